Context: an optimization exercise on an open-source flow, tuned for small area, a short achievable clock period and few clock cycles per item. The choices shown serve that exercise and are no tape-out recipe. RTL that was checked went through simulation tests only; none was proved equivalent to the original. Order is by start time. A run may have started before the one above it ended, and the first run may already hold edits. Not every run is shown, and edits may drop behaviour that the tests do not exercise. No functional check of the RTL was part of runs 1 to 6, 9, 12, 25, 28, 34 and 41. The flow treats the clock pin as an ideal source, which a real chip does not have.

--- config.mk ---
export PLATFORM = sky130hd
export DESIGN_NAME = ppm_pulse_train_decoder_top
export DESIGN_NICKNAME = ppm_pulse_train_decoder_top
export VERILOG_FILES = /design/flow/design.v
export SDC_FILE = /design/flow/constraint.sdc
export NUM_CORES = 4
export LEC_CHECK = 0
export CAP_MARGIN = 20
export CORE_MARGIN = 2
export CORE_UTILIZATION = 40
export SLEW_MARGIN = 20
--- constraint.sdc ---
create_clock -name core_clock -period 8.0 [get_ports {clock}]
set_input_delay 1.6000 -clock core_clock [delete_from_list [all_inputs] [get_ports {clock}]]
set_output_delay 1.6000 -clock core_clock [all_outputs]
set_load 0.01 [all_outputs]
--- design.v ---
package ppmd_pkg;
   localparam int unsigned TS_W     = 24;
   localparam int unsigned WIDTH_W  = 16;
   localparam int unsigned THR_W    = 16;
   localparam int unsigned COUNT_W  = 4;
   localparam int unsigned CHAN_W   = 3;
   localparam int unsigned FRAME_W  = 32;
   localparam int unsigned RESYNC_W = 16;
   localparam int unsigned CSR_INDEX_W = 2;
   localparam int unsigned CSR_DATA_W  = 24;
   localparam logic [TS_W-1:0]    PERIOD_RESET    = 24'hFF_FFFF;
   localparam logic [THR_W-1:0]   THRESHOLD_RESET = 16'd3000;
   localparam logic [COUNT_W-1:0] COUNT_RESET     = 4'd7;
   localparam logic [1:0] CSR_TIMER_PERIOD    = 2'd0;
   localparam logic [1:0] CSR_FRAME_THRESHOLD = 2'd1;
   localparam logic [1:0] CSR_CHANNEL_COUNT   = 2'd2;
endpackage
module ppmd_div (
   input  logic [19:0] x,
   output logic [15:0] q,
   output logic        big
);
   function automatic logic [4:0] step(input logic [2:0] r, input logic [3:0] d);
      logic [4:0] s;
      logic [1:0] c;
      logic [2:0] m;
      s = {2'b0, r} + {1'b0, d};
      if (s >= 5'd15)      begin c = 2'd3; m = 3'(s - 5'd15); end
      else if (s >= 5'd10) begin c = 2'd2; m = 3'(s - 5'd10); end
      else if (s >= 5'd5)  begin c = 2'd1; m = 3'(s - 5'd5);  end
      else                 begin c = 2'd0; m = 3'(s);         end
      step = {c, m};
   endfunction
   logic [2:0] r4, r3, r2, r1;
   logic [4:0] s3, s2, s1, s0;
   always_comb begin
      big = (x[19:16] >= 4'd5);
      r4  = x[18:16];
      s3  = step(r4, x[15:12]);
      r3  = s3[2:0];
      s2  = step(r3, x[11:8]);
      r2  = s2[2:0];
      s1  = step(r2, x[7:4]);
      r1  = s1[2:0];
      s0  = step(r1, x[3:0]);
      q[15:12] = 4'({r4, 1'b0} + r4) + 4'(s3[4:3]);
      q[11:8]  = 4'({r3, 1'b0} + r3) + 4'(s2[4:3]);
      q[7:4]   = 4'({r2, 1'b0} + r2) + 4'(s1[4:3]);
      q[3:0]   = 4'({r1, 1'b0} + r1) + 4'(s0[4:3]);
   end
endmodule
import ppmd_pkg::*;
module ppm_pulse_train_decoder_top #(
   parameter int unsigned MAX_CHANNELS  = 8,
   parameter int unsigned CYCLES_PER_US = 80
) (
   input  logic                                 clock,
   input  logic                                 reset,
   input  logic                                 req_valid,
   output logic                                 req_ready,
   input  logic                                 req_edge_rising,
   input  logic [ppmd_pkg::TS_W-1:0]            req_timestamp,
   output logic                                 rsp_valid,
   input  logic                                 rsp_ready,
   output logic [ppmd_pkg::CHAN_W-1:0]          rsp_channel,
   output logic [ppmd_pkg::WIDTH_W-1:0]         rsp_width_us,
   output logic [ppmd_pkg::FRAME_W-1:0]         rsp_frame_number,
   output logic [ppmd_pkg::RESYNC_W-1:0]        rsp_resync_total,
   output logic                                 rsp_last,
   input  logic                                 csr_valid,
   output logic                                 csr_ready,
   input  logic [ppmd_pkg::CSR_INDEX_W-1:0]     csr_index,
   input  logic [ppmd_pkg::CSR_DATA_W-1:0]      csr_wdata
);
   logic [TS_W-1:0]     period_ff;
   logic [19:0]         thr5_ff;
   logic                thr_max_ff;
   logic [COUNT_W-1:0]  count_ff;
   logic [3:0]          n_chan;
   logic                v1_ff, rise1_ff;
   logic [TS_W-1:0]     t1_ff;
   logic [TS_W-1:0]     rise_ff, fall_ff;
   logic                v2_ff, slip1_ff, sat_ff;
   logic [19:0]         x_ff;
   logic                rv_ff;           
   logic                hunt_ff;         
   logic                gap_ff;          
   logic [3:0]          chan_ff;
   logic [FRAME_W-1:0]  frame_ff;
   logic [RESYNC_W-1:0] resync_ff;
   logic [WIDTH_W-1:0]  store_ff [8];
   logic                emit_ff, last_ff;
   logic [2:0]          eidx_ff;
   logic                ready_ff;
   assign n_chan    = (count_ff > 4'd8) ? 4'd8 : count_ff;
   assign csr_ready = 1'b1;
   assign req_ready = ready_ff;
   logic            cr, cf, sn, ln;
   logic [TS_W:0]   tp;
   logic [TS_W:0]   d0, dp, dm, diff;
   logic            slip1_in, sat_in;
   always_comb begin
      cr   = (t1_ff < rise_ff);
      cf   = (t1_ff < fall_ff);
      tp   = {1'b0, t1_ff} + {1'b0, period_ff};
      sn   = (tp < {1'b0, rise_ff});
      ln   = (tp < {1'b0, fall_ff});
      d0   = {1'b0, fall_ff} - {1'b0, rise_ff};
      dp   = {1'b0, fall_ff} - {1'b0, rise_ff} + {1'b0, period_ff};
      dm   = {1'b0, fall_ff} - {1'b0, rise_ff} - {1'b0, period_ff};
      if (cr && !cf)      diff = dp;
      else if (!cr && cf) diff = dm;
      else                diff = d0;
      sat_in   = sn && !ln;
      slip1_in = (!sn && ln) || (!(sn ^ ln) && diff[TS_W]);
   end
   logic [15:0] dq;
   logic        dbig;
   logic [15:0] w;
   logic        above;
   logic [3:0]  widx, nidx;
   logic        measured, lslip, slip, complete, store_we, hold;
   ppmd_div u_div (
      .x   (x_ff),
      .q   (dq),
      .big (dbig)
   );
   always_comb begin
      w        = (sat_ff || dbig) ? 16'hFFFF : dq;
      above    = !thr_max_ff && (sat_ff || (x_ff >= thr5_ff));
      widx     = gap_ff ? 4'd0 : chan_ff;
      measured = v2_ff && rv_ff && !slip1_ff;
      if (above) begin
         lslip = (widx != n_chan);
         nidx  = 4'd0;
      end else begin
         lslip = (widx >= n_chan);
         nidx  = widx + 4'd1;
      end
      slip     = v2_ff && rv_ff && (slip1_ff || (!hunt_ff && lslip));
      complete = measured && !hunt_ff && !lslip && (nidx == n_chan);
      store_we = measured && !hunt_ff && !widx[3];
      hold     = emit_ff && (slip || complete ||
                             (store_we && (widx < n_chan) && (widx[2:0] >= eidx_ff)));
   end
   logic accept, s1_move, v2_in, emit_in;
   always_comb begin
      accept  = req_valid && ready_ff;
      s1_move = v1_ff && (!rise1_ff || !hold);
      v2_in   = hold || (v1_ff && rise1_ff);
      emit_in = emit_ff ? !(rsp_ready && last_ff) : (complete && !hold && (n_chan != 4'd0));
   end
   always_ff @(posedge clock) begin
      if (reset) begin
         period_ff  <= PERIOD_RESET;
         thr5_ff    <= 20'(5 * (32'(THRESHOLD_RESET) + 1));
         thr_max_ff <= 1'b0;
         count_ff   <= COUNT_RESET;
         v1_ff      <= 1'b0;
         v2_ff      <= 1'b0;
         rv_ff      <= 1'b0;
         hunt_ff    <= 1'b1;
         gap_ff     <= 1'b0;
         chan_ff    <= '0;
         frame_ff   <= '0;
         resync_ff  <= '0;
         emit_ff    <= 1'b0;
         eidx_ff    <= '0;
         last_ff    <= 1'b0;
         ready_ff   <= 1'b1;
      end else begin
         if (csr_valid) begin
            case (csr_index)
               CSR_TIMER_PERIOD: period_ff <= csr_wdata[TS_W-1:0];
               CSR_FRAME_THRESHOLD: begin
                  thr5_ff    <= {2'b0, csr_wdata[15:0], 2'b0} + {4'b0, csr_wdata[15:0]} + 20'd5;
                  thr_max_ff <= &csr_wdata[15:0];
               end
               CSR_CHANNEL_COUNT: count_ff <= csr_wdata[COUNT_W-1:0];
               default: ;
            endcase
         end
         if (accept) begin
            v1_ff <= 1'b1;
         end else if (s1_move) begin
            v1_ff <= 1'b0;
         end
         v2_ff <= v2_in;
         if (v2_ff && !hold) begin
            if (!rv_ff) begin
               rv_ff <= 1'b1;
            end else if (slip) begin
               rv_ff <= 1'b0;
            end
            if (rv_ff && !slip1_ff) begin
               if (hunt_ff) begin
                  if (above) begin
                     hunt_ff <= 1'b0;
                     gap_ff  <= 1'b1;
                  end
               end else begin
                  gap_ff  <= 1'b0;
                  chan_ff <= lslip ? widx : nidx;
               end
            end
         end
         if (slip && !hold) begin
            resync_ff <= resync_ff + RESYNC_W'(1);
         end
         if (complete && !hold) begin
            frame_ff <= frame_ff + FRAME_W'(1);
         end
         emit_ff <= emit_in;
         if (!emit_ff) begin
            eidx_ff <= '0;
            last_ff <= (n_chan == 4'd1);
         end else if (rsp_ready) begin
            eidx_ff <= eidx_ff + 3'd1;
            last_ff <= ({1'b0, eidx_ff} + 4'd2 == n_chan);
         end
         ready_ff <= !((accept ? req_edge_rising : (v1_ff && rise1_ff && !s1_move)) &&
                       v2_in && emit_in);
      end
   end
   always_ff @(posedge clock) begin
      if (accept) begin
         t1_ff    <= req_timestamp;
         rise1_ff <= req_edge_rising;
      end
      if (v1_ff && !rise1_ff) begin
         fall_ff <= t1_ff;
      end
      if (v1_ff && rise1_ff && !hold) begin
         rise_ff  <= t1_ff;
         x_ff     <= diff[23:4];
         slip1_ff <= slip1_in;
         sat_ff   <= sat_in;
      end
      if (store_we && !hold) begin
         store_ff[widx[2:0]] <= w;
      end
   end
   assign rsp_valid        = emit_ff;
   assign rsp_channel      = eidx_ff;
   assign rsp_width_us     = store_ff[eidx_ff];
   assign rsp_frame_number = frame_ff;
   assign rsp_resync_total = resync_ff;
   assign rsp_last         = last_ff;
endmodule
--- run.sh ---
#!/bin/bash
# synth_recipe.tcl (not shown) runs the flow's synth.tcl, then flattens the netlist and writes it again
# the make line also repeats each setting of config.mk as NAME=value (left out here)
make -C /OpenROAD-flow-scripts/flow DESIGN_CONFIG=/design/flow/config.mk WORK_HOME=/design/flow/orfs CLKGATE_MAP_FILE= SYNTH_SCRIPT=/design/flow/synth_recipe.tcl finish
==> impl_results.rst, run 1 <==
.. list-table::
   :header-rows: 1

   * - Metric
     - Value
   * - Hold-fix buffer count after cts
     - 0
   * - Total of buffers placed on input and output ports
     - 125
   * - Final worst-path cycle share
     - 106.6%
   * - Starting density of the core
     - around two fifths
   * - IO Count
     - 127
   * - Cell taking the most area after synthesis
     - edfxtp_1
   * - Critical setup path kind
     - reg2reg
   * - Depth of the CTS H-tree
     - 2
   * - Launching element type of the critical path
     - flip-flop
   * - Routed len/inst
     - 17.28 µm
   * - TritonCTS buffer count
     - 40
   * - Part of the Yosys area used for sequential elements
     - around two fifths
   * - Final nets
     - 2753
   * - Core area
     - 55090 µm²
   * - Clk Latency, worst-skew pair
     - 0.59 ns
   * - Commonest cells post-synth
     - 296 x ha_1, 223 x edfxtp_1, 172 x inv_1, 167 x a21oi_1, 167 x nand2_1
   * - Total of warnings raised by yosys
     - 2
   * - Crit-path max cell delay
     - approximately 0.60 ns
   * - Routing usage on met1
     - 24.33%
   * - Post-route clock skew
     - between 0.015 and 0.02 ns
   * - Area contributors post-synth
     - edfxtp_1 30%, ha_1 17%, dfxtp_1 10%
   * - Global-route wire length before repair
     - 88630 µm
   * - Synthesized netlist cell count
     - 2173
   * - Slew at the pin with the worst max-slew slack
     - 1.061 ns
   * - Met2 Usage GRT
     - around 33%
   * - CTS sink count
     - roughly 340
   * - Largest net degree at the start of global routing
     - 48
   * - Proportion of synthesized flip-flops having asynchronous set or reset
     - 0%
   * - CTS clk-pin slew, worst paths
     - 0.06 ns
   * - Antenna violations before repair
     - 2
   * - Most Crowded Layer GR
     - met2
   * - Wire length reported by the detailed router
     - 54750 µm
   * - Most used DFF post-synth
     - edfxtp_1
   * - Reasons for failing layout checks
     - negative setup slack
   * - Critical path peak fanout
     - 8
   * - Fmax
     - 117.2 MHz
   * - Via count of the first global-routing pass
     - 17380
   * - Run status
     - complete, but fails checks
   * - Arr. time, crit path
     - slightly below 9 ns
   * - Remaining max-slew budget at the tightest pin
     - 29.03%
   * - Final ANT Viol Nets
     - 0
   * - Cell at the slowest stage of the critical path
     - fa_2
   * - Most repeated cell in the gate-level netlist after synthesis
     - ha_1
   * - Remaining global-route overflow
     - 0
   * - Clock tree buffer depth
     - 3
   * - TritonCTS clock tree
     - built
   * - Endpoint class of the critical path
     - flip-flop
   * - Count of cell types in the netlist
     - slightly above 90
   * - Class of the worst hold path
     - reg2reg
   * - Final Hold Fails
     - 0
   * - Vertical extent of the die
     - about 240 µm
   * - Fin util
     - 48.90%
   * - Root cell of the clock tree
     - clkbuf_16
   * - Via density
     - 5.381
   * - Final-report setup violation count
     - 24
   * - Syn Std Cell Area
     - between 20000 and 25000 µm²
   * - Signed area change from the synthesized netlist to the final layout
     - 20.67%
   * - Count of final max-slew check failures
     - 0
   * - RD Place Congestion
     - between 0.8 and 0.9
   * - Number of design rule violations left after detail routing
     - 0
   * - Area share of the largest cell type after synthesis
     - approximately 30%
   * - Mapped Nets
     - about 2500
   * - Total iterations of the first detailed-routing run
     - 6
   * - Average cell area after synthesis
     - 10.27 µm²
   * - HPWL reported at the end of detailed placement
     - 41040 µm
   * - Max Cap Violations
     - 0
   * - RSZ-0062 raised after global routing
     - true
   * - Final critical path time including I/O delays and setup
     - 8.529 ns
   * - Met3 Resource Use GR
     - under 10%
   * - Vias after detailed routing
     - 17050
   * - Die extent in x
     - 240.3 µm
   * - Die Outline Area
     - 57720 µm²
   * - Layout cell share with drive strength beyond 1
     - 14.39%
   * - DRC marker count from the first detailed-route iteration
     - 948
   * - Post-synthesis sequential element count
     - 337
   * - Number of enable flip-flop cells after synthesis
     - 223
   * - Row count
     - 86
   * - Required arrival time at the worst endpoint
     - 8.26 ns
   * - Final setup slack of the worst path
     - -0.5292 ns
   * - Overall routing resource usage
     - 19.09%
flip-flops by register name (all words and copies together), names as in the netlist, 3 cells and up, named ones only:
name and count:
fall_ff 24, t1_ff 24, resync_ff 16, thr5_ff 19, eidx_ff 3, store_ff 128, chan_ff 4, x_ff 20
frame_ff 32, rise_ff 24, period_ff 24, count_ff 4
repair_timing:
item	in CTS	in global routing
gates cloned	0	0
gates resized for setup	36	12
setup buffers	24	9
setup endpoints to repair	32	32
pin swaps	27	13
through the flow:
stage          setup slack [ns]  area [µm²]  setup TNS [ns]  instances  hold WS [ns]
3_5_place_dp            -0.9428       25120          -21.15       3060        0.4464
2_1_floorplan           -0.6485       22520          -12.82       2173        0.4250
3_3_place_gp            -0.5777       25120          -10.72       3060        0.4462
5_1_grt                 -0.8966       26940          -21.84       3169        0.4794
6_report                -0.5292       26940          -10.01       3169        0.4568
4_1_cts                 -0.3693       26790          -6.051       3158        0.4590
worst paths after layout:
| check | start | to | slack (ns) | cells past startpoint |
|---|---|---|---|---|
| min | thr5_ff[15] | thr5_ff[15] | 0.46 | 2 |
| min reg2reg | thr5_ff[15] | thr5_ff[15] | 0.46 | 2 |
| max | x_ff[16] | store_ff[2][3] | -0.53 | 43 |
| max reg2reg | x_ff[16] | store_ff[2][3] | -0.53 | 43 |
per-layer routing:
| metal | share of wire [%] | vias to the layer above | wire (µm) |
|---|---|---|---|
| met5 | 0 | - | 0 |
| met4 | 2.6 | 0 | 1411 |
| met3 | 3.5 | 85 | 1929 |
| met2 | 49 | 278 | 26760 |
| met1 | 45 | 8217 | 24650 |
| li1 | - | 8472 | - |
critical path: cells and delay by family, from the launching register on:
| kind | cells | cell delay, ns |
|---|---|---|
| XOR/XNOR | 5 | 0.81 |
| flip-flops | 1 | 0.39 |
| buffers and inverters | 9 | 0.78 |
| adder cells (fa/ha/maj) | 14 | 4.50 |
| AO/OA/AOI/OAI | 6 | 0.79 |
| AND/OR/NAND/NOR | 9 | 0.91 |
cell type report:
cell class	count	area (µm²)
diodes	2	5.005
clock buffers	47	1037
clock inverters	27	316.6
fillers	5085	28150
inverters	173	659.4
multi-input cells	1601	12920
flip-flops and latches	337	8981
well taps	748	935.9
repair buffers	234	2081
logic make-up (layout without fill, tap and decap cells):
| group | count (synthesis) | count (layout) | synth area share, % |
|---|---|---|---|
| and+or+nand+nor | 584 | 584 | 12.90 |
| AOI/OAI and AO/OA | 531 | 531 | 15.88 |
| adders and majority gates | 310 | 310 | 17.84 |
| muxes | 65 | 65 | 4.842 |
| xor gates and xnor gates | 110 | 110 | 4.315 |
| DFF | 337 | 337 | 40.22 |
| buffers and inverters | 235 | 481 | 3.985 |
| other | 1 | 3 | 0.01680 |
layout by cell type (no fill, tap or decap), drive strengths merged, types with 11 or more instances in the layout:
| master | n |
|---|---|
| ha | 296 |
| clkbuf | 47 |
| edfxtp | 223 |
| nor4 | 11 |
| nand2b | 30 |
| buf | 110 |
| fa | 14 |
| nand2 | 168 |
| o21ai | 83 |
| clkdlybuf4s50 | 124 |
| nor3 | 50 |
| dfxtp | 114 |
| nor2b | 33 |
| xor2 | 43 |
| inv | 176 |
| nand3 | 45 |
| mux4 | 32 |
| nand4 | 34 |
| o21a | 18 |
| xnor2 | 67 |
| nor2 | 133 |
| clkinv | 16 |
| a21oi | 169 |
| and3 | 20 |
| a211oi | 18 |
| a21o | 49 |
| a31oi | 19 |
| o211ai | 42 |
| o21bai | 19 |
| o22ai | 19 |
| o31ai | 13 |
| or3 | 18 |
| mux2 | 24 |
Power of run 1 is not shown: the default activity estimate is doubtful for this run.
==> run 2, diff against run 1 <==
--- a/design.v
+++ b/design.v
@@ -20,33 +20,99 @@
    output logic [15:0] q,
    output logic        big
 );
-   function automatic logic [4:0] step(input logic [2:0] r, input logic [3:0] d);
-      logic [4:0] s;
-      logic [1:0] c;
-      logic [2:0] m;
-      s = {2'b0, r} + {1'b0, d};
-      if (s >= 5'd15)      begin c = 2'd3; m = 3'(s - 5'd15); end
-      else if (s >= 5'd10) begin c = 2'd2; m = 3'(s - 5'd10); end
-      else if (s >= 5'd5)  begin c = 2'd1; m = 3'(s - 5'd5);  end
-      else                 begin c = 2'd0; m = 3'(s);         end
-      step = {c, m};
+   function automatic logic [6:0] digit(input logic [2:0] r, input logic [3:0] d);
+      case ({r, d})
+         7'd0  : digit = {4'd0, 3'd0};
+         7'd1  : digit = {4'd0, 3'd1};
+         7'd2  : digit = {4'd0, 3'd2};
+         7'd3  : digit = {4'd0, 3'd3};
+         7'd4  : digit = {4'd0, 3'd4};
+         7'd5  : digit = {4'd1, 3'd0};
+         7'd6  : digit = {4'd1, 3'd1};
+         7'd7  : digit = {4'd1, 3'd2};
+         7'd8  : digit = {4'd1, 3'd3};
+         7'd9  : digit = {4'd1, 3'd4};
+         7'd10 : digit = {4'd2, 3'd0};
+         7'd11 : digit = {4'd2, 3'd1};
+         7'd12 : digit = {4'd2, 3'd2};
+         7'd13 : digit = {4'd2, 3'd3};
+         7'd14 : digit = {4'd2, 3'd4};
+         7'd15 : digit = {4'd3, 3'd0};
+         7'd16 : digit = {4'd3, 3'd1};
+         7'd17 : digit = {4'd3, 3'd2};
+         7'd18 : digit = {4'd3, 3'd3};
+         7'd19 : digit = {4'd3, 3'd4};
+         7'd20 : digit = {4'd4, 3'd0};
+         7'd21 : digit = {4'd4, 3'd1};
+         7'd22 : digit = {4'd4, 3'd2};
+         7'd23 : digit = {4'd4, 3'd3};
+         7'd24 : digit = {4'd4, 3'd4};
+         7'd25 : digit = {4'd5, 3'd0};
+         7'd26 : digit = {4'd5, 3'd1};
+         7'd27 : digit = {4'd5, 3'd2};
+         7'd28 : digit = {4'd5, 3'd3};
+         7'd29 : digit = {4'd5, 3'd4};
+         7'd30 : digit = {4'd6, 3'd0};
+         7'd31 : digit = {4'd6, 3'd1};
+         7'd32 : digit = {4'd6, 3'd2};
+         7'd33 : digit = {4'd6, 3'd3};
+         7'd34 : digit = {4'd6, 3'd4};
+         7'd35 : digit = {4'd7, 3'd0};
+         7'd36 : digit = {4'd7, 3'd1};
+         7'd37 : digit = {4'd7, 3'd2};
+         7'd38 : digit = {4'd7, 3'd3};
+         7'd39 : digit = {4'd7, 3'd4};
+         7'd40 : digit = {4'd8, 3'd0};
+         7'd41 : digit = {4'd8, 3'd1};
+         7'd42 : digit = {4'd8, 3'd2};
+         7'd43 : digit = {4'd8, 3'd3};
+         7'd44 : digit = {4'd8, 3'd4};
+         7'd45 : digit = {4'd9, 3'd0};
+         7'd46 : digit = {4'd9, 3'd1};
+         7'd47 : digit = {4'd9, 3'd2};
+         7'd48 : digit = {4'd9, 3'd3};
+         7'd49 : digit = {4'd9, 3'd4};
+         7'd50 : digit = {4'd10, 3'd0};
+         7'd51 : digit = {4'd10, 3'd1};
+         7'd52 : digit = {4'd10, 3'd2};
+         7'd53 : digit = {4'd10, 3'd3};
+         7'd54 : digit = {4'd10, 3'd4};
+         7'd55 : digit = {4'd11, 3'd0};
+         7'd56 : digit = {4'd11, 3'd1};
+         7'd57 : digit = {4'd11, 3'd2};
+         7'd58 : digit = {4'd11, 3'd3};
+         7'd59 : digit = {4'd11, 3'd4};
+         7'd60 : digit = {4'd12, 3'd0};
+         7'd61 : digit = {4'd12, 3'd1};
+         7'd62 : digit = {4'd12, 3'd2};
+         7'd63 : digit = {4'd12, 3'd3};
+         7'd64 : digit = {4'd12, 3'd4};
+         7'd65 : digit = {4'd13, 3'd0};
+         7'd66 : digit = {4'd13, 3'd1};
+         7'd67 : digit = {4'd13, 3'd2};
+         7'd68 : digit = {4'd13, 3'd3};
+         7'd69 : digit = {4'd13, 3'd4};
+         7'd70 : digit = {4'd14, 3'd0};
+         7'd71 : digit = {4'd14, 3'd1};
+         7'd72 : digit = {4'd14, 3'd2};
+         7'd73 : digit = {4'd14, 3'd3};
+         7'd74 : digit = {4'd14, 3'd4};
+         7'd75 : digit = {4'd15, 3'd0};
+         7'd76 : digit = {4'd15, 3'd1};
+         7'd77 : digit = {4'd15, 3'd2};
+         7'd78 : digit = {4'd15, 3'd3};
+         7'd79 : digit = {4'd15, 3'd4};
+         default: digit = 7'd0;
+      endcase
    endfunction
-   logic [2:0] r4, r3, r2, r1;
-   logic [4:0] s3, s2, s1, s0;
+   logic [6:0] s3, s2, s1, s0;
    always_comb begin
       big = (x[19:16] >= 4'd5);
-      r4  = x[18:16];
-      s3  = step(r4, x[15:12]);
-      r3  = s3[2:0];
-      s2  = step(r3, x[11:8]);
-      r2  = s2[2:0];
-      s1  = step(r2, x[7:4]);
-      r1  = s1[2:0];
-      s0  = step(r1, x[3:0]);
-      q[15:12] = 4'({r4, 1'b0} + r4) + 4'(s3[4:3]);
-      q[11:8]  = 4'({r3, 1'b0} + r3) + 4'(s2[4:3]);
-      q[7:4]   = 4'({r2, 1'b0} + r2) + 4'(s1[4:3]);
-      q[3:0]   = 4'({r1, 1'b0} + r1) + 4'(s0[4:3]);
+      s3  = digit(x[18:16], x[15:12]);
+      s2  = digit(s3[2:0], x[11:8]);
+      s1  = digit(s2[2:0], x[7:4]);
+      s0  = digit(s1[2:0], x[3:0]);
+      q   = {s3[6:3], s2[6:3], s1[6:3], s0[6:3]};
    end
 endmodule
 import ppmd_pkg::*;
==> impl_results.rst, run 2 <==
.. list-table::
   :header-rows: 1

   * - Metric
     - Value
   * - Largest register FFs
     - 128 (unchanged)
   * - Vias after detailed routing
     - 18300 (+7.3%)
   * - Die Outline Area
     - 60400 µm² (+4.6%)
   * - Endpoint of the lowest-slack register-to-register path
     - u_div.s3[1]
   * - Antenna violations before repair
     - 0 (-2)
   * - Average cell area after synthesis
     - 9.907 µm² (-3.6%)
   * - Global-route wire length before repair
     - 96950 µm (+9.4%)
   * - IO Count
     - 127 (unchanged)
   * - Number of design rule violations left after detail routing
     - 0 (unchanged)
   * - Chain of cells forming the critical path
     - ha_1, fa_1, nor2b_1, o31a_1, o2111a_1, nor4_1, or2_2, or4b_2, nand4_1, ha_1, inv_1, or3_1, or3_1, o221ai_1, a21oi_1, o2bb2ai_1, o31ai_1, a222oi_1, a31oi_2, or2_1, nor2_1, a32o_1, a211o_1
   * - Total of warnings raised by yosys
     - 2 (unchanged)
   * - Wire length reported by the detailed router
     - 60170 µm (+9.9%)
   * - Part of the Yosys area used for sequential elements
     - 39.00% (-1.2 points)
   * - Clock tree buffer depth
     - 3 (unchanged)
   * - Post-CTS resize count
     - 0 (-100%)
   * - Final-layout fill cell count
     - 5427 (+6.7%)
   * - Slew at the pin with the worst max-slew slack
     - 0.9798 ns (-0.08076 ns)
   * - Footprint of the multi-input gates
     - 13320 µm² (+3.1%)
   * - Starting density of the core
     - 40.52% (about the same)
   * - Final Hold Fails
     - 0 (unchanged)
   * - Most repeated cell in the gate-level netlist after synthesis
     - ha_1
   * - Buffer and inverter count on the worst path
     - 1 (-8)
   * - Post-CTS setup buffer count
     - 0 (-100%)
   * - TritonCTS buffer count
     - 43 (+7.5%)
   * - Endpoint class of the critical path
     - flip-flop
   * - Design Area, Final
     - 26870 µm² (-0.26%)
   * - Root cell of the clock tree
     - clkbuf_16
   * - Crit-path max cell delay
     - 0.61 ns (about the same)
   * - Cell at the slowest stage of the critical path
     - or4b_2
   * - Final ANT Viol Nets
     - 0 (unchanged)
   * - Mapped Nets
     - 2680 (+5.6%)
   * - Launching element type of the critical path
     - flip-flop
   * - Fmax
     - 151.9 MHz (+30%)
   * - Layout cell share with drive strength beyond 1
     - 8.437% (-5.9 points)
   * - Die extent in x
     - 245.8 µm (+2.3%)
   * - Run status
     - finished clean
   * - Depth of the CTS H-tree
     - 2 (unchanged)
   * - Commonest cells after routing, fill and taps aside
     - 262 x ha_1, 223 x edfxtp_1, 176 x nor2_1
   * - Critical path's top delay family
     - compound AO/OA/AOI/OAI gates
   * - Total iterations of the first detailed-routing run
     - 6 (unchanged)
   * - Most common cell after layout, fill and taps aside
     - ha_1
   * - Core area
     - 57700 µm² (+4.7%)
   * - Remaining max-slew budget at the tightest pin
     - 34.47% (+5.4 points)
   * - Most used DFF post-synth
     - edfxtp_1
   * - Final setup slack of the worst path
     - 1.415 ns (+1.944 ns)
   * - Cell taking the most area after synthesis
     - edfxtp_1
   * - Hold-fix buffer count after cts
     - 0 (unchanged)
   * - Origin of the critical flop-to-flop path
     - rise_ff[0]
   * - Count of cell types in the netlist
     - 110 (+21%)
   * - Max Cap Violations
     - 0 (unchanged)
   * - Post-route clock skew
     - 0.02000 ns (+0.002546 ns)
   * - Timing endpoint of the critical path
     - u_div.s3[1]
   * - Overall routing resource usage
     - 19.88% (+0.78 points)
   * - Remaining global-route overflow
     - 0 (unchanged)
   * - Syn Std Cell Area
     - 23380 µm² (+4.7%)
   * - Count of final max-slew check failures
     - 0 (unchanged)
   * - Area share of the largest cell type after synthesis
     - 28.64% (-1.4 points)
   * - Arr. time, crit path
     - 7.04 ns (-1.75 ns)
   * - Synthesized netlist cell count
     - 2360 (+8.6%)
   * - Class of the worst hold path
     - reg2reg
   * - TritonCTS clock tree
     - built
   * - Crit path depth
     - 23 (-47%)
   * - Routed len/inst
     - 18.42 µm (+6.6%)
   * - CTS clk-pin slew, worst paths
     - 0.06 ns (about the same)
   * - RD Place Congestion
     - 0.9138 (+6.2%)
   * - Setup TNS
     - 0 ns (+10.01 ns)
   * - HPWL reported at the end of detailed placement
     - 45130 µm (+10%)
   * - Critical setup path kind
     - reg2reg
   * - Final critical path time including I/O delays and setup
     - 6.585 ns (-1.944 ns)
   * - Vertical extent of the die
     - 245.8 µm (+2.3%)
   * - Total of buffers placed on input and output ports
     - 125 (unchanged)
   * - Origin of the worst setup path
     - rise_ff[0]
   * - Final worst-path cycle share
     - 82.31% (-24 points)
   * - Total area of sequential cells
     - 9121 µm² (+1.6%)
   * - Post-synthesis sequential element count
     - 344 (+2.1%)
   * - CTS sink count
     - 344 (+2.1%)
   * - Critical path peak fanout
     - 10 (+2)
   * - Proportion of synthesized flip-flops having asynchronous set or reset
     - 0% (unchanged)
   * - DRC marker count from the first detailed-route iteration
     - 1116 (+18%)
   * - RSZ-0062 raised after global routing
     - false
   * - Final-report setup violation count
     - 0 (-100%)
   * - Antenna diode instance count
     - 0 (-2)
   * - Worst Hold Launch
     - thr5_ff[15]
   * - Final nets
     - 2787 (+1.2%)
   * - Clk Latency, worst-skew pair
     - 0.57 ns (-0.02 ns)
   * - Area contributors post-synth
     - edfxtp_1 29%, ha_1 14%, dfxtp_1 10%
   * - Standard cell area after detailed placement
     - 25440 µm² (+1.3%)
   * - Required arrival time at the worst endpoint
     - 8.46 ns (+0.20 ns)
   * - Largest net degree at the start of global routing
     - 76 (+58%)
   * - Commonest cells post-synth
     - 262 x ha_1, 223 x edfxtp_1, 176 x nor2_1, 167 x inv_1, 165 x nand2_1
   * - Via count of the first global-routing pass
     - 18330 (+5.5%)
   * - Number of enable flip-flop cells after synthesis
     - 223 (unchanged)
   * - Row count
     - 88 (+2.3%)
   * - Setup slack on the worst flop-to-flop path
     - 1.41 ns (+1.94 ns)
   * - Via density
     - 5.603 (+4.1%)
   * - Cells on worst reg2reg path
     - 23 (-47%)
   * - Post-placement setup slack
     - 1.492 ns (+2.435 ns)
   * - Signed area change from the synthesized netlist to the final layout
     - 14.93%
-- run 2: how the worst min path moves through the flow --
stage,endpoint,slack [ns],cells past startpoint
after floorplan,thr5_ff[15],0.43,2
after global routing,thr5_ff[14],0.48,2
after detailed placement,thr5_ff[5],0.45,2
after CTS,thr5_ff[15],0.46,2
after global placement,thr5_ff[14],0.44,2
final,thr5_ff[15],0.46,2
-- run 2: cell families (layout without fill, tap and decap cells) --
logic type                 Yosys count  count (layout)  synth area share, %
buffers and inverters              256             397                4.313
DFF                                344             344                39.00
muxes                               84              84                5.598
xor gates and xnor gates           105             105                3.933
and+or+nand+nor                    678             678                14.25
AOI/OAI and AO/OA                  622             622                18.44
adders and majority gates          270             270                14.45
other                                1               1              0.01604
-- run 2: area by class of cell --
type,count,area share (%)
Inverter,172,2.403
Sequential cell,344,33.95
Clock buffer,53,4.293
Timing Repair Buffer,146,5.267
Multi-Input combinational cell,1760,49.59
Clock inverter,26,0.9406
Tap cell,765,3.562
-- run 2: stage by stage --
stage / instances / util, % / hold slack [ns]
6_report: 3266 / 46.57 / 0.4563
5_1_grt: 3266 / 46.57 / 0.4817
4_1_cts: 3264 / 46.53 / 0.4581
3_5_place_dp: 3185 / 44.09 / 0.4482
3_3_place_gp: 3185 / 44.09 / 0.4403
2_1_floorplan: 2360 / - / 0.4319
-- run 2: worst reg2reg max path: stages (launching register included) --
cell and delay [ns]:
edfxtp_1 0.43, ha_1 0.26, fa_1 0.41, nor2b_1 0.16, o31a_1 0.23, o2111a_1 0.27
nor4_1 0.09, or2_2 0.33, or4b_2 0.61, nand4_1 0.18, ha_1 0.28, inv_1 0.10
or3_1 0.40, or3_1 0.39, o221ai_1 0.16, a21oi_1 0.11, o2bb2ai_1 0.21, o31ai_1 0.40
a222oi_1 0.22, a31oi_2 0.46, or2_1 0.21, nor2_1 0.08, a32o_1 0.26, a211o_1 0.23
-- run 2: layer usage --
metal	track usage, %	vias up	wire [µm]
met5	0	-	0
met4	6.649	0	1808
met3	2.456	113	2271
met2	34.43	383	29020
met1	25.57	8761	27070
li1	-	9042	-
Power of run 2 is not shown: the default activity estimate is doubtful for this run.
==> run 3, diff against run 2 <==
--- a/design.v
+++ b/design.v
@@ -20,99 +20,39 @@
    output logic [15:0] q,
    output logic        big
 );
-   function automatic logic [6:0] digit(input logic [2:0] r, input logic [3:0] d);
-      case ({r, d})
-         7'd0  : digit = {4'd0, 3'd0};
-         7'd1  : digit = {4'd0, 3'd1};
-         7'd2  : digit = {4'd0, 3'd2};
-         7'd3  : digit = {4'd0, 3'd3};
-         7'd4  : digit = {4'd0, 3'd4};
-         7'd5  : digit = {4'd1, 3'd0};
-         7'd6  : digit = {4'd1, 3'd1};
-         7'd7  : digit = {4'd1, 3'd2};
-         7'd8  : digit = {4'd1, 3'd3};
-         7'd9  : digit = {4'd1, 3'd4};
-         7'd10 : digit = {4'd2, 3'd0};
-         7'd11 : digit = {4'd2, 3'd1};
-         7'd12 : digit = {4'd2, 3'd2};
-         7'd13 : digit = {4'd2, 3'd3};
-         7'd14 : digit = {4'd2, 3'd4};
-         7'd15 : digit = {4'd3, 3'd0};
-         7'd16 : digit = {4'd3, 3'd1};
-         7'd17 : digit = {4'd3, 3'd2};
-         7'd18 : digit = {4'd3, 3'd3};
-         7'd19 : digit = {4'd3, 3'd4};
-         7'd20 : digit = {4'd4, 3'd0};
-         7'd21 : digit = {4'd4, 3'd1};
-         7'd22 : digit = {4'd4, 3'd2};
-         7'd23 : digit = {4'd4, 3'd3};
-         7'd24 : digit = {4'd4, 3'd4};
-         7'd25 : digit = {4'd5, 3'd0};
-         7'd26 : digit = {4'd5, 3'd1};
-         7'd27 : digit = {4'd5, 3'd2};
-         7'd28 : digit = {4'd5, 3'd3};
-         7'd29 : digit = {4'd5, 3'd4};
-         7'd30 : digit = {4'd6, 3'd0};
-         7'd31 : digit = {4'd6, 3'd1};
-         7'd32 : digit = {4'd6, 3'd2};
-         7'd33 : digit = {4'd6, 3'd3};
-         7'd34 : digit = {4'd6, 3'd4};
-         7'd35 : digit = {4'd7, 3'd0};
-         7'd36 : digit = {4'd7, 3'd1};
-         7'd37 : digit = {4'd7, 3'd2};
-         7'd38 : digit = {4'd7, 3'd3};
-         7'd39 : digit = {4'd7, 3'd4};
-         7'd40 : digit = {4'd8, 3'd0};
-         7'd41 : digit = {4'd8, 3'd1};
-         7'd42 : digit = {4'd8, 3'd2};
-         7'd43 : digit = {4'd8, 3'd3};
-         7'd44 : digit = {4'd8, 3'd4};
-         7'd45 : digit = {4'd9, 3'd0};
-         7'd46 : digit = {4'd9, 3'd1};
-         7'd47 : digit = {4'd9, 3'd2};
-         7'd48 : digit = {4'd9, 3'd3};
-         7'd49 : digit = {4'd9, 3'd4};
-         7'd50 : digit = {4'd10, 3'd0};
-         7'd51 : digit = {4'd10, 3'd1};
-         7'd52 : digit = {4'd10, 3'd2};
-         7'd53 : digit = {4'd10, 3'd3};
-         7'd54 : digit = {4'd10, 3'd4};
-         7'd55 : digit = {4'd11, 3'd0};
-         7'd56 : digit = {4'd11, 3'd1};
-         7'd57 : digit = {4'd11, 3'd2};
-         7'd58 : digit = {4'd11, 3'd3};
-         7'd59 : digit = {4'd11, 3'd4};
-         7'd60 : digit = {4'd12, 3'd0};
-         7'd61 : digit = {4'd12, 3'd1};
-         7'd62 : digit = {4'd12, 3'd2};
-         7'd63 : digit = {4'd12, 3'd3};
-         7'd64 : digit = {4'd12, 3'd4};
-         7'd65 : digit = {4'd13, 3'd0};
-         7'd66 : digit = {4'd13, 3'd1};
-         7'd67 : digit = {4'd13, 3'd2};
-         7'd68 : digit = {4'd13, 3'd3};
-         7'd69 : digit = {4'd13, 3'd4};
-         7'd70 : digit = {4'd14, 3'd0};
-         7'd71 : digit = {4'd14, 3'd1};
-         7'd72 : digit = {4'd14, 3'd2};
-         7'd73 : digit = {4'd14, 3'd3};
-         7'd74 : digit = {4'd14, 3'd4};
-         7'd75 : digit = {4'd15, 3'd0};
-         7'd76 : digit = {4'd15, 3'd1};
-         7'd77 : digit = {4'd15, 3'd2};
-         7'd78 : digit = {4'd15, 3'd3};
-         7'd79 : digit = {4'd15, 3'd4};
-         default: digit = 7'd0;
-      endcase
+   function automatic logic [8:0] step(input logic [4:0] r, input logic [3:0] d);
+      logic [4:0] m;
+      logic [4:0] s;
+      logic       cy;
+      logic [1:0] dd;
+      logic [3:0] r3;
+      m[0] = d == 4'd0 || d == 4'd5 || d == 4'd10 || d == 4'd15;
+      m[1] = d == 4'd1 || d == 4'd6 || d == 4'd11;
+      m[2] = d == 4'd2 || d == 4'd7 || d == 4'd12;
+      m[3] = d == 4'd3 || d == 4'd8 || d == 4'd13;
+      m[4] = d == 4'd4 || d == 4'd9 || d == 4'd14;
+      dd = (d >= 4'd15) ? 2'd3 : (d >= 4'd10) ? 2'd2 : (d >= 4'd5) ? 2'd1 : 2'd0;
+      s[0] = (r[0] && m[0]) || (r[1] && m[4]) || (r[2] && m[3]) || (r[3] && m[2]) || (r[4] && m[1]);
+      s[1] = (r[0] && m[1]) || (r[1] && m[0]) || (r[2] && m[4]) || (r[3] && m[3]) || (r[4] && m[2]);
+      s[2] = (r[0] && m[2]) || (r[1] && m[1]) || (r[2] && m[0]) || (r[3] && m[4]) || (r[4] && m[3]);
+      s[3] = (r[0] && m[3]) || (r[1] && m[2]) || (r[2] && m[1]) || (r[3] && m[0]) || (r[4] && m[4]);
+      s[4] = (r[0] && m[4]) || (r[1] && m[3]) || (r[2] && m[2]) || (r[3] && m[1]) || (r[4] && m[0]);
+      cy = (r[1] && m[4]) || (r[2] && m[3]) || (r[2] && m[4]) || (r[3] && m[2]) || (r[3] && m[3]) || (r[3] && m[4]) || (r[4] && m[1]) || (r[4] && m[2]) || (r[4] && m[3]) || (r[4] && m[4]);
+      r3 = {r[3] || r[4], r[2] || r[4], r[1] || r[2], r[1] || r[3]};
+      step = {r3 + {2'b0, dd} + {3'b0, cy}, s};
    endfunction
-   logic [6:0] s3, s2, s1, s0;
+   logic [4:0] r4;
+   logic [8:0] s3, s2, s1, s0;
    always_comb begin
       big = (x[19:16] >= 4'd5);
-      s3  = digit(x[18:16], x[15:12]);
-      s2  = digit(s3[2:0], x[11:8]);
-      s1  = digit(s2[2:0], x[7:4]);
-      s0  = digit(s1[2:0], x[3:0]);
-      q   = {s3[6:3], s2[6:3], s1[6:3], s0[6:3]};
+      for (int k = 0; k < 5; k++) begin
+         r4[k] = (x[19:16] == 4'(k));
+      end
+      s3 = step(r4, x[15:12]);
+      s2 = step(s3[4:0], x[11:8]);
+      s1 = step(s2[4:0], x[7:4]);
+      s0 = step(s1[4:0], x[3:0]);
+      q  = {s3[8:5], s2[8:5], s1[8:5], s0[8:5]};
    end
 endmodule
 import ppmd_pkg::*;
==> impl_results.rst, run 3 <==
.. list-table::
   :header-rows: 1

   * - Metric
     - Value
   * - Crit-path max cell delay
     - 0.82 ns (+0.21 ns)
   * - Global-route wire length before repair
     - 92260 µm (-4.8%)
   * - Number of enable flip-flop cells after synthesis
     - 223 (unchanged)
   * - Post-CTS resize count
     - 0 (unchanged)
   * - Count of cell types in the netlist
     - 100 (-9.1%)
   * - Required arrival time at the worst endpoint
     - 8.28 ns (-0.18 ns)
   * - Synthesized netlist cell count
     - 2272 (-3.7%)
   * - IO Count
     - 127 (unchanged)
   * - Slew at the pin with the worst max-slew slack
     - 1.060 ns (+0.08058 ns)
   * - Timing endpoint of the critical path
     - store_ff[1][3]
   * - Proportion of synthesized flip-flops having asynchronous set or reset
     - 0% (unchanged)
   * - Crit path depth
     - 16 (-30%)
   * - DRC marker count from the first detailed-route iteration
     - 1015 (-9.1%)
   * - Depth of the CTS H-tree
     - 2 (unchanged)
   * - Endpoint of the lowest-slack register-to-register path
     - store_ff[1][3]
   * - RSZ-0062 raised after global routing
     - false
   * - Number of design rule violations left after detail routing
     - 0 (unchanged)
   * - Routed len/inst
     - 18.10 µm (-1.8%)
   * - Post-route clock skew
     - 0.01469 ns (-0.005313 ns)
   * - Antenna violations before repair
     - 2 (+2)
   * - Syn Std Cell Area
     - 22740 µm² (-2.8%)
   * - Via density
     - 5.609 (+0.11%)
   * - Fmax
     - 158.8 MHz (+4.6%)
   * - Setup TNS
     - 0 ns (unchanged)
   * - Layout cell share with drive strength beyond 1
     - 7.935% (-0.50 points)
   * - Count of final max-slew check failures
     - 0 (unchanged)
   * - Post-CTS setup buffer count
     - 0 (unchanged)
   * - Cells on worst reg2reg path
     - 16 (-30%)
   * - Core area
     - 56280 µm² (-2.5%)
   * - Commonest cells post-synth
     - 253 x ha_1, 223 x edfxtp_1, 170 x nor2_1, 160 x nand2_1, 149 x inv_1
   * - Largest register FFs
     - 128 (unchanged)
   * - Clock tree buffer depth
     - 3 (unchanged)
   * - Origin of the worst setup path
     - x_ff[15]
   * - Arr. time, crit path
     - 6.58 ns (-0.46 ns)
   * - Critical path peak fanout
     - 25 (+15)
   * - Row count
     - 87 (-1.1%)
   * - Root cell of the clock tree
     - clkbuf_16
   * - Class of the worst hold path
     - reg2reg
   * - Post-synthesis sequential element count
     - 337 (-2.0%)
   * - Final nets
     - 2695 (-3.3%)
   * - Part of the Yosys area used for sequential elements
     - 39.49% (+0.49 points)
   * - Run status
     - finished clean
   * - Largest net degree at the start of global routing
     - 78 (+2.6%)
   * - Critical setup path kind
     - reg2reg
   * - Signed area change from the synthesized netlist to the final layout
     - 15.14%
   * - Cell at the slowest stage of the critical path
     - edfxtp_1
   * - RD Place Congestion
     - 0.8925 (-2.3%)
   * - Final-report setup violation count
     - 0 (unchanged)
   * - Area share of the largest cell type after synthesis
     - 29.45% (+0.81 points)
   * - Commonest cells after routing, fill and taps aside
     - 253 x ha_1, 223 x edfxtp_1, 170 x nor2_1
   * - Max Cap Violations
     - 0 (unchanged)
   * - Most used DFF post-synth
     - edfxtp_1
   * - Most repeated cell in the gate-level netlist after synthesis
     - ha_1
   * - Endpoint class of the critical path
     - flip-flop
   * - Vias after detailed routing
     - 17750 (-3.0%)
   * - Mapped Nets
     - 2591 (-3.3%)
   * - Final Hold Fails
     - 0 (unchanged)
   * - Chain of cells forming the critical path
     - xnor2_1, a2111oi_4, nor3_1, or2_1, a221o_1, nor3_2, a211oi_1, or4_1, nor4_2, o31a_1, a21oi_1, a211o_1, fa_1, a21oi_1, a21oi_1, o21ai_0
   * - Final ANT Viol Nets
     - 0 (unchanged)
   * - TritonCTS buffer count
     - 40 (-7.0%)
   * - Starting density of the core
     - 40.40% (-0.12 points)
   * - Total of buffers placed on input and output ports
     - 125 (unchanged)
   * - Final worst-path cycle share
     - 78.71% (-3.6 points)
   * - Area contributors post-synth
     - edfxtp_1 29%, ha_1 14%, dfxtp_1 10%
   * - Launching element type of the critical path
     - flip-flop
   * - Total iterations of the first detailed-routing run
     - 5 (-1)
   * - Die extent in x
     - 242.4 µm (-1.4%)
   * - CTS sink count
     - 337 (-2.0%)
   * - CTS clk-pin slew, worst paths
     - 0.06 ns (about the same)
   * - Buffer and inverter count on the worst path
     - 0 (-1)
   * - HPWL reported at the end of detailed placement
     - 42450 µm (-5.9%)
   * - Cell taking the most area after synthesis
     - edfxtp_1
   * - TritonCTS clock tree
     - built
   * - Average cell area after synthesis
     - 10.01 µm² (+1.0%)
   * - Remaining global-route overflow
     - 0 (unchanged)
   * - Overall routing resource usage
     - 19.19% (-0.69 points)
   * - Vertical extent of the die
     - 242.4 µm (-1.4%)
   * - Die Outline Area
     - 58770 µm² (-2.7%)
   * - Total of warnings raised by yosys
     - 2 (unchanged)
   * - Final critical path time including I/O delays and setup
     - 6.297 ns (-0.2880 ns)
   * - Setup slack on the worst flop-to-flop path
     - 1.70 ns (+0.29 ns)
   * - Wire length reported by the detailed router
     - 57250 µm (-4.9%)
   * - Remaining max-slew budget at the tightest pin
     - 29.05% (-5.4 points)
   * - Hold-fix buffer count after cts
     - 0 (unchanged)
   * - Via count of the first global-routing pass
     - 17740 (-3.2%)
   * - Most frequent cell on the critical path
     - a21oi_1
   * - Clk Latency, worst-skew pair
     - 0.59 ns (+0.02 ns)
   * - Most common cell after layout, fill and taps aside
     - ha_1
   * - Origin of the critical flop-to-flop path
     - x_ff[15]
   * - Critical path's top delay family
     - compound AO/OA/AOI/OAI gates
## run 3: cell count changes in the layout (fill, tap and decap cells not counted), sizes merged, moves of 12 or more
cell    delta
nand2b    +14
nor3      -12
mux2i     -24
or3       -19
inv       -25
a31oi     -16
nor4      +18
nand3     -12
o21ai     -19
a221o     +15
o22ai     +13
## run 3: cells by family (layout without fill, tap and decap cells)
kind of cell | Yosys count | count (layout) | share of synthesized area, %
AO/OA/AOI/OAI | 584 | 584 | 17.73
XOR/XNOR | 103 | 103 | 4.001
adder cells (fa/ha/maj) | 263 | 263 | 14.80
buffers and inverters | 232 | 367 | 3.951
flip-flops | 337 | 337 | 39.49
multiplexers | 58 | 58 | 4.468
other | 1 | 2 | 0.01649
AND/OR/NAND/NOR | 694 | 694 | 15.54
## run 3: through the flow
| stage | area, µm² | std cells | utilization, % | hold WS, ns | setup WS (ns) |
|---|---|---|---|---|---|
| 6_report | 26180 | 3164 | 46.52 | 0.4502 | 1.703 |
| 5_1_grt | 26180 | 3164 | 46.52 | 0.4759 | 1.265 |
| 4_1_cts | 26180 | 3163 | 46.51 | 0.4523 | 1.707 |
| 3_5_place_dp | 24800 | 3090 | 44.07 | 0.4462 | 1.691 |
| 3_3_place_gp | 24800 | 3090 | 44.07 | 0.4492 | 2.040 |
| 2_1_floorplan | 22740 | 2272 | - | 0.4319 | 2.600 |
## run 3: per-layer routing
layer | GRT usage, % | up-vias | part of all wire (%)
li1 | - | 8735 | -
met1 | 24.31 | 8587 | 45
met2 | 33.36 | 331 | 49
met3 | 3.035 | 94 | 3.8
met4 | 6.137 | 0 | 2.9
met5 | 0 | - | 0
## run 3: layout make-up
type                       count  area (µm²)
antenna                        1       2.502
clock buffer                  48        1052
clock inverter                25       325.3
fill                        5216       30100
inverter                     150       563.0
multi-input combinational   1703       12920
sequential                   337        8980
tap                          756       945.9
timing repair buffer         144        1389
## run 3: worst reg2reg max path: stages (launching register included)
cell	delay (ns)
edfxtp_1	0.82
xnor2_1	0.39
a2111oi_4	0.43
nor3_1	0.15
or2_1	0.29
a221o_1	0.41
nor3_2	0.67
a211oi_1	0.12
or4_1	0.55
nor4_2	0.36
o31a_1	0.18
a21oi_1	0.04
a211o_1	0.30
fa_1	0.41
a21oi_1	0.19
a21oi_1	0.05
o21ai_0	0.63
## run 3: how the worst min path moves through the flow
stage                 from           to  cells past startpoint
2_1_floorplan   thr5_ff[5]   thr5_ff[5]                      2
3_3_place_gp   thr5_ff[16]  thr5_ff[16]                      2
3_5_place_dp   thr5_ff[10]  thr5_ff[10]                      2
4_1_cts        thr5_ff[10]  thr5_ff[10]                      2
5_1_grt        thr5_ff[10]  thr5_ff[10]                      2
6_report       thr5_ff[10]  thr5_ff[10]                      2
Power of run 3 is not shown: the default activity estimate is doubtful for this run.
==> run 4, diff against run 3 <==
--- a/design.v
+++ b/design.v
@@ -103,7 +103,7 @@
    assign req_ready = ready_ff;
    logic            cr, cf, sn, ln;
    logic [TS_W:0]   tp;
-   logic [TS_W:0]   d0, dp, dm, diff;
+   logic [TS_W:0]   d0, off, diff;
    logic            slip1_in, sat_in;
    always_comb begin
       cr   = (t1_ff < rise_ff);
@@ -112,11 +112,10 @@
       sn   = (tp < {1'b0, rise_ff});
       ln   = (tp < {1'b0, fall_ff});
       d0   = {1'b0, fall_ff} - {1'b0, rise_ff};
-      dp   = {1'b0, fall_ff} - {1'b0, rise_ff} + {1'b0, period_ff};
-      dm   = {1'b0, fall_ff} - {1'b0, rise_ff} - {1'b0, period_ff};
-      if (cr && !cf)      diff = dp;
-      else if (!cr && cf) diff = dm;
-      else                diff = d0;
+      if (cr && !cf)      off = {1'b0, period_ff};
+      else if (!cr && cf) off = -{1'b0, period_ff};
+      else                off = '0;
+      diff = d0 + off;
       sat_in   = sn && !ln;
       slip1_in = (!sn && ln) || (!(sn ^ ln) && diff[TS_W]);
    end
--- a/config.mk
+++ b/config.mk
@@ -5,7 +5,9 @@
 export SDC_FILE = /design/flow/constraint.sdc
 export NUM_CORES = 4
 export LEC_CHECK = 0
+export ABC_CLOCK_PERIOD_IN_PS = 4000
 export CAP_MARGIN = 20
 export CORE_MARGIN = 2
 export CORE_UTILIZATION = 40
+export SETUP_SLACK_MARGIN = 3.5
 export SLEW_MARGIN = 20
==> impl_results.rst, run 4 <==
.. list-table::
   :header-rows: 1

   * - Metric
     - Value
   * - Area contributors post-synth
     - edfxtp_1 31%, ha_1 12%, dfxtp_1 11%
   * - RSZ-0062 raised after global routing
     - true
   * - Final worst-path cycle share
     - 71.25% (-7.5 points)
   * - Vias after detailed routing
     - 17050 (-4.0%)
   * - Most repeated cell in the gate-level netlist after synthesis
     - edfxtp_1
   * - Clk Latency, worst-skew pair
     - 0.59 ns (about the same)
   * - Clock tree buffer depth
     - 3 (unchanged)
   * - TritonCTS buffer count
     - 40 (unchanged)
   * - Wire length reported by the detailed router
     - 56340 µm (-1.6%)
   * - Via density
     - 5.561 (-0.85%)
   * - Critical path peak fanout
     - 5 (-80%)
   * - Syn Std Cell Area
     - 21600 µm² (-5.0%)
   * - Signed area change from the synthesized netlist to the final layout
     - 25.56%
   * - Most common cell after layout, fill and taps aside
     - edfxtp_1
   * - Global-route wire length before repair
     - 87810 µm (-4.8%)
   * - Synthesized netlist cell count
     - 2099 (-7.6%)
   * - Row count
     - 85 (-2.3%)
   * - Remaining max-slew budget at the tightest pin
     - 37.79% (+8.7 points)
   * - Setup TNS
     - 0 ns (unchanged)
   * - IO Count
     - 127 (unchanged)
   * - Average cell area after synthesis
     - 10.29 µm² (+2.8%)
   * - DRC marker count from the first detailed-route iteration
     - 878 (-13%)
   * - Count of cell types in the netlist
     - 92 (-8.0%)
   * - Post-route clock skew
     - 0.02654 ns (+0.01185 ns)
   * - CTS clk-pin slew, worst paths
     - 0.06 ns (about the same)
   * - Commonest cells after routing, fill and taps aside
     - 223 x edfxtp_1, 198 x ha_1, 152 x nand2_1
   * - Endpoint class of the critical path
     - flip-flop
   * - Hold-fix buffer count after cts
     - 0 (unchanged)
   * - Largest net degree at the start of global routing
     - 84 (+7.7%)
   * - Count of final max-slew check failures
     - 0 (unchanged)
   * - Layout cell share with drive strength beyond 1
     - 18.08% (+10 points)
   * - Fmax
     - 175.4 MHz (+10%)
   * - Core area
     - 53600 µm² (-4.8%)
   * - Overall routing resource usage
     - 19.58% (+0.40 points)
   * - Depth of the CTS H-tree
     - 2 (unchanged)
   * - Final ANT Viol Nets
     - 0 (unchanged)
   * - Final critical path time including I/O delays and setup
     - 5.700 ns (-0.5973 ns)
   * - Root cell of the clock tree
     - clkbuf_16
   * - Critical setup path kind
     - reg2reg
   * - Vertical extent of the die
     - 236.4 µm (-2.5%)
   * - Commonest cells post-synth
     - 223 x edfxtp_1, 208 x ha_1, 156 x inv_1, 155 x nand2_1, 142 x nor2_1
   * - Run status
     - finished clean
   * - Final-report setup violation count
     - 0 (unchanged)
   * - Largest register FFs
     - 128 (unchanged)
   * - TritonCTS clock tree
     - built
   * - Class of the worst hold path
     - reg2reg
   * - Worst Hold Launch
     - thr5_ff[16]
   * - Antenna violations before repair
     - 2 (unchanged)
   * - CTS sink count
     - 337 (unchanged)
   * - Arr. time, crit path
     - 6.05 ns (-0.53 ns)
   * - Total of warnings raised by yosys
     - 2 (unchanged)
   * - Number of design rule violations left after detail routing
     - 0 (unchanged)
   * - Required arrival time at the worst endpoint
     - 8.35 ns (+0.07 ns)
   * - Met3 Resource Use GR
     - 2.294% (-0.74 points)
   * - Origin of the critical flop-to-flop path
     - t1_ff[10]
   * - HPWL reported at the end of detailed placement
     - 39160 µm (-7.8%)
   * - Total of buffers placed on input and output ports
     - 125 (unchanged)
   * - Total iterations of the first detailed-routing run
     - 5 (unchanged)
   * - Die Outline Area
     - 55860 µm² (-4.9%)
   * - Proportion of synthesized flip-flops having asynchronous set or reset
     - 0% (unchanged)
   * - Final Hold Fails
     - 0 (unchanged)
   * - Remaining global-route overflow
     - 0 (unchanged)
   * - Routing usage on met1
     - 24.74% (+0.43 points)
   * - Post-synthesis sequential element count
     - 337 (unchanged)
   * - Die extent in x
     - 236.4 µm (-2.5%)
   * - Slew at the pin with the worst max-slew slack
     - 0.9260 ns (-0.1344 ns)
   * - Cell taking the most area after synthesis
     - edfxtp_1
   * - Via count of the first global-routing pass
     - 16590 (-6.5%)
   * - Launching element type of the critical path
     - flip-flop
   * - Area share of the largest cell type after synthesis
     - 31.01% (+1.6 points)
   * - Part of the Yosys area used for sequential elements
     - 41.58% (+2.1 points)
   * - Met2 Usage GRT
     - 34.28% (+0.91 points)
   * - Most used DFF post-synth
     - edfxtp_1
   * - Origin of the worst setup path
     - t1_ff[10]
   * - Starting density of the core
     - 40.29% (-0.11 points)
   * - Final nets
     - 2634 (-2.3%)
   * - Most Crowded Layer GR
     - met2
   * - Max Cap Violations
     - 0 (unchanged)
   * - RD Place Congestion
     - 0.8992 (+0.75%)
   * - Mapped Nets
     - 2395 (-7.6%)
   * - Routed len/inst
     - 18.38 µm (+1.6%)
   * - Number of enable flip-flop cells after synthesis
     - 223 (unchanged)
-- run 4: worst paths after layout --
path,slack (ns),to,cells after the start
setup / recovery,2.30,slip1_ff,24
hold / removal,0.46,thr5_ff[16],2
setup reg to reg,2.30,slip1_ff,24
hold reg to reg,0.46,thr5_ff[16],2
-- run 4: cells by family after synthesis --
family	share of synthesized area [%]
muxes	5.973
adders and majority gates	15.02
and+or+nand+nor	15.21
xor gates and xnor gates	3.720
buffers and inverters	4.061
other	0.01736
AOI/OAI and AO/OA	14.43
DFF	41.58
-- run 4: area by class of cell --
class                      instances  area, µm²
fill                            4854      26490
multi-input combinational       1535      12850
sequential                       337       8980
timing repair buffer             267       2490
clock buffer                      59       1180
tap                              696      870.8
inverter                         157      589.3
clock inverter                    12      151.4
antenna                            2      5.005
-- run 4: critical path: stages, from the launching register on --
cell       delay, ns
edfxtp_1        0.49
ha_1            0.36
nor2b_4         0.13
o21ai_2         0.15
a21oi_2         0.07
a221oi_2        0.23
o22ai_1         0.11
o31a_1          0.36
a21o_4          0.29
and2_4          0.17
a22oi_2         0.18
fa_1            0.44
inv_1           0.07
ha_1            0.21
and3b_1         0.16
o21a_1          0.19
o2111ai_2       0.21
a21oi_2         0.11
a311o_1         0.32
a41o_1          0.26
a41oi_2         0.20
o211ai_1        0.13
a31oi_1         0.18
xor3_1          0.23
a21o_1          0.18
-- run 4: stage by stage --
step           worst slack (ns)  area [µm²]  std cells  hold WS [ns]  utilization, %
2_1_floorplan             2.496       21830       2099        0.4302               -
3_3_place_gp              1.714       23770       2863        0.4456           44.35
3_5_place_dp              1.646       23770       2863        0.4492           44.35
4_1_cts                   2.222       26130       3007        0.4585           48.75
5_1_grt                   2.043       27110       3065        0.4920           50.59
6_report                  2.300       27110       3065        0.4565           50.59
-- run 4: per-layer routing --
layer  vias to the layer above  wire, µm
met4                         0      1836
met5                         -         0
li1                       8275         -
met3                       112      2175
met1                      8242     24800
met2                       416     27530
-- run 4: repair_timing --
item | CTS | global route
gates resized for setup | 90 | 113
setup buffers | 70 | 55
endpoints found under the setup margin | 308 | 230
gates cloned | 3 | 1
pin swaps | 61 | 53
Power of run 4 is not shown: the default activity estimate is doubtful for this run.
==> run 5, diff against run 4 <==
--- a/design.v
+++ b/design.v
@@ -20,39 +20,43 @@
    output logic [15:0] q,
    output logic        big
 );
-   function automatic logic [8:0] step(input logic [4:0] r, input logic [3:0] d);
-      logic [4:0] m;
-      logic [4:0] s;
+   function automatic logic [4:0] res5(input logic [3:0] d);
+      res5[0] = d == 4'd0 || d == 4'd5 || d == 4'd10 || d == 4'd15;
+      res5[1] = d == 4'd1 || d == 4'd6 || d == 4'd11;
+      res5[2] = d == 4'd2 || d == 4'd7 || d == 4'd12;
+      res5[3] = d == 4'd3 || d == 4'd8 || d == 4'd13;
+      res5[4] = d == 4'd4 || d == 4'd9 || d == 4'd14;
+   endfunction
+   function automatic logic [4:0] add5(input logic [4:0] a, input logic [4:0] b);
+      add5[0] = (a[0] && b[0]) || (a[1] && b[4]) || (a[2] && b[3]) || (a[3] && b[2]) || (a[4] && b[1]);
+      add5[1] = (a[0] && b[1]) || (a[1] && b[0]) || (a[2] && b[4]) || (a[3] && b[3]) || (a[4] && b[2]);
+      add5[2] = (a[0] && b[2]) || (a[1] && b[1]) || (a[2] && b[0]) || (a[3] && b[4]) || (a[4] && b[3]);
+      add5[3] = (a[0] && b[3]) || (a[1] && b[2]) || (a[2] && b[1]) || (a[3] && b[0]) || (a[4] && b[4]);
+      add5[4] = (a[0] && b[4]) || (a[1] && b[3]) || (a[2] && b[2]) || (a[3] && b[1]) || (a[4] && b[0]);
+   endfunction
+   function automatic logic [3:0] qdig(input logic [4:0] r, input logic [3:0] d);
+      logic [4:0] a, b;
       logic       cy;
       logic [1:0] dd;
       logic [3:0] r3;
-      m[0] = d == 4'd0 || d == 4'd5 || d == 4'd10 || d == 4'd15;
-      m[1] = d == 4'd1 || d == 4'd6 || d == 4'd11;
-      m[2] = d == 4'd2 || d == 4'd7 || d == 4'd12;
-      m[3] = d == 4'd3 || d == 4'd8 || d == 4'd13;
-      m[4] = d == 4'd4 || d == 4'd9 || d == 4'd14;
+      a  = r;
+      b  = res5(d);
+      cy = (a[1] && b[4]) || (a[2] && b[3]) || (a[2] && b[4]) || (a[3] && b[2]) || (a[3] && b[3]) || (a[3] && b[4]) || (a[4] && b[1]) || (a[4] && b[2]) || (a[4] && b[3]) || (a[4] && b[4]);
       dd = (d >= 4'd15) ? 2'd3 : (d >= 4'd10) ? 2'd2 : (d >= 4'd5) ? 2'd1 : 2'd0;
-      s[0] = (r[0] && m[0]) || (r[1] && m[4]) || (r[2] && m[3]) || (r[3] && m[2]) || (r[4] && m[1]);
-      s[1] = (r[0] && m[1]) || (r[1] && m[0]) || (r[2] && m[4]) || (r[3] && m[3]) || (r[4] && m[2]);
-      s[2] = (r[0] && m[2]) || (r[1] && m[1]) || (r[2] && m[0]) || (r[3] && m[4]) || (r[4] && m[3]);
-      s[3] = (r[0] && m[3]) || (r[1] && m[2]) || (r[2] && m[1]) || (r[3] && m[0]) || (r[4] && m[4]);
-      s[4] = (r[0] && m[4]) || (r[1] && m[3]) || (r[2] && m[2]) || (r[3] && m[1]) || (r[4] && m[0]);
-      cy = (r[1] && m[4]) || (r[2] && m[3]) || (r[2] && m[4]) || (r[3] && m[2]) || (r[3] && m[3]) || (r[3] && m[4]) || (r[4] && m[1]) || (r[4] && m[2]) || (r[4] && m[3]) || (r[4] && m[4]);
       r3 = {r[3] || r[4], r[2] || r[4], r[1] || r[2], r[1] || r[3]};
-      step = {r3 + {2'b0, dd} + {3'b0, cy}, s};
+      qdig = r3 + {2'b0, dd} + {3'b0, cy};
    endfunction
-   logic [4:0] r4;
-   logic [8:0] s3, s2, s1, s0;
+   logic [4:0] r4, r3, r2, r1, m21;
    always_comb begin
       big = (x[19:16] >= 4'd5);
       for (int k = 0; k < 5; k++) begin
          r4[k] = (x[19:16] == 4'(k));
       end
-      s3 = step(r4, x[15:12]);
-      s2 = step(s3[4:0], x[11:8]);
-      s1 = step(s2[4:0], x[7:4]);
-      s0 = step(s1[4:0], x[3:0]);
-      q  = {s3[8:5], s2[8:5], s1[8:5], s0[8:5]};
+      r3  = add5(r4, res5(x[15:12]));
+      m21 = add5(res5(x[11:8]), res5(x[7:4]));
+      r2  = add5(r3, res5(x[11:8]));
+      r1  = add5(r3, m21);
+      q   = {qdig(r4, x[15:12]), qdig(r3, x[11:8]), qdig(r2, x[7:4]), qdig(r1, x[3:0])};
    end
 endmodule
 import ppmd_pkg::*;
@@ -83,10 +87,9 @@
    logic                thr_max_ff;
    logic [COUNT_W-1:0]  count_ff;
    logic [3:0]          n_chan;
-   logic                v1_ff, rise1_ff;
-   logic [TS_W-1:0]     t1_ff;
+   logic                v1_ff;
    logic [TS_W-1:0]     rise_ff, fall_ff;
-   logic                v2_ff, slip1_ff, sat_ff;
+   logic                v2_ff, slip1_ff, sat_ff, ge_ff;
    logic [19:0]         x_ff;
    logic                rv_ff;           
    logic                hunt_ff;         
@@ -102,22 +105,29 @@
    assign csr_ready = 1'b1;
    assign req_ready = ready_ff;
    logic            cr, cf, sn, ln;
-   logic [TS_W:0]   tp;
-   logic [TS_W:0]   d0, off, diff;
-   logic            slip1_in, sat_in;
-   always_comb begin
-      cr   = (t1_ff < rise_ff);
-      cf   = (t1_ff < fall_ff);
-      tp   = {1'b0, t1_ff} + {1'b0, period_ff};
-      sn   = (tp < {1'b0, rise_ff});
-      ln   = (tp < {1'b0, fall_ff});
-      d0   = {1'b0, fall_ff} - {1'b0, rise_ff};
-      if (cr && !cf)      off = {1'b0, period_ff};
-      else if (!cr && cf) off = -{1'b0, period_ff};
-      else                off = '0;
-      diff = d0 + off;
-      sat_in   = sn && !ln;
-      slip1_in = (!sn && ln) || (!(sn ^ ln) && diff[TS_W]);
+   logic [TS_W:0]   rp, fp, d0;
+   always_comb begin
+      cr = (req_timestamp < rise_ff);
+      cf = (req_timestamp < fall_ff);
+      rp = {1'b0, rise_ff} - {1'b0, period_ff};
+      fp = {1'b0, fall_ff} - {1'b0, period_ff};
+      sn = !rp[TS_W] && (req_timestamp < rp[TS_W-1:0]);
+      ln = !fp[TS_W] && (req_timestamp < fp[TS_W-1:0]);
+      d0 = {1'b0, fall_ff} - {1'b0, rise_ff};
+   end
+   logic            cr1_ff, cf1_ff, sn1_ff, ln1_ff;
+   logic [TS_W:0]   d01_ff;
+   logic [TS_W+1:0] off, diff, over;
+   logic            slip1_in, sat_in, ge_in;
+   always_comb begin
+      if (cr1_ff && !cf1_ff)      off = {2'b0, period_ff};
+      else if (!cr1_ff && cf1_ff) off = -{2'b0, period_ff};
+      else                        off = '0;
+      diff = {d01_ff[TS_W], d01_ff} + off;
+      over = {d01_ff[TS_W], d01_ff} + off - {2'b0, thr5_ff, 4'b0};
+      sat_in   = sn1_ff && !ln1_ff;
+      slip1_in = (!sn1_ff && ln1_ff) || (!(sn1_ff ^ ln1_ff) && diff[TS_W+1]);
+      ge_in    = !over[TS_W+1];
    end
    logic [15:0] dq;
    logic        dbig;
@@ -132,7 +142,7 @@
    );
    always_comb begin
       w        = (sat_ff || dbig) ? 16'hFFFF : dq;
-      above    = !thr_max_ff && (sat_ff || (x_ff >= thr5_ff));
+      above    = !thr_max_ff && (sat_ff || ge_ff);
       widx     = gap_ff ? 4'd0 : chan_ff;
       measured = v2_ff && rv_ff && !slip1_ff;
       if (above) begin
@@ -148,11 +158,11 @@
       hold     = emit_ff && (slip || complete ||
                              (store_we && (widx < n_chan) && (widx[2:0] >= eidx_ff)));
    end
-   logic accept, s1_move, v2_in, emit_in;
+   logic accept, v1_in, v2_in, emit_in;
    always_comb begin
       accept  = req_valid && ready_ff;
-      s1_move = v1_ff && (!rise1_ff || !hold);
-      v2_in   = hold || (v1_ff && rise1_ff);
+      v1_in   = (accept && req_edge_rising) || (v1_ff && hold);
+      v2_in   = hold || v1_ff;
       emit_in = emit_ff ? !(rsp_ready && last_ff) : (complete && !hold && (n_chan != 4'd0));
    end
    always_ff @(posedge clock) begin
@@ -185,11 +195,7 @@
                default: ;
             endcase
          end
-         if (accept) begin
-            v1_ff <= 1'b1;
-         end else if (s1_move) begin
-            v1_ff <= 1'b0;
-         end
+         v1_ff <= v1_in;
          v2_ff <= v2_in;
          if (v2_ff && !hold) begin
             if (!rv_ff) begin
@@ -223,23 +229,26 @@
             eidx_ff <= eidx_ff + 3'd1;
             last_ff <= ({1'b0, eidx_ff} + 4'd2 == n_chan);
          end
-         ready_ff <= !((accept ? req_edge_rising : (v1_ff && rise1_ff && !s1_move)) &&
-                       v2_in && emit_in);
+         ready_ff <= !(v1_in && v2_in && emit_in);
       end
    end
    always_ff @(posedge clock) begin
-      if (accept) begin
-         t1_ff    <= req_timestamp;
-         rise1_ff <= req_edge_rising;
-      end
-      if (v1_ff && !rise1_ff) begin
-         fall_ff <= t1_ff;
-      end
-      if (v1_ff && rise1_ff && !hold) begin
-         rise_ff  <= t1_ff;
+      if (accept && !req_edge_rising) begin
+         fall_ff <= req_timestamp;
+      end
+      if (accept && req_edge_rising) begin
+         rise_ff <= req_timestamp;
+         cr1_ff  <= cr;
+         cf1_ff  <= cf;
+         sn1_ff  <= sn;
+         ln1_ff  <= ln;
+         d01_ff  <= d0;
+      end
+      if (v1_ff && !hold) begin
          x_ff     <= diff[23:4];
          slip1_ff <= slip1_in;
          sat_ff   <= sat_in;
+         ge_ff    <= ge_in;
       end
       if (store_we && !hold) begin
          store_ff[widx[2:0]] <= w;
--- a/config.mk
+++ b/config.mk
@@ -5,9 +5,8 @@
 export SDC_FILE = /design/flow/constraint.sdc
 export NUM_CORES = 4
 export LEC_CHECK = 0
-export ABC_CLOCK_PERIOD_IN_PS = 4000
 export CAP_MARGIN = 20
 export CORE_MARGIN = 2
 export CORE_UTILIZATION = 40
-export SETUP_SLACK_MARGIN = 3.5
+export SETUP_SLACK_MARGIN = 4.0
 export SLEW_MARGIN = 20
==> impl_results.rst, run 5 <==
.. list-table::
   :header-rows: 1

   * - Metric
     - Value
   * - Post-route clock skew
     - 0.03316 ns (+0.006622 ns)
   * - TritonCTS buffer count
     - 41 (+2.5%)
   * - Routed len/inst
     - 18.16 µm (-1.2%)
   * - Setup slack on the worst flop-to-flop path
     - 2.08 ns (-0.22 ns)
   * - CTS sink count
     - 342 (+1.5%)
   * - Final critical path time including I/O delays and setup
     - 5.920 ns (+0.2204 ns)
   * - Endpoint, Worst Hold
     - thr5_ff[17]
   * - TritonCTS clock tree
     - built
   * - Layout cell share with drive strength beyond 1
     - 20.32% (+2.2 points)
   * - Endpoint class of the critical path
     - flip-flop
   * - Total area of sequential cells
     - 9148 µm² (+1.9%)
   * - Non-filler cells in the finished layout
     - 3399 (+11%)
   * - Final worst-path cycle share
     - 74.00% (+2.8 points)
   * - Number of enable flip-flop cells after synthesis
     - 228 (+2.2%)
   * - RD Place Congestion
     - 0.8728 (-2.9%)
   * - Count of final max-slew check failures
     - 0 (unchanged)
   * - Via count of the first global-routing pass
     - 18890 (+14%)
   * - Setup TNS
     - 0 ns (unchanged)
   * - Post-placement setup slack
     - 1.666 ns (+0.01986 ns)
   * - Total of buffers placed on input and output ports
     - 125 (unchanged)
   * - Class of the worst hold path
     - reg2reg
   * - Proportion of synthesized flip-flops having asynchronous set or reset
     - 0% (unchanged)
   * - Starting density of the core
     - 40.64% (+0.35 points)
   * - Antenna diode instance count
     - 0 (-2)
   * - Row count
     - 87 (+2.4%)
   * - Core area
     - 56600 µm² (+5.6%)
   * - Post-synthesis sequential element count
     - 342 (+1.5%)
   * - Number of cells in the design after placement
     - 3146 (+9.9%)
   * - Average cell area after synthesis
     - 9.933 µm² (-3.5%)
   * - Part of the Yosys area used for sequential elements
     - 39.68% (-1.9 points)
   * - CTS clk-pin slew, worst paths
     - 0.06 ns (about the same)
   * - Count of cell types in the netlist
     - 84 (-8.7%)
   * - RSZ-0062 raised after global routing
     - true
   * - Signed area change from the synthesized netlist to the final layout
     - 26.84%
   * - Number of design rule violations left after detail routing
     - 0 (unchanged)
   * - Via density
     - 5.512 (-0.88%)
   * - Launching element type of the critical path
     - flip-flop
   * - Largest register FFs
     - 128 (unchanged)
   * - Most used DFF post-synth
     - edfxtp_1
   * - Final setup slack of the worst path
     - 2.080 ns (-0.2204 ns)
   * - Footprint of the multi-input gates
     - 14210 µm² (+11%)
   * - Final ANT Viol Nets
     - 0 (unchanged)
   * - Max Cap Violations
     - 0 (unchanged)
   * - Total iterations of the first detailed-routing run
     - 7 (+2)
   * - Final-report setup violation count
     - 0 (unchanged)
   * - IO Count
     - 127 (unchanged)
   * - Largest net degree at the start of global routing
     - 72 (-14%)
   * - Root cell of the clock tree
     - clkbuf_16
   * - Slew at the pin with the worst max-slew slack
     - 1.006 ns (+0.08048 ns)
   * - Vias after detailed routing
     - 18740 (+9.9%)
   * - Remaining global-route overflow
     - 0 (unchanged)
   * - Syn Std Cell Area
     - 23010 µm² (+6.5%)
   * - Vertical extent of the die
     - 243.8 µm (+3.2%)
   * - Remaining max-slew budget at the tightest pin
     - 32.90% (-4.9 points)
   * - Endpoint of the lowest-slack register-to-register path
     - ge_ff
   * - Fmax
     - 168.9 MHz (-3.7%)
   * - Most common cell after layout, fill and taps aside
     - ha_1
   * - Arr. time, crit path
     - 6.24 ns (+0.19 ns)
   * - Antenna violations before repair
     - 3 (+1)
   * - Area contributors post-synth
     - edfxtp_1 30%, ha_1 14%, dfxtp_1 9.9%
   * - Most repeated cell in the gate-level netlist after synthesis
     - ha_1
   * - Depth of the CTS H-tree
     - 2 (unchanged)
   * - Commonest cells post-synth
     - 255 x ha_1, 228 x edfxtp_1, 174 x nand2_1, 168 x nor2_1, 159 x inv_1
   * - Required arrival time at the worst endpoint
     - 8.32 ns (-0.03 ns)
   * - Cell at the slowest stage of the critical path
     - or4b_4
   * - Origin of the critical flop-to-flop path
     - period_ff[0]
   * - HPWL reported at the end of detailed placement
     - 42960 µm (+9.7%)
   * - Synthesized netlist cell count
     - 2316 (+10%)
   * - Chain of cells forming the critical path
     - buf_4, nor3_1, nand4_1, or3_4, or3_1, or3_1, nand2_1, o21ai_0, ha_1, nand4_1, a21oi_2, nor2b_4, a31oi_4, and2_4, o21ai_1, a221oi_2, ha_1, a21oi_2, o31ai_4, a2111oi_4, mux2i_1, or4b_4, xnor2_1
   * - Die extent in x
     - 243.8 µm (+3.2%)
   * - Critical path peak fanout
     - 4 (-1)
   * - Final-layout fill cell count
     - 4988 (+2.8%)
   * - Hold path depth
     - 2 (unchanged)
   * - Commonest cells after routing, fill and taps aside
     - 246 x ha_1, 228 x edfxtp_1, 170 x buf_4
   * - Cells on worst reg2reg path
     - 23 (-4.2%)
   * - Cell taking the most area after synthesis
     - edfxtp_1
   * - Wire length reported by the detailed router
     - 61720 µm (+9.6%)
   * - Crit-path max cell delay
     - 0.47 ns (-0.02 ns)
   * - DRC marker count from the first detailed-route iteration
     - 1107 (+26%)
   * - Hold-fix buffer count after cts
     - 0 (unchanged)
   * - Total of warnings raised by yosys
     - 2 (unchanged)
   * - Mapped Nets
     - 2638 (+10%)
   * - Origin of the worst setup path
     - period_ff[0]
   * - Run status
     - finished clean
   * - Die Outline Area
     - 59450 µm² (+6.4%)
   * - Final Hold Fails
     - 0 (unchanged)
   * - Global-route wire length before repair
     - 97100 µm (+11%)
   * - Worst Hold Launch
     - thr5_ff[17]
   * - Clock tree buffer depth
     - 3 (unchanged)
   * - Overall routing resource usage
     - 20.13% (+0.54 points)
   * - Final nets
     - 2932 (+11%)
   * - Critical setup path kind
     - reg2reg
   * - Area share of the largest cell type after synthesis
     - 29.76% (-1.2 points)
   * - Clk Latency, worst-skew pair
     - 0.60 ns (about the same)
-- run 5: cell count changes in the layout (fill, tap and decap cells not counted), moves of 23 or more --
cell	change
nor3_1	-25
nor2_1	+31
ha_1	+48
buf_4	+62
o21ai_0	+36
fa_1	-24
nand2b_1	+23
xor2_1	+48
-- run 5: kinds of logic (layout without fill, tap and decap cells) --
family / Yosys count / after routing / share of synthesized area, %
and+or+nand+nor: 696 / 696 / 15.38
xor gates and xnor gates: 146 / 146 / 5.558
buffers and inverters: 227 / 553 / 3.829
adders and majority gates: 267 / 267 / 14.87
other: 1 / 1 / 0.01630
AOI/OAI and AO/OA: 577 / 578 / 16.21
muxes: 60 / 60 / 4.454
DFF: 342 / 342 / 39.68
-- run 5: final cells by class --
class	count	share of cell area [%]
inverter	159	2.062
timing repair buffer	318	9.750
multi-input combinational	1748	48.71
sequential	342	31.35
clock buffer	51	3.825
clock inverter	25	1.059
tap	756	3.242
-- run 5: stage by stage --
stage	util (%)	hold WS, ns	area (µm²)
floorplan	-	0.4319	23190
global placement	44.58	0.4435	25240
detailed placement	44.58	0.4455	25240
CTS	49.87	0.4523	28230
global route	51.55	0.4788	29180
finish	51.55	0.4507	29180
-- run 5: metal layers --
metal	wire length [µm]	global-route usage (%)	up-vias
li1	-	-	9177
met1	26620	24.83	9061
met2	30880	35.79	381
met3	2342	2.985	111
met4	1837	6.779	6
met5	39	0	-
-- run 5: what timing repair did --
action | 4_1_cts | 5_1_grt
setup buffers | 107 | 66
endpoints found under the setup margin | 285 | 275
endpoints found under the hold margin | 0 | 0
gates cloned | 3 | 1
pin swaps | 95 | 95
gates resized for setup | 186 | 124
-- run 5: worst max-delay path, delay by kind of cell (launching register included) --
| kind | cells | cell delay [ns] |
|---|---|---|
| simple gates | 10 | 2.71 |
| buf+inv | 1 | 0.13 |
| flops | 1 | 0.36 |
| mux | 1 | 0.21 |
| compound gates | 8 | 1.47 |
| fa+ha+maj | 2 | 0.68 |
| xor+xnor | 1 | 0.13 |
-- run 5: worst max path at each step --
stage,to,slack [ns]
floorplan,ge_ff,2.22
global placement,ge_ff,1.78
detailed placement,ge_ff,1.67
CTS,ge_ff,2.20
global route,ge_ff,1.75
finish,ge_ff,2.08
Power of run 5 is not shown: the default activity estimate is doubtful for this run.
==> run 6, diff against run 5 <==
--- a/config.mk
+++ b/config.mk
@@ -8,5 +8,4 @@
 export CAP_MARGIN = 20
 export CORE_MARGIN = 2
 export CORE_UTILIZATION = 40
-export SETUP_SLACK_MARGIN = 4.0
 export SLEW_MARGIN = 20
==> impl_results.rst, run 6 <==
.. list-table::
   :header-rows: 1

   * - Metric
     - Value
   * - Run status
     - finished clean
   * - Antenna diode instance count
     - 0 (unchanged)
   * - HPWL reported at the end of detailed placement
     - 42550 µm (-0.96%)
   * - Post-CTS setup buffer count
     - 0 (-100%)
   * - Area share of the largest cell type after synthesis
     - 29.76% (unchanged)
   * - Root cell of the clock tree
     - clkbuf_16
   * - Footprint of the multi-input gates
     - 13050 µm² (-8.2%)
   * - Max Cap Violations
     - 0 (unchanged)
   * - IO Count
     - 127 (unchanged)
   * - Final critical path time including I/O delays and setup
     - 6.869 ns (+0.9486 ns)
   * - Starting density of the core
     - 40.64% (unchanged)
   * - Commonest cells post-synth
     - 255 x ha_1, 228 x edfxtp_1, 174 x nand2_1, 168 x nor2_1, 159 x inv_1
   * - Signed area change from the synthesized netlist to the final layout
     - 14.78%
   * - Cell taking the most area after synthesis
     - edfxtp_1
   * - Layout cell share with drive strength beyond 1
     - 7.102% (-13 points)
   * - Largest register FFs
     - 128 (unchanged)
   * - Routed len/inst
     - 17.56 µm (-3.3%)
   * - Crit-path max cell delay
     - 0.61 ns (+0.14 ns)
   * - Class of the worst hold path
     - reg2reg
   * - Largest net degree at the start of global routing
     - 72 (unchanged)
   * - Syn Std Cell Area
     - 23010 µm² (unchanged)
   * - TritonCTS clock tree
     - built
   * - RSZ-0062 raised after global routing
     - false
   * - Global-route wire length before repair
     - 91730 µm (-5.5%)
   * - Number of cells in the design after placement
     - 3147 (+0.032%)
   * - Hold-fix buffer count after cts
     - 0 (unchanged)
   * - Total of buffers placed on input and output ports
     - 125 (unchanged)
   * - Core area
     - 56600 µm² (unchanged)
   * - Row count
     - 87 (unchanged)
   * - Most used DFF post-synth
     - edfxtp_1
   * - Critical setup path kind
     - reg2reg
   * - Proportion of synthesized flip-flops having asynchronous set or reset
     - 0% (unchanged)
   * - RD Place Congestion
     - 0.8800 (+0.82%)
   * - Number of design rule violations left after detail routing
     - 0 (unchanged)
   * - Count of final max-slew check failures
     - 0 (unchanged)
   * - Detail Route met3 WL
     - 2489 µm (+6.3%)
   * - Met1 routed wirelength after detailed routing
     - 24470 µm (-8.1%)
   * - Vertical extent of the die
     - 243.8 µm (unchanged)
   * - Final nets
     - 2755 (-6.0%)
   * - Critical path's top delay family
     - simple AND/OR/NAND/NOR gates
   * - Mapped Nets
     - 2638 (unchanged)
   * - Setup slack on the worst flop-to-flop path
     - 1.13 ns (-0.95 ns)
   * - Critical path peak fanout
     - 6 (+2)
   * - Total area of sequential cells
     - 9130 µm² (-0.19%)
   * - Fmax
     - 145.6 MHz (-14%)
   * - Die extent in x
     - 243.8 µm (unchanged)
   * - Launching element type of the critical path
     - flip-flop
   * - DRC marker count from the first detailed-route iteration
     - 1197 (+8.1%)
   * - Final-layout fill cell count
     - 5233 (+4.9%)
   * - Arr. time, crit path
     - 7.17 ns (+0.93 ns)
   * - Met2 wire length
     - 27520 µm (-11%)
   * - Via count of the first global-routing pass
     - 17890 (-5.3%)
   * - Required arrival time at the worst endpoint
     - 8.30 ns (-0.02 ns)
   * - Post-CTS resize count
     - 0 (-100%)
   * - Remaining global-route overflow
     - 0 (unchanged)
   * - Die Outline Area
     - 59450 µm² (unchanged)
   * - Number of enable flip-flop cells after synthesis
     - 228 (unchanged)
   * - Most common cell after layout, fill and taps aside
     - ha_1
   * - TritonCTS buffer count
     - 40 (-2.4%)
   * - Overall routing resource usage
     - 18.87% (-1.3 points)
   * - Depth of the CTS H-tree
     - 2 (unchanged)
   * - Final worst-path cycle share
     - 85.86% (+12 points)
   * - Total iterations of the first detailed-routing run
     - 7 (unchanged)
   * - Part of the Yosys area used for sequential elements
     - 39.68% (unchanged)
   * - CTS clk-pin slew, worst paths
     - 0.06 ns (about the same)
   * - Design Area, Final
     - 26410 µm² (-9.5%)
   * - Area contributors post-synth
     - edfxtp_1 30%, ha_1 14%, dfxtp_1 9.9%
   * - Non-filler cells in the finished layout
     - 3220 (-5.3%)
   * - Commonest cells after routing, fill and taps aside
     - 255 x ha_1, 228 x edfxtp_1, 174 x nand2_1
   * - Final-report setup violation count
     - 0 (unchanged)
   * - Uppermost layer routed
     - met5
   * - Standard cell area after detailed placement
     - 25100 µm² (-0.53%)
   * - Synthesized netlist cell count
     - 2316 (unchanged)
   * - Wire length reported by the detailed router
     - 56530 µm (-8.4%)
   * - Final ANT Viol Nets
     - 0 (unchanged)
   * - Most repeated cell in the gate-level netlist after synthesis
     - ha_1
   * - Clock tree buffer depth
     - 3 (unchanged)
   * - Buffer and inverter count on the worst path
     - 1 (unchanged)
   * - Total of warnings raised by yosys
     - 2 (unchanged)
   * - Slew at the pin with the worst max-slew slack
     - 1.007 ns (+0.0002432 ns)
   * - Vias after detailed routing
     - 17890 (-4.5%)
   * - Post-route clock skew
     - 0.02567 ns (-0.007498 ns)
   * - Clk Latency, worst-skew pair
     - 0.57 ns (-0.03 ns)
   * - Remaining max-slew budget at the tightest pin
     - 32.89% (about the same)
   * - Most frequent cell on the critical path
     - a21o_1
   * - Count of cell types in the netlist
     - 84 (unchanged)
   * - Setup TNS
     - 0 ns (unchanged)
   * - Endpoint class of the critical path
     - flip-flop
   * - Antenna violations before repair
     - 3 (unchanged)
   * - Average cell area after synthesis
     - 9.933 µm² (unchanged)
   * - Post-synthesis sequential element count
     - 342 (unchanged)
   * - Via density
     - 5.555 (+0.77%)
   * - Final Hold Fails
     - 0 (unchanged)
   * - Cell at the slowest stage of the critical path
     - or4b_2
   * - CTS sink count
     - 342 (unchanged)
## run 6: cell type report
| class | count | share of cell area (%) |
|---|---|---|
| Clock buffer | 53 | 4.373 |
| Multi-Input combinational cell | 1747 | 49.41 |
| Clock inverter | 20 | 0.5686 |
| Tap cell | 756 | 3.582 |
| Timing Repair Buffer | 143 | 5.231 |
| Inverter | 159 | 2.260 |
| Sequential cell | 342 | 34.57 |
## run 6: worst register-to-register path: cells and delay by family, from the launching register on
family | cells | cell delay (ns)
flip-flops | 1 | 0.33
buffers and inverters | 1 | 0.21
XOR/XNOR | 2 | 0.30
AND/OR/NAND/NOR | 9 | 2.40
multiplexers | 1 | 0.23
adder cells (fa/ha/maj) | 3 | 0.83
AO/OA/AOI/OAI | 12 | 2.33
## run 6: metrics by stage
stage / utilization [%] / setup slack [ns] / hold WS, ns
floorplan: - / 1.732 / 0.4319
finish: 46.65 / 1.131 / 0.4526
global placement: 44.35 / 1.226 / 0.4455
CTS: 46.65 / 1.177 / 0.4566
global route: 46.65 / 0.5024 / 0.4747
detailed placement: 44.35 / 1.188 / 0.4497
## run 6: cells by family after synthesis
logic type / count (synthesis) / share of synthesized area [%]
flops: 342 / 39.68
xor+xnor: 146 / 5.558
buf+inv: 227 / 3.829
other cells: 1 / 0.01630
fa+ha+maj: 267 / 14.87
compound gates: 577 / 16.21
simple gates: 696 / 15.38
mux: 60 / 4.454
## run 6: metal layers
layer	GRT usage [%]	vias to the layer above
met3	2.886	111
met4	7.138	4
met1	23.60	8555
met5	0	-
li1	-	8788
met2	32.74	428
## run 6: path summary, 6_finish.rpt
path / from / end / cells past startpoint
setup / recovery: period_ff[1] / ge_ff / 28
hold / removal: thr5_ff[18] / thr5_ff[18] / 2
setup reg to reg: period_ff[1] / ge_ff / 28
hold reg to reg: thr5_ff[18] / thr5_ff[18] / 2
Power of run 6 is not shown: the default activity estimate is doubtful for this run.
==> run 7, diff against run 6 <==
--- a/design.v
+++ b/design.v
@@ -89,7 +89,7 @@
    logic [3:0]          n_chan;
    logic                v1_ff;
    logic [TS_W-1:0]     rise_ff, fall_ff;
-   logic                v2_ff, slip1_ff, sat_ff, ge_ff;
+   logic                v2_ff, slip1_ff, sat_ff;
    logic [19:0]         x_ff;
    logic                rv_ff;           
    logic                hunt_ff;         
@@ -117,17 +117,16 @@
    end
    logic            cr1_ff, cf1_ff, sn1_ff, ln1_ff;
    logic [TS_W:0]   d01_ff;
-   logic [TS_W+1:0] off, diff, over;
-   logic            slip1_in, sat_in, ge_in;
-   always_comb begin
-      if (cr1_ff && !cf1_ff)      off = {2'b0, period_ff};
-      else if (!cr1_ff && cf1_ff) off = -{2'b0, period_ff};
-      else                        off = '0;
-      diff = {d01_ff[TS_W], d01_ff} + off;
-      over = {d01_ff[TS_W], d01_ff} + off - {2'b0, thr5_ff, 4'b0};
+   logic [TS_W:0]   dp, dm, diff;
+   logic            slip1_in, sat_in;
+   always_comb begin
+      dp = d01_ff + {1'b0, period_ff};
+      dm = d01_ff - {1'b0, period_ff};
+      if (cr1_ff && !cf1_ff)      diff = dp;
+      else if (!cr1_ff && cf1_ff) diff = dm;
+      else                        diff = d01_ff;
       sat_in   = sn1_ff && !ln1_ff;
-      slip1_in = (!sn1_ff && ln1_ff) || (!(sn1_ff ^ ln1_ff) && diff[TS_W+1]);
-      ge_in    = !over[TS_W+1];
+      slip1_in = (!sn1_ff && ln1_ff) || (!(sn1_ff ^ ln1_ff) && diff[TS_W]);
    end
    logic [15:0] dq;
    logic        dbig;
@@ -142,7 +141,7 @@
    );
    always_comb begin
       w        = (sat_ff || dbig) ? 16'hFFFF : dq;
-      above    = !thr_max_ff && (sat_ff || ge_ff);
+      above    = !thr_max_ff && (sat_ff || (x_ff >= thr5_ff));
       widx     = gap_ff ? 4'd0 : chan_ff;
       measured = v2_ff && rv_ff && !slip1_ff;
       if (above) begin
@@ -159,6 +158,15 @@
                              (store_we && (widx < n_chan) && (widx[2:0] >= eidx_ff)));
    end
    logic accept, v1_in, v2_in, emit_in;
+   logic [19:0] thr5_a, thr5_b, thr5_s, thr5_c, thr5_in;
+   always_comb begin
+      thr5_a  = {2'b0, csr_wdata[15:0], 2'b0};
+      thr5_b  = {4'b0, csr_wdata[15:0]};
+      thr5_s  = thr5_a ^ thr5_b ^ 20'd5;
+      thr5_c  = {(thr5_a[18:0] & thr5_b[18:0]) | (thr5_a[18:0] & 19'd5) |
+                 (thr5_b[18:0] & 19'd5), 1'b0};
+      thr5_in = thr5_s + thr5_c;
+   end
    always_comb begin
       accept  = req_valid && ready_ff;
       v1_in   = (accept && req_edge_rising) || (v1_ff && hold);
@@ -188,7 +196,7 @@
             case (csr_index)
                CSR_TIMER_PERIOD: period_ff <= csr_wdata[TS_W-1:0];
                CSR_FRAME_THRESHOLD: begin
-                  thr5_ff    <= {2'b0, csr_wdata[15:0], 2'b0} + {4'b0, csr_wdata[15:0]} + 20'd5;
+                  thr5_ff    <= thr5_in;
                   thr_max_ff <= &csr_wdata[15:0];
                end
                CSR_CHANNEL_COUNT: count_ff <= csr_wdata[COUNT_W-1:0];
@@ -248,7 +256,6 @@
          x_ff     <= diff[23:4];
          slip1_ff <= slip1_in;
          sat_ff   <= sat_in;
-         ge_ff    <= ge_in;
       end
       if (store_we && !hold) begin
          store_ff[widx[2:0]] <= w;
==> impl_results.rst, run 7 <==
.. list-table::
   :header-rows: 1

   * - Metric
     - Value
   * - Run status
     - finished clean
   * - Final Hold Fails
     - 0 (unchanged)
   * - RSZ-0062 raised after global routing
     - false
   * - Fmax
     - 187.7 MHz (+29%)
   * - Remaining max-slew budget at the tightest pin
     - 34.94% (+2.1 points)
   * - Clk Latency, worst-skew pair
     - 0.58 ns (about the same)
   * - Final ANT Viol Nets
     - 0 (unchanged)
   * - Largest net degree at the start of global routing
     - 72 (unchanged)
   * - Routed len/inst
     - 17.94 µm (+2.2%)
   * - Final-layout fill cell count
     - 5521 (+5.5%)
   * - Total of warnings raised by yosys
     - 2 (unchanged)
   * - Required arrival time at the worst endpoint
     - 8.25 ns (-0.05 ns)
   * - TritonCTS buffer count
     - 40 (unchanged)
   * - Via density
     - 5.619 (+1.2%)
   * - Largest register FFs
     - 128 (unchanged)
   * - Origin of the worst setup path
     - x_ff[14]
   * - Cell at the slowest stage of the critical path
     - edfxtp_1
   * - Vias after detailed routing
     - 18620 (+4.1%)
   * - Signed area change from the synthesized netlist to the final layout
     - 14.50%
   * - CTS clk-pin slew, worst paths
     - 0.05 ns (about the same)
   * - Commonest cells post-synth
     - 277 x ha_1, 227 x edfxtp_1, 168 x nand2_1, 167 x nor2_1, 162 x a21oi_1
   * - Number of design rule violations left after detail routing
     - 0 (unchanged)
   * - Commonest cells after routing, fill and taps aside
     - 277 x ha_1, 227 x edfxtp_1, 168 x nand2_1
   * - Die Outline Area
     - 61170 µm² (+2.9%)
   * - Timing endpoint of the critical path
     - store_ff[2][7]
   * - Most used DFF post-synth
     - edfxtp_1
   * - Cell taking the most area after synthesis
     - edfxtp_1
   * - Total of buffers placed on input and output ports
     - 125 (unchanged)
   * - Arr. time, crit path
     - 5.57 ns (-1.60 ns)
   * - Most repeated cell in the gate-level netlist after synthesis
     - ha_1
   * - Max Cap Violations
     - 0 (unchanged)
   * - HPWL reported at the end of detailed placement
     - 44410 µm (+4.4%)
   * - Post-synthesis sequential element count
     - 341 (-0.29%)
   * - Post-route clock skew
     - 0.01111 ns (-0.01456 ns)
   * - Proportion of synthesized flip-flops having asynchronous set or reset
     - 0% (unchanged)
   * - Die extent in x
     - 247.3 µm (+1.4%)
   * - Clock tree buffer depth
     - 3 (unchanged)
   * - Count of final max-slew check failures
     - 0 (unchanged)
   * - Syn Std Cell Area
     - 23680 µm² (+2.9%)
   * - Synthesized netlist cell count
     - 2404 (+3.8%)
   * - TritonCTS clock tree
     - built
   * - Part of the Yosys area used for sequential elements
     - 38.42% (-1.3 points)
   * - CTS sink count
     - 341 (-0.29%)
   * - Total iterations of the first detailed-routing run
     - 8 (+1)
   * - Root cell of the clock tree
     - clkbuf_16
   * - Endpoint of the lowest-slack register-to-register path
     - store_ff[2][7]
   * - Launching element type of the critical path
     - flip-flop
   * - Final worst-path cycle share
     - 66.60% (-19 points)
   * - Cells on worst reg2reg path
     - 15 (-46%)
   * - Crit-path max cell delay
     - 0.65 ns (+0.04 ns)
   * - Core area
     - 58800 µm² (+3.9%)
   * - Footprint of the multi-input gates
     - 13720 µm² (+5.1%)
   * - Origin of the critical flop-to-flop path
     - x_ff[14]
   * - Antenna violations before repair
     - 0 (-3)
   * - Via count of the first global-routing pass
     - 18560 (+3.8%)
   * - Mapped Nets
     - 2748 (+4.2%)
   * - Buffer and inverter count on the worst path
     - 0 (-1)
   * - Number of enable flip-flop cells after synthesis
     - 227 (-0.44%)
   * - Post-CTS resize count
     - 0 (unchanged)
   * - Chain of cells forming the critical path
     - xor2_1, o32ai_1, a22oi_1, nand3_1, a222oi_1, nand2_1, a221oi_1, o21ai_0, a222oi_1, o21ai_0, fa_1, a21oi_1, mux2_2, o22ai_1, nand2_1
   * - Final-report setup violation count
     - 0 (unchanged)
   * - Global-route wire length before repair
     - 95570 µm (+4.2%)
   * - IO Count
     - 127 (unchanged)
   * - Vertical extent of the die
     - 247.3 µm (+1.4%)
   * - RD Place Congestion
     - 0.8632 (-1.9%)
   * - Critical path's top delay family
     - compound AO/OA/AOI/OAI gates
   * - Area contributors post-synth
     - edfxtp_1 29%, ha_1 15%, dfxtp_1 9.6%
   * - Average cell area after synthesis
     - 9.852 µm² (-0.82%)
   * - Hold-fix buffer count after cts
     - 0 (unchanged)
   * - Remaining global-route overflow
     - 0 (unchanged)
   * - Crit path depth
     - 15 (-46%)
   * - Critical path peak fanout
     - 17 (+11)
   * - Slew at the pin with the worst max-slew slack
     - 0.9749 ns (-0.03185 ns)
   * - DRC marker count from the first detailed-route iteration
     - 1113 (-7.0%)
   * - Setup TNS
     - 0 ns (unchanged)
   * - Most common cell after layout, fill and taps aside
     - ha_1
   * - Count of cell types in the netlist
     - 86 (+2.4%)
   * - Endpoint class of the critical path
     - flip-flop
   * - Post-CTS setup buffer count
     - 0 (unchanged)
   * - Starting density of the core
     - 40.28% (-0.36 points)
   * - Critical setup path kind
     - reg2reg
   * - Area share of the largest cell type after synthesis
     - 28.78% (-0.98 points)
   * - Depth of the CTS H-tree
     - 2 (unchanged)
   * - Total area of sequential cells
     - 9100 µm² (-0.33%)
   * - Overall routing resource usage
     - 19.28% (+0.41 points)
   * - Antenna diode instance count
     - 0 (unchanged)
   * - Row count
     - 89 (+2.3%)
   * - Layout cell share with drive strength beyond 1
     - 7.359% (+0.26 points)
   * - Wire length reported by the detailed router
     - 59460 µm (+5.2%)
   * - Setup slack on the worst flop-to-flop path
     - 2.67 ns (+1.54 ns)
   * - Class of the worst hold path
     - reg2reg
   * - Final nets
     - 2853 (+3.6%)
   * - Final critical path time including I/O delays and setup
     - 5.328 ns (-1.541 ns)
## run 7: cell count changes after synthesis, sizes merged, moves of 12 or more
cell,before,now
nor4b,3,15
nand2b,64,51
a22oi,5,33
a21oi,147,162
xor2,73,45
clkbuf,56,72
ha,255,277
o21ai,140,93
o22ai,11,39
nor2b,29,47
nand3,36,50
## run 7: area by class of cell
cell class              instances  area share, %
well taps                     773          3.567
clock inverters                22         0.8444
multi-input cells            1817          50.59
clock buffers                  52          3.982
repair buffers                148          5.232
inverters                     161          2.229
flip-flops and latches        341          33.56
## run 7: cell families after synthesis
| family | count (synthesis) | synth area share [%] |
|---|---|---|
| compound gates | 618 | 17.25 |
| xor+xnor | 120 | 4.438 |
| fa+ha+maj | 289 | 15.61 |
| buf+inv | 246 | 3.925 |
| flops | 341 | 38.42 |
| mux | 60 | 4.327 |
| other cells | 1 | 0.01583 |
| simple gates | 729 | 16.02 |
## run 7: worst min path at each step
stage                            from          end  slack [ns]  cells after the start
after floorplan           thr5_ff[10]  thr5_ff[10]        0.43                      2
after global placement     thr5_ff[5]   thr5_ff[5]        0.45                      2
after detailed placement   thr5_ff[5]   thr5_ff[5]        0.45                      2
after CTS                 thr5_ff[10]  thr5_ff[10]        0.46                      2
after global routing      thr5_ff[10]  thr5_ff[10]        0.48                      2
final                     thr5_ff[10]  thr5_ff[10]        0.46                      2
## run 7: layer usage
layer / wire length, µm / vias to the layer above / GRT usage, %
met3: 2283 / 101 / 2.260
met4: 1586 / 0 / 6.499
li1: - / 9203 / -
met5: 0 / - / 0
met2: 29030 / 390 / 33.83
met1: 26550 / 8926 / 24.57
## run 7: metrics by stage
stage	instance area (µm²)	setup WS [ns]	instances	util, %	hold WS [ns]
CTS	27110	2.761	3314	46.11	0.4627
finish	27120	2.672	3314	46.12	0.4634
floorplan	23680	3.030	2404	-	0.4319
global route	27120	2.156	3314	46.12	0.4786
detailed placement	25800	2.547	3240	43.89	0.4470
global placement	25800	2.625	3240	43.89	0.4499
## run 7: worst register-to-register path, stage by stage, from the launching register on
cell and delay [ns]:
edfxtp_1 0.65, xor2_1 0.41, o32ai_1 0.27, a22oi_1 0.29, nand3_1 0.28, a222oi_1 0.40
nand2_1 0.17, a221oi_1 0.47, o21ai_0 0.21, a222oi_1 0.31, o21ai_0 0.17, fa_1 0.43
a21oi_1 0.21, mux2_2 0.37, o22ai_1 0.18, nand2_1 0.20
Testbench counts for the RTL of run 7, summed over its fixed seeds: cycles 5,896, items 2,560.
Power of run 7 is not shown: the default activity estimate is doubtful for this run.
==> run 8, diff against run 7 <==
--- a/config.mk
+++ b/config.mk
@@ -8,4 +8,5 @@
 export CAP_MARGIN = 20
 export CORE_MARGIN = 2
 export CORE_UTILIZATION = 40
+export SETUP_SLACK_MARGIN = 3.0
 export SLEW_MARGIN = 20
==> impl_results.rst, run 8 <==
.. list-table::
   :header-rows: 1

   * - Metric
     - Value
   * - Buffer and inverter count on the worst path
     - 2 (+2)
   * - Total of buffers placed on input and output ports
     - 125 (unchanged)
   * - Synthesized netlist cell count
     - 2404 (unchanged)
   * - Root cell of the clock tree
     - clkbuf_16
   * - Timing endpoint of the critical path
     - store_ff[2][7]
   * - Most common cell after layout, fill and taps aside
     - ha_1
   * - Final worst-path cycle share
     - 60.04% (-6.6 points)
   * - Cells on worst reg2reg path
     - 17 (+2)
   * - Clk Latency, worst-skew pair
     - 0.58 ns (about the same)
   * - Number of enable flip-flop cells after synthesis
     - 227 (unchanged)
   * - Die extent in x
     - 247.3 µm (unchanged)
   * - Class of the worst hold path
     - reg2reg
   * - Slew at the pin with the worst max-slew slack
     - 0.9023 ns (-0.07251 ns)
   * - CTS sink count
     - 341 (unchanged)
   * - Wire length reported by the detailed router
     - 60220 µm (+1.3%)
   * - Via density
     - 5.635 (+0.28%)
   * - Proportion of synthesized flip-flops having asynchronous set or reset
     - 0% (unchanged)
   * - Syn Std Cell Area
     - 23680 µm² (unchanged)
   * - Chain of cells forming the critical path
     - buf_4, or4b_2, nand3_1, a22oi_2, o211ai_1, buf_4, a222oi_1, nand2_2, a221oi_4, o22ai_1, a222oi_1, o21ai_1, fa_1, a21oi_1, mux2_2, o22ai_1, nand2_2
   * - Average cell area after synthesis
     - 9.852 µm² (unchanged)
   * - Clock tree buffer depth
     - 3 (unchanged)
   * - Layout cell share with drive strength beyond 1
     - 9.324% (+2.0 points)
   * - Final critical path time including I/O delays and setup
     - 4.803 ns (-0.5248 ns)
   * - Most repeated cell in the gate-level netlist after synthesis
     - ha_1
   * - Fin util
     - 46.81% (+0.69 points)
   * - Run status
     - finished clean
   * - Final nets
     - 2886 (+1.2%)
   * - Met2 wire length
     - 29460 µm (+1.5%)
   * - Mapped Nets
     - 2748 (unchanged)
   * - Remaining global-route overflow
     - 0 (unchanged)
   * - Uppermost layer routed
     - met4
   * - Overall routing resource usage
     - 19.34% (+0.058 points)
   * - Launching element type of the critical path
     - flip-flop
   * - TritonCTS clock tree
     - built
   * - CTS clk-pin slew, worst paths
     - 0.06 ns (about the same)
   * - Core area
     - 58800 µm² (unchanged)
   * - Vertical extent of the die
     - 247.3 µm (unchanged)
   * - Cell at the slowest stage of the critical path
     - edfxtp_1
   * - Vias after detailed routing
     - 18860 (+1.3%)
   * - Commonest cells post-synth
     - 277 x ha_1, 227 x edfxtp_1, 168 x nand2_1, 167 x nor2_1, 162 x a21oi_1
   * - Area share of the largest cell type after synthesis
     - 28.78% (unchanged)
   * - Total area of sequential cells
     - 9101 µm² (about the same)
   * - HPWL reported at the end of detailed placement
     - 44410 µm (unchanged)
   * - Fmax
     - 208.2 MHz (+11%)
   * - Number of design rule violations left after detail routing
     - 0 (unchanged)
   * - IO Count
     - 127 (unchanged)
   * - Critical setup path kind
     - reg2reg
   * - Arr. time, crit path
     - 5.07 ns (-0.50 ns)
   * - Remaining max-slew budget at the tightest pin
     - 39.76% (+4.8 points)
   * - Count of cell types in the netlist
     - 86 (unchanged)
   * - Largest register FFs
     - 128 (unchanged)
   * - Count of final max-slew check failures
     - 0 (unchanged)
   * - Final-report setup violation count
     - 0 (unchanged)
   * - Antenna violations before repair
     - 0 (unchanged)
   * - Cell taking the most area after synthesis
     - edfxtp_1
   * - Die Outline Area
     - 61170 µm² (unchanged)
   * - RD Place Congestion
     - 0.8632 (unchanged)
   * - Commonest cells after routing, fill and taps aside
     - 277 x ha_1, 227 x edfxtp_1, 166 x nand2_1, 166 x nor2_1
   * - Antenna diode instance count
     - 0 (unchanged)
   * - Setup slack on the worst flop-to-flop path
     - 3.20 ns (+0.52 ns)
   * - TritonCTS buffer count
     - 40 (unchanged)
   * - Total iterations of the first detailed-routing run
     - 5 (-3)
   * - Final ANT Viol Nets
     - 0 (unchanged)
   * - RSZ-0062 raised after global routing
     - false
   * - Total of warnings raised by yosys
     - 2 (unchanged)
   * - Part of the Yosys area used for sequential elements
     - 38.42% (unchanged)
   * - Post-synthesis sequential element count
     - 341 (unchanged)
   * - Critical path peak fanout
     - 9 (-8)
   * - Detail Route met3 WL
     - 2383 µm (+4.4%)
   * - Signed area change from the synthesized netlist to the final layout
     - 16.21%
   * - Footprint of the multi-input gates
     - 13840 µm² (+0.87%)
   * - Crit path depth
     - 17 (+2)
   * - Most used DFF post-synth
     - edfxtp_1
   * - Starting density of the core
     - 40.28% (unchanged)
   * - DRC marker count from the first detailed-route iteration
     - 1092 (-1.9%)
   * - Area contributors post-synth
     - edfxtp_1 29%, ha_1 15%, dfxtp_1 9.6%
   * - Final-layout fill cell count
     - 5506 (-0.27%)
   * - Row count
     - 89 (unchanged)
   * - Origin of the worst setup path
     - x_ff[14]
   * - Max Cap Violations
     - 0 (unchanged)
   * - Setup TNS
     - 0 ns (unchanged)
   * - Routed len/inst
     - 17.99 µm (+0.28%)
   * - Largest net degree at the start of global routing
     - 72 (unchanged)
   * - Crit-path max cell delay
     - 0.48 ns (-0.17 ns)
   * - Required arrival time at the worst endpoint
     - 8.26 ns (about the same)
   * - Via count of the first global-routing pass
     - 18630 (+0.36%)
   * - Design Area, Final
     - 27520 µm² (+1.5%)
   * - Standard cell area after detailed placement
     - 25800 µm² (unchanged)
   * - Endpoint class of the critical path
     - flip-flop
   * - Met1 routed wirelength after detailed routing
     - 26770 µm (+0.80%)
   * - Post-route clock skew
     - 0.009178 ns (-0.001932 ns)
   * - Global-route wire length before repair
     - 95770 µm (+0.22%)
   * - Endpoint of the lowest-slack register-to-register path
     - store_ff[2][7]
   * - Origin of the critical flop-to-flop path
     - x_ff[14]
   * - Critical path's top delay family
     - compound AO/OA/AOI/OAI gates
   * - Final Hold Fails
     - 0 (unchanged)
   * - Depth of the CTS H-tree
     - 2 (unchanged)
run 8: area by class of cell:
class / count / area share (%)
repair buffers: 181 / 6.192
well taps: 773 / 3.514
clock buffers: 52 / 3.923
multi-input cells: 1817 / 50.28
flip-flops and latches: 341 / 33.07
inverters: 161 / 2.196
clock inverters: 22 / 0.8319
run 8: per-stage QoR:
stage / std cells / hold WS, ns / setup WS, ns
detailed placement: 3240 / 0.4470 / 2.547
global route: 3347 / 0.4786 / 2.986
global placement: 3240 / 0.4499 / 2.625
CTS: 3327 / 0.4627 / 3.001
floorplan: 2404 / 0.4319 / 3.030
finish: 3347 / 0.4671 / 3.197
run 8: cell families (layout without fill, tap and decap cells):
logic type      count (synthesis)  in the layout  share of synthesized area (%)
other cells                     1              1                        0.01583
xor+xnor                      120            120                          4.438
flops                         341            341                          38.42
fa+ha+maj                     289            289                          15.61
mux                            60             60                          4.327
simple gates                  729            729                          16.02
buf+inv                       246            416                          3.925
compound gates                618            618                          17.25
run 8: worst min-delay path, stage by stage (launching register included):
cell and delay, ns:
dfxtp_1 0.31, nand2_1 0.06, a21oi_1 0.05
run 8: timing repair:
| item | 4_1_cts | 5_1_grt |
|---|---|---|
| setup endpoints to repair | 56 | 68 |
| gates resized for setup | 2 | 24 |
| pin swaps | 2 | 9 |
| setup buffers | 13 | 20 |
| endpoints found under the hold margin | 0 | 0 |
| hold buffers | 0 | 0 |
run 8: layer usage:
metal  GRT usage [%]  up-vias
met4           6.569        0
met3           2.314      104
met2           33.93      405
met1           24.60     9075
met5               0        -
li1                -     9275
run 8: worst min path at each step:
stage,cells after the start,startpoint,to
final,2,thr5_ff[5],thr5_ff[5]
after detailed placement,2,thr5_ff[5],thr5_ff[5]
after global placement,2,thr5_ff[5],thr5_ff[5]
after floorplan,2,thr5_ff[10],thr5_ff[10]
after global routing,2,thr5_ff[10],thr5_ff[10]
after CTS,2,thr5_ff[10],thr5_ff[10]
Power of run 8 is not shown: the default activity estimate is doubtful for this run.
==> run 9, diff against run 8 <==
--- a/design.v
+++ b/design.v
@@ -35,16 +35,29 @@
       add5[4] = (a[0] && b[4]) || (a[1] && b[3]) || (a[2] && b[2]) || (a[3] && b[1]) || (a[4] && b[0]);
    endfunction
    function automatic logic [3:0] qdig(input logic [4:0] r, input logic [3:0] d);
-      logic [4:0] a, b;
-      logic       cy;
-      logic [1:0] dd;
-      logic [3:0] r3;
-      a  = r;
-      b  = res5(d);
-      cy = (a[1] && b[4]) || (a[2] && b[3]) || (a[2] && b[4]) || (a[3] && b[2]) || (a[3] && b[3]) || (a[3] && b[4]) || (a[4] && b[1]) || (a[4] && b[2]) || (a[4] && b[3]) || (a[4] && b[4]);
-      dd = (d >= 4'd15) ? 2'd3 : (d >= 4'd10) ? 2'd2 : (d >= 4'd5) ? 2'd1 : 2'd0;
-      r3 = {r[3] || r[4], r[2] || r[4], r[1] || r[2], r[1] || r[3]};
-      qdig = r3 + {2'b0, dd} + {3'b0, cy};
+      logic [3:0] c0, c1, c2, c3, c4;
+      c0[0] = d == 4'd5 || d == 4'd6 || d == 4'd7 || d == 4'd8 || d == 4'd9 || d == 4'd15;
+      c0[1] = d == 4'd10 || d == 4'd11 || d == 4'd12 || d == 4'd13 || d == 4'd14 || d == 4'd15;
+      c0[2] = 1'b0;
+      c0[3] = 1'b0;
+      c1[0] = d == 4'd0 || d == 4'd1 || d == 4'd2 || d == 4'd3 || d == 4'd9 || d == 4'd10 || d == 4'd11 || d == 4'd12 || d == 4'd13;
+      c1[1] = d == 4'd0 || d == 4'd1 || d == 4'd2 || d == 4'd3 || d == 4'd14 || d == 4'd15;
+      c1[2] = d == 4'd4 || d == 4'd5 || d == 4'd6 || d == 4'd7 || d == 4'd8 || d == 4'd9 || d == 4'd10 || d == 4'd11 || d == 4'd12 || d == 4'd13 || d == 4'd14 || d == 4'd15;
+      c1[3] = 1'b0;
+      c2[0] = d == 4'd3 || d == 4'd4 || d == 4'd5 || d == 4'd6 || d == 4'd7 || d == 4'd13 || d == 4'd14 || d == 4'd15;
+      c2[1] = d == 4'd0 || d == 4'd1 || d == 4'd2 || d == 4'd3 || d == 4'd4 || d == 4'd5 || d == 4'd6 || d == 4'd7;
+      c2[2] = d == 4'd0 || d == 4'd1 || d == 4'd2 || d == 4'd3 || d == 4'd4 || d == 4'd5 || d == 4'd6 || d == 4'd7;
+      c2[3] = d == 4'd8 || d == 4'd9 || d == 4'd10 || d == 4'd11 || d == 4'd12 || d == 4'd13 || d == 4'd14 || d == 4'd15;
+      c3[0] = d == 4'd0 || d == 4'd1 || d == 4'd7 || d == 4'd8 || d == 4'd9 || d == 4'd10 || d == 4'd11;
+      c3[1] = d == 4'd2 || d == 4'd3 || d == 4'd4 || d == 4'd5 || d == 4'd6 || d == 4'd7 || d == 4'd8 || d == 4'd9 || d == 4'd10 || d == 4'd11;
+      c3[2] = d == 4'd12 || d == 4'd13 || d == 4'd14 || d == 4'd15;
+      c3[3] = d == 4'd0 || d == 4'd1 || d == 4'd2 || d == 4'd3 || d == 4'd4 || d == 4'd5 || d == 4'd6 || d == 4'd7 || d == 4'd8 || d == 4'd9 || d == 4'd10 || d == 4'd11 || d == 4'd12 || d == 4'd13 || d == 4'd14 || d == 4'd15;
+      c4[0] = d == 4'd1 || d == 4'd2 || d == 4'd3 || d == 4'd4 || d == 4'd5 || d == 4'd11 || d == 4'd12 || d == 4'd13 || d == 4'd14 || d == 4'd15;
+      c4[1] = d == 4'd6 || d == 4'd7 || d == 4'd8 || d == 4'd9 || d == 4'd10 || d == 4'd11 || d == 4'd12 || d == 4'd13 || d == 4'd14 || d == 4'd15;
+      c4[2] = d == 4'd0 || d == 4'd1 || d == 4'd2 || d == 4'd3 || d == 4'd4 || d == 4'd5 || d == 4'd6 || d == 4'd7 || d == 4'd8 || d == 4'd9 || d == 4'd10 || d == 4'd11 || d == 4'd12 || d == 4'd13 || d == 4'd14 || d == 4'd15;
+      c4[3] = d == 4'd0 || d == 4'd1 || d == 4'd2 || d == 4'd3 || d == 4'd4 || d == 4'd5 || d == 4'd6 || d == 4'd7 || d == 4'd8 || d == 4'd9 || d == 4'd10 || d == 4'd11 || d == 4'd12 || d == 4'd13 || d == 4'd14 || d == 4'd15;
+      qdig = ({4{r[0]}} & c0) | ({4{r[1]}} & c1) | ({4{r[2]}} & c2) |
+             ({4{r[3]}} & c3) | ({4{r[4]}} & c4);
    endfunction
    logic [4:0] r4, r3, r2, r1, m21;
    always_comb begin
@@ -85,6 +98,7 @@
    logic [TS_W-1:0]     period_ff;
    logic [19:0]         thr5_ff;
    logic                thr_max_ff;
+   logic                thr_raw_ff;      
    logic [COUNT_W-1:0]  count_ff;
    logic [3:0]          n_chan;
    logic                v1_ff;
@@ -133,7 +147,7 @@
    logic [15:0] w;
    logic        above;
    logic [3:0]  widx, nidx;
-   logic        measured, lslip, slip, complete, store_we, hold;
+   logic        measured, lslip, slip, complete, store_we, clash, hold;
    ppmd_div u_div (
       .x   (x_ff),
       .q   (dq),
@@ -154,14 +168,14 @@
       slip     = v2_ff && rv_ff && (slip1_ff || (!hunt_ff && lslip));
       complete = measured && !hunt_ff && !lslip && (nidx == n_chan);
       store_we = measured && !hunt_ff && !widx[3];
-      hold     = emit_ff && (slip || complete ||
-                             (store_we && (widx < n_chan) && (widx[2:0] >= eidx_ff)));
+      clash    = emit_ff && store_we && (widx < n_chan) && (widx[2:0] >= eidx_ff);
+      hold     = clash || (emit_ff && (slip || complete));
    end
    logic accept, v1_in, v2_in, emit_in;
    logic [19:0] thr5_a, thr5_b, thr5_s, thr5_c, thr5_in;
    always_comb begin
-      thr5_a  = {2'b0, csr_wdata[15:0], 2'b0};
-      thr5_b  = {4'b0, csr_wdata[15:0]};
+      thr5_a  = {thr5_ff[17:0], 2'b0};
+      thr5_b  = thr5_ff;
       thr5_s  = thr5_a ^ thr5_b ^ 20'd5;
       thr5_c  = {(thr5_a[18:0] & thr5_b[18:0]) | (thr5_a[18:0] & 19'd5) |
                  (thr5_b[18:0] & 19'd5), 1'b0};
@@ -177,6 +191,7 @@
       if (reset) begin
          period_ff  <= PERIOD_RESET;
          thr5_ff    <= 20'(5 * (32'(THRESHOLD_RESET) + 1));
+         thr_raw_ff <= 1'b0;
          thr_max_ff <= 1'b0;
          count_ff   <= COUNT_RESET;
          v1_ff      <= 1'b0;
@@ -192,11 +207,15 @@
          last_ff    <= 1'b0;
          ready_ff   <= 1'b1;
       end else begin
+         thr_raw_ff <= csr_valid && (csr_index == CSR_FRAME_THRESHOLD);
+         if (thr_raw_ff) begin
+            thr5_ff <= thr5_in;
+         end
          if (csr_valid) begin
             case (csr_index)
                CSR_TIMER_PERIOD: period_ff <= csr_wdata[TS_W-1:0];
                CSR_FRAME_THRESHOLD: begin
-                  thr5_ff    <= thr5_in;
+                  thr5_ff    <= {4'b0, csr_wdata[15:0]};
                   thr_max_ff <= &csr_wdata[15:0];
                end
                CSR_CHANNEL_COUNT: count_ff <= csr_wdata[COUNT_W-1:0];
@@ -257,7 +276,7 @@
          slip1_ff <= slip1_in;
          sat_ff   <= sat_in;
       end
-      if (store_we && !hold) begin
+      if (store_we && !clash) begin
          store_ff[widx[2:0]] <= w;
       end
    end
--- a/config.mk
+++ b/config.mk
@@ -8,5 +8,5 @@
 export CAP_MARGIN = 20
 export CORE_MARGIN = 2
 export CORE_UTILIZATION = 40
-export SETUP_SLACK_MARGIN = 3.0
+export SETUP_SLACK_MARGIN = 3.5
 export SLEW_MARGIN = 20
==> impl_results.rst, run 9 <==
.. list-table::
   :header-rows: 1

   * - Metric
     - Value
   * - Run status
     - finished clean
   * - Chain of cells forming the critical path
     - inv_2, ha_4, o21ai_0, a21oi_1, o41ai_2, buf_4, a211oi_2, o31a_1, o22a_1, a21o_1, a21o_1, a21oi_1, xor2_1, ha_1, a21o_1, a21oi_1, nor2b_1, o21ai_1, nand2b_1, a21oi_1, nor2b_1, o21ai_0, nand2_1, a221oi_2
   * - Proportion of synthesized flip-flops having asynchronous set or reset
     - 0% (unchanged)
   * - IO Count
     - 127 (unchanged)
   * - Mapped Nets
     - 2934 (+6.8%)
   * - Count of final max-slew check failures
     - 0 (unchanged)
   * - Endpoint class of the critical path
     - flip-flop
   * - Design Area, Final
     - 28880 µm² (+4.9%)
   * - Vias after detailed routing
     - 20470 (+8.6%)
   * - HPWL reported at the end of detailed placement
     - 49180 µm (+11%)
   * - Number of enable flip-flop cells after synthesis
     - 227 (unchanged)
   * - Area share of the largest cell type after synthesis
     - 27.20% (-1.6 points)
   * - Multiplexer fraction of the synthesized cell area
     - 5.557% (+1.2 points)
   * - Simple-gate share of the synthesized area
     - 14.71% (-1.3 points)
   * - Signed area change from the synthesized netlist to the final layout
     - 15.26%
   * - Row count
     - 91 (+2.2%)
   * - Clock tree buffer depth
     - 3 (unchanged)
   * - Final worst-path cycle share
     - 55.21% (-4.8 points)
   * - Part of the Yosys area used for sequential elements
     - 36.47% (-1.9 points)
   * - Setup slack on the worst flop-to-flop path
     - 3.58 ns (+0.39 ns)
   * - Average cell area after synthesis
     - 9.653 µm² (-2.0%)
   * - Fmax
     - 226.4 MHz (+8.8%)
   * - Via count of the first global-routing pass
     - 20100 (+7.9%)
   * - Total of buffers placed on input and output ports
     - 125 (unchanged)
   * - Critical path peak fanout
     - 4 (-5)
   * - Class of the worst hold path
     - reg2reg
   * - Launching element type of the critical path
     - flip-flop
   * - Final critical path time including I/O delays and setup
     - 4.417 ns (-0.3865 ns)
   * - Final ANT Viol Nets
     - 0 (unchanged)
   * - Fin util
     - 46.72% (-0.094 points)
   * - Die Outline Area
     - 64670 µm² (+5.7%)
   * - Commonest cells post-synth
     - 279 x ha_1, 227 x edfxtp_1, 188 x nor2_1, 186 x a21oi_1, 178 x inv_1
   * - Clk Latency, worst-skew pair
     - 0.58 ns (about the same)
   * - Final-report setup violation count
     - 0 (unchanged)
   * - Standard cell area after detailed placement
     - 27060 µm² (+4.9%)
   * - Die extent in x
     - 254.3 µm (+2.8%)
   * - Post-route clock skew
     - 0.02371 ns (+0.01453 ns)
   * - RSZ-0062 raised after global routing
     - true
   * - Worst Hold Launch
     - chan_ff[3]
   * - Setup TNS
     - 0 ns (unchanged)
   * - Hold path depth
     - 2 (unchanged)
   * - Largest net degree at the start of global routing
     - 57 (-21%)
   * - CTS sink count
     - 343 (+0.59%)
   * - Global-route wire length before repair
     - 105900 µm (+11%)
   * - Area contributors post-synth
     - edfxtp_1 27%, ha_1 14%, dfxtp_1 9.3%
   * - Antenna violations before repair
     - 2 (+2)
   * - Cell taking the most area after synthesis
     - edfxtp_1
   * - Synthesized netlist cell count
     - 2596 (+8.0%)
   * - Max Cap Violations
     - 0 (unchanged)
   * - Overall routing resource usage
     - 20.37% (+1.0 points)
   * - Core area
     - 61830 µm² (+5.2%)
   * - Most repeated cell in the gate-level netlist after synthesis
     - ha_1
   * - Arr. time, crit path
     - 4.83 ns (-0.24 ns)
   * - Most common cell after layout, fill and taps aside
     - ha_1
   * - TritonCTS buffer count
     - 41 (+2.5%)
   * - CTS clk-pin slew, worst paths
     - 0.06 ns (about the same)
   * - Post-synthesis sequential element count
     - 343 (+0.59%)
   * - Most frequent cell on the critical path
     - a21oi_1
   * - Via density
     - 5.738 (+1.8%)
   * - Layout cell share with drive strength beyond 1
     - 9.670% (+0.35 points)
   * - Routed len/inst
     - 18.91 µm (+5.1%)
   * - Origin of the worst setup path
     - period_ff[2]
   * - Starting density of the core
     - 40.53% (+0.25 points)
   * - Area share of fa/ha/maj cells after synthesis
     - 14.25% (-1.4 points)
   * - DRC marker count from the first detailed-route iteration
     - 1532 (+40%)
   * - Area fraction in compound gates after synthesis
     - 19.72% (+2.5 points)
   * - Endpoint of the lowest-slack register-to-register path
     - sn1_ff
   * - Fraction of synthesized cell area in xor and xnor cells
     - 4.469% (+0.031 points)
   * - Endpoint, Worst Hold
     - chan_ff[3]
   * - Syn Std Cell Area
     - 25060 µm² (+5.8%)
   * - Final nets
     - 3037 (+5.2%)
   * - Vertical extent of the die
     - 254.3 µm (+2.8%)
   * - Required arrival time at the worst endpoint
     - 8.41 ns (+0.15 ns)
   * - Final Hold Fails
     - 0 (unchanged)
   * - Crit-path max cell delay
     - 0.35 ns (-0.13 ns)
   * - Cells on worst reg2reg path
     - 24 (+7)
   * - Critical setup path kind
     - reg2reg
   * - Wire length reported by the detailed router
     - 67480 µm (+12%)
   * - Origin of the critical flop-to-flop path
     - period_ff[2]
   * - Number of design rule violations left after detail routing
     - 0 (unchanged)
   * - Main combinational cell family by area after synthesis
     - compound AO/OA/AOI/OAI gates
   * - Total iterations of the first detailed-routing run
     - 7 (+2)
   * - Root cell of the clock tree
     - clkbuf_16
   * - Count of cell types in the netlist
     - 106 (+23%)
   * - Final hold slack
     - 0.4539 ns (-0.01314 ns)
   * - Commonest cells after routing, fill and taps aside
     - 275 x ha_1, 227 x edfxtp_1, 185 x nor2_1
   * - Depth of the CTS H-tree
     - 2 (unchanged)
   * - Cell at the slowest stage of the critical path
     - o41ai_2
   * - Largest register FFs
     - 128 (unchanged)
   * - RD Place Congestion
     - 0.8965 (+3.9%)
   * - Remaining max-slew budget at the tightest pin
     - 30.03% (-9.7 points)
   * - Slew at the pin with the worst max-slew slack
     - 1.046 ns (+0.1437 ns)
   * - Remaining global-route overflow
     - 0 (unchanged)
   * - Total of warnings raised by yosys
     - 2 (unchanged)
   * - TritonCTS clock tree
     - built
   * - Most used DFF post-synth
     - edfxtp_1
-- run 9: routing by layer --
layer / part of all wire (%) / routed length (µm) / global-route usage [%] / up-vias
met3: 4.7 / 3146 / 2.868 / 95
met2: 48 / 32410 / 34.82 / 508
met5: 0.037 / 25 / 0 / -
met1: 45 / 30270 / 26.55 / 9908
li1: - / - / - / 9959
met4: 2.4 / 1625 / 6.487 / 4
-- run 9: metrics by stage --
stage,setup WS [ns],instances
global route,3.212,3567
finish,3.583,3568
detailed placement,3.158,3463
global placement,3.154,3463
CTS,3.478,3539
floorplan,3.770,2596
-- run 9: area by class of cell --
| class | instances | area, µm² |
|---|---|---|
| clock buffers | 48 | 1094 |
| clock inverters | 26 | 257.7 |
| diodes | 1 | 2.502 |
| repair buffers | 177 | 1683 |
| multi-input cells | 1955 | 14970 |
| well taps | 837 | 1047 |
| inverters | 181 | 681.9 |
| fillers | 5760 | 32940 |
| flip-flops and latches | 343 | 9143 |
-- run 9: cells by family after synthesis --
family,count (synthesis)
xor+xnor,127
compound gates,718
mux,94
other cells,1
fa+ha+maj,284
simple gates,731
flops,343
buf+inv,298
-- run 9: how the worst max path moves through the flow --
| stage | end | slack [ns] | cells after the start |
|---|---|---|---|
| floorplan | sn1_ff | 3.77 | 23 |
| global placement | sn1_ff | 3.15 | 23 |
| finish | sn1_ff | 3.58 | 24 |
| global route | sn1_ff | 3.21 | 24 |
| CTS | sn1_ff | 3.48 | 23 |
| detailed placement | sn1_ff | 3.16 | 23 |
-- run 9: what timing repair did --
item / CTS / global route
endpoints found under the setup margin: 2 / 77
resized for setup: 7 / 33
hold buffers: 0 / 0
pin swaps: 2 / 15
setup buffers: 2 / 28
-- run 9: worst max-delay path: cells and delay by family, from the launching register on --
family / cells / cell delay, ns
compound gates: 15 / 2.65
fa+ha+maj: 2 / 0.51
buf+inv: 2 / 0.33
flops: 1 / 0.31
simple gates: 4 / 0.29
xor+xnor: 1 / 0.17
Power of run 9 is not shown: the default activity estimate is doubtful for this run.
==> run 10, diff against run 9 <==
--- a/design.v
+++ b/design.v
@@ -119,26 +119,37 @@
    assign csr_ready = 1'b1;
    assign req_ready = ready_ff;
    logic            cr, cf, sn, ln;
-   logic [TS_W:0]   rp, fp, d0;
+   logic [TS_W:0]   d0;
+   function automatic logic wrap_neg(input logic [TS_W-1:0] t, input logic [TS_W-1:0] p,
+                                     input logic [TS_W-1:0] ref_t);
+      logic [TS_W+1:0] a, b, c, s, cy;
+      logic [TS_W+2:0] v;
+      a  = {2'b0, t};
+      b  = {2'b0, p};
+      c  = ~{2'b0, ref_t};
+      s  = a ^ b ^ c;
+      cy = {(a[TS_W:0] & b[TS_W:0]) | (a[TS_W:0] & c[TS_W:0]) | (b[TS_W:0] & c[TS_W:0]), 1'b0};
+      v  = {s, 1'b1} + {cy, 1'b1};
+      wrap_neg = v[TS_W+2];
+   endfunction
    always_comb begin
       cr = (req_timestamp < rise_ff);
       cf = (req_timestamp < fall_ff);
-      rp = {1'b0, rise_ff} - {1'b0, period_ff};
-      fp = {1'b0, fall_ff} - {1'b0, period_ff};
-      sn = !rp[TS_W] && (req_timestamp < rp[TS_W-1:0]);
-      ln = !fp[TS_W] && (req_timestamp < fp[TS_W-1:0]);
+      sn = wrap_neg(req_timestamp, period_ff, rise_ff);
+      ln = wrap_neg(req_timestamp, period_ff, fall_ff);
       d0 = {1'b0, fall_ff} - {1'b0, rise_ff};
    end
    logic            cr1_ff, cf1_ff, sn1_ff, ln1_ff;
    logic [TS_W:0]   d01_ff;
-   logic [TS_W:0]   dp, dm, diff;
+   logic [TS_W:0]   off, diff;
+   logic            sub;
    logic            slip1_in, sat_in;
    always_comb begin
-      dp = d01_ff + {1'b0, period_ff};
-      dm = d01_ff - {1'b0, period_ff};
-      if (cr1_ff && !cf1_ff)      diff = dp;
-      else if (!cr1_ff && cf1_ff) diff = dm;
-      else                        diff = d01_ff;
+      sub = !cr1_ff && cf1_ff;
+      if (cr1_ff && !cf1_ff) off = {1'b0, period_ff};
+      else if (sub)          off = ~{1'b0, period_ff};
+      else                   off = '0;
+      diff = d01_ff + off + {{TS_W{1'b0}}, sub};
       sat_in   = sn1_ff && !ln1_ff;
       slip1_in = (!sn1_ff && ln1_ff) || (!(sn1_ff ^ ln1_ff) && diff[TS_W]);
    end
--- a/config.mk
+++ b/config.mk
@@ -8,5 +8,5 @@
 export CAP_MARGIN = 20
 export CORE_MARGIN = 2
 export CORE_UTILIZATION = 40
-export SETUP_SLACK_MARGIN = 3.5
+export SETUP_SLACK_MARGIN = 4.5
 export SLEW_MARGIN = 20
==> impl_results.rst, run 10 <==
.. list-table::
   :header-rows: 1

   * - Metric
     - Value
   * - Core area
     - 56170 µm² (-9.1%)
   * - Vias after detailed routing
     - 18320 (-11%)
   * - RD Place Congestion
     - 0.8754 (-2.4%)
   * - Area share of the largest cell type after synthesis
     - 30.10% (+2.9 points)
   * - Worst Hold Launch
     - count_ff[0]
   * - DRC marker count from the first detailed-route iteration
     - 1187 (-23%)
   * - Final setup slack of the worst path
     - 4.186 ns (+0.6027 ns)
   * - TritonCTS clock tree
     - built
   * - Number of cells in the design after placement
     - 3052 (-12%)
   * - Via count of the first global-routing pass
     - 18110 (-9.9%)
   * - Post-synthesis sequential element count
     - 343 (unchanged)
   * - CTS sink count
     - 343 (unchanged)
   * - Vertical extent of the die
     - 241.9 µm (-4.9%)
   * - Cell taking the most area after synthesis
     - edfxtp_1
   * - Final ANT Viol Nets
     - 0 (unchanged)
   * - IO Count
     - 127 (unchanged)
   * - Number of enable flip-flop cells after synthesis
     - 227 (unchanged)
   * - Critical path peak fanout
     - 4 (unchanged)
   * - Largest register FFs
     - 128 (unchanged)
   * - Commonest cells post-synth
     - 243 x inv_1, 227 x edfxtp_1, 209 x ha_1, 161 x nand2_1, 136 x nor2_1
   * - Routed len/inst
     - 18.98 µm (+0.36%)
   * - Clk Latency, worst-skew pair
     - 0.58 ns (about the same)
   * - Hold-fix buffer count after cts
     - 0 (unchanged)
   * - TritonCTS buffer count
     - 41 (unchanged)
   * - Antenna diode instance count
     - 0 (-1)
   * - RSZ-0062 raised after global routing
     - true
   * - Die Outline Area
     - 58530 µm² (-9.5%)
   * - Area contributors post-synth
     - edfxtp_1 30%, ha_1 12%, dfxtp_1 10%
   * - Most repeated cell in the gate-level netlist after synthesis
     - inv_1
   * - Final Hold Fails
     - 0 (unchanged)
   * - Root cell of the clock tree
     - clkbuf_16
   * - Part of the Yosys area used for sequential elements
     - 40.36% (+3.9 points)
   * - Most used DFF post-synth
     - edfxtp_1
   * - Proportion of synthesized flip-flops having asynchronous set or reset
     - 0% (unchanged)
   * - Antenna violations before repair
     - 0 (-2)
   * - Post-placement setup slack
     - 2.979 ns (-0.1790 ns)
   * - Arr. time, crit path
     - 2.21 ns (-2.62 ns)
   * - HPWL reported at the end of detailed placement
     - 41740 µm (-15%)
   * - Overall routing resource usage
     - 20.54% (+0.16 points)
   * - Wire length reported by the detailed router
     - 62940 µm (-6.7%)
   * - Final-layout fill cell count
     - 4992 (-13%)
   * - CTS clk-pin slew, worst paths
     - 0.06 ns (about the same)
   * - Setup TNS
     - 0 ns (unchanged)
   * - Slew at the pin with the worst max-slew slack
     - 0.9008 ns (-0.1452 ns)
   * - Signed area change from the synthesized netlist to the final layout
     - 27.94%
   * - Fmax
     - 262.2 MHz (+16%)
   * - Critical setup path kind
     - reg2out
   * - Required arrival time at the worst endpoint
     - 6.40 ns (-2.01 ns)
   * - Most common cell after layout, fill and taps aside
     - inv_1
   * - Launching element type of the critical path
     - flip-flop
   * - Class of the worst hold path
     - reg2reg
   * - Largest net degree at the start of global routing
     - 60 (+5.3%)
   * - Run status
     - finished clean
   * - Total of warnings raised by yosys
     - 2 (unchanged)
   * - Synthesized netlist cell count
     - 2242 (-14%)
   * - Cell at the slowest stage of the critical path
     - mux4_2
   * - Origin of the critical flop-to-flop path
     - x_ff[15]
   * - Commonest cells after routing, fill and taps aside
     - 230 x inv_1, 227 x edfxtp_1, 197 x ha_1
   * - Count of final max-slew check failures
     - 0 (unchanged)
   * - Final worst-path cycle share
     - 47.68% (-7.5 points)
   * - Final-report setup violation count
     - 0 (unchanged)
   * - Max Cap Violations
     - 0 (unchanged)
   * - Crit-path max cell delay
     - 0.51 ns (+0.16 ns)
   * - Average cell area after synthesis
     - 10.10 µm² (+4.6%)
   * - Die extent in x
     - 241.9 µm (-4.9%)
   * - Endpoint class of the critical path
     - output pin
   * - Chain of cells forming the critical path
     - buf_16, buf_12, mux4_2, mux2_4, buf_6
   * - Total iterations of the first detailed-routing run
     - 7 (unchanged)
   * - Critical path's top delay family
     - multiplexers
   * - Clock tree buffer depth
     - 3 (unchanged)
   * - Layout cell share with drive strength beyond 1
     - 21.60% (+12 points)
   * - Post-route clock skew
     - 0.02888 ns (+0.005176 ns)
   * - Count of cell types in the netlist
     - 96 (-9.4%)
   * - Depth of the CTS H-tree
     - 2 (unchanged)
   * - Mapped Nets
     - 2556 (-13%)
   * - Via density
     - 5.524 (-3.7%)
   * - Global-route wire length before repair
     - 96930 µm (-8.5%)
   * - Final critical path time including I/O delays and setup
     - 3.814 ns (-0.6027 ns)
   * - Row count
     - 87 (-4.4%)
   * - Starting density of the core
     - 40.31% (-0.22 points)
   * - Remaining max-slew budget at the tightest pin
     - 39.18% (+9.1 points)
   * - Buffer and inverter count on the worst path
     - 3 (+1)
   * - Syn Std Cell Area
     - 22640 µm² (-9.6%)
   * - Number of design rule violations left after detail routing
     - 0 (unchanged)
   * - Remaining global-route overflow
     - 0 (unchanged)
   * - Total of buffers placed on input and output ports
     - 125 (unchanged)
   * - Non-filler cells in the finished layout
     - 3316 (-7.1%)
   * - Final nets
     - 2842 (-6.4%)
-- run 10: changes by cell type in the layout (fill, tap and decap cells not counted), sizes merged, moves of 46 or more --
cell / before / now
a21oi: 186 / 119
buf: 51 / 229
fa: 3 / 49
ha: 279 / 209
inv: 183 / 246
nor2: 189 / 136
-- run 10: cell type report --
cell class	count	area (µm²)	share of cell area, %
clock buffers	53	1124	3.878
clock inverters	22	203.9	0.7040
inverters	246	935.9	3.231
multi-input cells	1565	13370	46.14
flip-flops and latches	343	9146	31.57
well taps	756	945.9	3.265
repair buffers	331	3248	11.21
-- run 10: stage by stage --
step	instance area (µm²)	utilization [%]	hold slack, ns
floorplan	22660	-	0.4511
global placement	24690	43.96	0.4689
detailed placement	24690	43.96	0.4732
CTS	27680	49.27	0.4889
global route	28970	51.58	0.5255
finish	28970	51.58	0.4927
-- run 10: worst register-to-register path, stage by stage (launching register included) --
cell and delay [ns]:
edfxtp_1 0.43, buf_12 0.15, ha_4 0.26, nand4_1 0.15
or4_4 0.58, buf_6 0.13, o32a_1 0.34, o221ai_2 0.25
nor3_4 0.07, buf_4 0.14, buf_6 0.12, o32ai_4 0.25
a211oi_2 0.09, buf_4 0.18, buf_6 0.11, nor4b_4 0.12
a311o_1 0.27
-- run 10: layer usage --
metal | vias up | share of wire (%) | track usage [%]
met1 | 8957 | 42 | 25.63
met3 | 116 | 3.7 | 2.204
met5 | - | 0 | 0
met2 | 451 | 51 | 36.94
li1 | 8792 | - | -
met4 | 0 | 3.2 | 6.881
-- run 10: final timing paths --
check / slack [ns] / to / cells after the start
min reg2reg: 0.49 / count_ff[0] / 2
min: 0.49 / count_ff[0] / 2
max reg2reg: 4.21 / chan_ff[2] / 16
max: 4.19 / rsp_width_us[9] / 5
-- run 10: repair_timing --
action,in CTS,in global routing
setup endpoints to repair,177,229
endpoints found under the hold margin,0,0
setup buffers,100,72
gates resized for setup,290,188
pin swaps,72,95
gates cloned,13,4
-- run 10: cells by family (layout without fill, tap and decap cells) --
logic type	count (synthesis)	after routing	share of synthesized area, %
AOI/OAI and AO/OA	517	517	15.28
xor gates and xnor gates	93	93	3.597
adders and majority gates	260	260	15.97
buffers and inverters	341	652	5.736
DFF	343	343	40.36
muxes	68	68	4.896
other	1	1	0.01656
and+or+nand+nor	619	626	14.14
Testbench counts for the RTL of run 10, summed over its fixed seeds: cycles 5,896, items 2,560.
Power of run 10 is not shown: the default activity estimate is doubtful for this run.
==> run 11, diff against run 10 <==
--- a/config.mk
+++ b/config.mk
@@ -8,5 +8,5 @@
 export CAP_MARGIN = 20
 export CORE_MARGIN = 2
 export CORE_UTILIZATION = 40
-export SETUP_SLACK_MARGIN = 4.5
+export SETUP_SLACK_MARGIN = 4.0
 export SLEW_MARGIN = 20
==> impl_results.rst, run 11 <==
.. list-table::
   :header-rows: 1

   * - Metric
     - Value
   * - Required arrival time at the worst endpoint
     - 6.40 ns (about the same)
   * - IO Count
     - 127 (unchanged)
   * - Setup TNS
     - 0 ns (unchanged)
   * - Part of the Yosys area used for sequential elements
     - 40.36% (unchanged)
   * - Endpoint, Worst Hold
     - thr5_ff[19]
   * - Via density
     - 5.469 (-0.98%)
   * - Root cell of the clock tree
     - clkbuf_16
   * - Synthesized netlist cell count
     - 2242 (unchanged)
   * - Area contributors post-synth
     - edfxtp_1 30%, ha_1 12%, dfxtp_1 10%
   * - Critical setup path kind
     - reg2out
   * - Commonest cells after routing, fill and taps aside
     - 241 x inv_1, 227 x edfxtp_1, 209 x ha_1
   * - Class of the worst hold path
     - reg2reg
   * - Post-synthesis sequential element count
     - 343 (unchanged)
   * - Largest register FFs
     - 128 (unchanged)
   * - Signed area change from the synthesized netlist to the final layout
     - 17.75%
   * - Syn Std Cell Area
     - 22640 µm² (unchanged)
   * - Die extent in x
     - 241.9 µm (unchanged)
   * - Number of enable flip-flop cells after synthesis
     - 227 (unchanged)
   * - Arr. time, crit path
     - 2.34 ns (+0.13 ns)
   * - Wire length reported by the detailed router
     - 55220 µm (-12%)
   * - Mapped Nets
     - 2556 (unchanged)
   * - Remaining global-route overflow
     - 0 (unchanged)
   * - Depth of the CTS H-tree
     - 2 (unchanged)
   * - Fin util
     - 47.47% (-4.1 points)
   * - Largest net degree at the start of global routing
     - 77 (+28%)
   * - Cells on worst reg2reg path
     - 8 (-8)
   * - Most repeated cell in the gate-level netlist after synthesis
     - inv_1
   * - CTS sink count
     - 343 (unchanged)
   * - Die Outline Area
     - 58530 µm² (unchanged)
   * - Launching element type of the critical path
     - flip-flop
   * - Antenna violations before repair
     - 0 (unchanged)
   * - TritonCTS buffer count
     - 41 (unchanged)
   * - Endpoint class of the critical path
     - output pin
   * - Average cell area after synthesis
     - 10.10 µm² (unchanged)
   * - Final worst-path cycle share
     - 49.29% (+1.6 points)
   * - Slew at the pin with the worst max-slew slack
     - 1.025 ns (+0.1242 ns)
   * - Vias after detailed routing
     - 17320 (-5.4%)
   * - Final nets
     - 2695 (-5.2%)
   * - Footprint of the multi-input gates
     - 12510 µm² (-6.4%)
   * - Area share of the largest cell type after synthesis
     - 30.10% (unchanged)
   * - Global-route wire length before repair
     - 89500 µm (-7.7%)
   * - Post-route clock skew
     - 0.01930 ns (-0.009583 ns)
   * - Standard cell area after detailed placement
     - 24640 µm² (-0.20%)
   * - Via count of the first global-routing pass
     - 17420 (-3.8%)
   * - Antenna diode instance count
     - 0 (unchanged)
   * - Non-filler cells in the finished layout
     - 3167 (-4.5%)
   * - Vertical extent of the die
     - 241.9 µm (unchanged)
   * - RSZ-0062 raised after global routing
     - true
   * - Final-layout fill cell count
     - 5256 (+5.3%)
   * - Setup slack on the worst flop-to-flop path
     - 4.16 ns (-0.05 ns)
   * - Most used DFF post-synth
     - edfxtp_1
   * - CTS clk-pin slew, worst paths
     - 0.06 ns (about the same)
   * - Cell taking the most area after synthesis
     - edfxtp_1
   * - Final ANT Viol Nets
     - 0 (unchanged)
   * - Total of buffers placed on input and output ports
     - 125 (unchanged)
   * - Final critical path time including I/O delays and setup
     - 3.944 ns (+0.1295 ns)
   * - Commonest cells post-synth
     - 243 x inv_1, 227 x edfxtp_1, 209 x ha_1, 161 x nand2_1, 136 x nor2_1
   * - Remaining max-slew budget at the tightest pin
     - 31.51% (-7.7 points)
   * - Max Cap Violations
     - 0 (unchanged)
   * - Starting density of the core
     - 40.31% (unchanged)
   * - Final-report setup violation count
     - 0 (unchanged)
   * - Count of cell types in the netlist
     - 96 (unchanged)
   * - Count of final max-slew check failures
     - 0 (unchanged)
   * - Run status
     - finished clean
   * - Hold path depth
     - 2 (unchanged)
   * - Core area
     - 56170 µm² (unchanged)
   * - Total area of sequential cells
     - 9146 µm² (unchanged)
   * - Routed len/inst
     - 17.44 µm (-8.1%)
   * - Number of design rule violations left after detail routing
     - 0 (unchanged)
   * - Row count
     - 87 (unchanged)
   * - Clock tree buffer depth
     - 3 (unchanged)
   * - TritonCTS clock tree
     - built
   * - Fmax
     - 253.6 MHz (-3.3%)
   * - Clk Latency, worst-skew pair
     - 0.57 ns (about the same)
   * - RD Place Congestion
     - 0.8694 (-0.69%)
   * - Proportion of synthesized flip-flops having asynchronous set or reset
     - 0% (unchanged)
   * - Worst Hold Launch
     - thr5_ff[19]
   * - Total of warnings raised by yosys
     - 2 (unchanged)
   * - Overall routing resource usage
     - 18.63% (-1.9 points)
   * - Origin of the critical flop-to-flop path
     - x_ff[8]
   * - Design Area, Final
     - 26660 µm² (-8.0%)
   * - Number of cells in the design after placement
     - 3044 (-0.26%)
   * - Most common cell after layout, fill and taps aside
     - inv_1
   * - Layout cell share with drive strength beyond 1
     - 9.913% (-12 points)
   * - HPWL reported at the end of detailed placement
     - 39280 µm (-5.9%)
   * - DRC marker count from the first detailed-route iteration
     - 1014 (-15%)
   * - Final Hold Fails
     - 0 (unchanged)
   * - Total iterations of the first detailed-routing run
     - 7 (unchanged)
   * - Critical path peak fanout
     - 10 (+6)
   * - Endpoint of the lowest-slack register-to-register path
     - store_ff[0][0]
[run 11: cell count changes in the layout (fill, tap and decap cells not counted), sizes merged, moves of 3 or more]
cell,previous run,this run
buf,229,65
dlygate4sd2,5,14
dlymetal6s2s,2,11
clkdlybuf4s50,84,92
clkinv,16,12
clkinvlp,3,0
[run 11: critical path, cell delays in order (launching register included)]
cell,delay [ns]
dfxtp_4,0.38
buf_12,0.11
buf_16,0.12
buf_12,0.13
mux4_2,0.49
mux2_2,0.27
dlygate4sd2_1,0.28
[run 11: how the worst max path moves through the flow]
stage,end,cells after the start
after floorplan,sn1_ff,13
after global placement,ln1_ff,10
after detailed placement,ln1_ff,10
after CTS,rsp_width_us[14],4
after global routing,resync_ff[10],11
final,rsp_width_us[9],6
[run 11: repair_timing]
item / CTS / global route
hold buffers: 0 / 0
gates resized for setup: 58 / 39
hold endpoints to repair: 0 / 0
gates cloned: 3 / 1
endpoints found under the setup margin: 122 / 105
setup buffers: 34 / 12
pin swaps: 6 / 8
[run 11: cell type report]
class	count	share of cell area (%)
Clock buffer	58	4.402
Clock inverter	15	0.4224
Inverter	246	3.463
Multi-Input combinational cell	1560	46.92
Sequential cell	343	34.30
Tap cell	756	3.548
Timing Repair Buffer	189	6.941
[run 11: kinds of logic after synthesis]
logic type / synth area share [%]
other: 0.01656
multiplexers: 4.896
adder cells (fa/ha/maj): 15.97
flip-flops: 40.36
buffers and inverters: 5.736
AO/OA/AOI/OAI: 15.28
XOR/XNOR: 3.597
AND/OR/NAND/NOR: 14.14
[run 11: routing by layer]
metal	up-vias	GRT usage (%)	routed length, µm
met5	-	0	0
li1	8489	-	-
met2	379	32.89	27160
met3	92	2.249	2062
met4	0	5.465	1404
met1	8361	23.94	24590
[run 11: stage by stage]
stage / setup slack [ns] / hold WS, ns
final: 4.056 / 0.5025
after global routing: 3.925 / 0.5268
after CTS: 3.841 / 0.4962
after detailed placement: 2.615 / 0.4869
after global placement: 2.623 / 0.4680
after floorplan: 4.002 / 0.4511
Power of run 11 is not shown: the default activity estimate is doubtful for this run.
==> run 12, diff against run 11 <==
--- a/design.v
+++ b/design.v
@@ -103,7 +103,7 @@
    logic [3:0]          n_chan;
    logic                v1_ff;
    logic [TS_W-1:0]     rise_ff, fall_ff;
-   logic                v2_ff, slip1_ff, sat_ff;
+   logic                v2_ff, slip1_ff, sat_ff, ge_ff;
    logic [19:0]         x_ff;
    logic                rv_ff;           
    logic                hunt_ff;         
@@ -113,6 +113,7 @@
    logic [RESYNC_W-1:0] resync_ff;
    logic [WIDTH_W-1:0]  store_ff [8];
    logic                emit_ff, last_ff;
+   logic [WIDTH_W-1:0]  width_ff;        
    logic [2:0]          eidx_ff;
    logic                ready_ff;
    assign n_chan    = (count_ff > 4'd8) ? 4'd8 : count_ff;
@@ -142,6 +143,9 @@
    logic            cr1_ff, cf1_ff, sn1_ff, ln1_ff;
    logic [TS_W:0]   d01_ff;
    logic [TS_W:0]   off, diff;
+   logic [TS_W+1:0] ga, gb, gc, gs, gy;
+   logic [TS_W+2:0] gv;
+   logic            ge_in;
    logic            sub;
    logic            slip1_in, sat_in;
    always_comb begin
@@ -152,6 +156,13 @@
       diff = d01_ff + off + {{TS_W{1'b0}}, sub};
       sat_in   = sn1_ff && !ln1_ff;
       slip1_in = (!sn1_ff && ln1_ff) || (!(sn1_ff ^ ln1_ff) && diff[TS_W]);
+      ga = {d01_ff[TS_W], d01_ff};
+      gb = {off[TS_W], off};
+      gc = ~{2'b0, thr5_ff, 4'b0};
+      gs = ga ^ gb ^ gc;
+      gy = {(ga[TS_W:0] & gb[TS_W:0]) | (ga[TS_W:0] & gc[TS_W:0]) | (gb[TS_W:0] & gc[TS_W:0]), sub};
+      gv = {gs, 1'b1} + {gy, 1'b1};
+      ge_in = !gv[TS_W+2];
    end
    logic [15:0] dq;
    logic        dbig;
@@ -166,7 +177,7 @@
    );
    always_comb begin
       w        = (sat_ff || dbig) ? 16'hFFFF : dq;
-      above    = !thr_max_ff && (sat_ff || (x_ff >= thr5_ff));
+      above    = !thr_max_ff && (sat_ff || ge_ff);
       widx     = gap_ff ? 4'd0 : chan_ff;
       measured = v2_ff && rv_ff && !slip1_ff;
       if (above) begin
@@ -286,6 +297,12 @@
          x_ff     <= diff[23:4];
          slip1_ff <= slip1_in;
          sat_ff   <= sat_in;
+         ge_ff    <= ge_in;
+      end
+      if (!emit_ff) begin
+         width_ff <= (n_chan == 4'd1) ? w : store_ff[0];
+      end else if (rsp_ready) begin
+         width_ff <= store_ff[eidx_ff + 3'd1];
       end
       if (store_we && !clash) begin
          store_ff[widx[2:0]] <= w;
@@ -293,7 +310,7 @@
    end
    assign rsp_valid        = emit_ff;
    assign rsp_channel      = eidx_ff;
-   assign rsp_width_us     = store_ff[eidx_ff];
+   assign rsp_width_us     = width_ff;
    assign rsp_frame_number = frame_ff;
    assign rsp_resync_total = resync_ff;
    assign rsp_last         = last_ff;
--- a/config.mk
+++ b/config.mk
@@ -8,5 +8,5 @@
 export CAP_MARGIN = 20
 export CORE_MARGIN = 2
 export CORE_UTILIZATION = 40
-export SETUP_SLACK_MARGIN = 4.0
+export SETUP_SLACK_MARGIN = 4.5
 export SLEW_MARGIN = 20
==> impl_results.rst, run 12 <==
.. list-table::
   :header-rows: 1

   * - Metric
     - Value
   * - Die extent in x
     - 249.5 µm (+3.1%)
   * - Synthesized netlist cell count
     - 2381 (+6.2%)
   * - Arr. time, crit path
     - 4.09 ns (+1.75 ns)
   * - Total iterations of the first detailed-routing run
     - 8 (+1)
   * - Count of final max-slew check failures
     - 0 (unchanged)
   * - RSZ-0062 raised after global routing
     - true
   * - Mapped Nets
     - 2724 (+6.6%)
   * - Signed area change from the synthesized netlist to the final layout
     - 24.21%
   * - Class of the worst hold path
     - reg2reg
   * - HPWL reported at the end of detailed placement
     - 44690 µm (+14%)
   * - Crit-path max cell delay
     - 0.48 ns (about the same)
   * - Root cell of the clock tree
     - clkbuf_16
   * - DRC marker count from the first detailed-route iteration
     - 1264 (+25%)
   * - Required arrival time at the worst endpoint
     - 8.38 ns (+1.98 ns)
   * - Clk Latency, worst-skew pair
     - 0.57 ns (about the same)
   * - Number of enable flip-flop cells after synthesis
     - 244 (+7.5%)
   * - Remaining max-slew budget at the tightest pin
     - 44.47% (+13 points)
   * - Most frequent cell on the critical path
     - o21a_1
   * - TritonCTS clock tree
     - built
   * - Total of warnings raised by yosys
     - 2 (unchanged)
   * - Global-route wire length before repair
     - 103400 µm (+16%)
   * - Detail Route met3 WL
     - 2572 µm (+25%)
   * - Cell taking the most area after synthesis
     - edfxtp_1
   * - Vertical extent of the die
     - 249.5 µm (+3.1%)
   * - Layout cell share with drive strength beyond 1
     - 18.42% (+8.5 points)
   * - Area fraction in compound gates after synthesis
     - 14.51% (-0.78 points)
   * - Most common cell after layout, fill and taps aside
     - inv_1
   * - Row count
     - 89 (+2.3%)
   * - Number of design rule violations left after detail routing
     - 0 (unchanged)
   * - Area share of the largest cell type after synthesis
     - 30.40% (+0.29 points)
   * - Wire length reported by the detailed router
     - 65150 µm (+18%)
   * - Fmax
     - 269.3 MHz (+6.2%)
   * - IO Count
     - 127 (unchanged)
   * - Main combinational cell family by area after synthesis
     - adder cells
   * - Area contributors post-synth
     - edfxtp_1 30%, ha_1 11%, dfxtp_1 9.4%
   * - Uppermost layer routed
     - met4
   * - Final worst-path cycle share
     - 46.42% (-2.9 points)
   * - TritonCTS buffer count
     - 42 (+2.4%)
   * - Clock tree buffer depth
     - 3 (unchanged)
   * - Met2 wire length
     - 32010 µm (+18%)
   * - Final-report setup violation count
     - 0 (unchanged)
   * - Most repeated cell in the gate-level netlist after synthesis
     - inv_1
   * - Antenna violations before repair
     - 0 (unchanged)
   * - Fraction of synthesized cell area in xor and xnor cells
     - 4.137% (+0.54 points)
   * - Proportion of synthesized flip-flops having asynchronous set or reset
     - 0% (unchanged)
   * - CTS sink count
     - 357 (+4.1%)
   * - Core area
     - 59350 µm² (+5.7%)
   * - Critical path peak fanout
     - 2 (-8)
   * - Die Outline Area
     - 62240 µm² (+6.3%)
   * - Largest net degree at the start of global routing
     - 71 (-7.8%)
   * - Multiplexer fraction of the synthesized cell area
     - 4.931% (+0.035 points)
   * - Post-route clock skew
     - 0.01825 ns (-0.001053 ns)
   * - Antenna diode instance count
     - 0 (unchanged)
   * - Syn Std Cell Area
     - 24100 µm² (+6.5%)
   * - Final ANT Viol Nets
     - 0 (unchanged)
   * - Cell at the slowest stage of the critical path
     - fa_1
   * - Part of the Yosys area used for sequential elements
     - 39.78% (-0.58 points)
   * - Endpoint class of the critical path
     - flip-flop
   * - Via density
     - 5.483 (+0.24%)
   * - Setup TNS
     - 0 ns (unchanged)
   * - Final nets
     - 2981 (+11%)
   * - Simple-gate share of the synthesized area
     - 13.64% (-0.50 points)
   * - Overall routing resource usage
     - 20.66% (+2.0 points)
   * - RD Place Congestion
     - 0.8794 (+1.2%)
   * - Total of buffers placed on input and output ports
     - 125 (unchanged)
   * - Chain of cells forming the critical path
     - buf_12, inv_12, fa_1, inv_2, ha_4, nor2b_2, o21a_1, o21a_1, o21a_1, o21a_1, o21ai_1, nand2b_1, a21oi_2, o2111ai_2, a2111oi_2
   * - Met1 routed wirelength after detailed routing
     - 28760 µm (+17%)
   * - Via count of the first global-routing pass
     - 19130 (+9.8%)
   * - Commonest cells post-synth
     - 275 x inv_1, 244 x edfxtp_1, 218 x ha_1, 203 x nor2_1, 150 x nand2_1
   * - Vias after detailed routing
     - 18880 (+9.0%)
   * - Largest register FFs
     - 128 (unchanged)
   * - Launching element type of the critical path
     - primary input
   * - CTS clk-pin slew, worst paths
     - 0.05 ns (about the same)
   * - Most used DFF post-synth
     - edfxtp_1
   * - Final critical path time including I/O delays and setup
     - 3.714 ns (-0.2295 ns)
   * - Critical setup path kind
     - in2reg
   * - Remaining global-route overflow
     - 0 (unchanged)
   * - Average cell area after synthesis
     - 10.12 µm² (+0.24%)
   * - Depth of the CTS H-tree
     - 2 (unchanged)
   * - Routed len/inst
     - 18.92 µm (+8.5%)
   * - Starting density of the core
     - 40.61% (+0.30 points)
   * - Slew at the pin with the worst max-slew slack
     - 0.8242 ns (-0.2009 ns)
   * - Run status
     - finished clean
   * - Count of cell types in the netlist
     - 81 (-16%)
   * - Final Hold Fails
     - 0 (unchanged)
   * - Post-synthesis sequential element count
     - 357 (+4.1%)
   * - Commonest cells after routing, fill and taps aside
     - 264 x inv_1, 244 x edfxtp_1, 210 x ha_1
   * - Max Cap Violations
     - 0 (unchanged)
   * - Area share of fa/ha/maj cells after synthesis
     - 17.13% (+1.2 points)
## run 12: cell types whose count changed after synthesis, sizes merged, moves of 13 or more
cell,delta
mux2i,+14
edfxtp,+17
buf,+14
clkbuf,-18
nand3,-13
o211ai,-27
a21o,+15
a211o,+37
nor2,+67
a21oi,-16
or3,-16
fa,+20
inv,+32
## run 12: worst max-delay path, delay by kind of cell
kind,cells,cell delay (ns)
compound gates,8,1.41
buf+inv,3,0.17
simple gates,2,0.23
fa+ha+maj,2,0.68
## run 12: layout make-up
class | instances | area [µm²]
flip-flops and latches | 357 | 9590
fillers | 5382 | 29410
repair buffers | 303 | 2749
clock inverters | 17 | 206.4
inverters | 275 | 1049
multi-input cells | 1659 | 14180
well taps | 773 | 967.2
clock buffers | 60 | 1199
## run 12: kinds of logic (layout without fill, tap and decap cells)
group / count (synthesis) / in the layout
buffers and inverters: 366 / 655
other: 1 / 1
AO/OA/AOI/OAI: 521 / 521
AND/OR/NAND/NOR: 657 / 658
multiplexers: 77 / 77
flip-flops: 357 / 357
adder cells (fa/ha/maj): 289 / 289
XOR/XNOR: 113 / 113
## run 12: layer usage
layer,vias to the layer above,GRT usage (%)
met5,-,0
met4,0,6.024
met3,101,2.628
met2,457,36.21
met1,9243,26.66
li1,9081,-
## run 12: per-stage QoR
stage / hold WS (ns) / cell area (µm²) / setup slack (ns) / utilization [%] / cells
after floorplan: 0.4587 / 24130 / 3.954 / - / 2381
after global placement: 0.4744 / 26180 / 2.891 / 44.11 / 3212
after detailed placement: 0.4834 / 26190 / 2.879 / 44.12 / 3212
after CTS: 0.4997 / 29010 / 4.124 / 48.87 / 3403
after global routing: 0.5411 / 29940 / 4.144 / 50.45 / 3444
final: 0.4972 / 29940 / 4.286 / 50.45 / 3444
## run 12: path summary, 6_finish.rpt
check | startpoint | endpoint | slack [ns] | cells past startpoint
hold / removal | frame_ff[18] | frame_ff[18] | 0.50 | 2
setup / recovery | req_timestamp[1] | sn1_ff | 4.29 | 15
hold reg to reg | frame_ff[18] | frame_ff[18] | 0.50 | 2
setup reg to reg | cf1_ff | x_ff[18] | 4.29 | 18
## run 12: what timing repair did
item	CTS	global route
setup buffers	110	40
resized for setup	170	148
gates cloned	4	1
setup endpoints to repair	170	126
hold buffers	0	0
pin swaps	65	86
Power of run 12 is not shown: the default activity estimate is doubtful for this run.
==> run 13, diff against run 12 <==
==> design.v: back to that of run 10 <==
--- a/config.mk
+++ b/config.mk
@@ -7,6 +7,6 @@
 export LEC_CHECK = 0
 export CAP_MARGIN = 20
 export CORE_MARGIN = 2
-export CORE_UTILIZATION = 40
-export SETUP_SLACK_MARGIN = 4.5
+export CORE_UTILIZATION = 60
+export SETUP_SLACK_MARGIN = 4.0
 export SLEW_MARGIN = 20
==> impl_results.rst, run 13 <==
.. list-table::
   :header-rows: 1

   * - Metric
     - Value
   * - Run status
     - finished clean
   * - TritonCTS clock tree
     - built
   * - Count of final max-slew check failures
     - 0 (unchanged)
   * - Depth of the CTS H-tree
     - 2 (unchanged)
   * - Hold-fix buffer count after cts
     - 0 (unchanged)
   * - Core area
     - 37400 µm² (-37%)
   * - Final nets
     - 2690 (-9.8%)
   * - Arr. time, crit path
     - 2.47 ns (-1.62 ns)
   * - Final hold slack
     - 0.4765 ns (-0.02065 ns)
   * - DRC marker count from the first detailed-route iteration
     - 1070 (-15%)
   * - Global-route wire length before repair
     - 86730 µm (-16%)
   * - Total of buffers placed on input and output ports
     - 125 (unchanged)
   * - Count of cell types in the netlist
     - 96 (+19%)
   * - Setup TNS
     - 0 ns (unchanged)
   * - Critical path peak fanout
     - 16 (+14)
   * - Via count of the first global-routing pass
     - 17030 (-11%)
   * - Number of cells in the design after placement
     - 2800 (-13%)
   * - Launching element type of the critical path
     - flip-flop
   * - Number of enable flip-flop cells after synthesis
     - 227 (-7.0%)
   * - Synthesized netlist cell count
     - 2242 (-5.8%)
   * - TritonCTS buffer count
     - 38 (-9.5%)
   * - Routed len/inst
     - 18.56 µm (-1.9%)
   * - Syn Std Cell Area
     - 22640 µm² (-6.1%)
   * - Largest net degree at the start of global routing
     - 77 (+8.5%)
   * - Total iterations of the first detailed-routing run
     - 9 (+1)
   * - Vias after detailed routing
     - 17450 (-7.6%)
   * - Total of warnings raised by yosys
     - 2 (unchanged)
   * - Final Hold Fails
     - 0 (unchanged)
   * - Post-synthesis sequential element count
     - 343 (-3.9%)
   * - Area contributors post-synth
     - edfxtp_1 30%, ha_1 12%, dfxtp_1 10%
   * - Largest register FFs
     - 128 (unchanged)
   * - Fmax
     - 245.9 MHz (-8.7%)
   * - Commonest cells after routing, fill and taps aside
     - 242 x inv_1, 227 x edfxtp_1, 209 x ha_1
   * - Via density
     - 5.989 (+9.2%)
   * - Clock tree buffer depth
     - 3 (unchanged)
   * - Starting density of the core
     - 60.54% (+20 points)
   * - Commonest cells post-synth
     - 243 x inv_1, 227 x edfxtp_1, 209 x ha_1, 161 x nand2_1, 136 x nor2_1
   * - Die extent in x
     - 198.3 µm (-21%)
   * - Slew at the pin with the worst max-slew slack
     - 1.016 ns (+0.1913 ns)
   * - Max Cap Violations
     - 0 (unchanged)
   * - Post-route clock skew
     - 0.01566 ns (-0.002590 ns)
   * - Critical setup path kind
     - reg2out
   * - Antenna violations before repair
     - 0 (unchanged)
   * - Die Outline Area
     - 39310 µm² (-37%)
   * - Overall routing resource usage
     - 27.80% (+7.1 points)
   * - Vertical extent of the die
     - 198.3 µm (-21%)
   * - Final ANT Viol Nets
     - 0 (unchanged)
   * - Area share of the largest cell type after synthesis
     - 30.10% (-0.29 points)
   * - CTS clk-pin slew, worst paths
     - 0.06 ns (about the same)
   * - Remaining global-route overflow
     - 0 (unchanged)
   * - Wire length reported by the detailed router
     - 54090 µm (-17%)
   * - HPWL reported at the end of detailed placement
     - 38540 µm (-14%)
   * - CTS sink count
     - 343 (-3.9%)
   * - Most repeated cell in the gate-level netlist after synthesis
     - inv_1
   * - Average cell area after synthesis
     - 10.10 µm² (-0.24%)
   * - Final critical path time including I/O delays and setup
     - 4.066 ns (+0.3524 ns)
   * - Clk Latency, worst-skew pair
     - 0.55 ns (-0.02 ns)
   * - Most common cell after layout, fill and taps aside
     - inv_1
   * - Row count
     - 71 (-20%)
   * - Remaining max-slew budget at the tightest pin
     - 31.44% (-13 points)
   * - Most used DFF post-synth
     - edfxtp_1
   * - RD Place Congestion
     - 0.8871 (+0.88%)
   * - Class of the worst hold path
     - reg2reg
   * - RSZ-0062 raised after global routing
     - true
   * - Endpoint class of the critical path
     - output pin
   * - IO Count
     - 127 (unchanged)
   * - Cell taking the most area after synthesis
     - edfxtp_1
   * - Root cell of the clock tree
     - clkbuf_16
   * - Fin util
     - 69.89% (+19 points)
   * - Non-filler cells in the finished layout
     - 2914 (-15%)
   * - Number of design rule violations left after detail routing
     - 0 (unchanged)
   * - Mapped Nets
     - 2556 (-6.2%)
   * - Signed area change from the synthesized netlist to the final layout
     - 15.43%
   * - Part of the Yosys area used for sequential elements
     - 40.36% (+0.58 points)
   * - Required arrival time at the worst endpoint
     - 6.40 ns (-1.98 ns)
   * - Proportion of synthesized flip-flops having asynchronous set or reset
     - 0% (unchanged)
   * - Final worst-path cycle share
     - 50.83% (+4.4 points)
   * - Layout cell share with drive strength beyond 1
     - 9.825% (-8.6 points)
   * - Final-report setup violation count
     - 0 (unchanged)
run 13: final cells by class:
cell class	instances	area, µm²
Multi-Input combinational cell	1560	12530
Sequential cell	343	9146
Tap cell	511	639.4
Clock inverter	15	101.3
Inverter	246	923.4
Antenna cell	1	2.502
Fill cell	2882	11260
Clock buffer	51	1049
Timing Repair Buffer	187	1742
run 13: path summary, 6_finish.rpt:
kind                            cells past startpoint  slack (ns)               end         start
worst max-delay path                                4        3.93  rsp_width_us[12]     flip-flop
worst max register to register                     13        4.21      frame_ff[18]      x_ff[17]
worst min register to register                      2        0.48      frame_ff[31]  frame_ff[31]
worst min-delay path                                2        0.48      frame_ff[31]  frame_ff[31]
run 13: through the flow:
step,setup slack [ns],instance area [µm²]
finish,3.934,26140
global route,3.887,26140
CTS,3.893,25870
detailed placement,2.866,24340
global placement,2.867,24340
floorplan,4.002,22650
run 13: critical path, stage by stage, from the launching register on:
cell	delay (ns)
dfxtp_4	0.40
buf_12	0.19
mux4_2	0.51
mux2_2	0.30
clkdlybuf4s50_1	0.49
run 13: layer usage:
| layer | vias up | track usage (%) | part of all wire, % |
|---|---|---|---|
| met1 | 8389 | 35.62 | 43 |
| li1 | 8508 | - | - |
| met5 | - | 0 | 0 |
| met2 | 449 | 48.72 | 50 |
| met4 | 0 | 10.44 | 3.1 |
| met3 | 105 | 2.793 | 4.2 |
run 13: cells by family after synthesis:
group,synth area share (%)
multiplexers,4.896
AND/OR/NAND/NOR,14.14
flip-flops,40.36
buffers and inverters,5.736
XOR/XNOR,3.597
AO/OA/AOI/OAI,15.28
other,0.01656
adder cells (fa/ha/maj),15.97
run 13: what timing repair did:
| action | CTS | global route |
|---|---|---|
| setup buffers | 28 | 16 |
| resized for setup | 45 | 38 |
| endpoints found under the setup margin | 115 | 110 |
| cloned | 2 | 1 |
| pin swaps | 7 | 3 |
Testbench counts for the RTL of run 13, summed over its fixed seeds: cycles 5,896, items 2,560.
Power of run 13 is not shown: the default activity estimate is doubtful for this run.
==> run 14, diff against run 13 <==
--- a/config.mk
+++ b/config.mk
@@ -7,6 +7,6 @@
 export LEC_CHECK = 0
 export CAP_MARGIN = 20
 export CORE_MARGIN = 2
-export CORE_UTILIZATION = 60
+export CORE_UTILIZATION = 75
 export SETUP_SLACK_MARGIN = 4.0
 export SLEW_MARGIN = 20
==> impl_results.rst, run 14 <==
.. list-table::
   :header-rows: 1

   * - Metric
     - Value
   * - Proportion of synthesized flip-flops having asynchronous set or reset
     - 0% (unchanged)
   * - Average cell area after synthesis
     - 10.10 µm² (unchanged)
   * - TritonCTS buffer count
     - 37 (-2.6%)
   * - Crit-path max cell delay
     - 0.68 ns (+0.17 ns)
   * - Number of design rule violations left after detail routing
     - 0 (unchanged)
   * - Depth of the CTS H-tree
     - 2 (unchanged)
   * - Cells on worst reg2reg path
     - 11 (-2)
   * - Critical path's top delay family
     - simple AND/OR/NAND/NOR gates
   * - RD Place Congestion
     - 0.9287 (+4.7%)
   * - Total of buffers placed on input and output ports
     - 125 (unchanged)
   * - Arr. time, crit path
     - 4.23 ns (+1.76 ns)
   * - Remaining global-route overflow
     - 0 (unchanged)
   * - Final-report setup violation count
     - 0 (unchanged)
   * - Vertical extent of the die
     - 177.8 µm (-10%)
   * - Clk Latency, worst-skew pair
     - 0.56 ns (about the same)
   * - Final critical path time including I/O delays and setup
     - 4.007 ns (-0.05963 ns)
   * - Vias after detailed routing
     - 19760 (+13%)
   * - HPWL reported at the end of detailed placement
     - 40680 µm (+5.6%)
   * - Layout cell share with drive strength beyond 1
     - 11.18% (+1.4 points)
   * - Hold path depth
     - 2 (unchanged)
   * - Class of the worst hold path
     - reg2reg
   * - Main combinational cell family by area after synthesis
     - adder cells
   * - Total of warnings raised by yosys
     - 2 (unchanged)
   * - Remaining max-slew budget at the tightest pin
     - 23.26% (-8.2 points)
   * - Post-synthesis sequential element count
     - 343 (unchanged)
   * - Number of enable flip-flop cells after synthesis
     - 227 (unchanged)
   * - Core area
     - 29720 µm² (-21%)
   * - Routed len/inst
     - 24.15 µm (+30%)
   * - Die extent in x
     - 177.8 µm (-10%)
   * - Setup TNS
     - 0 ns (unchanged)
   * - Critical setup path kind
     - reg2reg
   * - Fraction of synthesized cell area in xor and xnor cells
     - 3.597% (unchanged)
   * - Run status
     - finished clean
   * - CTS sink count
     - 343 (unchanged)
   * - Final Hold Fails
     - 0 (unchanged)
   * - RSZ-0062 raised after global routing
     - false
   * - Final worst-path cycle share
     - 50.08% (-0.75 points)
   * - Starting density of the core
     - 76.19% (+16 points)
   * - Multiplexer fraction of the synthesized cell area
     - 4.896% (unchanged)
   * - Post-route clock skew
     - 0.03545 ns (+0.01980 ns)
   * - Overall routing resource usage
     - 41.69% (+14 points)
   * - Wire length reported by the detailed router
     - 68030 µm (+26%)
   * - Signed area change from the synthesized netlist to the final layout
     - 15.93%
   * - TritonCTS clock tree
     - built
   * - Slew at the pin with the worst max-slew slack
     - 1.146 ns (+0.1305 ns)
   * - Area contributors post-synth
     - edfxtp_1 30%, ha_1 12%, dfxtp_1 10%
   * - Launching element type of the critical path
     - flip-flop
   * - Area share of fa/ha/maj cells after synthesis
     - 15.97% (unchanged)
   * - Commonest cells after routing, fill and taps aside
     - 240 x inv_1, 227 x edfxtp_1, 208 x ha_1
   * - Most frequent cell on the critical path
     - inv_1
   * - Largest register FFs
     - 128 (unchanged)
   * - Commonest cells post-synth
     - 243 x inv_1, 227 x edfxtp_1, 209 x ha_1, 161 x nand2_1, 136 x nor2_1
   * - Mapped Nets
     - 2556 (unchanged)
   * - Most common cell after layout, fill and taps aside
     - inv_1
   * - IO Count
     - 127 (unchanged)
   * - Clock tree buffer depth
     - 3 (unchanged)
   * - Part of the Yosys area used for sequential elements
     - 40.36% (unchanged)
   * - Total iterations of the first detailed-routing run
     - 12 (+3)
   * - Area fraction in compound gates after synthesis
     - 15.28% (unchanged)
   * - Die Outline Area
     - 31600 µm² (-20%)
   * - Via count of the first global-routing pass
     - 19220 (+13%)
   * - Count of cell types in the netlist
     - 96 (unchanged)
   * - Final ANT Viol Nets
     - 0 (unchanged)
   * - Most repeated cell in the gate-level netlist after synthesis
     - inv_1
   * - Chain of cells forming the critical path
     - inv_1, nand2_2, inv_1, ha_1, nor2b_1, o211a_1, or4_1, nor3_1, nor2_1, nand2_1, nor2_2
   * - Antenna violations before repair
     - 2 (+2)
   * - Cell taking the most area after synthesis
     - edfxtp_1
   * - Max Cap Violations
     - 0 (unchanged)
   * - Final nets
     - 2709 (+0.71%)
   * - Via density
     - 7.015 (+17%)
   * - Fmax
     - 249.6 MHz (+1.5%)
   * - Cell at the slowest stage of the critical path
     - nor3_1
   * - CTS clk-pin slew, worst paths
     - 0.06 ns (about the same)
   * - Syn Std Cell Area
     - 22640 µm² (unchanged)
   * - DRC marker count from the first detailed-route iteration
     - 2821 (+160%)
   * - Most used DFF post-synth
     - edfxtp_1
   * - Endpoint class of the critical path
     - flip-flop
   * - Largest net degree at the start of global routing
     - 77 (unchanged)
   * - Global-route wire length before repair
     - 102100 µm (+18%)
   * - Row count
     - 63 (-11%)
   * - Root cell of the clock tree
     - clkbuf_16
   * - Critical path peak fanout
     - 16 (unchanged)
   * - Simple-gate share of the synthesized area
     - 14.14% (unchanged)
   * - Synthesized netlist cell count
     - 2242 (unchanged)
   * - Count of final max-slew check failures
     - 0 (unchanged)
   * - Buffer and inverter count on the worst path
     - 2 (unchanged)
   * - Area share of the largest cell type after synthesis
     - 30.10% (unchanged)
   * - Crit path depth
     - 11 (+7)
   * - Required arrival time at the worst endpoint
     - 8.22 ns (+1.82 ns)
## run 14: area by class of cell
cell class | count | area (µm²)
flip-flops and latches | 343 | 9144
clock buffers | 53 | 1080
repair buffers | 208 | 1922
fillers | 1393 | 3467
multi-input cells | 1559 | 12520
inverters | 246 | 923.4
diodes | 3 | 7.507
clock inverters | 15 | 165.2
well taps | 390 | 488.0
## run 14: cells by family after synthesis
logic type               count (synthesis)
AO/OA/AOI/OAI                          517
XOR/XNOR                                93
adder cells (fa/ha/maj)                260
buffers and inverters                  341
flip-flops                             343
multiplexers                            68
other                                    1
AND/OR/NAND/NOR                        619
## run 14: repair_timing
| action | in CTS | in global routing |
|---|---|---|
| hold buffers | 0 | 0 |
| setup buffers | 42 | 28 |
| setup endpoints to repair | 117 | 120 |
| endpoints found under the hold margin | 0 | 0 |
| pin swaps | 6 | 14 |
| gates cloned | 1 | 1 |
| gates resized for setup | 50 | 54 |
## run 14: metrics by stage
stage | area [µm²] | util, % | instances | hold slack, ns | worst slack, ns
floorplan | 22650 | - | 2242 | 0.4511 | 4.002
global placement | 24160 | 81.30 | 2674 | 0.4626 | 3.107
detailed placement | 24160 | 81.31 | 2674 | 0.4841 | 2.996
CTS | 25880 | 87.10 | 2785 | 0.4980 | 3.940
global route | 26250 | 88.32 | 2815 | 0.5183 | 3.452
finish | 26250 | 88.33 | 2817 | 0.5109 | 3.993
## run 14: routing by layer
| metal | share of wire [%] | global-route usage [%] | up-vias |
|---|---|---|---|
| li1 | - | - | 8527 |
| met1 | 34 | 48.41 | 9270 |
| met2 | 49 | 71.51 | 1533 |
| met3 | 10 | 9.961 | 430 |
| met4 | 6.8 | 21.86 | 0 |
| met5 | 0 | 1.282 | - |
## run 14: path summary, 6_finish.rpt
path / slack [ns] / endpoint / from
setup / recovery: 3.99 / store_ff[7][11] / gap_ff
setup reg to reg: 3.99 / store_ff[7][11] / gap_ff
hold / removal: 0.51 / thr5_ff[19] / thr5_ff[19]
hold reg to reg: 0.51 / thr5_ff[19] / thr5_ff[19]
## run 14: worst reg2reg max path, delay by kind of cell, from the launching register on
family / cells / cell delay, ns
simple gates: 7 / 2.36
flops: 1 / 0.43
fa+ha+maj: 1 / 0.34
buf+inv: 2 / 0.31
compound gates: 1 / 0.24
Power of run 14 is not shown: the default activity estimate is doubtful for this run.
==> run 15, diff against run 14 <==
--- a/config.mk
+++ b/config.mk
@@ -5,8 +5,8 @@
 export SDC_FILE = /design/flow/constraint.sdc
 export NUM_CORES = 4
 export LEC_CHECK = 0
-export CAP_MARGIN = 20
+export CAP_MARGIN = 0
 export CORE_MARGIN = 2
-export CORE_UTILIZATION = 75
+export CORE_UTILIZATION = 40
 export SETUP_SLACK_MARGIN = 4.0
-export SLEW_MARGIN = 20
+export SLEW_MARGIN = 0
==> impl_results.rst, run 15 <==
.. list-table::
   :header-rows: 1

   * - Metric
     - Value
   * - Most used DFF post-synth
     - edfxtp_1
   * - Antenna violations before repair
     - 0 (-2)
   * - Via density
     - 5.469 (-22%)
   * - Final critical path time including I/O delays and setup
     - 3.944 ns (-0.06321 ns)
   * - Post-synthesis sequential element count
     - 343 (unchanged)
   * - Fmax
     - 253.6 MHz (+1.6%)
   * - CTS sink count
     - 343 (unchanged)
   * - Antenna diode instance count
     - 0 (-3)
   * - Endpoint class of the critical path
     - output pin
   * - Clock tree buffer depth
     - 3 (unchanged)
   * - Total of buffers placed on input and output ports
     - 125 (unchanged)
   * - Proportion of synthesized flip-flops having asynchronous set or reset
     - 0% (unchanged)
   * - Most common cell after layout, fill and taps aside
     - inv_1
   * - Global-route wire length before repair
     - 89500 µm (-12%)
   * - Area contributors post-synth
     - edfxtp_1 30%, ha_1 12%, dfxtp_1 10%
   * - DRC marker count from the first detailed-route iteration
     - 1014 (-64%)
   * - Final-report setup violation count
     - 0 (unchanged)
   * - Worst Hold Launch
     - thr5_ff[19]
   * - Origin of the critical flop-to-flop path
     - x_ff[8]
   * - Area share of the largest cell type after synthesis
     - 30.10% (unchanged)
   * - Standard cell area after detailed placement
     - 24640 µm² (+2.0%)
   * - Critical path's top delay family
     - multiplexers
   * - Class of the worst hold path
     - reg2reg
   * - Launching element type of the critical path
     - flip-flop
   * - Design Area, Final
     - 26660 µm² (+1.6%)
   * - Die extent in x
     - 241.9 µm (+36%)
   * - Via count of the first global-routing pass
     - 17420 (-9.4%)
   * - Arr. time, crit path
     - 2.34 ns (-1.89 ns)
   * - Count of cell types in the netlist
     - 96 (unchanged)
   * - Clk Latency, worst-skew pair
     - 0.57 ns (about the same)
   * - RD Place Congestion
     - 0.8694 (-6.4%)
   * - Hold-fix buffer count after cts
     - 0 (unchanged)
   * - Cell at the slowest stage of the critical path
     - mux4_2
   * - IO Count
     - 127 (unchanged)
   * - Vias after detailed routing
     - 17320 (-12%)
   * - Die Outline Area
     - 58530 µm² (+85%)
   * - Number of design rule violations left after detail routing
     - 0 (unchanged)
   * - RSZ-0062 raised after global routing
     - true
   * - Part of the Yosys area used for sequential elements
     - 40.36% (unchanged)
   * - Depth of the CTS H-tree
     - 2 (unchanged)
   * - Critical setup path kind
     - reg2out
   * - Buffer and inverter count on the worst path
     - 4 (+2)
   * - HPWL reported at the end of detailed placement
     - 39280 µm (-3.4%)
   * - Crit-path max cell delay
     - 0.49 ns (-0.19 ns)
   * - Remaining max-slew budget at the tightest pin
     - 31.51% (+8.3 points)
   * - Remaining global-route overflow
     - 0 (unchanged)
   * - Total iterations of the first detailed-routing run
     - 7 (-5)
   * - Wire length reported by the detailed router
     - 55220 µm (-19%)
   * - Total of warnings raised by yosys
     - 2 (unchanged)
   * - Endpoint, Worst Hold
     - thr5_ff[19]
   * - Commonest cells after routing, fill and taps aside
     - 241 x inv_1, 227 x edfxtp_1, 209 x ha_1
   * - Average cell area after synthesis
     - 10.10 µm² (unchanged)
   * - Syn Std Cell Area
     - 22640 µm² (unchanged)
   * - Max Cap Violations
     - 0 (unchanged)
   * - Core area
     - 56170 µm² (+89%)
   * - Cells on worst reg2reg path
     - 8 (-3)
   * - Hold path depth
     - 2 (unchanged)
   * - Most repeated cell in the gate-level netlist after synthesis
     - inv_1
   * - Run status
     - finished clean
   * - Routed len/inst
     - 17.44 µm (-28%)
   * - TritonCTS buffer count
     - 41 (+11%)
   * - Overall routing resource usage
     - 18.63% (-23 points)
   * - Critical path peak fanout
     - 10 (-6)
   * - Chain of cells forming the critical path
     - buf_12, buf_16, buf_12, mux4_2, mux2_2, dlygate4sd2_1
   * - Largest net degree at the start of global routing
     - 77 (unchanged)
   * - Required arrival time at the worst endpoint
     - 6.40 ns (-1.82 ns)
   * - Row count
     - 87 (+38%)
   * - Cell taking the most area after synthesis
     - edfxtp_1
   * - Vertical extent of the die
     - 241.9 µm (+36%)
   * - Largest register FFs
     - 128 (unchanged)
   * - Number of enable flip-flop cells after synthesis
     - 227 (unchanged)
   * - Final nets
     - 2695 (-0.52%)
   * - Post-route clock skew
     - 0.01930 ns (-0.01615 ns)
   * - Final worst-path cycle share
     - 49.29% (-0.79 points)
   * - Count of final max-slew check failures
     - 0 (unchanged)
   * - Most frequent cell on the critical path
     - buf_12
   * - Slew at the pin with the worst max-slew slack
     - 1.025 ns (-0.1209 ns)
   * - Setup TNS
     - 0 ns (unchanged)
   * - Commonest cells post-synth
     - 243 x inv_1, 227 x edfxtp_1, 209 x ha_1, 161 x nand2_1, 136 x nor2_1
   * - Final ANT Viol Nets
     - 0 (unchanged)
   * - Layout cell share with drive strength beyond 1
     - 9.913% (-1.3 points)
   * - Setup slack on the worst flop-to-flop path
     - 4.16 ns (+0.17 ns)
   * - Starting density of the core
     - 40.31% (-36 points)
   * - Signed area change from the synthesized netlist to the final layout
     - 17.75%
   * - Final Hold Fails
     - 0 (unchanged)
   * - TritonCTS clock tree
     - built
   * - CTS clk-pin slew, worst paths
     - 0.06 ns (about the same)
   * - Mapped Nets
     - 2556 (unchanged)
   * - Root cell of the clock tree
     - clkbuf_16
   * - Fin util
     - 47.47% (-41 points)
   * - Final hold slack
     - 0.5025 ns (-0.008439 ns)
   * - Endpoint of the lowest-slack register-to-register path
     - store_ff[0][0]
   * - Synthesized netlist cell count
     - 2242 (unchanged)
==> run 15: cell type report <==
cell class,instances,area [µm²]
fillers,5256,29510
multi-input cells,1560,12510
flip-flops and latches,343,9146
repair buffers,189,1851
clock buffers,58,1174
well taps,756,945.9
inverters,246,923.4
clock inverters,15,112.6
==> run 15: kinds of logic (layout without fill, tap and decap cells) <==
logic type / count (synthesis) / count (layout) / share of synthesized area [%]
AOI/OAI and AO/OA: 517 / 517 / 15.28
xor gates and xnor gates: 93 / 93 / 3.597
adders and majority gates: 260 / 260 / 15.97
buffers and inverters: 341 / 508 / 5.736
DFF: 343 / 343 / 40.36
muxes: 68 / 68 / 4.896
other: 1 / 1 / 0.01656
and+or+nand+nor: 619 / 621 / 14.14
==> run 15: what timing repair did <==
item	in CTS	in global routing
resized for setup	58	39
pin swaps	6	8
endpoints found under the setup margin	122	105
setup buffers	34	12
gates cloned	3	1
==> run 15: per-stage QoR <==
step | worst slack (ns) | cells
after floorplan | 4.002 | 2242
after detailed placement | 2.615 | 3044
final | 4.056 | 3167
after global routing | 3.925 | 3167
after global placement | 2.623 | 3044
after CTS | 3.841 | 3154
==> run 15: worst reg2reg max path: stages (launching register included) <==
cell,delay [ns]
edfxtp_1,0.62
xnor2_1,0.36
nor3b_1,0.87
a222oi_1,0.18
o211ai_1,0.30
a222oi_1,0.17
nand3_1,0.26
a21oi_1,0.14
o311ai_2,0.65
==> run 15: how the worst max path moves through the flow <==
stage | from | end | cells after the start
4_1_cts | flip-flop | rsp_width_us[14] | 4
2_1_floorplan | req_timestamp[10] | sn1_ff | 13
3_5_place_dp | req_timestamp[19] | ln1_ff | 10
6_report | flip-flop | rsp_width_us[9] | 6
3_3_place_gp | req_timestamp[19] | ln1_ff | 10
5_1_grt | x_ff[17] | resync_ff[10] | 11
==> run 15: routing by layer <==
layer  GRT usage, %  routed length (µm)  up-vias
met2          32.89               27160      379
met3          2.249                2062       92
li1               -                   -     8489
met5              0                   0        -
met4          5.465                1404        0
met1          23.94               24590     8361
Power of run 15 is not shown: the default activity estimate is doubtful for this run.
==> run 16, diff against run 15 <==
--- a/config.mk
+++ b/config.mk
@@ -10,3 +10,4 @@
 export CORE_UTILIZATION = 40
 export SETUP_SLACK_MARGIN = 4.0
 export SLEW_MARGIN = 0
+export TNS_END_PERCENT = 10
==> impl_results.rst, run 16 <==
.. list-table::
   :header-rows: 1

   * - Metric
     - Value
   * - Run status
     - finished clean
   * - Part of the Yosys area used for sequential elements
     - 40.36% (unchanged)
   * - Hold path depth
     - 2 (unchanged)
   * - Total of buffers placed on input and output ports
     - 125 (unchanged)
   * - Final ANT Viol Nets
     - 0 (unchanged)
   * - Total of warnings raised by yosys
     - 2 (unchanged)
   * - Mapped Nets
     - 2556 (unchanged)
   * - Critical path peak fanout
     - 8 (-2)
   * - Post-synthesis sequential element count
     - 343 (unchanged)
   * - IO Count
     - 127 (unchanged)
   * - Class of the worst hold path
     - reg2reg
   * - Row count
     - 87 (unchanged)
   * - HPWL reported at the end of detailed placement
     - 39280 µm (unchanged)
   * - Final worst-path cycle share
     - 50.78% (+1.5 points)
   * - RSZ-0062 raised after global routing
     - true
   * - Overall routing resource usage
     - 18.42% (-0.21 points)
   * - Global-route wire length before repair
     - 88630 µm (-0.97%)
   * - Clock tree buffer depth
     - 3 (unchanged)
   * - CTS clk-pin slew, worst paths
     - 0.06 ns (about the same)
   * - Die extent in x
     - 241.9 µm (unchanged)
   * - Layout cell share with drive strength beyond 1
     - 9.639% (-0.27 points)
   * - Root cell of the clock tree
     - clkbuf_16
   * - Vias after detailed routing
     - 17360 (+0.20%)
   * - Signed area change from the synthesized netlist to the final layout
     - 17.40%
   * - Clk Latency, worst-skew pair
     - 0.57 ns (about the same)
   * - Antenna violations before repair
     - 0 (unchanged)
   * - Largest register FFs
     - 128 (unchanged)
   * - Endpoint of the lowest-slack register-to-register path
     - frame_ff[26]
   * - Via count of the first global-routing pass
     - 17320 (-0.58%)
   * - Proportion of synthesized flip-flops having asynchronous set or reset
     - 0% (unchanged)
   * - Core area
     - 56170 µm² (unchanged)
   * - Total iterations of the first detailed-routing run
     - 10 (+3)
   * - CTS sink count
     - 343 (unchanged)
   * - Final nets
     - 2691 (-0.15%)
   * - Syn Std Cell Area
     - 22640 µm² (unchanged)
   * - Endpoint, Worst Hold
     - thr5_ff[19]
   * - Final critical path time including I/O delays and setup
     - 4.063 ns (+0.1191 ns)
   * - Cells on worst reg2reg path
     - 11 (+3)
   * - Buffer and inverter count on the worst path
     - 2 (-2)
   * - Slew at the pin with the worst max-slew slack
     - 0.9993 ns (-0.02581 ns)
   * - Final Hold Fails
     - 0 (unchanged)
   * - Depth of the CTS H-tree
     - 2 (unchanged)
   * - RD Place Congestion
     - 0.8694 (unchanged)
   * - Largest net degree at the start of global routing
     - 77 (unchanged)
   * - Cell at the slowest stage of the critical path
     - mux4_2
   * - Vertical extent of the die
     - 241.9 µm (unchanged)
   * - Remaining max-slew budget at the tightest pin
     - 33.17% (+1.7 points)
   * - Count of cell types in the netlist
     - 96 (unchanged)
   * - Setup TNS
     - 0 ns (unchanged)
   * - Most repeated cell in the gate-level netlist after synthesis
     - inv_1
   * - Wire length reported by the detailed router
     - 55240 µm (about the same)
   * - Critical setup path kind
     - reg2out
   * - Die Outline Area
     - 58530 µm² (unchanged)
   * - Remaining global-route overflow
     - 0 (unchanged)
   * - Antenna diode instance count
     - 0 (unchanged)
   * - Launching element type of the critical path
     - flip-flop
   * - Post-route clock skew
     - 0.01924 ns (-0.00006450 ns)
   * - TritonCTS buffer count
     - 41 (unchanged)
   * - Starting density of the core
     - 40.31% (unchanged)
   * - Required arrival time at the worst endpoint
     - 6.40 ns (about the same)
   * - Origin of the critical flop-to-flop path
     - x_ff[18]
   * - Count of final max-slew check failures
     - 0 (unchanged)
   * - Critical path's top delay family
     - multiplexers
   * - Endpoint class of the critical path
     - output pin
   * - Fin util
     - 47.33% (-0.14 points)
   * - Fmax
     - 246.1 MHz (-2.9%)
   * - Average cell area after synthesis
     - 10.10 µm² (unchanged)
   * - Area contributors post-synth
     - edfxtp_1 30%, ha_1 12%, dfxtp_1 10%
   * - DRC marker count from the first detailed-route iteration
     - 1095 (+8.0%)
   * - Commonest cells after routing, fill and taps aside
     - 242 x inv_1, 227 x edfxtp_1, 209 x ha_1
   * - Number of design rule violations left after detail routing
     - 0 (unchanged)
   * - Chain of cells forming the critical path
     - clkbuf_16, mux4_2, mux2_2, clkdlybuf4s50_1
   * - Commonest cells post-synth
     - 243 x inv_1, 227 x edfxtp_1, 209 x ha_1, 161 x nand2_1, 136 x nor2_1
   * - Max Cap Violations
     - 0 (unchanged)
   * - Most common cell after layout, fill and taps aside
     - inv_1
   * - Arr. time, crit path
     - 2.46 ns (+0.12 ns)
   * - Worst Hold Launch
     - thr5_ff[19]
   * - Setup slack on the worst flop-to-flop path
     - 4.06 ns (-0.10 ns)
   * - Area share of the largest cell type after synthesis
     - 30.10% (unchanged)
   * - Via density
     - 5.487 (+0.32%)
   * - Synthesized netlist cell count
     - 2242 (unchanged)
   * - Cell taking the most area after synthesis
     - edfxtp_1
   * - Number of enable flip-flop cells after synthesis
     - 227 (unchanged)
   * - Hold-fix buffer count after cts
     - 0 (unchanged)
   * - Routed len/inst
     - 17.46 µm (+0.15%)
   * - TritonCTS clock tree
     - built
   * - Crit-path max cell delay
     - 0.49 ns (about the same)
   * - Final-report setup violation count
     - 0 (unchanged)
   * - Most used DFF post-synth
     - edfxtp_1
## run 16: cell counts after synthesis
Identical to the previous run, type by type.
## run 16: tightest hold or removal path, cell delays in order, from the launching register on
cell and delay [ns]:
dfxtp_1 0.31, o211ai_1 0.08, o31ai_1 0.07
## run 16: worst max path at each step
| stage | from | endpoint | depth (start not counted) |
|---|---|---|---|
| after detailed placement | req_timestamp[19] | ln1_ff | 10 |
| after CTS | req_timestamp[19] | ln1_ff | 11 |
| final | flip-flop | rsp_width_us[15] | 4 |
| after global placement | req_timestamp[19] | ln1_ff | 10 |
| after global routing | gap_ff | x_ff[2] | 12 |
| after floorplan | req_timestamp[10] | sn1_ff | 13 |
## run 16: timing repair
action                     CTS  global route
setup buffers               17            24
pin swaps                    3             7
gates cloned                 1             4
gates resized for setup     23            46
setup endpoints to repair  122           123
## run 16: logic make-up (layout without fill, tap and decap cells)
logic type | Yosys count | count (layout) | share of synthesized area [%]
buf+inv | 341 | 504 | 5.736
simple gates | 619 | 621 | 14.14
other cells | 1 | 1 | 0.01656
fa+ha+maj | 260 | 260 | 15.97
flops | 343 | 343 | 40.36
compound gates | 517 | 517 | 15.28
xor+xnor | 93 | 93 | 3.597
mux | 68 | 68 | 4.896
## run 16: cell type report
cell class	count	area (µm²)
flip-flops and latches	343	9148
inverters	246	923.4
repair buffers	185	1789
multi-input cells	1560	12490
fillers	5267	29590
well taps	756	945.9
clock buffers	58	1174
clock inverters	15	112.6
## run 16: stage by stage
| step | cell area (µm²) | hold WS [ns] | instances | worst slack, ns |
|---|---|---|---|---|
| 6_report | 26580 | 0.4953 | 3163 | 3.937 |
| 5_1_grt | 26580 | 0.5267 | 3163 | 3.874 |
| 4_1_cts | 26160 | 0.4962 | 3135 | 3.785 |
| 3_5_place_dp | 24640 | 0.4869 | 3044 | 2.615 |
| 3_3_place_gp | 24640 | 0.4680 | 3044 | 2.623 |
| 2_1_floorplan | 22650 | 0.4511 | 2242 | 4.002 |
## run 16: per-layer routing
metal	wire length, µm	share of wire [%]	GRT usage (%)
met5	0	0	0
met4	1342	2.4	5.356
met3	2167	3.9	2.216
met2	27190	49	32.48
met1	24540	44	23.71
Power of run 16 is not shown: the default activity estimate is doubtful for this run.
==> run 17, diff against run 16 <==
==> flow/run.sh (new file) <==
#!/bin/bash
# The standard layout, with plain buf_2 cells as the port buffers instead of
# the delay buffers buffer_ports picks by default. Each tool's full output
# goes to the ORFS step logs under orfs/logs/; make's own output to make.log.
set -euo pipefail
export BUFFER_PORTS_ARGS="-buffer_cell sky130_fd_sc_hd__buf_2"
bash standard.sh > make.log 2>&1
==> standard.sh (new file) <==
#!/bin/bash
# synth_recipe.tcl (not shown) runs the flow's synth.tcl, then flattens the netlist and writes it again
# the make line also repeats each setting of config.mk as NAME=value (left out here)
make -C /OpenROAD-flow-scripts/flow DESIGN_CONFIG=/design/flow/config.mk WORK_HOME=/design/flow/orfs CLKGATE_MAP_FILE= SYNTH_SCRIPT=/design/flow/synth_recipe.tcl "${@:-finish}"
--- a/config.mk
+++ b/config.mk
@@ -5,9 +5,8 @@
 export SDC_FILE = /design/flow/constraint.sdc
 export NUM_CORES = 4
 export LEC_CHECK = 0
-export CAP_MARGIN = 0
+export CAP_MARGIN = 20
 export CORE_MARGIN = 2
 export CORE_UTILIZATION = 40
 export SETUP_SLACK_MARGIN = 4.0
-export SLEW_MARGIN = 0
-export TNS_END_PERCENT = 10
+export SLEW_MARGIN = 20
removed: run.sh
==> impl_results.rst, run 17 <==
.. list-table::
   :header-rows: 1

   * - Metric
     - Value
   * - Row count
     - 87 (unchanged)
   * - Endpoint class of the critical path
     - flip-flop
   * - Syn Std Cell Area
     - 22640 µm² (unchanged)
   * - Standard cell area after detailed placement
     - 24010 µm² (-2.6%)
   * - Antenna diode instance count
     - 0 (unchanged)
   * - Overall routing resource usage
     - 18.66% (+0.24 points)
   * - Synthesized netlist cell count
     - 2242 (unchanged)
   * - Simple-gate share of the synthesized area
     - 14.14% (unchanged)
   * - Max Cap Violations
     - 0 (unchanged)
   * - Part of the Yosys area used for sequential elements
     - 40.36% (unchanged)
   * - Fin util
     - 46.20% (-1.1 points)
   * - Area fraction in compound gates after synthesis
     - 15.28% (unchanged)
   * - Area share of the largest cell type after synthesis
     - 30.10% (unchanged)
   * - Count of final max-slew check failures
     - 0 (unchanged)
   * - Multiplexer fraction of the synthesized cell area
     - 4.896% (unchanged)
   * - Final critical path time including I/O delays and setup
     - 3.889 ns (-0.1734 ns)
   * - TritonCTS clock tree
     - built
   * - Wire length reported by the detailed router
     - 55680 µm (+0.81%)
   * - Setup TNS
     - 0 ns (unchanged)
   * - CTS sink count
     - 343 (unchanged)
   * - Area share of fa/ha/maj cells after synthesis
     - 15.97% (unchanged)
   * - Launching element type of the critical path
     - primary input
   * - Most used DFF post-synth
     - edfxtp_1
   * - Core area
     - 56170 µm² (unchanged)
   * - Total iterations of the first detailed-routing run
     - 6 (-4)
   * - Slew at the pin with the worst max-slew slack
     - 1.114 ns (+0.1146 ns)
   * - Commonest cells after routing, fill and taps aside
     - 243 x inv_1, 227 x edfxtp_1, 209 x ha_1
   * - Total of buffers placed on input and output ports
     - 125 (unchanged)
   * - Most repeated cell in the gate-level netlist after synthesis
     - inv_1
   * - Global-route wire length before repair
     - 89620 µm (+1.1%)
   * - Proportion of synthesized flip-flops having asynchronous set or reset
     - 0% (unchanged)
   * - Antenna violations before repair
     - 0 (unchanged)
   * - Die Outline Area
     - 58530 µm² (unchanged)
   * - IO Count
     - 127 (unchanged)
   * - Vias after detailed routing
     - 17230 (-0.73%)
   * - Final nets
     - 2688 (-0.11%)
   * - Starting density of the core
     - 40.31% (unchanged)
   * - RD Place Congestion
     - 0.8677 (-0.20%)
   * - Final worst-path cycle share
     - 48.62% (-2.2 points)
   * - Design Area, Final
     - 25950 µm² (-2.4%)
   * - Clock tree buffer depth
     - 3 (unchanged)
   * - Fmax
     - 257.1 MHz (+4.5%)
   * - Post-route clock skew
     - 0.02564 ns (+0.006403 ns)
   * - Arr. time, crit path
     - 4.33 ns (+1.87 ns)
   * - Main combinational cell family by area after synthesis
     - adder cells
   * - Class of the worst hold path
     - reg2reg
   * - Cell taking the most area after synthesis
     - edfxtp_1
   * - Count of cell types in the netlist
     - 96 (unchanged)
   * - Critical setup path kind
     - in2reg
   * - Final-report setup violation count
     - 0 (unchanged)
   * - Total of warnings raised by yosys
     - 2 (unchanged)
   * - Number of enable flip-flop cells after synthesis
     - 227 (unchanged)
   * - Final-layout fill cell count
     - 5328 (+1.2%)
   * - Final ANT Viol Nets
     - 0 (unchanged)
   * - Final Hold Fails
     - 0 (unchanged)
   * - Routed len/inst
     - 17.61 µm (+0.84%)
   * - Run status
     - finished clean
   * - CTS clk-pin slew, worst paths
     - 0.06 ns (about the same)
   * - Vertical extent of the die
     - 241.9 µm (unchanged)
   * - Remaining global-route overflow
     - 0 (unchanged)
   * - Layout cell share with drive strength beyond 1
     - 14.63% (+5.0 points)
   * - Critical path peak fanout
     - 5 (-3)
   * - TritonCTS buffer count
     - 41 (unchanged)
   * - Signed area change from the synthesized netlist to the final layout
     - 14.60%
   * - Clk Latency, worst-skew pair
     - 0.57 ns (about the same)
   * - Number of design rule violations left after detail routing
     - 0 (unchanged)
   * - Root cell of the clock tree
     - clkbuf_16
   * - Post-synthesis sequential element count
     - 343 (unchanged)
   * - Area contributors post-synth
     - edfxtp_1 30%, ha_1 12%, dfxtp_1 10%
   * - Required arrival time at the worst endpoint
     - 8.44 ns (+2.04 ns)
   * - Via count of the first global-routing pass
     - 17310 (-0.075%)
   * - Largest net degree at the start of global routing
     - 77 (unchanged)
   * - Depth of the CTS H-tree
     - 2 (unchanged)
   * - RSZ-0062 raised after global routing
     - false
   * - Commonest cells post-synth
     - 243 x inv_1, 227 x edfxtp_1, 209 x ha_1, 161 x nand2_1, 136 x nor2_1
   * - Fraction of synthesized cell area in xor and xnor cells
     - 3.597% (unchanged)
   * - Remaining max-slew budget at the tightest pin
     - 25.64% (-7.5 points)
   * - Most common cell after layout, fill and taps aside
     - inv_1
   * - Hold-fix buffer count after cts
     - 0 (unchanged)
   * - Largest register FFs
     - 128 (unchanged)
   * - Average cell area after synthesis
     - 10.10 µm² (unchanged)
   * - DRC marker count from the first detailed-route iteration
     - 996 (-9.0%)
   * - Die extent in x
     - 241.9 µm (unchanged)
   * - Mapped Nets
     - 2556 (unchanged)
   * - HPWL reported at the end of detailed placement
     - 39670 µm (+0.98%)
   * - Via density
     - 5.448 (-0.70%)
## run 17: worst paths after layout
path / to / slack, ns / cells past startpoint / startpoint
max: ln1_ff / 4.11 / 14 / req_timestamp[1]
min: frame_ff[31] / 0.50 / 2 / frame_ff[31]
max reg2reg: chan_ff[2] / 4.17 / 13 / gap_ff
min reg2reg: frame_ff[31] / 0.50 / 2 / frame_ff[31]
## run 17: kinds of logic (layout without fill, tap and decap cells)
logic type,count (synthesis),in the layout
multiplexers,68,68
adder cells (fa/ha/maj),260,260
buffers and inverters,341,503
AO/OA/AOI/OAI,517,517
AND/OR/NAND/NOR,619,621
other,1,1
flip-flops,343,343
XOR/XNOR,93,93
## run 17: stage by stage
stage	instances	setup WS [ns]	hold WS (ns)
2_1_floorplan	2242	4.002	0.4511
3_3_place_gp	3042	3.105	0.4760
3_5_place_dp	3042	3.008	0.4744
4_1_cts	3134	3.969	0.4950
5_1_grt	3162	3.974	0.5160
6_report	3162	4.111	0.4984
## run 17: worst max-delay path, cell delays in order
cell	delay, ns
buf_2	0.12
inv_1	0.10
fa_1	0.54
inv_1	0.04
ha_1	0.27
nor2b_1	0.13
o21a_1	0.16
o21a_1	0.16
o21a_1	0.17
o21a_1	0.16
o21a_1	0.17
o21a_1	0.17
o211ai_1	0.36
o21a_1	0.18
## run 17: what timing repair did
action	4_1_cts	5_1_grt
endpoints found under the setup margin	149	109
resized for setup	17	19
setup buffers	16	27
pin swaps	5	6
gates cloned	1	1
endpoints found under the hold margin	0	0
## run 17: metal layers
metal | wire (µm) | GRT usage, % | up-vias
met3 | 1867 | 2.304 | 92
met2 | 27350 | 32.42 | 317
met5 | 0 | 0 | -
li1 | - | - | 8477
met1 | 25020 | 24.09 | 8342
met4 | 1441 | 6.191 | 0
## run 17: cell type report
type                            instances  area (µm²)  area share (%)
Multi-Input combinational cell       1560       12460           48.00
Sequential cell                       343        9140           35.22
Clock buffer                           50        1122           4.325
Timing Repair Buffer                  182        1074           4.137
Tap cell                              756       945.9           3.645
Inverter                              246       923.4           3.559
Clock inverter                         25       287.8           1.109
Power of run 17 is not shown: the default activity estimate is doubtful for this run.
==> run 18, diff against run 17 <==
--- a/config.mk
+++ b/config.mk
@@ -8,5 +8,7 @@
 export CAP_MARGIN = 20
 export CORE_MARGIN = 2
 export CORE_UTILIZATION = 40
+export CTS_BUF_LIST = sky130_fd_sc_hd__clkbuf_4
+export CTS_CLUSTER_SIZE = 20
 export SETUP_SLACK_MARGIN = 4.0
 export SLEW_MARGIN = 20
==> impl_results.rst, run 18 <==
.. list-table::
   :header-rows: 1

   * - Metric
     - Value
   * - Core area
     - 56170 µm² (unchanged)
   * - Largest net degree at the start of global routing
     - 77 (unchanged)
   * - Overall routing resource usage
     - 19.15% (+0.49 points)
   * - Fmax
     - 250.7 MHz (-2.5%)
   * - Met1 routed wirelength after detailed routing
     - 24820 µm (-0.82%)
   * - Antenna violations before repair
     - 2 (+2)
   * - Total of buffers placed on input and output ports
     - 125 (unchanged)
   * - Simple-gate share of the synthesized area
     - 14.14% (unchanged)
   * - Mapped Nets
     - 2556 (unchanged)
   * - Detail Route met3 WL
     - 2333 µm (+25%)
   * - Global-route wire length before repair
     - 91290 µm (+1.9%)
   * - CTS clk-pin slew, worst paths
     - 0.06 ns (about the same)
   * - Slew at the pin with the worst max-slew slack
     - 1.138 ns (+0.02411 ns)
   * - Total of warnings raised by yosys
     - 2 (unchanged)
   * - Count of cell types in the netlist
     - 96 (unchanged)
   * - Number of design rule violations left after detail routing
     - 0 (unchanged)
   * - Routed len/inst
     - 17.28 µm (-1.9%)
   * - Final nets
     - 2748 (+2.2%)
   * - Final Hold Fails
     - 0 (unchanged)
   * - Critical setup path kind
     - reg2out
   * - Met2 wire length
     - 27470 µm (+0.43%)
   * - Proportion of synthesized flip-flops having asynchronous set or reset
     - 0% (unchanged)
   * - RD Place Congestion
     - 0.8677 (unchanged)
   * - Remaining max-slew budget at the tightest pin
     - 24.03% (-1.6 points)
   * - Area fraction in compound gates after synthesis
     - 15.28% (unchanged)
   * - Main combinational cell family by area after synthesis
     - adder cells
   * - Signed area change from the synthesized netlist to the final layout
     - 14.95%
   * - Max Cap Violations
     - 0 (unchanged)
   * - Total iterations of the first detailed-routing run
     - 6 (unchanged)
   * - Setup TNS
     - 0 ns (unchanged)
   * - Final ANT Viol Nets
     - 0 (unchanged)
   * - Remaining global-route overflow
     - 0 (unchanged)
   * - Count of final max-slew check failures
     - 0 (unchanged)
   * - Area share of fa/ha/maj cells after synthesis
     - 15.97% (unchanged)
   * - Area contributors post-synth
     - edfxtp_1 30%, ha_1 12%, dfxtp_1 10%
   * - Wire length reported by the detailed router
     - 56540 µm (+1.5%)
   * - Clock tree buffer depth
     - 3 (unchanged)
   * - Required arrival time at the worst endpoint
     - 6.40 ns (-2.04 ns)
   * - Run status
     - finished clean
   * - Post-synthesis sequential element count
     - 343 (unchanged)
   * - DRC marker count from the first detailed-route iteration
     - 1038 (+4.2%)
   * - Synthesized netlist cell count
     - 2242 (unchanged)
   * - Class of the worst hold path
     - reg2reg
   * - Multiplexer fraction of the synthesized cell area
     - 4.896% (unchanged)
   * - Most common cell after layout, fill and taps aside
     - inv_1
   * - Average cell area after synthesis
     - 10.10 µm² (unchanged)
   * - Final critical path time including I/O delays and setup
     - 3.989 ns (+0.09967 ns)
   * - IO Count
     - 127 (unchanged)
   * - HPWL reported at the end of detailed placement
     - 39670 µm (unchanged)
   * - Endpoint of the lowest-slack register-to-register path
     - store_ff[7][0]
   * - Largest register FFs
     - 128 (unchanged)
   * - Number of enable flip-flop cells after synthesis
     - 227 (unchanged)
   * - Vias after detailed routing
     - 17700 (+2.7%)
   * - Setup slack on the worst flop-to-flop path
     - 4.13 ns (-0.04 ns)
   * - Area share of the largest cell type after synthesis
     - 30.10% (unchanged)
   * - Fraction of synthesized cell area in xor and xnor cells
     - 3.597% (unchanged)
   * - Via density
     - 5.409 (-0.72%)
   * - Launching element type of the critical path
     - flip-flop
   * - Post-route clock skew
     - 0.08495 ns (+0.05931 ns)
   * - Starting density of the core
     - 40.31% (unchanged)
   * - Critical path peak fanout
     - 8 (+3)
   * - Via count of the first global-routing pass
     - 17920 (+3.6%)
   * - CTS sink count
     - 343 (unchanged)
   * - Origin of the critical flop-to-flop path
     - count_ff[3]
   * - Arr. time, crit path
     - 2.39 ns (-1.94 ns)
   * - Cell taking the most area after synthesis
     - edfxtp_1
   * - Worst Hold Launch
     - frame_ff[31]
   * - Vertical extent of the die
     - 241.9 µm (unchanged)
   * - Depth of the CTS H-tree
     - 3 (+1)
   * - Part of the Yosys area used for sequential elements
     - 40.36% (unchanged)
   * - Most used DFF post-synth
     - edfxtp_1
   * - Commonest cells after routing, fill and taps aside
     - 243 x inv_1, 227 x edfxtp_1, 209 x ha_1
   * - Final-report setup violation count
     - 0 (unchanged)
   * - Row count
     - 87 (unchanged)
   * - Layout cell share with drive strength beyond 1
     - 17.87% (+3.2 points)
   * - Commonest cells post-synth
     - 243 x inv_1, 227 x edfxtp_1, 209 x ha_1, 161 x nand2_1, 136 x nor2_1
   * - TritonCTS clock tree
     - built
   * - Clk Latency, worst-skew pair
     - 0.87 ns (+0.30 ns)
   * - TritonCTS buffer count
     - 96 (+130%)
   * - Syn Std Cell Area
     - 22640 µm² (unchanged)
   * - Root cell of the clock tree
     - clkbuf_4
   * - Cells on worst reg2reg path
     - 11 (-2)
   * - Die Outline Area
     - 58530 µm² (unchanged)
   * - RSZ-0062 raised after global routing
     - true
   * - Final worst-path cycle share
     - 49.86% (+1.2 points)
   * - Uppermost layer routed
     - met4
   * - Timing endpoint of the critical path
     - rsp_width_us[6]
   * - Most repeated cell in the gate-level netlist after synthesis
     - inv_1
   * - Die extent in x
     - 241.9 µm (unchanged)
   * - Endpoint class of the critical path
     - output pin
-- run 18: changes by cell type in the layout (fill, tap and decap cells not counted), moves of 5 or more --
cell,change
clkbuf_16,-43
clkinv_1,+13
mux2_4,+7
clkbuf_4,+145
buf_6,+14
clkbuf_1,-5
buf_2,-12
mux2_2,-7
-- run 18: cell families after synthesis --
logic type / count (synthesis)
AO/OA/AOI/OAI: 517
other: 1
adder cells (fa/ha/maj): 260
flip-flops: 343
AND/OR/NAND/NOR: 619
multiplexers: 68
XOR/XNOR: 93
buffers and inverters: 341
-- run 18: layer usage --
layer,up-vias,GRT usage [%]
li1,8661,-
met1,8483,23.80
met2,420,32.83
met3,135,3.412
met4,0,7.934
met5,-,0
-- run 18: final cells by class --
class | count | area (µm²)
antenna | 3 | 7.507
clock buffer | 145 | 1089
clock inverter | 32 | 217.7
fill | 5375 | 30140
inverter | 246 | 923.4
multi-input combinational | 1560 | 12430
sequential | 343 | 9144
tap | 756 | 945.9
timing repair buffer | 187 | 1272
-- run 18: repair_timing --
| item | CTS | global route |
|---|---|---|
| hold buffers | 0 | 0 |
| gates resized for setup | 41 | 14 |
| setup endpoints to repair | 156 | 113 |
| pin swaps | 3 | 2 |
| gates cloned | 4 | 1 |
| setup buffers | 29 | 16 |
-- run 18: per-stage QoR --
step           instances  hold WS (ns)  cell area [µm²]  worst slack (ns)  utilization (%)
6_report            3272        0.4776            26030             4.011            46.34
5_1_grt             3272        0.5006            26030             3.862            46.34
4_1_cts             3252        0.4820            25810             3.918            45.95
3_5_place_dp        3042        0.4744            24010             3.008            42.74
3_3_place_gp        3042        0.4760            24010             3.105            42.74
2_1_floorplan       2242        0.4511            22650             4.002                -
-- run 18: worst max-delay path, cell delays in order (launching register included) --
cell	delay, ns
dfxtp_4	0.42
buf_6	0.13
buf_16	0.13
mux4_2	0.51
mux2_4	0.29
buf_6	0.12
-- run 18: worst min-delay path by stage --
stage | slack, ns | depth (start not counted) | to
final | 0.48 | 2 | frame_ff[31]
after detailed placement | 0.47 | 2 | frame_ff[31]
after floorplan | 0.45 | 2 | count_ff[0]
after CTS | 0.48 | 2 | frame_ff[31]
after global routing | 0.50 | 2 | frame_ff[31]
after global placement | 0.48 | 2 | frame_ff[31]
Power of run 18 is not shown: the default activity estimate is doubtful for this run.
==> run 19, diff against run 18 <==
--- a/config.mk
+++ b/config.mk
@@ -8,7 +8,8 @@
 export CAP_MARGIN = 20
 export CORE_MARGIN = 2
 export CORE_UTILIZATION = 40
-export CTS_BUF_LIST = sky130_fd_sc_hd__clkbuf_4
-export CTS_CLUSTER_SIZE = 20
+export CTS_BUF_LIST = sky130_fd_sc_hd__clkbuf_8
+export CTS_CLUSTER_DIAMETER = 60
+export CTS_CLUSTER_SIZE = 16
 export SETUP_SLACK_MARGIN = 4.0
 export SLEW_MARGIN = 20
==> impl_results.rst, run 19 <==
.. list-table::
   :header-rows: 1

   * - Metric
     - Value
   * - Hold-fix buffer count after cts
     - 0 (unchanged)
   * - Run status
     - finished clean
   * - Final ANT Viol Nets
     - 0 (unchanged)
   * - Number of enable flip-flop cells after synthesis
     - 227 (unchanged)
   * - Final nets
     - 2682 (-2.4%)
   * - Largest register FFs
     - 128 (unchanged)
   * - Hold path depth
     - 2 (unchanged)
   * - Slew at the pin with the worst max-slew slack
     - 1.103 ns (-0.03506 ns)
   * - Detail Route met3 WL
     - 2004 µm (-14%)
   * - Global-route wire length before repair
     - 88960 µm (-2.5%)
   * - Via count of the first global-routing pass
     - 17220 (-3.9%)
   * - Clk Latency, worst-skew pair
     - 0.62 ns (-0.25 ns)
   * - Class of the worst hold path
     - reg2reg
   * - Met1 routed wirelength after detailed routing
     - 24650 µm (-0.69%)
   * - RD Place Congestion
     - 0.8677 (unchanged)
   * - Endpoint class of the critical path
     - flip-flop
   * - Simple-gate share of the synthesized area
     - 14.14% (unchanged)
   * - Die extent in x
     - 241.9 µm (unchanged)
   * - Syn Std Cell Area
     - 22640 µm² (unchanged)
   * - Final Hold Fails
     - 0 (unchanged)
   * - Count of cell types in the netlist
     - 96 (unchanged)
   * - Antenna violations before repair
     - 0 (-2)
   * - Area share of the largest cell type after synthesis
     - 30.10% (unchanged)
   * - Layout cell share with drive strength beyond 1
     - 14.57% (-3.3 points)
   * - Vias after detailed routing
     - 17220 (-2.7%)
   * - Area share of fa/ha/maj cells after synthesis
     - 15.97% (unchanged)
   * - Final worst-path cycle share
     - 49.09% (-0.78 points)
   * - Main combinational cell family by area after synthesis
     - adder cells
   * - TritonCTS buffer count
     - 37 (-61%)
   * - Cell taking the most area after synthesis
     - edfxtp_1
   * - Count of final max-slew check failures
     - 0 (unchanged)
   * - Wire length reported by the detailed router
     - 55200 µm (-2.4%)
   * - Critical path peak fanout
     - 5 (-3)
   * - Final-report setup violation count
     - 0 (unchanged)
   * - Setup TNS
     - 0 ns (unchanged)
   * - Routed len/inst
     - 17.51 µm (+1.3%)
   * - Most common cell after layout, fill and taps aside
     - inv_1
   * - Fraction of synthesized cell area in xor and xnor cells
     - 3.597% (unchanged)
   * - Arr. time, crit path
     - 4.42 ns (+2.03 ns)
   * - Row count
     - 87 (unchanged)
   * - Depth of the CTS H-tree
     - 2 (-1)
   * - Remaining global-route overflow
     - 0 (unchanged)
   * - Fmax
     - 254.7 MHz (+1.6%)
   * - Synthesized netlist cell count
     - 2242 (unchanged)
   * - Total iterations of the first detailed-routing run
     - 6 (unchanged)
   * - Total area of sequential cells
     - 9140 µm² (about the same)
   * - Area contributors post-synth
     - edfxtp_1 30%, ha_1 12%, dfxtp_1 10%
   * - Setup slack on the worst flop-to-flop path
     - 4.17 ns (+0.04 ns)
   * - Total of warnings raised by yosys
     - 2 (unchanged)
   * - RSZ-0062 raised after global routing
     - false
   * - Signed area change from the synthesized netlist to the final layout
     - 12.20%
   * - Most repeated cell in the gate-level netlist after synthesis
     - inv_1
   * - Crit-path max cell delay
     - 0.55 ns (+0.04 ns)
   * - Post-route clock skew
     - 0.03618 ns (-0.04877 ns)
   * - Uppermost layer routed
     - met4
   * - Endpoint, Worst Hold
     - frame_ff[31]
   * - Met2 wire length
     - 27050 µm (-1.5%)
   * - Overall routing resource usage
     - 18.55% (-0.60 points)
   * - Commonest cells after routing, fill and taps aside
     - 247 x inv_1, 227 x edfxtp_1, 209 x ha_1
   * - Largest net degree at the start of global routing
     - 77 (unchanged)
   * - Origin of the critical flop-to-flop path
     - count_ff[3]
   * - Area fraction in compound gates after synthesis
     - 15.28% (unchanged)
   * - TritonCTS clock tree
     - built
   * - Number of design rule violations left after detail routing
     - 0 (unchanged)
   * - Vertical extent of the die
     - 241.9 µm (unchanged)
   * - Proportion of synthesized flip-flops having asynchronous set or reset
     - 0% (unchanged)
   * - Max Cap Violations
     - 0 (unchanged)
   * - CTS sink count
     - 343 (unchanged)
   * - Chain of cells forming the critical path
     - buf_2, inv_1, fa_1, inv_1, ha_1, a2111oi_1, o2111a_1, nor2_1, a2111oi_1, o21a_1
   * - Remaining max-slew budget at the tightest pin
     - 26.37% (+2.3 points)
   * - Commonest cells post-synth
     - 243 x inv_1, 227 x edfxtp_1, 209 x ha_1, 161 x nand2_1, 136 x nor2_1
   * - Total of buffers placed on input and output ports
     - 125 (unchanged)
   * - Average cell area after synthesis
     - 10.10 µm² (unchanged)
   * - Final-layout fill cell count
     - 5378 (+0.056%)
   * - Post-synthesis sequential element count
     - 343 (unchanged)
   * - Critical setup path kind
     - in2reg
   * - Cell at the slowest stage of the critical path
     - fa_1
   * - Clock tree buffer depth
     - 3 (unchanged)
   * - Multiplexer fraction of the synthesized cell area
     - 4.896% (unchanged)
   * - Endpoint of the lowest-slack register-to-register path
     - chan_ff[2]
   * - Launching element type of the critical path
     - primary input
   * - Mapped Nets
     - 2556 (unchanged)
   * - Starting density of the core
     - 40.31% (unchanged)
   * - Die Outline Area
     - 58530 µm² (unchanged)
   * - Footprint of the multi-input gates
     - 12450 µm² (+0.21%)
   * - HPWL reported at the end of detailed placement
     - 39670 µm (unchanged)
   * - Worst Hold Launch
     - frame_ff[31]
   * - DRC marker count from the first detailed-route iteration
     - 1019 (-1.8%)
   * - CTS clk-pin slew, worst paths
     - 0.10 ns (+0.04 ns)
   * - Via density
     - 5.464 (+1.0%)
   * - Required arrival time at the worst endpoint
     - 8.49 ns (+2.09 ns)
   * - Cells on worst reg2reg path
     - 12 (+1)
   * - Root cell of the clock tree
     - clkbuf_8
   * - IO Count
     - 127 (unchanged)
   * - Final critical path time including I/O delays and setup
     - 3.927 ns (-0.06203 ns)
   * - Part of the Yosys area used for sequential elements
     - 40.36% (unchanged)
   * - Core area
     - 56170 µm² (unchanged)
   * - Most used DFF post-synth
     - edfxtp_1
   * - Antenna diode instance count
     - 0 (-3)
==> run 19: cell counts after synthesis <==
No cell type changed its count.
==> run 19: cell families after synthesis <==
family	after synthesis
adder cells (fa/ha/maj)	260
multiplexers	68
XOR/XNOR	93
AO/OA/AOI/OAI	517
AND/OR/NAND/NOR	619
other	1
buffers and inverters	341
flip-flops	343
==> run 19: layout make-up <==
| cell class | instances | share of cell area [%] |
|---|---|---|
| clock buffers | 40 | 2.167 |
| inverters | 246 | 3.635 |
| well taps | 756 | 3.723 |
| multi-input cells | 1560 | 49.02 |
| repair buffers | 180 | 4.300 |
| flip-flops and latches | 343 | 35.98 |
| clock inverters | 27 | 1.172 |
==> run 19: worst max path at each step <==
stage / endpoint / startpoint / cells after the start / slack, ns
floorplan: sn1_ff / req_timestamp[10] / 13 / 4.00
global placement: frame_ff[31] / x_ff[14] / 10 / 3.10
detailed placement: frame_ff[31] / x_ff[14] / 10 / 3.01
CTS: frame_ff[31] / x_ff[18] / 11 / 3.98
global route: slip1_ff / cf1_ff / 14 / 3.95
finish: ln1_ff / req_timestamp[19] / 10 / 4.07
==> run 19: stage by stage <==
| stage | setup slack (ns) | hold WS [ns] | std cells | cell area, µm² | util [%] |
|---|---|---|---|---|---|
| 2_1_floorplan | 4.002 | 0.4511 | 2242 | 22650 | - |
| 3_3_place_gp | 3.105 | 0.4760 | 3042 | 24010 | 42.74 |
| 3_5_place_dp | 3.008 | 0.4744 | 3042 | 24010 | 42.74 |
| 4_1_cts | 3.983 | 0.4895 | 3132 | 25120 | 44.73 |
| 5_1_grt | 3.950 | 0.5086 | 3152 | 25400 | 45.23 |
| 6_report | 4.073 | 0.4856 | 3152 | 25400 | 45.23 |
==> run 19: critical path: cells and delay by family <==
family | cells | cell delay, ns
compound gates | 4 | 1.58
fa+ha+maj | 2 | 0.87
buf+inv | 3 | 0.29
simple gates | 1 | 0.07
==> run 19: layer usage <==
layer	GRT usage [%]	vias to the layer above
met1	23.91	8328
li1	-	8455
met3	2.360	95
met2	32.23	344
met5	0	-
met4	6.118	0
==> run 19: what timing repair did <==
item                       in CTS  in global routing
pin swaps                       4                  6
gates resized for setup        18                 20
setup buffers                  22                 19
setup endpoints to repair     144                101
hold endpoints to repair        0                  0
cloned                          1                  1
Power of run 19 is not shown: the default activity estimate is doubtful for this run.
==> run 20, diff against run 19 <==
--- a/config.mk
+++ b/config.mk
@@ -8,8 +8,8 @@
 export CAP_MARGIN = 20
 export CORE_MARGIN = 2
 export CORE_UTILIZATION = 40
-export CTS_BUF_LIST = sky130_fd_sc_hd__clkbuf_8
-export CTS_CLUSTER_DIAMETER = 60
-export CTS_CLUSTER_SIZE = 16
+export CTS_BUF_LIST = sky130_fd_sc_hd__clkbuf_16
+export CTS_CLUSTER_DIAMETER = 100
+export CTS_CLUSTER_SIZE = 30
 export SETUP_SLACK_MARGIN = 4.0
 export SLEW_MARGIN = 20
==> impl_results.rst, run 20 <==
.. list-table::
   :header-rows: 1

   * - Metric
     - Value
   * - Crit-path max cell delay
     - 0.55 ns (about the same)
   * - Number of enable flip-flop cells after synthesis
     - 227 (unchanged)
   * - TritonCTS clock tree
     - built
   * - Endpoint of the lowest-slack register-to-register path
     - chan_ff[2]
   * - Final-report setup violation count
     - 0 (unchanged)
   * - Via density
     - 5.495 (+0.58%)
   * - TritonCTS buffer count
     - 19 (-49%)
   * - Synthesized netlist cell count
     - 2242 (unchanged)
   * - Slew at the pin with the worst max-slew slack
     - 1.124 ns (+0.02096 ns)
   * - Root cell of the clock tree
     - clkbuf_16
   * - Most common cell after layout, fill and taps aside
     - inv_1
   * - Cell at the slowest stage of the critical path
     - fa_1
   * - Total iterations of the first detailed-routing run
     - 6 (unchanged)
   * - Cell taking the most area after synthesis
     - edfxtp_1
   * - Largest register FFs
     - 128 (unchanged)
   * - Count of cell types in the netlist
     - 96 (unchanged)
   * - Part of the Yosys area used for sequential elements
     - 40.36% (unchanged)
   * - Depth of the CTS H-tree
     - 1 (-1)
   * - Setup slack on the worst flop-to-flop path
     - 4.12 ns (-0.05 ns)
   * - Fmax
     - 251.1 MHz (-1.4%)
   * - Remaining max-slew budget at the tightest pin
     - 24.97% (-1.4 points)
   * - Cells on worst reg2reg path
     - 12 (unchanged)
   * - Starting density of the core
     - 40.31% (unchanged)
   * - Routed len/inst
     - 17.66 µm (+0.82%)
   * - Proportion of synthesized flip-flops having asynchronous set or reset
     - 0% (unchanged)
   * - Number of cells in the design after placement
     - 3042 (unchanged)
   * - Required arrival time at the worst endpoint
     - 8.43 ns (-0.06 ns)
   * - Final Hold Fails
     - 0 (unchanged)
   * - Final ANT Viol Nets
     - 0 (unchanged)
   * - Vertical extent of the die
     - 241.9 µm (unchanged)
   * - Most repeated cell in the gate-level netlist after synthesis
     - inv_1
   * - RD Place Congestion
     - 0.8677 (unchanged)
   * - Antenna diode instance count
     - 0 (unchanged)
   * - Post-route clock skew
     - 0.04204 ns (+0.005862 ns)
   * - Launching element type of the critical path
     - primary input
   * - Average cell area after synthesis
     - 10.10 µm² (unchanged)
   * - Vias after detailed routing
     - 17160 (-0.35%)
   * - Overall routing resource usage
     - 18.38% (-0.17 points)
   * - Commonest cells after routing, fill and taps aside
     - 243 x inv_1, 227 x edfxtp_1, 209 x ha_1
   * - Core area
     - 56170 µm² (unchanged)
   * - Endpoint class of the critical path
     - flip-flop
   * - Row count
     - 87 (unchanged)
   * - Hold path depth
     - 2 (unchanged)
   * - Most used DFF post-synth
     - edfxtp_1
   * - Commonest cells post-synth
     - 243 x inv_1, 227 x edfxtp_1, 209 x ha_1, 161 x nand2_1, 136 x nor2_1
   * - Clock tree buffer depth
     - 3 (unchanged)
   * - Post-synthesis sequential element count
     - 343 (unchanged)
   * - Final critical path time including I/O delays and setup
     - 3.983 ns (+0.05572 ns)
   * - Layout cell share with drive strength beyond 1
     - 13.69% (-0.88 points)
   * - Worst Hold Launch
     - frame_ff[31]
   * - Arr. time, crit path
     - 4.42 ns (about the same)
   * - Total of buffers placed on input and output ports
     - 125 (unchanged)
   * - CTS sink count
     - 343 (unchanged)
   * - Remaining global-route overflow
     - 0 (unchanged)
   * - Non-filler cells in the finished layout
     - 3123 (-0.92%)
   * - Syn Std Cell Area
     - 22640 µm² (unchanged)
   * - Run status
     - finished clean
   * - Final worst-path cycle share
     - 49.78% (+0.70 points)
   * - IO Count
     - 127 (unchanged)
   * - Die extent in x
     - 241.9 µm (unchanged)
   * - Class of the worst hold path
     - reg2reg
   * - Fin util
     - 44.96% (-0.27 points)
   * - Number of design rule violations left after detail routing
     - 0 (unchanged)
   * - Total of warnings raised by yosys
     - 2 (unchanged)
   * - Wire length reported by the detailed router
     - 55140 µm (-0.11%)
   * - Final nets
     - 2670 (-0.45%)
   * - RSZ-0062 raised after global routing
     - true
   * - Critical path peak fanout
     - 5 (unchanged)
   * - Count of final max-slew check failures
     - 0 (unchanged)
   * - Global-route wire length before repair
     - 88930 µm (about the same)
   * - Setup TNS
     - 0 ns (unchanged)
   * - Origin of the critical flop-to-flop path
     - count_ff[3]
   * - Endpoint, Worst Hold
     - frame_ff[31]
   * - HPWL reported at the end of detailed placement
     - 39670 µm (unchanged)
   * - CTS clk-pin slew, worst paths
     - 0.11 ns (about the same)
   * - Antenna violations before repair
     - 0 (unchanged)
   * - Clk Latency, worst-skew pair
     - 0.56 ns (-0.06 ns)
   * - Via count of the first global-routing pass
     - 17210 (-0.058%)
   * - Signed area change from the synthesized netlist to the final layout
     - 11.53%
   * - Area share of the largest cell type after synthesis
     - 30.10% (unchanged)
   * - Critical setup path kind
     - in2reg
   * - DRC marker count from the first detailed-route iteration
     - 1108 (+8.7%)
   * - Mapped Nets
     - 2556 (unchanged)
   * - Area contributors post-synth
     - edfxtp_1 30%, ha_1 12%, dfxtp_1 10%
   * - Die Outline Area
     - 58530 µm² (unchanged)
   * - Chain of cells forming the critical path
     - buf_2, inv_1, fa_1, inv_1, ha_1, a2111oi_1, o2111a_1, nor2_1, a2111oi_1, o21a_1
   * - Largest net degree at the start of global routing
     - 77 (unchanged)
   * - Max Cap Violations
     - 0 (unchanged)
## run 20: cell types whose count changed in the layout (fill, tap and decap cells not counted), sizes merged
cell and delta:
clkbuf -20, inv -5, buf +4, clkinv -4, clkinvlp -3, bufinv -2, nand4 +1
## run 20: final cells by class
cell class | instances | area [µm²]
Clock buffer | 19 | 475.5
Sequential cell | 343 | 9140
Tap cell | 756 | 945.9
Clock inverter | 13 | 185.2
Inverter | 246 | 923.4
Timing Repair Buffer | 185 | 1110
Fill cell | 5364 | 30920
Multi-Input combinational cell | 1561 | 12470
## run 20: routing by layer
layer	vias to the layer above	wire length, µm	global-route usage (%)	part of all wire [%]
met5	-	0	0	0
met4	0	1522	5.229	2.8
met3	90	1739	1.795	3.2
met2	356	27080	32.23	49
met1	8301	24800	24.13	45
li1	8415	-	-	-
## run 20: metrics by stage
| stage | cell area, µm² | hold slack (ns) | setup WS (ns) |
|---|---|---|---|
| 2_1_floorplan | 22650 | 0.4511 | 4.002 |
| 3_3_place_gp | 24010 | 0.4760 | 3.105 |
| 3_5_place_dp | 24010 | 0.4744 | 3.008 |
| 4_1_cts | 24980 | 0.4897 | 4.010 |
| 5_1_grt | 25250 | 0.5095 | 3.967 |
| 6_report | 25250 | 0.4878 | 4.017 |
## run 20: worst max-delay path: cells and delay by family
| family | cells | cell delay, ns |
|---|---|---|
| AO/OA/AOI/OAI | 4 | 1.59 |
| adder cells (fa/ha/maj) | 2 | 0.88 |
| buffers and inverters | 3 | 0.27 |
| AND/OR/NAND/NOR | 1 | 0.07 |
## run 20: logic make-up (layout without fill, tap and decap cells)
kind of cell | Yosys count | count (layout) | synth area share, %
AO/OA/AOI/OAI | 517 | 517 | 15.28
XOR/XNOR | 93 | 93 | 3.597
adder cells (fa/ha/maj) | 260 | 260 | 15.97
buffers and inverters | 341 | 463 | 5.736
flip-flops | 343 | 343 | 40.36
multiplexers | 68 | 68 | 4.896
other | 1 | 1 | 0.01656
AND/OR/NAND/NOR | 619 | 622 | 14.14
## run 20: worst max path at each step
stage	start	end	slack [ns]	depth (start not counted)
3_5_place_dp	x_ff[14]	frame_ff[31]	3.01	10
2_1_floorplan	req_timestamp[10]	sn1_ff	4.00	13
5_1_grt	count_ff[3]	chan_ff[0]	3.97	12
3_3_place_gp	x_ff[14]	frame_ff[31]	3.10	10
6_report	req_timestamp[19]	ln1_ff	4.02	10
4_1_cts	cf1_ff	slip1_ff	4.01	14
## run 20: timing repair
| action | in CTS | in global routing |
|---|---|---|
| endpoints found under the hold margin | 0 | 0 |
| resized for setup | 15 | 26 |
| hold buffers | 0 | 0 |
| gates cloned | 1 | 2 |
| setup buffers | 30 | 16 |
| setup endpoints to repair | 159 | 115 |
| pin swaps | 5 | 10 |
Power of run 20 is not shown: the default activity estimate is doubtful for this run.
==> run 21, diff against run 20 <==
==> flow/run.sh (replaced) <==
#!/bin/bash
# The standard layout with two changes, both after the standard synthesis:
#  - the combinational cells of the standard synthesis's netlist are mapped
#    again by ABC with a delay-aware script (flow/remap.abc); the flip-flops,
#    their names and cells, are kept as they are (read as black boxes);
#  - plain buf_2 cells as the port buffers instead of delay buffers.
# Logs: make_synth.log and make.log (make), remap.log (yosys), and the ORFS
# step logs under orfs/logs/.
set -euo pipefail
export BUFFER_PORTS_ARGS="-buffer_cell sky130_fd_sc_hd__buf_2"
PLAT=$FLOW_HOME/platforms/sky130hd
LIB=$PLAT/lib/sky130_fd_sc_hd__tt_025C_1v80.lib
RES=orfs/results/sky130hd/ppm_pulse_train_decoder_top/base
LOGS=orfs/logs/sky130hd/ppm_pulse_train_decoder_top/base

bash standard.sh synth > make_synth.log 2>&1

python3 flow/split_lib.py "$LIB" comb.lib seq.lib
DONT_USE=$(grep -o -- "-dont_use [A-Za-z0-9_]*" $LOGS/1_2_yosys.log | sort -u | tr '\n' ' ')
cp $RES/1_2_yosys.v 1_2_yosys_standard.v
cat > remap.ys <<EOS
read_liberty -lib seq.lib
read_liberty -ignore_miss_func comb.lib
read_verilog -noblackbox 1_2_yosys_standard.v
hierarchy -top $FLOW_TOP
flatten
opt_clean
abc -liberty $LIB $DONT_USE -script flow/remap.abc
opt_clean -purge
hilomap -singleton -hicell sky130_fd_sc_hd__conb_1 HI -locell sky130_fd_sc_hd__conb_1 LO
splitnets
opt_clean -purge
insbuf -buf sky130_fd_sc_hd__buf_4 A X
rename -hide w:*.*
check
stat -liberty $LIB
write_verilog -noattr -noexpr -nohex -nodec $RES/1_2_yosys.v
EOS
yosys -s remap.ys > remap.log 2>&1
rm -f $RES/1_synth.odb $RES/1_synth.sdc

bash standard.sh > make.log 2>&1
==> flow/remap.abc (new file) <==
&get -n; &st; &dch; &nf -D 2800 -R 1000; &put; buffer; upsize; dnsize
==> flow/split_lib.py (new file) <==
#!/usr/bin/env python3
"""Splits a Liberty file in two: the cells without state (comb) and those with
a ff, latch or statetable group (seq)."""
import re
import sys

src, comb_out, seq_out = sys.argv[1:4]
lib = open(src).read()
start = lib.index("cell (")
head = lib[:start]
comb, seq = [], []
i = start
while True:
    j = lib.find("cell (", i)
    if j < 0:
        break
    k = lib.index("{", j)
    depth, p = 1, k + 1
    while depth:
        c = lib[p]
        if c == "{":
            depth += 1
        elif c == "}":
            depth -= 1
        p += 1
    cell = lib[j:p]
    (seq if re.search(r"\n\s*(ff|latch|statetable)\s*\(", cell) else comb).append(cell)
    i = p
open(comb_out, "w").write(head + "\n".join(comb) + "\n}\n")
open(seq_out, "w").write(head + "\n".join(seq) + "\n}\n")
--- a/config.mk
+++ b/config.mk
@@ -8,8 +8,8 @@
 export CAP_MARGIN = 20
 export CORE_MARGIN = 2
 export CORE_UTILIZATION = 40
-export CTS_BUF_LIST = sky130_fd_sc_hd__clkbuf_16
-export CTS_CLUSTER_DIAMETER = 100
-export CTS_CLUSTER_SIZE = 30
+export CTS_BUF_LIST = sky130_fd_sc_hd__clkbuf_8
+export CTS_CLUSTER_DIAMETER = 60
+export CTS_CLUSTER_SIZE = 16
 export SETUP_SLACK_MARGIN = 4.0
 export SLEW_MARGIN = 20
==> impl_results.rst, run 21 <==
.. list-table::
   :header-rows: 1

   * - Metric
     - Value
   * - Via count of the first global-routing pass
     - 15460 (-10%)
   * - Launching element type of the critical path
     - flip-flop
   * - HPWL reported at the end of detailed placement
     - 35970 µm (-9.3%)
   * - Class of the worst hold path
     - reg2reg
   * - Final ANT Viol Nets
     - 0 (unchanged)
   * - Row count
     - 82 (-5.7%)
   * - Vertical extent of the die
     - 228.5 µm (-5.6%)
   * - Root cell of the clock tree
     - clkbuf_8
   * - Critical setup path kind
     - reg2reg
   * - Final worst-path cycle share
     - 48.66% (-1.1 points)
   * - Depth of the CTS H-tree
     - 2 (+1)
   * - Arr. time, crit path
     - 4.43 ns (about the same)
   * - Setup TNS
     - 0 ns (unchanged)
   * - Core area
     - 49970 µm² (-11%)
   * - CTS sink count
     - 343 (unchanged)
   * - Synthesized netlist cell count
     - 2129 (-5.0%)
   * - DRC marker count from the first detailed-route iteration
     - 1185 (+6.9%)
   * - TritonCTS clock tree
     - built
   * - Hold-fix buffer count after cts
     - 0 (unchanged)
   * - Layout cell share with drive strength beyond 1
     - 19.05% (+5.4 points)
   * - Final Hold Fails
     - 0 (unchanged)
   * - Final-report setup violation count
     - 0 (unchanged)
   * - Signed area change from the synthesized netlist to the final layout
     - 14.03%
   * - Critical path peak fanout
     - 6 (+1)
   * - Largest net degree at the start of global routing
     - 78 (+1.3%)
   * - Fin util
     - 46.00% (+1.0 points)
   * - Slew at the pin with the worst max-slew slack
     - 1.034 ns (-0.08981 ns)
   * - Via density
     - 5.505 (+0.17%)
   * - Starting density of the core
     - 40.34% (about the same)
   * - Final-layout fill cell count
     - 4753 (-11%)
   * - TritonCTS buffer count
     - 35 (+16)
   * - Mapped Nets
     - 2185 (-15%)
   * - IO Count
     - 127 (unchanged)
   * - Run status
     - finished clean
   * - Remaining max-slew budget at the tightest pin
     - 30.92% (+5.9 points)
   * - Routed len/inst
     - 16.97 µm (-3.9%)
   * - Remaining global-route overflow
     - 0 (unchanged)
   * - Setup slack on the worst flop-to-flop path
     - 4.11 ns (about the same)
   * - Most common cell after layout, fill and taps aside
     - nor2_1
   * - Overall routing resource usage
     - 18.73% (+0.35 points)
   * - Clock tree buffer depth
     - 3 (unchanged)
   * - Antenna violations before repair
     - 1 (+1)
   * - Wire length reported by the detailed router
     - 50770 µm (-7.9%)
   * - Number of design rule violations left after detail routing
     - 0 (unchanged)
   * - Largest register FFs
     - 128 (unchanged)
   * - RSZ-0062 raised after global routing
     - true
   * - Clk Latency, worst-skew pair
     - 0.62 ns (+0.06 ns)
   * - Final critical path time including I/O delays and setup
     - 3.892 ns (-0.09021 ns)
   * - Commonest cells after routing, fill and taps aside
     - 253 x nor2_1, 227 x edfxtp_1, 221 x nand2_1
   * - Fmax
     - 256.9 MHz (+2.3%)
   * - RD Place Congestion
     - 0.9604 (+11%)
   * - Vias after detailed routing
     - 16470 (-4.0%)
   * - Count of final max-slew check failures
     - 0 (unchanged)
   * - Average cell area after synthesis
     - 9.468 µm² (-6.3%)
   * - Total of buffers placed on input and output ports
     - 125 (unchanged)
   * - Global-route wire length before repair
     - 80060 µm (-10%)
   * - Post-route clock skew
     - 0.03055 ns (-0.01149 ns)
   * - CTS clk-pin slew, worst paths
     - 0.09 ns (-0.02 ns)
   * - Final nets
     - 2353 (-12%)
   * - Antenna diode instance count
     - 0 (unchanged)
   * - Die Outline Area
     - 52200 µm² (-11%)
   * - Endpoint class of the critical path
     - flip-flop
   * - Total iterations of the first detailed-routing run
     - 6 (unchanged)
   * - Total of warnings raised by yosys
     - 2 (unchanged)
   * - Syn Std Cell Area
     - 20160 µm² (-11%)
   * - Die extent in x
     - 228.5 µm (-5.6%)
   * - Max Cap Violations
     - 0 (unchanged)
   * - Required arrival time at the worst endpoint
     - 8.53 ns (+0.10 ns)
[run 21: critical path: stages, from the launching register on]
cell	delay [ns]
edfxtp_1	0.41
inv_1	0.10
o22ai_1	0.14
a222oi_1	0.38
a211oi_2	0.10
a31oi_2	0.26
a31oi_4	0.15
or4_4	0.58
o21ai_2	0.16
nand4_2	0.13
nor2_2	0.16
and2_4	0.16
and3_4	0.21
nand3_4	0.15
nor3_4	0.26
and3_4	0.23
nor2_1	0.04
a211oi_1	0.20
[run 21: path summary, 6_finish.rpt]
path,startpoint,end,depth (start not counted)
worst min-delay path,frame_ff[31],frame_ff[31],1
worst max-delay path,x_ff[8],frame_ff[27],17
worst max register to register,x_ff[8],frame_ff[27],17
worst min register to register,frame_ff[31],frame_ff[31],1
[run 21: layer usage]
layer	global-route usage, %	vias to the layer above	wire, µm
met4	7.761	2	1858
met1	24.00	7881	22320
met2	31.79	398	24520
met5	0	-	13
met3	2.582	104	2057
li1	-	8085	-
[run 21: what timing repair did]
item / CTS / global route
pin swaps: 8 / 38
setup buffers: 24 / 33
endpoints found under the setup margin: 154 / 139
gates resized for setup: 34 / 69
cloned: 1 / 1
[run 21: cell type report]
class / instances / area (µm²) / share of cell area [%]
tap: 672 / 840.8 / 3.658
clock inverter: 25 / 260.3 / 1.132
timing repair buffer: 202 / 1230 / 5.351
clock buffer: 35 / 481.7 / 2.096
sequential: 343 / 9160 / 39.85
inverter: 74 / 281.5 / 1.225
multi-input combinational: 1641 / 10730 / 46.68
[run 21: metrics by stage]
stage / setup slack (ns) / cells / hold WS (ns) / instance area [µm²]
floorplan: 4.006 / 2129 / 0.4280 / 20180
global route: 3.879 / 2992 / 0.5196 / 22980
CTS: 3.930 / 2958 / 0.4714 / 22460
detailed placement: 3.292 / 2873 / 0.4523 / 21390
global placement: 3.418 / 2873 / 0.4481 / 21390
finish: 4.108 / 2992 / 0.4707 / 22980
Power of run 21 is not shown: the default activity estimate is doubtful for this run.
==> run 22, diff against run 21 <==
==> flow/remap.abc (replaced) <==
strash; dch -f; map -D 2800; topo; buffer; upsize; dnsize
==> impl_results.rst, run 22 <==
.. list-table::
   :header-rows: 1

   * - Metric
     - Value
   * - Fmax
     - 261.0 MHz (+1.6%)
   * - Syn Std Cell Area
     - 20950 µm² (+3.9%)
   * - Die extent in x
     - 232.9 µm (+1.9%)
   * - Die Outline Area
     - 54220 µm² (+3.9%)
   * - Crit-path max cell delay
     - 0.38 ns (-0.20 ns)
   * - CTS sink count
     - 343 (unchanged)
   * - Clk Latency, worst-skew pair
     - 0.62 ns (about the same)
   * - Launching element type of the critical path
     - flip-flop
   * - Largest net degree at the start of global routing
     - 57 (-27%)
   * - Final-report setup violation count
     - 0 (unchanged)
   * - Largest register FFs
     - 128 (unchanged)
   * - Total iterations of the first detailed-routing run
     - 6 (unchanged)
   * - Commonest cells after routing, fill and taps aside
     - 565 x nor2_1, 343 x inv_1, 257 x o21ai_0
   * - Depth of the CTS H-tree
     - 2 (unchanged)
   * - Final critical path time including I/O delays and setup
     - 3.831 ns (-0.06151 ns)
   * - Starting density of the core
     - 40.67% (+0.33 points)
   * - DRC marker count from the first detailed-route iteration
     - 1483 (+25%)
   * - Mapped Nets
     - 2747 (+26%)
   * - Clock tree buffer depth
     - 3 (unchanged)
   * - Footprint of the multi-input gates
     - 10110 µm² (-5.8%)
   * - IO Count
     - 127 (unchanged)
   * - Core area
     - 51510 µm² (+3.1%)
   * - Run status
     - finished clean
   * - Hold-fix buffer count after cts
     - 0 (unchanged)
   * - Arr. time, crit path
     - 2.23 ns (-2.20 ns)
   * - Post-route clock skew
     - 0.04472 ns (+0.01417 ns)
   * - Chain of cells forming the critical path
     - buf_12, clkinvlp_4, buf_4, o21ai_0, o21ai_0, a31oi_1, o21ai_0, buf_2
   * - Max Cap Violations
     - 0 (unchanged)
   * - Final nets
     - 2906 (+24%)
   * - Number of design rule violations left after detail routing
     - 0 (unchanged)
   * - Final Hold Fails
     - 0 (unchanged)
   * - Critical path peak fanout
     - 50 (+44)
   * - Total of warnings raised by yosys
     - 2 (unchanged)
   * - Vertical extent of the die
     - 232.9 µm (+1.9%)
   * - Final worst-path cycle share
     - 47.89% (-0.77 points)
   * - Root cell of the clock tree
     - clkbuf_8
   * - Non-filler cells in the finished layout
     - 3556 (+19%)
   * - Buffer and inverter count on the worst path
     - 4 (+3)
   * - Most common cell after layout, fill and taps aside
     - nor2_1
   * - Class of the worst hold path
     - reg2reg
   * - Signed area change from the synthesized netlist to the final layout
     - 12.72%
   * - Layout cell share with drive strength beyond 1
     - 14.71% (-4.3 points)
   * - Global-route wire length before repair
     - 90110 µm (+13%)
   * - Setup TNS
     - 0 ns (unchanged)
   * - Routed len/inst
     - 16.02 µm (-5.6%)
   * - Total of buffers placed on input and output ports
     - 125 (unchanged)
   * - Critical path's top delay family
     - buffers and inverters
   * - Number of cells in the design after placement
     - 3428 (+19%)
   * - Via count of the first global-routing pass
     - 17570 (+14%)
   * - Remaining global-route overflow
     - 0 (unchanged)
   * - Row count
     - 83 (+1.2%)
   * - Wire length reported by the detailed router
     - 56980 µm (+12%)
   * - CTS clk-pin slew, worst paths
     - 0.10 ns (about the same)
   * - Antenna violations before repair
     - 2 (+1)
   * - Vias after detailed routing
     - 18820 (+14%)
   * - Average cell area after synthesis
     - 7.785 µm² (-18%)
   * - Critical setup path kind
     - reg2out
   * - Final hold slack
     - 0.4658 ns (-0.004838 ns)
   * - Slew at the pin with the worst max-slew slack
     - 1.039 ns (+0.004696 ns)
   * - RSZ-0062 raised after global routing
     - true
   * - Via density
     - 5.291 (-3.9%)
   * - Endpoint class of the critical path
     - output pin
   * - Final-layout fill cell count
     - 5163 (+8.6%)
   * - TritonCTS clock tree
     - built
   * - Most frequent cell on the critical path
     - o21ai_0
   * - Total area of sequential cells
     - 9144 µm² (-0.18%)
   * - Overall routing resource usage
     - 20.52% (+1.8 points)
   * - Required arrival time at the worst endpoint
     - 6.40 ns (-2.13 ns)
   * - RD Place Congestion
     - 0.9345 (-2.7%)
   * - Remaining max-slew budget at the tightest pin
     - 30.53% (-0.40 points)
   * - Cell at the slowest stage of the critical path
     - dfxtp_1
   * - Final ANT Viol Nets
     - 0 (unchanged)
   * - Count of final max-slew check failures
     - 0 (unchanged)
   * - TritonCTS buffer count
     - 36 (+2.9%)
   * - Synthesized netlist cell count
     - 2691 (+26%)
   * - HPWL reported at the end of detailed placement
     - 41090 µm (+14%)
## run 22: metal layers
layer	routed length (µm)	global-route usage (%)	vias to the layer above
li1	-	-	9464
met1	25450	27.07	8714
met2	26710	34.40	515
met3	2973	2.770	120
met4	1828	7.285	2
met5	13	0	-
## run 22: worst reg2reg max path, stage by stage, from the launching register on
cell,delay [ns]
edfxtp_1,0.52
inv_2,0.16
o22ai_1,0.13
o41ai_2,0.42
nand3_1,0.24
nand2_2,0.17
nand2_4,0.08
nor2_4,0.12
inv_2,0.05
o22ai_2,0.07
nand2_1,0.08
nor2_2,0.15
inv_2,0.07
nor2_4,0.14
inv_4,0.07
nor2_4,0.15
nand3_4,0.09
nor3_4,0.21
nand4_1,0.17
nor2_2,0.20
nand2_2,0.10
nor2_4,0.13
o21ai_1,0.06
a21oi_1,0.12
## run 22: worst paths after layout
check	from	endpoint	slack (ns)	depth (start not counted)
setup / recovery	flip-flop	rsp_width_us[13]	4.17	8
setup reg to reg	x_ff[5]	frame_ff[31]	4.20	23
hold / removal	chan_ff[3]	chan_ff[3]	0.47	2
hold reg to reg	chan_ff[3]	chan_ff[3]	0.47	2
## run 22: layout make-up
class,count,share of cell area (%)
clock inverters,26,1.118
well taps,680,3.603
repair buffers,199,5.209
clock buffers,37,2.157
flip-flops and latches,343,38.72
diodes,1,0.01060
multi-input cells,1884,42.82
repair inverters,1,0.03179
inverters,385,6.326
## run 22: metrics by stage
stage | util (%) | setup slack, ns | area, µm²
6_report | 45.84 | 4.169 | 23610
5_1_grt | 45.84 | 3.884 | 23610
4_1_cts | 44.68 | 3.993 | 23010
3_5_place_dp | 42.90 | 3.483 | 22100
3_3_place_gp | 42.90 | 3.563 | 22100
2_1_floorplan | - | 4.418 | 20950
## run 22: timing repair
| action | 4_1_cts | 5_1_grt |
|---|---|---|
| resized for setup | 15 | 45 |
| gates cloned | 1 | 1 |
| endpoints found under the setup margin | 92 | 120 |
| pin swaps | 1 | 19 |
| setup buffers | 8 | 54 |
| endpoints found under the hold margin | 0 | 0 |
Power of run 22 is not shown: the default activity estimate is doubtful for this run.
==> run 23, diff against run 22 <==
==> flow/remap.abc (replaced) <==
&get -n; &st; &dch; &nf -D 2800 -R 1000; &put; buffer; upsize; dnsize
--- a/config.mk
+++ b/config.mk
@@ -11,5 +11,5 @@
 export CTS_BUF_LIST = sky130_fd_sc_hd__clkbuf_8
 export CTS_CLUSTER_DIAMETER = 60
 export CTS_CLUSTER_SIZE = 16
-export SETUP_SLACK_MARGIN = 4.0
+export SETUP_SLACK_MARGIN = 4.5
 export SLEW_MARGIN = 20
==> impl_results.rst, run 23 <==
.. list-table::
   :header-rows: 1

   * - Metric
     - Value
   * - Crit path depth
     - 20 (+12)
   * - Final Hold Fails
     - 0 (unchanged)
   * - Routed len/inst
     - 17.68 µm (+10%)
   * - Max Cap Violations
     - 0 (unchanged)
   * - Final worst-path cycle share
     - 49.77% (+1.9 points)
   * - Synthesized netlist cell count
     - 2129 (-21%)
   * - Final-report setup violation count
     - 0 (unchanged)
   * - Launching element type of the critical path
     - flip-flop
   * - CTS sink count
     - 343 (unchanged)
   * - Die Outline Area
     - 52200 µm² (-3.7%)
   * - Endpoint, Worst Hold
     - rv_ff
   * - Final critical path time including I/O delays and setup
     - 3.981 ns (+0.1504 ns)
   * - Die extent in x
     - 228.5 µm (-1.9%)
   * - Origin of the critical flop-to-flop path
     - x_ff[19]
   * - Global-route wire length before repair
     - 87420 µm (-3.0%)
   * - Met3 Resource Use GR
     - 2.333% (-0.44 points)
   * - Non-filler cells in the finished layout
     - 3150 (-11%)
   * - Final nets
     - 2508 (-14%)
   * - Routing usage on met1
     - 25.43% (-1.6 points)
   * - Critical setup path kind
     - reg2reg
   * - Wire length reported by the detailed router
     - 55690 µm (-2.3%)
   * - Remaining max-slew budget at the tightest pin
     - 35.47% (+4.9 points)
   * - Arr. time, crit path
     - 4.43 ns (+2.20 ns)
   * - Via density
     - 5.490 (+3.8%)
   * - Antenna violations before repair
     - 1 (-1)
   * - Cells on worst reg2reg path
     - 20 (-13%)
   * - Run status
     - finished clean
   * - Total iterations of the first detailed-routing run
     - 5 (-1)
   * - Root cell of the clock tree
     - clkbuf_8
   * - Clk Latency, worst-skew pair
     - 0.62 ns (about the same)
   * - Class of the worst hold path
     - reg2reg
   * - Remaining global-route overflow
     - 0 (unchanged)
   * - Via count of the first global-routing pass
     - 16930 (-3.7%)
   * - Final-layout fill cell count
     - 4509 (-13%)
   * - Fmax
     - 251.2 MHz (-3.8%)
   * - Mapped Nets
     - 2185 (-20%)
   * - RD Place Congestion
     - 0.8564 (-8.4%)
   * - Number of cells in the design after placement
     - 2871 (-16%)
   * - Required arrival time at the worst endpoint
     - 8.45 ns (+2.05 ns)
   * - Post-route clock skew
     - 0.03514 ns (-0.009588 ns)
   * - IO Count
     - 127 (unchanged)
   * - Depth of the CTS H-tree
     - 2 (unchanged)
   * - Slew at the pin with the worst max-slew slack
     - 0.9680 ns (-0.07073 ns)
   * - Setup TNS
     - 0 ns (unchanged)
   * - CTS clk-pin slew, worst paths
     - 0.10 ns (about the same)
   * - Chain of cells forming the critical path
     - xor2_2, nor4_4, nand3_2, a211oi_2, a31oi_2, a31oi_4, inv_2, nor4_4, nand2_1, o21ai_4, nand4_4, nor2_4, and2_4, and3_4, nand3_4, buf_6, buf_6, nor2_4, buf_4, a211oi_2
   * - Signed area change from the synthesized netlist to the final layout
     - 28.10%
   * - Vias after detailed routing
     - 17290 (-8.1%)
   * - Crit-path max cell delay
     - 0.45 ns (+0.07 ns)
   * - Total of warnings raised by yosys
     - 2 (unchanged)
   * - Number of design rule violations left after detail routing
     - 0 (unchanged)
   * - Count of final max-slew check failures
     - 0 (unchanged)
   * - Critical path peak fanout
     - 6 (-88%)
   * - Overall routing resource usage
     - 20.58% (+0.056 points)
   * - Core area
     - 49970 µm² (-3.0%)
   * - Critical path's top delay family
     - simple AND/OR/NAND/NOR gates
   * - Syn Std Cell Area
     - 20160 µm² (-3.8%)
   * - TritonCTS clock tree
     - built
   * - Worst Hold Launch
     - v2_ff
   * - DRC marker count from the first detailed-route iteration
     - 1286 (-13%)
   * - Setup slack on the worst flop-to-flop path
     - 4.02 ns (-0.18 ns)
   * - TritonCTS buffer count
     - 37 (+2.8%)
   * - Total of buffers placed on input and output ports
     - 125 (unchanged)
   * - Clock tree buffer depth
     - 3 (unchanged)
   * - Met2 Usage GRT
     - 36.53% (+2.1 points)
   * - Final ANT Viol Nets
     - 0 (unchanged)
   * - Commonest cells after routing, fill and taps aside
     - 234 x nor2_1, 227 x edfxtp_1, 210 x nand2_1
   * - Most common cell after layout, fill and taps aside
     - nor2_1
   * - Starting density of the core
     - 40.34% (-0.33 points)
   * - Largest net degree at the start of global routing
     - 82 (+44%)
   * - Average cell area after synthesis
     - 9.468 µm² (+22%)
   * - Vertical extent of the die
     - 228.5 µm (-1.9%)
   * - Hold path depth
     - 2 (unchanged)
   * - Layout cell share with drive strength beyond 1
     - 30.12% (+15 points)
   * - Endpoint of the lowest-slack register-to-register path
     - frame_ff[15]
   * - Row count
     - 82 (-1.2%)
   * - Buffer and inverter count on the worst path
     - 4 (unchanged)
   * - Endpoint class of the critical path
     - flip-flop
   * - HPWL reported at the end of detailed placement
     - 36330 µm (-12%)
   * - Largest register FFs
     - 128 (unchanged)
   * - Cell at the slowest stage of the critical path
     - edfxtp_1
   * - Most Crowded Layer GR
     - met2
   * - RSZ-0062 raised after global routing
     - true
[run 23: layout make-up]
class / count / area [µm²] / share of cell area [%]
Tap cell: 672 / 840.8 / 3.256
Timing Repair Buffer: 354 / 3035 / 11.76
Clock inverter: 26 / 312.8 / 1.211
Antenna cell: 1 / 2.502 / 0.009691
Clock buffer: 38 / 523.0 / 2.025
Sequential cell: 343 / 9170 / 35.51
Multi-Input combinational cell: 1642 / 11660 / 45.14
Inverter: 74 / 280.3 / 1.085
[run 23: stage by stage]
stage	hold WS (ns)	utilization, %	setup WS, ns	instance area [µm²]
after floorplan	0.4280	-	4.132	20450
after global placement	0.4626	43.33	3.393	21650
after detailed placement	0.4668	43.33	3.289	21650
after CTS	0.4825	49.22	4.039	24590
after global routing	0.5083	51.68	3.840	25820
final	0.4806	51.68	4.019	25820
[run 23: worst min-delay path: cells and delay by family (launching register included)]
kind	cells	cell delay [ns]
DFF	1	0.31
and+or+nand+nor	2	0.13
[run 23: worst max path at each step]
| stage | from | endpoint | slack, ns |
|---|---|---|---|
| finish | x_ff[19] | frame_ff[15] | 4.02 |
| global route | x_ff[19] | frame_ff[15] | 3.84 |
| CTS | x_ff[17] | frame_ff[27] | 4.04 |
| detailed placement | x_ff[13] | frame_ff[27] | 3.29 |
| global placement | x_ff[3] | frame_ff[21] | 3.39 |
| floorplan | req_timestamp[1] | cr1_ff | 4.13 |
[run 23: what timing repair did]
action,CTS,global route
hold buffers,0,0
resized for setup,178,196
endpoints found under the setup margin,304,292
setup buffers,155,52
cloned,6,1
pin swaps,76,77
[run 23: routing by layer]
metal,wire [µm],part of all wire (%)
met1,23710,43
met2,28020,50
met3,2116,3.8
met4,1839,3.3
met5,0,0
Power of run 23 is not shown: the default activity estimate is doubtful for this run.
==> run 24, diff against run 23 <==
==> flow/remap.abc (replaced) <==
strash; dch -f; map -D 2800; topo; buffer; upsize; dnsize
--- a/config.mk
+++ b/config.mk
@@ -11,5 +11,5 @@
 export CTS_BUF_LIST = sky130_fd_sc_hd__clkbuf_8
 export CTS_CLUSTER_DIAMETER = 60
 export CTS_CLUSTER_SIZE = 16
-export SETUP_SLACK_MARGIN = 4.5
+export SETUP_SLACK_MARGIN = 3.5
 export SLEW_MARGIN = 20
==> impl_results.rst, run 24 <==
.. list-table::
   :header-rows: 1

   * - Metric
     - Value
   * - Final ANT Viol Nets
     - 0 (unchanged)
   * - Largest net degree at the start of global routing
     - 66 (-20%)
   * - Clock tree buffer depth
     - 3 (unchanged)
   * - Depth of the CTS H-tree
     - 2 (unchanged)
   * - RSZ-0062 raised after global routing
     - false
   * - Total of buffers placed on input and output ports
     - 125 (unchanged)
   * - TritonCTS clock tree
     - built
   * - Starting density of the core
     - 40.67% (+0.33 points)
   * - Number of design rule violations left after detail routing
     - 0 (unchanged)
   * - RD Place Congestion
     - 0.9507 (+11%)
   * - Max Cap Violations
     - 0 (unchanged)
   * - Via density
     - 5.302 (-3.4%)
   * - Most common cell after layout, fill and taps aside
     - nor2_1
   * - Footprint of the multi-input gates
     - 9935 µm² (-15%)
   * - Critical path peak fanout
     - 65 (+59)
   * - Remaining global-route overflow
     - 0 (unchanged)
   * - Final Hold Fails
     - 0 (unchanged)
   * - Signed area change from the synthesized netlist to the final layout
     - 9.574%
   * - Routed len/inst
     - 15.95 µm (-9.8%)
   * - Antenna violations before repair
     - 3 (+2)
   * - Average cell area after synthesis
     - 7.785 µm² (-18%)
   * - Hold-fix buffer count after cts
     - 0 (unchanged)
   * - Synthesized netlist cell count
     - 2691 (+26%)
   * - Class of the worst hold path
     - reg2reg
   * - Total of warnings raised by yosys
     - 2 (unchanged)
   * - CTS sink count
     - 343 (unchanged)
   * - Total iterations of the first detailed-routing run
     - 8 (+3)
   * - Die extent in x
     - 232.9 µm (+1.9%)
   * - IO Count
     - 127 (unchanged)
   * - Commonest cells after routing, fill and taps aside
     - 576 x nor2_1, 346 x inv_1, 258 x nand2_1, 258 x o21ai_0, 227 x edfxtp_1
   * - Slew at the pin with the worst max-slew slack
     - 1.052 ns (+0.08409 ns)
   * - Final critical path time including I/O delays and setup
     - 4.257 ns (+0.2759 ns)
   * - Final-layout fill cell count
     - 5166 (+15%)
   * - TritonCTS buffer count
     - 37 (unchanged)
   * - Largest register FFs
     - 128 (unchanged)
   * - Global-route wire length before repair
     - 88330 µm (+1.0%)
   * - Count of final max-slew check failures
     - 0 (unchanged)
   * - Remaining max-slew budget at the tightest pin
     - 29.63% (-5.8 points)
   * - Buffer and inverter count on the worst path
     - 4 (unchanged)
   * - Required arrival time at the worst endpoint
     - 6.40 ns (-2.05 ns)
   * - Critical path's top delay family
     - buffers and inverters
   * - Endpoint class of the critical path
     - output pin
   * - Core area
     - 51510 µm² (+3.1%)
   * - Syn Std Cell Area
     - 20950 µm² (+3.9%)
   * - Final nets
     - 2847 (+14%)
   * - Chain of cells forming the critical path
     - clkbuf_8, clkinv_4, buf_6, o21ai_0, o21ai_0, a31oi_1, o21ai_0, buf_2
   * - Crit-path max cell delay
     - 0.37 ns (-0.08 ns)
   * - Mapped Nets
     - 2747 (+26%)
   * - Run status
     - finished clean
   * - Post-route clock skew
     - 0.03395 ns (-0.001189 ns)
   * - Root cell of the clock tree
     - clkbuf_8
   * - CTS clk-pin slew, worst paths
     - 0.09 ns (about the same)
   * - Cell at the slowest stage of the critical path
     - clkbuf_8
   * - Final-report setup violation count
     - 0 (unchanged)
   * - Fmax
     - 234.9 MHz (-6.5%)
   * - Vertical extent of the die
     - 232.9 µm (+1.9%)
   * - DRC marker count from the first detailed-route iteration
     - 1426 (+11%)
   * - Vias after detailed routing
     - 18560 (+7.3%)
   * - Setup TNS
     - 0 ns (unchanged)
   * - Arr. time, crit path
     - 2.66 ns (-1.77 ns)
   * - Final hold slack
     - 0.4661 ns (-0.01452 ns)
   * - Layout cell share with drive strength beyond 1
     - 11.96% (-18 points)
   * - Row count
     - 83 (+1.2%)
   * - HPWL reported at the end of detailed placement
     - 41000 µm (+13%)
   * - Critical setup path kind
     - reg2out
   * - Via count of the first global-routing pass
     - 17340 (+2.4%)
   * - Total area of sequential cells
     - 9141 µm² (-0.31%)
   * - Launching element type of the critical path
     - flip-flop
   * - Most frequent cell on the critical path
     - o21ai_0
   * - Die Outline Area
     - 54220 µm² (+3.9%)
   * - Clk Latency, worst-skew pair
     - 0.64 ns (+0.02 ns)
   * - Overall routing resource usage
     - 20.23% (-0.35 points)
   * - Wire length reported by the detailed router
     - 55830 µm (+0.24%)
   * - Final worst-path cycle share
     - 53.22% (+3.4 points)
run 24: worst paths after layout:
check | startpoint | end | depth (start not counted) | slack, ns
max reg2reg | x_ff[14] | store_ff[4][8] | 15 | 3.81
max | flip-flop | rsp_width_us[13] | 8 | 3.74
min reg2reg | frame_ff[31] | frame_ff[31] | 1 | 0.47
min | frame_ff[31] | frame_ff[31] | 1 | 0.47
run 24: stage by stage:
stage / cell area (µm²) / cells / utilization (%) / worst slack [ns]
after floorplan: 20950 / 2691 / - / 3.933
after global routing: 22950 / 3500 / 44.56 / 3.512
after global placement: 22110 / 3429 / 42.92 / 3.525
after CTS: 22910 / 3496 / 44.48 / 3.537
final: 22950 / 3500 / 44.56 / 3.743
after detailed placement: 22110 / 3429 / 42.92 / 3.509
run 24: final cells by class:
class / count / area share [%]
Timing Repair Buffer: 140 / 3.260
Clock inverter: 24 / 0.8939
Clock buffer: 42 / 2.518
Antenna cell: 2 / 0.02180
Tap cell: 680 / 3.707
Timing Repair inverter: 1 / 0.03270
Inverter: 385 / 6.465
Multi-Input combinational cell: 1883 / 43.28
Sequential cell: 343 / 39.82
run 24: layer usage:
| layer | track usage (%) | vias up | part of all wire (%) |
|---|---|---|---|
| met1 | 27.04 | 8563 | 46 |
| met3 | 2.647 | 114 | 4.7 |
| met4 | 7.783 | 2 | 3.3 |
| li1 | - | 9364 | - |
| met5 | 0 | - | 0.023 |
| met2 | 33.27 | 514 | 46 |
run 24: worst register-to-register path, delay by kind of cell, from the launching register on:
family,cells,cell delay (ns)
buffers and inverters,3,0.82
DFF,1,0.53
and+or+nand+nor,5,0.87
AOI/OAI and AO/OA,7,1.65
run 24: timing repair:
action / in CTS / in global routing
gates cloned: 1 / 0
setup buffers: 0 / 2
setup endpoints to repair: 16 / 15
gates resized for setup: 5 / 4
Power of run 24 is not shown: the default activity estimate is doubtful for this run.
==> run 25, diff against run 24 <==
==> design.v: back to that of run 12 <==
--- a/config.mk
+++ b/config.mk
@@ -11,5 +11,5 @@
 export CTS_BUF_LIST = sky130_fd_sc_hd__clkbuf_8
 export CTS_CLUSTER_DIAMETER = 60
 export CTS_CLUSTER_SIZE = 16
-export SETUP_SLACK_MARGIN = 3.5
+export SETUP_SLACK_MARGIN = 4.0
 export SLEW_MARGIN = 20
==> impl_results.rst, run 25 <==
.. list-table::
   :header-rows: 1

   * - Metric
     - Value
   * - Starting density of the core
     - 40.29% (-0.38 points)
   * - Die Outline Area
     - 57060 µm² (+5.2%)
   * - Average cell area after synthesis
     - 7.856 µm² (+0.91%)
   * - Final nets
     - 2998 (+5.3%)
   * - DRC marker count from the first detailed-route iteration
     - 1666 (+17%)
   * - Global-route wire length before repair
     - 98740 µm (+12%)
   * - Die extent in x
     - 238.9 µm (+2.6%)
   * - Worst Hold Launch
     - frame_ff[31]
   * - TritonCTS clock tree
     - built
   * - Vias after detailed routing
     - 19880 (+7.1%)
   * - Depth of the CTS H-tree
     - 2 (unchanged)
   * - Clock tree buffer depth
     - 3 (unchanged)
   * - Total of buffers placed on input and output ports
     - 125 (unchanged)
   * - CTS clk-pin slew, worst paths
     - 0.09 ns (about the same)
   * - RD Place Congestion
     - 0.9289 (-2.3%)
   * - Total of warnings raised by yosys
     - 2 (unchanged)
   * - TritonCTS buffer count
     - 39 (+5.4%)
   * - Launching element type of the critical path
     - primary input
   * - Clk Latency, worst-skew pair
     - 0.64 ns (about the same)
   * - Required arrival time at the worst endpoint
     - 8.35 ns (+1.95 ns)
   * - Setup slack on the worst flop-to-flop path
     - 4.30 ns (+0.49 ns)
   * - Slew at the pin with the worst max-slew slack
     - 1.005 ns (-0.04698 ns)
   * - Design Area, Final
     - 24570 µm² (+7.0%)
   * - Most common cell after layout, fill and taps aside
     - nor2_1
   * - Standard cell area after detailed placement
     - 23300 µm² (+5.4%)
   * - Final-layout fill cell count
     - 5405 (+4.6%)
   * - Routed len/inst
     - 17.20 µm (+7.9%)
   * - Hold path depth
     - 1 (unchanged)
   * - Mapped Nets
     - 2865 (+4.3%)
   * - Setup TNS
     - 0 ns (unchanged)
   * - Remaining global-route overflow
     - 0 (unchanged)
   * - Largest net degree at the start of global routing
     - 55 (-17%)
   * - Run status
     - finished clean
   * - CTS sink count
     - 357 (+4.1%)
   * - Final-report setup violation count
     - 0 (unchanged)
   * - Origin of the critical flop-to-flop path
     - x_ff[13]
   * - Class of the worst hold path
     - reg2reg
   * - Row count
     - 86 (+3.6%)
   * - Antenna violations before repair
     - 1 (-2)
   * - Endpoint, Worst Hold
     - frame_ff[31]
   * - Signed area change from the synthesized netlist to the final layout
     - 11.34%
   * - Endpoint of the lowest-slack register-to-register path
     - width_ff[1]
   * - Number of design rule violations left after detail routing
     - 0 (unchanged)
   * - Post-route clock skew
     - 0.04093 ns (+0.006983 ns)
   * - Remaining max-slew budget at the tightest pin
     - 32.77% (+3.1 points)
   * - Core area
     - 54770 µm² (+6.3%)
   * - Layout cell share with drive strength beyond 1
     - 12.43% (+0.47 points)
   * - Final worst-path cycle share
     - 46.63% (-6.6 points)
   * - Synthesized netlist cell count
     - 2809 (+4.4%)
   * - Critical setup path kind
     - in2reg
   * - Final critical path time including I/O delays and setup
     - 3.730 ns (-0.5271 ns)
   * - RSZ-0062 raised after global routing
     - true
   * - Overall routing resource usage
     - 21.59% (+1.4 points)
   * - Final Hold Fails
     - 0 (unchanged)
   * - Endpoint class of the critical path
     - flip-flop
   * - Syn Std Cell Area
     - 22070 µm² (+5.3%)
   * - Total area of sequential cells
     - 9595 µm² (+5.0%)
   * - Footprint of the multi-input gates
     - 10500 µm² (+5.7%)
   * - Via count of the first global-routing pass
     - 18770 (+8.2%)
   * - Cells on worst reg2reg path
     - 17 (+2)
   * - Total iterations of the first detailed-routing run
     - 6 (-2)
   * - Wire length reported by the detailed router
     - 63240 µm (+13%)
   * - Critical path peak fanout
     - 6 (-91%)
   * - Via density
     - 5.408 (+2.0%)
   * - Largest register FFs
     - 128 (unchanged)
   * - Count of final max-slew check failures
     - 0 (unchanged)
   * - Root cell of the clock tree
     - clkbuf_8
   * - Final ANT Viol Nets
     - 0 (unchanged)
   * - Commonest cells after routing, fill and taps aside
     - 524 x nor2_1, 417 x inv_1, 294 x nand2_1
   * - Vertical extent of the die
     - 238.9 µm (+2.6%)
   * - IO Count
     - 127 (unchanged)
   * - Fmax
     - 268.1 MHz (+14%)
   * - Arr. time, crit path
     - 4.08 ns (+1.42 ns)
   * - HPWL reported at the end of detailed placement
     - 45640 µm (+11%)
   * - Max Cap Violations
     - 0 (unchanged)
run 25: final cells by class:
cell class / instances / area share [%]
multi-input cells: 1927 / 42.73
flip-flops and latches: 357 / 39.06
inverters: 442 / 7.104
repair buffers: 174 / 4.033
well taps: 704 / 3.585
clock buffers: 39 / 2.185
clock inverters: 29 / 1.253
diodes: 3 / 0.03056
repair inverters: 1 / 0.02037
run 25: timing repair:
item / CTS / global route
endpoints found under the hold margin: 0 / 0
cloned: 0 / 1
setup buffers: 0 / 29
gates resized for setup: 5 / 43
hold buffers: 0 / 0
pin swaps: 0 / 10
endpoints found under the setup margin: 19 / 107
run 25: worst max-delay path by stage:
stage | slack [ns] | to | from | cells past startpoint
2_1_floorplan | 4.37 | ge_ff | gap_ff | 15
3_3_place_gp | 3.66 | x_ff[17] | cr1_ff | 21
3_5_place_dp | 3.53 | x_ff[17] | cr1_ff | 21
4_1_cts | 3.98 | x_ff[17] | cf1_ff | 23
5_1_grt | 3.96 | thr5_ff[19] | thr5_ff[6] | 22
6_report | 4.27 | ln1_ff | req_timestamp[13] | 14
run 25: worst max-delay path: stages:
cell and delay [ns]:
buf_2 0.14, inv_1 0.11, nor2_1 0.07, nor2_1 0.19
xor2_1 0.27, nor2_1 0.10, nor4_1 0.28, nand3_1 0.11
nor2_1 0.22, nand4_1 0.19, o2111ai_1 0.18, a311oi_1 0.17
o311ai_0 0.33, o211ai_1 0.14
run 25: through the flow:
| step | hold WS [ns] | std cells | setup slack (ns) | utilization [%] |
|---|---|---|---|---|
| after floorplan | 0.4299 | 2809 | 4.369 | - |
| after global placement | 0.4452 | 3575 | 3.656 | 42.54 |
| after detailed placement | 0.4629 | 3575 | 3.529 | 42.54 |
| after CTS | 0.4778 | 3643 | 3.979 | 44.12 |
| after global routing | 0.4966 | 3674 | 3.960 | 44.85 |
| final | 0.4687 | 3676 | 4.270 | 44.86 |
run 25: per-layer routing:
metal	wire length, µm	global-route usage (%)	vias up
li1	-	-	9842
met1	27990	28.02	9337
met2	30060	36.50	574
met3	3012	3.014	128
met4	2172	8.144	0
met5	0	0	-
Power of run 25 is not shown: the default activity estimate is doubtful for this run.
==> run 26, diff against run 25 <==
==> design.v: back to that of run 10 <==
--- a/flow/run.sh
+++ b/flow/run.sh
@@ -3,11 +3,13 @@
 #  - the combinational cells of the standard synthesis's netlist are mapped
 #    again by ABC with a delay-aware script (flow/remap.abc); the flip-flops,
 #    their names and cells, are kept as they are (read as black boxes);
-#  - plain buf_2 cells as the port buffers instead of delay buffers.
+#  - plain buf_2 cells as the port buffers instead of delay buffers;
+#  - after CTS, cells off the critical paths are shrunk (flow/post_cts.tcl).
 # Logs: make_synth.log and make.log (make), remap.log (yosys), and the ORFS
 # step logs under orfs/logs/.
 set -euo pipefail
 export BUFFER_PORTS_ARGS="-buffer_cell sky130_fd_sc_hd__buf_2"
+export POST_CTS_TCL=$PWD/flow/post_cts.tcl
 PLAT=$FLOW_HOME/platforms/sky130hd
 LIB=$PLAT/lib/sky130_fd_sc_hd__tt_025C_1v80.lib
 RES=orfs/results/sky130hd/ppm_pulse_train_decoder_top/base
==> flow/post_cts.tcl (new file) <==
# After CTS and its timing repair: shrink cells off the critical paths, as
# far as the setup margin allows, then legalize the placement again.
repair_timing -recover_power 100 -setup_margin $::env(SETUP_SLACK_MARGIN) -verbose
detailed_placement
check_placement -verbose
==> impl_results.rst, run 26 <==
.. list-table::
   :header-rows: 1

   * - Metric
     - Value
   * - Run status
     - finished clean
   * - Final worst-path cycle share
     - 49.18% (+2.6 points)
   * - Die Outline Area
     - 54220 µm² (-5.0%)
   * - Required arrival time at the worst endpoint
     - 8.53 ns (+0.18 ns)
   * - Average cell area after synthesis
     - 7.785 µm² (-0.90%)
   * - Vertical extent of the die
     - 232.9 µm (-2.5%)
   * - Critical setup path kind
     - reg2reg
   * - Total of warnings raised by yosys
     - 2 (unchanged)
   * - Starting density of the core
     - 40.67% (+0.38 points)
   * - Final nets
     - 2937 (-2.0%)
   * - Layout cell share with drive strength beyond 1
     - 12.90% (+0.48 points)
   * - Signed area change from the synthesized netlist to the final layout
     - 13.67%
   * - CTS clk-pin slew, worst paths
     - 0.10 ns (about the same)
   * - Via count of the first global-routing pass
     - 17570 (-6.4%)
   * - Final setup slack of the worst path
     - 4.066 ns (-0.2042 ns)
   * - Antenna violations before repair
     - 2 (+1)
   * - Total iterations of the first detailed-routing run
     - 5 (-1)
   * - Via density
     - 5.291 (-2.2%)
   * - Final-report setup violation count
     - 0 (unchanged)
   * - Launching element type of the critical path
     - flip-flop
   * - Final ANT Viol Nets
     - 0 (unchanged)
   * - Final Hold Fails
     - 0 (unchanged)
   * - Overall routing resource usage
     - 20.54% (-1.1 points)
   * - IO Count
     - 127 (unchanged)
   * - Final hold slack
     - 0.4665 ns (-0.002273 ns)
   * - RSZ-0062 raised after global routing
     - true
   * - Syn Std Cell Area
     - 20950 µm² (-5.1%)
   * - Die extent in x
     - 232.9 µm (-2.5%)
   * - Slew at the pin with the worst max-slew slack
     - 0.9631 ns (-0.04206 ns)
   * - Post-placement setup slack
     - 3.483 ns (-0.04613 ns)
   * - Clk Latency, worst-skew pair
     - 0.62 ns (-0.02 ns)
   * - Mapped Nets
     - 2747 (-4.1%)
   * - Synthesized netlist cell count
     - 2691 (-4.2%)
   * - Commonest cells after routing, fill and taps aside
     - 558 x nor2_1, 345 x inv_1, 257 x o21ai_0
   * - Count of final max-slew check failures
     - 0 (unchanged)
   * - Core area
     - 51510 µm² (-6.0%)
   * - Remaining max-slew budget at the tightest pin
     - 35.56% (+2.8 points)
   * - DRC marker count from the first detailed-route iteration
     - 1481 (-11%)
   * - Row count
     - 83 (-3.5%)
   * - Post-route clock skew
     - 0.04220 ns (+0.001274 ns)
   * - Most common cell after layout, fill and taps aside
     - nor2_1
   * - HPWL reported at the end of detailed placement
     - 41090 µm (-10%)
   * - Arr. time, crit path
     - 4.46 ns (+0.38 ns)
   * - Endpoint class of the critical path
     - flip-flop
   * - TritonCTS clock tree
     - built
   * - Setup slack on the worst flop-to-flop path
     - 4.07 ns (-0.23 ns)
   * - Setup TNS
     - 0 ns (unchanged)
   * - Number of design rule violations left after detail routing
     - 0 (unchanged)
   * - Fin util
     - 46.23% (+1.4 points)
   * - Wire length reported by the detailed router
     - 57720 µm (-8.7%)
   * - Fmax
     - 254.2 MHz (-5.2%)
   * - Final critical path time including I/O delays and setup
     - 3.934 ns (+0.2042 ns)
   * - Max Cap Violations
     - 0 (unchanged)
   * - Global-route wire length before repair
     - 90240 µm (-8.6%)
   * - Critical path peak fanout
     - 5 (-1)
   * - Total of buffers placed on input and output ports
     - 125 (unchanged)
   * - Remaining global-route overflow
     - 0 (unchanged)
   * - Routed len/inst
     - 16.09 µm (-6.5%)
   * - RD Place Congestion
     - 0.9345 (+0.60%)
   * - Vias after detailed routing
     - 18980 (-4.5%)
   * - Largest net degree at the start of global routing
     - 57 (+3.6%)
   * - Class of the worst hold path
     - reg2reg
   * - CTS sink count
     - 343 (-3.9%)
   * - Largest register FFs
     - 128 (unchanged)
==> run 26: routing by layer <==
metal	vias to the layer above	track usage (%)	part of all wire, %
met5	-	0	0.023
met4	2	7.325	3.0
met3	113	2.745	4.9
met2	532	34.38	47
met1	8807	27.12	45
li1	9525	-	-
==> run 26: layout make-up <==
class,count,area (µm²)
inverter,385,1494
fill,5205,27700
multi-input combinational,1883,10110
sequential,343,9144
timing repair inverter,1,7.507
timing repair buffer,231,1429
clock buffer,37,509.2
tap,680,850.8
clock inverter,26,264.0
antenna,1,2.502
==> run 26: worst max-delay path: stages (launching register included) <==
cell and delay (ns):
edfxtp_1 0.52, clkinvlp_4 0.20, nand2_2 0.10, o2111ai_2 0.10
nor2_2 0.14, nor4b_4 0.25, o221ai_2 0.15, nand2_2 0.11
nor2_1 0.04, nand2_1 0.12, nand2_2 0.13, nor2_4 0.14
inv_2 0.05, o22ai_2 0.08, nand2_1 0.08, nor2_2 0.15
inv_2 0.07, nor2_4 0.14, inv_4 0.07, nor2_4 0.15
nand3_4 0.09, nor3_4 0.19, nand4_1 0.17, nor2_2 0.20
nand2_2 0.10, nor2_4 0.13, o21ai_1 0.06, a21oi_1 0.14
==> run 26: stage by stage <==
step           cells  area [µm²]
3_5_place_dp    3428       22100
3_3_place_gp    3428       22100
5_1_grt         3587       23810
2_1_floorplan   2691       20950
6_report        3587       23810
==> run 26: worst paths after layout <==
kind                    from  depth (start not counted)           end
setup / recovery    x_ff[17]                         27  frame_ff[31]
hold / removal    chan_ff[3]                          2    chan_ff[3]
setup reg to reg    x_ff[17]                         27  frame_ff[31]
hold reg to reg   chan_ff[3]                          2    chan_ff[3]
Testbench counts for the RTL of run 26, summed over its fixed seeds: cycles 5,896, items 2,560.
Power of run 26 is not shown: the default activity estimate is doubtful for this run.
==> run 27, diff against run 26 <==
--- a/flow/run.sh
+++ b/flow/run.sh
@@ -3,13 +3,11 @@
 #  - the combinational cells of the standard synthesis's netlist are mapped
 #    again by ABC with a delay-aware script (flow/remap.abc); the flip-flops,
 #    their names and cells, are kept as they are (read as black boxes);
-#  - plain buf_2 cells as the port buffers instead of delay buffers;
-#  - after CTS, cells off the critical paths are shrunk (flow/post_cts.tcl).
+#  - plain buf_2 cells as the port buffers instead of delay buffers.
 # Logs: make_synth.log and make.log (make), remap.log (yosys), and the ORFS
 # step logs under orfs/logs/.
 set -euo pipefail
 export BUFFER_PORTS_ARGS="-buffer_cell sky130_fd_sc_hd__buf_2"
-export POST_CTS_TCL=$PWD/flow/post_cts.tcl
 PLAT=$FLOW_HOME/platforms/sky130hd
 LIB=$PLAT/lib/sky130_fd_sc_hd__tt_025C_1v80.lib
 RES=orfs/results/sky130hd/ppm_pulse_train_decoder_top/base
--- a/config.mk
+++ b/config.mk
@@ -11,5 +11,5 @@
 export CTS_BUF_LIST = sky130_fd_sc_hd__clkbuf_8
 export CTS_CLUSTER_DIAMETER = 60
 export CTS_CLUSTER_SIZE = 16
-export SETUP_SLACK_MARGIN = 4.0
+export SETUP_SLACK_MARGIN = 4.25
 export SLEW_MARGIN = 20
removed: flow/post_cts.tcl
==> impl_results.rst, run 27 <==
.. list-table::
   :header-rows: 1

   * - Metric
     - Value
   * - Depth of the CTS H-tree
     - 2
   * - Launching element type of the critical path
     - flip-flop
   * - Arr. time, crit path
     - 4.32 ns (-0.14 ns)
   * - Signed area change from the synthesized netlist to the final layout
     - 18.07%
   * - Mapped Nets
     - 2747 (unchanged)
   * - Final worst-path cycle share
     - 47.32% (-1.9 points)
   * - Setup TNS
     - 0 ns (unchanged)
   * - Via density
     - 5.341 (+0.94%)
   * - Most common cell after layout, fill and taps aside
     - nor2_1
   * - Final-layout fill cell count
     - 5068 (-2.6%)
   * - Max Cap Violations
     - 0 (unchanged)
   * - Design Area, Final
     - 24730 µm² (+3.9%)
   * - Final critical path time including I/O delays and setup
     - 3.785 ns (-0.1491 ns)
   * - Routed len/inst
     - 16.49 µm (+2.5%)
   * - Largest net degree at the start of global routing
     - 57 (unchanged)
   * - Layout cell share with drive strength beyond 1
     - 19.10% (+6.2 points)
   * - Number of design rule violations left after detail routing
     - 0 (unchanged)
   * - Final Hold Fails
     - 0 (unchanged)
   * - IO Count
     - 127 (unchanged)
   * - Remaining global-route overflow
     - 0 (unchanged)
   * - Post-route clock skew
     - 0.04431 ns (+0.002109 ns)
   * - Average cell area after synthesis
     - 7.785 µm² (unchanged)
   * - Fin util
     - 48.02% (+1.8 points)
   * - Total iterations of the first detailed-routing run
     - 5 (unchanged)
   * - RD Place Congestion
     - 0.9345 (unchanged)
   * - Count of final max-slew check failures
     - 0 (unchanged)
   * - Endpoint class of the critical path
     - flip-flop
   * - Required arrival time at the worst endpoint
     - 8.53 ns (about the same)
   * - TritonCTS clock tree
     - built
   * - Slew at the pin with the worst max-slew slack
     - 1.053 ns (+0.09014 ns)
   * - Root cell of the clock tree
     - clkbuf_8
   * - Wire length reported by the detailed router
     - 59660 µm (+3.4%)
   * - Die extent in x
     - 232.9 µm (unchanged)
   * - Antenna violations before repair
     - 2 (unchanged)
   * - Clk Latency, worst-skew pair
     - 0.62 ns (about the same)
   * - Commonest cells after routing, fill and taps aside
     - 538 x nor2_1, 334 x inv_1, 248 x nand2_1
   * - Vias after detailed routing
     - 19320 (+1.8%)
   * - Via count of the first global-routing pass
     - 17750 (+1.0%)
   * - CTS sink count
     - 343 (unchanged)
   * - Critical path peak fanout
     - 6 (+1)
   * - Starting density of the core
     - 40.67% (unchanged)
   * - Row count
     - 83 (unchanged)
   * - Core area
     - 51510 µm² (unchanged)
   * - Clock tree buffer depth
     - 3
   * - Hold-fix buffer count after cts
     - 0
   * - Syn Std Cell Area
     - 20950 µm² (unchanged)
   * - TritonCTS buffer count
     - 36
   * - Fmax
     - 264.2 MHz (+3.9%)
   * - DRC marker count from the first detailed-route iteration
     - 1466 (-1.0%)
   * - Total of buffers placed on input and output ports
     - 125 (unchanged)
   * - Run status
     - finished clean
   * - Overall routing resource usage
     - 20.86% (+0.32 points)
   * - Largest register FFs
     - 128 (unchanged)
   * - RSZ-0062 raised after global routing
     - true
   * - Total of warnings raised by yosys
     - 2 (unchanged)
   * - Final ANT Viol Nets
     - 0 (unchanged)
   * - CTS clk-pin slew, worst paths
     - 0.09 ns (about the same)
   * - Setup slack on the worst flop-to-flop path
     - 4.21 ns (+0.15 ns)
   * - Standard cell area after detailed placement
     - 22100 µm² (unchanged)
   * - Vertical extent of the die
     - 232.9 µm (unchanged)
   * - Critical setup path kind
     - reg2reg
   * - Global-route wire length before repair
     - 91350 µm (+1.2%)
   * - Die Outline Area
     - 54220 µm² (unchanged)
   * - Final-report setup violation count
     - 0 (unchanged)
   * - Final nets
     - 2968 (+1.1%)
   * - Class of the worst hold path
     - reg2reg
   * - HPWL reported at the end of detailed placement
     - 41090 µm (unchanged)
   * - Synthesized netlist cell count
     - 2691 (unchanged)
   * - Remaining max-slew budget at the tightest pin
     - 29.56% (-6.0 points)
==> run 27: cell count changes in the layout (fill, tap and decap cells not counted), sizes merged <==
cell	delta
buf	+131
inv	+1
clkinv	-1
nor2	+2
clkbuf	-105
nand2	+1
bufbuf	+2
==> run 27: worst paths after layout <==
path,startpoint,to,depth (start not counted)
worst max register to register,chan_ff[2],frame_ff[31],24
worst min register to register,chan_ff[3],chan_ff[3],2
worst min-delay path,chan_ff[3],chan_ff[3],2
worst max-delay path,chan_ff[2],frame_ff[31],24
==> run 27: what timing repair did <==
action	CTS	global route
gates resized for setup	35	173
gates cloned	4	4
endpoints found under the setup margin	136	126
pin swaps	3	75
setup buffers	26	92
==> run 27: area by class of cell <==
| class | count | area (µm²) | area share, % |
|---|---|---|---|
| clock inverters | 26 | 264.0 | 1.067 |
| clock buffers | 37 | 509.2 | 2.059 |
| flip-flops and latches | 343 | 9151 | 37.00 |
| multi-input cells | 1886 | 10610 | 42.91 |
| well taps | 680 | 850.8 | 3.440 |
| inverters | 385 | 1503 | 6.075 |
| repair buffers | 259 | 1833 | 7.411 |
| diodes | 1 | 2.502 | 0.01012 |
| repair inverters | 1 | 7.507 | 0.03035 |
==> run 27: stage by stage <==
stage | hold slack, ns | setup slack (ns) | cells
after floorplan | 0.4299 | 4.418 | 2691
after global placement | 0.4428 | 3.563 | 3428
after detailed placement | 0.4552 | 3.483 | 3428
after CTS | 0.4683 | 4.181 | 3521
after global routing | 0.4926 | 3.939 | 3618
final | 0.4649 | 4.215 | 3618
==> run 27: metal layers <==
layer / vias up / part of all wire, % / track usage, %
met5: - / 0.022 / 0
met4: 2 / 2.9 / 7.345
met3: 107 / 5.2 / 2.794
met2: 609 / 48 / 35.12
met1: 9023 / 44 / 27.41
li1: 9582 / - / -
==> run 27: critical path, cell delays in order (launching register included) <==
cell        delay (ns)
dfxtp_1           0.50
inv_2             0.11
nor2_4            0.19
clkinvlp_4        0.19
nor2_1            0.15
nor2_1            0.07
nand2_1           0.06
nor3_1            0.05
nor3_1            0.31
nand2_4           0.11
o22ai_2           0.17
nand2_1           0.08
nor2_2            0.15
inv_2             0.07
nor2_4            0.14
inv_4             0.07
nor2_4            0.15
nand3_4           0.10
nor3_4            0.21
nand4_1           0.18
nor2_2            0.21
nand2_2           0.10
nor2_4            0.13
o21ai_1           0.06
a21oi_1           0.12
Power of run 27 is not shown: the default activity estimate is doubtful for this run.
==> run 28, diff against run 27 <==
--- a/design.v
+++ b/design.v
@@ -35,29 +35,16 @@
       add5[4] = (a[0] && b[4]) || (a[1] && b[3]) || (a[2] && b[2]) || (a[3] && b[1]) || (a[4] && b[0]);
    endfunction
    function automatic logic [3:0] qdig(input logic [4:0] r, input logic [3:0] d);
-      logic [3:0] c0, c1, c2, c3, c4;
-      c0[0] = d == 4'd5 || d == 4'd6 || d == 4'd7 || d == 4'd8 || d == 4'd9 || d == 4'd15;
-      c0[1] = d == 4'd10 || d == 4'd11 || d == 4'd12 || d == 4'd13 || d == 4'd14 || d == 4'd15;
-      c0[2] = 1'b0;
-      c0[3] = 1'b0;
-      c1[0] = d == 4'd0 || d == 4'd1 || d == 4'd2 || d == 4'd3 || d == 4'd9 || d == 4'd10 || d == 4'd11 || d == 4'd12 || d == 4'd13;
-      c1[1] = d == 4'd0 || d == 4'd1 || d == 4'd2 || d == 4'd3 || d == 4'd14 || d == 4'd15;
-      c1[2] = d == 4'd4 || d == 4'd5 || d == 4'd6 || d == 4'd7 || d == 4'd8 || d == 4'd9 || d == 4'd10 || d == 4'd11 || d == 4'd12 || d == 4'd13 || d == 4'd14 || d == 4'd15;
-      c1[3] = 1'b0;
-      c2[0] = d == 4'd3 || d == 4'd4 || d == 4'd5 || d == 4'd6 || d == 4'd7 || d == 4'd13 || d == 4'd14 || d == 4'd15;
-      c2[1] = d == 4'd0 || d == 4'd1 || d == 4'd2 || d == 4'd3 || d == 4'd4 || d == 4'd5 || d == 4'd6 || d == 4'd7;
-      c2[2] = d == 4'd0 || d == 4'd1 || d == 4'd2 || d == 4'd3 || d == 4'd4 || d == 4'd5 || d == 4'd6 || d == 4'd7;
-      c2[3] = d == 4'd8 || d == 4'd9 || d == 4'd10 || d == 4'd11 || d == 4'd12 || d == 4'd13 || d == 4'd14 || d == 4'd15;
-      c3[0] = d == 4'd0 || d == 4'd1 || d == 4'd7 || d == 4'd8 || d == 4'd9 || d == 4'd10 || d == 4'd11;
-      c3[1] = d == 4'd2 || d == 4'd3 || d == 4'd4 || d == 4'd5 || d == 4'd6 || d == 4'd7 || d == 4'd8 || d == 4'd9 || d == 4'd10 || d == 4'd11;
-      c3[2] = d == 4'd12 || d == 4'd13 || d == 4'd14 || d == 4'd15;
-      c3[3] = d == 4'd0 || d == 4'd1 || d == 4'd2 || d == 4'd3 || d == 4'd4 || d == 4'd5 || d == 4'd6 || d == 4'd7 || d == 4'd8 || d == 4'd9 || d == 4'd10 || d == 4'd11 || d == 4'd12 || d == 4'd13 || d == 4'd14 || d == 4'd15;
-      c4[0] = d == 4'd1 || d == 4'd2 || d == 4'd3 || d == 4'd4 || d == 4'd5 || d == 4'd11 || d == 4'd12 || d == 4'd13 || d == 4'd14 || d == 4'd15;
-      c4[1] = d == 4'd6 || d == 4'd7 || d == 4'd8 || d == 4'd9 || d == 4'd10 || d == 4'd11 || d == 4'd12 || d == 4'd13 || d == 4'd14 || d == 4'd15;
-      c4[2] = d == 4'd0 || d == 4'd1 || d == 4'd2 || d == 4'd3 || d == 4'd4 || d == 4'd5 || d == 4'd6 || d == 4'd7 || d == 4'd8 || d == 4'd9 || d == 4'd10 || d == 4'd11 || d == 4'd12 || d == 4'd13 || d == 4'd14 || d == 4'd15;
-      c4[3] = d == 4'd0 || d == 4'd1 || d == 4'd2 || d == 4'd3 || d == 4'd4 || d == 4'd5 || d == 4'd6 || d == 4'd7 || d == 4'd8 || d == 4'd9 || d == 4'd10 || d == 4'd11 || d == 4'd12 || d == 4'd13 || d == 4'd14 || d == 4'd15;
-      qdig = ({4{r[0]}} & c0) | ({4{r[1]}} & c1) | ({4{r[2]}} & c2) |
-             ({4{r[3]}} & c3) | ({4{r[4]}} & c4);
+      logic [4:0] a, b;
+      logic       cy;
+      logic [1:0] dd;
+      logic [3:0] r3;
+      a  = r;
+      b  = res5(d);
+      cy = (a[1] && b[4]) || (a[2] && b[3]) || (a[2] && b[4]) || (a[3] && b[2]) || (a[3] && b[3]) || (a[3] && b[4]) || (a[4] && b[1]) || (a[4] && b[2]) || (a[4] && b[3]) || (a[4] && b[4]);
+      dd = (d >= 4'd15) ? 2'd3 : (d >= 4'd10) ? 2'd2 : (d >= 4'd5) ? 2'd1 : 2'd0;
+      r3 = {r[3] || r[4], r[2] || r[4], r[1] || r[2], r[1] || r[3]};
+      qdig = r3 + {2'b0, dd} + {3'b0, cy};
    endfunction
    logic [4:0] r4, r3, r2, r1, m21;
    always_comb begin
--- a/config.mk
+++ b/config.mk
@@ -11,5 +11,5 @@
 export CTS_BUF_LIST = sky130_fd_sc_hd__clkbuf_8
 export CTS_CLUSTER_DIAMETER = 60
 export CTS_CLUSTER_SIZE = 16
-export SETUP_SLACK_MARGIN = 4.25
+export SETUP_SLACK_MARGIN = 4.0
 export SLEW_MARGIN = 20
==> impl_results.rst, run 28 <==
.. list-table::
   :header-rows: 1

   * - Metric
     - Value
   * - Depth of the CTS H-tree
     - 2 (unchanged)
   * - Run status
     - finished clean
   * - Overall routing resource usage
     - 19.91% (-0.95 points)
   * - Cell at the slowest stage of the critical path
     - edfxtp_1
   * - Die extent in x
     - 230.5 µm (-1.0%)
   * - Via count of the first global-routing pass
     - 17210 (-3.0%)
   * - Antenna violations before repair
     - 1 (-1)
   * - Layout cell share with drive strength beyond 1
     - 15.75% (-3.3 points)
   * - Buffer and inverter count on the worst path
     - 1 (-3)
   * - CTS sink count
     - 343 (unchanged)
   * - RSZ-0062 raised after global routing
     - true
   * - Largest net degree at the start of global routing
     - 65 (+14%)
   * - Final setup slack of the worst path
     - 4.032 ns (-0.1830 ns)
   * - Final hold slack
     - 0.4868 ns (+0.02196 ns)
   * - Die Outline Area
     - 53110 µm² (-2.0%)
   * - Largest register FFs
     - 128 (unchanged)
   * - Global-route wire length before repair
     - 86190 µm (-5.7%)
   * - Critical path peak fanout
     - 8 (+2)
   * - Final worst-path cycle share
     - 49.60% (+2.3 points)
   * - Clk Latency, worst-skew pair
     - 0.65 ns (+0.03 ns)
   * - Count of final max-slew check failures
     - 0 (unchanged)
   * - Root cell of the clock tree
     - clkbuf_8
   * - Total of buffers placed on input and output ports
     - 125 (unchanged)
   * - Final nets
     - 2873 (-3.2%)
   * - Commonest cells after routing, fill and taps aside
     - 550 x nor2_1, 370 x inv_1, 247 x nand2_1
   * - Required arrival time at the worst endpoint
     - 8.51 ns (-0.02 ns)
   * - Starting density of the core
     - 40.72% (+0.051 points)
   * - TritonCTS clock tree
     - built
   * - CTS clk-pin slew, worst paths
     - 0.10 ns (about the same)
   * - Wire length reported by the detailed router
     - 55220 µm (-7.4%)
   * - Syn Std Cell Area
     - 20510 µm² (-2.1%)
   * - Most common cell after layout, fill and taps aside
     - nor2_1
   * - Final critical path time including I/O delays and setup
     - 3.968 ns (+0.1830 ns)
   * - Final Hold Fails
     - 0 (unchanged)
   * - DRC marker count from the first detailed-route iteration
     - 1153 (-21%)
   * - TritonCTS buffer count
     - 39 (+8.3%)
   * - Most frequent cell on the critical path
     - nor2_4
   * - Post-placement setup slack
     - 3.531 ns (+0.04773 ns)
   * - Vertical extent of the die
     - 230.5 µm (-1.0%)
   * - Critical setup path kind
     - reg2reg
   * - Remaining max-slew budget at the tightest pin
     - 26.31% (-3.2 points)
   * - Row count
     - 82 (-1.2%)
   * - IO Count
     - 127 (unchanged)
   * - Hold-fix buffer count after cts
     - 0 (unchanged)
   * - Chain of cells forming the critical path
     - a22oi_4, nor2_1, o31ai_1, o21ai_1, o2111ai_1, o211a_1, nor2_4, nor2_4, nand2_4, nand2_4, nand3_4, a21oi_4, nand2_2, nor4_4, inv_2, nor2_8, nand3_4, nor2_4, nand2_2, nor2_4, nand2_2, xor2_1, nor2_1
   * - Fmax
     - 252.0 MHz (-4.6%)
   * - Via density
     - 5.201 (-2.6%)
   * - Clock tree buffer depth
     - 3 (unchanged)
   * - Total of warnings raised by yosys
     - 2 (unchanged)
   * - Class of the worst hold path
     - reg2reg
   * - Synthesized netlist cell count
     - 2649 (-1.6%)
   * - Average cell area after synthesis
     - 7.744 µm² (-0.53%)
   * - Slew at the pin with the worst max-slew slack
     - 1.102 ns (+0.04854 ns)
   * - Vias after detailed routing
     - 18290 (-5.3%)
   * - Total iterations of the first detailed-routing run
     - 5 (unchanged)
   * - Final ANT Viol Nets
     - 0 (unchanged)
   * - Arr. time, crit path
     - 4.48 ns (+0.16 ns)
   * - HPWL reported at the end of detailed placement
     - 38620 µm (-6.0%)
   * - Post-route clock skew
     - 0.04543 ns (+0.001115 ns)
   * - Crit-path max cell delay
     - 0.51 ns (about the same)
   * - Critical path's top delay family
     - simple AND/OR/NAND/NOR gates
   * - Signed area change from the synthesized netlist to the final layout
     - 15.57%
   * - Number of design rule violations left after detail routing
     - 0 (unchanged)
   * - Setup TNS
     - 0 ns (unchanged)
   * - Launching element type of the critical path
     - flip-flop
   * - Remaining global-route overflow
     - 0 (unchanged)
   * - RD Place Congestion
     - 0.8749 (-6.4%)
   * - Core area
     - 50380 µm² (-2.2%)
   * - Mapped Nets
     - 2705 (-1.5%)
   * - Final-report setup violation count
     - 0 (unchanged)
   * - Routed len/inst
     - 15.70 µm (-4.8%)
   * - Endpoint class of the critical path
     - flip-flop
   * - Max Cap Violations
     - 0 (unchanged)
## run 28: worst register-to-register path: cells and delay by family (launching register included)
kind | cells | cell delay (ns)
buf+inv | 1 | 0.15
compound gates | 6 | 1.19
simple gates | 15 | 1.84
xor+xnor | 1 | 0.13
flops | 1 | 0.51
## run 28: timing repair
| item | CTS | global route |
|---|---|---|
| gates cloned | 3 | 3 |
| resized for setup | 24 | 133 |
| setup endpoints to repair | 86 | 176 |
| setup buffers | 7 | 50 |
| pin swaps | 2 | 24 |
## run 28: path summary, 6_finish.rpt
path         slack (ns)         start  cells past startpoint            to
max                4.03       x_ff[3]                     23  frame_ff[31]
min                0.49  frame_ff[23]                      2  frame_ff[23]
max reg2reg        4.03       x_ff[3]                     23  frame_ff[31]
min reg2reg        0.49  frame_ff[23]                      2  frame_ff[23]
## run 28: layer usage
layer  vias to the layer above  GRT usage, %  part of all wire, %
met2                       421         34.48                   49
met5                         -             0                    0
met4                         0         6.371                  2.4
met3                        76         2.767                  4.2
li1                       9291             -                    -
met1                      8503         25.64                   45
## run 28: area by class of cell
cell class                 instances  area (µm²)
inverter                         401        1553
antenna                            1       2.502
tap                              672       840.8
clock buffer                      41       564.3
clock inverter                    27       317.8
multi-input combinational       1828        9894
timing repair inverter             1       7.507
fill                            4990       26670
sequential                       343        9153
timing repair buffer             203        1375
## run 28: metrics by stage
step	utilization, %	area (µm²)	cells
after floorplan	-	20510	2649
after global placement	43.05	21690	3384
after detailed placement	43.06	21690	3384
after CTS	45.22	22780	3462
after global routing	47.06	23710	3517
final	47.06	23710	3517
Power of run 28 is not shown: the default activity estimate is doubtful for this run.
==> run 29, diff against run 28 <==
--- a/design.v
+++ b/design.v
@@ -101,6 +101,7 @@
    logic [WIDTH_W-1:0]  store_ff [8];
    logic                emit_ff, last_ff;
    logic [2:0]          eidx_ff;
+   logic [7:0]          eoh_ff;          
    logic                ready_ff;
    assign n_chan    = (count_ff > 4'd8) ? 4'd8 : count_ff;
    assign csr_ready = 1'b1;
@@ -202,6 +203,7 @@
          resync_ff  <= '0;
          emit_ff    <= 1'b0;
          eidx_ff    <= '0;
+         eoh_ff     <= 8'd1;
          last_ff    <= 1'b0;
          ready_ff   <= 1'b1;
       end else begin
@@ -249,9 +251,11 @@
          emit_ff <= emit_in;
          if (!emit_ff) begin
             eidx_ff <= '0;
+            eoh_ff  <= 8'd1;
             last_ff <= (n_chan == 4'd1);
          end else if (rsp_ready) begin
             eidx_ff <= eidx_ff + 3'd1;
+            eoh_ff  <= {eoh_ff[6:0], eoh_ff[7]};
             last_ff <= ({1'b0, eidx_ff} + 4'd2 == n_chan);
          end
          ready_ff <= !(v1_in && v2_in && emit_in);
@@ -280,7 +284,12 @@
    end
    assign rsp_valid        = emit_ff;
    assign rsp_channel      = eidx_ff;
-   assign rsp_width_us     = store_ff[eidx_ff];
+   always_comb begin
+      rsp_width_us = '0;
+      for (int k = 0; k < 8; k++) begin
+         rsp_width_us = rsp_width_us | ({WIDTH_W{eoh_ff[k]}} & store_ff[k]);
+      end
+   end
    assign rsp_frame_number = frame_ff;
    assign rsp_resync_total = resync_ff;
    assign rsp_last         = last_ff;
==> impl_results.rst, run 29 <==
.. list-table::
   :header-rows: 1

   * - Metric
     - Value
   * - Critical path peak fanout
     - 6 (-2)
   * - Syn Std Cell Area
     - 20230 µm² (-1.4%)
   * - Number of cells in the design after placement
     - 3281 (-3.0%)
   * - Clk Latency, worst-skew pair
     - 0.64 ns (about the same)
   * - Remaining global-route overflow
     - 0 (unchanged)
   * - Most common cell after layout, fill and taps aside
     - nor2_1
   * - Wire length reported by the detailed router
     - 53220 µm (-3.6%)
   * - Routed len/inst
     - 15.81 µm (+0.71%)
   * - Synthesized netlist cell count
     - 2540 (-4.1%)
   * - Uppermost layer routed
     - met4
   * - Met2 wire length
     - 25490 µm (-5.1%)
   * - Largest register FFs
     - 128 (unchanged)
   * - Overall routing resource usage
     - 19.73% (-0.18 points)
   * - Non-filler cells in the finished layout
     - 3366 (-4.3%)
   * - Signed area change from the synthesized netlist to the final layout
     - 12.19%
   * - Run status
     - finished clean
   * - Via density
     - 5.218 (+0.33%)
   * - Core area
     - 50070 µm² (-0.61%)
   * - Die extent in x
     - 228.9 µm (-0.69%)
   * - Starting density of the core
     - 40.40% (-0.32 points)
   * - RSZ-0062 raised after global routing
     - true
   * - Depth of the CTS H-tree
     - 2 (unchanged)
   * - Total of buffers placed on input and output ports
     - 125 (unchanged)
   * - Fmax
     - 259.6 MHz (+3.0%)
   * - Total of warnings raised by yosys
     - 2 (unchanged)
   * - Critical setup path kind
     - in2reg
   * - RD Place Congestion
     - 0.8977 (+2.6%)
   * - Layout cell share with drive strength beyond 1
     - 14.12% (-1.6 points)
   * - Die Outline Area
     - 52380 µm² (-1.4%)
   * - TritonCTS buffer count
     - 38 (-2.6%)
   * - Footprint of the multi-input gates
     - 9450 µm² (-4.5%)
   * - Hold-fix buffer count after cts
     - 0 (unchanged)
   * - DRC marker count from the first detailed-route iteration
     - 1166 (+1.1%)
   * - Max Cap Violations
     - 0 (unchanged)
   * - Vertical extent of the die
     - 228.9 µm (-0.69%)
   * - Largest net degree at the start of global routing
     - 55 (-15%)
   * - Total iterations of the first detailed-routing run
     - 6 (+1)
   * - CTS sink count
     - 348 (+1.5%)
   * - Final nets
     - 2723 (-5.2%)
   * - Clock tree buffer depth
     - 3 (unchanged)
   * - Global-route wire length before repair
     - 83370 µm (-3.3%)
   * - Root cell of the clock tree
     - clkbuf_8
   * - Vias after detailed routing
     - 17560 (-4.0%)
   * - Class of the worst hold path
     - reg2reg
   * - Mapped Nets
     - 2596 (-4.0%)
   * - Via count of the first global-routing pass
     - 16210 (-5.8%)
   * - Arr. time, crit path
     - 4.33 ns (-0.15 ns)
   * - Commonest cells after routing, fill and taps aside
     - 541 x nor2_1, 341 x inv_1, 227 x edfxtp_1
   * - Final ANT Viol Nets
     - 0 (unchanged)
   * - Final-report setup violation count
     - 0 (unchanged)
   * - IO Count
     - 127 (unchanged)
   * - Detail Route met3 WL
     - 2135 µm (-8.1%)
   * - Row count
     - 82 (unchanged)
   * - Antenna violations before repair
     - 2 (+1)
   * - CTS clk-pin slew, worst paths
     - 0.09 ns (about the same)
   * - Slew at the pin with the worst max-slew slack
     - 1.051 ns (-0.05040 ns)
   * - Total area of sequential cells
     - 9239 µm² (+0.94%)
   * - Average cell area after synthesis
     - 7.963 µm² (+2.8%)
   * - TritonCTS clock tree
     - built
   * - Final-layout fill cell count
     - 5082 (+1.8%)
   * - Final Hold Fails
     - 0 (unchanged)
   * - Final worst-path cycle share
     - 48.15% (-1.5 points)
   * - Met1 routed wirelength after detailed routing
     - 24150 µm (-2.2%)
   * - Launching element type of the critical path
     - primary input
   * - Final critical path time including I/O delays and setup
     - 3.852 ns (-0.1167 ns)
   * - Number of design rule violations left after detail routing
     - 0 (unchanged)
   * - Required arrival time at the worst endpoint
     - 8.48 ns (-0.03 ns)
   * - Endpoint class of the critical path
     - flip-flop
   * - Remaining max-slew budget at the tightest pin
     - 29.68% (+3.4 points)
   * - HPWL reported at the end of detailed placement
     - 38400 µm (-0.58%)
   * - Count of final max-slew check failures
     - 0 (unchanged)
   * - Setup TNS
     - 0 ns (unchanged)
   * - Post-route clock skew
     - 0.03508 ns (-0.01035 ns)
run 29: changes by cell type in the layout (fill, tap and decap cells not counted), moves of 22 or more:
cell     change
o22ai_1     -22
o21ai_0     -81
nand2_1     -29
a31oi_1     -23
buf_4       -35
a22oi_1     +74
inv_1       -29
run 29: layer usage:
layer / track usage [%] / up-vias
met1: 25.65 / 8216
li1: - / 8904
met4: 6.291 / 0
met3: 2.907 / 79
met2: 33.80 / 364
met5: 0 / -
run 29: final cells by class:
class,instances,area share [%]
Antenna cell,2,0.02206
Clock buffer,41,2.487
Clock inverter,24,1.125
Inverter,386,6.490
Multi-Input combinational cell,1737,41.65
Sequential cell,348,40.71
Tap cell,672,3.705
Timing Repair Buffer,156,3.810
run 29: stage by stage:
stage	setup WS [ns]	area [µm²]	utilization (%)	hold slack, ns
after floorplan	4.057	20230	-	0.4235
after global placement	3.409	21400	42.75	0.4271
after detailed placement	3.324	21400	42.75	0.4473
after CTS	4.002	22250	44.43	0.4610
after global routing	3.903	22690	45.32	0.5142
final	4.148	22690	45.32	0.4614
run 29: worst paths after layout:
path	from	to	slack, ns	cells past startpoint
hold reg to reg	resync_ff[15]	resync_ff[15]	0.46	1
setup / recovery	req_timestamp[2]	sn1_ff	4.15	18
hold / removal	resync_ff[15]	resync_ff[15]	0.46	1
setup reg to reg	x_ff[11]	frame_ff[31]	4.25	24
run 29: worst max-delay path, cell delays in order:
cell      delay [ns]
buf_4           0.13
inv_1           0.09
nor2_2          0.05
nor2_1          0.17
xor2_1          0.12
o22ai_1         0.18
a21oi_1         0.08
o221ai_1        0.19
o211ai_1        0.13
o211ai_1        0.10
o21ai_1         0.09
maj3_2          0.32
a2111o_1        0.44
nand3_2         0.10
a41oi_2         0.10
a211oi_2        0.22
nor2_1          0.07
a211oi_2        0.13
run 29: repair_timing:
item / in CTS / in global routing
setup buffers: 1 / 17
pin swaps: 0 / 16
setup endpoints to repair: 65 / 112
resized for setup: 6 / 75
Testbench counts for the RTL of run 29, summed over its fixed seeds: cycles 5,896, items 2,560.
Power of run 29 is not shown: the default activity estimate is doubtful for this run.
==> run 30, diff against run 29 <==
==> flow/remap.abc (replaced) <==
&get -n; &st; &dch; &nf -D 2800 -R 1000; &put; buffer; upsize; dnsize
==> impl_results.rst, run 30 <==
.. list-table::
   :header-rows: 1

   * - Metric
     - Value
   * - Wire length reported by the detailed router
     - 50930 µm (-4.3%)
   * - Core area
     - 48750 µm² (-2.6%)
   * - IO Count
     - 127 (unchanged)
   * - Die extent in x
     - 225.7 µm (-1.4%)
   * - Hold-fix buffer count after cts
     - 0 (unchanged)
   * - Global-route wire length before repair
     - 79200 µm (-5.0%)
   * - Row count
     - 81 (-1.2%)
   * - Footprint of the multi-input gates
     - 10350 µm² (+9.5%)
   * - Run status
     - finished clean
   * - Endpoint class of the critical path
     - flip-flop
   * - Arr. time, crit path
     - 4.39 ns (+0.06 ns)
   * - Largest register FFs
     - 128 (unchanged)
   * - DRC marker count from the first detailed-route iteration
     - 1136 (-2.6%)
   * - Largest net degree at the start of global routing
     - 57 (+3.6%)
   * - Clk Latency, worst-skew pair
     - 0.63 ns (about the same)
   * - Routed len/inst
     - 16.97 µm (+7.3%)
   * - Slew at the pin with the worst max-slew slack
     - 1.065 ns (+0.01381 ns)
   * - Clock tree buffer depth
     - 3 (unchanged)
   * - RD Place Congestion
     - 0.8682 (-3.3%)
   * - Fmax
     - 248.1 MHz (-4.5%)
   * - Setup slack on the worst flop-to-flop path
     - 3.97 ns (-0.28 ns)
   * - Non-filler cells in the finished layout
     - 3001 (-11%)
   * - Signed area change from the synthesized netlist to the final layout
     - 17.33%
   * - Synthesized netlist cell count
     - 2102 (-17%)
   * - Fin util
     - 47.31% (+2.0 points)
   * - Critical setup path kind
     - reg2reg
   * - Final ANT Viol Nets
     - 0 (unchanged)
   * - Antenna violations before repair
     - 0 (-2)
   * - Total of buffers placed on input and output ports
     - 125 (unchanged)
   * - Class of the worst hold path
     - reg2reg
   * - TritonCTS buffer count
     - 36 (-5.3%)
   * - Final critical path time including I/O delays and setup
     - 4.031 ns (+0.1795 ns)
   * - Via count of the first global-routing pass
     - 14950 (-7.7%)
   * - Number of cells in the design after placement
     - 2830 (-14%)
   * - Final Hold Fails
     - 0 (unchanged)
   * - CTS clk-pin slew, worst paths
     - 0.10 ns (about the same)
   * - Starting density of the core
     - 40.32% (-0.074 points)
   * - Post-route clock skew
     - 0.05493 ns (+0.01985 ns)
   * - Commonest cells after routing, fill and taps aside
     - 232 x nor2_1, 227 x edfxtp_1, 216 x nand2_1
   * - RSZ-0062 raised after global routing
     - true
   * - Total iterations of the first detailed-routing run
     - 6 (unchanged)
   * - HPWL reported at the end of detailed placement
     - 34180 µm (-11%)
   * - Final worst-path cycle share
     - 50.39% (+2.2 points)
   * - Most common cell after layout, fill and taps aside
     - nor2_1
   * - Die Outline Area
     - 50930 µm² (-2.8%)
   * - Required arrival time at the worst endpoint
     - 8.36 ns (-0.12 ns)
   * - Mapped Nets
     - 2158 (-17%)
   * - Depth of the CTS H-tree
     - 2 (unchanged)
   * - Design Area, Final
     - 23060 µm² (+1.6%)
   * - Max Cap Violations
     - 0 (unchanged)
   * - Standard cell area after detailed placement
     - 20800 µm² (-2.8%)
   * - CTS sink count
     - 348 (unchanged)
   * - Overall routing resource usage
     - 19.48% (-0.24 points)
   * - Final-report setup violation count
     - 0 (unchanged)
   * - Vias after detailed routing
     - 16100 (-8.4%)
   * - Root cell of the clock tree
     - clkbuf_8
   * - Antenna diode instance count
     - 0 (-2)
   * - Total of warnings raised by yosys
     - 2 (unchanged)
   * - Setup TNS
     - 0 ns (unchanged)
   * - Via density
     - 5.363 (+2.8%)
   * - TritonCTS clock tree
     - built
   * - Vertical extent of the die
     - 225.7 µm (-1.4%)
   * - Syn Std Cell Area
     - 19660 µm² (-2.8%)
   * - Final nets
     - 2370 (-13%)
   * - Average cell area after synthesis
     - 9.352 µm² (+17%)
   * - Final-layout fill cell count
     - 4522 (-11%)
   * - Critical path peak fanout
     - 2 (-4)
   * - Layout cell share with drive strength beyond 1
     - 20.71% (+6.6 points)
   * - Remaining max-slew budget at the tightest pin
     - 28.76% (-0.92 points)
   * - Launching element type of the critical path
     - flip-flop
   * - Number of design rule violations left after detail routing
     - 0 (unchanged)
   * - Remaining global-route overflow
     - 0 (unchanged)
   * - Total area of sequential cells
     - 9249 µm² (+0.11%)
   * - Count of final max-slew check failures
     - 0 (unchanged)
[run 30: layer usage]
layer | global-route usage [%] | vias to the layer above | routed length (µm) | part of all wire [%]
met5 | 0 | - | 0 | 0
met4 | 6.259 | 0 | 1084 | 2.1
met3 | 2.316 | 77 | 1999 | 3.9
met2 | 33.07 | 345 | 24720 | 49
met1 | 25.90 | 7611 | 23120 | 45
li1 | - | 8062 | - | -
[run 30: repair_timing]
item                       4_1_cts  5_1_grt
resized for setup               64      116
setup buffers                   50       58
cloned                           2        0
hold endpoints to repair         0        0
pin swaps                       21       66
setup endpoints to repair      101      112
[run 30: area by class of cell]
class | count | share of cell area (%)
multi-input combinational | 1620 | 44.87
tap | 664 | 3.602
sequential | 348 | 40.10
timing repair buffer | 247 | 7.052
clock inverter | 23 | 1.090
inverter | 61 | 1.014
clock buffer | 38 | 2.268
[run 30: critical path: stages, from the launching register on]
cell and delay [ns]:
edfxtp_1 0.40, nand2b_4 0.16, maj3_2 0.31, maj3_2 0.32, nand2b_1 0.09, o21ai_2 0.08
o21ai_2 0.07, o21ai_2 0.09, buf_4 0.14, buf_4 0.13, buf_4 0.12, buf_4 0.12
buf_4 0.12, buf_4 0.12, buf_4 0.13, buf_6 0.11, buf_6 0.10, buf_6 0.10
buf_4 0.12, buf_4 0.12, buf_6 0.10, buf_6 0.10, buf_6 0.10, buf_4 0.12
buf_4 0.13, buf_6 0.11, o21ai_2 0.05, a31oi_1 0.10
[run 30: worst paths after layout]
kind	endpoint	start	cells past startpoint
worst max-delay path	d01_ff[6]	fall_ff[0]	27
worst min-delay path	frame_ff[12]	frame_ff[12]	2
worst max register to register	d01_ff[6]	fall_ff[0]	27
worst min register to register	frame_ff[12]	frame_ff[12]	2
[run 30: through the flow]
step | hold WS, ns | worst slack, ns
global placement | 0.4458 | 3.298
finish | 0.4796 | 3.969
global route | 0.5146 | 3.710
floorplan | 0.4329 | 3.963
CTS | 0.4863 | 3.939
detailed placement | 0.4715 | 3.215
Power of run 30 is not shown: the default activity estimate is doubtful for this run.
==> run 31, diff against run 30 <==
==> flow/remap.abc (replaced) <==
strash; dch -f; map -D 2800; topo; buffer; upsize; dnsize
--- a/config.mk
+++ b/config.mk
@@ -8,8 +8,8 @@
 export CAP_MARGIN = 20
 export CORE_MARGIN = 2
 export CORE_UTILIZATION = 40
-export CTS_BUF_LIST = sky130_fd_sc_hd__clkbuf_8
-export CTS_CLUSTER_DIAMETER = 60
-export CTS_CLUSTER_SIZE = 16
+export CTS_BUF_LIST = sky130_fd_sc_hd__clkbuf_16
+export CTS_CLUSTER_DIAMETER = 100
+export CTS_CLUSTER_SIZE = 30
 export SETUP_SLACK_MARGIN = 4.0
 export SLEW_MARGIN = 20
==> impl_results.rst, run 31 <==
.. list-table::
   :header-rows: 1

   * - Metric
     - Value
   * - Final worst-path cycle share
     - 47.49% (-2.9 points)
   * - Chain of cells forming the critical path
     - buf_4, inv_1, nor2_2, nor2_1, xor2_1, o22ai_1, a21oi_1, o221ai_1, o211ai_1, o211ai_1, o21ai_1, maj3_2, a2111o_1, nand3_2, a41oi_2, a211oi_2, nor2_1, a211oi_2
   * - Fmax
     - 263.2 MHz (+6.1%)
   * - RSZ-0062 raised after global routing
     - true
   * - Max Cap Violations
     - 0 (unchanged)
   * - Synthesized netlist cell count
     - 2540 (+21%)
   * - Setup TNS
     - 0 ns (unchanged)
   * - Cell at the slowest stage of the critical path
     - a2111o_1
   * - Fin util
     - 44.94% (-2.4 points)
   * - Total iterations of the first detailed-routing run
     - 6 (unchanged)
   * - Largest register FFs
     - 128 (unchanged)
   * - Mapped Nets
     - 2596 (+20%)
   * - Crit-path max cell delay
     - 0.40 ns (about the same)
   * - Vias after detailed routing
     - 17380 (+8.0%)
   * - Count of final max-slew check failures
     - 0 (unchanged)
   * - Global-route wire length before repair
     - 82680 µm (+4.4%)
   * - RD Place Congestion
     - 0.8977 (+3.4%)
   * - Final Hold Fails
     - 0 (unchanged)
   * - Post-route clock skew
     - 0.02527 ns (-0.02967 ns)
   * - Overall routing resource usage
     - 19.37% (-0.11 points)
   * - Starting density of the core
     - 40.40% (+0.074 points)
   * - Layout cell share with drive strength beyond 1
     - 12.92% (-7.8 points)
   * - DRC marker count from the first detailed-route iteration
     - 1203 (+5.9%)
   * - Wire length reported by the detailed router
     - 52740 µm (+3.6%)
   * - Remaining global-route overflow
     - 0 (unchanged)
   * - Syn Std Cell Area
     - 20230 µm² (+2.9%)
   * - Final hold slack
     - 0.4630 ns (-0.01657 ns)
   * - Required arrival time at the worst endpoint
     - 8.39 ns (+0.03 ns)
   * - Launching element type of the critical path
     - primary input
   * - Vertical extent of the die
     - 228.9 µm (+1.4%)
   * - Clk Latency, worst-skew pair
     - 0.55 ns (-0.08 ns)
   * - Clock tree buffer depth
     - 3 (unchanged)
   * - Row count
     - 82 (+1.2%)
   * - Average cell area after synthesis
     - 7.963 µm² (-15%)
   * - Total of warnings raised by yosys
     - 2 (unchanged)
   * - Total of buffers placed on input and output ports
     - 125 (unchanged)
   * - Via density
     - 5.210 (-2.9%)
   * - Final-report setup violation count
     - 0 (unchanged)
   * - Final-layout fill cell count
     - 5066 (+12%)
   * - Core area
     - 50070 µm² (+2.7%)
   * - Routed len/inst
     - 15.81 µm (-6.8%)
   * - CTS sink count
     - 348 (unchanged)
   * - Via count of the first global-routing pass
     - 16030 (+7.2%)
   * - TritonCTS buffer count
     - 19 (-47%)
   * - Endpoint class of the critical path
     - flip-flop
   * - Depth of the CTS H-tree
     - 1 (-1)
   * - Final critical path time including I/O delays and setup
     - 3.799 ns (-0.2321 ns)
   * - Most common cell after layout, fill and taps aside
     - nor2_1
   * - Commonest cells after routing, fill and taps aside
     - 545 x nor2_1, 341 x inv_1, 227 x edfxtp_1
   * - Final nets
     - 2706 (+14%)
   * - Antenna violations before repair
     - 2 (+2)
   * - IO Count
     - 127 (unchanged)
   * - Signed area change from the synthesized netlist to the final layout
     - 11.25%
   * - Slew at the pin with the worst max-slew slack
     - 1.062 ns (-0.003607 ns)
   * - Die extent in x
     - 228.9 µm (+1.4%)
   * - Number of design rule violations left after detail routing
     - 0 (unchanged)
   * - Remaining max-slew budget at the tightest pin
     - 29.00% (+0.24 points)
   * - Critical path peak fanout
     - 6 (+4)
   * - TritonCTS clock tree
     - built
   * - Final ANT Viol Nets
     - 0 (unchanged)
   * - Arr. time, crit path
     - 4.19 ns (-0.20 ns)
   * - Class of the worst hold path
     - reg2reg
   * - HPWL reported at the end of detailed placement
     - 38400 µm (+12%)
   * - Run status
     - finished clean
   * - Critical setup path kind
     - in2reg
   * - Largest net degree at the start of global routing
     - 55 (-3.5%)
   * - Root cell of the clock tree
     - clkbuf_16
   * - CTS clk-pin slew, worst paths
     - 0.12 ns (+0.02 ns)
   * - Die Outline Area
     - 52380 µm² (+2.8%)
-- run 31: metal layers --
layer	wire length (µm)	share of wire, %	global-route usage [%]
met3	1860	3.5	1.996
met1	24050	46	25.69
met4	1441	2.7	5.154
met5	0	0	0
met2	25390	48	33.73
-- run 31: worst paths after layout --
kind | depth (start not counted) | startpoint | endpoint | slack [ns]
setup / recovery | 18 | req_timestamp[2] | sn1_ff | 4.20
hold / removal | 1 | resync_ff[15] | resync_ff[15] | 0.46
setup reg to reg | 22 | x_ff[13] | store_ff[7][6] | 4.28
hold reg to reg | 1 | resync_ff[15] | resync_ff[15] | 0.46
-- run 31: worst max-delay path, delay by kind of cell --
kind            cells  cell delay, ns
fa+ha+maj           1            0.32
buf+inv             2            0.22
compound gates     10            1.53
xor+xnor            1            0.12
simple gates        4            0.40
-- run 31: stage by stage --
| step | setup slack [ns] | instance area, µm² | instances |
|---|---|---|---|
| 5_1_grt | 3.899 | 22500 | 3336 |
| 2_1_floorplan | 4.057 | 20230 | 2540 |
| 6_report | 4.201 | 22500 | 3336 |
| 3_3_place_gp | 3.409 | 21400 | 3281 |
| 3_5_place_dp | 3.324 | 21400 | 3281 |
| 4_1_cts | 4.006 | 22090 | 3315 |
-- run 31: area by class of cell --
cell class	count	area (µm²)	share of cell area [%]
timing repair buffer	158	894.6	3.976
clock buffer	19	475.5	2.113
tap	672	840.8	3.736
sequential	348	9241	41.07
clock inverter	14	155.1	0.6895
multi-input combinational	1737	9418	41.85
antenna	2	5.005	0.02224
inverter	386	1473	6.544
-- run 31: what timing repair did --
item / CTS / global route
hold buffers: 0 / 0
setup endpoints to repair: 59 / 102
pin swaps: 5 / 16
setup buffers: 1 / 19
gates resized for setup: 16 / 58
Power of run 31 is not shown: the default activity estimate is doubtful for this run.
==> run 32, diff against run 31 <==
--- a/flow/run.sh
+++ b/flow/run.sh
@@ -3,11 +3,11 @@
 #  - the combinational cells of the standard synthesis's netlist are mapped
 #    again by ABC with a delay-aware script (flow/remap.abc); the flip-flops,
 #    their names and cells, are kept as they are (read as black boxes);
-#  - plain buf_2 cells as the port buffers instead of delay buffers.
+#  - plain buf_1 cells as the port buffers instead of delay buffers.
 # Logs: make_synth.log and make.log (make), remap.log (yosys), and the ORFS
 # step logs under orfs/logs/.
 set -euo pipefail
-export BUFFER_PORTS_ARGS="-buffer_cell sky130_fd_sc_hd__buf_2"
+export BUFFER_PORTS_ARGS="-buffer_cell sky130_fd_sc_hd__buf_1"
 PLAT=$FLOW_HOME/platforms/sky130hd
 LIB=$PLAT/lib/sky130_fd_sc_hd__tt_025C_1v80.lib
 RES=orfs/results/sky130hd/ppm_pulse_train_decoder_top/base
--- a/config.mk
+++ b/config.mk
@@ -8,8 +8,8 @@
 export CAP_MARGIN = 20
 export CORE_MARGIN = 2
 export CORE_UTILIZATION = 40
-export CTS_BUF_LIST = sky130_fd_sc_hd__clkbuf_16
-export CTS_CLUSTER_DIAMETER = 100
-export CTS_CLUSTER_SIZE = 30
+export CTS_BUF_LIST = sky130_fd_sc_hd__clkbuf_8
+export CTS_CLUSTER_DIAMETER = 60
+export CTS_CLUSTER_SIZE = 16
 export SETUP_SLACK_MARGIN = 4.0
 export SLEW_MARGIN = 20
==> impl_results.rst, run 32 <==
.. list-table::
   :header-rows: 1

   * - Metric
     - Value
   * - Root cell of the clock tree
     - clkbuf_8
   * - HPWL reported at the end of detailed placement
     - 38230 µm (-0.44%)
   * - Total of warnings raised by yosys
     - 2 (unchanged)
   * - Met3 Resource Use GR
     - 2.395% (+0.40 points)
   * - TritonCTS buffer count
     - 38 (+19)
   * - Crit-path max cell delay
     - 0.39 ns (about the same)
   * - Largest net degree at the start of global routing
     - 55 (unchanged)
   * - Die Outline Area
     - 52380 µm² (unchanged)
   * - Slew at the pin with the worst max-slew slack
     - 1.019 ns (-0.04236 ns)
   * - Final worst-path cycle share
     - 47.42% (-0.071 points)
   * - Critical path's top delay family
     - compound AO/OA/AOI/OAI gates
   * - RSZ-0062 raised after global routing
     - true
   * - Via count of the first global-routing pass
     - 16410 (+2.4%)
   * - Final critical path time including I/O delays and setup
     - 3.793 ns (-0.005680 ns)
   * - Largest register FFs
     - 128 (unchanged)
   * - Via density
     - 5.175 (-0.67%)
   * - Core area
     - 50070 µm² (unchanged)
   * - Fin util
     - 45.10% (+0.15 points)
   * - Critical setup path kind
     - in2reg
   * - Met2 Usage GRT
     - 33.81% (+0.085 points)
   * - Total iterations of the first detailed-routing run
     - 5 (-1)
   * - Final nets
     - 2720 (+0.52%)
   * - Signed area change from the synthesized netlist to the final layout
     - 11.63%
   * - Launching element type of the critical path
     - primary input
   * - Number of design rule violations left after detail routing
     - 0 (unchanged)
   * - Most common cell after layout, fill and taps aside
     - nor2_1
   * - Overall routing resource usage
     - 19.73% (+0.35 points)
   * - Endpoint class of the critical path
     - flip-flop
   * - Mapped Nets
     - 2596 (unchanged)
   * - Vertical extent of the die
     - 228.9 µm (unchanged)
   * - Final-report setup violation count
     - 0 (unchanged)
   * - Routed len/inst
     - 15.70 µm (-0.70%)
   * - Required arrival time at the worst endpoint
     - 8.44 ns (+0.05 ns)
   * - Synthesized netlist cell count
     - 2540 (unchanged)
   * - Run status
     - finished clean
   * - Fmax
     - 263.6 MHz (+0.15%)
   * - Post-route clock skew
     - 0.02804 ns (+0.002771 ns)
   * - Arr. time, crit path
     - 4.23 ns (+0.04 ns)
   * - IO Count
     - 127 (unchanged)
   * - Class of the worst hold path
     - reg2reg
   * - Routing usage on met1
     - 25.61% (-0.080 points)
   * - Count of final max-slew check failures
     - 0 (unchanged)
   * - RD Place Congestion
     - 0.9035 (+0.65%)
   * - Buffer and inverter count on the worst path
     - 1 (-1)
   * - Most frequent cell on the critical path
     - nor2_1
   * - Chain of cells forming the critical path
     - buf_2, nor2_1, nor2_1, xor2_1, o22ai_2, a21oi_1, o221ai_1, o211ai_1, o211ai_1, o21ai_1, maj3_2, a2111o_1, nand3_2, a41oi_2, a211oi_2, nor2_1, a211oi_2
   * - Commonest cells after routing, fill and taps aside
     - 540 x nor2_1, 343 x inv_1, 227 x edfxtp_1
   * - Syn Std Cell Area
     - 20230 µm² (unchanged)
   * - Antenna violations before repair
     - 2 (unchanged)
   * - Remaining global-route overflow
     - 0 (unchanged)
   * - CTS sink count
     - 348 (unchanged)
   * - Wire length reported by the detailed router
     - 52810 µm (+0.14%)
   * - Critical path peak fanout
     - 6 (unchanged)
   * - Setup TNS
     - 0 ns (unchanged)
   * - Clock tree buffer depth
     - 3 (unchanged)
   * - DRC marker count from the first detailed-route iteration
     - 1272 (+5.7%)
   * - Final Hold Fails
     - 0 (unchanged)
   * - Depth of the CTS H-tree
     - 2 (+1)
   * - Row count
     - 82 (unchanged)
   * - Final ANT Viol Nets
     - 0 (unchanged)
   * - Die extent in x
     - 228.9 µm (unchanged)
   * - Clk Latency, worst-skew pair
     - 0.62 ns (+0.07 ns)
   * - Layout cell share with drive strength beyond 1
     - 9.740% (-3.2 points)
   * - Most Crowded Layer GR
     - met2
   * - Global-route wire length before repair
     - 84110 µm (+1.7%)
   * - Cell at the slowest stage of the critical path
     - a2111o_1
   * - CTS clk-pin slew, worst paths
     - 0.09 ns (-0.03 ns)
   * - Average cell area after synthesis
     - 7.963 µm² (unchanged)
   * - Max Cap Violations
     - 0 (unchanged)
   * - TritonCTS clock tree
     - built
   * - Remaining max-slew budget at the tightest pin
     - 31.83% (+2.8 points)
   * - Total of buffers placed on input and output ports
     - 125 (unchanged)
   * - Starting density of the core
     - 40.40% (unchanged)
   * - Vias after detailed routing
     - 17410 (+0.17%)
==> run 32: final cells by class <==
cell class	instances	area [µm²]
multi-input combinational	1737	9453
tap	672	840.8
fill	5067	27490
antenna	2	5.005
inverter	386	1473
clock buffer	40	550.5
sequential	348	9241
clock inverter	26	329.1
timing repair buffer	153	686.9
==> run 32: path summary, 6_finish.rpt <==
kind	slack, ns	endpoint	depth (start not counted)	start
worst max-delay path	4.21	sn1_ff	17	req_timestamp[1]
worst min-delay path	0.48	resync_ff[15]	1	resync_ff[15]
worst max register to register	4.29	store_ff[4][2]	23	x_ff[13]
worst min register to register	0.48	resync_ff[15]	1	resync_ff[15]
==> run 32: repair_timing <==
action,4_1_cts,5_1_grt
resized for setup,9,79
pin swaps,0,11
setup endpoints to repair,51,99
setup buffers,1,14
hold buffers,0,0
gates cloned,0,1
==> run 32: routing by layer <==
layer | wire length (µm) | vias up
met2 | 25170 | 334
met4 | 1551 | 0
met1 | 23950 | 8102
met5 | 0 | -
li1 | - | 8898
met3 | 2131 | 76
==> run 32: through the flow <==
step	hold slack [ns]	cells	setup WS, ns	instance area, µm²
after global routing	0.5022	3364	3.932	22580
after global placement	0.4306	3280	3.328	21240
final	0.4798	3364	4.207	22580
after detailed placement	0.4606	3280	3.296	21240
after floorplan	0.4235	2540	4.057	20230
after CTS	0.4764	3347	4.010	22160
==> run 32: worst register-to-register path: stages (launching register included) <==
cell and delay [ns]:
edfxtp_1 0.46, buf_4 0.18, nor2_4 0.15, inv_1 0.12
nor2_2 0.14, a211oi_2 0.10, a22oi_1 0.18, nand2_1 0.12
nor2_4 0.23, inv_1 0.15, a221oi_2 0.30, o221ai_2 0.18
nor2_2 0.14, a21oi_1 0.05, nor2_1 0.12, nand2_1 0.06
inv_1 0.07, nor2_1 0.04, nor2_1 0.08, inv_1 0.05
nor2_1 0.16, o21ai_0 0.10, nand2_1 0.11, nand2_2 0.13
Power of run 32 is not shown: the default activity estimate is doubtful for this run.
==> run 33, diff against run 32 <==
--- a/config.mk
+++ b/config.mk
@@ -8,8 +8,8 @@
 export CAP_MARGIN = 20
 export CORE_MARGIN = 2
 export CORE_UTILIZATION = 40
-export CTS_BUF_LIST = sky130_fd_sc_hd__clkbuf_8
-export CTS_CLUSTER_DIAMETER = 60
-export CTS_CLUSTER_SIZE = 16
+export CTS_BUF_LIST = sky130_fd_sc_hd__clkbuf_16
+export CTS_CLUSTER_DIAMETER = 80
+export CTS_CLUSTER_SIZE = 24
 export SETUP_SLACK_MARGIN = 4.0
 export SLEW_MARGIN = 20
==> impl_results.rst, run 33 <==
.. list-table::
   :header-rows: 1

   * - Metric
     - Value
   * - Run status
     - finished clean
   * - Number of design rule violations left after detail routing
     - 0 (unchanged)
   * - CTS sink count
     - 348 (unchanged)
   * - TritonCTS buffer count
     - 25 (-34%)
   * - Global-route wire length before repair
     - 83520 µm (-0.71%)
   * - Die Outline Area
     - 52380 µm² (unchanged)
   * - Final hold slack
     - 0.4778 ns (-0.002005 ns)
   * - Remaining max-slew budget at the tightest pin
     - 31.83% (about the same)
   * - Class of the worst hold path
     - reg2reg
   * - Die extent in x
     - 228.9 µm (unchanged)
   * - Starting density of the core
     - 40.40% (unchanged)
   * - RD Place Congestion
     - 0.9035 (unchanged)
   * - Critical path peak fanout
     - 6 (unchanged)
   * - Post-route clock skew
     - 0.02430 ns (-0.003736 ns)
   * - Overall routing resource usage
     - 19.46% (-0.27 points)
   * - Critical setup path kind
     - in2reg
   * - Wire length reported by the detailed router
     - 52240 µm (-1.1%)
   * - Average cell area after synthesis
     - 7.963 µm² (unchanged)
   * - Final-report setup violation count
     - 0 (unchanged)
   * - Cells on worst reg2reg path
     - 20 (-13%)
   * - Remaining global-route overflow
     - 0 (unchanged)
   * - Total iterations of the first detailed-routing run
     - 7 (+2)
   * - Launching element type of the critical path
     - primary input
   * - Largest net degree at the start of global routing
     - 55 (unchanged)
   * - Depth of the CTS H-tree
     - 1 (-1)
   * - Post-placement setup slack
     - 3.296 ns (unchanged)
   * - Mapped Nets
     - 2596 (unchanged)
   * - Hold-fix buffer count after cts
     - 0 (unchanged)
   * - Design Area, Final
     - 22510 µm² (-0.31%)
   * - Endpoint class of the critical path
     - flip-flop
   * - DRC marker count from the first detailed-route iteration
     - 1267 (-0.39%)
   * - Row count
     - 82 (unchanged)
   * - Final nets
     - 2705 (-0.55%)
   * - Root cell of the clock tree
     - clkbuf_16
   * - HPWL reported at the end of detailed placement
     - 38230 µm (unchanged)
   * - Vias after detailed routing
     - 17400 (-0.046%)
   * - Final-layout fill cell count
     - 5053 (-0.28%)
   * - Setup TNS
     - 0 ns (unchanged)
   * - Final critical path time including I/O delays and setup
     - 3.875 ns (+0.08136 ns)
   * - Final Hold Fails
     - 0 (unchanged)
   * - Signed area change from the synthesized netlist to the final layout
     - 11.28%
   * - Clk Latency, worst-skew pair
     - 0.57 ns (-0.05 ns)
   * - RSZ-0062 raised after global routing
     - true
   * - Total of buffers placed on input and output ports
     - 125 (unchanged)
   * - Most common cell after layout, fill and taps aside
     - nor2_1
   * - Syn Std Cell Area
     - 20230 µm² (unchanged)
   * - Commonest cells after routing, fill and taps aside
     - 545 x nor2_1, 341 x inv_1, 227 x edfxtp_1
   * - Total of warnings raised by yosys
     - 2 (unchanged)
   * - Core area
     - 50070 µm² (unchanged)
   * - Arr. time, crit path
     - 4.27 ns (+0.04 ns)
   * - Slew at the pin with the worst max-slew slack
     - 1.019 ns (+0.00004265 ns)
   * - Final setup slack of the worst path
     - 4.125 ns (-0.08136 ns)
   * - Fmax
     - 258.1 MHz (-2.1%)
   * - Hold path depth
     - 1 (unchanged)
   * - Clock tree buffer depth
     - 3 (unchanged)
   * - Via density
     - 5.209 (+0.64%)
   * - Standard cell area after detailed placement
     - 21240 µm² (unchanged)
   * - CTS clk-pin slew, worst paths
     - 0.09 ns (about the same)
   * - Required arrival time at the worst endpoint
     - 8.40 ns (-0.04 ns)
   * - Largest register FFs
     - 128 (unchanged)
   * - TritonCTS clock tree
     - built
   * - Footprint of the multi-input gates
     - 9450 µm² (about the same)
   * - IO Count
     - 127 (unchanged)
   * - Synthesized netlist cell count
     - 2540 (unchanged)
   * - Final ANT Viol Nets
     - 0 (unchanged)
   * - Total area of sequential cells
     - 9241 µm² (unchanged)
   * - Final worst-path cycle share
     - 48.43% (+1.0 points)
   * - Max Cap Violations
     - 0 (unchanged)
   * - Via count of the first global-routing pass
     - 16310 (-0.56%)
   * - Routed len/inst
     - 15.64 µm (-0.40%)
   * - Layout cell share with drive strength beyond 1
     - 8.699% (-1.0 points)
   * - Antenna violations before repair
     - 2 (unchanged)
   * - Vertical extent of the die
     - 228.9 µm (unchanged)
   * - Count of final max-slew check failures
     - 0 (unchanged)
## run 33: metrics by stage
step	cells	util (%)
floorplan	2540	-
CTS	3325	44.11
global route	3341	44.96
finish	3341	44.96
global placement	3280	42.43
detailed placement	3280	42.43
## run 33: worst paths after layout
check | start | endpoint | slack [ns]
worst max-delay path | req_timestamp[1] | sn1_ff | 4.13
worst min-delay path | resync_ff[15] | resync_ff[15] | 0.48
worst max register to register | cf1_ff | slip1_ff | 4.33
worst min register to register | resync_ff[15] | resync_ff[15] | 0.48
## run 33: layout make-up
cell class,instances,share of cell area (%)
Clock buffer,25,2.779
Sequential cell,348,41.06
Timing Repair Buffer,151,2.996
Antenna cell,2,0.02223
Tap cell,672,3.735
Inverter,386,6.543
Clock inverter,20,0.8838
Multi-Input combinational cell,1737,41.98
## run 33: metal layers
| metal | track usage (%) | up-vias | part of all wire [%] |
|---|---|---|---|
| met2 | 33.79 | 385 | 48 |
| li1 | - | 8874 | - |
| met4 | 6.108 | 0 | 3.0 |
| met5 | 0 | - | 0 |
| met3 | 1.884 | 74 | 4.2 |
| met1 | 25.57 | 8069 | 45 |
## run 33: what timing repair did
action,in CTS,in global routing
pin swaps,1,14
setup endpoints to repair,26,101
gates resized for setup,8,77
gates cloned,0,1
setup buffers,0,13
## run 33: worst max-delay path, stage by stage
cell and delay [ns]:
buf_2 0.15, inv_2 0.07, nor2_4 0.12, nor2_1 0.07
xor2_1 0.15, o22ai_2 0.13, a21oi_1 0.10, o221ai_1 0.22
o211ai_1 0.15, o211ai_1 0.10, o21ai_1 0.09, maj3_2 0.32
a2111o_1 0.39, nand3_2 0.09, a41oi_2 0.10, a211oi_2 0.22
nor2_1 0.07, a211oi_2 0.14
Power of run 33 is not shown: the default activity estimate is doubtful for this run.
==> run 34, diff against run 33 <==
--- a/design.v
+++ b/design.v
@@ -98,6 +98,7 @@
    logic [3:0]          chan_ff;
    logic [FRAME_W-1:0]  frame_ff;
    logic [RESYNC_W-1:0] resync_ff;
+   logic [1:0]          pend_ff;         
    logic [WIDTH_W-1:0]  store_ff [8];
    logic                emit_ff, last_ff;
    logic [2:0]          eidx_ff;
@@ -168,7 +169,7 @@
       complete = measured && !hunt_ff && !lslip && (nidx == n_chan);
       store_we = measured && !hunt_ff && !widx[3];
       clash    = emit_ff && store_we && (widx < n_chan) && (widx[2:0] >= eidx_ff);
-      hold     = clash || (emit_ff && (slip || complete));
+      hold     = clash || (emit_ff && (complete || (slip && (pend_ff == 2'd3))));
    end
    logic accept, v1_in, v2_in, emit_in;
    logic [19:0] thr5_a, thr5_b, thr5_s, thr5_c, thr5_in;
@@ -201,6 +202,7 @@
          chan_ff    <= '0;
          frame_ff   <= '0;
          resync_ff  <= '0;
+         pend_ff    <= '0;
          emit_ff    <= 1'b0;
          eidx_ff    <= '0;
          eoh_ff     <= 8'd1;
@@ -242,8 +244,13 @@
                end
             end
          end
-         if (slip && !hold) begin
-            resync_ff <= resync_ff + RESYNC_W'(1);
+         if (emit_ff) begin
+            if (slip && !hold) begin
+               pend_ff <= pend_ff + 2'd1;
+            end
+         end else begin
+            resync_ff <= resync_ff + RESYNC_W'(pend_ff) + RESYNC_W'(slip);
+            pend_ff   <= '0;
          end
          if (complete && !hold) begin
             frame_ff <= frame_ff + FRAME_W'(1);
--- a/config.mk
+++ b/config.mk
@@ -8,8 +8,8 @@
 export CAP_MARGIN = 20
 export CORE_MARGIN = 2
 export CORE_UTILIZATION = 40
-export CTS_BUF_LIST = sky130_fd_sc_hd__clkbuf_16
-export CTS_CLUSTER_DIAMETER = 80
-export CTS_CLUSTER_SIZE = 24
+export CTS_BUF_LIST = sky130_fd_sc_hd__clkbuf_8
+export CTS_CLUSTER_DIAMETER = 60
+export CTS_CLUSTER_SIZE = 16
 export SETUP_SLACK_MARGIN = 4.0
 export SLEW_MARGIN = 20
==> impl_results.rst, run 34 <==
.. list-table::
   :header-rows: 1

   * - Metric
     - Value
   * - Standard cell area after detailed placement
     - 21560 µm² (+1.5%)
   * - Wire length reported by the detailed router
     - 55410 µm (+6.1%)
   * - Via count of the first global-routing pass
     - 16890 (+3.5%)
   * - Endpoint class of the critical path
     - output pin
   * - Final critical path time including I/O delays and setup
     - 3.776 ns (-0.09855 ns)
   * - Critical path's top delay family
     - flip-flops
   * - Fmax
     - 264.8 MHz (+2.6%)
   * - Die extent in x
     - 230.5 µm (+0.71%)
   * - Fin util
     - 45.18% (+0.23 points)
   * - Number of design rule violations left after detail routing
     - 0 (unchanged)
   * - Origin of the critical flop-to-flop path
     - cf1_ff
   * - Remaining global-route overflow
     - 0 (unchanged)
   * - Endpoint, Worst Hold
     - thr5_ff[19]
   * - Starting density of the core
     - 40.24% (-0.16 points)
   * - Cell at the slowest stage of the critical path
     - dfxtp_1
   * - Hold path depth
     - 1 (unchanged)
   * - Arr. time, crit path
     - 2.18 ns (-2.09 ns)
   * - Total of warnings raised by yosys
     - 2 (unchanged)
   * - Synthesized netlist cell count
     - 2577 (+1.5%)
   * - Most common cell after layout, fill and taps aside
     - nor2_1
   * - Die Outline Area
     - 53120 µm² (+1.4%)
   * - Buffer and inverter count on the worst path
     - 1 (-1)
   * - CTS clk-pin slew, worst paths
     - 0.09 ns (about the same)
   * - Layout cell share with drive strength beyond 1
     - 9.891% (+1.2 points)
   * - Vertical extent of the die
     - 230.5 µm (+0.71%)
   * - TritonCTS clock tree
     - built
   * - Vias after detailed routing
     - 17980 (+3.3%)
   * - Total of buffers placed on input and output ports
     - 125 (unchanged)
   * - Final ANT Viol Nets
     - 0 (unchanged)
   * - IO Count
     - 127 (unchanged)
   * - CTS sink count
     - 350 (+0.57%)
   * - Global-route wire length before repair
     - 87400 µm (+4.6%)
   * - Routed len/inst
     - 16.14 µm (+3.2%)
   * - Mapped Nets
     - 2633 (+1.4%)
   * - Clk Latency, worst-skew pair
     - 0.64 ns (+0.07 ns)
   * - Largest register FFs
     - 128 (unchanged)
   * - Count of final max-slew check failures
     - 0 (unchanged)
   * - Slew at the pin with the worst max-slew slack
     - 1.000 ns (-0.01907 ns)
   * - Critical path peak fanout
     - 18 (+12)
   * - Remaining max-slew budget at the tightest pin
     - 32.81% (+0.98 points)
   * - Setup TNS
     - 0 ns (unchanged)
   * - Overall routing resource usage
     - 20.26% (+0.81 points)
   * - Worst Hold Launch
     - thr5_ff[19]
   * - Commonest cells after routing, fill and taps aside
     - 540 x nor2_1, 386 x inv_1, 227 x edfxtp_1
   * - Class of the worst hold path
     - reg2reg
   * - Post-route clock skew
     - 0.03817 ns (+0.01387 ns)
   * - RSZ-0062 raised after global routing
     - true
   * - Depth of the CTS H-tree
     - 2 (+1)
   * - Row count
     - 83 (+1.2%)
   * - Clock tree buffer depth
     - 3 (unchanged)
   * - Critical setup path kind
     - reg2out
   * - Final Hold Fails
     - 0 (unchanged)
   * - Run status
     - finished clean
   * - Launching element type of the critical path
     - flip-flop
   * - Final nets
     - 2778 (+2.7%)
   * - Post-placement setup slack
     - 3.613 ns (+0.3167 ns)
   * - Max Cap Violations
     - 0 (unchanged)
   * - Signed area change from the synthesized netlist to the final layout
     - 12.29%
   * - HPWL reported at the end of detailed placement
     - 40120 µm (+5.0%)
   * - Final setup slack of the worst path
     - 4.224 ns (+0.09855 ns)
   * - Antenna violations before repair
     - 3 (+1)
   * - Largest net degree at the start of global routing
     - 55 (unchanged)
   * - TritonCTS buffer count
     - 38 (+52%)
   * - Final-report setup violation count
     - 0 (unchanged)
   * - Core area
     - 50990 µm² (+1.8%)
   * - Total iterations of the first detailed-routing run
     - 5 (-2)
   * - Root cell of the clock tree
     - clkbuf_8
   * - Crit-path max cell delay
     - 0.96 ns (+0.57 ns)
   * - Design Area, Final
     - 23040 µm² (+2.4%)
   * - Final worst-path cycle share
     - 47.20% (-1.2 points)
   * - Setup slack on the worst flop-to-flop path
     - 4.23 ns (-0.10 ns)
   * - Via density
     - 5.236 (+0.52%)
   * - Syn Std Cell Area
     - 20520 µm² (+1.4%)
   * - Endpoint of the lowest-slack register-to-register path
     - x_ff[19]
   * - DRC marker count from the first detailed-route iteration
     - 1252 (-1.2%)
   * - Chain of cells forming the critical path
     - a22oi_1, nand4_1, buf_1
   * - Required arrival time at the worst endpoint
     - 6.40 ns (-2.00 ns)
   * - RD Place Congestion
     - 0.9296 (+2.9%)
   * - Average cell area after synthesis
     - 7.962 µm² (about the same)
   * - Cells on worst reg2reg path
     - 24 (+20%)
-- run 34: per-layer routing --
metal	routed length, µm	vias up	global-route usage [%]
met5	0	-	0
met4	1685	0	6.371
met1	24630	8371	26.07
li1	-	9040	-
met3	2456	107	3.014
met2	26640	462	35.02
-- run 34: layout make-up --
cell class | count | area, µm²
inverter | 408 | 1555
clock inverter | 26 | 296.5
timing repair buffer | 172 | 858.3
antenna | 4 | 10.01
clock buffer | 42 | 578.1
multi-input combinational | 1752 | 9612
tap | 680 | 850.8
fill | 5022 | 27950
sequential | 350 | 9279
-- run 34: repair_timing --
item,4_1_cts,5_1_grt
endpoints found under the setup margin,63,151
gates resized for setup,13,73
hold endpoints to repair,0,0
cloned,1,2
hold buffers,0,0
pin swaps,1,20
setup buffers,5,26
-- run 34: stage by stage --
stage / hold WS, ns / std cells
finish: 0.4674 / 3434
global route: 0.5063 / 3433
CTS: 0.4668 / 3402
detailed placement: 0.4554 / 3328
global placement: 0.4452 / 3328
floorplan: 0.4220 / 2577
-- run 34: worst max path at each step --
| stage | start | slack (ns) | cells past startpoint | end |
|---|---|---|---|---|
| floorplan | x_ff[11] | 4.29 | 14 | sat_ff |
| global placement | req_timestamp[1] | 3.77 | 16 | sn1_ff |
| detailed placement | req_timestamp[1] | 3.61 | 16 | sn1_ff |
| CTS | x_ff[17] | 4.00 | 20 | store_ff[5][2] |
| global route | x_ff[13] | 3.89 | 21 | store_ff[5][2] |
| finish | eoh_ff[2] | 4.22 | 3 | rsp_width_us[7] |
Power of run 34 is not shown: the default activity estimate is doubtful for this run.
==> run 35, diff against run 34 <==
--- a/design.v
+++ b/design.v
@@ -98,7 +98,6 @@
    logic [3:0]          chan_ff;
    logic [FRAME_W-1:0]  frame_ff;
    logic [RESYNC_W-1:0] resync_ff;
-   logic [1:0]          pend_ff;         
    logic [WIDTH_W-1:0]  store_ff [8];
    logic                emit_ff, last_ff;
    logic [2:0]          eidx_ff;
@@ -169,7 +168,7 @@
       complete = measured && !hunt_ff && !lslip && (nidx == n_chan);
       store_we = measured && !hunt_ff && !widx[3];
       clash    = emit_ff && store_we && (widx < n_chan) && (widx[2:0] >= eidx_ff);
-      hold     = clash || (emit_ff && (complete || (slip && (pend_ff == 2'd3))));
+      hold     = clash || (emit_ff && (slip || complete));
    end
    logic accept, v1_in, v2_in, emit_in;
    logic [19:0] thr5_a, thr5_b, thr5_s, thr5_c, thr5_in;
@@ -202,7 +201,6 @@
          chan_ff    <= '0;
          frame_ff   <= '0;
          resync_ff  <= '0;
-         pend_ff    <= '0;
          emit_ff    <= 1'b0;
          eidx_ff    <= '0;
          eoh_ff     <= 8'd1;
@@ -244,13 +242,8 @@
                end
             end
          end
-         if (emit_ff) begin
-            if (slip && !hold) begin
-               pend_ff <= pend_ff + 2'd1;
-            end
-         end else begin
-            resync_ff <= resync_ff + RESYNC_W'(pend_ff) + RESYNC_W'(slip);
-            pend_ff   <= '0;
+         if (slip && !hold) begin
+            resync_ff <= resync_ff + RESYNC_W'(1);
          end
          if (complete && !hold) begin
             frame_ff <= frame_ff + FRAME_W'(1);
--- a/config.mk
+++ b/config.mk
@@ -11,5 +11,5 @@
 export CTS_BUF_LIST = sky130_fd_sc_hd__clkbuf_8
 export CTS_CLUSTER_DIAMETER = 60
 export CTS_CLUSTER_SIZE = 16
-export SETUP_SLACK_MARGIN = 4.0
+export SETUP_SLACK_MARGIN = 3.8
 export SLEW_MARGIN = 20
==> impl_results.rst, run 35 <==
.. list-table::
   :header-rows: 1

   * - Metric
     - Value
   * - Run status
     - finished clean
   * - Endpoint class of the critical path
     - flip-flop
   * - Synthesized netlist cell count
     - 2540 (-1.4%)
   * - Final worst-path cycle share
     - 49.19% (+2.0 points)
   * - Final critical path time including I/O delays and setup
     - 3.935 ns (+0.1589 ns)
   * - Fmax
     - 254.1 MHz (-4.0%)
   * - Non-filler cells in the finished layout
     - 3355 (-2.3%)
   * - Setup TNS
     - 0 ns (unchanged)
   * - Worst Hold Launch
     - v1_ff
   * - Total iterations of the first detailed-routing run
     - 5 (unchanged)
   * - Required arrival time at the worst endpoint
     - 8.44 ns (+2.04 ns)
   * - Syn Std Cell Area
     - 20230 µm² (-1.4%)
   * - Antenna violations before repair
     - 2 (-1)
   * - Post-route clock skew
     - 0.02957 ns (-0.008595 ns)
   * - Final hold slack
     - 0.4801 ns (+0.01274 ns)
   * - Largest register FFs
     - 128 (unchanged)
   * - Endpoint of the lowest-slack register-to-register path
     - slip1_ff
   * - Via density
     - 5.187 (-0.93%)
   * - Commonest cells after routing, fill and taps aside
     - 554 x nor2_1, 345 x inv_1, 227 x edfxtp_1
   * - CTS sink count
     - 348 (-0.57%)
   * - Remaining max-slew budget at the tightest pin
     - 31.87% (-0.94 points)
   * - Signed area change from the synthesized netlist to the final layout
     - 10.44%
   * - Wire length reported by the detailed router
     - 52490 µm (-5.3%)
   * - Number of design rule violations left after detail routing
     - 0 (unchanged)
   * - Cell at the slowest stage of the critical path
     - a2111o_1
   * - TritonCTS clock tree
     - built
   * - Cells on worst reg2reg path
     - 20 (-17%)
   * - Clk Latency, worst-skew pair
     - 0.62 ns (-0.02 ns)
   * - Max Cap Violations
     - 0 (unchanged)
   * - Launching element type of the critical path
     - primary input
   * - Die extent in x
     - 228.9 µm (-0.70%)
   * - Fin util
     - 44.61% (-0.57 points)
   * - HPWL reported at the end of detailed placement
     - 38230 µm (-4.7%)
   * - Endpoint, Worst Hold
     - v1_ff
   * - Overall routing resource usage
     - 19.72% (-0.55 points)
   * - Total of warnings raised by yosys
     - 2 (unchanged)
   * - Final Hold Fails
     - 0 (unchanged)
   * - Depth of the CTS H-tree
     - 2 (unchanged)
   * - Hold path depth
     - 2 (+1)
   * - Largest net degree at the start of global routing
     - 55 (unchanged)
   * - Total of buffers placed on input and output ports
     - 125 (unchanged)
   * - Class of the worst hold path
     - reg2reg
   * - Vias after detailed routing
     - 17400 (-3.2%)
   * - Arr. time, crit path
     - 4.37 ns (+2.19 ns)
   * - Final ANT Viol Nets
     - 0 (unchanged)
   * - CTS clk-pin slew, worst paths
     - 0.09 ns (about the same)
   * - Critical setup path kind
     - in2reg
   * - Buffer and inverter count on the worst path
     - 2 (+1)
   * - Core area
     - 50070 µm² (-1.8%)
   * - Starting density of the core
     - 40.40% (+0.16 points)
   * - Crit path depth
     - 18 (+15)
   * - Most common cell after layout, fill and taps aside
     - nor2_1
   * - TritonCTS buffer count
     - 38 (unchanged)
   * - Slew at the pin with the worst max-slew slack
     - 1.019 ns (+0.01855 ns)
   * - Root cell of the clock tree
     - clkbuf_8
   * - Hold-fix buffer count after cts
     - 0 (unchanged)
   * - Clock tree buffer depth
     - 3 (unchanged)
   * - Count of final max-slew check failures
     - 0 (unchanged)
   * - IO Count
     - 127 (unchanged)
   * - Critical path's top delay family
     - compound AO/OA/AOI/OAI gates
   * - Average cell area after synthesis
     - 7.963 µm² (about the same)
   * - Via count of the first global-routing pass
     - 16410 (-2.9%)
   * - Routed len/inst
     - 15.65 µm (-3.0%)
   * - Row count
     - 82 (-1.2%)
   * - DRC marker count from the first detailed-route iteration
     - 1195 (-4.6%)
   * - Origin of the critical flop-to-flop path
     - cf1_ff
   * - Vertical extent of the die
     - 228.9 µm (-0.70%)
   * - Final-report setup violation count
     - 0 (unchanged)
   * - Chain of cells forming the critical path
     - clkbuf_2, inv_1, nor2_2, nor2_1, xor2_1, o22ai_1, a21oi_1, o221ai_1, o211ai_1, o211ai_1, o21ai_1, maj3_1, a2111o_1, nand3_1, a41oi_1, a211oi_1, nor2_1, a211oi_2
   * - Number of cells in the design after placement
     - 3280 (-1.4%)
   * - Setup slack on the worst flop-to-flop path
     - 4.14 ns (-0.09 ns)
   * - Die Outline Area
     - 52380 µm² (-1.4%)
   * - RD Place Congestion
     - 0.9035 (-2.8%)
   * - Global-route wire length before repair
     - 84080 µm (-3.8%)
   * - Remaining global-route overflow
     - 0 (unchanged)
   * - Layout cell share with drive strength beyond 1
     - 7.907% (-2.0 points)
   * - Crit-path max cell delay
     - 0.38 ns (-0.58 ns)
   * - Mapped Nets
     - 2596 (-1.4%)
   * - Final nets
     - 2711 (-2.4%)
   * - RSZ-0062 raised after global routing
     - true
   * - Critical path peak fanout
     - 6 (-12)
run 35: worst max-delay path by stage:
stage                startpoint            end
6_report       req_timestamp[2]         sn1_ff
5_1_grt                x_ff[14]  resync_ff[10]
4_1_cts                  cr1_ff       slip1_ff
3_5_place_dp   req_timestamp[1]         sn1_ff
3_3_place_gp   req_timestamp[1]         sn1_ff
2_1_floorplan  req_timestamp[4]         sn1_ff
run 35: layout make-up:
type                            count  area [µm²]
Fill cell                        5084       27730
Multi-Input combinational cell   1737        9283
Sequential cell                   348        9239
Inverter                          386        1473
Tap cell                          672       840.8
Timing Repair Buffer              144       618.1
Clock buffer                       40       550.5
Clock inverter                     26       329.1
Antenna cell                        2       5.005
run 35: per-layer routing:
layer,wire length (µm),GRT usage [%]
met2,24930,33.77
met1,23870,25.61
met3,2126,2.395
met4,1554,7.183
met5,0,0
run 35: metrics by stage:
stage	area, µm²	setup WS (ns)
after floorplan	20230	4.057
after global placement	21240	3.328
after detailed placement	21240	3.296
after CTS	22120	3.846
after global routing	22340	3.734
final	22340	4.065
run 35: worst reg2reg max path, cell delays in order (launching register included):
cell and delay [ns]:
edfxtp_1 0.41, nor2_1 0.15, buf_4 0.28, nand2_1 0.08, o21ai_1 0.14, o221ai_1 0.14
a211o_1 0.26, nand3b_1 0.18, nand2_1 0.13, nand4_1 0.11, nand3_1 0.12, a31oi_1 0.14
o211ai_1 0.16, nand3_1 0.19, o21ai_1 0.27, o21ai_1 0.15, nor3_1 0.19, nand2_1 0.07
a21oi_1 0.17, xor2_1 0.15, o21ai_0 0.10
run 35: what timing repair did:
action	4_1_cts	5_1_grt
pin swaps	0	4
cloned	0	0
setup buffers	0	7
resized for setup	1	36
endpoints found under the setup margin	2	81
Testbench counts for the RTL of run 35, summed over its fixed seeds: cycles 5,896, items 2,560.
Power of run 35 is not shown: the default activity estimate is doubtful for this run.
==> run 36, diff against run 35 <==
--- a/config.mk
+++ b/config.mk
@@ -11,5 +11,5 @@
 export CTS_BUF_LIST = sky130_fd_sc_hd__clkbuf_8
 export CTS_CLUSTER_DIAMETER = 60
 export CTS_CLUSTER_SIZE = 16
-export SETUP_SLACK_MARGIN = 3.8
+export SETUP_SLACK_MARGIN = 4.2
 export SLEW_MARGIN = 20
==> impl_results.rst, run 36 <==
.. list-table::
   :header-rows: 1

   * - Metric
     - Value
   * - Standard cell area after detailed placement
     - 21250 µm² (about the same)
   * - Clock tree buffer depth
     - 3 (unchanged)
   * - Wire length reported by the detailed router
     - 53720 µm (+2.4%)
   * - Largest net degree at the start of global routing
     - 49 (-11%)
   * - Remaining max-slew budget at the tightest pin
     - 44.21% (+12 points)
   * - Average cell area after synthesis
     - 7.963 µm² (unchanged)
   * - Global-route wire length before repair
     - 85390 µm (+1.6%)
   * - Fmax
     - 266.8 MHz (+5.0%)
   * - Class of the worst hold path
     - reg2reg
   * - Die Outline Area
     - 52380 µm² (unchanged)
   * - Final worst-path cycle share
     - 46.85% (-2.3 points)
   * - Vias after detailed routing
     - 17560 (+0.90%)
   * - Most common cell after layout, fill and taps aside
     - nor2_1
   * - Final ANT Viol Nets
     - 0 (unchanged)
   * - RSZ-0062 raised after global routing
     - true
   * - Launching element type of the critical path
     - flip-flop
   * - Antenna violations before repair
     - 4 (+2)
   * - IO Count
     - 127 (unchanged)
   * - Buffer and inverter count on the worst path
     - 5 (+3)
   * - Routed len/inst
     - 15.83 µm (+1.2%)
   * - Layout cell share with drive strength beyond 1
     - 13.47% (+5.6 points)
   * - Syn Std Cell Area
     - 20230 µm² (unchanged)
   * - RD Place Congestion
     - 0.8935 (-1.1%)
   * - Arr. time, crit path
     - 4.14 ns (-0.23 ns)
   * - Critical setup path kind
     - reg2reg
   * - Vertical extent of the die
     - 228.9 µm (unchanged)
   * - Final Hold Fails
     - 0 (unchanged)
   * - Depth of the CTS H-tree
     - 2 (unchanged)
   * - Final-report setup violation count
     - 0 (unchanged)
   * - Hold-fix buffer count after cts
     - 0 (unchanged)
   * - Crit-path max cell delay
     - 0.55 ns (+0.17 ns)
   * - Critical path peak fanout
     - 3 (-3)
   * - Required arrival time at the worst endpoint
     - 8.39 ns (-0.05 ns)
   * - DRC marker count from the first detailed-route iteration
     - 1029 (-14%)
   * - Setup TNS
     - 0 ns (unchanged)
   * - Mapped Nets
     - 2596 (unchanged)
   * - Cell at the slowest stage of the critical path
     - edfxtp_1
   * - TritonCTS buffer count
     - 37 (-2.6%)
   * - Final critical path time including I/O delays and setup
     - 3.748 ns (-0.1870 ns)
   * - Core area
     - 50070 µm² (unchanged)
   * - Total iterations of the first detailed-routing run
     - 6 (+1)
   * - Signed area change from the synthesized netlist to the final layout
     - 14.68%
   * - Most frequent cell on the critical path
     - nor2_2
   * - Design Area, Final
     - 23200 µm² (+3.8%)
   * - Starting density of the core
     - 40.40% (unchanged)
   * - Root cell of the clock tree
     - clkbuf_8
   * - Endpoint class of the critical path
     - flip-flop
   * - Row count
     - 82 (unchanged)
   * - CTS clk-pin slew, worst paths
     - 0.10 ns (about the same)
   * - Largest register FFs
     - 128 (unchanged)
   * - Clk Latency, worst-skew pair
     - 0.63 ns (about the same)
   * - HPWL reported at the end of detailed placement
     - 38420 µm (+0.49%)
   * - Commonest cells after routing, fill and taps aside
     - 520 x nor2_1, 331 x inv_1, 227 x edfxtp_1
   * - Die extent in x
     - 228.9 µm (unchanged)
   * - Overall routing resource usage
     - 20.02% (+0.30 points)
   * - Max Cap Violations
     - 0 (unchanged)
   * - Via count of the first global-routing pass
     - 16900 (+3.0%)
   * - Post-route clock skew
     - 0.03150 ns (+0.001925 ns)
   * - Run status
     - finished clean
   * - Via density
     - 5.174 (-0.26%)
   * - Count of final max-slew check failures
     - 0 (unchanged)
   * - Synthesized netlist cell count
     - 2540 (unchanged)
   * - CTS sink count
     - 348 (unchanged)
   * - Final nets
     - 2750 (+1.4%)
   * - Remaining global-route overflow
     - 0 (unchanged)
   * - Critical path's top delay family
     - simple AND/OR/NAND/NOR gates
   * - Total of buffers placed on input and output ports
     - 125 (unchanged)
   * - Slew at the pin with the worst max-slew slack
     - 0.8356 ns (-0.1831 ns)
   * - Number of design rule violations left after detail routing
     - 0 (unchanged)
   * - TritonCTS clock tree
     - built
   * - Total of warnings raised by yosys
     - 2 (unchanged)
## run 36: per-layer routing
| layer | up-vias | global-route usage, % | wire (µm) |
|---|---|---|---|
| li1 | 8948 | - | - |
| met1 | 8203 | 25.57 | 24340 |
| met2 | 324 | 34.61 | 25880 |
| met3 | 85 | 3.081 | 1949 |
| met4 | 0 | 6.615 | 1548 |
| met5 | - | 0 | 0 |
## run 36: path summary, 6_finish.rpt
path | startpoint | to | slack, ns | depth (start not counted)
min | resync_ff[15] | resync_ff[15] | 0.47 | 1
max | fall_ff[1] | d01_ff[23] | 4.25 | 26
min reg2reg | resync_ff[15] | resync_ff[15] | 0.47 | 1
max reg2reg | fall_ff[1] | d01_ff[23] | 4.25 | 26
## run 36: repair_timing
action,CTS,global route
pin swaps,15,47
setup buffers,5,38
setup endpoints to repair,104,163
gates cloned,0,1
resized for setup,60,138
## run 36: final cells by class
class / instances / area [µm²]
antenna: 4 / 10.01
clock buffer: 39 / 536.8
clock inverter: 24 / 299.0
fill: 4997 / 26870
inverter: 386 / 1478
multi-input combinational: 1738 / 9826
sequential: 348 / 9253
tap: 672 / 840.8
timing repair buffer: 183 / 954.7
## run 36: metrics by stage
stage | util (%) | setup WS, ns | std cells | hold slack [ns]
2_1_floorplan | - | 4.087 | 2540 | 0.4235
6_report | 46.33 | 4.252 | 3394 | 0.4682
4_1_cts | 44.63 | 4.203 | 3351 | 0.4674
5_1_grt | 46.33 | 4.048 | 3394 | 0.5195
3_3_place_gp | 42.45 | 3.360 | 3283 | 0.4337
3_5_place_dp | 42.45 | 3.316 | 3283 | 0.4468
## run 36: worst reg2reg max path, cell delays in order (launching register included)
cell and delay [ns]:
edfxtp_1 0.55, inv_12 0.04, nor2_4 0.09, inv_2 0.05, a21oi_4 0.15, nor2_2 0.05
nor2_2 0.17, nor2_2 0.06, nor2_2 0.14, nand2_1 0.09, nand2_2 0.09, nand2_2 0.07
o21ai_4 0.18, a21oi_4 0.09, inv_2 0.06, nor2_2 0.04, a22oi_2 0.28, nand3_2 0.16
nand2_4 0.11, nor2_4 0.04, inv_2 0.06, a31oi_4 0.08, or4_4 0.47, nand2_4 0.10
inv_4 0.05, a21oi_4 0.14, o211ai_1 0.11
Power of run 36 is not shown: the default activity estimate is doubtful for this run.
==> run 37, diff against run 36 <==
--- a/config.mk
+++ b/config.mk
@@ -11,5 +11,6 @@
 export CTS_BUF_LIST = sky130_fd_sc_hd__clkbuf_8
 export CTS_CLUSTER_DIAMETER = 60
 export CTS_CLUSTER_SIZE = 16
-export SETUP_SLACK_MARGIN = 4.2
+export GPL_TIMING_DRIVEN = 0
+export SETUP_SLACK_MARGIN = 4.0
 export SLEW_MARGIN = 20
==> impl_results.rst, run 37 <==
.. list-table::
   :header-rows: 1

   * - Metric
     - Value
   * - Run status
     - finished clean
   * - Number of design rule violations left after detail routing
     - 0 (unchanged)
   * - Layout cell share with drive strength beyond 1
     - 11.98% (-1.5 points)
   * - Post-route clock skew
     - 0.03500 ns (+0.003500 ns)
   * - Final critical path time including I/O delays and setup
     - 4.050 ns (+0.3018 ns)
   * - Total area of sequential cells
     - 9240 µm² (-0.14%)
   * - Chain of cells forming the critical path
     - buf_12, inv_4, nor2_4, nor2_4, xor2_1, o22ai_2, a21oi_2, o221ai_2, o211ai_1, o211ai_1, o21ai_1, maj3_2, a2111o_1, nand3_2, a41oi_2, a211oi_2, nor2_1, a211oi_2
   * - Final ANT Viol Nets
     - 0 (unchanged)
   * - Overall routing resource usage
     - 20.59% (+0.57 points)
   * - Class of the worst hold path
     - reg2reg
   * - Footprint of the multi-input gates
     - 9510 µm² (-3.2%)
   * - Clk Latency, worst-skew pair
     - 0.63 ns (about the same)
   * - Largest register FFs
     - 128 (unchanged)
   * - Total iterations of the first detailed-routing run
     - 5 (-1)
   * - Arr. time, crit path
     - 4.48 ns (+0.34 ns)
   * - Vias after detailed routing
     - 17860 (+1.7%)
   * - Required arrival time at the worst endpoint
     - 8.43 ns (+0.04 ns)
   * - Synthesized netlist cell count
     - 2540 (unchanged)
   * - Signed area change from the synthesized netlist to the final layout
     - 14.10%
   * - Via density
     - 5.195 (+0.40%)
   * - Total of warnings raised by yosys
     - 2 (unchanged)
   * - TritonCTS buffer count
     - 36 (-2.7%)
   * - Die extent in x
     - 228.9 µm (unchanged)
   * - Wire length reported by the detailed router
     - 55000 µm (+2.4%)
   * - Final-report setup violation count
     - 0 (unchanged)
   * - Launching element type of the critical path
     - primary input
   * - Clock tree buffer depth
     - 3 (unchanged)
   * - Starting density of the core
     - 40.40% (unchanged)
   * - Remaining max-slew budget at the tightest pin
     - 38.59% (-5.6 points)
   * - Endpoint class of the critical path
     - flip-flop
   * - Critical path peak fanout
     - 6 (+3)
   * - Critical setup path kind
     - in2reg
   * - Commonest cells after routing, fill and taps aside
     - 531 x nor2_1, 340 x inv_1, 227 x edfxtp_1
   * - Core area
     - 50070 µm² (unchanged)
   * - Fmax
     - 246.9 MHz (-7.5%)
   * - Mapped Nets
     - 2596 (unchanged)
   * - Final worst-path cycle share
     - 50.62% (+3.8 points)
   * - Total of buffers placed on input and output ports
     - 125 (unchanged)
   * - Final-layout fill cell count
     - 5055 (+1.2%)
   * - Largest net degree at the start of global routing
     - 36 (-27%)
   * - Global-route wire length before repair
     - 87160 µm (+2.1%)
   * - Via count of the first global-routing pass
     - 16930 (+0.18%)
   * - IO Count
     - 127 (unchanged)
   * - Crit-path max cell delay
     - 0.45 ns (-0.10 ns)
   * - HPWL reported at the end of detailed placement
     - 41170 µm (+7.2%)
   * - Root cell of the clock tree
     - clkbuf_8
   * - CTS sink count
     - 348 (unchanged)
   * - RD Place Congestion
     - 0.9503 (+6.4%)
   * - Syn Std Cell Area
     - 20230 µm² (unchanged)
   * - Max Cap Violations
     - 0 (unchanged)
   * - Depth of the CTS H-tree
     - 2 (unchanged)
   * - TritonCTS clock tree
     - built
   * - Final nets
     - 2797 (+1.7%)
   * - Routed len/inst
     - 16.00 µm (+1.1%)
   * - Row count
     - 82 (unchanged)
   * - Vertical extent of the die
     - 228.9 µm (unchanged)
   * - Hold-fix buffer count after cts
     - 0 (unchanged)
   * - RSZ-0062 raised after global routing
     - true
   * - Setup TNS
     - 0 ns (unchanged)
   * - Antenna violations before repair
     - 2 (-2)
   * - Die Outline Area
     - 52380 µm² (unchanged)
   * - CTS clk-pin slew, worst paths
     - 0.09 ns (about the same)
   * - Remaining global-route overflow
     - 0 (unchanged)
   * - Slew at the pin with the worst max-slew slack
     - 0.9199 ns (+0.08427 ns)
   * - Count of final max-slew check failures
     - 0 (unchanged)
   * - Average cell area after synthesis
     - 7.963 µm² (unchanged)
   * - Cell at the slowest stage of the critical path
     - a2111o_1
   * - Most common cell after layout, fill and taps aside
     - nor2_1
   * - DRC marker count from the first detailed-route iteration
     - 1275 (+24%)
   * - Final Hold Fails
     - 0 (unchanged)
[run 37: changes by cell type in the layout (fill, tap and decap cells not counted), moves of 8 or more]
cell      delta
dfxtp_2     -10
nand2_1      +8
dfxtp_1     +10
buf_4       +23
nor2_2      -11
nor2_1      +11
clkbuf_1    +15
inv_1        +9
[run 37: cell type report]
| type | count | share of cell area, % |
|---|---|---|
| Clock buffer | 36 | 2.147 |
| Multi-Input combinational cell | 1737 | 41.21 |
| Tap cell | 672 | 3.643 |
| Clock inverter | 25 | 0.9217 |
| Sequential cell | 348 | 40.04 |
| Inverter | 386 | 6.414 |
| Buffer | 69 | 1.963 |
| Antenna cell | 2 | 0.02169 |
| Timing Repair Buffer | 163 | 3.643 |
[run 37: stage by stage]
stage	util [%]	hold WS [ns]	instance area [µm²]	std cells	setup slack (ns)
5_1_grt	46.09	0.5270	23080	3438	3.880
3_5_place_dp	43.46	0.4780	21760	3353	2.875
3_3_place_gp	43.02	0.4403	21540	3337	2.204
2_1_floorplan	-	0.4235	20230	2540	4.057
4_1_cts	44.96	0.4907	22510	3414	3.876
6_report	46.09	0.4926	23080	3438	3.950
[run 37: per-layer routing]
metal | routed length [µm] | GRT usage, % | up-vias | part of all wire [%]
li1 | - | - | 9021 | -
met4 | 1710 | 7.265 | 0 | 3.1
met3 | 2258 | 2.794 | 92 | 4.1
met1 | 24490 | 26.55 | 8353 | 45
met5 | 0 | 0 | - | 0
met2 | 26540 | 35.39 | 393 | 48
[run 37: final timing paths]
path                                        to  depth (start not counted)  slack [ns]             start
worst min-delay path                     v1_ff                          2        0.49             v1_ff
worst max register to register  store_ff[6][2]                         25        4.26          x_ff[14]
worst max-delay path                    sn1_ff                         18        3.95  req_timestamp[1]
worst min register to register           v1_ff                          2        0.49             v1_ff
[run 37: critical path: cells and delay by family]
| family | cells | cell delay, ns |
|---|---|---|
| fa+ha+maj | 1 | 0.33 |
| buf+inv | 2 | 0.13 |
| xor+xnor | 1 | 0.14 |
| compound gates | 10 | 1.90 |
| simple gates | 4 | 0.36 |
[run 37: what timing repair did]
action / in CTS / in global routing
setup endpoints to repair: 41 / 144
pin swaps: 1 / 36
setup buffers: 0 / 22
resized for setup: 12 / 112
Power of run 37 is not shown: the default activity estimate is doubtful for this run.
==> run 38, diff against run 37 <==
--- a/config.mk
+++ b/config.mk
@@ -7,10 +7,9 @@
 export LEC_CHECK = 0
 export CAP_MARGIN = 20
 export CORE_MARGIN = 2
-export CORE_UTILIZATION = 40
+export CORE_UTILIZATION = 55
 export CTS_BUF_LIST = sky130_fd_sc_hd__clkbuf_8
 export CTS_CLUSTER_DIAMETER = 60
 export CTS_CLUSTER_SIZE = 16
-export GPL_TIMING_DRIVEN = 0
 export SETUP_SLACK_MARGIN = 4.0
 export SLEW_MARGIN = 20
==> impl_results.rst, run 38 <==
.. list-table::
   :header-rows: 1

   * - Metric
     - Value
   * - Hold path depth
     - 1 (-1)
   * - Setup slack on the worst flop-to-flop path
     - 4.30 ns (+0.04 ns)
   * - Signed area change from the synthesized netlist to the final layout
     - 9.631%
   * - Met2 Usage GRT
     - 45.57% (+10 points)
   * - Slew at the pin with the worst max-slew slack
     - 1.065 ns (+0.1448 ns)
   * - Critical path's top delay family
     - compound AO/OA/AOI/OAI gates
   * - Root cell of the clock tree
     - clkbuf_8
   * - RD Place Congestion
     - 0.9665 (+1.7%)
   * - Final worst-path cycle share
     - 48.35% (-2.3 points)
   * - Die Outline Area
     - 38330 µm² (-27%)
   * - Final-report setup violation count
     - 0 (unchanged)
   * - Critical setup path kind
     - in2reg
   * - Endpoint class of the critical path
     - flip-flop
   * - Final critical path time including I/O delays and setup
     - 3.868 ns (-0.1815 ns)
   * - HPWL reported at the end of detailed placement
     - 37350 µm (-9.3%)
   * - Global-route wire length before repair
     - 80810 µm (-7.3%)
   * - TritonCTS clock tree
     - built
   * - Die extent in x
     - 195.8 µm (-14%)
   * - Cell at the slowest stage of the critical path
     - a2111o_1
   * - Clock tree buffer depth
     - 3 (unchanged)
   * - Buffer and inverter count on the worst path
     - 2 (unchanged)
   * - Mapped Nets
     - 2596 (unchanged)
   * - Routed len/inst
     - 16.12 µm (+0.77%)
   * - Launching element type of the critical path
     - primary input
   * - Antenna diode instance count
     - 0 (-2)
   * - Via count of the first global-routing pass
     - 16490 (-2.6%)
   * - Antenna violations before repair
     - 0 (-2)
   * - Endpoint, Worst Hold
     - resync_ff[15]
   * - Chain of cells forming the critical path
     - clkbuf_2, inv_2, nor2_4, nor2_1, xor2_1, o22ai_1, a21oi_1, o221ai_1, o211ai_1, o211ai_1, o21ai_1, maj3_2, a2111o_1, nand3_2, a41oi_1, a211oi_2, nor2_1, a211oi_2
   * - Total iterations of the first detailed-routing run
     - 7 (+2)
   * - Fmax
     - 258.5 MHz (+4.7%)
   * - Cells on worst reg2reg path
     - 23 (-8.0%)
   * - Synthesized netlist cell count
     - 2540 (unchanged)
   * - Setup TNS
     - 0 ns (unchanged)
   * - Origin of the critical flop-to-flop path
     - x_ff[15]
   * - Required arrival time at the worst endpoint
     - 8.47 ns (+0.04 ns)
   * - CTS clk-pin slew, worst paths
     - 0.09 ns (about the same)
   * - Starting density of the core
     - 55.52% (+15 points)
   * - Largest register FFs
     - 128 (unchanged)
   * - Class of the worst hold path
     - reg2reg
   * - Via density
     - 5.513 (+6.1%)
   * - Crit path depth
     - 18 (unchanged)
   * - Vias after detailed routing
     - 17380 (-2.7%)
   * - Total of warnings raised by yosys
     - 2 (unchanged)
   * - Depth of the CTS H-tree
     - 2 (unchanged)
   * - Worst Hold Launch
     - resync_ff[15]
   * - Vertical extent of the die
     - 195.8 µm (-14%)
   * - Final ANT Viol Nets
     - 0 (unchanged)
   * - Layout cell share with drive strength beyond 1
     - 9.236% (-2.7 points)
   * - Row count
     - 70 (-15%)
   * - Largest net degree at the start of global routing
     - 55 (+53%)
   * - TritonCTS buffer count
     - 36 (unchanged)
   * - Endpoint of the lowest-slack register-to-register path
     - store_ff[5][2]
   * - Max Cap Violations
     - 0 (unchanged)
   * - DRC marker count from the first detailed-route iteration
     - 887 (-30%)
   * - Commonest cells after routing, fill and taps aside
     - 540 x nor2_1, 343 x inv_1, 227 x edfxtp_1
   * - Met3 Resource Use GR
     - 3.696% (+0.90 points)
   * - RSZ-0062 raised after global routing
     - false
   * - Remaining max-slew budget at the tightest pin
     - 28.79% (-9.8 points)
   * - Most common cell after layout, fill and taps aside
     - nor2_1
   * - Wire length reported by the detailed router
     - 50830 µm (-7.6%)
   * - Average cell area after synthesis
     - 7.963 µm² (unchanged)
   * - Critical path peak fanout
     - 6 (unchanged)
   * - Arr. time, crit path
     - 4.33 ns (-0.15 ns)
   * - Count of final max-slew check failures
     - 0 (unchanged)
   * - Most Crowded Layer GR
     - met2
   * - Overall routing resource usage
     - 26.11% (+5.5 points)
   * - IO Count
     - 127 (unchanged)
   * - Total of buffers placed on input and output ports
     - 125 (unchanged)
   * - Syn Std Cell Area
     - 20230 µm² (unchanged)
   * - Final Hold Fails
     - 0 (unchanged)
   * - Run status
     - finished clean
   * - Routing usage on met1
     - 33.60% (+7.1 points)
   * - CTS sink count
     - 348 (unchanged)
   * - Post-route clock skew
     - 0.05488 ns (+0.01988 ns)
   * - Core area
     - 36430 µm² (-27%)
   * - Crit-path max cell delay
     - 0.44 ns (about the same)
   * - Clk Latency, worst-skew pair
     - 0.62 ns (about the same)
   * - Final nets
     - 2719 (-2.8%)
   * - Remaining global-route overflow
     - 0 (unchanged)
   * - Number of design rule violations left after detail routing
     - 0 (unchanged)
[run 38: cell count changes in the layout (fill, tap and decap cells not counted), sizes merged]
cell and delta:
clkbuf -11, inv -4, buf -64, bufinv +2, diode -2, clkinvlp -3
clkinv +1
[run 38: area by class of cell]
cell class / instances / area, µm²
fillers: 3357 / 14260
multi-input cells: 1737 / 9409
flip-flops and latches: 348 / 9241
inverters: 386 / 1473
repair buffers: 154 / 700.7
well taps: 468 / 585.6
clock buffers: 39 / 536.8
clock inverters: 21 / 229.0
[run 38: routing by layer]
layer,up-vias,routed length (µm)
met2,343,24490
li1,8873,-
met5,-,0
met4,0,1496
met1,8087,22760
met3,79,2084
[run 38: worst max-delay path by stage]
stage / from / to / slack, ns
2_1_floorplan: req_timestamp[4] / sn1_ff / 4.06
3_3_place_gp: req_timestamp[4] / sn1_ff / 3.41
3_5_place_dp: req_timestamp[4] / sn1_ff / 3.33
4_1_cts: x_ff[15] / store_ff[5][2] / 4.02
5_1_grt: cf1_ff / slip1_ff / 3.97
6_report: req_timestamp[1] / sn1_ff / 4.13
[run 38: through the flow]
stage	worst slack, ns	util (%)	hold slack (ns)	cells	area, µm²
floorplan	4.057	-	0.4235	2540	20230
global placement	3.409	57.64	0.4321	3078	21000
detailed placement	3.333	57.64	0.4451	3078	21000
CTS	4.017	59.77	0.4596	3139	21780
global route	3.970	60.86	0.4983	3153	22180
finish	4.132	60.86	0.4606	3153	22180
[run 38: timing repair]
item                       in CTS  in global routing
gates resized for setup         4                 78
pin swaps                       1                 14
setup endpoints to repair      41                138
hold buffers                    0                  0
setup buffers                   1                 13
cloned                          0                  1
Power of run 38 is not shown: the default activity estimate is doubtful for this run.
==> run 39, diff against run 38 <==
--- a/flow/run.sh
+++ b/flow/run.sh
@@ -1,7 +1,7 @@
 #!/bin/bash
 # The standard layout with two changes, both after the standard synthesis:
 #  - the combinational cells of the standard synthesis's netlist are mapped
-#    again by ABC with a delay-aware script (flow/remap.abc); the flip-flops,
+#    again by ABC with an area-oriented script (flow/remap.abc); the flip-flops,
 #    their names and cells, are kept as they are (read as black boxes);
 #  - plain buf_1 cells as the port buffers instead of delay buffers.
 # Logs: make_synth.log and make.log (make), remap.log (yosys), and the ORFS
==> flow/remap.abc (replaced) <==
strash; dch -f; amap; topo; buffer; upsize; dnsize
--- a/config.mk
+++ b/config.mk
@@ -7,7 +7,7 @@
 export LEC_CHECK = 0
 export CAP_MARGIN = 20
 export CORE_MARGIN = 2
-export CORE_UTILIZATION = 55
+export CORE_UTILIZATION = 40
 export CTS_BUF_LIST = sky130_fd_sc_hd__clkbuf_8
 export CTS_CLUSTER_DIAMETER = 60
 export CTS_CLUSTER_SIZE = 16
==> impl_results.rst, run 39 <==
.. list-table::
   :header-rows: 1

   * - Metric
     - Value
   * - Max Cap Violations
     - 0 (unchanged)
   * - TritonCTS clock tree
     - built
   * - Clock tree buffer depth
     - 3 (unchanged)
   * - Largest net degree at the start of global routing
     - 57 (+3.6%)
   * - Slew at the pin with the worst max-slew slack
     - 1.008 ns (-0.05699 ns)
   * - CTS clk-pin slew, worst paths
     - 0.10 ns (about the same)
   * - Mapped Nets
     - 2351 (-9.4%)
   * - Total of warnings raised by yosys
     - 2 (unchanged)
   * - HPWL reported at the end of detailed placement
     - 37890 µm (+1.4%)
   * - Depth of the CTS H-tree
     - 2 (unchanged)
   * - Worst Hold Launch
     - resync_ff[14]
   * - Class of the worst hold path
     - reg2reg
   * - Non-filler cells in the finished layout
     - 3242 (+2.8%)
   * - Die extent in x
     - 224.8 µm (+15%)
   * - Endpoint, Worst Hold
     - resync_ff[14]
   * - Antenna violations before repair
     - 2 (+2)
   * - Endpoint class of the critical path
     - flip-flop
   * - Via density
     - 5.716 (+3.7%)
   * - Total iterations of the first detailed-routing run
     - 10 (+3)
   * - RD Place Congestion
     - 0.9097 (-5.9%)
   * - TritonCTS buffer count
     - 34 (-5.6%)
   * - Final critical path time including I/O delays and setup
     - 4.425 ns (+0.5565 ns)
   * - CTS sink count
     - 348 (unchanged)
   * - IO Count
     - 127 (unchanged)
   * - Final-report setup violation count
     - 0 (unchanged)
   * - Most common cell after layout, fill and taps aside
     - nor2_1
   * - Clk Latency, worst-skew pair
     - 0.62 ns (about the same)
   * - Cells on worst reg2reg path
     - 23 (unchanged)
   * - Row count
     - 80 (+14%)
   * - Remaining global-route overflow
     - 0 (unchanged)
   * - Endpoint of the lowest-slack register-to-register path
     - frame_ff[31]
   * - Final hold slack
     - 0.5009 ns (+0.04023 ns)
   * - Commonest cells after routing, fill and taps aside
     - 396 x nor2_1, 258 x inv_1, 227 x edfxtp_1
   * - Final ANT Viol Nets
     - 0 (unchanged)
   * - Root cell of the clock tree
     - clkbuf_8
   * - Total of buffers placed on input and output ports
     - 125 (unchanged)
   * - Post-route clock skew
     - 0.02925 ns (-0.02563 ns)
   * - Final Hold Fails
     - 0 (unchanged)
   * - DRC marker count from the first detailed-route iteration
     - 1728 (+95%)
   * - Launching element type of the critical path
     - primary input
   * - Largest register FFs
     - 128 (unchanged)
   * - Vias after detailed routing
     - 18530 (+6.6%)
   * - Via count of the first global-routing pass
     - 16860 (+2.2%)
   * - Critical setup path kind
     - in2reg
   * - Global-route wire length before repair
     - 87130 µm (+7.8%)
   * - Fmax
     - 226.0 MHz (-13%)
   * - Overall routing resource usage
     - 21.43% (-4.7 points)
   * - Run status
     - finished clean
   * - Number of cells in the design after placement
     - 2983 (-3.1%)
   * - RSZ-0062 raised after global routing
     - true
   * - Die Outline Area
     - 50530 µm² (+32%)
   * - Routed len/inst
     - 18.01 µm (+12%)
   * - Remaining max-slew budget at the tightest pin
     - 32.60% (+3.8 points)
   * - Layout cell share with drive strength beyond 1
     - 22.55% (+13 points)
   * - Arr. time, crit path
     - 4.78 ns (+0.45 ns)
   * - Count of final max-slew check failures
     - 0 (unchanged)
   * - Setup TNS
     - 0 ns (unchanged)
   * - Origin of the critical flop-to-flop path
     - x_ff[7]
   * - Setup slack on the worst flop-to-flop path
     - 3.71 ns (-0.59 ns)
   * - Starting density of the core
     - 40.67% (-15 points)
   * - Signed area change from the synthesized netlist to the final layout
     - 24.59%
   * - Wire length reported by the detailed router
     - 58380 µm (+15%)
   * - Required arrival time at the worst endpoint
     - 8.35 ns (-0.12 ns)
   * - Final nets
     - 2660 (-2.2%)
   * - Vertical extent of the die
     - 224.8 µm (+15%)
   * - Core area
     - 47950 µm² (+32%)
   * - Critical path peak fanout
     - 3 (-3)
   * - Hold path depth
     - 1 (unchanged)
   * - Number of design rule violations left after detail routing
     - 0 (unchanged)
   * - Average cell area after synthesis
     - 8.497 µm² (+6.7%)
   * - Synthesized netlist cell count
     - 2295 (-9.6%)
   * - Syn Std Cell Area
     - 19500 µm² (-3.6%)
   * - Final worst-path cycle share
     - 55.31% (+7.0 points)
## run 39: worst max path at each step
stage	startpoint	endpoint	slack, ns	cells after the start
after CTS	x_ff[1]	frame_ff[31]	3.68	22
after detailed placement	req_timestamp[1]	sn1_ff	2.90	24
after global placement	req_timestamp[1]	sn1_ff	2.98	24
after floorplan	req_timestamp[2]	ln1_ff	3.78	19
final	req_timestamp[1]	ln1_ff	3.58	24
after global routing	req_timestamp[1]	ln1_ff	3.37	24
## run 39: layer usage
layer | vias to the layer above | GRT usage [%] | part of all wire, % | routed length, µm
li1 | 8978 | - | - | -
met1 | 8785 | 27.56 | 42 | 24620
met2 | 642 | 37.20 | 50 | 29000
met3 | 127 | 2.796 | 5.1 | 2993
met4 | 0 | 7.114 | 3.0 | 1764
met5 | - | 0 | 0 | 0
## run 39: repair_timing
item | 4_1_cts | 5_1_grt
setup buffers | 105 | 90
gates cloned | 2 | 3
pin swaps | 64 | 116
endpoints found under the setup margin | 163 | 145
hold buffers | 0 | 0
gates resized for setup | 155 | 235
## run 39: cell type report
class / instances / area, µm²
Clock buffer: 37 / 509.2
Fill cell: 4331 / 23650
Timing Repair Buffer: 340 / 2287
Sequential cell: 348 / 9259
Inverter: 297 / 1157
Clock inverter: 20 / 257.7
Multi-Input combinational cell: 1583 / 10050
Tap cell: 615 / 769.5
Antenna cell: 2 / 5.005
## run 39: critical path, cell delays in order
cell and delay, ns:
buf_8 0.11, nor2_4 0.13, nor2_4 0.06, inv_2 0.06, buf_6 0.09, buf_6 0.09
buf_6 0.08, buf_6 0.08, o22ai_2 0.07, o21ai_1 0.08, o21ai_1 0.12, a222oi_1 0.27
inv_1 0.09, a222oi_1 0.40, o22ai_1 0.14, a222oi_1 0.27, nor2_1 0.10, nor4_1 0.19
inv_1 0.12, nor2b_4 0.14, nor3b_2 0.17, nor4_2 0.05, nor2b_1 0.13, o21bai_1 0.14
## run 39: metrics by stage
stage               setup slack (ns)  util [%]  instance area [µm²]
finish                         3.575     50.67                24290
global route                   3.366     50.67                24290
CTS                            3.683     47.42                22740
detailed placement             2.897     42.71                20480
global placement               2.976     42.71                20480
floorplan                      3.778         -                19520
Power of run 39 is not shown: the default activity estimate is doubtful for this run.
==> run 40, diff against run 39 <==
==> flow/remap.abc (replaced) <==
strash; dch -f; map -a; topo; buffer; upsize; dnsize
==> impl_results.rst, run 40 <==
.. list-table::
   :header-rows: 1

   * - Metric
     - Value
   * - Number of design rule violations left after detail routing
     - 0 (unchanged)
   * - DRC marker count from the first detailed-route iteration
     - 1170 (-32%)
   * - Clock tree buffer depth
     - 3 (unchanged)
   * - IO Count
     - 127 (unchanged)
   * - TritonCTS buffer count
     - 36 (+5.9%)
   * - Slew at the pin with the worst max-slew slack
     - 0.9792 ns (-0.02846 ns)
   * - Die Outline Area
     - 52090 µm² (+3.1%)
   * - Total iterations of the first detailed-routing run
     - 5 (-5)
   * - TritonCTS clock tree
     - built
   * - Vertical extent of the die
     - 228.2 µm (+1.5%)
   * - Setup TNS
     - 0 ns (unchanged)
   * - Routed len/inst
     - 15.80 µm (-12%)
   * - Antenna violations before repair
     - 2 (unchanged)
   * - Most Crowded Layer GR
     - met2
   * - Wire length reported by the detailed router
     - 53350 µm (-8.6%)
   * - Final nets
     - 2736 (+2.9%)
   * - Vias after detailed routing
     - 17410 (-6.0%)
   * - Most frequent cell on the critical path
     - nor2_2
   * - Endpoint class of the critical path
     - flip-flop
   * - Footprint of the multi-input gates
     - 9376 µm² (-6.7%)
   * - Origin of the critical flop-to-flop path
     - thr5_ff[1]
   * - Cells on worst reg2reg path
     - 31 (+35%)
   * - Final worst-path cycle share
     - 51.94% (-3.4 points)
   * - Via density
     - 5.158 (-9.8%)
   * - Depth of the CTS H-tree
     - 2 (unchanged)
   * - Setup slack on the worst flop-to-flop path
     - 3.85 ns (+0.14 ns)
   * - CTS sink count
     - 348 (unchanged)
   * - Remaining max-slew budget at the tightest pin
     - 34.63% (+2.0 points)
   * - Final critical path time including I/O delays and setup
     - 4.155 ns (-0.2699 ns)
   * - Root cell of the clock tree
     - clkbuf_8
   * - Cell at the slowest stage of the critical path
     - dfxtp_4
   * - Synthesized netlist cell count
     - 2537 (+11%)
   * - RD Place Congestion
     - 0.8995 (-1.1%)
   * - Mapped Nets
     - 2593 (+10%)
   * - Overall routing resource usage
     - 19.96% (-1.5 points)
   * - Average cell area after synthesis
     - 7.928 µm² (-6.7%)
   * - HPWL reported at the end of detailed placement
     - 38620 µm (+1.9%)
   * - Core area
     - 49860 µm² (+4.0%)
   * - Starting density of the core
     - 40.34% (-0.33 points)
   * - Origin of the worst setup path
     - thr5_ff[1]
   * - Most common cell after layout, fill and taps aside
     - nor2_1
   * - Row count
     - 82 (+2.5%)
   * - Global-route wire length before repair
     - 84530 µm (-3.0%)
   * - Final Hold Fails
     - 0 (unchanged)
   * - Fmax
     - 240.7 MHz (+6.5%)
   * - Class of the worst hold path
     - reg2reg
   * - Met2 Usage GRT
     - 34.30% (-2.9 points)
   * - Final-layout fill cell count
     - 5006 (+16%)
   * - Die extent in x
     - 228.2 µm (+1.5%)
   * - Commonest cells after routing, fill and taps aside
     - 552 x nor2_1, 339 x inv_1, 227 x edfxtp_1
   * - Total of buffers placed on input and output ports
     - 125 (unchanged)
   * - Largest net degree at the start of global routing
     - 39 (-32%)
   * - Final ANT Viol Nets
     - 0 (unchanged)
   * - Signed area change from the synthesized netlist to the final layout
     - 12.11%
   * - Post-placement setup slack
     - 3.271 ns (+0.3738 ns)
   * - Critical setup path kind
     - reg2reg
   * - Max Cap Violations
     - 0 (unchanged)
   * - Syn Std Cell Area
     - 20110 µm² (+3.1%)
   * - Via count of the first global-routing pass
     - 16350 (-3.0%)
   * - Clk Latency, worst-skew pair
     - 0.62 ns (about the same)
   * - Routing usage on met1
     - 26.12% (-1.4 points)
   * - Worst Hold Launch
     - v1_ff
   * - Final-report setup violation count
     - 0 (unchanged)
   * - Post-route clock skew
     - 0.03255 ns (+0.003303 ns)
   * - Crit-path max cell delay
     - 0.43 ns (+0.03 ns)
   * - Hold path depth
     - 2 (+1)
   * - Launching element type of the critical path
     - flip-flop
   * - Total of warnings raised by yosys
     - 2 (unchanged)
   * - RSZ-0062 raised after global routing
     - true
   * - Arr. time, crit path
     - 4.69 ns (-0.09 ns)
   * - Met3 Resource Use GR
     - 2.313% (-0.48 points)
   * - Layout cell share with drive strength beyond 1
     - 10.25% (-12 points)
   * - Run status
     - finished clean
   * - Critical path peak fanout
     - 4 (+1)
   * - Remaining global-route overflow
     - 0 (unchanged)
   * - Required arrival time at the worst endpoint
     - 8.54 ns (+0.19 ns)
   * - CTS clk-pin slew, worst paths
     - 0.10 ns (about the same)
   * - Largest register FFs
     - 128 (unchanged)
   * - Total area of sequential cells
     - 9256 µm² (about the same)
   * - Count of final max-slew check failures
     - 0 (unchanged)
   * - Final setup slack of the worst path
     - 3.845 ns (+0.2699 ns)
-- run 40: cell types whose count changed in the layout (fill, tap and decap cells not counted), moves of 44 or more --
cell,previous run,this run
nor2_1,396,552
buf_4,177,47
xor2_1,1,89
inv_1,258,339
o22ai_1,111,32
nand2_1,145,213
a22oi_1,24,88
o21ai_0,120,164
-- run 40: path summary, 6_finish.rpt --
path                               endpoint
worst max-delay path            thr5_ff[19]
worst min-delay path                  v1_ff
worst max register to register  thr5_ff[19]
worst min register to register        v1_ff
-- run 40: per-stage QoR --
stage	hold slack [ns]	cell area (µm²)	cells	util, %
6_report	0.4829	22550	3376	45.22
5_1_grt	0.5137	22550	3376	45.22
4_1_cts	0.4848	21990	3349	44.11
3_5_place_dp	0.4724	21150	3284	42.42
3_3_place_gp	0.4355	21150	3284	42.42
2_1_floorplan	0.4235	20110	2537	-
-- run 40: what timing repair did --
action | CTS | global route
endpoints found under the setup margin | 59 | 107
resized for setup | 23 | 98
endpoints found under the hold margin | 0 | 0
hold buffers | 0 | 0
setup buffers | 5 | 25
pin swaps | 1 | 16
cloned | 0 | 0
-- run 40: layout make-up --
type                       count  share of cell area [%]
antenna                        2                 0.02220
clock buffer                  38                   2.320
multi-input combinational   1733                   41.58
clock inverter                22                  0.9489
timing repair buffer         173                   3.735
inverter                     388                   6.609
sequential                   348                   41.05
tap                          672                   3.729
-- run 40: worst max-delay path, delay by kind of cell (launching register included) --
family / cells / cell delay [ns]
adder cells (fa/ha/maj): 3 / 0.98
AO/OA/AOI/OAI: 5 / 0.79
AND/OR/NAND/NOR: 17 / 1.46
XOR/XNOR: 1 / 0.12
flip-flops: 1 / 0.43
buffers and inverters: 5 / 0.29
-- run 40: metal layers --
layer | part of all wire [%] | vias up
met1 | 45 | 8092
met5 | 0 | -
li1 | - | 8887
met4 | 2.9 | 0
met3 | 3.7 | 74
met2 | 48 | 360
Power of run 40 is not shown: the default activity estimate is doubtful for this run.
==> run 41, diff against run 40 <==
--- a/design.v
+++ b/design.v
@@ -107,7 +107,6 @@
    assign csr_ready = 1'b1;
    assign req_ready = ready_ff;
    logic            cr, cf, sn, ln;
-   logic [TS_W:0]   d0;
    function automatic logic wrap_neg(input logic [TS_W-1:0] t, input logic [TS_W-1:0] p,
                                      input logic [TS_W-1:0] ref_t);
       logic [TS_W+1:0] a, b, c, s, cy;
@@ -125,11 +124,11 @@
       cf = (req_timestamp < fall_ff);
       sn = wrap_neg(req_timestamp, period_ff, rise_ff);
       ln = wrap_neg(req_timestamp, period_ff, fall_ff);
-      d0 = {1'b0, fall_ff} - {1'b0, rise_ff};
    end
    logic            cr1_ff, cf1_ff, sn1_ff, ln1_ff;
-   logic [TS_W:0]   d01_ff;
-   logic [TS_W:0]   off, diff;
+   logic [TS_W-1:0] r1_ff;
+   logic [TS_W:0]   off, diff, da, db, ds, dc;
+   logic [TS_W+1:0] dv;
    logic            sub;
    logic            slip1_in, sat_in;
    always_comb begin
@@ -137,7 +136,13 @@
       if (cr1_ff && !cf1_ff) off = {1'b0, period_ff};
       else if (sub)          off = ~{1'b0, period_ff};
       else                   off = '0;
-      diff = d01_ff + off + {{TS_W{1'b0}}, sub};
+      da   = {1'b0, fall_ff};
+      db   = ~{1'b0, r1_ff};
+      ds   = da ^ db ^ off;
+      dc   = {(da[TS_W-1:0] & db[TS_W-1:0]) | (da[TS_W-1:0] & off[TS_W-1:0]) |
+              (db[TS_W-1:0] & off[TS_W-1:0]), sub};
+      dv   = {ds, 1'b1} + {dc, 1'b1};
+      diff = dv[TS_W+1:1];
       sat_in   = sn1_ff && !ln1_ff;
       slip1_in = (!sn1_ff && ln1_ff) || (!(sn1_ff ^ ln1_ff) && diff[TS_W]);
    end
@@ -271,7 +276,7 @@
          cf1_ff  <= cf;
          sn1_ff  <= sn;
          ln1_ff  <= ln;
-         d01_ff  <= d0;
+         r1_ff   <= rise_ff;
       end
       if (v1_ff && !hold) begin
          x_ff     <= diff[23:4];
--- a/flow/run.sh
+++ b/flow/run.sh
@@ -1,7 +1,7 @@
 #!/bin/bash
 # The standard layout with two changes, both after the standard synthesis:
 #  - the combinational cells of the standard synthesis's netlist are mapped
-#    again by ABC with an area-oriented script (flow/remap.abc); the flip-flops,
+#    again by ABC with a delay-aware script (flow/remap.abc); the flip-flops,
 #    their names and cells, are kept as they are (read as black boxes);
 #  - plain buf_1 cells as the port buffers instead of delay buffers.
 # Logs: make_synth.log and make.log (make), remap.log (yosys), and the ORFS
==> flow/remap.abc (replaced) <==
strash; dch -f; map -D 2800; topo; buffer; upsize; dnsize
==> impl_results.rst, run 41 <==
.. list-table::
   :header-rows: 1

   * - Metric
     - Value
   * - Critical path peak fanout
     - 18 (+14)
   * - Wire length reported by the detailed router
     - 54360 µm (+1.9%)
   * - Starting density of the core
     - 40.59% (+0.25 points)
   * - Final-layout fill cell count
     - 4936 (-1.4%)
   * - Average cell area after synthesis
     - 7.986 µm² (+0.73%)
   * - Hold-fix buffer count after cts
     - 0 (unchanged)
   * - Vertical extent of the die
     - 229.6 µm (+0.61%)
   * - TritonCTS buffer count
     - 38 (+5.6%)
   * - Depth of the CTS H-tree
     - 2 (unchanged)
   * - TritonCTS clock tree
     - built
   * - Vias after detailed routing
     - 17540 (+0.74%)
   * - RSZ-0062 raised after global routing
     - true
   * - CTS clk-pin slew, worst paths
     - 0.10 ns (about the same)
   * - Max Cap Violations
     - 0 (unchanged)
   * - RD Place Congestion
     - 0.8968 (-0.30%)
   * - Routed len/inst
     - 15.99 µm (+1.2%)
   * - Largest net degree at the start of global routing
     - 49 (+26%)
   * - Count of final max-slew check failures
     - 0 (unchanged)
   * - Final critical path time including I/O delays and setup
     - 3.824 ns (-0.3310 ns)
   * - Commonest cells after routing, fill and taps aside
     - 426 x nor2_1, 395 x inv_1, 312 x nand2_1
   * - Clock tree buffer depth
     - 3 (unchanged)
   * - Global-route wire length before repair
     - 85430 µm (+1.1%)
   * - Die extent in x
     - 229.6 µm (+0.61%)
   * - Remaining global-route overflow
     - 0 (unchanged)
   * - Mapped Nets
     - 2606 (+0.50%)
   * - Clk Latency, worst-skew pair
     - 0.65 ns (+0.03 ns)
   * - IO Count
     - 127 (unchanged)
   * - Die Outline Area
     - 52730 µm² (+1.2%)
   * - Total iterations of the first detailed-routing run
     - 5 (unchanged)
   * - Final ANT Viol Nets
     - 0 (unchanged)
   * - Endpoint class of the critical path
     - output pin
   * - Final Hold Fails
     - 0 (unchanged)
   * - Setup TNS
     - 0 ns (unchanged)
   * - Signed area change from the synthesized netlist to the final layout
     - 12.57%
   * - DRC marker count from the first detailed-route iteration
     - 1226 (+4.8%)
   * - Final nets
     - 2756 (+0.73%)
   * - Arr. time, crit path
     - 2.22 ns (-2.47 ns)
   * - Post-route clock skew
     - 0.05099 ns (+0.01844 ns)
   * - Root cell of the clock tree
     - clkbuf_8
   * - Total of warnings raised by yosys
     - 2 (unchanged)
   * - Total area of sequential cells
     - 9218 µm² (-0.42%)
   * - Slew at the pin with the worst max-slew slack
     - 1.103 ns (+0.1235 ns)
   * - Row count
     - 82 (unchanged)
   * - Class of the worst hold path
     - reg2reg
   * - CTS sink count
     - 347 (-0.29%)
   * - Total of buffers placed on input and output ports
     - 125 (unchanged)
   * - Largest register FFs
     - 128 (unchanged)
   * - Footprint of the multi-input gates
     - 9535 µm² (+1.7%)
   * - Fmax
     - 261.5 MHz (+8.7%)
   * - Launching element type of the critical path
     - flip-flop
   * - Critical setup path kind
     - reg2out
   * - Final worst-path cycle share
     - 47.80% (-4.1 points)
   * - Overall routing resource usage
     - 19.95% (about the same)
   * - Run status
     - finished clean
   * - Layout cell share with drive strength beyond 1
     - 9.681% (-0.57 points)
   * - Most common cell after layout, fill and taps aside
     - nor2_1
   * - Via count of the first global-routing pass
     - 16590 (+1.4%)
   * - Number of design rule violations left after detail routing
     - 0 (unchanged)
   * - Core area
     - 50170 µm² (+0.62%)
   * - Antenna violations before repair
     - 1 (-1)
   * - Final-report setup violation count
     - 0 (unchanged)
   * - Required arrival time at the worst endpoint
     - 6.40 ns (-2.14 ns)
   * - Synthesized netlist cell count
     - 2550 (+0.51%)
   * - Syn Std Cell Area
     - 20360 µm² (+1.3%)
   * - Remaining max-slew budget at the tightest pin
     - 26.25% (-8.4 points)
   * - HPWL reported at the end of detailed placement
     - 39090 µm (+1.2%)
   * - Via density
     - 5.159 (about the same)
## run 41: final timing paths
| kind | start | end | slack, ns | depth (start not counted) |
|---|---|---|---|---|
| setup reg to reg | cf1_ff | slip1_ff | 4.18 | 25 |
| hold / removal | frame_ff[31] | frame_ff[31] | 0.46 | 1 |
| hold reg to reg | frame_ff[31] | frame_ff[31] | 0.46 | 1 |
| setup / recovery | eoh_ff[2] | rsp_width_us[9] | 4.18 | 3 |
## run 41: cell type report
cell class	count	share of cell area, %
clock inverters	28	1.337
clock buffers	39	2.341
repair buffers	173	3.744
multi-input cells	1719	41.59
flip-flops and latches	347	40.21
diodes	1	0.01092
well taps	672	3.668
inverters	421	7.095
## run 41: worst max-delay path, cell delays in order (launching register included)
cell and delay, ns:
dfxtp_1 0.99, a22oi_1 0.24, nand4_1 0.21, buf_1 0.17
## run 41: metal layers
layer	track usage, %	wire length [µm]
met2	34.38	26220
met4	5.804	1410
met3	2.552	2131
met5	0	0
met1	26.15	24600
## run 41: stage by stage
stage | hold WS, ns | instance area, µm² | setup WS [ns] | util, % | std cells
finish | 0.4588 | 22920 | 4.176 | 45.69 | 3400
global route | 0.4750 | 22920 | 3.915 | 45.69 | 3400
CTS | 0.4601 | 22300 | 3.969 | 44.44 | 3362
detailed placement | 0.4450 | 21420 | 3.582 | 42.69 | 3294
global placement | 0.4394 | 21400 | 3.789 | 42.66 | 3293
floorplan | 0.4264 | 20370 | 4.430 | - | 2550
## run 41: what timing repair did
action,CTS,global route
setup buffers,1,33
gates resized for setup,8,80
pin swaps,1,9
setup endpoints to repair,44,110
cloned,0,3
Power of run 41 is not shown: the default activity estimate is doubtful for this run.

-- static timing again, ports no longer ideal --
The flow's constraints put no driver on any port. The routed layouts listed below were extracted and timed again, unchanged, in two steps.
Step 1, drivers: a clkbuf_16 drives clock and a buf_2 each remaining input, both assumed.
Step 2 moves the port delays by t, midway between the first and last clock arrival at a register: inputs arrive t later, outputs are due t later. That takes back most of the time a late clock gives input paths.
Slacks: no drivers / after step 1 / after step 2; pairs: no drivers / after step 1.
| run | t, ns | slack for setup (ns) | hold WS [ns] | worst setup path at the end |
|---|---|---|---|---|
| run 1 | 0.640 | -0.529 / -0.529 / -0.529 | 0.457 / 0.457 / 0.457 | register to register |
| run 2 | 0.621 | 1.415 / 1.415 / 1.415 | 0.456 / 0.456 / 0.456 | register to register |
| run 3 | 0.638 | 1.703 / 1.703 / 1.703 | 0.450 / 0.450 / 0.450 | register to register |
| run 4 | 0.631 | 2.300 / 2.300 / 2.300 | 0.456 / 0.456 / 0.456 | register to register |
| run 5 | 0.635 | 2.080 / 2.080 / 2.080 | 0.451 / 0.451 / 0.451 | register to register |
| run 6 | 0.607 | 1.131 / 1.131 / 1.131 | 0.453 / 0.453 / 0.453 | register to register |
| run 7 | 0.625 | 2.672 / 2.672 / 2.427 | 0.463 / 0.463 / 0.463 | input to register |
| run 8 | 0.624 | 3.197 / 3.197 / 2.576 | 0.467 / 0.467 / 0.467 | input to register |
| run 9 | 0.629 | 3.583 / 3.583 / 3.577 | 0.454 / 0.454 / 0.454 | input to register |
| run 10 | 0.625 | 4.186 / 4.126 / 3.760 | 0.493 / 0.493 / 0.493 | input to register |
| run 11 | 0.623 | 4.056 / 3.995 / 3.522 | 0.502 / 0.502 / 0.502 | input to register |
| run 12 | 0.623 | 4.286 / 4.281 / 3.658 | 0.497 / 0.497 / 0.497 | input to register |
| run 13 | 0.601 | 3.934 / 3.879 / 3.601 | 0.477 / 0.477 / 0.477 | input to register |
| run 14 | 0.595 | 3.993 / 3.954 / 3.466 | 0.511 / 0.511 / 0.511 | input to register |
| run 15 | 0.623 | 4.056 / 3.995 / 3.522 | 0.502 / 0.502 / 0.502 | input to register |
| run 16 | 0.615 | 3.937 / 3.880 / 3.530 | 0.495 / 0.495 / 0.495 | input to register |
| run 17 | 0.616 | 4.111 / 4.072 / 3.518 | 0.498 / 0.498 / 0.498 | input to register |
| run 18 | 0.890 | 4.011 / 3.957 / 3.269 | 0.478 / 0.478 / 0.478 | input to register |
| run 19 | 0.660 | 4.073 / 4.109 / 3.449 | 0.486 / 0.486 / 0.486 | input to register |
| run 20 | 0.596 | 4.017 / 4.054 / 3.458 | 0.488 / 0.488 / 0.488 | input to register |
| run 21 | 0.656 | 4.108 / 4.108 / 3.511 | 0.471 / 0.471 / 0.471 | input to register |
| run 22 | 0.657 | 4.169 / 4.112 / 3.609 | 0.466 / 0.466 / 0.466 | input to register |
| run 23 | 0.652 | 4.019 / 4.019 / 3.682 | 0.481 / 0.481 / 0.481 | input to register |
| run 24 | 0.671 | 3.743 / 3.690 / 3.506 | 0.466 / 0.466 / 0.466 | input to register |
| run 25 | 0.670 | 4.270 / 4.300 / 3.635 | 0.469 / 0.469 / 0.469 | input to register |
| run 26 | 0.653 | 4.066 / 4.066 / 3.514 | 0.466 / 0.466 / 0.466 | input to register |
| run 27 | 0.653 | 4.215 / 4.215 / 3.587 | 0.465 / 0.465 / 0.465 | input to register |
| run 28 | 0.682 | 4.032 / 4.032 / 3.739 | 0.487 / 0.487 / 0.487 | input to register |
| run 29 | 0.673 | 4.148 / 4.155 / 3.510 | 0.461 / 0.461 / 0.461 | input to register |
| run 30 | 0.653 | 3.969 / 3.969 / 3.437 | 0.480 / 0.480 / 0.480 | input to register |
| run 31 | 0.601 | 4.201 / 4.226 / 3.638 | 0.463 / 0.463 / 0.463 | input to register |
| run 32 | 0.658 | 4.207 / 4.191 / 3.583 | 0.480 / 0.480 / 0.480 | input to register |
| run 33 | 0.619 | 4.125 / 4.162 / 3.542 | 0.478 / 0.478 / 0.478 | input to register |
| run 34 | 0.673 | 4.224 / 4.168 / 3.600 | 0.467 / 0.467 / 0.467 | input to register |
| run 35 | 0.659 | 4.065 / 4.096 / 3.437 | 0.480 / 0.480 / 0.480 | input to register |
| run 36 | 0.676 | 4.252 / 4.252 / 3.687 | 0.468 / 0.468 / 0.468 | input to register |
| run 37 | 0.669 | 3.950 / 3.944 / 3.275 | 0.493 / 0.493 / 0.493 | input to register |
| run 38 | 0.645 | 4.132 / 4.163 / 3.518 | 0.461 / 0.461 / 0.461 | input to register |
| run 39 | 0.658 | 3.575 / 3.587 / 2.929 | 0.501 / 0.501 / 0.501 | input to register |
| run 40 | 0.656 | 3.845 / 3.845 / 3.518 | 0.483 / 0.483 / 0.483 | input to register |
| run 41 | 0.672 | 4.176 / 4.123 / 3.747 | 0.459 / 0.459 / 0.459 | input to register |
The setup slack of run 18, which loses most, moves by -0.054 ns with the drivers and by -0.742 ns with both steps.
